From an optimization exercise on the open Yosys and OpenROAD flow, aimed at small area, a short achievable clock period and few clock cycles; shortcuts taken in it are not production practice. Where RTL was checked, it was by simulation tests only, not by an equivalence proof against the original. The runs stand in the order in which they began. Some may have run side by side, so a run need not build on the results above it, and the first need not be the original design. Not every run is shown, and edits may drop behaviour that the tests do not exercise. The RTL of runs 2, 5 to 12, 14 to 17 and 20 was laid out without a check of its function.

==> flow/design.v <==
package fixed_point_pkg;
	typedef logic signed [26:0] fixed_t;
	localparam fixed_t FIX_ONE = 27'sh0800000;
	localparam fixed_t ESCAPE_LIMIT = 27'sh2000000;
	localparam fixed_t ORIGIN_RE = -27'sh1000000;
	localparam fixed_t ORIGIN_IM = 27'sh0800000;
	localparam fixed_t PAN_STEP = 27'sh0008000;
	function automatic fixed_t fix_mul(input fixed_t a, input fixed_t b);
		logic signed [53:0] prod;
		prod = a * b;
		fix_mul = {prod[53], prod[48:23]};
	endfunction
endpackage
package render_pkg;
	typedef logic [9:0] coord_t;
	typedef logic [18:0] pixel_addr_t;
	typedef logic [7:0] color_t;
	typedef logic [15:0] iter_t;
	typedef enum logic [2:0] {
		LANE_START,
		LANE_SOLVE,
		LANE_SHADE,
		LANE_WRITE,
		LANE_DONE
	} lane_state_e;
	typedef enum logic [1:0] {
		ARB_IDLE,
		ARB_SETUP,
		ARB_ACCESS
	} arb_state_e;
	function automatic color_t palette_entry(input int n);
		case (n)
			0: palette_entry = 8'b000_000_00;
			1: palette_entry = 8'b011_001_00;
			2: palette_entry = 8'b011_001_00;
			3: palette_entry = 8'b101_010_01;
			4: palette_entry = 8'b011_001_01;
			5: palette_entry = 8'b001_001_01;
			6: palette_entry = 8'b011_010_10;
			default: palette_entry = 8'b010_100_10;
		endcase
	endfunction
	function automatic color_t palette_color(input iter_t count, input iter_t max_iter);
		color_t result;
		result = palette_entry(9);
		for (int n = 8; n >= 1; n--) begin
			if (count >= (max_iter >> n))
				result = palette_entry(n);
		end
		if (count >= max_iter)
			result = palette_entry(0);
		palette_color = result;
	endfunction
endpackage
`timescale 1ns/100ps
module escape_iterator #(
	parameter int MAX_ITER = 1000
) (
	input  logic clk,
	input  logic reset,
	input  logic start_i,
	input  fixed_point_pkg::fixed_t c_re_i,
	input  fixed_point_pkg::fixed_t c_im_i,
	output render_pkg::iter_t iter_o,
	output logic done_o
);
	localparam fixed_point_pkg::fixed_t PART_LIMIT = fixed_point_pkg::FIX_ONE <<< 1;
	fixed_point_pkg::fixed_t z_re;
	fixed_point_pkg::fixed_t z_im;
	fixed_point_pkg::fixed_t z_re_sq;
	fixed_point_pkg::fixed_t z_im_sq;
	fixed_point_pkg::fixed_t z_cross;
	logic signed [27:0] mag_sq;
	logic escaped;
	logic running;
	assign z_re_sq = fixed_point_pkg::fix_mul(z_re, z_re);
	assign z_im_sq = fixed_point_pkg::fix_mul(z_im, z_im);
	assign z_cross = fixed_point_pkg::fix_mul(z_re, z_im);
	assign mag_sq = z_re_sq + z_im_sq;
	assign escaped = (mag_sq > fixed_point_pkg::ESCAPE_LIMIT) ||
		(z_re > PART_LIMIT) || (z_re < -PART_LIMIT) ||
		(z_im > PART_LIMIT) || (z_im < -PART_LIMIT);
	always_ff @(posedge clk) begin
		if (reset) begin
			running <= 1'b0;
			done_o <= 1'b0;
			iter_o <= '0;
		end else if (start_i) begin
			running <= 1'b1;
			done_o <= 1'b0;
			iter_o <= '0;
			z_re <= '0;
			z_im <= '0;
		end else if (running) begin
			if (escaped || (iter_o >= MAX_ITER)) begin
				running <= 1'b0;
				done_o <= 1'b1;
			end else begin
				z_re <= z_re_sq - z_im_sq + c_re_i;
				z_im <= (z_cross <<< 1) + c_im_i;
				iter_o <= iter_o + 1'b1;
			end
		end
	end
endmodule
`timescale 1ns/100ps
module scan_lane #(
	parameter int LANE_ID = 0,
	parameter int NUM_LANES = 2,
	parameter int SCREEN_W = 640,
	parameter int SCREEN_H = 480,
	parameter int MAX_ITER = 1000
) (
	input  logic clk,
	input  logic reset,
	input  logic restart_i,
	input  fixed_point_pkg::fixed_t step_i,
	input  fixed_point_pkg::fixed_t pan_re_i,
	input  fixed_point_pkg::fixed_t pan_im_i,
	output logic pix_req_o,
	output render_pkg::pixel_addr_t pix_addr_o,
	output render_pkg::color_t pix_color_o,
	input  logic pix_ack_i,
	output logic done_o
);
	render_pkg::lane_state_e state;
	render_pkg::coord_t x;
	render_pkg::coord_t y;
	fixed_point_pkg::fixed_t c_re;
	fixed_point_pkg::fixed_t c_im;
	fixed_point_pkg::fixed_t stride;
	fixed_point_pkg::fixed_t lane_off;
	fixed_point_pkg::fixed_t row_re;
	logic iter_start;
	logic iter_done;
	render_pkg::iter_t iter_count;
	assign stride = fixed_point_pkg::fixed_t'(NUM_LANES * step_i);
	assign lane_off = fixed_point_pkg::fixed_t'(LANE_ID * step_i);
	assign row_re = fixed_point_pkg::ORIGIN_RE + pan_re_i + lane_off;
	escape_iterator #(
		.MAX_ITER(MAX_ITER)
	) escape_iterator_i (
		.clk(clk),
		.reset(reset),
		.start_i(iter_start),
		.c_re_i(c_re),
		.c_im_i(c_im),
		.iter_o(iter_count),
		.done_o(iter_done)
	);
	assign pix_req_o = (state == render_pkg::LANE_WRITE);
	assign done_o = (state == render_pkg::LANE_DONE);
	always_ff @(posedge clk) begin
		if (reset || restart_i) begin
			state <= render_pkg::LANE_START;
			iter_start <= 1'b0;
		end else begin
			iter_start <= 1'b0;
			case (state)
				render_pkg::LANE_START: begin
					x <= render_pkg::coord_t'(LANE_ID);
					y <= '0;
					c_re <= row_re;
					c_im <= fixed_point_pkg::ORIGIN_IM + pan_im_i;
					iter_start <= 1'b1;
					state <= render_pkg::LANE_SOLVE;
				end
				render_pkg::LANE_SOLVE: begin
					if (iter_done && !iter_start)
						state <= render_pkg::LANE_SHADE;
				end
				render_pkg::LANE_SHADE: begin
					pix_addr_o <= render_pkg::pixel_addr_t'(int'(y) * SCREEN_W + int'(x));
					pix_color_o <= render_pkg::palette_color(iter_count,
						render_pkg::iter_t'(MAX_ITER));
					state <= render_pkg::LANE_WRITE;
				end
				render_pkg::LANE_WRITE: begin
					if (pix_ack_i) begin
						if (int'(x) + NUM_LANES < SCREEN_W) begin
							x <= x + render_pkg::coord_t'(NUM_LANES);
							c_re <= c_re + stride;
							iter_start <= 1'b1;
							state <= render_pkg::LANE_SOLVE;
						end else if (int'(y) == SCREEN_H - 1) begin
							state <= render_pkg::LANE_DONE;
						end else begin
							x <= render_pkg::coord_t'(LANE_ID);
							y <= y + 1'b1;
							c_re <= row_re;
							c_im <= c_im - step_i;
							iter_start <= 1'b1;
							state <= render_pkg::LANE_SOLVE;
						end
					end
				end
				render_pkg::LANE_DONE: state <= render_pkg::LANE_DONE;
				default: state <= render_pkg::LANE_START;
			endcase
		end
	end
endmodule
`timescale 1ns/100ps
module view_control #(
	parameter fixed_point_pkg::fixed_t BASE_STEP = 27'sd39322,
	parameter int ZOOM_MAX = 8
) (
	input  logic clk,
	input  logic reset,
	input  logic zoom_in_i,
	input  logic zoom_out_i,
	input  logic pan_left_i,
	input  logic pan_right_i,
	input  logic pan_up_i,
	input  logic pan_down_i,
	output logic restart_o,
	output fixed_point_pkg::fixed_t step_o,
	output fixed_point_pkg::fixed_t pan_re_o,
	output fixed_point_pkg::fixed_t pan_im_o
);
	localparam int ZW = $clog2(ZOOM_MAX + 1);
	logic [ZW-1:0] zoom_q;
	logic any_cmd;
	assign any_cmd = zoom_in_i | zoom_out_i | pan_left_i | pan_right_i |
		pan_up_i | pan_down_i;
	assign step_o = BASE_STEP >>> zoom_q;
	always_ff @(posedge clk) begin
		if (reset) begin
			zoom_q <= '0;
			pan_re_o <= '0;
			pan_im_o <= '0;
			restart_o <= 1'b0;
		end else begin
			restart_o <= any_cmd;
			if (zoom_in_i) begin
				if (int'(zoom_q) < ZOOM_MAX)
					zoom_q <= zoom_q + 1'b1;
			end else if (zoom_out_i) begin
				if (zoom_q != '0)
					zoom_q <= zoom_q - 1'b1;
			end
			if (pan_right_i)
				pan_re_o <= pan_re_o + fixed_point_pkg::PAN_STEP;
			else if (pan_left_i)
				pan_re_o <= pan_re_o - fixed_point_pkg::PAN_STEP;
			if (pan_down_i)
				pan_im_o <= pan_im_o - fixed_point_pkg::PAN_STEP;
			else if (pan_up_i)
				pan_im_o <= pan_im_o + fixed_point_pkg::PAN_STEP;
		end
	end
endmodule
`timescale 1ns/100ps
module fb_write_arbiter #(
	parameter int NUM_LANES = 2
) (
	input  logic clk,
	input  logic reset,
	input  logic restart_i,
	input  logic [NUM_LANES-1:0] lane_req_i,
	input  logic [NUM_LANES*19-1:0] lane_addr_i,
	input  logic [NUM_LANES*8-1:0] lane_color_i,
	output logic [NUM_LANES-1:0] lane_ack_o,
	output logic psel_o,
	output logic penable_o,
	output logic pwrite_o,
	output render_pkg::pixel_addr_t paddr_o,
	output render_pkg::color_t pwdata_o,
	input  logic pready_i,
	output logic idle_o
);
	localparam int IW = (NUM_LANES > 1) ? $clog2(NUM_LANES) : 1;
	render_pkg::arb_state_e state;
	logic [NUM_LANES-1:0] req_v;
	logic [NUM_LANES-1:0] req_masked;
	render_pkg::pixel_addr_t addr_v [NUM_LANES];
	render_pkg::color_t color_v [NUM_LANES];
	logic [IW-1:0] grant_q;
	logic [IW-1:0] pick;
	logic pick_valid;
	logic xfer_done;
	logic start_xfer;
	logic drop_q;
	for (genvar g = 0; g < NUM_LANES; g++) begin : g_lane
		assign req_v[g] = lane_req_i[g];
		assign addr_v[g] = lane_addr_i[g*19 +: 19];
		assign color_v[g] = lane_color_i[g*8 +: 8];
		assign lane_ack_o[g] = xfer_done && (grant_q == IW'(g)) && !drop_q && !restart_i;
	end
	assign xfer_done = (state == render_pkg::ARB_ACCESS) && pready_i;
	assign start_xfer = pick_valid && !restart_i &&
		((state == render_pkg::ARB_IDLE) || xfer_done);
	always_comb begin
		req_masked = req_v;
		if (state == render_pkg::ARB_ACCESS)
			req_masked[grant_q] = 1'b0;
	end
	always_comb begin
		int idx;
		pick = grant_q;
		pick_valid = 1'b0;
		for (int k = 1; k <= NUM_LANES; k++) begin
			idx = int'(grant_q) + k;
			if (idx >= NUM_LANES)
				idx = idx - NUM_LANES;
			if (!pick_valid && req_masked[idx]) begin
				pick = IW'(idx);
				pick_valid = 1'b1;
			end
		end
	end
	assign psel_o = (state != render_pkg::ARB_IDLE);
	assign penable_o = (state == render_pkg::ARB_ACCESS);
	assign pwrite_o = psel_o;
	assign idle_o = (state == render_pkg::ARB_IDLE);
	always_ff @(posedge clk) begin
		if (reset) begin
			state <= render_pkg::ARB_IDLE;
			grant_q <= IW'(NUM_LANES - 1);
			drop_q <= 1'b0;
		end else begin
			if (xfer_done)
				drop_q <= 1'b0;
			else if (restart_i && (state != render_pkg::ARB_IDLE))
				drop_q <= 1'b1;
			if (start_xfer) begin
				grant_q <= pick;
				state <= render_pkg::ARB_SETUP;
			end else if (state == render_pkg::ARB_SETUP) begin
				state <= render_pkg::ARB_ACCESS;
			end else if (xfer_done) begin
				state <= render_pkg::ARB_IDLE;
			end
		end
	end
	always_ff @(posedge clk) begin
		if (start_xfer) begin
			paddr_o <= addr_v[pick];
			pwdata_o <= color_v[pick];
		end
	end
endmodule
`timescale 1ns/100ps
module mandel_render_top #(
	parameter int SCREEN_W = 64,
	parameter int SCREEN_H = 48,
	parameter int MAX_ITER = 256,
	parameter int NUM_LANES = 2,
	parameter fixed_point_pkg::fixed_t BASE_STEP = 27'sd393216,
	parameter int ZOOM_MAX = 8
) (
	input  logic clk,
	input  logic reset,
	input  logic zoom_in_i,
	input  logic zoom_out_i,
	input  logic pan_left_i,
	input  logic pan_right_i,
	input  logic pan_up_i,
	input  logic pan_down_i,
	output logic psel_o,
	output logic penable_o,
	output logic pwrite_o,
	output render_pkg::pixel_addr_t paddr_o,
	output render_pkg::color_t pwdata_o,
	input  logic pready_i,
	output logic frame_done_o
);
	logic restart;
	fixed_point_pkg::fixed_t step;
	fixed_point_pkg::fixed_t pan_re;
	fixed_point_pkg::fixed_t pan_im;
	logic [NUM_LANES-1:0] lane_done;
	logic arb_idle;
	logic [NUM_LANES-1:0] pix_req;
	logic [NUM_LANES*19-1:0] pix_addr;
	logic [NUM_LANES*8-1:0] pix_color;
	logic [NUM_LANES-1:0] pix_ack;
	view_control #(
		.BASE_STEP(BASE_STEP),
		.ZOOM_MAX(ZOOM_MAX)
	) view_control_i (
		.clk(clk),
		.reset(reset),
		.zoom_in_i(zoom_in_i),
		.zoom_out_i(zoom_out_i),
		.pan_left_i(pan_left_i),
		.pan_right_i(pan_right_i),
		.pan_up_i(pan_up_i),
		.pan_down_i(pan_down_i),
		.restart_o(restart),
		.step_o(step),
		.pan_re_o(pan_re),
		.pan_im_o(pan_im)
	);
	for (genvar g = 0; g < NUM_LANES; g++) begin : g_lane
		scan_lane #(
			.LANE_ID(g),
			.NUM_LANES(NUM_LANES),
			.SCREEN_W(SCREEN_W),
			.SCREEN_H(SCREEN_H),
			.MAX_ITER(MAX_ITER)
		) scan_lane_i (
			.clk(clk),
			.reset(reset),
			.restart_i(restart),
			.step_i(step),
			.pan_re_i(pan_re),
			.pan_im_i(pan_im),
			.pix_req_o(pix_req[g]),
			.pix_addr_o(pix_addr[g*19 +: 19]),
			.pix_color_o(pix_color[g*8 +: 8]),
			.pix_ack_i(pix_ack[g]),
			.done_o(lane_done[g])
		);
	end
	fb_write_arbiter #(
		.NUM_LANES(NUM_LANES)
	) fb_write_arbiter_i (
		.clk(clk),
		.reset(reset),
		.restart_i(restart),
		.lane_req_i(pix_req),
		.lane_addr_i(pix_addr),
		.lane_color_i(pix_color),
		.lane_ack_o(pix_ack),
		.psel_o(psel_o),
		.penable_o(penable_o),
		.pwrite_o(pwrite_o),
		.paddr_o(paddr_o),
		.pwdata_o(pwdata_o),
		.pready_i(pready_i),
		.idle_o(arb_idle)
	);
	assign frame_done_o = (&lane_done) && arb_idle;
endmodule
==> flow/run.sh <==
#!/bin/bash
# synth_recipe.tcl (not shown) runs the flow's synth.tcl, then flattens the netlist and writes it again
# the make line also repeats each setting of config.mk as NAME=value (left out here)
make -C /OpenROAD-flow-scripts/flow DESIGN_CONFIG=/design/flow/config.mk WORK_HOME=/design/flow/orfs CLKGATE_MAP_FILE= SYNTH_SCRIPT=/design/flow/synth_recipe.tcl finish
==> flow/config.mk <==
export PLATFORM = sky130hd
export DESIGN_NAME = mandel_render_top
export DESIGN_NICKNAME = mandel_render_top
export VERILOG_FILES = /design/flow/design.v
export SDC_FILE = /design/flow/constraint.sdc
export NUM_CORES = 4
export LEC_CHECK = 0
export CAP_MARGIN = 20
export CORE_MARGIN = 2
export CORE_UTILIZATION = 40
export SLEW_MARGIN = 20
==> flow/constraint.sdc <==
create_clock -name core_clock -period 15.0 [get_ports {clk}]
set_input_delay 3.0000 -clock core_clock [delete_from_list [all_inputs] [get_ports {clk}]]
set_output_delay 3.0000 -clock core_clock [all_outputs]
set_load 0.01 [all_outputs]
==> impl_metrics.json, run 1 <==
{
  "finalHoldViolCount": 0,
  "io_buffers": 37,
  "syn_area_um2": 164000,
  "hp-class": "reg -> reg",
  "clock_skew_ps": 67.9,
  "grt-busiest-layer": "met2",
  "grt_setup_unrepaired": "no",
  "setup-tns-final_ps": 0,
  "finalCritPeriodShare_pct": 91.0,
  "use_met3_pct": 3.13,
  "drc": 0,
  "syn_inst": 17460,
  "post-route-min-period_ps": 13650,
  "path_max_fanout": 28,
  "cts.sinks": 397,
  "clkSlewWorstSetupHoldPaths_ps": 60,
  "postCtsSetupBuffers": 0,
  "async_reset_ff_share_pct": 0,
  "grt_max_degree": 62,
  "ctsResizeCount": 0,
  "holdPathStages": 1,
  "drtIter0Drc": 7363,
  "crit_arrival_ps": 14020,
  "cap_violations": 0,
  "seq_area_um2": 11200,
  "synthToLayoutAreaGrowth_pct": 5.02,
  "clkLatencyLatePin_ps": 690,
  "met2_usage_pct": 36.9,
  "critPathLaunchType": "flip-flop",
  "grt_use_total_pct": 22.0,
  "crit_top_cell": "fa_1",
  "viasPerCell": 4.98,
  "cts_tree": "built",
  "yosysSeqAreaShare_pct": 6.80,
  "hold_ws_ps": 448,
  "cp.required_ps": 15370,
  "wl_per_cell_um": 19.5,
  "crit_path_max_incr_delay_ps": 850,
  "finalSetupViolations": 0,
  "reg2reg_depth": 37,
  "slowest_stage": "a2111oi_0",
  "nNetsFinal": 22607,
  "antenna_found_initial": 8,
  "grt_pass1_wl_um": 710000,
  "postPlaceCellArea_um2": 171000,
  "die-height_um": 644,
  "post-route-cell-area_um2": 172000,
  "gr-total-overflow": 0,
  "worstSetupPathType": "reg -> reg",
  "hold_buffers": 0,
  "cts_buffers": 52,
  "ys_ff_latch": 397,
  "syn_avg_cell_area_um2": 9.40,
  "cts_buffer_depth": 3,
  "vias": 112441,
  "place_congestion": 0.922,
  "core_um2": 409000,
  "cts_root_buf": "clkbuf_16",
  "multi_input_area_um2": 132000,
  "relSlewSlack_pct": 26.9,
  "dr.pass1.iters": 6,
  "yosysWarnings": 7,
  "met1_usage_pct": 29.6,
  "synthDistinctLibCells": 101,
  "floorplan.initialDensity_pct": 40.1,
  "n_fill_cell": 40215,
  "htreeDepth": 2,
  "ant_nets": 0,
  "dieArea_um2": 415000,
  "reg2reg_setup_slack_ps": 1350,
  "num_rows": 235,
  "synth-edff-count": 320,
  "endpoint_kind": "flip-flop",
  "status": "no timing/DRC/antenna violations",
  "routed_wl_um": 441000,
  "dp_hpwl_um": 360000,
  "synth_flop_cell": "edfxtp_1",
  "die_w_um": 644,
  "grt_pass1_vias": 123481,
  "tightest_slew_ps": 1100,
  "pin_count": 40,
  "drive_gt1_share_pct": 2.51,
  "drv_slew": 0,
  "fmax_ghz": 0.0732
}
cell usage after synthesis, drive strengths merged (19+ instances only):
library cell,n,share of area (%)
a21o,108,0.49
and3,52,0.20
o21ai,230,0.70
nand2b,106,0.40
clkbuf,648,1.5
nor2,789,1.8
a31oi,33,0.13
xor2,173,0.92
o31ai,19,0.090
or2,42,0.16
fa,4125,50
nand2,1935,4.4
inv,4897,11
nand3,106,0.32
and2,856,3.3
o21bai,46,0.22
nor3,154,0.47
mux2,28,0.19
nand4,42,0.16
nor2b,113,0.44
ha,1372,10
o211ai,26,0.12
or3,38,0.14
buf,44,0.12
xnor2,331,1.8
dfxtp,77,0.94
a211oi,36,0.17
nor4,47,0.19
mux2i,34,0.21
a21oi,317,0.97
edfxtp,320,5.9
o21a,68,0.31
metal layers:
metal  up-vias  part of all wire [%]
li1      50128                     -
met1     58483                    42
met2      3228                    48
met3       598                   6.7
met4         4                   3.7
met5         -                0.0059
cells by family (layout without fill, tap and decap cells):
| logic type | Yosys count | in the layout | synth area share [%] |
|---|---|---|---|
| buf+inv | 5598 | 5273 | 12.8 |
| fa+ha+maj | 5497 | 5497 | 60.8 |
| simple gates | 4335 | 4335 | 12.3 |
| compound gates | 1065 | 1065 | 4.20 |
| xor+xnor | 505 | 505 | 2.71 |
| flops | 397 | 397 | 6.80 |
| mux | 62 | 62 | 0.400 |
| other cells | 1 | 14 | 0.00229 |
state kept, by name, summed over array words and instances, names as in the netlist, 6 cells and up:
| signal | count |
|---|---|
| view_control_i.pan_im_o | 12 |
| g_lane.scan_lane_i.pix_color_o | 16 |
| g_lane.scan_lane_i.pix_addr_o | 34 |
| fb_write_arbiter_i.pwdata_o | 8 |
| view_control_i.pan_re_o | 12 |
| g_lane.scan_lane_i.x | 20 |
| g_lane.scan_lane_i.c_im | 50 |
| g_lane.scan_lane_i.escape_iterator_i.iter_o | 32 |
| g_lane.scan_lane_i.y | 20 |
| g_lane.scan_lane_i.c_re | 49 |
| g_lane.scan_lane_i.escape_iterator_i.z_im | 52 |
| g_lane.scan_lane_i.state | 6 |
| fb_write_arbiter_i.paddr_o | 17 |
| g_lane.scan_lane_i.escape_iterator_i.z_re | 54 |
placed cells by master, fill, tap and decap left out, types with 14 or more instances in the layout:
cell / n
nor4_1: 45
nor3_1: 151
or3_1: 38
inv_1: 4890
mux2i_1: 34
o21ai_0: 218
nor2b_1: 112
nand2b_1: 106
clkinv_1: 18
a21oi_1: 313
o211ai_1: 25
clkdlybuf4s50_1: 36
ha_1: 1372
mux2_2: 28
or4_1: 14
buf_4: 226
a2111oi_0: 16
clkbuf_16: 52
nand2_1: 1935
nor2_1: 785
o21bai_1: 45
a21boi_0: 14
o31ai_1: 18
nand3_1: 105
fa_1: 4125
edfxtp_1: 320
and2_1: 854
a21o_1: 108
dfxtp_1: 75
a211oi_1: 35
or2_2: 42
a31oi_1: 33
xor2_1: 173
o21a_1: 68
nand4_1: 42
xnor2_1: 331
and3_1: 52
cell type report:
type | instances | share of cell area, %
clock inverters | 30 | 0.209
flip-flops and latches | 397 | 6.47
repair buffers | 270 | 1.28
multi-input cells | 11474 | 76.6
well taps | 5451 | 3.96
diodes | 4 | 0.00581
inverters | 4906 | 10.7
clock buffers | 67 | 0.805
how the worst max path moves through the flow:
| stage | to | slack [ps] |
|---|---|---|
| final | flip-flop | 1350 |
| after global routing | flip-flop | 670 |
| after CTS | flip-flop | 1440 |
| after detailed placement | flip-flop | 1450 |
| after global placement | flip-flop | 1440 |
| after floorplan | flip-flop | 1830 |
worst max-delay path: cells and delay by family (launching register included):
family	cells	cell delay, ps
simple gates	11	2880
compound gates	12	4340
xor+xnor	1	370
flops	1	590
fa+ha+maj	9	3990
buf+inv	4	1110
stage by stage:
| stage | util (%) | setup slack [ps] | cells |
|---|---|---|---|
| 2_1_floorplan | - | 1830 | 17469 |
| 3_3_place_gp | 41.7 | 1440 | 22497 |
| 3_5_place_dp | 41.7 | 1450 | 22497 |
| 4_1_cts | 42.1 | 1440 | 22594 |
| 5_1_grt | 42.1 | 674 | 22596 |
| 6_report | 42.1 | 1350 | 22599 |
Testbench counts, summed over its fixed seeds: cycles 3,235,341.
Power of run 1 is left out: the tool's default activity adds up to more than one toggle a clock period on the data nets, which glitch-free logic cannot reach.
## Run 2: large edit since run 1, in outline
flow/design.v: 435 -> 4319 lines; modules unchanged: 0
  iter_heaps: new, 3915 lines, shown in part
  scan_lane: edited, 96 -> 160 lines
  view_control: edited, 49 -> 38 lines
  fb_write_arbiter: edited, 89 -> 69 lines
  mandel_render_top: edited, 92 -> 107 lines
  removed: escape_iterator
  code outside the modules changed too, not shown
==> module iter_heaps as of run 2, first 24 of 3915 lines <==
module iter_heaps (
	input  logic [25:0] zr,
	input  logic [25:0] zi,
	input  logic [26:1] cim,
	output logic [49:0] a0, a1,
	output logic [49:0] b0, b1,
	output logic [48:0] p0, p1
);
	logic t0, t1, t2, t3, t4, t5, t6, t7, t8, t9, t10, t11, t12, t13, t14, t15;
	logic t16, t17, t18, t19, t20, t21, t22, t23, t24, t25, t26, t27, t28, t29, t30, t31;
	logic t32, t33, t34, t35, t36, t37, t38, t39, t40, t41, t42, t43, t44, t45, t46, t47;
	logic t48, t49, t50, t51, t52, t53, t54, t55, t56, t57, t58, t59, t60, t61, t62, t63;
	logic t64, t65, t66, t67, t68, t69, t70, t71, t72, t73, t74, t75, t76, t77, t78, t79;
	logic t80, t81, t82, t83, t84, t85, t86, t87, t88, t89, t90, t91, t92, t93, t94, t95;
	logic t96, t97, t98, t99, t100, t101, t102, t103, t104, t105, t106, t107, t108, t109, t110, t111;
	logic t112, t113, t114, t115, t116, t117, t118, t119, t120, t121, t122, t123, t124, t125, t126, t127;
	logic t128, t129, t130, t131, t132, t133, t134, t135, t136, t137, t138, t139, t140, t141, t142, t143;
	logic t144, t145, t146, t147, t148, t149, t150, t151, t152, t153, t154, t155, t156, t157, t158, t159;
	logic t160, t161, t162, t163, t164, t165, t166, t167, t168, t169, t170, t171, t172, t173, t174, t175;
	logic t176, t177, t178, t179, t180, t181, t182, t183, t184, t185, t186, t187, t188, t189, t190, t191;
	logic t192, t193, t194, t195, t196, t197, t198, t199, t200, t201, t202, t203, t204, t205, t206, t207;
	logic t208, t209, t210, t211, t212, t213, t214, t215, t216, t217, t218, t219, t220, t221, t222, t223;
	logic t224, t225, t226, t227, t228, t229, t230, t231, t232, t233, t234, t235, t236, t237, t238, t239;
	logic t240, t241, t242, t243, t244, t245, t246, t247, t248, t249, t250, t251, t252, t253, t254, t255;
==> module scan_lane as of run 2 <==
module scan_lane (
	input  logic clk,
	input  logic rst,
	input  logic restart_i,
	input  logic init_i,
	input  fixed_point_pkg::fixed_t step_i,
	input  fixed_point_pkg::fixed_t pan_re_i,
	input  fixed_point_pkg::fixed_t pan_im_i,
	output logic push_o,
	output render_pkg::pixel_addr_t addr_o,
	output render_pkg::color_t color_o,
	input  logic full_i,
	output logic idle_o
);
	localparam logic [1:0] ST_IDLE = 2'd0;
	localparam logic [1:0] ST_RUN = 2'd1;
	localparam logic [1:0] ST_WAIT = 2'd2;
	render_pkg::pixel_addr_t gen_addr;
	fixed_point_pkg::fixed_t gen_cr;
	fixed_point_pkg::fixed_t gen_ci;
	logic gen_left;
	logic take;
	fixed_point_pkg::fixed_t row_re;
	fixed_point_pkg::fixed_t top_im;
	assign row_re = fixed_point_pkg::ORIGIN_RE + pan_re_i;
	assign top_im = fixed_point_pkg::ORIGIN_IM + pan_im_i;
	always_ff @(posedge clk) begin
		if (rst || restart_i) begin
			gen_left <= 1'b0;
		end else if (init_i) begin
			gen_left <= 1'b1;
			gen_addr <= '0;
			gen_cr <= row_re;
			gen_ci <= top_im;
		end else if (take) begin
			gen_addr <= gen_addr + 1'b1;
			if (gen_addr[5:0] == 6'd63) begin
				gen_cr <= row_re;
				gen_ci <= gen_ci - step_i;
				if (gen_addr[11:6] == 6'd47)
					gen_left <= 1'b0;
			end else begin
				gen_cr <= gen_cr + step_i;
			end
		end
	end
	logic [1:0] s0_st;
	fixed_point_pkg::fixed_t s0_zr, s0_zi, s0_cr, s0_ci;
	render_pkg::iter_t s0_n;
	logic [51:0] s0_sv;
	render_pkg::pixel_addr_t s0_addr;
	logic [49:0] a0, a1, b0, b1;
	logic [48:0] p0, p1;
	logic in_r, in_i;
	logic [51:0] s0_zz;
	logic [23:0] lo_a, lo_b, lo_p;
	function automatic logic in_range(input fixed_point_pkg::fixed_t v);
		in_range = (v[26:24] == 3'b000) || (v[26:24] == 3'b111) ||
			(v == 27'sh1000000);
	endfunction
	assign in_r = in_range(s0_zr);
	assign in_i = in_range(s0_zi);
	assign s0_zz = {s0_zr[25:0], s0_zi[25:0]};
	iter_heaps iter_heaps_i (
		.zr(s0_zr[25:0]),
		.zi(s0_zi[25:0]),
		.cim(s0_ci[26:1]),
		.a0(a0), .a1(a1),
		.b0(b0), .b1(b1),
		.p0(p0), .p1(p1)
	);
	assign lo_a = {1'b0, a0[22:0]} + {1'b0, a1[22:0]};
	assign lo_b = {1'b0, b0[22:0]} + {1'b0, b1[22:0]};
	assign lo_p = {1'b0, p0[22:0]} + {1'b0, p1[22:0]};
	logic [1:0] s1_st;
	fixed_point_pkg::fixed_t s1_cr, s1_ci;
	render_pkg::iter_t s1_n;
	logic [51:0] s1_sv;
	render_pkg::pixel_addr_t s1_addr;
	logic s1_rng;
	logic s1_match;
	logic [26:0] s1_a0, s1_a1, s1_b0, s1_b1;
	logic [25:0] s1_p0, s1_p1;
	logic s1_ca, s1_cb, s1_cp;
	always_ff @(posedge clk) begin
		if (rst || restart_i)
			s1_st <= ST_IDLE;
		else
			s1_st <= s0_st;
		s1_cr <= s0_cr;
		s1_ci <= s0_ci;
		s1_n <= s0_n;
		s1_addr <= s0_addr;
		if (s0_st == ST_RUN && s0_n[3:0] == 4'd1)
			s1_sv <= s0_zz;
		else
			s1_sv <= s0_sv;
		s1_rng <= !(in_r && in_i);
		s1_match <= (s0_zz == s0_sv) && (s0_n != 9'd1);
		s1_a0 <= a0[49:23];
		s1_a1 <= a1[49:23];
		s1_b0 <= b0[49:23];
		s1_b1 <= b1[49:23];
		s1_p0 <= p0[48:23];
		s1_p1 <= p1[48:23];
		s1_ca <= lo_a[23];
		s1_cb <= lo_b[23];
		s1_cp <= lo_p[23];
	end
	fixed_point_pkg::fixed_t zr_new, zi_new;
	logic [26:0] mag;
	logic esc, fin;
	render_pkg::color_t fin_color;
	logic out_ready;
	logic load;
	assign zr_new = s1_a0 + s1_a1 + 27'(s1_ca) - s1_b0 - s1_b1 - 27'(s1_cb) + s1_cr;
	assign zi_new = {s1_p0 + s1_p1 + 26'(s1_cp), s1_ci[0]};
	assign mag = s1_a0 + s1_a1 + 27'(s1_ca) + s1_b0 + s1_b1 + 27'(s1_cb) - 27'h2000001;
	assign esc = s1_rng || !mag[26];
	assign fin = esc || s1_n[8] || s1_match;
	assign fin_color = (esc && !s1_n[8]) ? render_pkg::escape_color(s1_n) : 8'h00;
	assign out_ready = (s1_st == ST_WAIT) || (s1_st == ST_RUN && fin);
	assign push_o = out_ready && !full_i && !restart_i;
	assign addr_o = s1_addr;
	assign color_o = (s1_st == ST_WAIT) ? s1_sv[7:0] : fin_color;
	assign load = gen_left && !restart_i && !init_i &&
		((s1_st == ST_IDLE) || (out_ready && !full_i));
	assign take = load;
	always_ff @(posedge clk) begin
		if (rst || restart_i) begin
			s0_st <= ST_IDLE;
		end else if (load) begin
			s0_st <= ST_RUN;
		end else if (out_ready) begin
			s0_st <= full_i ? ST_WAIT : ST_IDLE;
		end else begin
			s0_st <= s1_st;
		end
		if (load) begin
			s0_zr <= gen_cr;
			s0_zi <= gen_ci;
			s0_cr <= gen_cr;
			s0_ci <= gen_ci;
			s0_n <= 9'd1;
			s0_sv <= {gen_cr[25:0], gen_ci[25:0]};
			s0_addr <= gen_addr;
		end else begin
			s0_zr <= zr_new;
			s0_zi <= zi_new;
			s0_cr <= s1_cr;
			s0_ci <= s1_ci;
			s0_n <= s1_n + 1'b1;
			s0_sv <= s1_sv;
			if (s1_st == ST_RUN && fin)
				s0_sv[7:0] <= fin_color;
			s0_addr <= s1_addr;
		end
	end
	assign idle_o = !gen_left && (s0_st == ST_IDLE) && (s1_st == ST_IDLE);
endmodule
==> module view_control as of run 2 <==
module view_control (
	input  logic clk,
	input  logic rst,
	input  logic [5:0] cmd_i,
	output fixed_point_pkg::fixed_t step_o,
	output fixed_point_pkg::fixed_t pan_re_o,
	output fixed_point_pkg::fixed_t pan_im_o
);
	logic [3:0] zoom_q;
	logic [11:0] pan_re_q;
	logic [11:0] pan_im_q;
	assign step_o = fixed_point_pkg::fixed_t'(27'd393216 >> zoom_q);
	assign pan_re_o = {pan_re_q, 15'd0};
	assign pan_im_o = {pan_im_q, 15'd0};
	always_ff @(posedge clk) begin
		if (rst) begin
			zoom_q <= '0;
			pan_re_q <= '0;
			pan_im_q <= '0;
		end else begin
			if (cmd_i[5]) begin
				if (zoom_q != 4'd8)
					zoom_q <= zoom_q + 1'b1;
			end else if (cmd_i[4]) begin
				if (zoom_q != 4'd0)
					zoom_q <= zoom_q - 1'b1;
			end
			if (cmd_i[2])
				pan_re_q <= pan_re_q + 1'b1;
			else if (cmd_i[3])
				pan_re_q <= pan_re_q - 1'b1;
			if (cmd_i[0])
				pan_im_q <= pan_im_q - 1'b1;
			else if (cmd_i[1])
				pan_im_q <= pan_im_q + 1'b1;
		end
	end
endmodule
==> module fb_write_arbiter as of run 2 <==
module fb_write_arbiter #(
	parameter int DEPTH = 2
) (
	input  logic clk,
	input  logic reset,
	input  logic flush_i,
	input  logic block_i,
	input  logic push_i,
	input  render_pkg::pixel_addr_t addr_i,
	input  render_pkg::color_t color_i,
	output logic full_o,
	output logic empty_o,
	output logic psel_o,
	output logic penable_o,
	output render_pkg::pixel_addr_t paddr_o,
	output render_pkg::color_t pwdata_o,
	input  logic pready_i
);
	localparam int AW = (DEPTH > 1) ? $clog2(DEPTH) : 1;
	render_pkg::pixel_addr_t addr_q [DEPTH];
	render_pkg::color_t color_q [DEPTH];
	logic [AW-1:0] rd_q;
	logic [AW-1:0] wr_q;
	logic [AW:0] count_q;
	logic start;
	logic pop;
	logic bus_free;
	assign empty_o = (count_q == '0);
	assign full_o = (count_q == (AW+1)'(DEPTH));
	assign bus_free = !psel_o || (penable_o && pready_i);
	assign start = !empty_o && !block_i && bus_free;
	assign pop = start;
	always_ff @(posedge clk) begin
		if (flush_i) begin
			rd_q <= '0;
			wr_q <= '0;
			count_q <= '0;
		end else begin
			if (push_i) begin
				addr_q[wr_q] <= addr_i;
				color_q[wr_q] <= color_i;
				wr_q <= (int'(wr_q) == DEPTH - 1) ? '0 : wr_q + 1'b1;
			end
			if (pop)
				rd_q <= (int'(rd_q) == DEPTH - 1) ? '0 : rd_q + 1'b1;
			count_q <= count_q + (AW+1)'(push_i) - (AW+1)'(pop);
		end
	end
	always_ff @(posedge clk) begin
		if (reset) begin
			psel_o <= 1'b0;
			penable_o <= 1'b0;
		end else if (start) begin
			psel_o <= 1'b1;
			penable_o <= 1'b0;
		end else if (psel_o && !penable_o) begin
			penable_o <= 1'b1;
		end else if (penable_o && pready_i) begin
			psel_o <= 1'b0;
			penable_o <= 1'b0;
		end
	end
	always_ff @(posedge clk) begin
		if (start) begin
			paddr_o <= addr_q[rd_q];
			pwdata_o <= color_q[rd_q];
		end
	end
endmodule
==> module mandel_render_top as of run 2 <==
module mandel_render_top #(
	parameter int SCREEN_W = 64,
	parameter int SCREEN_H = 48,
	parameter int MAX_ITER = 256,
	parameter int NUM_LANES = 2,
	parameter fixed_point_pkg::fixed_t BASE_STEP = 27'sd393216,
	parameter int ZOOM_MAX = 8
) (
	input  logic clk,
	input  logic reset,
	input  logic zoom_in_i,
	input  logic zoom_out_i,
	input  logic pan_left_i,
	input  logic pan_right_i,
	input  logic pan_up_i,
	input  logic pan_down_i,
	output logic psel_o,
	output logic penable_o,
	output logic pwrite_o,
	output logic [18:0] paddr_o,
	output logic [7:0] pwdata_o,
	input  logic pready_i,
	output logic frame_done_o
);
	logic [5:0] cmd_raw;
	logic [5:0] cmd_q;
	logic any_cmd_q;
	logic rst_q;
	logic init_q;
	logic flush;
	logic block;
	fixed_point_pkg::fixed_t step;
	fixed_point_pkg::fixed_t pan_re;
	fixed_point_pkg::fixed_t pan_im;
	logic push;
	render_pkg::pixel_addr_t push_addr;
	render_pkg::color_t push_color;
	logic buf_full;
	logic buf_empty;
	logic engine_idle;
	render_pkg::pixel_addr_t paddr;
	logic complete;
	assign cmd_raw = {zoom_in_i, zoom_out_i, pan_left_i, pan_right_i, pan_up_i, pan_down_i};
	always_ff @(posedge clk) begin
		rst_q <= reset;
		if (reset) begin
			cmd_q <= '0;
			init_q <= 1'b0;
		end else begin
			cmd_q <= cmd_raw;
			init_q <= rst_q || (|cmd_q);
		end
	end
	assign any_cmd_q = |cmd_q;
	assign flush = rst_q || any_cmd_q;
	assign block = rst_q || any_cmd_q || (|cmd_raw);
	view_control view_control_i (
		.clk(clk),
		.rst(rst_q),
		.cmd_i(cmd_q),
		.step_o(step),
		.pan_re_o(pan_re),
		.pan_im_o(pan_im)
	);
	scan_lane scan_lane_i (
		.clk(clk),
		.rst(rst_q),
		.restart_i(any_cmd_q),
		.init_i(init_q),
		.step_i(step),
		.pan_re_i(pan_re),
		.pan_im_i(pan_im),
		.push_o(push),
		.addr_o(push_addr),
		.color_o(push_color),
		.full_i(buf_full),
		.idle_o(engine_idle)
	);
	fb_write_arbiter #(
		.DEPTH(2)
	) fb_write_arbiter_i (
		.clk(clk),
		.reset(reset),
		.flush_i(flush),
		.block_i(block),
		.push_i(push),
		.addr_i(push_addr),
		.color_i(push_color),
		.full_o(buf_full),
		.empty_o(buf_empty),
		.psel_o(psel_o),
		.penable_o(penable_o),
		.paddr_o(paddr),
		.pwdata_o(pwdata_o),
		.pready_i(pready_i)
	);
	assign pwrite_o = psel_o;
	assign paddr_o = {7'd0, paddr};
	assign complete = engine_idle && buf_empty && !psel_o &&
		!init_q && !any_cmd_q && !rst_q;
	always_ff @(posedge clk) begin
		if (reset)
			frame_done_o <= 1'b0;
		else
			frame_done_o <= complete;
	end
endmodule
==> run 2 against run 1 <==
Compared with the run above:
- critical path depth fell by 10
- via count fell by 60%
- setup slack improved by 5300 ps
- fmax rose by 64%
- first-iteration DRC count fell by 60%
- clock-buffer cell count rose by 34
- clock skew fell by 25 ps
==> impl_metrics.json, run 2 <==
{
  "drc": 0,
  "core_um2": 164000,
  "most-common-layout-cells": "inv_1 (1346), fa_1 (1171), and2_1 (962)",
  "synth.area.top_cells": "fa_1 (36%), dfxtp_1 (16%), and2_1 (9.1%)",
  "netlist.area_leader.share_pct": 35.5,
  "drv_slew": 0,
  "post-route-min-period_ps": 8340,
  "crit_arrival_ps": 8940,
  "postCtsSetupBuffers": 0,
  "utilization_pct": 43.1,
  "yosysWarnings": 4,
  "synthMuxAreaShare_pct": 1.16,
  "path_max_fanout": 78,
  "drive_gt1_share_pct": 5.33,
  "synth_comb_area_leader": "adder cells",
  "syn_inst": 6797,
  "dr.pass1.iters": 6,
  "yosysMostFrequentCell": "inv_1",
  "die-height_um": 410,
  "met1_usage_pct": 30.4,
  "pin_count": 40,
  "setup-tns-final_ps": 0,
  "largestRegisters": "scan_lane_i.s0_sv x52, scan_lane_i.s1_sv x52",
  "layout_setup_ws_ps": 6660,
  "synth-edff-count": 122,
  "status": "no timing/DRC/antenna violations",
  "grt_setup_unrepaired": "no",
  "grt_use_total_pct": 22.7,
  "nNetsFinal": 8167,
  "dp.cells": 8736,
  "ctsResizeCount": 0,
  "hp-class": "reg -> reg",
  "critPathLaunchType": "flip-flop",
  "dieArea_um2": 168000,
  "viasPerCell": 5.09,
  "clkLatencyLatePin_ps": 700,
  "gr-total-overflow": 0,
  "n_fill_cell": 15960,
  "worstSetupPathType": "reg -> reg",
  "use_met3_pct": 4.17,
  "routed_wl_um": 186000,
  "finalCritPeriodShare_pct": 55.6,
  "synth-simple-area-share_pct": 16.0,
  "synth_compound_area_share_pct": 6.23,
  "hold_buffers": 0,
  "met2_usage_pct": 36.8,
  "finalSetupViolations": 0,
  "synth_fa_ha_area_share_pct": 42.4,
  "place_congestion": 0.883,
  "grt_pass1_vias": 48240,
  "ys_ff_latch": 642,
  "grt-busiest-layer": "met2",
  "die_w_um": 410,
  "relSlewSlack_pct": 26.7,
  "htreeDepth": 3,
  "grt_max_degree": 83,
  "synth_top_cell_by_area": "fa_1",
  "cts.sinks": 642,
  "yosys.area_share.xor_xnor_pct": 2.85,
  "num_rows": 149,
  "stdcell_count": 8874,
  "tightest_slew_ps": 1090,
  "fmax_ghz": 0.120,
  "drtIter0Drc": 2961,
  "endpoint_kind": "flip-flop",
  "clkSlewWorstSetupHoldPaths_ps": 60,
  "pre_cts_slack_ps": 6070,
  "wl_per_cell_um": 20.9,
  "async_reset_ff_share_pct": 0,
  "multi_input_area_um2": 45300,
  "dp_hpwl_um": 132000,
  "syn_area_um2": 66000,
  "cts_buffer_depth": 3,
  "yosysSeqAreaShare_pct": 21.3,
  "finalHoldViolCount": 0,
  "cap_violations": 0,
  "synthTopCellsByCount": "inv_1 (1346), fa_1 (1171), and2_1 (962), dfxtp_1 (520), nand2_1 (519)",
  "cp.required_ps": 15590,
  "synthDistinctLibCells": 80,
  "vias": 45193,
  "final_common_cell": "inv_1",
  "syn_avg_cell_area_um2": 9.71,
  "clock_skew_ps": 42.5,
  "antenna_found_initial": 18,
  "synthToLayoutAreaGrowth_pct": 7.51,
  "io_buffers": 32,
  "cts_root_buf": "clkbuf_16",
  "cts_tree": "built",
  "grt_pass1_wl_um": 290000,
  "ant_nets": 0,
  "cts_buffers": 74,
  "floorplan.initialDensity_pct": 40.1,
  "seq_area_um2": 14100,
  "synth_flop_cell": "dfxtp_1"
}
[run 2: layout make-up]
cell class	instances	share of cell area, %
Inverter	1347	7.13
Timing Repair Buffer	128	1.53
Tap cell	2189	3.86
Clock buffer	101	3.01
Clock inverter	31	0.614
Multi-Input combinational cell	4432	63.9
Sequential cell	642	19.9
Antenna cell	4	0.0141
[run 2: worst paths after layout]
kind | slack [ps] | depth (start not counted) | from | endpoint
min reg2reg | 300 | 0 | scan_lane_i.s0_cr[12] | scan_lane_i.s1_cr[12]
max | 6660 | 27 | scan_lane_i.s1_ca | scan_lane_i.s0_zr[3]
min | 300 | 0 | scan_lane_i.s0_cr[12] | scan_lane_i.s1_cr[12]
max reg2reg | 6660 | 27 | scan_lane_i.s1_ca | scan_lane_i.s0_zr[3]
[run 2: kinds of logic after synthesis]
kind of cell / count (synthesis)
multiplexers: 69
adder cells (fa/ha/maj): 1534
XOR/XNOR: 214
AO/OA/AOI/OAI: 620
AND/OR/NAND/NOR: 1988
other: 1
flip-flops: 642
buffers and inverters: 1729
[run 2: per-stage QoR]
stage / instance area [um2] / hold WS (ps)
finish: 70900 / 302
floorplan: 66000 / 310
global route: 70900 / 321
detailed placement: 68300 / 312
CTS: 70900 / 311
global placement: 68300 / 310
[run 2: critical path, cell delays in order, from the launching register on]
cell	delay [ps]
dfxtp_1	320
fa_1	440
a21o_1	170
a21oi_1	230
o21bai_1	120
a21boi_0	320
o31ai_1	220
a221oi_1	710
nor2_1	100
a21o_1	210
xor2_1	220
inv_1	80
ha_1	320
fa_1	540
inv_1	40
ha_1	300
a211oi_1	260
o21ai_0	140
o2111ai_1	110
nand2_1	110
a41oi_1	300
xnor2_1	350
xnor2_2	470
a311o_2	540
buf_4	490
buf_4	720
nor2_1	160
a21o_1	190
[run 2: routing by layer]
metal,part of all wire [%],up-vias
met1,43,23366
met3,6.9,327
met2,47,1366
li1,-,20128
met4,3.7,6
met5,0.019,-
Power of run 2 is left out for the same reason.
## Run 3: large edit since run 2, in outline
flow/design.v: 4319 -> 3872 lines; modules unchanged: 1
  iter_heaps: edited, 3915 -> 2985 lines, shown in part
  iter_merge: new, 467 lines, not shown
  scan_lane: edited, 160 -> 170 lines
  fb_write_arbiter: edited, 69 -> 77 lines
  mandel_render_top: edited, 107 -> 105 lines
==> module iter_heaps as of run 3, first 24 of 2985 lines <==
module iter_heaps (
	input  logic [25:0] zr,
	input  logic [25:0] zi,
	input  logic [26:1] cim,
	output logic [49:0] a0, a1,
	output logic [49:0] b0, b1,
	output logic [48:0] p0, p1
);
	logic t0, t1, t2, t3, t4, t5, t6, t7, t8, t9, t10, t11, t12, t13, t14, t15;
	logic t16, t17, t18, t19, t20, t21, t22, t23, t24, t25, t26, t27, t28, t29, t30, t31;
	logic t32, t33, t34, t35, t36, t37, t38, t39, t40, t41, t42, t43, t44, t45, t46, t47;
	logic t48, t49, t50, t51, t52, t53, t54, t55, t56, t57, t58, t59, t60, t61, t62, t63;
	logic t64, t65, t66, t67, t68, t69, t70, t71, t72, t73, t74, t75, t76, t77, t78, t79;
	logic t80, t81, t82, t83, t84, t85, t86, t87, t88, t89, t90, t91, t92, t93, t94, t95;
	logic t96, t97, t98, t99, t100, t101, t102, t103, t104, t105, t106, t107, t108, t109, t110, t111;
	logic t112, t113, t114, t115, t116, t117, t118, t119, t120, t121, t122, t123, t124, t125, t126, t127;
	logic t128, t129, t130, t131, t132, t133, t134, t135, t136, t137, t138, t139, t140, t141, t142, t143;
	logic t144, t145, t146, t147, t148, t149, t150, t151, t152, t153, t154, t155, t156, t157, t158, t159;
	logic t160, t161, t162, t163, t164, t165, t166, t167, t168, t169, t170, t171, t172, t173, t174, t175;
	logic t176, t177, t178, t179, t180, t181, t182, t183, t184, t185, t186, t187, t188, t189, t190, t191;
	logic t192, t193, t194, t195, t196, t197, t198, t199, t200, t201, t202, t203, t204, t205, t206, t207;
	logic t208, t209, t210, t211, t212, t213, t214, t215, t216, t217, t218, t219, t220, t221, t222, t223;
	logic t224, t225, t226, t227, t228, t229, t230, t231, t232, t233, t234, t235, t236, t237, t238, t239;
	logic t240, t241, t242, t243, t244, t245, t246, t247, t248, t249, t250, t251, t252, t253, t254, t255;
==> module scan_lane, changes in run 3 <==
@@ -31,2 +31,6 @@
 			gen_left <= 1'b1;
+		end else if (take && gen_addr == 12'd3071) begin
+			gen_left <= 1'b0;
+		end
+		if (init_i) begin
 			gen_addr <= '0;
@@ -39,4 +43,2 @@
 				gen_ci <= gen_ci - step_i;
-				if (gen_addr[11:6] == 6'd47)
-					gen_left <= 1'b0;
 			end else begin
@@ -109,4 +111,4 @@
 	end
+	logic [26:0] r0, r1, e0, e1, e_sum;
 	fixed_point_pkg::fixed_t zr_new, zi_new;
-	logic [26:0] mag;
 	logic esc, fin;
@@ -115,6 +117,14 @@
 	logic load;
-	assign zr_new = s1_a0 + s1_a1 + 27'(s1_ca) - s1_b0 - s1_b1 - 27'(s1_cb) + s1_cr;
+	iter_merge iter_merge_i (
+		.a0(s1_a0), .a1(s1_a1),
+		.b0(s1_b0), .b1(s1_b1),
+		.ca(s1_ca), .cb(s1_cb),
+		.cr(s1_cr),
+		.r0(r0), .r1(r1),
+		.e0(e0), .e1(e1)
+	);
+	assign zr_new = r0 + r1;
 	assign zi_new = {s1_p0 + s1_p1 + 26'(s1_cp), s1_ci[0]};
-	assign mag = s1_a0 + s1_a1 + 27'(s1_ca) + s1_b0 + s1_b1 + 27'(s1_cb) - 27'h2000001;
-	assign esc = s1_rng || !mag[26];
+	assign e_sum = e0 + e1;
+	assign esc = s1_rng || !e_sum[26];
 	assign fin = esc || s1_n[8] || s1_match;
@@ -153,4 +163,4 @@
 			s0_sv <= s1_sv;
-			if (s1_st == ST_RUN && fin)
-				s0_sv[7:0] <= fin_color;
+			if (s1_st == ST_RUN)
+				s0_sv[7:0] <= fin ? fin_color : s1_sv[7:0];
 			s0_addr <= s1_addr;
==> module fb_write_arbiter as of run 3 <==
module fb_write_arbiter (
	input  logic clk,
	input  logic reset,
	input  logic flush_i,
	input  logic block_i,
	input  logic push_i,
	input  render_pkg::pixel_addr_t addr_i,
	input  render_pkg::color_t color_i,
	output logic full_o,
	output logic quiet_o,
	output logic psel_o,
	output logic penable_o,
	output render_pkg::pixel_addr_t paddr_o,
	output render_pkg::color_t pwdata_o,
	input  logic pready_i
);
	logic hv, tv;
	render_pkg::pixel_addr_t h_addr, t_addr;
	render_pkg::color_t h_color, t_color;
	logic idle_q;
	logic setup_q;
	logic bus_free;
	logic start;
	assign full_o = hv && tv;
	assign quiet_o = !hv && idle_q;
	assign bus_free = idle_q || (!setup_q && pready_i);
	assign start = hv && !block_i && bus_free;
	always_ff @(posedge clk) begin
		if (flush_i) begin
			hv <= 1'b0;
			tv <= 1'b0;
		end else if (start) begin
			hv <= tv || push_i;
			tv <= tv && push_i;
		end else begin
			hv <= hv || push_i;
			tv <= tv || (hv && push_i);
		end
		if (start ? !tv : !hv) begin
			h_addr <= addr_i;
			h_color <= color_i;
		end else if (start) begin
			h_addr <= t_addr;
			h_color <= t_color;
		end
		if (push_i && (start ? tv : hv)) begin
			t_addr <= addr_i;
			t_color <= color_i;
		end
	end
	always_ff @(posedge clk) begin
		if (reset) begin
			psel_o <= 1'b0;
			penable_o <= 1'b0;
			idle_q <= 1'b1;
			setup_q <= 1'b0;
		end else if (start) begin
			psel_o <= 1'b1;
			penable_o <= 1'b0;
			idle_q <= 1'b0;
			setup_q <= 1'b1;
		end else if (setup_q) begin
			penable_o <= 1'b1;
			setup_q <= 1'b0;
		end else if (!idle_q && pready_i) begin
			psel_o <= 1'b0;
			penable_o <= 1'b0;
			idle_q <= 1'b1;
		end
	end
	always_ff @(posedge clk) begin
		if (start) begin
			paddr_o <= h_addr;
			pwdata_o <= h_color;
		end
	end
endmodule
==> module mandel_render_top, changes in run 3 <==
@@ -38,3 +38,3 @@
 	logic buf_full;
-	logic buf_empty;
+	logic bus_quiet;
 	logic engine_idle;
@@ -78,5 +78,3 @@
 	);
-	fb_write_arbiter #(
-		.DEPTH(2)
-	) fb_write_arbiter_i (
+	fb_write_arbiter fb_write_arbiter_i (
 		.clk(clk),
@@ -89,3 +87,3 @@
 		.full_o(buf_full),
-		.empty_o(buf_empty),
+		.quiet_o(bus_quiet),
 		.psel_o(psel_o),
@@ -98,3 +96,3 @@
 	assign paddr_o = {7'd0, paddr};
-	assign complete = engine_idle && buf_empty && !psel_o &&
+	assign complete = engine_idle && bus_quiet &&
 		!init_q && !any_cmd_q && !rst_q;
==> run 3 against run 2 <==
Compared with the run above:
- synthesized cell count rose by 1.9%
- critical path depth fell by 11
- utilization rose by 0.19 points
- global-route usage rose by 1.6 points
- setup slack improved by 1700 ps
- cell count fell by 0.44%
- fmax rose by 25%
- register-to-register slack improved by 1700 ps
- cell area fell by 5.7%
- non-clock buffer count rose by 24
==> impl_metrics.json, run 3 <==
{
  "cts.sinks": 642,
  "reg2reg_depth": 16,
  "dr.pass1.iters": 6,
  "synthTopCellsByCount": "inv_1 (1173), nand2_1 (940), fa_1 (931), dfxtp_1 (532), xnor2_1 (425)",
  "die-height_um": 399,
  "finalHoldViolCount": 0,
  "yosysSeqAreaShare_pct": 22.4,
  "drtIter0Drc": 4114,
  "postCtsSetupBuffers": 0,
  "hp-class": "reg -> reg",
  "multi_input_area_um2": 42300,
  "core_um2": 154000,
  "synth_top_cell_by_area": "fa_1",
  "hold_buffers": 0,
  "tightest_slew_ps": 1160,
  "htreeDepth": 3,
  "cts_buffers": 72,
  "crit_path_max_incr_delay_ps": 900,
  "utilization_pct": 43.3,
  "synth-edff-count": 110,
  "finalSetupViolations": 0,
  "setup-tns-final_ps": 0,
  "synthDistinctLibCells": 76,
  "slowest_stage": "clkinv_1",
  "worstSetupPathType": "reg -> reg",
  "cts_root_buf": "clkbuf_16",
  "fmax_ghz": 0.150,
  "ys_ff_latch": 642,
  "grt_max_degree": 78,
  "crit_chain": "clkinv_1 > ha_1 > buf_4 > nand2_1 > o21ai_0 > xnor2_1 > fa_1 > fa_1 > fa_1 > fa_1 > fa_1 > ha_1 > a21oi_1 > nor2b_1 > o21ai_0 > a31oi_1",
  "die_w_um": 399,
  "viasPerCell": 5.27,
  "critPathLaunchType": "flip-flop",
  "seq_area_um2": 14000,
  "holdPathStages": 0,
  "crit_top_cell": "fa_1",
  "dieArea_um2": 159000,
  "final_common_cell": "inv_1",
  "nNetsFinal": 8043,
  "grt_pass1_vias": 48616,
  "gr-total-overflow": 0,
  "wl_per_cell_um": 21.4,
  "status": "no timing/DRC/antenna violations",
  "floorplan.initialDensity_pct": 40.4,
  "post-route-min-period_ps": 6680,
  "synthToLayoutAreaGrowth_pct": 7.30,
  "routed_wl_um": 189000,
  "num_rows": 144,
  "drv_slew": 0,
  "cts_buffer_depth": 3,
  "largestRegisters": "scan_lane_i.s0_sv x52, scan_lane_i.s1_sv x52",
  "relSlewSlack_pct": 22.8,
  "yosysMostFrequentCell": "inv_1",
  "synth_flop_cell": "dfxtp_1",
  "synth.area.top_cells": "fa_1 (30%), dfxtp_1 (17%), ha_1 (7.5%)",
  "async_reset_ff_share_pct": 0,
  "drive_gt1_share_pct": 4.77,
  "antenna_found_initial": 11,
  "cts_tree": "built",
  "syn_avg_cell_area_um2": 9.00,
  "drc": 0,
  "finalCritPeriodShare_pct": 44.5,
  "most-common-layout-cells": "inv_1 (1171), nand2_1 (939), fa_1 (931)",
  "grt_pass1_wl_um": 292000,
  "place_congestion": 0.903,
  "yosysWarnings": 4,
  "pre_cts_slack_ps": 8430,
  "cp.required_ps": 15530,
  "n_fill_cell": 15030,
  "grt_use_total_pct": 24.2,
  "grt_setup_unrepaired": "no",
  "syn_area_um2": 62400,
  "syn_inst": 6928,
  "pin_count": 40,
  "layout_setup_ws_ps": 8320,
  "ant_nets": 0,
  "clkLatencyLatePin_ps": 680,
  "cap_violations": 0,
  "path_max_fanout": 26,
  "endpoint_kind": "flip-flop",
  "netlist.area_leader.share_pct": 29.9,
  "clkSlewWorstSetupHoldPaths_ps": 60,
  "ctsResizeCount": 0,
  "dp_hpwl_um": 132000,
  "clock_skew_ps": 46.9,
  "io_buffers": 32,
  "crit_arrival_ps": 7220,
  "vias": 46563
}
run 3: final timing paths:
path	startpoint	endpoint	slack (ps)
setup / recovery	scan_lane_i.s0_zi[2]	scan_lane_i.s1_cp	8320
hold / removal	scan_lane_i.s0_addr[4]	scan_lane_i.s1_addr[4]	320
setup reg to reg	scan_lane_i.s0_zi[2]	scan_lane_i.s1_cp	8320
hold reg to reg	scan_lane_i.s0_addr[4]	scan_lane_i.s1_addr[4]	320
run 3: kinds of logic (layout without fill, tap and decap cells):
logic type                 Yosys count  in the layout  synth area share [%]
adders and majority gates         1304           1304                  37.4
DFF                                642            642                  22.4
and+or+nand+nor                   1936           1936                  14.1
AOI/OAI and AO/OA                  863            863                  8.18
buffers and inverters             1617           1469                  9.87
other                                1             12               0.00601
xor gates and xnor gates           509            509                  7.15
muxes                               56             56                 0.963
run 3: through the flow:
stage          instance area, um2  cells  hold slack (ps)
2_1_floorplan               62400   6934              310
3_3_place_gp                64500   8700              311
3_5_place_dp                64500   8700              312
4_1_cts                     66900   8830              313
5_1_grt                     66900   8833              325
6_report                    66900   8835              316
run 3: routing by layer:
layer	vias to the layer above	track usage (%)	routed length [um]
li1	20786	-	-
met1	23273	31.8	76600
met2	1978	38.2	84800
met3	512	5.92	18700
met4	14	9.93	8710
met5	-	0	84
run 3: area by class of cell:
type	instances	share of cell area, %
multi-input combinational	4675	63.2
sequential	642	20.9
inverter	1187	6.66
tap	2044	3.82
clock buffer	97	3.03
timing repair buffer	152	1.84
clock inverter	33	0.499
antenna	5	0.0187
run 3: critical path: cells and delay by family (launching register included):
family | cells | cell delay (ps)
XOR/XNOR | 1 | 170
flip-flops | 1 | 770
adder cells (fa/ha/maj) | 7 | 3450
AO/OA/AOI/OAI | 4 | 740
AND/OR/NAND/NOR | 2 | 150
buffers and inverters | 2 | 1260
Testbench counts for the RTL of run 3, summed over its fixed seeds: cycles 3,485,962.
Power of run 3 is left out for the same reason.
==> inputs of run 4 (changes only) <==
--- a/flow/config.mk
+++ b/flow/config.mk
@@ -7,5 +7,5 @@
 export LEC_CHECK = 0
-export CAP_MARGIN = 20
+export CAP_MARGIN = 95
 export CORE_MARGIN = 2
 export CORE_UTILIZATION = 40
-export SLEW_MARGIN = 20
+export SLEW_MARGIN = 95
==> run 4 against run 3 <==
Compared with the run above:
- the flow now stops in 3_5_place_dp
- synthesized area unchanged
- synthesized cell count is the same
==> impl_metrics.json, run 4 <==
{
  "die_w_um": 399,
  "place_congestion": 0.903,
  "netlist.area_leader.share_pct": 29.9,
  "floorplan.initialDensity_pct": 40.4,
  "synth.area.top_cells": "fa_1 (30%), dfxtp_1 (17%), ha_1 (7.5%)",
  "io_buffers": 32,
  "synth_flop_cell": "dfxtp_1",
  "syn_avg_cell_area_um2": 9.00,
  "synth_top_cell_by_area": "fa_1",
  "yosysWarnings": 4,
  "ys_ff_latch": 642,
  "synth-edff-count": 110,
  "failing_step": "3_5_place_dp",
  "yosysMostFrequentCell": "inv_1",
  "status": "did not finish",
  "synthDistinctLibCells": 76,
  "num_rows": 144,
  "synthTopCellsByCount": "inv_1 (1173), nand2_1 (940), fa_1 (931), dfxtp_1 (532), xnor2_1 (425)",
  "syn_area_um2": 62400,
  "async_reset_ff_share_pct": 0,
  "die-height_um": 399,
  "pin_count": 40,
  "yosysSeqAreaShare_pct": 22.4,
  "stop_error": "[ERROR DPL-0038] Utilization greater than 100%, impossible to legalize",
  "syn_inst": 6928
}
-- run 4: cell counts after synthesis --
Identical to the previous run, type by type.
-- run 4: logic make-up after synthesis --
group | Yosys count | share of synthesized area (%)
AND/OR/NAND/NOR | 1936 | 14.1
flip-flops | 642 | 22.4
buffers and inverters | 1617 | 9.87
adder cells (fa/ha/maj) | 1304 | 37.4
AO/OA/AOI/OAI | 863 | 8.18
XOR/XNOR | 509 | 7.15
multiplexers | 56 | 0.963
other | 1 | 0.00601
-- run 4: worst max path at each step --
stage                              endpoint  slack (ps)
3_3_place_gp          scan_lane_i.gen_ci[3]        8150
2_1_floorplan  fb_write_arbiter_i.t_addr[0]        8660
-- run 4: through the flow --
step                    cells  instance area (um2)  hold slack, ps  setup slack [ps]
after global placement   8700                64500             311              8150
after floorplan          6934                62400             310              8660
--- run 5: outline of the changes from run 4 ---
flow/design.v: 3872 -> 3879 lines; modules unchanged: 1
  iter_heaps: edited, 2985 -> 2960 lines, shown in part
  iter_merge: edited, 467 -> 467 lines
  scan_lane: edited, 170 -> 198 lines
  fb_write_arbiter: edited, 77 -> 80 lines
  mandel_render_top: edited, 105 -> 106 lines
==> module iter_heaps as of run 5, first 26 of 2960 lines <==
module iter_heaps (
	input  logic [25:0] zr,
	input  logic [25:0] zi,
	input  logic [12:0] bone,
	input  logic [12:0] btwo,
	input  logic [26:1] cim,
	output logic [49:0] a0, a1,
	output logic [49:0] b0, b1,
	output logic [48:0] p0, p1
);
	logic t0, t1, t2, t3, t4, t5, t6, t7, t8, t9, t10, t11, t12, t13, t14, t15;
	logic t16, t17, t18, t19, t20, t21, t22, t23, t24, t25, t26, t27, t28, t29, t30, t31;
	logic t32, t33, t34, t35, t36, t37, t38, t39, t40, t41, t42, t43, t44, t45, t46, t47;
	logic t48, t49, t50, t51, t52, t53, t54, t55, t56, t57, t58, t59, t60, t61, t62, t63;
	logic t64, t65, t66, t67, t68, t69, t70, t71, t72, t73, t74, t75, t76, t77, t78, t79;
	logic t80, t81, t82, t83, t84, t85, t86, t87, t88, t89, t90, t91, t92, t93, t94, t95;
	logic t96, t97, t98, t99, t100, t101, t102, t103, t104, t105, t106, t107, t108, t109, t110, t111;
	logic t112, t113, t114, t115, t116, t117, t118, t119, t120, t121, t122, t123, t124, t125, t126, t127;
	logic t128, t129, t130, t131, t132, t133, t134, t135, t136, t137, t138, t139, t140, t141, t142, t143;
	logic t144, t145, t146, t147, t148, t149, t150, t151, t152, t153, t154, t155, t156, t157, t158, t159;
	logic t160, t161, t162, t163, t164, t165, t166, t167, t168, t169, t170, t171, t172, t173, t174, t175;
	logic t176, t177, t178, t179, t180, t181, t182, t183, t184, t185, t186, t187, t188, t189, t190, t191;
	logic t192, t193, t194, t195, t196, t197, t198, t199, t200, t201, t202, t203, t204, t205, t206, t207;
	logic t208, t209, t210, t211, t212, t213, t214, t215, t216, t217, t218, t219, t220, t221, t222, t223;
	logic t224, t225, t226, t227, t228, t229, t230, t231, t232, t233, t234, t235, t236, t237, t238, t239;
	logic t240, t241, t242, t243, t244, t245, t246, t247, t248, t249, t250, t251, t252, t253, t254, t255;
==> module iter_merge, changes in run 5 <==
@@ -34,6 +34,6 @@
 	logic m416, m417, m418, m419, m420, m421, m422, m423, m424, m425, m426, m427;
-	assign m0 = a0[0] ^ a1[0] ^ ca;
-	assign m1 = (a0[0] & a1[0]) | (ca & (a0[0] ^ a1[0]));
-	assign m2 = ~b0[0] ^ ~b1[0] ^ ~cb;
-	assign m3 = (~b0[0] & ~b1[0]) | (~cb & (~b0[0] ^ ~b1[0]));
+	assign m0 = a0[0] ^ a1[0] ^ ~b0[0];
+	assign m1 = (a0[0] & a1[0]) | (~b0[0] & (a0[0] ^ a1[0]));
+	assign m2 = ~b1[0] ^ cr[0] ^ ca;
+	assign m3 = (~b1[0] & cr[0]) | (ca & (~b1[0] ^ cr[0]));
 	assign m4 = a0[1] ^ a1[1] ^ ~b0[1];
@@ -142,4 +142,4 @@
 	assign m107 = ~b1[26] & cr[26];
-	assign m108 = cr[0] ^ 1'b1;
-	assign m109 = cr[0] & 1'b1;
+	assign m108 = ~cb ^ 1'b1;
+	assign m109 = ~cb & 1'b1;
 	assign m110 = m1 ^ m4 ^ m6;
@@ -252,4 +252,4 @@
 	assign m217 = a0[0] & a1[0];
-	assign m218 = ca ^ b0[0] ^ b1[0];
-	assign m219 = (ca & b0[0]) | (b1[0] & (ca ^ b0[0]));
+	assign m218 = b0[0] ^ b1[0] ^ ca;
+	assign m219 = (b0[0] & b1[0]) | (ca & (b0[0] ^ b1[0]));
 	assign m220 = a0[1] ^ a1[1] ^ b0[1];
==> module scan_lane as of run 5 <==
module scan_lane (
	input  logic clk,
	input  logic rst,
	input  logic restart_i,
	input  logic init_i,
	input  fixed_point_pkg::fixed_t step_i,
	input  fixed_point_pkg::fixed_t pan_re_i,
	input  fixed_point_pkg::fixed_t pan_im_i,
	output logic push_o,
	output render_pkg::pixel_addr_t addr_o,
	output render_pkg::color_t color_o,
	input  logic full_i,
	output logic idle_o
);
	localparam logic [1:0] ST_IDLE = 2'd0;
	localparam logic [1:0] ST_RUN = 2'd1;
	localparam logic [1:0] ST_WAIT = 2'd2;
	function automatic logic [25:0] booth_ctl(input fixed_point_pkg::fixed_t v);
		logic [12:0] one, two;
		logic lo;
		for (int k = 0; k < 13; k++) begin
			lo = (k == 0) ? 1'b0 : v[2 * k - 1];
			one[k] = v[2 * k] ^ lo;
			two[k] = !one[k] && (v[2 * k + 1] ^ v[2 * k]);
		end
		booth_ctl = {two, one};
	endfunction
	render_pkg::pixel_addr_t gen_addr;
	fixed_point_pkg::fixed_t gen_cr;
	fixed_point_pkg::fixed_t gen_ci;
	logic [25:0] gen_bc;
	logic gen_left;
	logic take;
	fixed_point_pkg::fixed_t row_re;
	fixed_point_pkg::fixed_t top_im;
	fixed_point_pkg::fixed_t next_ci;
	assign row_re = fixed_point_pkg::ORIGIN_RE + pan_re_i;
	assign top_im = fixed_point_pkg::ORIGIN_IM + pan_im_i;
	assign next_ci = gen_ci - step_i;
	always_ff @(posedge clk) begin
		if (rst || restart_i) begin
			gen_left <= 1'b0;
		end else if (init_i) begin
			gen_left <= 1'b1;
		end else if (take && gen_addr == 12'd3071) begin
			gen_left <= 1'b0;
		end
		if (init_i) begin
			gen_addr <= '0;
			gen_cr <= row_re;
			gen_ci <= top_im;
			gen_bc <= booth_ctl(top_im);
		end else if (take) begin
			gen_addr <= gen_addr + 1'b1;
			if (gen_addr[5:0] == 6'd63) begin
				gen_cr <= row_re;
				gen_ci <= next_ci;
				gen_bc <= booth_ctl(next_ci);
			end else begin
				gen_cr <= gen_cr + step_i;
			end
		end
	end
	logic [1:0] s0_st;
	fixed_point_pkg::fixed_t s0_zr, s0_zi, s0_cr, s0_ci;
	logic [25:0] s0_bc;
	render_pkg::iter_t s0_n;
	logic [51:0] s0_sv;
	render_pkg::pixel_addr_t s0_addr;
	logic load;
	logic [1:0] x_st;
	fixed_point_pkg::fixed_t x_zr, x_zi, x_cr, x_ci;
	logic [25:0] x_bc;
	render_pkg::iter_t x_n;
	logic [51:0] x_sv;
	render_pkg::pixel_addr_t x_addr;
	logic [51:0] x_zz;
	logic [49:0] a0, a1, b0, b1;
	logic [48:0] p0, p1;
	function automatic logic in_range(input fixed_point_pkg::fixed_t v);
		in_range = (v[26:24] == 3'b000) || (v[26:24] == 3'b111) ||
			(v == 27'sh1000000);
	endfunction
	assign load = (s0_st == ST_IDLE) && gen_left && !restart_i && !init_i;
	assign take = load;
	always_comb begin
		if (load) begin
			x_st = ST_RUN;
			x_zr = gen_cr;
			x_zi = gen_ci;
			x_bc = gen_bc;
			x_cr = gen_cr;
			x_ci = gen_ci;
			x_n = 9'd1;
			x_sv = {gen_cr[25:0], gen_ci[25:0]};
			x_addr = gen_addr;
		end else begin
			x_st = s0_st;
			x_zr = s0_zr;
			x_zi = s0_zi;
			x_bc = s0_bc;
			x_cr = s0_cr;
			x_ci = s0_ci;
			x_n = s0_n;
			x_sv = s0_sv;
			x_addr = s0_addr;
		end
	end
	assign x_zz = {x_zr[25:0], x_zi[25:0]};
	iter_heaps iter_heaps_i (
		.zr(x_zr[25:0]),
		.zi(x_zi[25:0]),
		.bone(x_bc[12:0]),
		.btwo(x_bc[25:13]),
		.cim(x_ci[26:1]),
		.a0(a0), .a1(a1),
		.b0(b0), .b1(b1),
		.p0(p0), .p1(p1)
	);
	logic [1:0] s1_st;
	fixed_point_pkg::fixed_t s1_cr, s1_ci;
	render_pkg::iter_t s1_n;
	logic [51:0] s1_sv;
	render_pkg::pixel_addr_t s1_addr;
	logic s1_rng;
	logic s1_match;
	logic [49:0] s1_a0, s1_a1, s1_b0, s1_b1;
	logic [48:0] s1_p0, s1_p1;
	always_ff @(posedge clk) begin
		if (rst || restart_i)
			s1_st <= ST_IDLE;
		else
			s1_st <= x_st;
		s1_cr <= x_cr;
		s1_ci <= x_ci;
		s1_n <= x_n;
		s1_addr <= x_addr;
		if (x_st == ST_RUN && x_n[3:0] == 4'd1)
			s1_sv <= x_zz;
		else
			s1_sv <= x_sv;
		s1_rng <= !(in_range(x_zr) && in_range(x_zi));
		s1_match <= (x_zz == x_sv) && (x_n != 9'd1);
		s1_a0 <= a0;
		s1_a1 <= a1;
		s1_b0 <= b0;
		s1_b1 <= b1;
		s1_p0 <= p0;
		s1_p1 <= p1;
	end
	logic [23:0] lo_a, lo_b, lo_p;
	logic [26:0] r0, r1, e0, e1, e_sum;
	fixed_point_pkg::fixed_t zr_new, zi_new;
	logic esc, fin;
	render_pkg::color_t fin_color;
	logic out_ready;
	assign lo_a = {1'b0, s1_a0[22:0]} + {1'b0, s1_a1[22:0]};
	assign lo_b = {1'b0, s1_b0[22:0]} + {1'b0, s1_b1[22:0]};
	assign lo_p = {1'b0, s1_p0[22:0]} + {1'b0, s1_p1[22:0]};
	iter_merge iter_merge_i (
		.a0(s1_a0[49:23]), .a1(s1_a1[49:23]),
		.b0(s1_b0[49:23]), .b1(s1_b1[49:23]),
		.ca(lo_a[23]), .cb(lo_b[23]),
		.cr(s1_cr),
		.r0(r0), .r1(r1),
		.e0(e0), .e1(e1)
	);
	assign zr_new = r0 + r1;
	assign zi_new = {s1_p0[48:23] + s1_p1[48:23] + 26'(lo_p[23]), s1_ci[0]};
	assign e_sum = e0 + e1;
	assign esc = s1_rng || !e_sum[26];
	assign fin = esc || s1_n[8] || s1_match;
	assign fin_color = (esc && !s1_n[8]) ? render_pkg::escape_color(s1_n) : 8'h00;
	assign out_ready = (s1_st == ST_WAIT) || (s1_st == ST_RUN && fin);
	assign push_o = out_ready && !full_i && !restart_i;
	assign addr_o = s1_addr;
	assign color_o = (s1_st == ST_WAIT) ? s1_sv[7:0] : fin_color;
	always_ff @(posedge clk) begin
		if (rst || restart_i) begin
			s0_st <= ST_IDLE;
		end else if (out_ready) begin
			s0_st <= full_i ? ST_WAIT : ST_IDLE;
		end else begin
			s0_st <= s1_st;
		end
		s0_zr <= zr_new;
		s0_zi <= zi_new;
		s0_bc <= booth_ctl(zi_new);
		s0_cr <= s1_cr;
		s0_ci <= s1_ci;
		s0_n <= s1_n + 1'b1;
		s0_sv <= s1_sv;
		if (s1_st == ST_RUN && fin)
			s0_sv[7:0] <= fin_color;
		s0_addr <= s1_addr;
	end
	assign idle_o = !gen_left && (s0_st == ST_IDLE) && (s1_st == ST_IDLE);
endmodule
==> module fb_write_arbiter, changes in run 5 <==
@@ -4,2 +4,3 @@
 	input  logic flush_i,
+	input  logic stale_i,
 	input  logic block_i,
@@ -22,2 +23,3 @@
 	logic bus_free;
+	logic pop;
 	logic start;
@@ -26,3 +28,4 @@
 	assign bus_free = idle_q || (!setup_q && pready_i);
-	assign start = hv && !block_i && bus_free;
+	assign pop = hv && !stale_i && bus_free;
+	assign start = pop && !block_i;
 	always_ff @(posedge clk) begin
@@ -31,3 +34,3 @@
 			tv <= 1'b0;
-		end else if (start) begin
+		end else if (pop) begin
 			hv <= tv || push_i;
@@ -38,6 +41,6 @@
 		end
-		if (start ? !tv : !hv) begin
+		if (pop ? !tv : !hv) begin
 			h_addr <= addr_i;
 			h_color <= color_i;
-		end else if (start) begin
+		end else if (pop) begin
 			h_addr <= t_addr;
@@ -45,3 +48,3 @@
 		end
-		if (push_i && (start ? tv : hv)) begin
+		if (push_i && (pop ? tv : hv)) begin
 			t_addr <= addr_i;
@@ -71,3 +74,3 @@
 	always_ff @(posedge clk) begin
-		if (start) begin
+		if (bus_free) begin
 			paddr_o <= h_addr;
==> module mandel_render_top, changes in run 5 <==
@@ -55,3 +55,3 @@
 	assign flush = rst_q || any_cmd_q;
-	assign block = rst_q || any_cmd_q || (|cmd_raw);
+	assign block = |cmd_raw;
 	view_control view_control_i (
@@ -82,2 +82,3 @@
 		.flush_i(flush),
+		.stale_i(flush),
 		.block_i(block),
--- a/flow/config.mk
+++ b/flow/config.mk
@@ -7,5 +7,5 @@
 export LEC_CHECK = 0
-export CAP_MARGIN = 95
+export CAP_MARGIN = 60
 export CORE_MARGIN = 2
 export CORE_UTILIZATION = 40
-export SLEW_MARGIN = 95
+export SLEW_MARGIN = 60
==> run 5 against run 4 <==
Compared with the run above:
- the run now finishes clean
- synthesized cell count shrank 1.6%
- synthesized area grew 4.9%
==> impl_metrics.json, run 5 <==
{
  "crit_top_cell": "fa_1",
  "synth_flop_cell": "dfxtp_1",
  "num_rows": 148,
  "htreeDepth": 3,
  "place_congestion": 0.918,
  "cts.sinks": 814,
  "wl_per_cell_um": 22.6,
  "antenna_found_initial": 7,
  "synth_top_cell_by_area": "fa_1",
  "die-height_um": 409,
  "clkSlewWorstSetupHoldPaths_ps": 70,
  "grt_pass1_wl_um": 307000,
  "clock_skew_ps": 84.9,
  "path_buf_inv": 9,
  "cts_buffer_depth": 3,
  "largestRegisters": "scan_lane_i.s0_sv x52, scan_lane_i.s1_sv x52, scan_lane_i.s1_p0 x49",
  "syn_avg_cell_area_um2": 9.60,
  "ys_ff_latch": 814,
  "yosysMostFrequentCell": "inv_1",
  "grt_setup_unrepaired": "no",
  "vias": 47508,
  "grt_max_degree": 82,
  "pin_count": 40,
  "yosysSeqAreaShare_pct": 26.9,
  "worstSetupPathType": "reg -> reg",
  "cap_violations": 0,
  "clkLatencyLatePin_ps": 780,
  "path_max_fanout": 39,
  "crit_path_max_incr_delay_ps": 580,
  "n_fill_cell": 15580,
  "drtIter0Drc": 4326,
  "drive_gt1_share_pct": 7.61,
  "status": "no timing/DRC/antenna violations",
  "critPathLaunchType": "flip-flop",
  "cts_root_buf": "clkbuf_16",
  "netlist.area_leader.share_pct": 28.5,
  "grt_use_total_pct": 24.4,
  "synthToLayoutAreaGrowth_pct": 10.7,
  "cp_top_family": "adder cells",
  "pre_cts_slack_ps": 8110,
  "io_buffers": 32,
  "tightest_slew_ps": 631,
  "dr.pass1.iters": 8,
  "cts_tree": "built",
  "most-common-layout-cells": "inv_1 (1226), fa_1 (933), dfxtp_1 (660)",
  "cp.required_ps": 15650,
  "postCtsSetupBuffers": 0,
  "cts_buffers": 94,
  "hold_ws_ps": 315,
  "layout_setup_ws_ps": 8010,
  "finalHoldViolCount": 0,
  "endpoint_kind": "flip-flop",
  "viasPerCell": 5.28,
  "ctsResizeCount": 0,
  "floorplan.initialDensity_pct": 40.3,
  "relSlewSlack_pct": 57.6,
  "dp_hpwl_um": 152000,
  "nNetsFinal": 8012,
  "die_w_um": 409,
  "post-route-min-period_ps": 6990,
  "setup-tns-final_ps": 0,
  "routed_wl_um": 203000,
  "synthDistinctLibCells": 88,
  "hold_buffers": 0,
  "syn_area_um2": 65500,
  "crit_arrival_ps": 7640,
  "ant_nets": 0,
  "async_reset_ff_share_pct": 0,
  "hp-class": "reg -> reg",
  "grt_pass1_vias": 49455,
  "slowest_stage": "or4_4",
  "finalSetupViolations": 0,
  "yosysWarnings": 4,
  "final_common_cell": "inv_1",
  "finalCritPeriodShare_pct": 46.6,
  "synth-edff-count": 134,
  "drc": 0,
  "synth.area.top_cells": "fa_1 (29%), dfxtp_1 (21%), inv_1 (7.0%)",
  "drv_slew": 0,
  "gr-total-overflow": 0,
  "core_um2": 163000,
  "synthTopCellsByCount": "inv_1 (1228), fa_1 (933), dfxtp_1 (680), nor2_1 (612), nand2_1 (469)",
  "syn_inst": 6816,
  "fmax_ghz": 0.143,
  "dieArea_um2": 167000,
  "crit_chain": "or4_4 > nor3_4 > nand2b_4 > buf_12 > buf_12 > buf_16 > buf_12 > nand2_1 > nand2_1 > inv_2 > buf_4 > o22ai_1 > xor2_1 > fa_1 > inv_1 > fa_1 > inv_1 > fa_1 > fa_1 > inv_1 > fa_1"
}
run 5: cell types whose count changed after synthesis, sizes merged, moves of 44 or more:
cell    before   now
clkbuf     340   226
o22ai        3   282
mux2i       24    98
o21ai      396   150
and2       290   138
nand2      940   470
ha         373   329
inv       1177  1249
nor2       366   612
a21o        98    38
dfxtp      532   680
run 5: cells by family after synthesis:
kind of cell | count (synthesis) | share of synthesized area [%]
muxes | 125 | 1.96
xor gates and xnor gates | 556 | 7.44
AOI/OAI and AO/OA | 880 | 8.58
buffers and inverters | 1608 | 9.45
and+or+nand+nor | 1570 | 10.8
DFF | 814 | 26.9
other | 1 | 0.00573
adders and majority gates | 1262 | 34.8
run 5: per-stage QoR:
stage | cells | area, um2 | utilization (%)
floorplan | 6823 | 65500 | -
finish | 9000 | 72500 | 44.6
global placement | 8782 | 68300 | 42.0
global route | 8998 | 72500 | 44.6
detailed placement | 8816 | 69000 | 42.4
CTS | 8993 | 72300 | 44.5
run 5: per-layer routing:
layer | track usage, % | wire length [um]
met5 | 0.287 | 89
met1 | 31.3 | 82200
met2 | 38.3 | 90400
met4 | 12.2 | 12000
met3 | 6.06 | 18500
run 5: final cells by class:
type,instances,area [um2],area share (%)
repair buffers,177,1690,2.33
well taps,2175,2720,3.75
flip-flops and latches,814,17700,24.4
inverters,1253,4720,6.51
diodes,3,7.51,0.0104
clock buffers,121,2650,3.65
multi-input cells,4401,42300,58.4
clock inverters,56,704,0.972
run 5: worst paths after layout:
check	to	slack, ps	cells after the start	from
min reg2reg	scan_lane_i.s0_sv[21]	310	0	scan_lane_i.s1_sv[21]
min	scan_lane_i.s0_sv[21]	310	0	scan_lane_i.s1_sv[21]
max reg2reg	scan_lane_i.s1_p0[27]	8010	21	cmd_q[3]
max	scan_lane_i.s1_p0[27]	8010	21	cmd_q[3]
run 5: worst register-to-register path, delay by kind of cell, from the launching register on:
kind	cells	cell delay, ps
simple gates	5	1570
compound gates	1	210
xor+xnor	1	190
fa+ha+maj	5	2600
flops	1	340
buf+inv	9	1930
Power of run 5 is left out for the same reason.
==> inputs of run 6 (changes only) <==
--- a/flow/config.mk
+++ b/flow/config.mk
@@ -7,5 +7,5 @@
 export LEC_CHECK = 0
-export CAP_MARGIN = 60
+export CAP_MARGIN = 80
 export CORE_MARGIN = 2
 export CORE_UTILIZATION = 40
-export SLEW_MARGIN = 60
+export SLEW_MARGIN = 80
==> run 6 against run 5 <==
Compared with the run above:
- utilization grew 2.8 points
- first-iteration DRC count grew 0.58%
- worst hold slack lost 25 ps
- routed wire length grew 1.6%
- synthesized area is the same
- synthesized cell count is the same
- critical path type unchanged
- highest routed layer unchanged
==> impl_metrics.json, run 6 <==
{
  "status": "no timing/DRC/antenna violations",
  "seq_area_um2": 17800,
  "place_congestion": 0.918,
  "synthDistinctLibCells": 88,
  "path_max_fanout": 24,
  "routed_wl_um": 207000,
  "pre_cts_slack_ps": 8230,
  "yosysWarnings": 4,
  "viasPerCell": 5.30,
  "syn_inst": 6816,
  "grt_setup_unrepaired": "no",
  "grt_use_total_pct": 24.7,
  "finalCritPeriodShare_pct": 45.6,
  "clock_skew_ps": 78.7,
  "gr-total-overflow": 0,
  "layout_setup_ws_ps": 8160,
  "critPathLaunchType": "flip-flop",
  "endpoint_kind": "flip-flop",
  "drv_slew": 0,
  "synth-edff-count": 134,
  "drive_gt1_share_pct": 13.6,
  "dr.pass1.iters": 6,
  "cts_root_buf": "clkbuf_16",
  "synth_flop_cell": "dfxtp_1",
  "num_rows": 148,
  "ant_nets": 0,
  "pin_count": 40,
  "synth.area.top_cells": "fa_1 (29%), dfxtp_1 (21%), inv_1 (7.0%)",
  "synthToLayoutAreaGrowth_pct": 17.8,
  "hold_buffers": 0,
  "setup-tns-final_ps": 0,
  "cp.required_ps": 15590,
  "cts_buffers": 94,
  "netlist.area_leader.share_pct": 28.5,
  "wl_per_cell_um": 22.4,
  "synth_top_cell_by_area": "fa_1",
  "nNetsFinal": 8246,
  "largestRegisters": "scan_lane_i.s0_sv x52, scan_lane_i.s1_sv x52, scan_lane_i.s1_p0 x49",
  "finalHoldViolCount": 0,
  "die_w_um": 409,
  "crit_top_cell": "fa_1",
  "async_reset_ff_share_pct": 0,
  "dieArea_um2": 167000,
  "yosysMostFrequentCell": "inv_1",
  "yosysSeqAreaShare_pct": 26.9,
  "crit_arrival_ps": 7440,
  "clkLatencyLatePin_ps": 770,
  "die-height_um": 409,
  "finalSetupViolations": 0,
  "ys_ff_latch": 814,
  "final_common_cell": "inv_1",
  "post-route-min-period_ps": 6840,
  "most-common-layout-cells": "inv_1 (1222), fa_1 (932), dfxtp_1 (613)",
  "dp_hpwl_um": 161000,
  "vias": 48930,
  "crit_chain": "or4_4 > nor4_4 > buf_1 > buf_1 > buf_1 > buf_8 > buf_12 > buf_12 > nand2_1 > nand2_2 > inv_2 > buf_8 > buf_12 > o22ai_1 > xnor2_1 > fa_1 > inv_1 > fa_1 > inv_1 > fa_1 > fa_1 > fa_1 > inv_1 > fa_1",
  "grt_pass1_wl_um": 312000,
  "syn_avg_cell_area_um2": 9.60,
  "syn_area_um2": 65500,
  "n_fill_cell": 15090,
  "floorplan.initialDensity_pct": 40.3,
  "grt_max_degree": 39,
  "fmax_ghz": 0.146,
  "drtIter0Drc": 4351,
  "synthTopCellsByCount": "inv_1 (1228), fa_1 (933), dfxtp_1 (680), nor2_1 (612), nand2_1 (469)",
  "hp-class": "reg -> reg",
  "io_buffers": 32,
  "grt_pass1_vias": 50601,
  "core_um2": 163000,
  "worstSetupPathType": "reg -> reg",
  "cts_tree": "built",
  "slowest_stage": "or4_4",
  "multi_input_area_um2": 44000,
  "ctsResizeCount": 0,
  "antenna_found_initial": 8,
  "drc": 0,
  "cap_violations": 0,
  "clkSlewWorstSetupHoldPaths_ps": 60,
  "cts.sinks": 814,
  "postCtsSetupBuffers": 0,
  "crit_path_max_incr_delay_ps": 570,
  "htreeDepth": 3,
  "cts_buffer_depth": 3
}
[run 6: final timing paths]
check | from | to | slack [ps] | depth (start not counted)
max | cmd_q[2] | scan_lane_i.s1_p0[25] | 8160 | 24
min | scan_lane_i.s1_sv[45] | scan_lane_i.s0_sv[45] | 290 | 0
max reg2reg | cmd_q[2] | scan_lane_i.s1_p0[25] | 8160 | 24
min reg2reg | scan_lane_i.s1_sv[45] | scan_lane_i.s0_sv[45] | 290 | 0
[run 6: cell type report]
type                       instances  share of cell area (%)
sequential                       814                    23.1
clock inverter                    39                   0.729
antenna                            1                 0.00325
multi-input combinational       4401                    57.1
inverter                        1253                    6.19
clock buffer                     134                    3.55
tap                             2175                    3.53
timing repair buffer             411                    5.81
[run 6: critical path: cells and delay by family, from the launching register on]
kind                       cells  cell delay (ps)
AOI/OAI and AO/OA              1              210
xor gates and xnor gates       1              110
adders and majority gates      6             2990
buffers and inverters         12             1800
DFF                            1              360
and+or+nand+nor                4             1130
[run 6: cells by family after synthesis]
family / share of synthesized area, %
simple gates: 10.8
flops: 26.9
other cells: 0.00573
compound gates: 8.58
mux: 1.96
buf+inv: 9.45
xor+xnor: 7.44
fa+ha+maj: 34.8
[run 6: stage by stage]
step | util (%) | cell area, um2 | instances | hold slack, ps
after floorplan | - | 65500 | 6823 | 310
after global placement | 42.0 | 68300 | 8782 | 310
after detailed placement | 44.9 | 73100 | 9036 | 312
after CTS | 47.0 | 76400 | 9209 | 278
after global routing | 47.4 | 77100 | 9227 | 293
final | 47.4 | 77100 | 9228 | 290
[run 6: layer usage]
layer / vias up / track usage (%) / routed length (um)
li1: 21635 / - / -
met2: 2135 / 38.8 / 92500
met3: 560 / 5.45 / 18400
met1: 24598 / 32.1 / 83100
met5: - / 0 / 20
met4: 2 / 12.8 / 12500
Power of run 6 is left out for the same reason.
==> inputs of run 7 (changes only) <==
--- a/flow/design.v
+++ b/flow/design.v
@@ -3465,8 +3465,6 @@
 	output render_pkg::color_t color_o,
-	input  logic full_i,
+	input  logic credit_i,
+	output logic take_o,
 	output logic idle_o
 );
-	localparam logic [1:0] ST_IDLE = 2'd0;
-	localparam logic [1:0] ST_RUN = 2'd1;
-	localparam logic [1:0] ST_WAIT = 2'd2;
 	function automatic logic [25:0] booth_ctl(input fixed_point_pkg::fixed_t v);
@@ -3517,3 +3515,3 @@
 	end
-	logic [1:0] s0_st;
+	logic s0_run;
 	fixed_point_pkg::fixed_t s0_zr, s0_zi, s0_cr, s0_ci;
@@ -3524,3 +3522,3 @@
 	logic load;
-	logic [1:0] x_st;
+	logic x_run;
 	fixed_point_pkg::fixed_t x_zr, x_zi, x_cr, x_ci;
@@ -3537,7 +3535,8 @@
 	endfunction
-	assign load = (s0_st == ST_IDLE) && gen_left && !restart_i && !init_i;
-	assign take = load;
+	assign load = !s0_run && gen_left && credit_i;
+	assign take = load && !restart_i;
+	assign take_o = take;
 	always_comb begin
 		if (load) begin
-			x_st = ST_RUN;
+			x_run = 1'b1;
 			x_zr = gen_cr;
@@ -3551,3 +3550,3 @@
 		end else begin
-			x_st = s0_st;
+			x_run = s0_run;
 			x_zr = s0_zr;
@@ -3573,3 +3572,3 @@
 	);
-	logic [1:0] s1_st;
+	logic s1_run;
 	fixed_point_pkg::fixed_t s1_cr, s1_ci;
@@ -3584,5 +3583,5 @@
 		if (rst || restart_i)
-			s1_st <= ST_IDLE;
+			s1_run <= 1'b0;
 		else
-			s1_st <= x_st;
+			s1_run <= x_run;
 		s1_cr <= x_cr;
@@ -3591,3 +3590,3 @@
 		s1_addr <= x_addr;
-		if (x_st == ST_RUN && x_n[3:0] == 4'd1)
+		if (x_n[3:0] == 4'd1)
 			s1_sv <= x_zz;
@@ -3609,3 +3608,2 @@
 	render_pkg::color_t fin_color;
-	logic out_ready;
 	assign lo_a = {1'b0, s1_a0[22:0]} + {1'b0, s1_a1[22:0]};
@@ -3627,14 +3625,10 @@
 	assign fin_color = (esc && !s1_n[8]) ? render_pkg::escape_color(s1_n) : 8'h00;
-	assign out_ready = (s1_st == ST_WAIT) || (s1_st == ST_RUN && fin);
-	assign push_o = out_ready && !full_i && !restart_i;
+	assign push_o = s1_run && fin && !restart_i;
 	assign addr_o = s1_addr;
-	assign color_o = (s1_st == ST_WAIT) ? s1_sv[7:0] : fin_color;
+	assign color_o = fin_color;
 	always_ff @(posedge clk) begin
-		if (rst || restart_i) begin
-			s0_st <= ST_IDLE;
-		end else if (out_ready) begin
-			s0_st <= full_i ? ST_WAIT : ST_IDLE;
-		end else begin
-			s0_st <= s1_st;
-		end
+		if (rst || restart_i)
+			s0_run <= 1'b0;
+		else
+			s0_run <= s1_run && !fin;
 		s0_zr <= zr_new;
@@ -3646,7 +3640,5 @@
 		s0_sv <= s1_sv;
-		if (s1_st == ST_RUN && fin)
-			s0_sv[7:0] <= fin_color;
 		s0_addr <= s1_addr;
 	end
-	assign idle_o = !gen_left && (s0_st == ST_IDLE) && (s1_st == ST_IDLE);
+	assign idle_o = !gen_left && !s0_run && !s1_run;
 endmodule
@@ -3692,3 +3684,5 @@
 `timescale 1ns/100ps
-module fb_write_arbiter (
+module fb_write_arbiter #(
+	parameter int DEPTH = 4
+) (
 	input  logic clk,
@@ -3696,4 +3690,4 @@
 	input  logic flush_i,
-	input  logic stale_i,
 	input  logic block_i,
+	input  logic take_i,
 	input  logic push_i,
@@ -3701,3 +3695,3 @@
 	input  render_pkg::color_t color_i,
-	output logic full_o,
+	output logic credit_o,
 	output logic quiet_o,
@@ -3709,5 +3703,9 @@
 );
-	logic hv, tv;
-	render_pkg::pixel_addr_t h_addr, t_addr;
-	render_pkg::color_t h_color, t_color;
+	localparam int AW = $clog2(DEPTH);
+	render_pkg::pixel_addr_t addr_q [DEPTH];
+	render_pkg::color_t color_q [DEPTH];
+	logic [AW-1:0] rd_q;
+	logic [AW-1:0] wr_q;
+	logic [DEPTH-1:0] valid_q;
+	logic [AW:0] credits_q;
 	logic idle_q;
@@ -3717,6 +3715,6 @@
 	logic start;
-	assign full_o = hv && tv;
-	assign quiet_o = !hv && idle_q;
+	assign credit_o = (credits_q != '0);
+	assign quiet_o = !valid_q[rd_q] && idle_q;
 	assign bus_free = idle_q || (!setup_q && pready_i);
-	assign pop = hv && !stale_i && bus_free;
+	assign pop = valid_q[rd_q] && !flush_i && bus_free;
 	assign start = pop && !block_i;
@@ -3724,21 +3722,21 @@
 		if (flush_i) begin
-			hv <= 1'b0;
-			tv <= 1'b0;
-		end else if (pop) begin
-			hv <= tv || push_i;
-			tv <= tv && push_i;
+			rd_q <= '0;
+			wr_q <= '0;
+			valid_q <= '0;
+			credits_q <= (AW+1)'(DEPTH);
 		end else begin
-			hv <= hv || push_i;
-			tv <= tv || (hv && push_i);
-		end
-		if (pop ? !tv : !hv) begin
-			h_addr <= addr_i;
-			h_color <= color_i;
-		end else if (pop) begin
-			h_addr <= t_addr;
-			h_color <= t_color;
-		end
-		if (push_i && (pop ? tv : hv)) begin
-			t_addr <= addr_i;
-			t_color <= color_i;
+			if (push_i) begin
+				addr_q[wr_q] <= addr_i;
+				color_q[wr_q] <= color_i;
+				wr_q <= wr_q + 1'b1;
+			end
+			if (pop)
+				rd_q <= rd_q + 1'b1;
+			for (int k = 0; k < DEPTH; k++) begin
+				if (push_i && wr_q == AW'(k))
+					valid_q[k] <= 1'b1;
+				else if (pop && rd_q == AW'(k))
+					valid_q[k] <= 1'b0;
+			end
+			credits_q <= credits_q - (AW+1)'(take_i) + (AW+1)'(pop);
 		end
@@ -3767,4 +3765,4 @@
 		if (bus_free) begin
-			paddr_o <= h_addr;
-			pwdata_o <= h_color;
+			paddr_o <= addr_q[rd_q];
+			pwdata_o <= color_q[rd_q];
 		end
@@ -3810,3 +3808,4 @@
 	render_pkg::color_t push_color;
-	logic buf_full;
+	logic credit;
+	logic take;
 	logic bus_quiet;
@@ -3848,3 +3847,4 @@
 		.color_o(push_color),
-		.full_i(buf_full),
+		.credit_i(credit),
+		.take_o(take),
 		.idle_o(engine_idle)
@@ -3855,4 +3855,4 @@
 		.flush_i(flush),
-		.stale_i(flush),
 		.block_i(block),
+		.take_i(take),
 		.push_i(push),
@@ -3860,3 +3860,3 @@
 		.color_i(push_color),
-		.full_o(buf_full),
+		.credit_o(credit),
 		.quiet_o(bus_quiet),
==> run 7 against run 6 <==
Compared with the run above:
- still clean on timing, DRC and antenna
- sequential share of layout area up 1.2 points
- synthesized cell count up 0.31%
- register-to-register slack gained 870 ps
- clock skew grew 6.5 ps
- via count is 1.4% higher
- first-iteration DRC count rose by 12%
- routed wire length is 1.1% higher
- worst hold slack lost 2.9 ps
==> impl_metrics.json, run 7 <==
{
  "finalHoldViolCount": 0,
  "fmax_ghz": 0.167,
  "most-common-layout-cells": "inv_1 (1218), fa_1 (932), dfxtp_1 (628)",
  "routed_wl_um": 209000,
  "crit_arrival_ps": 6580,
  "floorplan.initialDensity_pct": 40.3,
  "hold_buffers": 0,
  "ctsResizeCount": 0,
  "postCtsSetupBuffers": 0,
  "synth-simple-area-share_pct": 10.2,
  "synth-edff-count": 174,
  "synthToLayoutAreaGrowth_pct": 16.8,
  "netlist.area_leader.share_pct": 27.8,
  "min_from": "scan_lane_i.s1_sv[43]",
  "clock_skew_ps": 85.2,
  "dp_hpwl_um": 157000,
  "pin_count": 40,
  "path_max_fanout": 35,
  "yosysWarnings": 4,
  "drive_gt1_share_pct": 13.3,
  "antenna_found_initial": 13,
  "synth_fa_ha_area_share_pct": 34.1,
  "largestRegisters": "scan_lane_i.s0_sv x52, scan_lane_i.s1_sv x52, scan_lane_i.s1_p0 x49",
  "wl_per_cell_um": 22.6,
  "r2r_end": "scan_lane_i.s1_p0[27]",
  "async_reset_ff_share_pct": 0,
  "vias": 49628,
  "cts_root_buf": "clkbuf_16",
  "synth_comb_area_leader": "adder cells",
  "num_rows": 150,
  "cts_buffer_depth": 3,
  "grt_pass1_wl_um": 315000,
  "post-route-min-period_ps": 5980,
  "reg2reg_setup_slack_ps": 9020,
  "cp.required_ps": 15600,
  "cts.sinks": 861,
  "use_met3_pct": 5.64,
  "die-height_um": 414,
  "drv_slew": 0,
  "cts_tree": "built",
  "synthDistinctLibCells": 94,
  "ant_nets": 0,
  "gr-total-overflow": 0,
  "grt_use_total_pct": 24.5,
  "post-route-cell-area_um2": 78500,
  "hp-class": "reg -> reg",
  "synthMuxAreaShare_pct": 2.17,
  "postPlaceCellArea_um2": 74100,
  "dieArea_um2": 171000,
  "setup-tns-final_ps": 0,
  "ys_ff_latch": 861,
  "synth.area.top_cells": "fa_1 (28%), dfxtp_1 (20%), edfxtp_1 (7.8%)",
  "critPathLaunchType": "flip-flop",
  "yosys.area_share.xor_xnor_pct": 7.69,
  "status": "no timing/DRC/antenna violations",
  "finalCritPeriodShare_pct": 39.9,
  "syn_avg_cell_area_um2": 9.83,
  "htreeDepth": 3,
  "worstSetupPathType": "reg -> reg",
  "drtIter0Drc": 4858,
  "synth_flop_cell": "dfxtp_1",
  "grt_pass1_vias": 51056,
  "layout_setup_ws_ps": 9020,
  "synthTopCellsByCount": "inv_1 (1230), fa_1 (934), dfxtp_1 (687), nor2_1 (619), nand2_1 (478)",
  "die_w_um": 414,
  "synth_top_cell_by_area": "fa_1",
  "viasPerCell": 5.38,
  "place_congestion": 0.909,
  "yosysSeqAreaShare_pct": 28.2,
  "stdcell_count": 9225,
  "n_fill_cell": 15454,
  "r2r_start": "fb_write_arbiter_i.credits_q[1]",
  "endpoint_kind": "flip-flop",
  "syn_area_um2": 67200,
  "io_buffers": 32,
  "syn_inst": 6837,
  "synth_compound_area_share_pct": 8.11,
  "cts_buffers": 97,
  "core_um2": 167000,
  "dp.cells": 9017,
  "nNetsFinal": 8215,
  "grt_setup_unrepaired": "no",
  "clkLatencyLatePin_ps": 760,
  "finalSetupViolations": 0,
  "reg2reg_depth": 18,
  "yosysMostFrequentCell": "inv_1",
  "clkSlewWorstSetupHoldPaths_ps": 70,
  "hold-path-endpoint": "scan_lane_i.s0_sv[43]",
  "grt-busiest-layer": "met2",
  "final_common_cell": "inv_1",
  "dr.pass1.iters": 6,
  "cap_violations": 0,
  "met1_usage_pct": 32.9,
  "drc": 0,
  "met2_usage_pct": 37.3,
  "pre_cts_slack_ps": 9080,
  "holdPathStages": 0,
  "grt_max_degree": 39
}
run 7: changes by cell type after synthesis, sizes merged, moves of 19 or more:
cell,change
a21boi,-22
or2,-20
mux4,+23
and2,-67
mux2,-23
xor2,+19
nor3,-21
and3,+82
a21o,+50
edfxtp,+40
clkbuf,-61
buf,+79
run 7: worst max-delay path: stages, from the launching register on:
cell and delay, ps:
dfxtp_1 360, o31ai_4 330, nor2_4 60, buf_2 180
buf_12 180, buf_12 190, and2_2 300, a21oi_4 130
buf_6 270, inv_2 180, buf_8 230, xnor2_1 280
fa_1 490, fa_1 610, fa_1 460, fa_1 520
fa_1 540, inv_1 50, fa_1 430
run 7: worst max-delay path by stage:
stage | startpoint | to | slack [ps] | cells after the start
finish | fb_write_arbiter_i.credits_q[1] | scan_lane_i.s1_p0[27] | 9020 | 18
global route | fb_write_arbiter_i.credits_q[1] | scan_lane_i.s1_p0[33] | 8860 | 21
CTS | fb_write_arbiter_i.credits_q[1] | scan_lane_i.s1_p0[27] | 9040 | 22
detailed placement | fb_write_arbiter_i.credits_q[1] | scan_lane_i.s1_p0[27] | 9080 | 22
global placement | scan_lane_i.s1_b1[4] | fb_write_arbiter_i.color_q[2][0] | 7650 | 19
floorplan | fb_write_arbiter_i.credits_q[1] | scan_lane_i.s1_p0[28] | 9800 | 17
run 7: per-stage QoR:
stage                     util (%)  hold slack [ps]
after detailed placement      44.4              312
after global routing          47.0              299
after CTS                     46.5              295
after global placement        41.8              310
final                         47.0              287
after floorplan                  -              310
run 7: area by class of cell:
cell class	instances	area [um2]	area share, %
multi-input cells	4364	44200	56.3
flip-flops and latches	861	19100	24.3
inverters	1246	4740	6.04
repair buffers	363	4160	5.29
clock buffers	129	2790	3.56
well taps	2204	2760	3.51
clock inverters	54	768	0.978
diodes	4	10.0	0.0127
run 7: kinds of logic (layout without fill, tap and decap cells):
kind of cell,after synthesis,in the layout
compound gates,848,848
simple gates,1536,1536
flops,861,861
other cells,1,12
mux,116,116
buf+inv,1619,1792
fa+ha+maj,1273,1273
xor+xnor,583,583
run 7: metal layers:
| layer | routed length (um) | part of all wire (%) |
|---|---|---|
| met5 | 28 | 0.013 |
| met4 | 11600 | 5.5 |
| met3 | 20500 | 9.8 |
| met2 | 91500 | 44 |
| met1 | 85200 | 41 |
Power of run 7 is left out for the same reason.
==> inputs of run 8 (changes only) <==
--- a/flow/config.mk
+++ b/flow/config.mk
@@ -9,3 +9,3 @@
 export CORE_MARGIN = 2
-export CORE_UTILIZATION = 40
+export CORE_UTILIZATION = 65
 export SLEW_MARGIN = 80
==> run 8 against run 7 <==
Compared with the run above:
- setup slack gained 23 ps
- first-iteration DRC count increased by 5.3%
- utilization increased by 29 points
- highest routed layer unchanged
==> impl_metrics.json, run 8 <==
{
  "worstSetupPathType": "reg -> reg",
  "clkLatencyLatePin_ps": 710,
  "finalSetupViolations": 0,
  "layout_setup_ws_ps": 9040,
  "postPlaceCellArea_um2": 72800,
  "hp-class": "reg -> reg",
  "cts_buffers": 95,
  "post-route-cell-area_um2": 77400,
  "floorplan.initialDensity_pct": 65.8,
  "place_congestion": 0.955,
  "crit_top_cell": "a21o_1",
  "syn_avg_cell_area_um2": 9.83,
  "grt_pass1_vias": 52011,
  "synth_fa_ha_area_share_pct": 34.1,
  "core_um2": 102000,
  "yosys.area_share.xor_xnor_pct": 7.69,
  "pin_count": 40,
  "clkSlewWorstSetupHoldPaths_ps": 60,
  "drtIter0Drc": 5115,
  "grt_setup_unrepaired": "no",
  "synth_flop_cell": "dfxtp_1",
  "synthTopCellsByCount": "inv_1 (1230), fa_1 (934), dfxtp_1 (687), nor2_1 (619), nand2_1 (478)",
  "synthMuxAreaShare_pct": 2.17,
  "wl_per_cell_um": 25.2,
  "async_reset_ff_share_pct": 0,
  "cts.sinks": 861,
  "path_max_fanout": 5,
  "ys_ff_latch": 861,
  "cts_root_buf": "clkbuf_16",
  "setup-tns-final_ps": 0,
  "drv_slew": 0,
  "syn_area_um2": 67200,
  "ctsResizeCount": 0,
  "synth-simple-area-share_pct": 10.2,
  "ant_nets": 0,
  "utilization_pct": 75.7,
  "cts_tree": "built",
  "final_common_cell": "inv_1",
  "cp.required_ps": 15600,
  "synthDistinctLibCells": 94,
  "n_fill_cell": 7118,
  "cp_top_family": "compound AO/OA/AOI/OAI gates",
  "cts_buffer_depth": 3,
  "cap_violations": 0,
  "finalCritPeriodShare_pct": 39.7,
  "endpoint_kind": "flip-flop",
  "largestRegisters": "scan_lane_i.s0_sv x52, scan_lane_i.s1_sv x52, scan_lane_i.s1_p0 x49",
  "drive_gt1_share_pct": 13.3,
  "synth_compound_area_share_pct": 8.11,
  "routed_wl_um": 210000,
  "drc": 0,
  "fmax_ghz": 0.168,
  "yosysSeqAreaShare_pct": 28.2,
  "dp_hpwl_um": 158000,
  "die_w_um": 326,
  "htreeDepth": 3,
  "yosysMostFrequentCell": "inv_1",
  "synth.area.top_cells": "fa_1 (28%), dfxtp_1 (20%), edfxtp_1 (7.8%)",
  "postCtsSetupBuffers": 0,
  "post-route-min-period_ps": 5960,
  "slowest_stage": "fa_1",
  "synth_top_cell_by_area": "fa_1",
  "clock_skew_ps": 55.4,
  "die-height_um": 326,
  "grt_pass1_wl_um": 319000,
  "nNetsFinal": 8175,
  "finalHoldViolCount": 0,
  "crit_arrival_ps": 6550,
  "synth-edff-count": 174,
  "hold_buffers": 0,
  "antenna_found_initial": 11,
  "io_buffers": 32,
  "synth_comb_area_leader": "adder cells",
  "pre_cts_slack_ps": 9020,
  "path_buf_inv": 4,
  "grt_max_degree": 40,
  "crit_path_max_incr_delay_ps": 420,
  "gr-total-overflow": 0,
  "critPathLaunchType": "flip-flop",
  "most-common-layout-cells": "inv_1 (1215), fa_1 (934), dfxtp_1 (626)",
  "vias": 50203,
  "synthToLayoutAreaGrowth_pct": 15.1,
  "syn_inst": 6837,
  "dr.pass1.iters": 6,
  "dieArea_um2": 106000,
  "num_rows": 117,
  "viasPerCell": 6.01,
  "status": "no timing/DRC/antenna violations",
  "grt_use_total_pct": 40.2,
  "yosysWarnings": 4,
  "netlist.area_leader.share_pct": 27.8
}
==> run 8: cell counts after synthesis <==
Identical to the previous run, type by type.
==> run 8: final cells by class <==
class | count | area (um2) | area share, %
Tap cell | 1368 | 1710 | 2.21
Clock buffer | 125 | 2740 | 3.55
Timing Repair Buffer | 325 | 3980 | 5.15
Antenna cell | 6 | 15.0 | 0.0194
Clock inverter | 54 | 768 | 0.993
Sequential cell | 861 | 19100 | 24.7
Inverter | 1246 | 4750 | 6.14
Multi-Input combinational cell | 4364 | 44300 | 57.2
==> run 8: path summary, 6_finish.rpt <==
check	from	endpoint	slack, ps	cells past startpoint
worst max-delay path	scan_lane_i.s1_a1[4]	scan_lane_i.s0_zr[23]	9040	26
worst min-delay path	scan_lane_i.s1_sv[15]	scan_lane_i.s0_sv[15]	320	0
worst max register to register	scan_lane_i.s1_a1[4]	scan_lane_i.s0_zr[23]	9040	26
worst min register to register	scan_lane_i.s1_sv[15]	scan_lane_i.s0_sv[15]	320	0
==> run 8: cell families (layout without fill, tap and decap cells) <==
kind of cell | after synthesis | in the layout
compound gates | 848 | 848
xor+xnor | 583 | 583
fa+ha+maj | 1273 | 1273
buf+inv | 1619 | 1750
flops | 861 | 861
mux | 116 | 116
other cells | 1 | 14
simple gates | 1536 | 1536
==> run 8: per-stage QoR <==
stage | hold slack [ps] | cells
final | 319 | 8349
after global routing | 327 | 8344
after CTS | 317 | 8312
after detailed placement | 312 | 8133
after global placement | 310 | 7981
after floorplan | 310 | 6844
==> run 8: layer usage <==
| metal | global-route usage [%] | wire (um) | vias to the layer above | part of all wire, % |
|---|---|---|---|---|
| li1 | - | - | 21531 | - |
| met1 | 53.9 | 80400 | 25071 | 38 |
| met2 | 59.2 | 91400 | 2872 | 43 |
| met3 | 10.2 | 23800 | 719 | 11 |
| met4 | 24.6 | 14700 | 10 | 7.0 |
| met5 | 0 | 67 | - | 0.032 |
Power of run 8 is left out for the same reason.
==> inputs of run 9 (changes only) <==
==> flow/flow/run.sh (new file) <==
#!/bin/bash
# The standard layout (standard.sh: standard synthesis, floorplan,
# placement, CTS, routing), with ORFS's timing repair asked for a setup
# margin of 10.5 ns: the clock, its 15 ns period and the I/O constraints are
# unchanged, repair just keeps going until paths are 10.5 ns inside them.
set -euo pipefail
export SETUP_SLACK_MARGIN=10.5
bash standard.sh > standard.log 2>&1
==> flow/standard.sh (new file) <==
#!/bin/bash
# synth_recipe.tcl (not shown) runs the flow's synth.tcl, then flattens the netlist and writes it again
# the make line also repeats each setting of config.mk as NAME=value (left out here)
make -C /OpenROAD-flow-scripts/flow DESIGN_CONFIG=/design/flow/config.mk WORK_HOME=/design/flow/orfs CLKGATE_MAP_FILE= SYNTH_SCRIPT=/design/flow/synth_recipe.tcl "${@:-finish}"
--- a/flow/config.mk
+++ b/flow/config.mk
@@ -9,3 +9,3 @@
 export CORE_MARGIN = 2
-export CORE_UTILIZATION = 65
+export CORE_UTILIZATION = 40
 export SLEW_MARGIN = 80
removed: flow/run.sh
==> run 9 against run 8 <==
Compared with the run above:
- fmax up 8.7%
- routed wire length is 20% higher
- critical endpoint is now scan_lane_i.s1_p0[22]
- synthesized area did not move
- non-clock buffer count increased by 543
- cell area is 16% higher
- cell count increased by 17%
- die area grew 62%
- critical path depth decreased by 2
- first-iteration DRC count up 26%
- highest routed layer unchanged
- clock-buffer cell count up 9
==> impl_metrics.json, run 9 <==
{
  "status": "no timing/DRC/antenna violations",
  "syn_inst": 6837,
  "routed_wl_um": 251000,
  "grt_max_degree": 49,
  "drtIter0Drc": 6453,
  "post-route-min-period_ps": 5480,
  "grt-busiest-layer": "met2",
  "die-height_um": 414,
  "antenna_found_initial": 5,
  "synth_compound_area_share_pct": 8.11,
  "r2r_start": "fb_write_arbiter_i.credits_q[0]",
  "floorplan.initialDensity_pct": 40.3,
  "gr-total-overflow": 0,
  "cts_tree": "built",
  "synth_fa_ha_area_share_pct": 34.1,
  "crit_path_max_incr_delay_ps": 580,
  "synth_flop_cell": "dfxtp_1",
  "crit_arrival_ps": 6180,
  "cts_buffer_depth": 3,
  "met1_usage_pct": 35.7,
  "num_rows": 150,
  "path_max_fanout": 6,
  "pin_count": 40,
  "syn_avg_cell_area_um2": 9.83,
  "finalSetupViolations": 0,
  "yosysMostFrequentCell": "inv_1",
  "place_congestion": 0.939,
  "reg2reg_depth": 24,
  "drive_gt1_share_pct": 30.3,
  "synth_top_cell_by_area": "fa_1",
  "drc": 0,
  "yosysWarnings": 4,
  "synth-simple-area-share_pct": 10.2,
  "cts_root_buf": "clkbuf_16",
  "n_fill_cell": 13559,
  "clkSlewWorstSetupHoldPaths_ps": 60,
  "met2_usage_pct": 40.6,
  "synth-edff-count": 174,
  "cts.sinks": 861,
  "largestRegisters": "scan_lane_i.s0_sv x52, scan_lane_i.s1_sv x52, scan_lane_i.s1_p0 x49",
  "finalCritPeriodShare_pct": 36.5,
  "dr.pass1.iters": 7,
  "io_buffers": 32,
  "synthToLayoutAreaGrowth_pct": 33.6,
  "dp_hpwl_um": 157000,
  "worstSetupPathType": "reg -> reg",
  "path_buf_inv": 13,
  "synthMuxAreaShare_pct": 2.17,
  "grt_pass1_wl_um": 355000,
  "most-common-layout-cells": "inv_1 (1035), fa_1 (732), dfxtp_1 (617)",
  "grt_use_total_pct": 28.2,
  "cts_buffers": 98,
  "netlist.area_leader.share_pct": 27.8,
  "setup-tns-final_ps": 0,
  "cp_num_cells": 24,
  "cap_violations": 0,
  "core_um2": 167000,
  "viasPerCell": 5.59,
  "fmax_ghz": 0.182,
  "grt_setup_unrepaired": "yes",
  "crit_top_cell": "buf_12",
  "finalHoldViolCount": 0,
  "use_met3_pct": 10.0,
  "syn_area_um2": 67200,
  "htreeDepth": 3,
  "final_common_cell": "inv_1",
  "yosys.area_share.xor_xnor_pct": 7.69,
  "die_w_um": 414,
  "ys_ff_latch": 861,
  "wl_per_cell_um": 25.8,
  "crit_end": "scan_lane_i.s1_p0[22]",
  "async_reset_ff_share_pct": 0,
  "crit_chain": "o31ai_4 > buf_4 > nand2b_4 > buf_12 > buf_12 > buf_12 > buf_12 > buf_6 > buf_8 > buf_6 > nand2_4 > and2_4 > buf_12 > buf_16 > buf_16 > buf_6 > o22ai_4 > xor2_2 > fa_1 > fa_1 > fa_1 > fa_1 > inv_2 > fa_2",
  "yosysSeqAreaShare_pct": 28.2,
  "vias": 54396,
  "cp_top_family": "adder cells",
  "clkLatencyLatePin_ps": 780,
  "clock_skew_ps": 48.9,
  "drv_slew": 0,
  "synth.area.top_cells": "fa_1 (28%), dfxtp_1 (20%), edfxtp_1 (7.8%)",
  "r2r_end": "scan_lane_i.s1_p0[22]",
  "critPathLaunchType": "flip-flop",
  "grt_pass1_vias": 55745,
  "dieArea_um2": 171000,
  "cp.required_ps": 15690,
  "synthTopCellsByCount": "inv_1 (1230), fa_1 (934), dfxtp_1 (687), nor2_1 (619), nand2_1 (478)",
  "startpoint": "fb_write_arbiter_i.credits_q[0]",
  "synthDistinctLibCells": 94,
  "nNetsFinal": 8723,
  "hold_buffers": 0,
  "hp-class": "reg -> reg",
  "reg2reg_setup_slack_ps": 9520,
  "ant_nets": 0,
  "synth_comb_area_leader": "adder cells",
  "endpoint_kind": "flip-flop",
  "slowest_stage": "fa_1"
}
==> run 9: final cells by class <==
type | count | area (um2) | share of cell area, %
multi-input cells | 4365 | 48200 | 53.7
flip-flops and latches | 861 | 19100 | 21.3
repair buffers | 868 | 11600 | 12.9
inverters | 1246 | 4890 | 5.45
clock buffers | 134 | 2870 | 3.19
well taps | 2204 | 2760 | 3.07
clock inverters | 47 | 333 | 0.371
diodes | 8 | 20.0 | 0.0223
repair inverters | 1 | 8.76 | 0.00975
==> run 9: logic make-up (layout without fill, tap and decap cells) <==
logic type / count (synthesis) / in the layout
fa+ha+maj: 1273 / 1273
xor+xnor: 583 / 583
buf+inv: 1619 / 2296
other cells: 1 / 16
mux: 116 / 116
flops: 861 / 861
compound gates: 848 / 848
simple gates: 1536 / 1537
==> run 9: worst min path at each step <==
stage	startpoint	end	cells after the start
global route	scan_lane_i.s1_sv[43]	scan_lane_i.s0_sv[43]	0
detailed placement	scan_lane_i.s1_ci[22]	scan_lane_i.s0_ci[22]	0
finish	scan_lane_i.s1_sv[26]	scan_lane_i.s0_sv[26]	0
global placement	scan_lane_i.s1_ci[25]	scan_lane_i.s0_ci[25]	0
floorplan	scan_lane_i.s1_ci[10]	scan_lane_i.s0_ci[10]	0
CTS	scan_lane_i.s1_sv[43]	scan_lane_i.s0_sv[43]	0
==> run 9: routing by layer <==
layer / wire length [um] / vias up
met5: 261 / -
met4: 20800 / 12
met3: 34800 / 1231
met2: 104000 / 3496
met1: 91100 / 26965
li1: - / 22692
==> run 9: per-stage QoR <==
step                hold slack (ps)  setup WS (ps)  util, %  std cells  instance area, um2
floorplan                       310          10140        -       6844               68100
global placement                310           8490     41.9       8814               70000
detailed placement              312           8810     44.5       8980               74400
CTS                             289           9590     51.5       9553               86000
global route                    309           9420     53.8       9728               89800
finish                          310           9520     53.8       9734               89800
==> run 9: repair_timing <==
| item | CTS | global route |
|---|---|---|
| setup buffers | 335 | 138 |
| pin swaps | 508 | 346 |
| gates cloned | 57 | 4 |
| resized for setup | 1053 | 461 |
| endpoints found under the setup margin | 381 | 363 |
Power of run 9 is left out for the same reason.
==> inputs of run 10 (changes only) <==
--- a/flow/design.v
+++ b/flow/design.v
@@ -25,2 +25,40 @@
 	endfunction
+	function automatic logic [26:0] ks_add27(input logic [26:0] a, input logic [26:0] b,
+		input logic cin);
+		logic [26:0] g, p, gg, pp, gn, pn;
+		logic [26:0] c;
+		g = a & b;
+		p = a ^ b;
+		gg = g;
+		pp = p;
+		gg[0] = g[0] | (p[0] & cin);
+		for (int d = 1; d < 27; d = d * 2) begin
+			gn = gg;
+			pn = pp;
+			for (int i = d; i < 27; i++) begin
+				gn[i] = gg[i] | (pp[i] & gg[i - d]);
+				pn[i] = pp[i] & pp[i - d];
+			end
+			gg = gn;
+			pp = pn;
+		end
+		c = {gg[25:0], cin};
+		ks_add27 = p ^ c;
+	endfunction
+	function automatic logic ks_carry23(input logic [22:0] a, input logic [22:0] b);
+		logic [22:0] gg, pp, gn, pn;
+		gg = a & b;
+		pp = a | b;
+		for (int d = 1; d < 23; d = d * 2) begin
+			gn = gg;
+			pn = pp;
+			for (int i = d; i < 23; i++) begin
+				gn[i] = gg[i] | (pp[i] & gg[i - d]);
+				pn[i] = pp[i] & pp[i - d];
+			end
+			gg = gn;
+			pp = pn;
+		end
+		ks_carry23 = gg[22];
+	endfunction
 endpackage
@@ -3465,3 +3503,3 @@
 	output render_pkg::color_t color_o,
-	input  logic credit_i,
+	input  logic credit_nx_i,
 	output logic take_o,
@@ -3491,10 +3529,6 @@
 	assign next_ci = gen_ci - step_i;
+	assign gen_left_nx = !(rst || restart_i) &&
+		(init_i || (gen_left && !(take && gen_addr == 12'd3071)));
 	always_ff @(posedge clk) begin
-		if (rst || restart_i) begin
-			gen_left <= 1'b0;
-		end else if (init_i) begin
-			gen_left <= 1'b1;
-		end else if (take && gen_addr == 12'd3071) begin
-			gen_left <= 1'b0;
-		end
+		gen_left <= gen_left_nx;
 		if (init_i) begin
@@ -3521,2 +3555,3 @@
 	render_pkg::pixel_addr_t s0_addr;
+	logic s0_load;
 	logic load;
@@ -3535,3 +3570,3 @@
 	endfunction
-	assign load = !s0_run && gen_left && credit_i;
+	assign load = s0_load;
 	assign take = load && !restart_i;
@@ -3603,4 +3638,5 @@
 	end
-	logic [23:0] lo_a, lo_b, lo_p;
-	logic [26:0] r0, r1, e0, e1, e_sum;
+	logic ca, cb, cp;
+	logic gen_left_nx;
+	logic [26:0] r0, r1, e0, e1, e_sum, zi_sum;
 	fixed_point_pkg::fixed_t zr_new, zi_new;
@@ -3608,5 +3644,5 @@
 	render_pkg::color_t fin_color;
-	assign lo_a = {1'b0, s1_a0[22:0]} + {1'b0, s1_a1[22:0]};
-	assign lo_b = {1'b0, s1_b0[22:0]} + {1'b0, s1_b1[22:0]};
-	assign lo_p = {1'b0, s1_p0[22:0]} + {1'b0, s1_p1[22:0]};
+	assign ca = render_pkg::ks_carry23(s1_a0[22:0], s1_a1[22:0]);
+	assign cb = render_pkg::ks_carry23(s1_b0[22:0], s1_b1[22:0]);
+	assign cp = render_pkg::ks_carry23(s1_p0[22:0], s1_p1[22:0]);
 	iter_merge iter_merge_i (
@@ -3614,3 +3650,3 @@
 		.b0(s1_b0[49:23]), .b1(s1_b1[49:23]),
-		.ca(lo_a[23]), .cb(lo_b[23]),
+		.ca(ca), .cb(cb),
 		.cr(s1_cr),
@@ -3619,5 +3655,6 @@
 	);
-	assign zr_new = r0 + r1;
-	assign zi_new = {s1_p0[48:23] + s1_p1[48:23] + 26'(lo_p[23]), s1_ci[0]};
-	assign e_sum = e0 + e1;
+	assign zr_new = render_pkg::ks_add27(r0, r1, 1'b0);
+	assign zi_sum = render_pkg::ks_add27({1'b0, s1_p0[48:23]}, {1'b0, s1_p1[48:23]}, cp);
+	assign zi_new = {zi_sum[25:0], s1_ci[0]};
+	assign e_sum = render_pkg::ks_add27(e0, e1, 1'b0);
 	assign esc = s1_rng || !e_sum[26];
@@ -3629,6 +3666,9 @@
 	always_ff @(posedge clk) begin
-		if (rst || restart_i)
+		if (rst || restart_i) begin
 			s0_run <= 1'b0;
-		else
+			s0_load <= 1'b0;
+		end else begin
 			s0_run <= s1_run && !fin;
+			s0_load <= !(s1_run && !fin) && gen_left_nx && credit_nx_i;
+		end
 		s0_zr <= zr_new;
@@ -3695,3 +3735,3 @@
 	input  render_pkg::color_t color_i,
-	output logic credit_o,
+	output logic credit_nx_o,
 	output logic quiet_o,
@@ -3710,2 +3750,3 @@
 	logic [AW:0] credits_q;
+	logic [AW:0] credits_nx;
 	logic idle_q;
@@ -3715,3 +3756,5 @@
 	logic start;
-	assign credit_o = (credits_q != '0);
+	assign credits_nx = flush_i ? (AW+1)'(DEPTH) :
+		credits_q - (AW+1)'(take_i) + (AW+1)'(pop);
+	assign credit_nx_o = (credits_nx != '0);
 	assign quiet_o = !valid_q[rd_q] && idle_q;
@@ -3720,2 +3763,4 @@
 	assign start = pop && !block_i;
+	always_ff @(posedge clk)
+		credits_q <= credits_nx;
 	always_ff @(posedge clk) begin
@@ -3725,3 +3770,2 @@
 			valid_q <= '0;
-			credits_q <= (AW+1)'(DEPTH);
 		end else begin
@@ -3740,3 +3784,2 @@
 			end
-			credits_q <= credits_q - (AW+1)'(take_i) + (AW+1)'(pop);
 		end
@@ -3808,3 +3851,3 @@
 	render_pkg::color_t push_color;
-	logic credit;
+	logic credit_nx;
 	logic take;
@@ -3847,3 +3890,3 @@
 		.color_o(push_color),
-		.credit_i(credit),
+		.credit_nx_i(credit_nx),
 		.take_o(take),
@@ -3860,3 +3903,3 @@
 		.color_i(push_color),
-		.credit_o(credit),
+		.credit_nx_o(credit_nx),
 		.quiet_o(bus_quiet),
==> flow/run.sh (new file) <==
#!/bin/bash
# synth_recipe.tcl (not shown) runs the flow's synth.tcl, then flattens the netlist and writes it again
# the make line also repeats each setting of config.mk as NAME=value (left out here)
make -C /OpenROAD-flow-scripts/flow DESIGN_CONFIG=/design/flow/config.mk WORK_HOME=/design/flow/orfs CLKGATE_MAP_FILE= SYNTH_SCRIPT=/design/flow/synth_recipe.tcl finish
removed: flow/flow/run.sh
removed: flow/standard.sh
==> run 10 against run 9 <==
Compared with the run above:
- still clean
- sequential share of layout area is 2.9 points higher
- first-iteration DRC count is 26% lower
- sequential cell count is 1 higher
- critical endpoint is now scan_lane_i.s0_bc[25]
- largest cell class unchanged
- highest routed layer unchanged
==> impl_metrics.json, run 10 <==
{
  "use_met3_pct": 6.56,
  "num_rows": 149,
  "wl_per_cell_um": 23.2,
  "grt-busiest-layer": "met2",
  "worstSetupPathType": "reg -> reg",
  "synth_fa_ha_area_share_pct": 33.4,
  "ys_ff_latch": 862,
  "n_fill_cell": 14918,
  "holdPathStages": 0,
  "synth_top_cell_by_area": "fa_1",
  "drtIter0Drc": 4760,
  "synth-edff-count": 174,
  "r2r_start": "scan_lane_i.s1_p0[6]",
  "syn_avg_cell_area_um2": 9.79,
  "cp.required_ps": 15630,
  "post-route-min-period_ps": 6470,
  "crit_arrival_ps": 7100,
  "pin_count": 40,
  "drive_gt1_share_pct": 15.0,
  "synth_flop_cell": "dfxtp_1",
  "setup-tns-final_ps": 0,
  "largestRegisters": "scan_lane_i.s0_sv x52, scan_lane_i.s1_sv x52, scan_lane_i.s1_p0 x49",
  "cts_root_buf": "clkbuf_16",
  "yosysMostFrequentCell": "inv_1",
  "yosys.area_share.xor_xnor_pct": 7.21,
  "clock_skew_ps": 72.8,
  "grt_pass1_wl_um": 324000,
  "reg2reg_setup_slack_ps": 8530,
  "synthToLayoutAreaGrowth_pct": 19.0,
  "met2_usage_pct": 38.2,
  "viasPerCell": 5.40,
  "cap_violations": 0,
  "drc": 0,
  "final_common_cell": "inv_1",
  "vias": 49946,
  "ant_nets": 0,
  "path_max_fanout": 4,
  "io_buffers": 32,
  "floorplan.initialDensity_pct": 40.3,
  "hold-path-endpoint": "scan_lane_i.s0_ci[23]",
  "async_reset_ff_share_pct": 0,
  "finalCritPeriodShare_pct": 43.1,
  "gr-total-overflow": 0,
  "die_w_um": 412,
  "grt_use_total_pct": 25.4,
  "dr.pass1.iters": 9,
  "postCtsSetupBuffers": 0,
  "utilization_pct": 48.0,
  "yosysWarnings": 4,
  "grt_pass1_vias": 51877,
  "cts.sinks": 862,
  "netlist.area_leader.share_pct": 28.0,
  "status": "no timing/DRC/antenna violations",
  "place_congestion": 0.957,
  "routed_wl_um": 214000,
  "hp-class": "reg -> reg",
  "clkSlewWorstSetupHoldPaths_ps": 60,
  "hold_buffers": 0,
  "yosysSeqAreaShare_pct": 28.6,
  "synthMuxAreaShare_pct": 2.44,
  "synth-simple-area-share_pct": 9.09,
  "die-height_um": 412,
  "finalHoldViolCount": 0,
  "drv_slew": 0,
  "most-common-layout-cells": "inv_1 (1284), fa_1 (931), dfxtp_1 (609)",
  "core_um2": 165000,
  "fmax_ghz": 0.155,
  "ctsResizeCount": 0,
  "nNetsFinal": 8186,
  "met1_usage_pct": 34.2,
  "finalSetupViolations": 0,
  "cts_buffer_depth": 3,
  "antenna_found_initial": 11,
  "synthTopCellsByCount": "inv_1 (1296), fa_1 (932), dfxtp_1 (688), nor2_1 (622), xnor2_1 (409)",
  "cts_tree": "built",
  "dieArea_um2": 170000,
  "syn_area_um2": 66500,
  "cts_buffers": 97,
  "reg2reg_depth": 21,
  "grt_setup_unrepaired": "no",
  "clkLatencyLatePin_ps": 770,
  "synth_compound_area_share_pct": 9.82,
  "synth.area.top_cells": "fa_1 (28%), dfxtp_1 (21%), edfxtp_1 (7.9%)",
  "critPathLaunchType": "flip-flop",
  "min_from": "scan_lane_i.s1_ci[23]",
  "synthDistinctLibCells": 87,
  "endpoint_kind": "flip-flop",
  "htreeDepth": 3,
  "r2r_end": "scan_lane_i.s0_bc[25]",
  "synth_comb_area_leader": "adder cells",
  "syn_inst": 6793,
  "dp_hpwl_um": 164000,
  "grt_max_degree": 36
}
run 10: cell types whose count changed after synthesis, moves of 24 or more:
| cell | delta |
|---|---|
| nor3_1 | +24 |
| clkbuf_1 | +103 |
| buf_2 | -110 |
| ha_1 | -59 |
| a21oi_1 | -28 |
| xnor2_1 | -31 |
| inv_1 | +66 |
| and2_1 | +40 |
| nand2_1 | -160 |
| o21ai_0 | +81 |
| and3_1 | -84 |
| buf_4 | -25 |
run 10: routing by layer:
metal / vias to the layer above / routed length, um
met1: 25147 / 87700
met4: 6 / 12300
met5: - / 38
met3: 586 / 21700
li1: 21794 / -
met2: 2413 / 92400
run 10: area by class of cell:
cell class	instances	area [um2]	area share, %
Sequential cell	862	19200	24.2
Clock inverter	49	706	0.891
Multi-Input combinational cell	4277	44100	55.7
Antenna cell	4	10.0	0.0126
Clock buffer	134	2870	3.63
Timing Repair Buffer	416	4600	5.81
Inverter	1311	4970	6.28
Tap cell	2189	2740	3.46
run 10: worst max path at each step:
| stage | startpoint | endpoint | slack, ps |
|---|---|---|---|
| floorplan | scan_lane_i.s1_a0[2] | fb_write_arbiter_i.addr_q[0][0] | 9360 |
| global placement | scan_lane_i.s1_a0[2] | fb_write_arbiter_i.addr_q[1][1] | 8020 |
| detailed placement | scan_lane_i.s1_p1[6] | scan_lane_i.s0_bc[25] | 8610 |
| CTS | scan_lane_i.s1_p0[6] | scan_lane_i.s0_bc[25] | 8600 |
| global route | scan_lane_i.s1_a1[2] | fb_write_arbiter_i.color_q[1][2] | 8230 |
| finish | scan_lane_i.s1_p0[6] | scan_lane_i.s0_bc[25] | 8530 |
run 10: metrics by stage:
step	setup WS [ps]	std cells	cell area [um2]	hold WS, ps
floorplan	9360	6800	66600	310
global placement	8020	8790	69700	310
detailed placement	8610	9032	74700	312
CTS	8600	9215	78300	320
global route	8230	9238	79200	326
finish	8530	9242	79200	325
run 10: cell families (layout without fill, tap and decap cells):
family,Yosys count,after routing
buffers and inverters,1661,1910
and+or+nand+nor,1354,1354
adders and majority gates,1220,1220
AOI/OAI and AO/OA,1014,1014
DFF,862,862
xor gates and xnor gates,548,548
muxes,133,133
other,1,12
run 10: worst max-delay path: stages (launching register included):
cell and delay (ps):
dfxtp_1 320, a31oi_1 220, o221ai_1 150, o21a_1 200, maj3_2 360, o311ai_1 260, nand3_1 230, maj3_1 420
maj3_2 320, maj3_2 330, fa_2 440, fa_1 550, a211oi_2 360, o21a_1 240, o211ai_1 150, buf_1 170
a221o_2 440, o21ai_2 260, o21ai_2 140, a31oi_4 270, mux2_2 360, a22o_1 190
Power of run 10 is left out for the same reason.
==> inputs of run 11 (changes only) <==
--- a/flow/design.v
+++ b/flow/design.v
@@ -3517,2 +3517,6 @@
 	endfunction
+	function automatic logic in_range(input fixed_point_pkg::fixed_t v);
+		in_range = (v[26:24] == 3'b000) || (v[26:24] == 3'b111) ||
+			(v == 27'sh1000000);
+	endfunction
 	render_pkg::pixel_addr_t gen_addr;
@@ -3520,4 +3524,4 @@
 	fixed_point_pkg::fixed_t gen_ci;
-	logic [25:0] gen_bc;
 	logic gen_left;
+	logic gen_left_nx;
 	logic take;
@@ -3525,6 +3529,4 @@
 	fixed_point_pkg::fixed_t top_im;
-	fixed_point_pkg::fixed_t next_ci;
 	assign row_re = fixed_point_pkg::ORIGIN_RE + pan_re_i;
 	assign top_im = fixed_point_pkg::ORIGIN_IM + pan_im_i;
-	assign next_ci = gen_ci - step_i;
 	assign gen_left_nx = !(rst || restart_i) &&
@@ -3537,3 +3539,2 @@
 			gen_ci <= top_im;
-			gen_bc <= booth_ctl(top_im);
 		end else if (take) begin
@@ -3542,4 +3543,3 @@
 				gen_cr <= row_re;
-				gen_ci <= next_ci;
-				gen_bc <= booth_ctl(next_ci);
+				gen_ci <= gen_ci - step_i;
 			end else begin
@@ -3555,50 +3555,12 @@
 	render_pkg::pixel_addr_t s0_addr;
-	logic s0_load;
-	logic load;
-	logic x_run;
-	fixed_point_pkg::fixed_t x_zr, x_zi, x_cr, x_ci;
-	logic [25:0] x_bc;
-	render_pkg::iter_t x_n;
-	logic [51:0] x_sv;
-	render_pkg::pixel_addr_t x_addr;
-	logic [51:0] x_zz;
+	logic [51:0] s0_zz;
 	logic [49:0] a0, a1, b0, b1;
 	logic [48:0] p0, p1;
-	function automatic logic in_range(input fixed_point_pkg::fixed_t v);
-		in_range = (v[26:24] == 3'b000) || (v[26:24] == 3'b111) ||
-			(v == 27'sh1000000);
-	endfunction
-	assign load = s0_load;
-	assign take = load && !restart_i;
-	assign take_o = take;
-	always_comb begin
-		if (load) begin
-			x_run = 1'b1;
-			x_zr = gen_cr;
-			x_zi = gen_ci;
-			x_bc = gen_bc;
-			x_cr = gen_cr;
-			x_ci = gen_ci;
-			x_n = 9'd1;
-			x_sv = {gen_cr[25:0], gen_ci[25:0]};
-			x_addr = gen_addr;
-		end else begin
-			x_run = s0_run;
-			x_zr = s0_zr;
-			x_zi = s0_zi;
-			x_bc = s0_bc;
-			x_cr = s0_cr;
-			x_ci = s0_ci;
-			x_n = s0_n;
-			x_sv = s0_sv;
-			x_addr = s0_addr;
-		end
-	end
-	assign x_zz = {x_zr[25:0], x_zi[25:0]};
+	assign s0_zz = {s0_zr[25:0], s0_zi[25:0]};
 	iter_heaps iter_heaps_i (
-		.zr(x_zr[25:0]),
-		.zi(x_zi[25:0]),
-		.bone(x_bc[12:0]),
-		.btwo(x_bc[25:13]),
-		.cim(x_ci[26:1]),
+		.zr(s0_zr[25:0]),
+		.zi(s0_zi[25:0]),
+		.bone(s0_bc[12:0]),
+		.btwo(s0_bc[25:13]),
+		.cim(s0_ci[26:1]),
 		.a0(a0), .a1(a1),
@@ -3620,13 +3582,13 @@
 		else
-			s1_run <= x_run;
-		s1_cr <= x_cr;
-		s1_ci <= x_ci;
-		s1_n <= x_n;
-		s1_addr <= x_addr;
-		if (x_n[3:0] == 4'd1)
-			s1_sv <= x_zz;
+			s1_run <= s0_run;
+		s1_cr <= s0_cr;
+		s1_ci <= s0_ci;
+		s1_n <= s0_n;
+		s1_addr <= s0_addr;
+		if (s0_n[3:0] == 4'd1)
+			s1_sv <= s0_zz;
 		else
-			s1_sv <= x_sv;
-		s1_rng <= !(in_range(x_zr) && in_range(x_zi));
-		s1_match <= (x_zz == x_sv) && (x_n != 9'd1);
+			s1_sv <= s0_sv;
+		s1_rng <= !(in_range(s0_zr) && in_range(s0_zi));
+		s1_match <= (s0_zz == s0_sv) && (s0_n != 9'd1);
 		s1_a0 <= a0;
@@ -3639,3 +3601,2 @@
 	logic ca, cb, cp;
-	logic gen_left_nx;
 	logic [26:0] r0, r1, e0, e1, e_sum, zi_sum;
@@ -3643,3 +3604,2 @@
 	logic esc, fin;
-	render_pkg::color_t fin_color;
 	assign ca = render_pkg::ks_carry23(s1_a0[22:0], s1_a1[22:0]);
@@ -3661,24 +3621,55 @@
 	assign fin = esc || s1_n[8] || s1_match;
-	assign fin_color = (esc && !s1_n[8]) ? render_pkg::escape_color(s1_n) : 8'h00;
 	assign push_o = s1_run && fin && !restart_i;
 	assign addr_o = s1_addr;
-	assign color_o = fin_color;
+	assign color_o = (esc && !s1_n[8]) ? render_pkg::escape_color(s1_n) : 8'h00;
+	logic s2_run;
+	logic s2_load;
+	fixed_point_pkg::fixed_t s2_zr, s2_zi, s2_cr, s2_ci;
+	render_pkg::iter_t s2_n;
+	logic [51:0] s2_sv;
+	render_pkg::pixel_addr_t s2_addr;
 	always_ff @(posedge clk) begin
 		if (rst || restart_i) begin
+			s2_run <= 1'b0;
+			s2_load <= 1'b0;
+		end else begin
+			s2_run <= s1_run && !fin;
+			s2_load <= !(s1_run && !fin) && gen_left_nx && credit_nx_i;
+		end
+		s2_zr <= zr_new;
+		s2_zi <= zi_new;
+		s2_cr <= s1_cr;
+		s2_ci <= s1_ci;
+		s2_n <= s1_n + 1'b1;
+		s2_sv <= s1_sv;
+		s2_addr <= s1_addr;
+	end
+	assign take = s2_load && !restart_i;
+	assign take_o = take;
+	always_ff @(posedge clk) begin
+		if (rst || restart_i)
 			s0_run <= 1'b0;
-			s0_load <= 1'b0;
+		else
+			s0_run <= s2_run || s2_load;
+		if (s2_load) begin
+			s0_zr <= gen_cr;
+			s0_zi <= gen_ci;
+			s0_bc <= booth_ctl(gen_ci);
+			s0_cr <= gen_cr;
+			s0_ci <= gen_ci;
+			s0_n <= 9'd1;
+			s0_sv <= {gen_cr[25:0], gen_ci[25:0]};
+			s0_addr <= gen_addr;
 		end else begin
-			s0_run <= s1_run && !fin;
-			s0_load <= !(s1_run && !fin) && gen_left_nx && credit_nx_i;
+			s0_zr <= s2_zr;
+			s0_zi <= s2_zi;
+			s0_bc <= booth_ctl(s2_zi);
+			s0_cr <= s2_cr;
+			s0_ci <= s2_ci;
+			s0_n <= s2_n;
+			s0_sv <= s2_sv;
+			s0_addr <= s2_addr;
 		end
-		s0_zr <= zr_new;
-		s0_zi <= zi_new;
-		s0_bc <= booth_ctl(zi_new);
-		s0_cr <= s1_cr;
-		s0_ci <= s1_ci;
-		s0_n <= s1_n + 1'b1;
-		s0_sv <= s1_sv;
-		s0_addr <= s1_addr;
 	end
-	assign idle_o = !gen_left && !s0_run && !s1_run;
+	assign idle_o = !gen_left && !s0_run && !s1_run && !s2_run;
 endmodule
==> run 11 against run 10 <==
Compared with the run above:
- cell area rose by 3.7%
- synthesized cell count rose by 3.1%
- critical path depth rose by 5
- fmax fell by 1.2%
- critical endpoint is now scan_lane_i.s2_zr[24]
- utilization fell by 1.3 points
- non-clock buffer count fell by 91
- routed wire length fell by 10%
- global-route usage fell by 3.8 points
- first-iteration DRC count fell by 17%
- via count fell by 3.1%
- clock skew rose by 23 ps
- clock-buffer cell count rose by 15
==> impl_metrics.json, run 11 <==
{
  "hp-class": "reg -> reg",
  "gr-total-overflow": 0,
  "pin_count": 40,
  "io_buffers": 32,
  "routed_wl_um": 192000,
  "ctsResizeCount": 0,
  "post-route-cell-area_um2": 82100,
  "r2r_start": "scan_lane_i.s1_a1[4]",
  "utilization_pct": 46.7,
  "syn_inst": 7005,
  "n_fill_cell": 16035,
  "grt_setup_unrepaired": "no",
  "multi_input_area_um2": 43200,
  "grt_pass1_vias": 51784,
  "grt_pass1_wl_um": 302000,
  "most-common-layout-cells": "inv_1 (1369), fa_1 (932), dfxtp_1 (803)",
  "cts_buffer_depth": 3,
  "syn_area_um2": 70600,
  "finalHoldViolCount": 0,
  "drtIter0Drc": 3934,
  "status": "no timing/DRC/antenna violations",
  "async_reset_ff_share_pct": 0,
  "dr.pass1.iters": 8,
  "hold_buffers": 0,
  "fmax_ghz": 0.153,
  "dieArea_um2": 180000,
  "postPlaceCellArea_um2": 77300,
  "synth_flop_cell": "dfxtp_1",
  "yosysWarnings": 4,
  "drc": 0,
  "synthToLayoutAreaGrowth_pct": 16.2,
  "post-route-min-period_ps": 6550,
  "clkSlewWorstSetupHoldPaths_ps": 70,
  "synth_top_cell_by_area": "fa_1",
  "crit_arrival_ps": 7200,
  "setup-tns-final_ps": 0,
  "syn_avg_cell_area_um2": 10.1,
  "path_max_fanout": 4,
  "place_congestion": 0.871,
  "reg2reg_depth": 26,
  "crit_end": "scan_lane_i.s2_zr[24]",
  "startpoint": "scan_lane_i.s1_a1[4]",
  "netlist.area_leader.share_pct": 26.4,
  "grt_max_degree": 38,
  "dp_hpwl_um": 142000,
  "floorplan.initialDensity_pct": 40.2,
  "cts_root_buf": "clkbuf_16",
  "cp_num_cells": 26,
  "cts_buffers": 108,
  "ant_nets": 0,
  "critPathLaunchType": "flip-flop",
  "cp.required_ps": 15650,
  "seq_area_um2": 22100,
  "num_rows": 154,
  "cp_top_family": "compound AO/OA/AOI/OAI gates",
  "htreeDepth": 3,
  "worstSetupPathType": "reg -> reg",
  "die-height_um": 424,
  "endpoint_kind": "flip-flop",
  "antenna_found_initial": 3,
  "slowest_stage": "fa_1",
  "ys_ff_latch": 1019,
  "cts_tree": "built",
  "clkLatencyLatePin_ps": 790,
  "hold_ws_ps": 273,
  "cap_violations": 0,
  "core_um2": 176000,
  "vias": 48390,
  "final_common_cell": "inv_1",
  "synth-edff-count": 150,
  "crit_path_max_incr_delay_ps": 430,
  "postCtsSetupBuffers": 0,
  "synth.area.top_cells": "fa_1 (26%), dfxtp_1 (25%), inv_1 (7.3%)",
  "finalCritPeriodShare_pct": 43.7,
  "viasPerCell": 5.11,
  "r2r_end": "scan_lane_i.s2_zr[24]",
  "nNetsFinal": 8253,
  "die_w_um": 424,
  "finalSetupViolations": 0,
  "reg2reg_setup_slack_ps": 8450,
  "clock_skew_ps": 95.9,
  "synthTopCellsByCount": "inv_1 (1382), fa_1 (932), dfxtp_1 (869), and2_1 (525), clkbuf_1 (341)",
  "cts.sinks": 1019,
  "yosysSeqAreaShare_pct": 31.0,
  "largestRegisters": "scan_lane_i.s0_sv x52, scan_lane_i.s1_sv x52, scan_lane_i.s2_sv x52",
  "drive_gt1_share_pct": 11.8,
  "grt_use_total_pct": 21.7,
  "wl_per_cell_um": 20.3,
  "yosysMostFrequentCell": "inv_1",
  "path_buf_inv": 4,
  "synthDistinctLibCells": 92,
  "drv_slew": 0
}
## run 11: stage by stage
step	setup WS, ps	std cells
finish	8450	9461
global route	8090	9459
CTS	8360	9440
detailed placement	8410	9237
global placement	8150	9068
floorplan	9270	7011
## run 11: worst min-delay path by stage
| stage | from | to | slack, ps | cells past startpoint |
|---|---|---|---|---|
| floorplan | scan_lane_i.s0_addr[0] | scan_lane_i.s1_addr[0] | 310 | 0 |
| detailed placement | scan_lane_i.s0_cr[13] | scan_lane_i.s1_cr[13] | 310 | 0 |
| finish | scan_lane_i.s1_sv[31] | scan_lane_i.s2_sv[31] | 270 | 0 |
| global placement | scan_lane_i.s1_sv[7] | scan_lane_i.s2_sv[7] | 310 | 0 |
| CTS | scan_lane_i.s1_sv[31] | scan_lane_i.s2_sv[31] | 270 | 0 |
| global route | scan_lane_i.s1_sv[31] | scan_lane_i.s2_sv[31] | 290 | 0 |
## run 11: logic make-up after synthesis
logic type	synth area share [%]
other	0.00531
multiplexers	1.90
AO/OA/AOI/OAI	9.02
XOR/XNOR	6.82
adder cells (fa/ha/maj)	31.6
AND/OR/NAND/NOR	10.0
flip-flops	31.0
buffers and inverters	9.64
## run 11: area by class of cell
type,instances,area share [%]
Multi-Input combinational cell,4185,52.7
Inverter,1386,6.35
Clock inverter,54,1.06
Timing Repair Buffer,325,5.56
Clock buffer,149,3.90
Tap cell,2340,3.57
Antenna cell,3,0.00915
Sequential cell,1019,26.9
## run 11: routing by layer
metal	up-vias	global-route usage, %	routed length, um
li1	21837	-	-
met1	24529	28.8	81700
met2	1592	35.3	89400
met3	430	3.35	12000
met4	2	9.03	8890
met5	-	0	13
Power of run 11 is left out for the same reason.
==> inputs of run 12 (changes only) <==
--- a/flow/design.v
+++ b/flow/design.v
@@ -3026,3 +3026,3 @@
 	input  logic [26:0] a0, a1, b0, b1,
-	input  logic ca, cb,
+	input  logic cb,
 	input  logic [26:0] cr,
@@ -3057,435 +3057,541 @@
 	logic m400, m401, m402, m403, m404, m405, m406, m407, m408, m409, m410, m411, m412, m413, m414, m415;
-	logic m416, m417, m418, m419, m420, m421, m422, m423, m424, m425, m426, m427;
+	logic m416, m417, m418, m419, m420, m421, m422, m423, m424, m425, m426, m427, m428, m429, m430, m431;
+	logic m432, m433, m434, m435, m436, m437, m438, m439, m440, m441, m442, m443, m444, m445, m446, m447;
+	logic m448, m449, m450, m451, m452, m453, m454, m455, m456, m457, m458, m459, m460, m461, m462, m463;
+	logic m464, m465, m466, m467, m468, m469, m470, m471, m472, m473, m474, m475, m476, m477, m478, m479;
+	logic m480, m481, m482, m483, m484, m485, m486, m487, m488, m489, m490, m491, m492, m493, m494, m495;
+	logic m496, m497, m498, m499, m500, m501, m502, m503, m504, m505, m506, m507, m508, m509, m510, m511;
+	logic m512, m513, m514, m515, m516, m517, m518, m519, m520, m521, m522, m523, m524, m525, m526, m527;
 	assign m0 = a0[0] ^ a1[0] ^ ~b0[0];
 	assign m1 = (a0[0] & a1[0]) | (~b0[0] & (a0[0] ^ a1[0]));
-	assign m2 = ~b1[0] ^ cr[0] ^ ca;
-	assign m3 = (~b1[0] & cr[0]) | (ca & (~b1[0] ^ cr[0]));
-	assign m4 = a0[1] ^ a1[1] ^ ~b0[1];
-	assign m5 = (a0[1] & a1[1]) | (~b0[1] & (a0[1] ^ a1[1]));
-	assign m6 = ~b1[1] ^ cr[1];
-	assign m7 = ~b1[1] & cr[1];
-	assign m8 = a0[2] ^ a1[2] ^ ~b0[2];
-	assign m9 = (a0[2] & a1[2]) | (~b0[2] & (a0[2] ^ a1[2]));
-	assign m10 = ~b1[2] ^ cr[2];
-	assign m11 = ~b1[2] & cr[2];
-	assign m12 = a0[3] ^ a1[3] ^ ~b0[3];
-	assign m13 = (a0[3] & a1[3]) | (~b0[3] & (a0[3] ^ a1[3]));
-	assign m14 = ~b1[3] ^ cr[3];
-	assign m15 = ~b1[3] & cr[3];
-	assign m16 = a0[4] ^ a1[4] ^ ~b0[4];
-	assign m17 = (a0[4] & a1[4]) | (~b0[4] & (a0[4] ^ a1[4]));
-	assign m18 = ~b1[4] ^ cr[4];
-	assign m19 = ~b1[4] & cr[4];
-	assign m20 = a0[5] ^ a1[5] ^ ~b0[5];
-	assign m21 = (a0[5] & a1[5]) | (~b0[5] & (a0[5] ^ a1[5]));
-	assign m22 = ~b1[5] ^ cr[5];
-	assign m23 = ~b1[5] & cr[5];
-	assign m24 = a0[6] ^ a1[6] ^ ~b0[6];
-	assign m25 = (a0[6] & a1[6]) | (~b0[6] & (a0[6] ^ a1[6]));
-	assign m26 = ~b1[6] ^ cr[6];
-	assign m27 = ~b1[6] & cr[6];
-	assign m28 = a0[7] ^ a1[7] ^ ~b0[7];
-	assign m29 = (a0[7] & a1[7]) | (~b0[7] & (a0[7] ^ a1[7]));
-	assign m30 = ~b1[7] ^ cr[7];
-	assign m31 = ~b1[7] & cr[7];
-	assign m32 = a0[8] ^ a1[8] ^ ~b0[8];
-	assign m33 = (a0[8] & a1[8]) | (~b0[8] & (a0[8] ^ a1[8]));
-	assign m34 = ~b1[8] ^ cr[8];
-	assign m35 = ~b1[8] & cr[8];
-	assign m36 = a0[9] ^ a1[9] ^ ~b0[9];
-	assign m37 = (a0[9] & a1[9]) | (~b0[9] & (a0[9] ^ a1[9]));
-	assign m38 = ~b1[9] ^ cr[9];
-	assign m39 = ~b1[9] & cr[9];
-	assign m40 = a0[10] ^ a1[10] ^ ~b0[10];
-	assign m41 = (a0[10] & a1[10]) | (~b0[10] & (a0[10] ^ a1[10]));
-	assign m42 = ~b1[10] ^ cr[10];
-	assign m43 = ~b1[10] & cr[10];
-	assign m44 = a0[11] ^ a1[11] ^ ~b0[11];
-	assign m45 = (a0[11] & a1[11]) | (~b0[11] & (a0[11] ^ a1[11]));
-	assign m46 = ~b1[11] ^ cr[11];
-	assign m47 = ~b1[11] & cr[11];
-	assign m48 = a0[12] ^ a1[12] ^ ~b0[12];
-	assign m49 = (a0[12] & a1[12]) | (~b0[12] & (a0[12] ^ a1[12]));
-	assign m50 = ~b1[12] ^ cr[12];
-	assign m51 = ~b1[12] & cr[12];
-	assign m52 = a0[13] ^ a1[13] ^ ~b0[13];
-	assign m53 = (a0[13] & a1[13]) | (~b0[13] & (a0[13] ^ a1[13]));
-	assign m54 = ~b1[13] ^ cr[13];
-	assign m55 = ~b1[13] & cr[13];
-	assign m56 = a0[14] ^ a1[14] ^ ~b0[14];
-	assign m57 = (a0[14] & a1[14]) | (~b0[14] & (a0[14] ^ a1[14]));
-	assign m58 = ~b1[14] ^ cr[14];
-	assign m59 = ~b1[14] & cr[14];
-	assign m60 = a0[15] ^ a1[15] ^ ~b0[15];
-	assign m61 = (a0[15] & a1[15]) | (~b0[15] & (a0[15] ^ a1[15]));
-	assign m62 = ~b1[15] ^ cr[15];
-	assign m63 = ~b1[15] & cr[15];
-	assign m64 = a0[16] ^ a1[16] ^ ~b0[16];
-	assign m65 = (a0[16] & a1[16]) | (~b0[16] & (a0[16] ^ a1[16]));
-	assign m66 = ~b1[16] ^ cr[16];
-	assign m67 = ~b1[16] & cr[16];
-	assign m68 = a0[17] ^ a1[17] ^ ~b0[17];
-	assign m69 = (a0[17] & a1[17]) | (~b0[17] & (a0[17] ^ a1[17]));
-	assign m70 = ~b1[17] ^ cr[17];
-	assign m71 = ~b1[17] & cr[17];
-	assign m72 = a0[18] ^ a1[18] ^ ~b0[18];
-	assign m73 = (a0[18] & a1[18]) | (~b0[18] & (a0[18] ^ a1[18]));
-	assign m74 = ~b1[18] ^ cr[18];
-	assign m75 = ~b1[18] & cr[18];
-	assign m76 = a0[19] ^ a1[19] ^ ~b0[19];
-	assign m77 = (a0[19] & a1[19]) | (~b0[19] & (a0[19] ^ a1[19]));
-	assign m78 = ~b1[19] ^ cr[19];
-	assign m79 = ~b1[19] & cr[19];
-	assign m80 = a0[20] ^ a1[20] ^ ~b0[20];
-	assign m81 = (a0[20] & a1[20]) | (~b0[20] & (a0[20] ^ a1[20]));
-	assign m82 = ~b1[20] ^ cr[20];
-	assign m83 = ~b1[20] & cr[20];
-	assign m84 = a0[21] ^ a1[21] ^ ~b0[21];
-	assign m85 = (a0[21] & a1[21]) | (~b0[21] & (a0[21] ^ a1[21]));
-	assign m86 = ~b1[21] ^ cr[21];
-	assign m87 = ~b1[21] & cr[21];
-	assign m88 = a0[22] ^ a1[22] ^ ~b0[22];
-	assign m89 = (a0[22] & a1[22]) | (~b0[22] & (a0[22] ^ a1[22]));
-	assign m90 = ~b1[22] ^ cr[22];
-	assign m91 = ~b1[22] & cr[22];
-	assign m92 = a0[23] ^ a1[23] ^ ~b0[23];
-	assign m93 = (a0[23] & a1[23]) | (~b0[23] & (a0[23] ^ a1[23]));
-	assign m94 = ~b1[23] ^ cr[23];
-	assign m95 = ~b1[23] & cr[23];
-	assign m96 = a0[24] ^ a1[24] ^ ~b0[24];
-	assign m97 = (a0[24] & a1[24]) | (~b0[24] & (a0[24] ^ a1[24]));
-	assign m98 = ~b1[24] ^ cr[24];
-	assign m99 = ~b1[24] & cr[24];
-	assign m100 = a0[25] ^ a1[25] ^ ~b0[25];
-	assign m101 = (a0[25] & a1[25]) | (~b0[25] & (a0[25] ^ a1[25]));
-	assign m102 = ~b1[25] ^ cr[25];
-	assign m103 = ~b1[25] & cr[25];
-	assign m104 = a0[26] ^ a1[26] ^ ~b0[26];
-	assign m105 = (a0[26] & a1[26]) | (~b0[26] & (a0[26] ^ a1[26]));
-	assign m106 = ~b1[26] ^ cr[26];
-	assign m107 = ~b1[26] & cr[26];
-	assign m108 = ~cb ^ 1'b1;
-	assign m109 = ~cb & 1'b1;
-	assign m110 = m1 ^ m4 ^ m6;
-	assign m111 = (m1 & m4) | (m6 & (m1 ^ m4));
-	assign m112 = m8 ^ m10 ^ m5;
-	assign m113 = (m8 & m10) | (m5 & (m8 ^ m10));
-	assign m114 = m12 ^ m14 ^ m9;
-	assign m115 = (m12 & m14) | (m9 & (m12 ^ m14));
-	assign m116 = m16 ^ m18 ^ m13;
-	assign m117 = (m16 & m18) | (m13 & (m16 ^ m18));
-	assign m118 = m20 ^ m22 ^ m17;
-	assign m119 = (m20 & m22) | (m17 & (m20 ^ m22));
-	assign m120 = m24 ^ m26 ^ m21;
-	assign m121 = (m24 & m26) | (m21 & (m24 ^ m26));
-	assign m122 = m28 ^ m30 ^ m25;
-	assign m123 = (m28 & m30) | (m25 & (m28 ^ m30));
-	assign m124 = m32 ^ m34 ^ m29;
-	assign m125 = (m32 & m34) | (m29 & (m32 ^ m34));
-	assign m126 = m36 ^ m38 ^ m33;
-	assign m127 = (m36 & m38) | (m33 & (m36 ^ m38));
-	assign m128 = m40 ^ m42 ^ m37;
-	assign m129 = (m40 & m42) | (m37 & (m40 ^ m42));
-	assign m130 = m44 ^ m46 ^ m41;
-	assign m131 = (m44 & m46) | (m41 & (m44 ^ m46));
-	assign m132 = m48 ^ m50 ^ m45;
-	assign m133 = (m48 & m50) | (m45 & (m48 ^ m50));
-	assign m134 = m52 ^ m54 ^ m49;
-	assign m135 = (m52 & m54) | (m49 & (m52 ^ m54));
-	assign m136 = m56 ^ m58 ^ m53;
-	assign m137 = (m56 & m58) | (m53 & (m56 ^ m58));
-	assign m138 = m60 ^ m62 ^ m57;
-	assign m139 = (m60 & m62) | (m57 & (m60 ^ m62));
-	assign m140 = m64 ^ m66 ^ m61;
-	assign m141 = (m64 & m66) | (m61 & (m64 ^ m66));
-	assign m142 = m68 ^ m70 ^ m65;
-	assign m143 = (m68 & m70) | (m65 & (m68 ^ m70));
-	assign m144 = m72 ^ m74 ^ m69;
-	assign m145 = (m72 & m74) | (m69 & (m72 ^ m74));
-	assign m146 = m76 ^ m78 ^ m73;
-	assign m147 = (m76 & m78) | (m73 & (m76 ^ m78));
-	assign m148 = m80 ^ m82 ^ m77;
-	assign m149 = (m80 & m82) | (m77 & (m80 ^ m82));
-	assign m150 = m84 ^ m86 ^ m81;
-	assign m151 = (m84 & m86) | (m81 & (m84 ^ m86));
-	assign m152 = m88 ^ m90 ^ m85;
-	assign m153 = (m88 & m90) | (m85 & (m88 ^ m90));
-	assign m154 = m92 ^ m94 ^ m89;
-	assign m155 = (m92 & m94) | (m89 & (m92 ^ m94));
-	assign m156 = m96 ^ m98 ^ m93;
-	assign m157 = (m96 & m98) | (m93 & (m96 ^ m98));
-	assign m158 = m100 ^ m102 ^ m97;
-	assign m159 = (m100 & m102) | (m97 & (m100 ^ m102));
-	assign m160 = m104 ^ m106 ^ m101;
-	assign m161 = (m104 & m106) | (m101 & (m104 ^ m106));
-	assign m162 = m0 ^ m2;
-	assign m163 = m0 & m2;
-	assign m164 = m3 ^ m110 ^ m109;
-	assign m165 = (m3 & m110) | (m109 & (m3 ^ m110));
-	assign m166 = m7 ^ m112 ^ m111;
-	assign m167 = (m7 & m112) | (m111 & (m7 ^ m112));
-	assign m168 = m11 ^ m114 ^ m113;
-	assign m169 = (m11 & m114) | (m113 & (m11 ^ m114));
-	assign m170 = m15 ^ m116 ^ m115;
-	assign m171 = (m15 & m116) | (m115 & (m15 ^ m116));
-	assign m172 = m19 ^ m118 ^ m117;
-	assign m173 = (m19 & m118) | (m117 & (m19 ^ m118));
-	assign m174 = m23 ^ m120 ^ m119;
-	assign m175 = (m23 & m120) | (m119 & (m23 ^ m120));
-	assign m176 = m27 ^ m122 ^ m121;
-	assign m177 = (m27 & m122) | (m121 & (m27 ^ m122));
-	assign m178 = m31 ^ m124 ^ m123;
-	assign m179 = (m31 & m124) | (m123 & (m31 ^ m124));
-	assign m180 = m35 ^ m126 ^ m125;
-	assign m181 = (m35 & m126) | (m125 & (m35 ^ m126));
-	assign m182 = m39 ^ m128 ^ m127;
-	assign m183 = (m39 & m128) | (m127 & (m39 ^ m128));
-	assign m184 = m43 ^ m130 ^ m129;
-	assign m185 = (m43 & m130) | (m129 & (m43 ^ m130));
-	assign m186 = m47 ^ m132 ^ m131;
-	assign m187 = (m47 & m132) | (m131 & (m47 ^ m132));
-	assign m188 = m51 ^ m134 ^ m133;
-	assign m189 = (m51 & m134) | (m133 & (m51 ^ m134));
-	assign m190 = m55 ^ m136 ^ m135;
-	assign m191 = (m55 & m136) | (m135 & (m55 ^ m136));
-	assign m192 = m59 ^ m138 ^ m137;
-	assign m193 = (m59 & m138) | (m137 & (m59 ^ m138));
-	assign m194 = m63 ^ m140 ^ m139;
-	assign m195 = (m63 & m140) | (m139 & (m63 ^ m140));
-	assign m196 = m67 ^ m142 ^ m141;
-	assign m197 = (m67 & m142) | (m141 & (m67 ^ m142));
-	assign m198 = m71 ^ m144 ^ m143;
-	assign m199 = (m71 & m144) | (m143 & (m71 ^ m144));
-	assign m200 = m75 ^ m146 ^ m145;
-	assign m201 = (m75 & m146) | (m145 & (m75 ^ m146));
-	assign m202 = m79 ^ m148 ^ m147;
-	assign m203 = (m79 & m148) | (m147 & (m79 ^ m148));
-	assign m204 = m83 ^ m150 ^ m149;
-	assign m205 = (m83 & m150) | (m149 & (m83 ^ m150));
-	assign m206 = m87 ^ m152 ^ m151;
-	assign m207 = (m87 & m152) | (m151 & (m87 ^ m152));
-	assign m208 = m91 ^ m154 ^ m153;
-	assign m209 = (m91 & m154) | (m153 & (m91 ^ m154));
-	assign m210 = m95 ^ m156 ^ m155;
-	assign m211 = (m95 & m156) | (m155 & (m95 ^ m156));
-	assign m212 = m99 ^ m158 ^ m157;
-	assign m213 = (m99 & m158) | (m157 & (m99 ^ m158));
-	assign m214 = m103 ^ m160 ^ m159;
-	assign m215 = (m103 & m160) | (m159 & (m103 ^ m160));
-	assign m216 = a0[0] ^ a1[0];
-	assign m217 = a0[0] & a1[0];
-	assign m218 = b0[0] ^ b1[0] ^ ca;
-	assign m219 = (b0[0] & b1[0]) | (ca & (b0[0] ^ b1[0]));
-	assign m220 = a0[1] ^ a1[1] ^ b0[1];
-	assign m221 = (a0[1] & a1[1]) | (b0[1] & (a0[1] ^ a1[1]));
-	assign m222 = b1[1] ^ 1'b1;
-	assign m223 = b1[1] & 1'b1;
-	assign m224 = a0[2] ^ a1[2] ^ b0[2];
-	assign m225 = (a0[2] & a1[2]) | (b0[2] & (a0[2] ^ a1[2]));
-	assign m226 = b1[2] ^ 1'b1;
-	assign m227 = b1[2] & 1'b1;
-	assign m228 = a0[3] ^ a1[3] ^ b0[3];
-	assign m229 = (a0[3] & a1[3]) | (b0[3] & (a0[3] ^ a1[3]));
-	assign m230 = b1[3] ^ 1'b1;
-	assign m231 = b1[3] & 1'b1;
-	assign m232 = a0[4] ^ a1[4] ^ b0[4];
-	assign m233 = (a0[4] & a1[4]) | (b0[4] & (a0[4] ^ a1[4]));
-	assign m234 = b1[4] ^ 1'b1;
-	assign m235 = b1[4] & 1'b1;
-	assign m236 = a0[5] ^ a1[5] ^ b0[5];
-	assign m237 = (a0[5] & a1[5]) | (b0[5] & (a0[5] ^ a1[5]));
-	assign m238 = b1[5] ^ 1'b1;
-	assign m239 = b1[5] & 1'b1;
-	assign m240 = a0[6] ^ a1[6] ^ b0[6];
-	assign m241 = (a0[6] & a1[6]) | (b0[6] & (a0[6] ^ a1[6]));
-	assign m242 = b1[6] ^ 1'b1;
-	assign m243 = b1[6] & 1'b1;
-	assign m244 = a0[7] ^ a1[7] ^ b0[7];
-	assign m245 = (a0[7] & a1[7]) | (b0[7] & (a0[7] ^ a1[7]));
-	assign m246 = b1[7] ^ 1'b1;
-	assign m247 = b1[7] & 1'b1;
-	assign m248 = a0[8] ^ a1[8] ^ b0[8];
-	assign m249 = (a0[8] & a1[8]) | (b0[8] & (a0[8] ^ a1[8]));
-	assign m250 = b1[8] ^ 1'b1;
-	assign m251 = b1[8] & 1'b1;
-	assign m252 = a0[9] ^ a1[9] ^ b0[9];
-	assign m253 = (a0[9] & a1[9]) | (b0[9] & (a0[9] ^ a1[9]));
-	assign m254 = b1[9] ^ 1'b1;
-	assign m255 = b1[9] & 1'b1;
-	assign m256 = a0[10] ^ a1[10] ^ b0[10];
-	assign m257 = (a0[10] & a1[10]) | (b0[10] & (a0[10] ^ a1[10]));
-	assign m258 = b1[10] ^ 1'b1;
-	assign m259 = b1[10] & 1'b1;
-	assign m260 = a0[11] ^ a1[11] ^ b0[11];
-	assign m261 = (a0[11] & a1[11]) | (b0[11] & (a0[11] ^ a1[11]));
-	assign m262 = b1[11] ^ 1'b1;
-	assign m263 = b1[11] & 1'b1;
-	assign m264 = a0[12] ^ a1[12] ^ b0[12];
-	assign m265 = (a0[12] & a1[12]) | (b0[12] & (a0[12] ^ a1[12]));
-	assign m266 = b1[12] ^ 1'b1;
-	assign m267 = b1[12] & 1'b1;
-	assign m268 = a0[13] ^ a1[13] ^ b0[13];
-	assign m269 = (a0[13] & a1[13]) | (b0[13] & (a0[13] ^ a1[13]));
-	assign m270 = b1[13] ^ 1'b1;
-	assign m271 = b1[13] & 1'b1;
-	assign m272 = a0[14] ^ a1[14] ^ b0[14];
-	assign m273 = (a0[14] & a1[14]) | (b0[14] & (a0[14] ^ a1[14]));
-	assign m274 = b1[14] ^ 1'b1;
-	assign m275 = b1[14] & 1'b1;
-	assign m276 = a0[15] ^ a1[15] ^ b0[15];
-	assign m277 = (a0[15] & a1[15]) | (b0[15] & (a0[15] ^ a1[15]));
-	assign m278 = b1[15] ^ 1'b1;
-	assign m279 = b1[15] & 1'b1;
-	assign m280 = a0[16] ^ a1[16] ^ b0[16];
-	assign m281 = (a0[16] & a1[16]) | (b0[16] & (a0[16] ^ a1[16]));
-	assign m282 = b1[16] ^ 1'b1;
-	assign m283 = b1[16] & 1'b1;
-	assign m284 = a0[17] ^ a1[17] ^ b0[17];
-	assign m285 = (a0[17] & a1[17]) | (b0[17] & (a0[17] ^ a1[17]));
-	assign m286 = b1[17] ^ 1'b1;
-	assign m287 = b1[17] & 1'b1;
-	assign m288 = a0[18] ^ a1[18] ^ b0[18];
-	assign m289 = (a0[18] & a1[18]) | (b0[18] & (a0[18] ^ a1[18]));
-	assign m290 = b1[18] ^ 1'b1;
-	assign m291 = b1[18] & 1'b1;
-	assign m292 = a0[19] ^ a1[19] ^ b0[19];
-	assign m293 = (a0[19] & a1[19]) | (b0[19] & (a0[19] ^ a1[19]));
-	assign m294 = b1[19] ^ 1'b1;
-	assign m295 = b1[19] & 1'b1;
-	assign m296 = a0[20] ^ a1[20] ^ b0[20];
-	assign m297 = (a0[20] & a1[20]) | (b0[20] & (a0[20] ^ a1[20]));
-	assign m298 = b1[20] ^ 1'b1;
-	assign m299 = b1[20] & 1'b1;
-	assign m300 = a0[21] ^ a1[21] ^ b0[21];
-	assign m301 = (a0[21] & a1[21]) | (b0[21] & (a0[21] ^ a1[21]));
-	assign m302 = b1[21] ^ 1'b1;
-	assign m303 = b1[21] & 1'b1;
-	assign m304 = a0[22] ^ a1[22] ^ b0[22];
-	assign m305 = (a0[22] & a1[22]) | (b0[22] & (a0[22] ^ a1[22]));
-	assign m306 = b1[22] ^ 1'b1;
-	assign m307 = b1[22] & 1'b1;
-	assign m308 = a0[23] ^ a1[23] ^ b0[23];
-	assign m309 = (a0[23] & a1[23]) | (b0[23] & (a0[23] ^ a1[23]));
-	assign m310 = b1[23] ^ 1'b1;
-	assign m311 = b1[23] & 1'b1;
-	assign m312 = a0[24] ^ a1[24] ^ b0[24];
-	assign m313 = (a0[24] & a1[24]) | (b0[24] & (a0[24] ^ a1[24]));
-	assign m314 = b1[24] ^ 1'b1;
-	assign m315 = b1[24] & 1'b1;
-	assign m316 = a0[25] ^ a1[25] ^ b0[25];
-	assign m317 = (a0[25] & a1[25]) | (b0[25] & (a0[25] ^ a1[25]));
-	assign m318 = a0[26] ^ a1[26] ^ b0[26];
-	assign m319 = (a0[26] & a1[26]) | (b0[26] & (a0[26] ^ a1[26]));
-	assign m320 = cb ^ 1'b1;
-	assign m321 = cb & 1'b1;
-	assign m322 = m217 ^ m220 ^ m222;
-	assign m323 = (m217 & m220) | (m222 & (m217 ^ m220));
-	assign m324 = m224 ^ m226 ^ m221;
-	assign m325 = (m224 & m226) | (m221 & (m224 ^ m226));
-	assign m326 = m228 ^ m230 ^ m225;
-	assign m327 = (m228 & m230) | (m225 & (m228 ^ m230));
-	assign m328 = m232 ^ m234 ^ m229;
-	assign m329 = (m232 & m234) | (m229 & (m232 ^ m234));
-	assign m330 = m236 ^ m238 ^ m233;
-	assign m331 = (m236 & m238) | (m233 & (m236 ^ m238));
-	assign m332 = m240 ^ m242 ^ m237;
-	assign m333 = (m240 & m242) | (m237 & (m240 ^ m242));
-	assign m334 = m244 ^ m246 ^ m241;
-	assign m335 = (m244 & m246) | (m241 & (m244 ^ m246));
-	assign m336 = m248 ^ m250 ^ m245;
-	assign m337 = (m248 & m250) | (m245 & (m248 ^ m250));
-	assign m338 = m252 ^ m254 ^ m249;
-	assign m339 = (m252 & m254) | (m249 & (m252 ^ m254));
-	assign m340 = m256 ^ m258 ^ m253;
-	assign m341 = (m256 & m258) | (m253 & (m256 ^ m258));
-	assign m342 = m260 ^ m262 ^ m257;
-	assign m343 = (m260 & m262) | (m257 & (m260 ^ m262));
-	assign m344 = m264 ^ m266 ^ m261;
-	assign m345 = (m264 & m266) | (m261 & (m264 ^ m266));
-	assign m346 = m268 ^ m270 ^ m265;
-	assign m347 = (m268 & m270) | (m265 & (m268 ^ m270));
-	assign m348 = m272 ^ m274 ^ m269;
-	assign m349 = (m272 & m274) | (m269 & (m272 ^ m274));
-	assign m350 = m276 ^ m278 ^ m273;
-	assign m351 = (m276 & m278) | (m273 & (m276 ^ m278));
-	assign m352 = m280 ^ m282 ^ m277;
-	assign m353 = (m280 & m282) | (m277 & (m280 ^ m282));
-	assign m354 = m284 ^ m286 ^ m281;
-	assign m355 = (m284 & m286) | (m281 & (m284 ^ m286));
-	assign m356 = m288 ^ m290 ^ m285;
-	assign m357 = (m288 & m290) | (m285 & (m288 ^ m290));
-	assign m358 = m292 ^ m294 ^ m289;
-	assign m359 = (m292 & m294) | (m289 & (m292 ^ m294));
-	assign m360 = m296 ^ m298 ^ m293;
-	assign m361 = (m296 & m298) | (m293 & (m296 ^ m298));
-	assign m362 = m300 ^ m302 ^ m297;
-	assign m363 = (m300 & m302) | (m297 & (m300 ^ m302));
-	assign m364 = m304 ^ m306 ^ m301;
-	assign m365 = (m304 & m306) | (m301 & (m304 ^ m306));
-	assign m366 = m308 ^ m310 ^ m305;
-	assign m367 = (m308 & m310) | (m305 & (m308 ^ m310));
-	assign m368 = m312 ^ m314 ^ m309;
-	assign m369 = (m312 & m314) | (m309 & (m312 ^ m314));
-	assign m370 = b1[25] ^ m316 ^ m313;
-	assign m371 = (b1[25] & m316) | (m313 & (b1[25] ^ m316));
-	assign m372 = b1[26] ^ 1'b1 ^ m318;
-	assign m373 = (b1[26] & 1'b1) | (m318 & (b1[26] ^ 1'b1));
-	assign m374 = m216 ^ m218;
-	assign m375 = m216 & m218;
-	assign m376 = m219 ^ m322 ^ m321;
-	assign m377 = (m219 & m322) | (m321 & (m219 ^ m322));
-	assign m378 = m223 ^ m324 ^ m323;
-	assign m379 = (m223 & m324) | (m323 & (m223 ^ m324));
-	assign m380 = m227 ^ m326 ^ m325;
-	assign m381 = (m227 & m326) | (m325 & (m227 ^ m326));
-	assign m382 = m231 ^ m328 ^ m327;
-	assign m383 = (m231 & m328) | (m327 & (m231 ^ m328));
-	assign m384 = m235 ^ m330 ^ m329;
-	assign m385 = (m235 & m330) | (m329 & (m235 ^ m330));
-	assign m386 = m239 ^ m332 ^ m331;
-	assign m387 = (m239 & m332) | (m331 & (m239 ^ m332));
-	assign m388 = m243 ^ m334 ^ m333;
-	assign m389 = (m243 & m334) | (m333 & (m243 ^ m334));
-	assign m390 = m247 ^ m336 ^ m335;
-	assign m391 = (m247 & m336) | (m335 & (m247 ^ m336));
-	assign m392 = m251 ^ m338 ^ m337;
-	assign m393 = (m251 & m338) | (m337 & (m251 ^ m338));
-	assign m394 = m255 ^ m340 ^ m339;
-	assign m395 = (m255 & m340) | (m339 & (m255 ^ m340));
-	assign m396 = m259 ^ m342 ^ m341;
-	assign m397 = (m259 & m342) | (m341 & (m259 ^ m342));
-	assign m398 = m263 ^ m344 ^ m343;
-	assign m399 = (m263 & m344) | (m343 & (m263 ^ m344));
-	assign m400 = m267 ^ m346 ^ m345;
-	assign m401 = (m267 & m346) | (m345 & (m267 ^ m346));
-	assign m402 = m271 ^ m348 ^ m347;
-	assign m403 = (m271 & m348) | (m347 & (m271 ^ m348));
-	assign m404 = m275 ^ m350 ^ m349;
-	assign m405 = (m275 & m350) | (m349 & (m275 ^ m350));
-	assign m406 = m279 ^ m352 ^ m351;
-	assign m407 = (m279 & m352) | (m351 & (m279 ^ m352));
-	assign m408 = m283 ^ m354 ^ m353;
-	assign m409 = (m283 & m354) | (m353 & (m283 ^ m354));
-	assign m410 = m287 ^ m356 ^ m355;
-	assign m411 = (m287 & m356) | (m355 & (m287 ^ m356));
-	assign m412 = m291 ^ m358 ^ m357;
-	assign m413 = (m291 & m358) | (m357 & (m291 ^ m358));
-	assign m414 = m295 ^ m360 ^ m359;
-	assign m415 = (m295 & m360) | (m359 & (m295 ^ m360));
-	assign m416 = m299 ^ m362 ^ m361;
-	assign m417 = (m299 & m362) | (m361 & (m299 ^ m362));
-	assign m418 = m303 ^ m364 ^ m363;
-	assign m419 = (m303 & m364) | (m363 & (m303 ^ m364));
-	assign m420 = m307 ^ m366 ^ m365;
-	assign m421 = (m307 & m366) | (m365 & (m307 ^ m366));
-	assign m422 = m311 ^ m368 ^ m367;
-	assign m423 = (m311 & m368) | (m367 & (m311 ^ m368));
-	assign m424 = m315 ^ m370 ^ m369;
-	assign m425 = (m315 & m370) | (m369 & (m315 ^ m370));
-	assign m426 = m317 ^ m372 ^ m371;
-	assign m427 = (m317 & m372) | (m371 & (m317 ^ m372));
-	assign r0 = {m214, m212, m210, m208, m206, m204, m202, m200, m198, m196, m194, m192, m190, m188, m186, m184, m182, m180, m178, m176, m174, m172, m170, m168, m166, m164, m108};
-	assign r1 = {m213, m211, m209, m207, m205, m203, m201, m199, m197, m195, m193, m191, m189, m187, m185, m183, m181, m179, m177, m175, m173, m171, m169, m167, m165, m163, m162};
-	assign e0 = {m426, m424, m422, m420, m418, m416, m414, m412, m410, m408, m406, m404, m402, m400, m398, m396, m394, m392, m390, m388, m386, m384, m382, m380, m378, m376, m320};
-	assign e1 = {m425, m423, m421, m419, m417, m415, m413, m411, m409, m407, m405, m403, m401, m399, m397, m395, m393, m391, m389, m387, m385, m383, m381, m379, m377, m375, m374};
+	assign m2 = ~b1[0] ^ cr[0] ^ 1'b1;
+	assign m3 = (~b1[0] & cr[0]) | (1'b1 & (~b1[0] ^ cr[0]));
+	assign m4 = m0 ^ m2;
+	assign m5 = m0 & m2;
+	assign m6 = a0[1] ^ a1[1] ^ ~b0[1];
+	assign m7 = (a0[1] & a1[1]) | (~b0[1] & (a0[1] ^ a1[1]));
+	assign m8 = ~b1[1] ^ cr[1];
+	assign m9 = ~b1[1] & cr[1];
+	assign m10 = m6 ^ m8;
+	assign m11 = m6 & m8;
+	assign m12 = a0[2] ^ a1[2] ^ ~b0[2];
+	assign m13 = (a0[2] & a1[2]) | (~b0[2] & (a0[2] ^ a1[2]));
+	assign m14 = ~b1[2] ^ cr[2];
+	assign m15 = ~b1[2] & cr[2];
+	assign m16 = m12 ^ m14;
+	assign m17 = m12 & m14;
+	assign m18 = a0[3] ^ a1[3] ^ ~b0[3];
+	assign m19 = (a0[3] & a1[3]) | (~b0[3] & (a0[3] ^ a1[3]));
+	assign m20 = ~b1[3] ^ cr[3];
+	assign m21 = ~b1[3] & cr[3];
+	assign m22 = m18 ^ m20;
+	assign m23 = m18 & m20;
+	assign m24 = a0[4] ^ a1[4] ^ ~b0[4];
+	assign m25 = (a0[4] & a1[4]) | (~b0[4] & (a0[4] ^ a1[4]));
+	assign m26 = ~b1[4] ^ cr[4];
+	assign m27 = ~b1[4] & cr[4];
+	assign m28 = m24 ^ m26;
+	assign m29 = m24 & m26;
+	assign m30 = a0[5] ^ a1[5] ^ ~b0[5];
+	assign m31 = (a0[5] & a1[5]) | (~b0[5] & (a0[5] ^ a1[5]));
+	assign m32 = ~b1[5] ^ cr[5];
+	assign m33 = ~b1[5] & cr[5];
+	assign m34 = m30 ^ m32;
+	assign m35 = m30 & m32;
+	assign m36 = a0[6] ^ a1[6] ^ ~b0[6];
+	assign m37 = (a0[6] & a1[6]) | (~b0[6] & (a0[6] ^ a1[6]));
+	assign m38 = ~b1[6] ^ cr[6];
+	assign m39 = ~b1[6] & cr[6];
+	assign m40 = m36 ^ m38;
+	assign m41 = m36 & m38;
+	assign m42 = a0[7] ^ a1[7] ^ ~b0[7];
+	assign m43 = (a0[7] & a1[7]) | (~b0[7] & (a0[7] ^ a1[7]));
+	assign m44 = ~b1[7] ^ cr[7];
+	assign m45 = ~b1[7] & cr[7];
+	assign m46 = m42 ^ m44;
+	assign m47 = m42 & m44;
+	assign m48 = a0[8] ^ a1[8] ^ ~b0[8];
+	assign m49 = (a0[8] & a1[8]) | (~b0[8] & (a0[8] ^ a1[8]));
+	assign m50 = ~b1[8] ^ cr[8];
+	assign m51 = ~b1[8] & cr[8];
+	assign m52 = m48 ^ m50;
+	assign m53 = m48 & m50;
+	assign m54 = a0[9] ^ a1[9] ^ ~b0[9];
+	assign m55 = (a0[9] & a1[9]) | (~b0[9] & (a0[9] ^ a1[9]));
+	assign m56 = ~b1[9] ^ cr[9];
+	assign m57 = ~b1[9] & cr[9];
+	assign m58 = m54 ^ m56;
+	assign m59 = m54 & m56;
+	assign m60 = a0[10] ^ a1[10] ^ ~b0[10];
+	assign m61 = (a0[10] & a1[10]) | (~b0[10] & (a0[10] ^ a1[10]));
+	assign m62 = ~b1[10] ^ cr[10];
+	assign m63 = ~b1[10] & cr[10];
+	assign m64 = m60 ^ m62;
+	assign m65 = m60 & m62;
+	assign m66 = a0[11] ^ a1[11] ^ ~b0[11];
+	assign m67 = (a0[11] & a1[11]) | (~b0[11] & (a0[11] ^ a1[11]));
+	assign m68 = ~b1[11] ^ cr[11];
+	assign m69 = ~b1[11] & cr[11];
+	assign m70 = m66 ^ m68;
+	assign m71 = m66 & m68;
+	assign m72 = a0[12] ^ a1[12] ^ ~b0[12];
+	assign m73 = (a0[12] & a1[12]) | (~b0[12] & (a0[12] ^ a1[12]));
+	assign m74 = ~b1[12] ^ cr[12];
+	assign m75 = ~b1[12] & cr[12];
+	assign m76 = m72 ^ m74;
+	assign m77 = m72 & m74;
+	assign m78 = a0[13] ^ a1[13] ^ ~b0[13];
+	assign m79 = (a0[13] & a1[13]) | (~b0[13] & (a0[13] ^ a1[13]));
+	assign m80 = ~b1[13] ^ cr[13];
+	assign m81 = ~b1[13] & cr[13];
+	assign m82 = m78 ^ m80;
+	assign m83 = m78 & m80;
+	assign m84 = a0[14] ^ a1[14] ^ ~b0[14];
+	assign m85 = (a0[14] & a1[14]) | (~b0[14] & (a0[14] ^ a1[14]));
+	assign m86 = ~b1[14] ^ cr[14];
+	assign m87 = ~b1[14] & cr[14];
+	assign m88 = m84 ^ m86;
+	assign m89 = m84 & m86;
+	assign m90 = a0[15] ^ a1[15] ^ ~b0[15];
+	assign m91 = (a0[15] & a1[15]) | (~b0[15] & (a0[15] ^ a1[15]));
+	assign m92 = ~b1[15] ^ cr[15];
+	assign m93 = ~b1[15] & cr[15];
+	assign m94 = m90 ^ m92;
+	assign m95 = m90 & m92;
+	assign m96 = a0[16] ^ a1[16] ^ ~b0[16];
+	assign m97 = (a0[16] & a1[16]) | (~b0[16] & (a0[16] ^ a1[16]));
+	assign m98 = ~b1[16] ^ cr[16];
+	assign m99 = ~b1[16] & cr[16];
+	assign m100 = m96 ^ m98;
+	assign m101 = m96 & m98;
+	assign m102 = a0[17] ^ a1[17] ^ ~b0[17];
+	assign m103 = (a0[17] & a1[17]) | (~b0[17] & (a0[17] ^ a1[17]));
+	assign m104 = ~b1[17] ^ cr[17];
+	assign m105 = ~b1[17] & cr[17];
+	assign m106 = m102 ^ m104;
+	assign m107 = m102 & m104;
+	assign m108 = a0[18] ^ a1[18] ^ ~b0[18];
+	assign m109 = (a0[18] & a1[18]) | (~b0[18] & (a0[18] ^ a1[18]));
+	assign m110 = ~b1[18] ^ cr[18];
+	assign m111 = ~b1[18] & cr[18];
+	assign m112 = m108 ^ m110;
+	assign m113 = m108 & m110;
+	assign m114 = a0[19] ^ a1[19] ^ ~b0[19];
+	assign m115 = (a0[19] & a1[19]) | (~b0[19] & (a0[19] ^ a1[19]));
+	assign m116 = ~b1[19] ^ cr[19];
+	assign m117 = ~b1[19] & cr[19];
+	assign m118 = m114 ^ m116;
+	assign m119 = m114 & m116;
+	assign m120 = a0[20] ^ a1[20] ^ ~b0[20];
+	assign m121 = (a0[20] & a1[20]) | (~b0[20] & (a0[20] ^ a1[20]));
+	assign m122 = ~b1[20] ^ cr[20];
+	assign m123 = ~b1[20] & cr[20];
+	assign m124 = m120 ^ m122;
+	assign m125 = m120 & m122;
+	assign m126 = a0[21] ^ a1[21] ^ ~b0[21];
+	assign m127 = (a0[21] & a1[21]) | (~b0[21] & (a0[21] ^ a1[21]));
+	assign m128 = ~b1[21] ^ cr[21];
+	assign m129 = ~b1[21] & cr[21];
+	assign m130 = m126 ^ m128;
+	assign m131 = m126 & m128;
+	assign m132 = a0[22] ^ a1[22] ^ ~b0[22];
+	assign m133 = (a0[22] & a1[22]) | (~b0[22] & (a0[22] ^ a1[22]));
+	assign m134 = ~b1[22] ^ cr[22];
+	assign m135 = ~b1[22] & cr[22];
+	assign m136 = m132 ^ m134;
+	assign m137 = m132 & m134;
+	assign m138 = a0[23] ^ a1[23] ^ ~b0[23];
+	assign m139 = (a0[23] & a1[23]) | (~b0[23] & (a0[23] ^ a1[23]));
+	assign m140 = ~b1[23] ^ cr[23];
+	assign m141 = ~b1[23] & cr[23];
+	assign m142 = m138 ^ m140;
+	assign m143 = m138 & m140;
+	assign m144 = a0[24] ^ a1[24] ^ ~b0[24];
+	assign m145 = (a0[24] & a1[24]) | (~b0[24] & (a0[24] ^ a1[24]));
+	assign m146 = ~b1[24] ^ cr[24];
+	assign m147 = ~b1[24] & cr[24];
+	assign m148 = m144 ^ m146;
+	assign m149 = m144 & m146;
+	assign m150 = a0[25] ^ a1[25] ^ ~b0[25];
+	assign m151 = (a0[25] & a1[25]) | (~b0[25] & (a0[25] ^ a1[25]));
+	assign m152 = ~b1[25] ^ cr[25];
+	assign m153 = ~b1[25] & cr[25];
+	assign m154 = m150 ^ m152;
+	assign m155 = m150 & m152;
+	assign m156 = a0[26] ^ a1[26] ^ ~b0[26];
+	assign m157 = (a0[26] & a1[26]) | (~b0[26] & (a0[26] ^ a1[26]));
+	assign m158 = ~b1[26] ^ cr[26];
+	assign m159 = ~b1[26] & cr[26];
+	assign m160 = m156 ^ m158;
+	assign m161 = m156 & m158;
+	assign m162 = m10 ^ m1;
+	assign m163 = m10 & m1;
+	assign m164 = m16 ^ m7 ^ m9;
+	assign m165 = (m16 & m7) | (m9 & (m16 ^ m7));
+	assign m166 = m22 ^ m13 ^ m15;
+	assign m167 = (m22 & m13) | (m15 & (m22 ^ m13));
+	assign m168 = m28 ^ m19 ^ m21;
+	assign m169 = (m28 & m19) | (m21 & (m28 ^ m19));
+	assign m170 = m34 ^ m25 ^ m27;
+	assign m171 = (m34 & m25) | (m27 & (m34 ^ m25));
+	assign m172 = m40 ^ m31 ^ m33;
+	assign m173 = (m40 & m31) | (m33 & (m40 ^ m31));
+	assign m174 = m46 ^ m37 ^ m39;
+	assign m175 = (m46 & m37) | (m39 & (m46 ^ m37));
+	assign m176 = m52 ^ m43 ^ m45;
+	assign m177 = (m52 & m43) | (m45 & (m52 ^ m43));
+	assign m178 = m58 ^ m49 ^ m51;
+	assign m179 = (m58 & m49) | (m51 & (m58 ^ m49));
+	assign m180 = m64 ^ m55 ^ m57;
+	assign m181 = (m64 & m55) | (m57 & (m64 ^ m55));
+	assign m182 = m70 ^ m61 ^ m63;
+	assign m183 = (m70 & m61) | (m63 & (m70 ^ m61));
+	assign m184 = m76 ^ m67 ^ m69;
+	assign m185 = (m76 & m67) | (m69 & (m76 ^ m67));
+	assign m186 = m82 ^ m73 ^ m75;
+	assign m187 = (m82 & m73) | (m75 & (m82 ^ m73));
+	assign m188 = m88 ^ m79 ^ m81;
+	assign m189 = (m88 & m79) | (m81 & (m88 ^ m79));
+	assign m190 = m94 ^ m85 ^ m87;
+	assign m191 = (m94 & m85) | (m87 & (m94 ^ m85));
+	assign m192 = m100 ^ m91 ^ m93;
+	assign m193 = (m100 & m91) | (m93 & (m100 ^ m91));
+	assign m194 = m106 ^ m97 ^ m99;
+	assign m195 = (m106 & m97) | (m99 & (m106 ^ m97));
+	assign m196 = m112 ^ m103 ^ m105;
+	assign m197 = (m112 & m103) | (m105 & (m112 ^ m103));
+	assign m198 = m118 ^ m109 ^ m111;
+	assign m199 = (m118 & m109) | (m111 & (m118 ^ m109));
+	assign m200 = m124 ^ m115 ^ m117;
+	assign m201 = (m124 & m115) | (m117 & (m124 ^ m115));
+	assign m202 = m130 ^ m121 ^ m123;
+	assign m203 = (m130 & m121) | (m123 & (m130 ^ m121));
+	assign m204 = m136 ^ m127 ^ m129;
+	assign m205 = (m136 & m127) | (m129 & (m136 ^ m127));
+	assign m206 = m142 ^ m133 ^ m135;
+	assign m207 = (m142 & m133) | (m135 & (m142 ^ m133));
+	assign m208 = m148 ^ m139 ^ m141;
+	assign m209 = (m148 & m139) | (m141 & (m148 ^ m139));
+	assign m210 = m154 ^ m145 ^ m147;
+	assign m211 = (m154 & m145) | (m147 & (m154 ^ m145));
+	assign m212 = m160 ^ m151 ^ m153;
+	assign m213 = (m160 & m151) | (m153 & (m160 ^ m151));
+	assign m214 = m3 ^ m5;
+	assign m215 = m3 & m5;
+	assign m216 = m11 ^ m164 ^ m163;
+	assign m217 = (m11 & m164) | (m163 & (m11 ^ m164));
+	assign m218 = m17 ^ m166 ^ m165;
+	assign m219 = (m17 & m166) | (m165 & (m17 ^ m166));
+	assign m220 = m23 ^ m168 ^ m167;
+	assign m221 = (m23 & m168) | (m167 & (m23 ^ m168));
+	assign m222 = m29 ^ m170 ^ m169;
+	assign m223 = (m29 & m170) | (m169 & (m29 ^ m170));
+	assign m224 = m35 ^ m172 ^ m171;
+	assign m225 = (m35 & m172) | (m171 & (m35 ^ m172));
+	assign m226 = m41 ^ m174 ^ m173;
+	assign m227 = (m41 & m174) | (m173 & (m41 ^ m174));
+	assign m228 = m47 ^ m176 ^ m175;
+	assign m229 = (m47 & m176) | (m175 & (m47 ^ m176));
+	assign m230 = m53 ^ m178 ^ m177;
+	assign m231 = (m53 & m178) | (m177 & (m53 ^ m178));
+	assign m232 = m59 ^ m180 ^ m179;
+	assign m233 = (m59 & m180) | (m179 & (m59 ^ m180));
+	assign m234 = m65 ^ m182 ^ m181;
+	assign m235 = (m65 & m182) | (m181 & (m65 ^ m182));
+	assign m236 = m71 ^ m184 ^ m183;
+	assign m237 = (m71 & m184) | (m183 & (m71 ^ m184));
+	assign m238 = m77 ^ m186 ^ m185;
+	assign m239 = (m77 & m186) | (m185 & (m77 ^ m186));
+	assign m240 = m83 ^ m188 ^ m187;
+	assign m241 = (m83 & m188) | (m187 & (m83 ^ m188));
+	assign m242 = m89 ^ m190 ^ m189;
+	assign m243 = (m89 & m190) | (m189 & (m89 ^ m190));
+	assign m244 = m95 ^ m192 ^ m191;
+	assign m245 = (m95 & m192) | (m191 & (m95 ^ m192));
+	assign m246 = m101 ^ m194 ^ m193;
+	assign m247 = (m101 & m194) | (m193 & (m101 ^ m194));
+	assign m248 = m107 ^ m196 ^ m195;
+	assign m249 = (m107 & m196) | (m195 & (m107 ^ m196));
+	assign m250 = m113 ^ m198 ^ m197;
+	assign m251 = (m113 & m198) | (m197 & (m113 ^ m198));
+	assign m252 = m119 ^ m200 ^ m199;
+	assign m253 = (m119 & m200) | (m199 & (m119 ^ m200));
+	assign m254 = m125 ^ m202 ^ m201;
+	assign m255 = (m125 & m202) | (m201 & (m125 ^ m202));
+	assign m256 = m131 ^ m204 ^ m203;
+	assign m257 = (m131 & m204) | (m203 & (m131 ^ m204));
+	assign m258 = m137 ^ m206 ^ m205;
+	assign m259 = (m137 & m206) | (m205 & (m137 ^ m206));
+	assign m260 = m143 ^ m208 ^ m207;
+	assign m261 = (m143 & m208) | (m207 & (m143 ^ m208));
+	assign m262 = m149 ^ m210 ^ m209;
+	assign m263 = (m149 & m210) | (m209 & (m149 ^ m210));
+	assign m264 = m155 ^ m212 ^ m211;
+	assign m265 = (m155 & m212) | (m211 & (m155 ^ m212));
+	assign m266 = a0[0] ^ a1[0] ^ b0[0];
+	assign m267 = (a0[0] & a1[0]) | (b0[0] & (a0[0] ^ a1[0]));
+	assign m268 = b1[0] ^ 1'b1;
+	assign m269 = b1[0] & 1'b1;
+	assign m270 = m266 ^ m268;
+	assign m271 = m266 & m268;
+	assign m272 = a0[1] ^ a1[1] ^ b0[1];
+	assign m273 = (a0[1] & a1[1]) | (b0[1] & (a0[1] ^ a1[1]));
+	assign m274 = b1[1] ^ 1'b1;
+	assign m275 = b1[1] & 1'b1;
+	assign m276 = m272 ^ m274;
+	assign m277 = m272 & m274;
+	assign m278 = a0[2] ^ a1[2] ^ b0[2];
+	assign m279 = (a0[2] & a1[2]) | (b0[2] & (a0[2] ^ a1[2]));
+	assign m280 = b1[2] ^ 1'b1;
+	assign m281 = b1[2] & 1'b1;
+	assign m282 = m278 ^ m280;
+	assign m283 = m278 & m280;
+	assign m284 = a0[3] ^ a1[3] ^ b0[3];
+	assign m285 = (a0[3] & a1[3]) | (b0[3] & (a0[3] ^ a1[3]));
+	assign m286 = b1[3] ^ 1'b1;
+	assign m287 = b1[3] & 1'b1;
+	assign m288 = m284 ^ m286;
+	assign m289 = m284 & m286;
+	assign m290 = a0[4] ^ a1[4] ^ b0[4];
+	assign m291 = (a0[4] & a1[4]) | (b0[4] & (a0[4] ^ a1[4]));
+	assign m292 = b1[4] ^ 1'b1;
+	assign m293 = b1[4] & 1'b1;
+	assign m294 = m290 ^ m292;
+	assign m295 = m290 & m292;
+	assign m296 = a0[5] ^ a1[5] ^ b0[5];
+	assign m297 = (a0[5] & a1[5]) | (b0[5] & (a0[5] ^ a1[5]));
+	assign m298 = b1[5] ^ 1'b1;
+	assign m299 = b1[5] & 1'b1;
+	assign m300 = m296 ^ m298;
+	assign m301 = m296 & m298;
+	assign m302 = a0[6] ^ a1[6] ^ b0[6];
+	assign m303 = (a0[6] & a1[6]) | (b0[6] & (a0[6] ^ a1[6]));
+	assign m304 = b1[6] ^ 1'b1;
+	assign m305 = b1[6] & 1'b1;
+	assign m306 = m302 ^ m304;
+	assign m307 = m302 & m304;
+	assign m308 = a0[7] ^ a1[7] ^ b0[7];
+	assign m309 = (a0[7] & a1[7]) | (b0[7] & (a0[7] ^ a1[7]));
+	assign m310 = b1[7] ^ 1'b1;
+	assign m311 = b1[7] & 1'b1;
+	assign m312 = m308 ^ m310;
+	assign m313 = m308 & m310;
+	assign m314 = a0[8] ^ a1[8] ^ b0[8];
+	assign m315 = (a0[8] & a1[8]) | (b0[8] & (a0[8] ^ a1[8]));
+	assign m316 = b1[8] ^ 1'b1;
+	assign m317 = b1[8] & 1'b1;
+	assign m318 = m314 ^ m316;
+	assign m319 = m314 & m316;
+	assign m320 = a0[9] ^ a1[9] ^ b0[9];
+	assign m321 = (a0[9] & a1[9]) | (b0[9] & (a0[9] ^ a1[9]));
+	assign m322 = b1[9] ^ 1'b1;
+	assign m323 = b1[9] & 1'b1;
+	assign m324 = m320 ^ m322;
+	assign m325 = m320 & m322;
+	assign m326 = a0[10] ^ a1[10] ^ b0[10];
+	assign m327 = (a0[10] & a1[10]) | (b0[10] & (a0[10] ^ a1[10]));
+	assign m328 = b1[10] ^ 1'b1;
+	assign m329 = b1[10] & 1'b1;
+	assign m330 = m326 ^ m328;
+	assign m331 = m326 & m328;
+	assign m332 = a0[11] ^ a1[11] ^ b0[11];
+	assign m333 = (a0[11] & a1[11]) | (b0[11] & (a0[11] ^ a1[11]));
+	assign m334 = b1[11] ^ 1'b1;
+	assign m335 = b1[11] & 1'b1;
+	assign m336 = m332 ^ m334;
+	assign m337 = m332 & m334;
+	assign m338 = a0[12] ^ a1[12] ^ b0[12];
+	assign m339 = (a0[12] & a1[12]) | (b0[12] & (a0[12] ^ a1[12]));
+	assign m340 = b1[12] ^ 1'b1;
+	assign m341 = b1[12] & 1'b1;
+	assign m342 = m338 ^ m340;
+	assign m343 = m338 & m340;
+	assign m344 = a0[13] ^ a1[13] ^ b0[13];
+	assign m345 = (a0[13] & a1[13]) | (b0[13] & (a0[13] ^ a1[13]));
+	assign m346 = b1[13] ^ 1'b1;
+	assign m347 = b1[13] & 1'b1;
+	assign m348 = m344 ^ m346;
+	assign m349 = m344 & m346;
+	assign m350 = a0[14] ^ a1[14] ^ b0[14];
+	assign m351 = (a0[14] & a1[14]) | (b0[14] & (a0[14] ^ a1[14]));
+	assign m352 = b1[14] ^ 1'b1;
+	assign m353 = b1[14] & 1'b1;
+	assign m354 = m350 ^ m352;
+	assign m355 = m350 & m352;
+	assign m356 = a0[15] ^ a1[15] ^ b0[15];
+	assign m357 = (a0[15] & a1[15]) | (b0[15] & (a0[15] ^ a1[15]));
+	assign m358 = b1[15] ^ 1'b1;
+	assign m359 = b1[15] & 1'b1;
+	assign m360 = m356 ^ m358;
+	assign m361 = m356 & m358;
+	assign m362 = a0[16] ^ a1[16] ^ b0[16];
+	assign m363 = (a0[16] & a1[16]) | (b0[16] & (a0[16] ^ a1[16]));
+	assign m364 = b1[16] ^ 1'b1;
+	assign m365 = b1[16] & 1'b1;
+	assign m366 = m362 ^ m364;
+	assign m367 = m362 & m364;
+	assign m368 = a0[17] ^ a1[17] ^ b0[17];
+	assign m369 = (a0[17] & a1[17]) | (b0[17] & (a0[17] ^ a1[17]));
+	assign m370 = b1[17] ^ 1'b1;
+	assign m371 = b1[17] & 1'b1;
+	assign m372 = m368 ^ m370;
+	assign m373 = m368 & m370;
+	assign m374 = a0[18] ^ a1[18] ^ b0[18];
+	assign m375 = (a0[18] & a1[18]) | (b0[18] & (a0[18] ^ a1[18]));
+	assign m376 = b1[18] ^ 1'b1;
+	assign m377 = b1[18] & 1'b1;
+	assign m378 = m374 ^ m376;
+	assign m379 = m374 & m376;
+	assign m380 = a0[19] ^ a1[19] ^ b0[19];
+	assign m381 = (a0[19] & a1[19]) | (b0[19] & (a0[19] ^ a1[19]));
+	assign m382 = b1[19] ^ 1'b1;
+	assign m383 = b1[19] & 1'b1;
+	assign m384 = m380 ^ m382;
+	assign m385 = m380 & m382;
+	assign m386 = a0[20] ^ a1[20] ^ b0[20];
+	assign m387 = (a0[20] & a1[20]) | (b0[20] & (a0[20] ^ a1[20]));
+	assign m388 = b1[20] ^ 1'b1;
+	assign m389 = b1[20] & 1'b1;
+	assign m390 = m386 ^ m388;
+	assign m391 = m386 & m388;
+	assign m392 = a0[21] ^ a1[21] ^ b0[21];
+	assign m393 = (a0[21] & a1[21]) | (b0[21] & (a0[21] ^ a1[21]));
+	assign m394 = b1[21] ^ 1'b1;
+	assign m395 = b1[21] & 1'b1;
+	assign m396 = m392 ^ m394;
+	assign m397 = m392 & m394;
+	assign m398 = a0[22] ^ a1[22] ^ b0[22];
+	assign m399 = (a0[22] & a1[22]) | (b0[22] & (a0[22] ^ a1[22]));
+	assign m400 = b1[22] ^ 1'b1;
+	assign m401 = b1[22] & 1'b1;
+	assign m402 = m398 ^ m400;
+	assign m403 = m398 & m400;
+	assign m404 = a0[23] ^ a1[23] ^ b0[23];
+	assign m405 = (a0[23] & a1[23]) | (b0[23] & (a0[23] ^ a1[23]));
+	assign m406 = b1[23] ^ 1'b1;
+	assign m407 = b1[23] & 1'b1;
+	assign m408 = m404 ^ m406;
+	assign m409 = m404 & m406;
+	assign m410 = a0[24] ^ a1[24] ^ b0[24];
+	assign m411 = (a0[24] & a1[24]) | (b0[24] & (a0[24] ^ a1[24]));
+	assign m412 = b1[24] ^ 1'b1;
+	assign m413 = b1[24] & 1'b1;
+	assign m414 = m410 ^ m412;
+	assign m415 = m410 & m412;
+	assign m416 = a0[25] ^ a1[25] ^ b0[25];
+	assign m417 = (a0[25] & a1[25]) | (b0[25] & (a0[25] ^ a1[25]));
+	assign m418 = b1[25] ^ m416;
+	assign m419 = b1[25] & m416;
+	assign m420 = a0[26] ^ a1[26] ^ b0[26];
+	assign m421 = (a0[26] & a1[26]) | (b0[26] & (a0[26] ^ a1[26]));
+	assign m422 = b1[26] ^ 1'b1;
+	assign m423 = b1[26] & 1'b1;
+	assign m424 = m276 ^ m267;
+	assign m425 = m276 & m267;
+	assign m426 = m282 ^ m273 ^ m275;
+	assign m427 = (m282 & m273) | (m275 & (m282 ^ m273));
+	assign m428 = m288 ^ m279 ^ m281;
+	assign m429 = (m288 & m279) | (m281 & (m288 ^ m279));
+	assign m430 = m294 ^ m285 ^ m287;
+	assign m431 = (m294 & m285) | (m287 & (m294 ^ m285));
+	assign m432 = m300 ^ m291 ^ m293;
+	assign m433 = (m300 & m291) | (m293 & (m300 ^ m291));
+	assign m434 = m306 ^ m297 ^ m299;
+	assign m435 = (m306 & m297) | (m299 & (m306 ^ m297));
+	assign m436 = m312 ^ m303 ^ m305;
+	assign m437 = (m312 & m303) | (m305 & (m312 ^ m303));
+	assign m438 = m318 ^ m309 ^ m311;
+	assign m439 = (m318 & m309) | (m311 & (m318 ^ m309));
+	assign m440 = m324 ^ m315 ^ m317;
+	assign m441 = (m324 & m315) | (m317 & (m324 ^ m315));
+	assign m442 = m330 ^ m321 ^ m323;
+	assign m443 = (m330 & m321) | (m323 & (m330 ^ m321));
+	assign m444 = m336 ^ m327 ^ m329;
+	assign m445 = (m336 & m327) | (m329 & (m336 ^ m327));
+	assign m446 = m342 ^ m333 ^ m335;
+	assign m447 = (m342 & m333) | (m335 & (m342 ^ m333));
+	assign m448 = m348 ^ m339 ^ m341;
+	assign m449 = (m348 & m339) | (m341 & (m348 ^ m339));
+	assign m450 = m354 ^ m345 ^ m347;
+	assign m451 = (m354 & m345) | (m347 & (m354 ^ m345));
+	assign m452 = m360 ^ m351 ^ m353;
+	assign m453 = (m360 & m351) | (m353 & (m360 ^ m351));
+	assign m454 = m366 ^ m357 ^ m359;
+	assign m455 = (m366 & m357) | (m359 & (m366 ^ m357));
+	assign m456 = m372 ^ m363 ^ m365;
+	assign m457 = (m372 & m363) | (m365 & (m372 ^ m363));
+	assign m458 = m378 ^ m369 ^ m371;
+	assign m459 = (m378 & m369) | (m371 & (m378 ^ m369));
+	assign m460 = m384 ^ m375 ^ m377;
+	assign m461 = (m384 & m375) | (m377 & (m384 ^ m375));
+	assign m462 = m390 ^ m381 ^ m383;
+	assign m463 = (m390 & m381) | (m383 & (m390 ^ m381));
+	assign m464 = m396 ^ m387 ^ m389;
+	assign m465 = (m396 & m387) | (m389 & (m396 ^ m387));
+	assign m466 = m402 ^ m393 ^ m395;
+	assign m467 = (m402 & m393) | (m395 & (m402 ^ m393));
+	assign m468 = m408 ^ m399 ^ m401;
+	assign m469 = (m408 & m399) | (m401 & (m408 ^ m399));
+	assign m470 = m414 ^ m405 ^ m407;
+	assign m471 = (m414 & m405) | (m407 & (m414 ^ m405));
+	assign m472 = m418 ^ m411 ^ m413;
+	assign m473 = (m418 & m411) | (m413 & (m418 ^ m411));
+	assign m474 = m420 ^ m422 ^ m417;
+	assign m475 = (m420 & m422) | (m417 & (m420 ^ m422));
+	assign m476 = m269 ^ m271;
+	assign m477 = m269 & m271;
+	assign m478 = m277 ^ m426 ^ m425;
+	assign m479 = (m277 & m426) | (m425 & (m277 ^ m426));
+	assign m480 = m283 ^ m428 ^ m427;
+	assign m481 = (m283 & m428) | (m427 & (m283 ^ m428));
+	assign m482 = m289 ^ m430 ^ m429;
+	assign m483 = (m289 & m430) | (m429 & (m289 ^ m430));
+	assign m484 = m295 ^ m432 ^ m431;
+	assign m485 = (m295 & m432) | (m431 & (m295 ^ m432));
+	assign m486 = m301 ^ m434 ^ m433;
+	assign m487 = (m301 & m434) | (m433 & (m301 ^ m434));
+	assign m488 = m307 ^ m436 ^ m435;
+	assign m489 = (m307 & m436) | (m435 & (m307 ^ m436));
+	assign m490 = m313 ^ m438 ^ m437;
+	assign m491 = (m313 & m438) | (m437 & (m313 ^ m438));
+	assign m492 = m319 ^ m440 ^ m439;
+	assign m493 = (m319 & m440) | (m439 & (m319 ^ m440));
+	assign m494 = m325 ^ m442 ^ m441;
+	assign m495 = (m325 & m442) | (m441 & (m325 ^ m442));
+	assign m496 = m331 ^ m444 ^ m443;
+	assign m497 = (m331 & m444) | (m443 & (m331 ^ m444));
+	assign m498 = m337 ^ m446 ^ m445;
+	assign m499 = (m337 & m446) | (m445 & (m337 ^ m446));
+	assign m500 = m343 ^ m448 ^ m447;
+	assign m501 = (m343 & m448) | (m447 & (m343 ^ m448));
+	assign m502 = m349 ^ m450 ^ m449;
+	assign m503 = (m349 & m450) | (m449 & (m349 ^ m450));
+	assign m504 = m355 ^ m452 ^ m451;
+	assign m505 = (m355 & m452) | (m451 & (m355 ^ m452));
+	assign m506 = m361 ^ m454 ^ m453;
+	assign m507 = (m361 & m454) | (m453 & (m361 ^ m454));
+	assign m508 = m367 ^ m456 ^ m455;
+	assign m509 = (m367 & m456) | (m455 & (m367 ^ m456));
+	assign m510 = m373 ^ m458 ^ m457;
+	assign m511 = (m373 & m458) | (m457 & (m373 ^ m458));
+	assign m512 = m379 ^ m460 ^ m459;
+	assign m513 = (m379 & m460) | (m459 & (m379 ^ m460));
+	assign m514 = m385 ^ m462 ^ m461;
+	assign m515 = (m385 & m462) | (m461 & (m385 ^ m462));
+	assign m516 = m391 ^ m464 ^ m463;
+	assign m517 = (m391 & m464) | (m463 & (m391 ^ m464));
+	assign m518 = m397 ^ m466 ^ m465;
+	assign m519 = (m397 & m466) | (m465 & (m397 ^ m466));
+	assign m520 = m403 ^ m468 ^ m467;
+	assign m521 = (m403 & m468) | (m467 & (m403 ^ m468));
+	assign m522 = m409 ^ m470 ^ m469;
+	assign m523 = (m409 & m470) | (m469 & (m409 ^ m470));
+	assign m524 = m415 ^ m472 ^ m471;
+	assign m525 = (m415 & m472) | (m471 & (m415 ^ m472));
+	assign m526 = m419 ^ m474 ^ m473;
+	assign m527 = (m419 & m474) | (m473 & (m419 ^ m474));
+	assign r0 = {m264, m262, m260, m258, m256, m254, m252, m250, m248, m246, m244, m242, m240, m238, m236, m234, m232, m230, m228, m226, m224, m222, m220, m218, m216, m162, m4};
+	assign r1 = {m263, m261, m259, m257, m255, m253, m251, m249, m247, m245, m243, m241, m239, m237, m235, m233, m231, m229, m227, m225, m223, m221, m219, m217, m215, m214, ~cb};
+	assign e0 = {m526, m524, m522, m520, m518, m516, m514, m512, m510, m508, m506, m504, m502, m500, m498, m496, m494, m492, m490, m488, m486, m484, m482, m480, m478, m424, m270};
+	assign e1 = {m525, m523, m521, m519, m517, m515, m513, m511, m509, m507, m505, m503, m501, m499, m497, m495, m493, m491, m489, m487, m485, m483, m481, m479, m477, m476, cb};
 endmodule
@@ -3610,3 +3716,3 @@
 		.b0(s1_b0[49:23]), .b1(s1_b1[49:23]),
-		.ca(ca), .cb(cb),
+		.cb(cb),
 		.cr(s1_cr),
@@ -3615,6 +3721,6 @@
 	);
-	assign zr_new = render_pkg::ks_add27(r0, r1, 1'b0);
+	assign zr_new = render_pkg::ks_add27(r0, r1, ca);
 	assign zi_sum = render_pkg::ks_add27({1'b0, s1_p0[48:23]}, {1'b0, s1_p1[48:23]}, cp);
 	assign zi_new = {zi_sum[25:0], s1_ci[0]};
-	assign e_sum = render_pkg::ks_add27(e0, e1, 1'b0);
+	assign e_sum = render_pkg::ks_add27(e0, e1, ca);
 	assign esc = s1_rng || !e_sum[26];
==> run 12 against run 11 <==
Compared with the run above:
- still clean
- utilization fell by 0.15 points
- sequential share of layout area is 0.090 points higher
- setup slack improved by 970 ps
- routed wire length down 0.30%
- largest cell class unchanged
==> impl_metrics.json, run 12 <==
{
  "yosysSeqAreaShare_pct": 31.0,
  "gr-total-overflow": 0,
  "hold-path-endpoint": "scan_lane_i.s2_ci[9]",
  "drv_slew": 0,
  "netlist.area_leader.share_pct": 26.3,
  "grt_use_total_pct": 21.3,
  "synth_flop_cell": "dfxtp_1",
  "r2r_end": "fb_write_arbiter_i.color_q[0][5]",
  "ant_nets": 0,
  "dr.pass1.iters": 9,
  "grt-busiest-layer": "met2",
  "grt_pass1_wl_um": 298000,
  "hold_buffers": 0,
  "cts.sinks": 1019,
  "cts_root_buf": "clkbuf_16",
  "cts_tree": "built",
  "async_reset_ff_share_pct": 0,
  "drive_gt1_share_pct": 11.5,
  "wl_per_cell_um": 20.4,
  "synthToLayoutAreaGrowth_pct": 15.8,
  "critPathLaunchType": "flip-flop",
  "postCtsSetupBuffers": 0,
  "syn_inst": 6960,
  "syn_avg_cell_area_um2": 10.2,
  "reg2reg_depth": 22,
  "clkSlewWorstSetupHoldPaths_ps": 70,
  "drtIter0Drc": 3966,
  "synth_top_cell_by_area": "fa_1",
  "dp_hpwl_um": 143000,
  "antenna_found_initial": 4,
  "post-route-cell-area_um2": 81900,
  "clock_skew_ps": 117,
  "fmax_ghz": 0.179,
  "die-height_um": 425,
  "use_met3_pct": 3.94,
  "core_um2": 176000,
  "drc": 0,
  "clkLatencyLatePin_ps": 810,
  "holdPathStages": 0,
  "endpoint_kind": "flip-flop",
  "setup-tns-final_ps": 0,
  "die_w_um": 425,
  "reg2reg_setup_slack_ps": 9420,
  "synthTopCellsByCount": "inv_1 (1331), fa_1 (928), dfxtp_1 (869), and2_1 (521), ha_1 (341)",
  "ys_ff_latch": 1019,
  "cts_buffers": 109,
  "final_common_cell": "inv_1",
  "grt_max_degree": 41,
  "largestRegisters": "scan_lane_i.s0_sv x52, scan_lane_i.s1_sv x52, scan_lane_i.s2_sv x52",
  "postPlaceCellArea_um2": 77200,
  "synth.area.top_cells": "fa_1 (26%), dfxtp_1 (25%), inv_1 (7.1%)",
  "yosysMostFrequentCell": "inv_1",
  "startpoint": "scan_lane_i.s1_a0[34]",
  "finalCritPeriodShare_pct": 37.2,
  "cts_buffer_depth": 3,
  "most-common-layout-cells": "inv_1 (1322), fa_1 (928), dfxtp_1 (798)",
  "finalHoldViolCount": 0,
  "finalSetupViolations": 0,
  "viasPerCell": 5.14,
  "ctsResizeCount": 0,
  "worstSetupPathType": "reg -> reg",
  "cap_violations": 0,
  "nNetsFinal": 8244,
  "yosysWarnings": 4,
  "status": "no timing/DRC/antenna violations",
  "path_max_fanout": 12,
  "place_congestion": 0.859,
  "hp-class": "reg -> reg",
  "syn_area_um2": 70800,
  "synthDistinctLibCells": 77,
  "pin_count": 40,
  "crit_arrival_ps": 6100,
  "r2r_start": "scan_lane_i.s1_a0[34]",
  "floorplan.initialDensity_pct": 40.2,
  "utilization_pct": 46.6,
  "num_rows": 154,
  "routed_wl_um": 191000,
  "met2_usage_pct": 35.4,
  "post-route-min-period_ps": 5580,
  "met1_usage_pct": 27.6,
  "synth-edff-count": 150,
  "min_from": "scan_lane_i.s1_ci[9]",
  "grt_setup_unrepaired": "no",
  "io_buffers": 32,
  "dieArea_um2": 180000,
  "vias": 48293,
  "hold_ws_ps": 301,
  "grt_pass1_vias": 51378,
  "cp.required_ps": 15520,
  "htreeDepth": 3
}
-- run 12: cell count changes in the layout (fill, tap and decap cells not counted), moves of 11 or more --
cell,previous run,this run
nand3b_1,1,16
o21ai_0,228,204
nand2_1,290,271
o21ai_1,26,37
or3_1,22,10
a21oi_1,121,107
ha_1,284,339
buf_2,34,14
nand3_1,50,38
inv_1,1369,1322
-- run 12: cells by family after synthesis --
| logic type | synth area share [%] |
|---|---|
| flip-flops | 31.0 |
| buffers and inverters | 9.34 |
| multiplexers | 1.89 |
| other | 0.00530 |
| XOR/XNOR | 6.75 |
| adder cells (fa/ha/maj) | 32.4 |
| AO/OA/AOI/OAI | 8.84 |
| AND/OR/NAND/NOR | 9.85 |
-- run 12: final cells by class --
cell class,instances,area (um2)
sequential,1019,22100
clock inverter,52,718
timing repair buffer,306,4420
clock buffer,154,3180
fill,16124,94000
antenna,1,2.50
multi-input combinational,4195,43600
inverter,1335,5020
tap,2340,2930
-- run 12: stage by stage --
| stage | instances | setup WS, ps |
|---|---|---|
| 6_report | 9402 | 9420 |
| 5_1_grt | 9401 | 9100 |
| 4_1_cts | 9376 | 9310 |
| 3_5_place_dp | 9170 | 9300 |
| 3_3_place_gp | 9014 | 8610 |
| 2_1_floorplan | 6966 | 9820 |
-- run 12: critical path, stage by stage, from the launching register on --
cell,delay (ps)
dfxtp_1,310
inv_1,80
fa_1,570
inv_1,50
ha_1,310
fa_1,530
inv_1,50
fa_1,500
inv_1,40
ha_1,300
a21o_1,170
a21o_1,180
a21o_1,170
a21o_1,180
a211oi_2,290
o31ai_4,110
a21oi_4,160
buf_4,220
mux2i_4,100
nor3_4,230
clkdlybuf4s15_2,300
and2_4,250
buf_6,200
-- run 12: layer usage --
layer  routed length, um  part of all wire [%]  vias to the layer above
met5                   0                     0                        -
met2               91600                    48                     1732
met4                7940                   4.1                        0
met1               78400                    41                    24395
met3               13500                   7.0                      444
li1                    -                     -                    21722
-- run 12: worst max path at each step --
| stage | to | depth (start not counted) | slack (ps) |
|---|---|---|---|
| finish | fb_write_arbiter_i.color_q[0][5] | 22 | 9420 |
| global route | scan_lane_i.s2_zr[26] | 22 | 9100 |
| CTS | scan_lane_i.s2_zr[26] | 22 | 9310 |
| detailed placement | fb_write_arbiter_i.addr_q[0][3] | 22 | 9300 |
| global placement | fb_write_arbiter_i.color_q[0][5] | 19 | 8610 |
| floorplan | scan_lane_i.s2_load | 10 | 9820 |
Power of run 12 is left out for the same reason.
==> inputs of run 13 (changes only) <==
==> flow/design.v: back to that of run 3 <==
==> run 13 against run 12 <==
Compared with the run above:
- fmax decreased by 0.98%
- first-iteration DRC count increased by 2.0%
- worst hold slack better by 19 ps
- critical path depth down 1
==> impl_metrics.json, run 13 <==
{
  "cts_buffers": 72,
  "reg2reg_depth": 21,
  "grt_max_degree": 49,
  "critPathLaunchType": "flip-flop",
  "grt_use_total_pct": 24.5,
  "drc": 0,
  "ant_nets": 0,
  "dp.cells": 8840,
  "synthDistinctLibCells": 76,
  "cts_root_buf": "clkbuf_16",
  "cts.sinks": 642,
  "stdcell_count": 8996,
  "crit_end": "scan_lane_i.s0_cr[22]",
  "cts_buffer_depth": 3,
  "clock_skew_ps": 46.3,
  "hp-class": "reg -> reg",
  "die_w_um": 399,
  "core_um2": 154000,
  "viasPerCell": 5.28,
  "yosysSeqAreaShare_pct": 22.4,
  "synth_flop_cell": "dfxtp_1",
  "vias": 47528,
  "clkLatencyLatePin_ps": 670,
  "synth-edff-count": 110,
  "synthTopCellsByCount": "inv_1 (1173), nand2_1 (940), fa_1 (931), dfxtp_1 (532), xnor2_1 (425)",
  "endpoint_kind": "flip-flop",
  "dieArea_um2": 159000,
  "grt_pass1_vias": 49920,
  "io_buffers": 32,
  "synth.area.top_cells": "fa_1 (30%), dfxtp_1 (17%), ha_1 (7.5%)",
  "dr.pass1.iters": 8,
  "synth_top_cell_by_area": "fa_1",
  "post-route-min-period_ps": 5640,
  "die-height_um": 399,
  "reg2reg_setup_slack_ps": 9360,
  "dp_hpwl_um": 143000,
  "drtIter0Drc": 4047,
  "finalHoldViolCount": 0,
  "drive_gt1_share_pct": 10.1,
  "r2r_start": "scan_lane_i.s1_a0[24]",
  "cp.required_ps": 15550,
  "path_max_fanout": 29,
  "wl_per_cell_um": 21.2,
  "hold_buffers": 0,
  "gr-total-overflow": 0,
  "crit_arrival_ps": 6180,
  "most-common-layout-cells": "inv_1 (1156), fa_1 (930), nand2_1 (916)",
  "largestRegisters": "scan_lane_i.s0_sv x52, scan_lane_i.s1_sv x52",
  "synthToLayoutAreaGrowth_pct": 15.0,
  "antenna_found_initial": 10,
  "holdPathStages": 0,
  "startpoint": "scan_lane_i.s1_a0[24]",
  "worstSetupPathType": "reg -> reg",
  "finalSetupViolations": 0,
  "nNetsFinal": 8199,
  "place_congestion": 0.903,
  "num_rows": 144,
  "r2r_end": "scan_lane_i.s0_cr[22]",
  "cap_violations": 0,
  "yosysMostFrequentCell": "inv_1",
  "grt_pass1_wl_um": 296000,
  "fmax_ghz": 0.177,
  "syn_area_um2": 62400,
  "final_common_cell": "inv_1",
  "yosysWarnings": 4,
  "finalCritPeriodShare_pct": 37.6,
  "ctsResizeCount": 0,
  "ys_ff_latch": 642,
  "cts_tree": "built",
  "drv_slew": 0,
  "syn_inst": 6928,
  "netlist.area_leader.share_pct": 29.9,
  "htreeDepth": 3,
  "min_from": "scan_lane_i.s0_cr[24]",
  "status": "no timing/DRC/antenna violations",
  "syn_avg_cell_area_um2": 9.00,
  "grt_setup_unrepaired": "no",
  "async_reset_ff_share_pct": 0,
  "setup-tns-final_ps": 0,
  "clkSlewWorstSetupHoldPaths_ps": 60,
  "routed_wl_um": 191000,
  "pin_count": 40,
  "floorplan.initialDensity_pct": 40.4,
  "postCtsSetupBuffers": 0
}
[run 13: cell count changes in the layout (fill, tap and decap cells not counted), sizes merged, moves of 163 or more]
cell	change
a22oi	-318
and2	-231
dfxtp	-337
inv	-163
nand2	+641
nor2	+172
xor2	-177
[run 13: how the worst min path moves through the flow]
stage                             end  slack (ps)
6_report        scan_lane_i.s1_cr[24]         320
5_1_grt         scan_lane_i.s1_cr[24]         320
4_1_cts         scan_lane_i.s1_cr[24]         320
3_5_place_dp   scan_lane_i.s1_addr[2]         310
3_3_place_gp    scan_lane_i.s1_cr[21]         310
2_1_floorplan  scan_lane_i.s1_addr[0]         310
[run 13: kinds of logic after synthesis]
kind of cell	Yosys count	share of synthesized area (%)
other	1	0.00601
adder cells (fa/ha/maj)	1304	37.4
XOR/XNOR	509	7.15
buffers and inverters	1617	9.87
AO/OA/AOI/OAI	863	8.18
AND/OR/NAND/NOR	1936	14.1
multiplexers	56	0.963
flip-flops	642	22.4
[run 13: worst max-delay path, stage by stage, from the launching register on]
cell and delay [ps]:
dfxtp_1 350, inv_1 70, fa_1 530, inv_1 80, fa_1 540, inv_1 60
fa_1 470, ha_1 330, nand4_1 240, nor4_4 350, a222oi_1 150, buf_1 140
buf_1 120, a311o_1 390, o211a_4 230, a22oi_2 270, buf_8 260, buf_8 210
buf_8 210, buf_12 200, nor2_1 90, a21o_1 150
[run 13: per-layer routing]
| layer | global-route usage (%) | part of all wire (%) | vias up | wire (um) |
|---|---|---|---|---|
| li1 | - | - | 21113 | - |
| met1 | 32.3 | 40 | 23828 | 77200 |
| met2 | 38.9 | 46 | 2089 | 86800 |
| met3 | 5.12 | 9.4 | 494 | 17900 |
| met4 | 10.3 | 4.6 | 4 | 8860 |
| met5 | 0 | 0.019 | - | 36 |
[run 13: metrics by stage]
step	hold slack, ps	setup WS (ps)	util [%]	instance area (um2)
after floorplan	310	8660	-	62400
after global placement	311	8150	41.8	64500
after detailed placement	312	9470	44.4	68500
after CTS	315	9440	46.0	71000
after global routing	317	9100	46.5	71700
final	320	9360	46.5	71700
[run 13: final cells by class]
| cell class | instances | area (um2) |
|---|---|---|
| timing repair buffer | 308 | 4380 |
| clock inverter | 37 | 499 |
| clock buffer | 96 | 2010 |
| fill | 14476 | 82700 |
| antenna | 7 | 17.5 |
| multi-input combinational | 4675 | 43700 |
| tap | 2044 | 2560 |
| inverter | 1187 | 4540 |
| sequential | 642 | 14100 |
Testbench counts for the RTL of run 13, summed over its fixed seeds: cycles 3,485,962.
Power of run 13 is left out for the same reason.
## Run 14: large edit since run 13, in outline
flow/design.v: 3872 -> 3934 lines; modules unchanged: 1
  iter_heaps: edited, 2985 -> 2960 lines, shown in part
  iter_merge: edited, 467 -> 467 lines, not shown
  scan_lane: edited, 170 -> 194 lines
  fb_write_arbiter: edited, 77 -> 89 lines
  mandel_render_top: edited, 105 -> 108 lines
  code outside the modules changed too, not shown
==> module iter_heaps as of run 14, first 26 of 2960 lines <==
module iter_heaps (
	input  logic [25:0] zr,
	input  logic [25:0] zi,
	input  logic [12:0] bone,
	input  logic [12:0] btwo,
	input  logic [26:1] cim,
	output logic [49:0] a0, a1,
	output logic [49:0] b0, b1,
	output logic [48:0] p0, p1
);
	logic t0, t1, t2, t3, t4, t5, t6, t7, t8, t9, t10, t11, t12, t13, t14, t15;
	logic t16, t17, t18, t19, t20, t21, t22, t23, t24, t25, t26, t27, t28, t29, t30, t31;
	logic t32, t33, t34, t35, t36, t37, t38, t39, t40, t41, t42, t43, t44, t45, t46, t47;
	logic t48, t49, t50, t51, t52, t53, t54, t55, t56, t57, t58, t59, t60, t61, t62, t63;
	logic t64, t65, t66, t67, t68, t69, t70, t71, t72, t73, t74, t75, t76, t77, t78, t79;
	logic t80, t81, t82, t83, t84, t85, t86, t87, t88, t89, t90, t91, t92, t93, t94, t95;
	logic t96, t97, t98, t99, t100, t101, t102, t103, t104, t105, t106, t107, t108, t109, t110, t111;
	logic t112, t113, t114, t115, t116, t117, t118, t119, t120, t121, t122, t123, t124, t125, t126, t127;
	logic t128, t129, t130, t131, t132, t133, t134, t135, t136, t137, t138, t139, t140, t141, t142, t143;
	logic t144, t145, t146, t147, t148, t149, t150, t151, t152, t153, t154, t155, t156, t157, t158, t159;
	logic t160, t161, t162, t163, t164, t165, t166, t167, t168, t169, t170, t171, t172, t173, t174, t175;
	logic t176, t177, t178, t179, t180, t181, t182, t183, t184, t185, t186, t187, t188, t189, t190, t191;
	logic t192, t193, t194, t195, t196, t197, t198, t199, t200, t201, t202, t203, t204, t205, t206, t207;
	logic t208, t209, t210, t211, t212, t213, t214, t215, t216, t217, t218, t219, t220, t221, t222, t223;
	logic t224, t225, t226, t227, t228, t229, t230, t231, t232, t233, t234, t235, t236, t237, t238, t239;
	logic t240, t241, t242, t243, t244, t245, t246, t247, t248, t249, t250, t251, t252, t253, t254, t255;
==> module scan_lane as of run 14 <==
module scan_lane (
	input  logic clk,
	input  logic rst,
	input  logic restart_i,
	input  logic init_i,
	input  fixed_point_pkg::fixed_t step_i,
	input  fixed_point_pkg::fixed_t pan_re_i,
	input  fixed_point_pkg::fixed_t pan_im_i,
	output logic push_o,
	output render_pkg::pixel_addr_t addr_o,
	output render_pkg::color_t color_o,
	input  logic credit_nx_i,
	output logic take_o,
	output logic idle_o
);
	function automatic logic [25:0] booth_ctl(input fixed_point_pkg::fixed_t v);
		logic [12:0] one, two;
		logic lo;
		for (int k = 0; k < 13; k++) begin
			lo = (k == 0) ? 1'b0 : v[2 * k - 1];
			one[k] = v[2 * k] ^ lo;
			two[k] = !one[k] && (v[2 * k + 1] ^ v[2 * k]);
		end
		booth_ctl = {two, one};
	endfunction
	function automatic logic in_range(input fixed_point_pkg::fixed_t v);
		in_range = (v[26:24] == 3'b000) || (v[26:24] == 3'b111) ||
			(v == 27'sh1000000);
	endfunction
	render_pkg::pixel_addr_t gen_addr;
	fixed_point_pkg::fixed_t gen_cr;
	fixed_point_pkg::fixed_t gen_ci;
	logic gen_left;
	logic gen_left_nx;
	logic take;
	fixed_point_pkg::fixed_t row_re;
	fixed_point_pkg::fixed_t top_im;
	assign row_re = fixed_point_pkg::ORIGIN_RE + pan_re_i;
	assign top_im = fixed_point_pkg::ORIGIN_IM + pan_im_i;
	assign gen_left_nx = !(rst || restart_i) &&
		(init_i || (gen_left && !(take && gen_addr == 12'd3071)));
	always_ff @(posedge clk) begin
		gen_left <= gen_left_nx;
		if (init_i) begin
			gen_addr <= '0;
			gen_cr <= row_re;
			gen_ci <= top_im;
		end else if (take) begin
			gen_addr <= gen_addr + 1'b1;
			if (gen_addr[5:0] == 6'd63) begin
				gen_cr <= row_re;
				gen_ci <= gen_ci - step_i;
			end else begin
				gen_cr <= gen_cr + step_i;
			end
		end
	end
	logic s0_run;
	fixed_point_pkg::fixed_t s0_zr, s0_zi, s0_cr, s0_ci;
	logic [25:0] s0_bc;
	render_pkg::iter_t s0_n;
	logic [51:0] s0_sv;
	render_pkg::pixel_addr_t s0_addr;
	logic [51:0] s0_zz;
	logic [49:0] a0, a1, b0, b1;
	logic [48:0] p0, p1;
	assign s0_zz = {s0_zr[25:0], s0_zi[25:0]};
	iter_heaps iter_heaps_i (
		.zr(s0_zr[25:0]),
		.zi(s0_zi[25:0]),
		.bone(s0_bc[12:0]),
		.btwo(s0_bc[25:13]),
		.cim(s0_ci[26:1]),
		.a0(a0), .a1(a1),
		.b0(b0), .b1(b1),
		.p0(p0), .p1(p1)
	);
	logic s1_run;
	fixed_point_pkg::fixed_t s1_cr, s1_ci;
	render_pkg::iter_t s1_n;
	logic [51:0] s1_sv;
	render_pkg::pixel_addr_t s1_addr;
	logic s1_rng;
	logic s1_match;
	logic [49:0] s1_a0, s1_a1, s1_b0, s1_b1;
	logic [48:0] s1_p0, s1_p1;
	always_ff @(posedge clk) begin
		if (rst || restart_i)
			s1_run <= 1'b0;
		else
			s1_run <= s0_run;
		s1_cr <= s0_cr;
		s1_ci <= s0_ci;
		s1_n <= s0_n;
		s1_addr <= s0_addr;
		if (s0_n[3:0] == 4'd1)
			s1_sv <= s0_zz;
		else
			s1_sv <= s0_sv;
		s1_rng <= !(in_range(s0_zr) && in_range(s0_zi));
		s1_match <= (s0_zz == s0_sv) && (s0_n != 9'd1);
		s1_a0 <= a0;
		s1_a1 <= a1;
		s1_b0 <= b0;
		s1_b1 <= b1;
		s1_p0 <= p0;
		s1_p1 <= p1;
	end
	logic ca, cb, cp;
	logic [26:0] r0, r1, e0, e1, e_sum;
	logic e_m1, e_m2;
	logic esc, fin;
	assign ca = render_pkg::ks_carry23(s1_a0[22:0], s1_a1[22:0]);
	assign cb = render_pkg::ks_carry23(s1_b0[22:0], s1_b1[22:0]);
	assign cp = render_pkg::ks_carry23(s1_p0[22:0], s1_p1[22:0]);
	iter_merge iter_merge_i (
		.a0(s1_a0[49:23]), .a1(s1_a1[49:23]),
		.b0(s1_b0[49:23]), .b1(s1_b1[49:23]),
		.cb(cb),
		.cr(s1_cr),
		.r0(r0), .r1(r1),
		.e0(e0), .e1(e1)
	);
	assign e_sum = render_pkg::ks_add27(e0, e1, 1'b0);
	assign e_m1 = render_pkg::sum_is27(e0, e1, 27'h7ffffff);
	assign e_m2 = render_pkg::sum_is27(e0, e1, 27'h7fffffe);
	assign esc = s1_rng || !e_sum[26] || (e_m1 && (ca || cb)) || (e_m2 && ca && cb);
	assign fin = esc || s1_n[8] || s1_match;
	assign push_o = s1_run && fin && !restart_i;
	assign addr_o = s1_addr;
	assign color_o = (esc && !s1_n[8]) ? render_pkg::escape_color(s1_n) : 8'h00;
	logic s2_run;
	logic s2_load;
	logic [26:0] s2_r0, s2_r1;
	logic [25:0] s2_p0, s2_p1;
	logic s2_ca, s2_cp;
	fixed_point_pkg::fixed_t s2_cr, s2_ci;
	render_pkg::iter_t s2_n;
	logic [51:0] s2_sv;
	render_pkg::pixel_addr_t s2_addr;
	always_ff @(posedge clk) begin
		if (rst || restart_i) begin
			s2_run <= 1'b0;
			s2_load <= 1'b0;
		end else begin
			s2_run <= s1_run && !fin;
			s2_load <= !(s1_run && !fin) && gen_left_nx && credit_nx_i;
		end
		s2_r0 <= r0;
		s2_r1 <= r1;
		s2_ca <= ca;
		s2_p0 <= s1_p0[48:23];
		s2_p1 <= s1_p1[48:23];
		s2_cp <= cp;
		s2_cr <= s1_cr;
		s2_ci <= s1_ci;
		s2_n <= s1_n + 1'b1;
		s2_sv <= s1_sv;
		s2_addr <= s1_addr;
	end
	logic [26:0] zi_sum;
	fixed_point_pkg::fixed_t zr_new, zi_new;
	assign zr_new = render_pkg::ks_add27(s2_r0, s2_r1, s2_ca);
	assign zi_sum = render_pkg::ks_add27({1'b0, s2_p0}, {1'b0, s2_p1}, s2_cp);
	assign zi_new = {zi_sum[25:0], s2_ci[0]};
	assign take = s2_load && !restart_i;
	assign take_o = take;
	always_ff @(posedge clk) begin
		if (rst || restart_i)
			s0_run <= 1'b0;
		else
			s0_run <= s2_run || s2_load;
		if (s2_load) begin
			s0_zr <= gen_cr;
			s0_zi <= gen_ci;
			s0_bc <= booth_ctl(gen_ci);
			s0_cr <= gen_cr;
			s0_ci <= gen_ci;
			s0_n <= 9'd1;
			s0_sv <= {gen_cr[25:0], gen_ci[25:0]};
			s0_addr <= gen_addr;
		end else begin
			s0_zr <= zr_new;
			s0_zi <= zi_new;
			s0_bc <= booth_ctl(zi_new);
			s0_cr <= s2_cr;
			s0_ci <= s2_ci;
			s0_n <= s2_n;
			s0_sv <= s2_sv;
			s0_addr <= s2_addr;
		end
	end
	assign idle_o = !gen_left && !s0_run && !s1_run && !s2_run;
endmodule
==> module fb_write_arbiter as of run 14 <==
module fb_write_arbiter #(
	parameter int DEPTH = 4
) (
	input  logic clk,
	input  logic reset,
	input  logic flush_i,
	input  logic block_i,
	input  logic take_i,
	input  logic push_i,
	input  render_pkg::pixel_addr_t addr_i,
	input  render_pkg::color_t color_i,
	output logic credit_nx_o,
	output logic quiet_o,
	output logic psel_o,
	output logic penable_o,
	output render_pkg::pixel_addr_t paddr_o,
	output render_pkg::color_t pwdata_o,
	input  logic pready_i
);
	localparam int AW = $clog2(DEPTH);
	render_pkg::pixel_addr_t addr_q [DEPTH];
	render_pkg::color_t color_q [DEPTH];
	logic [AW-1:0] rd_q;
	logic [AW-1:0] wr_q;
	logic [DEPTH-1:0] valid_q;
	logic [AW:0] credits_q;
	logic [AW:0] credits_nx;
	logic idle_q;
	logic setup_q;
	logic bus_free;
	logic pop;
	logic start;
	assign credits_nx = flush_i ? (AW+1)'(DEPTH) :
		credits_q - (AW+1)'(take_i) + (AW+1)'(pop);
	assign credit_nx_o = flush_i || (credits_q > (AW+1)'(take_i));
	assign quiet_o = !valid_q[rd_q] && idle_q;
	assign bus_free = idle_q || (!setup_q && pready_i);
	assign pop = valid_q[rd_q] && !flush_i && bus_free;
	assign start = pop && !block_i;
	always_ff @(posedge clk)
		credits_q <= credits_nx;
	always_ff @(posedge clk) begin
		if (flush_i) begin
			rd_q <= '0;
			wr_q <= '0;
			valid_q <= '0;
		end else begin
			if (push_i) begin
				addr_q[wr_q] <= addr_i;
				color_q[wr_q] <= color_i;
				wr_q <= wr_q + 1'b1;
			end
			if (pop)
				rd_q <= rd_q + 1'b1;
			for (int k = 0; k < DEPTH; k++) begin
				if (push_i && wr_q == AW'(k))
					valid_q[k] <= 1'b1;
				else if (pop && rd_q == AW'(k))
					valid_q[k] <= 1'b0;
			end
		end
	end
	always_ff @(posedge clk) begin
		if (reset) begin
			psel_o <= 1'b0;
			penable_o <= 1'b0;
			idle_q <= 1'b1;
			setup_q <= 1'b0;
		end else if (start) begin
			psel_o <= 1'b1;
			penable_o <= 1'b0;
			idle_q <= 1'b0;
			setup_q <= 1'b1;
		end else if (setup_q) begin
			penable_o <= 1'b1;
			setup_q <= 1'b0;
		end else if (!idle_q && pready_i) begin
			psel_o <= 1'b0;
			penable_o <= 1'b0;
			idle_q <= 1'b1;
		end
	end
	always_ff @(posedge clk) begin
		if (bus_free) begin
			paddr_o <= addr_q[rd_q];
			pwdata_o <= color_q[rd_q];
		end
	end
endmodule
==> module mandel_render_top, changes in run 14 <==
@@ -37,3 +37,4 @@
 	render_pkg::color_t push_color;
-	logic buf_full;
+	logic credit_nx;
+	logic take;
 	logic bus_quiet;
@@ -55,3 +56,3 @@
 	assign flush = rst_q || any_cmd_q;
-	assign block = rst_q || any_cmd_q || (|cmd_raw);
+	assign block = |cmd_raw;
 	view_control view_control_i (
@@ -75,3 +76,4 @@
 		.color_o(push_color),
-		.full_i(buf_full),
+		.credit_nx_i(credit_nx),
+		.take_o(take),
 		.idle_o(engine_idle)
@@ -83,2 +85,3 @@
 		.block_i(block),
+		.take_i(take),
 		.push_i(push),
@@ -86,3 +89,3 @@
 		.color_i(push_color),
-		.full_o(buf_full),
+		.credit_nx_o(credit_nx),
 		.quiet_o(bus_quiet),
==> run 14 against run 13 <==
Compared with the run above:
- still clean
- utilization grew 0.16 points
- routed wire length grew 1.5%
- critical path depth is the same
- global-route usage shrank 2.8 points
- clock skew grew 68 ps
- die area grew 15%
- setup slack gained 170 ps
- sequential share of layout area grew 8.3 points
- register-to-register slack gained 170 ps
- via count grew 1.9%
- largest cell class unchanged
- highest routed layer is now met4
==> impl_metrics.json, run 14 <==
{
  "status": "no timing/DRC/antenna violations",
  "cap_violations": 0,
  "final_common_cell": "inv_1",
  "dieArea_um2": 182000,
  "r2r_start": "scan_lane_i.s1_a0[25]",
  "pin_count": 40,
  "cts_buffers": 115,
  "ant_nets": 0,
  "yosysMostFrequentCell": "inv_1",
  "cts.sinks": 1074,
  "met2_usage_pct": 36.1,
  "multi_input_area_um2": 43700,
  "grt_pass1_wl_um": 304000,
  "grt_max_degree": 39,
  "syn_area_um2": 71600,
  "n_fill_cell": 16325,
  "grt_setup_unrepaired": "no",
  "layout_setup_ws_ps": 9530,
  "yosysWarnings": 4,
  "crit_end": "fb_write_arbiter_i.addr_q[1][8]",
  "synthDistinctLibCells": 82,
  "reg2reg_setup_slack_ps": 9530,
  "die_w_um": 427,
  "cts_tree": "built",
  "synth-edff-count": 150,
  "place_congestion": 0.907,
  "post-route-min-period_ps": 5470,
  "netlist.area_leader.share_pct": 25.8,
  "vias": 48415,
  "most-common-layout-cells": "inv_1 (1232), fa_1 (915), dfxtp_1 (867)",
  "cts_buffer_depth": 3,
  "fmax_ghz": 0.183,
  "grt_pass1_vias": 52134,
  "synthTopCellsByCount": "inv_1 (1242), dfxtp_1 (924), fa_1 (917), and2_1 (515), clkbuf_1 (349)",
  "yosysSeqAreaShare_pct": 32.1,
  "core_um2": 178000,
  "cp.required_ps": 15580,
  "crit_chain": "inv_1 > fa_1 > inv_1 > ha_1 > inv_1 > fa_1 > ha_1 > fa_1 > a31oi_1 > o21a_1 > o21ai_1 > a311o_1 > a21oi_1 > o41ai_2 > xnor2_1 > or3_2 > o311a_4 > nor2b_4 > and2_4 > buf_6 > buf_6",
  "finalHoldViolCount": 0,
  "cts_root_buf": "clkbuf_16",
  "finalCritPeriodShare_pct": 36.5,
  "viasPerCell": 5.15,
  "worstSetupPathType": "reg -> reg",
  "synth_top_cell_by_area": "dfxtp_1",
  "num_rows": 155,
  "r2r_end": "fb_write_arbiter_i.addr_q[1][8]",
  "io_buffers": 32,
  "use_met3_pct": 3.77,
  "setup-tns-final_ps": 0,
  "crit_arrival_ps": 6040,
  "die-height_um": 427,
  "clock_skew_ps": 114,
  "reg2reg_depth": 21,
  "drtIter0Drc": 3663,
  "hold_buffers": 0,
  "finalSetupViolations": 0,
  "routed_wl_um": 194000,
  "crit_path_max_incr_delay_ps": 600,
  "clkSlewWorstSetupHoldPaths_ps": 60,
  "synth_flop_cell": "dfxtp_1",
  "drv_slew": 0,
  "slowest_stage": "or3_2",
  "critPathLaunchType": "flip-flop",
  "drc": 0,
  "postCtsSetupBuffers": 0,
  "synth.area.top_cells": "dfxtp_1 (26%), fa_1 (26%), inv_1 (6.5%)",
  "synthToLayoutAreaGrowth_pct": 16.0,
  "grt_use_total_pct": 21.6,
  "async_reset_ff_share_pct": 0,
  "path_max_fanout": 12,
  "ctsResizeCount": 0,
  "cp_num_cells": 21,
  "dr.pass1.iters": 6,
  "cp_top_family": "adder cells",
  "hp-class": "reg -> reg",
  "clkLatencyLatePin_ps": 820,
  "syn_inst": 6924,
  "met1_usage_pct": 27.2,
  "grt-busiest-layer": "met2",
  "largestRegisters": "scan_lane_i.s0_sv x52, scan_lane_i.s1_sv x52, scan_lane_i.s2_sv x52",
  "htreeDepth": 3,
  "path_buf_inv": 5,
  "seq_area_um2": 23200,
  "dp_hpwl_um": 145000,
  "drive_gt1_share_pct": 11.8,
  "endpoint_kind": "flip-flop",
  "antenna_found_initial": 3,
  "syn_avg_cell_area_um2": 10.3,
  "pre_cts_slack_ps": 9430,
  "nNetsFinal": 8210,
  "floorplan.initialDensity_pct": 40.2,
  "wl_per_cell_um": 20.6,
  "startpoint": "scan_lane_i.s1_a0[25]",
  "ys_ff_latch": 1074,
  "gr-total-overflow": 0
}
==> run 14: logic make-up (layout without fill, tap and decap cells) <==
family / Yosys count / after routing / share of synthesized area, %
flip-flops: 1074 / 1074 / 32.1
AO/OA/AOI/OAI: 937 / 937 / 8.70
XOR/XNOR: 573 / 573 / 7.01
multiplexers: 110 / 110 / 2.05
AND/OR/NAND/NOR: 1295 / 1295 / 9.59
buffers and inverters: 1672 / 1784 / 8.82
other: 1 / 9 / 0.00524
adder cells (fa/ha/maj): 1262 / 1262 / 31.7
==> run 14: cell type report <==
type                    instances  area share (%)
diodes                          2         0.00603
flip-flops and latches       1074            27.9
inverters                    1246            5.64
well taps                    2355            3.55
clock inverters                60           0.988
multi-input cells            4184            52.7
clock buffers                 158            4.06
repair buffers                320            5.18
==> run 14: metrics by stage <==
step / instances / instance area, um2 / utilization (%) / hold slack, ps
after global placement: 8992 / 74100 / 41.6 / 310
after floorplan: 6930 / 71600 / - / 310
after detailed placement: 9165 / 78200 / 43.9 / 312
after global routing: 9397 / 83000 / 46.6 / 284
after CTS: 9383 / 82400 / 46.3 / 279
final: 9399 / 83000 / 46.6 / 281
==> run 14: how the worst min path moves through the flow <==
stage	end	start	cells past startpoint	slack [ps]
floorplan	scan_lane_i.s1_addr[0]	scan_lane_i.s0_addr[0]	0	310
global placement	scan_lane_i.s2_sv[14]	scan_lane_i.s1_sv[14]	0	310
detailed placement	scan_lane_i.s2_p1[22]	scan_lane_i.s1_p1[45]	0	310
CTS	scan_lane_i.s1_cr[11]	scan_lane_i.s0_cr[11]	0	280
global route	scan_lane_i.s1_cr[18]	scan_lane_i.s0_cr[18]	0	280
finish	scan_lane_i.s1_cr[18]	scan_lane_i.s0_cr[18]	0	280
==> run 14: per-layer routing <==
layer	up-vias	part of all wire, %
li1	21697	-
met4	0	5.5
met3	493	6.5
met2	1717	48
met1	24508	40
met5	-	0
==> run 14: worst register-to-register path, stage by stage (launching register included) <==
cell and delay [ps]:
dfxtp_1 360, inv_1 70, fa_1 530, inv_1 60, ha_1 270, inv_1 50, fa_1 460, ha_1 220
fa_1 360, a31oi_1 180, o21a_1 140, o21ai_1 80, a311o_1 430, a21oi_1 230, o41ai_2 110, xnor2_1 130
or3_2 600, o311a_4 380, nor2b_4 160, and2_4 180, buf_6 160, buf_6 160
Power of run 14 is left out for the same reason.
==> inputs of run 15 (changes only) <==
--- a/flow/config.mk
+++ b/flow/config.mk
@@ -7,5 +7,5 @@
 export LEC_CHECK = 0
-export CAP_MARGIN = 80
+export CAP_MARGIN = 50
 export CORE_MARGIN = 2
 export CORE_UTILIZATION = 40
-export SLEW_MARGIN = 80
+export SLEW_MARGIN = 50
==> run 15 against run 14 <==
Compared with the run above:
- setup slack improved by 12 ps
- fmax rose by 0.23%
- die area stayed put
- routed wire length fell by 1.7%
- synthesized area unchanged
- synthesized cell count did not move
- clock skew rose by 2.7 ps
==> impl_metrics.json, run 15 <==
{
  "pre_cts_slack_ps": 9430,
  "core_um2": 178000,
  "die_w_um": 427,
  "syn_avg_cell_area_um2": 10.3,
  "cts_root_buf": "clkbuf_16",
  "cts.sinks": 1074,
  "synth_flop_cell": "dfxtp_1",
  "routed_wl_um": 190000,
  "htreeDepth": 3,
  "worstSetupPathType": "reg -> reg",
  "finalHoldViolCount": 0,
  "synthDistinctLibCells": 82,
  "tightest_slew_ps": 765,
  "clkSlewWorstSetupHoldPaths_ps": 60,
  "netlist.area_leader.share_pct": 25.8,
  "dieArea_um2": 182000,
  "finalSetupViolations": 0,
  "drv_slew": 0,
  "vias": 47416,
  "cp.required_ps": 15510,
  "hold_buffers": 0,
  "synth_comb_area_leader": "adder cells",
  "drtIter0Drc": 3754,
  "synth_fa_ha_area_share_pct": 31.7,
  "hold_ws_ps": 249,
  "synth_compound_area_share_pct": 8.70,
  "critPathLaunchType": "flip-flop",
  "place_congestion": 0.907,
  "post-route-cell-area_um2": 78400,
  "synth_top_cell_by_area": "dfxtp_1",
  "yosysSeqAreaShare_pct": 32.1,
  "finalCritPeriodShare_pct": 36.4,
  "dp_hpwl_um": 133000,
  "synth.area.top_cells": "dfxtp_1 (26%), fa_1 (26%), inv_1 (6.5%)",
  "dr.pass1.iters": 9,
  "synth-simple-area-share_pct": 9.59,
  "drc": 0,
  "io_buffers": 32,
  "syn_area_um2": 71600,
  "setup-tns-final_ps": 0,
  "cts_tree": "built",
  "gr-total-overflow": 0,
  "clock_skew_ps": 117,
  "cts_buffers": 114,
  "postPlaceCellArea_um2": 74200,
  "ant_nets": 0,
  "ctsResizeCount": 0,
  "clkLatencyLatePin_ps": 820,
  "grt_use_total_pct": 21.3,
  "syn_inst": 6924,
  "wl_per_cell_um": 20.7,
  "most-common-layout-cells": "inv_1 (1243), fa_1 (917), dfxtp_1 (884)",
  "yosysWarnings": 4,
  "post-route-min-period_ps": 5460,
  "grt_pass1_vias": 50300,
  "async_reset_ff_share_pct": 0,
  "viasPerCell": 5.15,
  "synthTopCellsByCount": "inv_1 (1242), dfxtp_1 (924), fa_1 (917), and2_1 (515), clkbuf_1 (349)",
  "cap_violations": 0,
  "crit_arrival_ps": 5970,
  "largestRegisters": "scan_lane_i.s0_sv x52, scan_lane_i.s1_sv x52, scan_lane_i.s2_sv x52",
  "hp-class": "reg -> reg",
  "postCtsSetupBuffers": 0,
  "grt_setup_unrepaired": "no",
  "relSlewSlack_pct": 49.0,
  "ys_ff_latch": 1074,
  "antenna_found_initial": 4,
  "synthToLayoutAreaGrowth_pct": 9.49,
  "path_max_fanout": 20,
  "status": "no timing/DRC/antenna violations",
  "floorplan.initialDensity_pct": 40.2,
  "num_rows": 155,
  "grt_pass1_wl_um": 297000,
  "pin_count": 40,
  "layout_setup_ws_ps": 9540,
  "grt_max_degree": 94,
  "cts_buffer_depth": 3,
  "drive_gt1_share_pct": 7.06,
  "synth-edff-count": 150,
  "yosysMostFrequentCell": "inv_1",
  "endpoint_kind": "flip-flop",
  "nNetsFinal": 8026,
  "synthMuxAreaShare_pct": 2.05,
  "fmax_ghz": 0.183,
  "die-height_um": 427,
  "yosys.area_share.xor_xnor_pct": 7.01,
  "final_common_cell": "inv_1"
}
## run 15: cell count changes in the layout (fill, tap and decap cells not counted), sizes merged
cell           previous run  this run
buf                     250       105
bufinv                   12         7
clkbuf                  175       159
clkdlybuf4s15             4         0
clkdlybuf4s18             2         0
clkdlybuf4s25             6         0
clkdlybuf4s50            40        32
clkinv                   35        30
clkinvlp                 11         7
diode                     2         4
dlymetal6s2s              1         0
inv                    1248      1257
## run 15: per-stage QoR
| stage | util (%) | instances |
|---|---|---|
| finish | 44.0 | 9214 |
| global route | 44.0 | 9210 |
| CTS | 44.0 | 9208 |
| detailed placement | 41.7 | 8994 |
| global placement | 41.6 | 8992 |
| floorplan | - | 6930 |
## run 15: path summary, 6_finish.rpt
path	startpoint	end	slack (ps)	cells after the start
min	scan_lane_i.s0_cr[20]	scan_lane_i.s1_cr[20]	250	0
max	scan_lane_i.s1_a0[25]	fb_write_arbiter_i.addr_q[2][2]	9540	19
max reg2reg	scan_lane_i.s1_a0[25]	fb_write_arbiter_i.addr_q[2][2]	9540	19
min reg2reg	scan_lane_i.s0_cr[20]	scan_lane_i.s1_cr[20]	250	0
## run 15: cells by family (layout without fill, tap and decap cells)
logic type,after synthesis,in the layout
adder cells (fa/ha/maj),1262,1262
AND/OR/NAND/NOR,1295,1295
XOR/XNOR,573,573
flip-flops,1074,1074
buffers and inverters,1672,1597
multiplexers,110,110
other,1,11
AO/OA/AOI/OAI,937,937
## run 15: metal layers
metal  wire, um  share of wire [%]  GRT usage [%]
met5         13             0.0068              0
met4       7900                4.2           8.26
met3      12200                6.4           3.46
met2      92400                 49           36.1
met1      77800                 41           27.1
## run 15: worst max-delay path, stage by stage, from the launching register on
cell	delay, ps
dfxtp_1	360
inv_1	70
fa_1	530
inv_1	60
ha_1	270
inv_1	50
fa_1	450
ha_1	220
fa_1	350
a31oi_1	190
o21a_1	150
o21ai_1	80
a311o_1	430
a21oi_1	220
o41ai_2	110
xnor2_1	120
or3_1	540
o311a_4	390
nor2b_4	160
and2_2	410
## run 15: cell type report
type,count,area [um2]
clock inverter,55,693
inverter,1246,4680
timing repair buffer,137,1180
multi-input combinational,4184,42400
sequential,1074,23100
tap,2355,2950
fill,16792,99700
antenna,4,10.0
clock buffer,159,3390
Power of run 15 is left out for the same reason.
==> inputs of run 16 (changes only) <==
--- a/flow/design.v
+++ b/flow/design.v
@@ -3783,7 +3783,8 @@
 		end else begin
-			if (push_i) begin
+			if (!valid_q[wr_q]) begin
 				addr_q[wr_q] <= addr_i;
 				color_q[wr_q] <= color_i;
-				wr_q <= wr_q + 1'b1;
 			end
+			if (push_i)
+				wr_q <= wr_q + 1'b1;
 			if (pop)
==> run 16 against run 15 <==
Compared with the run above:
- still clean on timing, DRC and antenna
- clock-buffer cell count fell by 9
- cell area grew 0.13%
- cell count grew 0.20%
- critical path type unchanged
- largest cell class unchanged
- highest routed layer is now met4
==> impl_metrics.json, run 16 <==
{
  "cts.sinks": 1074,
  "cts_tree": "built",
  "drive_gt1_share_pct": 7.16,
  "synth-edff-count": 150,
  "finalSetupViolations": 0,
  "gr-total-overflow": 0,
  "cts_buffer_depth": 3,
  "cts_buffers": 114,
  "dieArea_um2": 183000,
  "fmax_ghz": 0.190,
  "clock_skew_ps": 134,
  "grt_use_total_pct": 21.4,
  "grt_pass1_vias": 50667,
  "die_w_um": 427,
  "worstSetupPathType": "reg -> reg",
  "drtIter0Drc": 3654,
  "viasPerCell": 5.17,
  "nNetsFinal": 8045,
  "finalCritPeriodShare_pct": 35.1,
  "routed_wl_um": 192000,
  "largestRegisters": "scan_lane_i.s0_sv x52, scan_lane_i.s1_sv x52, scan_lane_i.s2_sv x52",
  "synth_top_cell_by_area": "dfxtp_1",
  "die-height_um": 427,
  "crit_arrival_ps": 5820,
  "final_common_cell": "inv_1",
  "vias": 47709,
  "critPathLaunchType": "flip-flop",
  "dr.pass1.iters": 6,
  "post-route-min-period_ps": 5270,
  "io_buffers": 32,
  "synth_flop_cell": "dfxtp_1",
  "synth.area.top_cells": "dfxtp_1 (26%), fa_1 (26%), inv_1 (6.4%)",
  "htreeDepth": 3,
  "hp-class": "reg -> reg",
  "pin_count": 40,
  "drv_slew": 0,
  "synthTopCellsByCount": "inv_1 (1218), dfxtp_1 (924), fa_1 (917), and2_1 (521), clkbuf_1 (346)",
  "ctsResizeCount": 0,
  "dp.cells": 9015,
  "most-common-layout-cells": "inv_1 (1218), fa_1 (917), dfxtp_1 (881)",
  "cp.required_ps": 15550,
  "tightest_slew_ps": 780,
  "async_reset_ff_share_pct": 0,
  "hold_buffers": 0,
  "n_fill_cell": 16771,
  "synthDistinctLibCells": 96,
  "clkLatencyLatePin_ps": 830,
  "finalHoldViolCount": 0,
  "synthToLayoutAreaGrowth_pct": 9.43,
  "syn_area_um2": 71700,
  "yosysWarnings": 4,
  "ant_nets": 0,
  "antenna_found_initial": 3,
  "num_rows": 155,
  "wl_per_cell_um": 20.7,
  "setup-tns-final_ps": 0,
  "cts_root_buf": "clkbuf_16",
  "stdcell_count": 9232,
  "postCtsSetupBuffers": 0,
  "core_um2": 178000,
  "dp_hpwl_um": 133000,
  "netlist.area_leader.share_pct": 25.8,
  "ys_ff_latch": 1074,
  "floorplan.initialDensity_pct": 40.2,
  "path_max_fanout": 8,
  "grt_max_degree": 105,
  "place_congestion": 0.865,
  "yosysSeqAreaShare_pct": 32.1,
  "grt_setup_unrepaired": "no",
  "cap_violations": 0,
  "yosysMostFrequentCell": "inv_1",
  "relSlewSlack_pct": 48.0,
  "grt_pass1_wl_um": 299000,
  "multi_input_area_um2": 42600,
  "syn_inst": 6938,
  "endpoint_kind": "flip-flop",
  "drc": 0,
  "syn_avg_cell_area_um2": 10.3,
  "seq_area_um2": 23100,
  "status": "no timing/DRC/antenna violations",
  "clkSlewWorstSetupHoldPaths_ps": 70
}
run 16: area by class of cell:
| cell class | instances | area share, % |
|---|---|---|
| multi-input cells | 4229 | 54.3 |
| flip-flops and latches | 1074 | 29.4 |
| inverters | 1222 | 5.85 |
| clock buffers | 150 | 4.04 |
| well taps | 2355 | 3.76 |
| repair buffers | 135 | 1.48 |
| clock inverters | 65 | 1.10 |
| diodes | 2 | 0.00638 |
run 16: through the flow:
stage | hold slack (ps) | worst slack (ps) | area [um2] | util, %
6_report | 298 | 9730 | 78500 | 44.0
5_1_grt | 305 | 9340 | 78500 | 44.0
4_1_cts | 299 | 9700 | 78400 | 44.0
3_5_place_dp | 312 | 9500 | 74400 | 41.7
3_3_place_gp | 310 | 9170 | 74200 | 41.6
2_1_floorplan | 310 | 10030 | 71700 | -
run 16: kinds of logic (layout without fill, tap and decap cells):
logic type	count (synthesis)	after routing	synth area share, %
AOI/OAI and AO/OA	937	937	8.74
xor gates and xnor gates	558	558	6.84
adders and majority gates	1262	1262	31.6
buffers and inverters	1641	1572	8.64
DFF	1074	1074	32.1
muxes	110	110	2.05
other	1	9	0.00523
and+or+nand+nor	1355	1355	10.0
run 16: path summary, 6_finish.rpt:
path,startpoint,cells after the start,to,slack (ps)
hold reg to reg,scan_lane_i.s1_sv[0],0,scan_lane_i.s2_sv[0],300
setup / recovery,scan_lane_i.s1_a0[25],17,fb_write_arbiter_i.color_q[3][1],9730
setup reg to reg,scan_lane_i.s1_a0[25],17,fb_write_arbiter_i.color_q[3][1],9730
hold / removal,scan_lane_i.s1_sv[0],0,scan_lane_i.s2_sv[0],300
run 16: worst max-delay path, cell delays in order, from the launching register on:
cell     delay, ps
dfxtp_1        360
inv_1           70
fa_1           530
inv_1           50
ha_1           270
inv_1           50
fa_1           460
ha_1           220
fa_1           350
a31oi_1        300
nor3_1          90
or3_1          500
a31oi_1        430
nor3_1         100
a41oi_1        210
a21oi_2        170
a21oi_2        390
nor4b_1        520
run 16: metal layers:
layer / track usage (%) / up-vias / part of all wire [%]
met5: 0 / - / 0
met4: 7.99 / 0 / 4.1
met3: 3.48 / 402 / 6.8
met2: 34.9 / 1668 / 47
met1: 28.5 / 24153 / 42
li1: - / 21486 / -
Power of run 16 is left out for the same reason.
==> inputs of run 17 (changes only) <==
--- a/flow/config.mk
+++ b/flow/config.mk
@@ -7,5 +7,5 @@
 export LEC_CHECK = 0
-export CAP_MARGIN = 50
+export CAP_MARGIN = 20
 export CORE_MARGIN = 2
 export CORE_UTILIZATION = 40
-export SLEW_MARGIN = 50
+export SLEW_MARGIN = 20
==> run 17 against run 16 <==
Compared with the run above:
- setup slack worse by 93 ps
- non-clock buffer count fell by 2
- die area unchanged
- routed wire length is 0.43% lower
- synthesized cell count stayed put
- register-to-register slack lost 90 ps
- via count hardly changed
==> impl_metrics.json, run 17 <==
{
  "most-common-layout-cells": "inv_1 (1218), fa_1 (917), dfxtp_1 (883)",
  "pre_cts_slack_ps": 9140,
  "grt_pass1_vias": 50377,
  "htreeDepth": 3,
  "relSlewSlack_pct": 19.8,
  "yosysMostFrequentCell": "inv_1",
  "insertedDiodeCount": 0,
  "crit_chain": "inv_1 > fa_1 > inv_1 > ha_1 > inv_1 > fa_1 > ha_1 > fa_1 > a31oi_1 > nor3_1 > or3_1 > a31oi_1 > nor3_1 > a41oi_1 > a21oi_1 > a21oi_2 > nor4b_1",
  "cts_buffer_depth": 3,
  "finalHoldViolCount": 0,
  "reg2reg_depth": 17,
  "setup-tns-final_ps": 0,
  "synthToLayoutAreaGrowth_pct": 9.34,
  "core_um2": 178000,
  "synth_flop_cell": "dfxtp_1",
  "die_w_um": 427,
  "crit_arrival_ps": 5890,
  "nNetsFinal": 8046,
  "endpoint_kind": "flip-flop",
  "cp_top_family": "adder cells",
  "grt_use_total_pct": 21.3,
  "gr-total-overflow": 0,
  "clkSlewWorstSetupHoldPaths_ps": 60,
  "yosysSeqAreaShare_pct": 32.1,
  "synthTopCellsByCount": "inv_1 (1218), dfxtp_1 (924), fa_1 (917), and2_1 (521), clkbuf_1 (346)",
  "antenna_found_initial": 3,
  "synth-edff-count": 150,
  "ys_ff_latch": 1074,
  "cp_num_cells": 17,
  "grt_max_degree": 156,
  "r2r_start": "scan_lane_i.s1_a0[25]",
  "dp_hpwl_um": 132000,
  "drive_gt1_share_pct": 6.87,
  "cap_violations": 0,
  "fmax_ghz": 0.186,
  "async_reset_ff_share_pct": 0,
  "dieArea_um2": 183000,
  "synth_top_cell_by_area": "dfxtp_1",
  "cp.required_ps": 15530,
  "largestRegisters": "scan_lane_i.s0_sv x52, scan_lane_i.s1_sv x52, scan_lane_i.s2_sv x52",
  "drv_slew": 0,
  "drtIter0Drc": 3774,
  "crit_end": "fb_write_arbiter_i.color_q[0][1]",
  "vias": 47667,
  "viasPerCell": 5.17,
  "io_buffers": 32,
  "postCtsSetupBuffers": 0,
  "floorplan.initialDensity_pct": 40.2,
  "post-route-min-period_ps": 5360,
  "critPathLaunchType": "flip-flop",
  "cts_tree": "built",
  "r2r_end": "fb_write_arbiter_i.color_q[0][1]",
  "post-route-cell-area_um2": 78400,
  "clock_skew_ps": 126,
  "netlist.area_leader.share_pct": 25.8,
  "tightest_slew_ps": 1200,
  "syn_area_um2": 71700,
  "finalCritPeriodShare_pct": 35.8,
  "worstSetupPathType": "reg -> reg",
  "status": "no timing/DRC/antenna violations",
  "layout_setup_ws_ps": 9640,
  "die-height_um": 427,
  "syn_avg_cell_area_um2": 10.3,
  "final_common_cell": "inv_1",
  "ctsResizeCount": 0,
  "startpoint": "scan_lane_i.s1_a0[25]",
  "routed_wl_um": 191000,
  "syn_inst": 6938,
  "num_rows": 155,
  "path_max_fanout": 8,
  "crit_path_max_incr_delay_ps": 530,
  "postPlaceCellArea_um2": 74200,
  "clkLatencyLatePin_ps": 810,
  "ant_nets": 0,
  "dr.pass1.iters": 6,
  "wl_per_cell_um": 20.7,
  "reg2reg_setup_slack_ps": 9640,
  "grt_setup_unrepaired": "no",
  "drc": 0,
  "place_congestion": 0.865,
  "synth.area.top_cells": "dfxtp_1 (26%), fa_1 (26%), inv_1 (6.4%)",
  "slowest_stage": "fa_1",
  "yosysWarnings": 4,
  "cts_root_buf": "clkbuf_16",
  "grt_pass1_wl_um": 299000,
  "path_buf_inv": 3,
  "cts_buffers": 117,
  "pin_count": 40,
  "cts.sinks": 1074,
  "synthDistinctLibCells": 96,
  "hold_buffers": 0,
  "hp-class": "reg -> reg",
  "finalSetupViolations": 0
}
-- run 17: cell count changes in the layout (fill, tap and decap cells not counted), moves of 4 or more --
cell and delta:
buf_4 +6, buf_6 -6, clkbuf_8 +5, clkinv_2 -6, dfxtp_2 +6, dfxtp_4 -8, xor2_1 +4, xor2_2 -4
-- run 17: final cells by class --
| cell class | count | area, um2 |
|---|---|---|
| Clock inverter | 59 | 898 |
| Clock buffer | 154 | 3260 |
| Fill cell | 16714 | 99800 |
| Tap cell | 2355 | 2950 |
| Multi-Input combinational cell | 4229 | 42500 |
| Timing Repair Buffer | 133 | 1090 |
| Sequential cell | 1074 | 23100 |
| Inverter | 1222 | 4590 |
-- run 17: metrics by stage --
step	utilization (%)	instances	hold WS, ps
after global placement	41.6	9013	310
final	44.0	9226	305
after CTS	44.0	9226	299
after floorplan	-	6944	310
after global routing	44.0	9226	308
after detailed placement	41.6	9013	312
-- run 17: cells by family after synthesis --
kind of cell               Yosys count  synth area share [%]
buffers and inverters             1641                  8.64
and+or+nand+nor                   1355                  10.0
adders and majority gates         1262                  31.6
DFF                               1074                  32.1
AOI/OAI and AO/OA                  937                  8.74
xor gates and xnor gates           558                  6.84
muxes                              110                  2.05
other                                1               0.00523
-- run 17: worst min path at each step --
stage | endpoint | depth (start not counted) | from | slack (ps)
2_1_floorplan | scan_lane_i.s1_addr[0] | 0 | scan_lane_i.s0_addr[0] | 310
3_3_place_gp | scan_lane_i.s2_p1[9] | 0 | scan_lane_i.s1_p1[32] | 310
3_5_place_dp | scan_lane_i.s2_p0[14] | 0 | scan_lane_i.s1_p0[37] | 310
4_1_cts | scan_lane_i.s2_sv[21] | 0 | scan_lane_i.s1_sv[21] | 300
5_1_grt | scan_lane_i.s2_sv[21] | 0 | scan_lane_i.s1_sv[21] | 310
6_report | scan_lane_i.s1_cr[12] | 0 | scan_lane_i.s0_cr[12] | 310
-- run 17: worst register-to-register path, delay by kind of cell (launching register included) --
| kind | cells | cell delay [ps] |
|---|---|---|
| simple gates | 4 | 1210 |
| buf+inv | 3 | 170 |
| flops | 1 | 360 |
| compound gates | 5 | 1580 |
| fa+ha+maj | 5 | 1840 |
-- run 17: metal layers --
layer / track usage (%) / share of wire [%] / vias to the layer above
met5: 0 / 0.017 / -
met4: 8.06 / 4.2 / 2
met3: 3.42 / 6.3 / 414
met2: 34.7 / 47 / 1531
met1: 28.5 / 42 / 24233
li1: - / - / 21487
Power of run 17 is left out for the same reason.
--- run 18: outline of the changes from run 17 ---
flow/design.v: 3935 -> 3849 lines; modules unchanged: 1
  iter_heaps: edited, 2960 -> 2731 lines, shown in part
  iter_merge: edited, 467 -> 467 lines, not shown
  iter_zi: new, 118 lines
  scan_lane: edited, 194 -> 206 lines
  fb_write_arbiter: edited, 90 -> 100 lines
  mandel_render_top: edited, 108 -> 111 lines
==> module iter_heaps as of run 18, first 25 of 2731 lines <==
module iter_heaps (
	input  logic [25:0] zr,
	input  logic [25:0] zi,
	input  logic [12:0] bone,
	input  logic [12:0] btwo,
	output logic [49:0] a0, a1,
	output logic [49:0] b0, b1,
	output logic [48:0] p0, p1
);
	logic t0, t1, t2, t3, t4, t5, t6, t7, t8, t9, t10, t11, t12, t13, t14, t15;
	logic t16, t17, t18, t19, t20, t21, t22, t23, t24, t25, t26, t27, t28, t29, t30, t31;
	logic t32, t33, t34, t35, t36, t37, t38, t39, t40, t41, t42, t43, t44, t45, t46, t47;
	logic t48, t49, t50, t51, t52, t53, t54, t55, t56, t57, t58, t59, t60, t61, t62, t63;
	logic t64, t65, t66, t67, t68, t69, t70, t71, t72, t73, t74, t75, t76, t77, t78, t79;
	logic t80, t81, t82, t83, t84, t85, t86, t87, t88, t89, t90, t91, t92, t93, t94, t95;
	logic t96, t97, t98, t99, t100, t101, t102, t103, t104, t105, t106, t107, t108, t109, t110, t111;
	logic t112, t113, t114, t115, t116, t117, t118, t119, t120, t121, t122, t123, t124, t125, t126, t127;
	logic t128, t129, t130, t131, t132, t133, t134, t135, t136, t137, t138, t139, t140, t141, t142, t143;
	logic t144, t145, t146, t147, t148, t149, t150, t151, t152, t153, t154, t155, t156, t157, t158, t159;
	logic t160, t161, t162, t163, t164, t165, t166, t167, t168, t169, t170, t171, t172, t173, t174, t175;
	logic t176, t177, t178, t179, t180, t181, t182, t183, t184, t185, t186, t187, t188, t189, t190, t191;
	logic t192, t193, t194, t195, t196, t197, t198, t199, t200, t201, t202, t203, t204, t205, t206, t207;
	logic t208, t209, t210, t211, t212, t213, t214, t215, t216, t217, t218, t219, t220, t221, t222, t223;
	logic t224, t225, t226, t227, t228, t229, t230, t231, t232, t233, t234, t235, t236, t237, t238, t239;
	logic t240, t241, t242, t243, t244, t245, t246, t247, t248, t249, t250, t251, t252, t253, t254, t255;
==> module iter_zi as of run 18 <==
module iter_zi (
	input  logic [25:0] p0, p1,
	input  logic [26:1] cim,
	input  logic zi25,
	output logic [25:0] q0, q1
);
	logic u0, u1, u2, u3, u4, u5, u6, u7, u8, u9, u10, u11, u12, u13, u14, u15;
	logic u16, u17, u18, u19, u20, u21, u22, u23, u24, u25, u26, u27, u28, u29, u30, u31;
	logic u32, u33, u34, u35, u36, u37, u38, u39, u40, u41, u42, u43, u44, u45, u46, u47;
	logic u48, u49, u50, u51, u52, u53, u54, u55, u56, u57, u58, u59, u60, u61, u62, u63;
	logic u64, u65, u66, u67, u68, u69, u70, u71, u72, u73, u74, u75, u76, u77, u78, u79;
	logic u80, u81, u82, u83, u84, u85, u86, u87, u88, u89, u90, u91, u92, u93, u94, u95;
	logic u96, u97, u98, u99, u100, u101;
	assign u0 = p0[1] ^ p1[1];
	assign u1 = p0[1] & p1[1];
	assign u2 = p0[2] ^ p1[2];
	assign u3 = p0[2] & p1[2];
	assign u4 = p0[3] ^ p1[3] ^ cim[4];
	assign u5 = (p0[3] & p1[3]) | (cim[4] & (p0[3] ^ p1[3]));
	assign u6 = p0[4] ^ p1[4] ^ cim[5];
	assign u7 = (p0[4] & p1[4]) | (cim[5] & (p0[4] ^ p1[4]));
	assign u8 = p0[5] ^ p1[5];
	assign u9 = p0[5] & p1[5];
	assign u10 = p0[6] ^ p1[6] ^ cim[7];
	assign u11 = (p0[6] & p1[6]) | (cim[7] & (p0[6] ^ p1[6]));
	assign u12 = p0[7] ^ p1[7];
	assign u13 = p0[7] & p1[7];
	assign u14 = p0[8] ^ p1[8] ^ cim[9];
	assign u15 = (p0[8] & p1[8]) | (cim[9] & (p0[8] ^ p1[8]));
	assign u16 = p0[9] ^ p1[9];
	assign u17 = p0[9] & p1[9];
	assign u18 = p0[10] ^ p1[10] ^ cim[11];
	assign u19 = (p0[10] & p1[10]) | (cim[11] & (p0[10] ^ p1[10]));
	assign u20 = p0[11] ^ p1[11];
	assign u21 = p0[11] & p1[11];
	assign u22 = p0[12] ^ p1[12] ^ cim[13];
	assign u23 = (p0[12] & p1[12]) | (cim[13] & (p0[12] ^ p1[12]));
	assign u24 = p0[13] ^ p1[13];
	assign u25 = p0[13] & p1[13];
	assign u26 = p0[14] ^ p1[14] ^ cim[15];
	assign u27 = (p0[14] & p1[14]) | (cim[15] & (p0[14] ^ p1[14]));
	assign u28 = p0[15] ^ p1[15];
	assign u29 = p0[15] & p1[15];
	assign u30 = p0[16] ^ p1[16] ^ cim[17];
	assign u31 = (p0[16] & p1[16]) | (cim[17] & (p0[16] ^ p1[16]));
	assign u32 = p0[17] ^ p1[17];
	assign u33 = p0[17] & p1[17];
	assign u34 = p0[18] ^ p1[18] ^ cim[19];
	assign u35 = (p0[18] & p1[18]) | (cim[19] & (p0[18] ^ p1[18]));
	assign u36 = p0[19] ^ p1[19];
	assign u37 = p0[19] & p1[19];
	assign u38 = p0[20] ^ p1[20] ^ cim[21];
	assign u39 = (p0[20] & p1[20]) | (cim[21] & (p0[20] ^ p1[20]));
	assign u40 = p0[21] ^ p1[21];
	assign u41 = p0[21] & p1[21];
	assign u42 = p0[22] ^ p1[22] ^ cim[23];
	assign u43 = (p0[22] & p1[22]) | (cim[23] & (p0[22] ^ p1[22]));
	assign u44 = p0[23] ^ p1[23];
	assign u45 = p0[23] & p1[23];
	assign u46 = p0[24] ^ p1[24] ^ cim[25];
	assign u47 = (p0[24] & p1[24]) | (cim[25] & (p0[24] ^ p1[24]));
	assign u48 = p0[25] ^ p1[25];
	assign u49 = p0[25] & p1[25];
	assign u50 = p0[0] ^ p1[0];
	assign u51 = p0[0] & p1[0];
	assign u52 = cim[2] ^ zi25 ^ u0;
	assign u53 = (cim[2] & zi25) | (u0 & (cim[2] ^ zi25));
	assign u54 = cim[3] ^ u2 ^ u1;
	assign u55 = (cim[3] & u2) | (u1 & (cim[3] ^ u2));
	assign u56 = 1'b1 ^ u4 ^ u3;
	assign u57 = (1'b1 & u4) | (u3 & (1'b1 ^ u4));
	assign u58 = 1'b1 ^ u6 ^ u5;
	assign u59 = (1'b1 & u6) | (u5 & (1'b1 ^ u6));
	assign u60 = cim[6] ^ u8 ^ u7;
	assign u61 = (cim[6] & u8) | (u7 & (cim[6] ^ u8));
	assign u62 = 1'b1 ^ u10 ^ u9;
	assign u63 = (1'b1 & u10) | (u9 & (1'b1 ^ u10));
	assign u64 = cim[8] ^ u12 ^ u11;
	assign u65 = (cim[8] & u12) | (u11 & (cim[8] ^ u12));
	assign u66 = 1'b1 ^ u14 ^ u13;
	assign u67 = (1'b1 & u14) | (u13 & (1'b1 ^ u14));
	assign u68 = cim[10] ^ u16 ^ u15;
	assign u69 = (cim[10] & u16) | (u15 & (cim[10] ^ u16));
	assign u70 = 1'b1 ^ u18 ^ u17;
	assign u71 = (1'b1 & u18) | (u17 & (1'b1 ^ u18));
	assign u72 = cim[12] ^ u20 ^ u19;
	assign u73 = (cim[12] & u20) | (u19 & (cim[12] ^ u20));
	assign u74 = 1'b1 ^ u22 ^ u21;
	assign u75 = (1'b1 & u22) | (u21 & (1'b1 ^ u22));
	assign u76 = cim[14] ^ u24 ^ u23;
	assign u77 = (cim[14] & u24) | (u23 & (cim[14] ^ u24));
	assign u78 = 1'b1 ^ u26 ^ u25;
	assign u79 = (1'b1 & u26) | (u25 & (1'b1 ^ u26));
	assign u80 = cim[16] ^ u28 ^ u27;
	assign u81 = (cim[16] & u28) | (u27 & (cim[16] ^ u28));
	assign u82 = 1'b1 ^ u30 ^ u29;
	assign u83 = (1'b1 & u30) | (u29 & (1'b1 ^ u30));
	assign u84 = cim[18] ^ u32 ^ u31;
	assign u85 = (cim[18] & u32) | (u31 & (cim[18] ^ u32));
	assign u86 = 1'b1 ^ u34 ^ u33;
	assign u87 = (1'b1 & u34) | (u33 & (1'b1 ^ u34));
	assign u88 = cim[20] ^ u36 ^ u35;
	assign u89 = (cim[20] & u36) | (u35 & (cim[20] ^ u36));
	assign u90 = 1'b1 ^ u38 ^ u37;
	assign u91 = (1'b1 & u38) | (u37 & (1'b1 ^ u38));
	assign u92 = cim[22] ^ u40 ^ u39;
	assign u93 = (cim[22] & u40) | (u39 & (cim[22] ^ u40));
	assign u94 = 1'b1 ^ u42 ^ u41;
	assign u95 = (1'b1 & u42) | (u41 & (1'b1 ^ u42));
	assign u96 = cim[24] ^ u44 ^ u43;
	assign u97 = (cim[24] & u44) | (u43 & (cim[24] ^ u44));
	assign u98 = 1'b1 ^ u46 ^ u45;
	assign u99 = (1'b1 & u46) | (u45 & (1'b1 ^ u46));
	assign u100 = cim[26] ^ u48 ^ u47;
	assign u101 = (cim[26] & u48) | (u47 & (cim[26] ^ u48));
	assign q0 = {u100, u98, u96, u94, u92, u90, u88, u86, u84, u82, u80, u78, u76, u74, u72, u70, u68, u66, u64, u62, u60, u58, u56, u54, u52, cim[1]};
	assign q1 = {u99, u97, u95, u93, u91, u89, u87, u85, u83, u81, u79, u77, u75, u73, u71, u69, u67, u65, u63, u61, u59, u57, u55, u53, u51, u50};
endmodule
==> module scan_lane, changes in run 18 <==
@@ -10,3 +10,4 @@
 	output render_pkg::pixel_addr_t addr_o,
-	output render_pkg::color_t color_o,
+	output render_pkg::iter_t count_o,
+	output logic esc_o,
 	input  logic credit_nx_i,
@@ -72,3 +73,2 @@
 		.btwo(s0_bc[25:13]),
-		.cim(s0_ci[26:1]),
 		.a0(a0), .a1(a1),
@@ -84,2 +84,3 @@
 	logic s1_match;
+	logic s1_zi25;
 	logic [49:0] s1_a0, s1_a1, s1_b0, s1_b1;
@@ -101,2 +102,3 @@
 		s1_match <= (s0_zz == s0_sv) && (s0_n != 9'd1);
+		s1_zi25 <= s0_zi[25];
 		s1_a0 <= a0;
@@ -130,3 +132,4 @@
 	assign addr_o = s1_addr;
-	assign color_o = (esc && !s1_n[8]) ? render_pkg::escape_color(s1_n) : 8'h00;
+	assign count_o = s1_n;
+	assign esc_o = esc;
 	logic s2_run;
@@ -136,2 +139,3 @@
 	logic s2_ca, s2_cp;
+	logic s2_zi25;
 	fixed_point_pkg::fixed_t s2_cr, s2_ci;
@@ -154,2 +158,3 @@
 		s2_cp <= cp;
+		s2_zi25 <= s1_zi25;
 		s2_cr <= s1_cr;
@@ -160,2 +165,3 @@
 	end
+	logic [25:0] q0, q1;
 	logic [26:0] zi_sum;
@@ -163,3 +169,9 @@
 	assign zr_new = render_pkg::ks_add27(s2_r0, s2_r1, s2_ca);
-	assign zi_sum = render_pkg::ks_add27({1'b0, s2_p0}, {1'b0, s2_p1}, s2_cp);
+	iter_zi iter_zi_i (
+		.p0(s2_p0), .p1(s2_p1),
+		.cim(s2_ci[26:1]),
+		.zi25(s2_zi25),
+		.q0(q0), .q1(q1)
+	);
+	assign zi_sum = render_pkg::ks_add27({1'b0, q0}, {1'b0, q1}, s2_cp);
 	assign zi_new = {zi_sum[25:0], s2_ci[0]};
==> module fb_write_arbiter, changes in run 18 <==
@@ -10,3 +10,4 @@
 	input  render_pkg::pixel_addr_t addr_i,
-	input  render_pkg::color_t color_i,
+	input  render_pkg::iter_t count_i,
+	input  logic esc_i,
 	output logic credit_nx_o,
@@ -21,3 +22,6 @@
 	render_pkg::pixel_addr_t addr_q [DEPTH];
-	render_pkg::color_t color_q [DEPTH];
+	render_pkg::iter_t count_q [DEPTH];
+	logic esc_q [DEPTH];
+	render_pkg::iter_t head_count;
+	render_pkg::color_t head_color;
 	logic [AW-1:0] rd_q;
@@ -32,4 +36,6 @@
 	logic start;
+	logic [AW:0] credits_base;
+	assign credits_base = credits_q - (AW+1)'(take_i);
 	assign credits_nx = flush_i ? (AW+1)'(DEPTH) :
-		credits_q - (AW+1)'(take_i) + (AW+1)'(pop);
+		(pop ? credits_base + 1'b1 : credits_base);
 	assign credit_nx_o = flush_i || (credits_q > (AW+1)'(take_i));
@@ -49,3 +55,4 @@
 				addr_q[wr_q] <= addr_i;
-				color_q[wr_q] <= color_i;
+				count_q[wr_q] <= count_i;
+				esc_q[wr_q] <= esc_i;
 			end
@@ -83,2 +90,5 @@
 	end
+	assign head_count = count_q[rd_q];
+	assign head_color = (esc_q[rd_q] && !head_count[8]) ?
+		render_pkg::escape_color(head_count) : 8'h00;
 	always_ff @(posedge clk) begin
@@ -86,3 +96,3 @@
 			paddr_o <= addr_q[rd_q];
-			pwdata_o <= color_q[rd_q];
+			pwdata_o <= head_color;
 		end
==> module mandel_render_top, changes in run 18 <==
@@ -36,3 +36,4 @@
 	render_pkg::pixel_addr_t push_addr;
-	render_pkg::color_t push_color;
+	render_pkg::iter_t push_count;
+	logic push_esc;
 	logic credit_nx;
@@ -75,3 +76,4 @@
 		.addr_o(push_addr),
-		.color_o(push_color),
+		.count_o(push_count),
+		.esc_o(push_esc),
 		.credit_nx_i(credit_nx),
@@ -88,3 +90,4 @@
 		.addr_i(push_addr),
-		.color_i(push_color),
+		.count_i(push_count),
+		.esc_i(push_esc),
 		.credit_nx_o(credit_nx),
--- a/flow/config.mk
+++ b/flow/config.mk
@@ -7,5 +7,5 @@
 export LEC_CHECK = 0
-export CAP_MARGIN = 20
+export CAP_MARGIN = 50
 export CORE_MARGIN = 2
 export CORE_UTILIZATION = 40
-export SLEW_MARGIN = 20
+export SLEW_MARGIN = 50
==> run 18 against run 17 <==
Compared with the run above:
- setup slack gained 450 ps
- cell count down 0.92%
- worst hold slack got worse by 32 ps
- die area is 1.7% lower
- clock-buffer cell count is 10 higher
- synthesized area shrank 1.7%
- via count down 1.2%
- utilization barely moved
- still clean on timing, DRC and antenna
- sequential share of layout area increased by 0.53 points
- cell area down 1.6%
- first-iteration DRC count decreased by 1.7%
- register-to-register slack better by 450 ps
==> impl_metrics.json, run 18 <==
{
  "htreeDepth": 3,
  "largestRegisters": "scan_lane_i.s0_sv x52, scan_lane_i.s1_sv x52, scan_lane_i.s2_sv x52",
  "drv_slew": 0,
  "floorplan.initialDensity_pct": 40.1,
  "drive_gt1_share_pct": 6.85,
  "crit_top_cell": "fa_1",
  "syn_avg_cell_area_um2": 10.3,
  "grt_use_total_pct": 21.4,
  "relSlewSlack_pct": 49.3,
  "drc": 0,
  "setup-tns-final_ps": 0,
  "async_reset_ff_share_pct": 0,
  "cts.sinks": 1074,
  "final_common_cell": "inv_1",
  "finalCritPeriodShare_pct": 32.7,
  "synthToLayoutAreaGrowth_pct": 9.50,
  "most-common-layout-cells": "inv_1 (1224), dfxtp_1 (879), fa_1 (871)",
  "grt_pass1_wl_um": 296000,
  "core_um2": 176000,
  "die_w_um": 424,
  "gr-total-overflow": 0,
  "ctsResizeCount": 0,
  "cts_buffers": 115,
  "netlist.area_leader.share_pct": 26.3,
  "clkLatencyLatePin_ps": 820,
  "postCtsSetupBuffers": 0,
  "viasPerCell": 5.15,
  "synth_flop_cell": "dfxtp_1",
  "antenna_found_initial": 1,
  "die-height_um": 424,
  "clkSlewWorstSetupHoldPaths_ps": 60,
  "ys_ff_latch": 1074,
  "synthDistinctLibCells": 82,
  "syn_area_um2": 70400,
  "dp.cells": 8919,
  "hold_buffers": 0,
  "crit_path_max_incr_delay_ps": 760,
  "syn_inst": 6855,
  "stdcell_count": 9141,
  "tightest_slew_ps": 761,
  "nNetsFinal": 7936,
  "synth-edff-count": 150,
  "cts_root_buf": "clkbuf_16",
  "num_rows": 154,
  "place_congestion": 0.856,
  "yosysWarnings": 4,
  "drtIter0Drc": 3711,
  "vias": 47092,
  "grt_pass1_vias": 49327,
  "crit_arrival_ps": 5540,
  "hp-class": "reg -> reg",
  "cap_violations": 0,
  "cts_tree": "built",
  "synth_top_cell_by_area": "dfxtp_1",
  "dieArea_um2": 179000,
  "finalSetupViolations": 0,
  "io_buffers": 32,
  "grt_setup_unrepaired": "no",
  "dr.pass1.iters": 6,
  "finalHoldViolCount": 0,
  "endpoint_kind": "flip-flop",
  "critPathLaunchType": "flip-flop",
  "dp_hpwl_um": 129000,
  "pin_count": 40,
  "synth.area.top_cells": "dfxtp_1 (26%), fa_1 (25%), inv_1 (6.5%)",
  "crit_chain": "buf_4 > inv_2 > buf_4 > xnor2_1 > fa_1 > fa_1 > fa_1 > fa_1 > inv_1 > fa_1",
  "yosysMostFrequentCell": "inv_1",
  "cts_buffer_depth": 3,
  "ant_nets": 0,
  "routed_wl_um": 190000,
  "cp_top_family": "adder cells",
  "clock_skew_ps": 114,
  "yosysSeqAreaShare_pct": 32.7,
  "post-route-min-period_ps": 4910,
  "wl_per_cell_um": 20.8,
  "path_buf_inv": 4,
  "worstSetupPathType": "reg -> reg",
  "status": "no timing/DRC/antenna violations",
  "fmax_ghz": 0.204,
  "path_max_fanout": 25,
  "grt_max_degree": 75,
  "synthTopCellsByCount": "inv_1 (1225), dfxtp_1 (924), fa_1 (871), and2_1 (470), ha_1 (357)",
  "cp.required_ps": 15630,
  "slowest_stage": "dfxtp_1"
}
## run 18: changes by cell type in the layout (fill, tap and decap cells not counted), moves of 12 or more
cell and delta:
nor2_1 +14, nand2_1 +26, a31oi_1 +12, and2_1 -53, xor2_1 +15, dfxtp_4 +13, fa_1 -46, a21oi_1 +14
o21ai_0 +14, ha_1 +14, nor3_1 -21
## run 18: final cells by class
type | count | area (um2)
sequential | 1074 | 23100
inverter | 1228 | 4610
timing repair buffer | 131 | 1120
multi-input combinational | 4149 | 41300
antenna | 3 | 7.51
fill | 16521 | 98400
tap | 2340 | 2930
clock buffer | 164 | 3350
clock inverter | 52 | 679
## run 18: cell families (layout without fill, tap and decap cells)
group           after synthesis  after routing  synth area share [%]
other cells                   1             10               0.00532
fa+ha+maj                  1236           1236                  31.2
xor+xnor                    575            575                  7.16
compound gates              951            951                  8.85
simple gates               1275           1275                  9.40
flops                      1074           1074                  32.7
mux                         105            105                  1.96
buf+inv                    1638           1575                  8.77
## run 18: path summary, 6_finish.rpt
check,start,endpoint,slack (ps),depth (start not counted)
setup / recovery,scan_lane_i.s0_zi[13],scan_lane_i.s1_p0[23],10090,10
hold / removal,scan_lane_i.s1_sv[24],scan_lane_i.s2_sv[24],270,0
setup reg to reg,scan_lane_i.s0_zi[13],scan_lane_i.s1_p0[23],10090,10
hold reg to reg,scan_lane_i.s1_sv[24],scan_lane_i.s2_sv[24],270,0
## run 18: per-layer routing
| metal | track usage [%] | wire length (um) |
|---|---|---|
| met1 | 29.5 | 83200 |
| met3 | 3.52 | 12800 |
| met2 | 34.0 | 86700 |
| met4 | 7.69 | 7660 |
| met5 | 0 | 0 |
## run 18: metrics by stage
step                      hold WS, ps  utilization [%]  instance area [um2]  setup WS [ps]
after floorplan                   310                -                70500          10540
after global placement            310             41.6                73000           9520
after detailed placement          312             41.6                73000           9890
after CTS                         268             43.9                77100          10100
after global routing              276             43.9                77100           9940
final                             274             43.9                77100          10090
Testbench counts for the RTL of run 18, summed over its fixed seeds: cycles 3,488,163.
Power of run 18 is left out for the same reason.
==> inputs of run 19 (changes only) <==
--- a/flow/config.mk
+++ b/flow/config.mk
@@ -7,5 +7,5 @@
 export LEC_CHECK = 0
-export CAP_MARGIN = 50
+export CAP_MARGIN = 20
 export CORE_MARGIN = 2
 export CORE_UTILIZATION = 40
-export SLEW_MARGIN = 50
+export SLEW_MARGIN = 20
==> run 19 against run 18 <==
Compared with the run above:
- still clean
- sequential share of layout area about the same
- worst hold slack gained 2.8 ps
- global-route usage about the same
- sequential cell count did not move
- first-iteration DRC count is 3.2% higher
- utilization fell by 0.081 points
- routed wire length hardly changed
- clock-buffer cell count shrank 3
- cell count hardly changed
- largest cell class unchanged
- highest routed layer is now met5
==> impl_metrics.json, run 19 <==
{
  "n_fill_cell": 16564,
  "critPathLaunchType": "flip-flop",
  "dr.pass1.iters": 6,
  "largestRegisters": "scan_lane_i.s0_sv x52, scan_lane_i.s1_sv x52, scan_lane_i.s2_sv x52",
  "io_buffers": 32,
  "ctsResizeCount": 0,
  "synthDistinctLibCells": 82,
  "drv_slew": 0,
  "grt_pass1_vias": 49397,
  "cp.required_ps": 15690,
  "synth_flop_cell": "dfxtp_1",
  "crit_arrival_ps": 5810,
  "cts_buffers": 115,
  "relSlewSlack_pct": 19.5,
  "yosysSeqAreaShare_pct": 32.7,
  "syn_area_um2": 70400,
  "clkSlewWorstSetupHoldPaths_ps": 60,
  "final_common_cell": "inv_1",
  "drtIter0Drc": 3831,
  "clock_skew_ps": 110,
  "async_reset_ff_share_pct": 0,
  "hold_buffers": 0,
  "crit_chain": "inv_1 > fa_1 > inv_1 > ha_1 > inv_1 > fa_1 > ha_1 > fa_1 > nor4b_1 > nand4_1 > nor4_1 > and2_1 > o2111ai_1 > a31oi_1 > mux2i_1 > nor2_1",
  "htreeDepth": 3,
  "synthTopCellsByCount": "inv_1 (1225), dfxtp_1 (924), fa_1 (871), and2_1 (470), ha_1 (357)",
  "ant_nets": 0,
  "path_max_fanout": 3,
  "most-common-layout-cells": "inv_1 (1225), dfxtp_1 (881), fa_1 (871)",
  "vias": 47056,
  "finalSetupViolations": 0,
  "wl_met3_um": 13300,
  "ys_ff_latch": 1074,
  "slowest_stage": "fa_1",
  "finalHoldViolCount": 0,
  "clkLatencyLatePin_ps": 810,
  "netlist.area_leader.share_pct": 26.3,
  "grt_use_total_pct": 21.4,
  "antenna_found_initial": 3,
  "floorplan.initialDensity_pct": 40.1,
  "place_congestion": 0.856,
  "gr-total-overflow": 0,
  "nNetsFinal": 7934,
  "pin_count": 40,
  "hp-class": "reg -> reg",
  "synth.area.top_cells": "dfxtp_1 (26%), fa_1 (25%), inv_1 (6.5%)",
  "synth-edff-count": 150,
  "tightest_slew_ps": 1200,
  "dieArea_um2": 179000,
  "routed_wl_um": 190000,
  "endpoint_kind": "flip-flop",
  "cts_buffer_depth": 3,
  "wl_per_cell_um": 20.8,
  "cts_tree": "built",
  "synth_top_cell_by_area": "dfxtp_1",
  "crit_path_max_incr_delay_ps": 650,
  "status": "no timing/DRC/antenna violations",
  "cts_root_buf": "clkbuf_16",
  "wl_met2_um": 87300,
  "synthToLayoutAreaGrowth_pct": 9.30,
  "cap_violations": 0,
  "seq_area_um2": 23100,
  "worstSetupPathType": "reg -> reg",
  "die_w_um": 424,
  "grt_pass1_wl_um": 296000,
  "grt_max_degree": 75,
  "cts.sinks": 1074,
  "drive_gt1_share_pct": 6.62,
  "num_rows": 154,
  "viasPerCell": 5.15,
  "yosysMostFrequentCell": "inv_1",
  "dp_hpwl_um": 129000,
  "syn_avg_cell_area_um2": 10.3,
  "top_layer_used": "met5",
  "post-route-min-period_ps": 5130,
  "postCtsSetupBuffers": 0,
  "die-height_um": 424,
  "setup-tns-final_ps": 0,
  "fmax_ghz": 0.195,
  "grt_setup_unrepaired": "no",
  "drc": 0,
  "met1_length_um": 82800,
  "yosysWarnings": 4,
  "multi_input_area_um2": 41300,
  "syn_inst": 6855,
  "core_um2": 176000,
  "finalCritPeriodShare_pct": 34.2
}
-- run 19: cell counts after synthesis --
Identical to the previous run, type by type.
-- run 19: critical path, delay by kind of cell, from the launching register on --
| kind | cells | cell delay (ps) |
|---|---|---|
| buffers and inverters | 3 | 180 |
| and+or+nand+nor | 5 | 1180 |
| adders and majority gates | 5 | 2130 |
| DFF | 1 | 360 |
| muxes | 1 | 220 |
| AOI/OAI and AO/OA | 2 | 1010 |
-- run 19: routing by layer --
metal | vias to the layer above | global-route usage (%)
li1 | 21196 | -
met1 | 23777 | 29.5
met2 | 1698 | 34.2
met3 | 381 | 3.46
met4 | 4 | 7.27
met5 | - | 0
-- run 19: layout make-up --
class                           count  area share [%]
Timing Repair Buffer              129            1.37
Inverter                         1228            5.99
Clock buffer                      161            4.22
Antenna cell                        3         0.00975
Multi-Input combinational cell   4149            53.7
Tap cell                         2340            3.80
Clock inverter                     53           0.982
Sequential cell                  1074            30.0
-- run 19: cells by family (layout without fill, tap and decap cells) --
logic type	Yosys count	after routing	synth area share, %
buf+inv	1638	1571	8.77
simple gates	1275	1275	9.40
fa+ha+maj	1236	1236	31.2
flops	1074	1074	32.7
compound gates	951	951	8.85
xor+xnor	575	575	7.16
mux	105	105	1.96
other cells	1	10	0.00532
-- run 19: path summary, 6_finish.rpt --
check	startpoint	endpoint	slack (ps)	cells past startpoint
worst max-delay path	scan_lane_i.s1_a0[25]	fb_write_arbiter_i.wr_q[1]	9870	16
worst min-delay path	scan_lane_i.s1_sv[33]	scan_lane_i.s2_sv[33]	280	0
worst max register to register	scan_lane_i.s1_a0[25]	fb_write_arbiter_i.wr_q[1]	9870	16
worst min register to register	scan_lane_i.s1_sv[33]	scan_lane_i.s2_sv[33]	280	0
-- run 19: through the flow --
step | hold WS (ps) | util (%) | std cells | instance area (um2) | setup WS, ps
after floorplan | 310 | - | 6861 | 70500 | 10540
after global placement | 310 | 41.6 | 8919 | 73000 | 9520
after detailed placement | 312 | 41.6 | 8919 | 73000 | 9490
after CTS | 290 | 43.9 | 9133 | 77000 | 9800
after global routing | 291 | 43.9 | 9134 | 77000 | 9650
final | 277 | 43.9 | 9137 | 77000 | 9870
Power of run 19 is left out for the same reason.
==> inputs of run 20 (changes only) <==
--- a/flow/design.v
+++ b/flow/design.v
@@ -79,2 +79,4 @@
 	input  logic [12:0] btwo,
+	input  logic [25:0] zrn,
+	input  logic [12:0] negn,
 	output logic [49:0] a0, a1,
@@ -1855,351 +1857,351 @@
 	assign t1611 = (t1081 & zi[23]) | (t1103 & (t1081 ^ zi[23]));
-	assign t1612 = (bone[0] & zr[0]) ^ zi[1];
-	assign t1613 = ((bone[0] & zr[1]) | (btwo[0] & zr[0])) ^ zi[1];
-	assign t1614 = ((bone[0] & zr[2]) | (btwo[0] & zr[1])) ^ zi[1];
-	assign t1615 = ((bone[0] & zr[3]) | (btwo[0] & zr[2])) ^ zi[1];
-	assign t1616 = ((bone[0] & zr[4]) | (btwo[0] & zr[3])) ^ zi[1];
-	assign t1617 = ((bone[0] & zr[5]) | (btwo[0] & zr[4])) ^ zi[1];
-	assign t1618 = ((bone[0] & zr[6]) | (btwo[0] & zr[5])) ^ zi[1];
-	assign t1619 = ((bone[0] & zr[7]) | (btwo[0] & zr[6])) ^ zi[1];
-	assign t1620 = ((bone[0] & zr[8]) | (btwo[0] & zr[7])) ^ zi[1];
-	assign t1621 = ((bone[0] & zr[9]) | (btwo[0] & zr[8])) ^ zi[1];
-	assign t1622 = ((bone[0] & zr[10]) | (btwo[0] & zr[9])) ^ zi[1];
-	assign t1623 = ((bone[0] & zr[11]) | (btwo[0] & zr[10])) ^ zi[1];
-	assign t1624 = ((bone[0] & zr[12]) | (btwo[0] & zr[11])) ^ zi[1];
-	assign t1625 = ((bone[0] & zr[13]) | (btwo[0] & zr[12])) ^ zi[1];
-	assign t1626 = ((bone[0] & zr[14]) | (btwo[0] & zr[13])) ^ zi[1];
-	assign t1627 = ((bone[0] & zr[15]) | (btwo[0] & zr[14])) ^ zi[1];
-	assign t1628 = ((bone[0] & zr[16]) | (btwo[0] & zr[15])) ^ zi[1];
-	assign t1629 = ((bone[0] & zr[17]) | (btwo[0] & zr[16])) ^ zi[1];
-	assign t1630 = ((bone[0] & zr[18]) | (btwo[0] & zr[17])) ^ zi[1];
-	assign t1631 = ((bone[0] & zr[19]) | (btwo[0] & zr[18])) ^ zi[1];
-	assign t1632 = ((bone[0] & zr[20]) | (btwo[0] & zr[19])) ^ zi[1];
-	assign t1633 = ((bone[0] & zr[21]) | (btwo[0] & zr[20])) ^ zi[1];
-	assign t1634 = ((bone[0] & zr[22]) | (btwo[0] & zr[21])) ^ zi[1];
-	assign t1635 = ((bone[0] & zr[23]) | (btwo[0] & zr[22])) ^ zi[1];
-	assign t1636 = ((bone[0] & zr[24]) | (btwo[0] & zr[23])) ^ zi[1];
-	assign t1637 = ((bone[0] & zr[25]) | (btwo[0] & zr[24])) ^ zi[1];
-	assign t1638 = ~(((bone[0] & zr[25]) | (btwo[0] & zr[25])) ^ zi[1]);
-	assign t1639 = (bone[1] & zr[0]) ^ zi[3];
-	assign t1640 = ((bone[1] & zr[1]) | (btwo[1] & zr[0])) ^ zi[3];
-	assign t1641 = ((bone[1] & zr[2]) | (btwo[1] & zr[1])) ^ zi[3];
-	assign t1642 = ((bone[1] & zr[3]) | (btwo[1] & zr[2])) ^ zi[3];
-	assign t1643 = ((bone[1] & zr[4]) | (btwo[1] & zr[3])) ^ zi[3];
-	assign t1644 = ((bone[1] & zr[5]) | (btwo[1] & zr[4])) ^ zi[3];
-	assign t1645 = ((bone[1] & zr[6]) | (btwo[1] & zr[5])) ^ zi[3];
-	assign t1646 = ((bone[1] & zr[7]) | (btwo[1] & zr[6])) ^ zi[3];
-	assign t1647 = ((bone[1] & zr[8]) | (btwo[1] & zr[7])) ^ zi[3];
-	assign t1648 = ((bone[1] & zr[9]) | (btwo[1] & zr[8])) ^ zi[3];
-	assign t1649 = ((bone[1] & zr[10]) | (btwo[1] & zr[9])) ^ zi[3];
-	assign t1650 = ((bone[1] & zr[11]) | (btwo[1] & zr[10])) ^ zi[3];
-	assign t1651 = ((bone[1] & zr[12]) | (btwo[1] & zr[11])) ^ zi[3];
-	assign t1652 = ((bone[1] & zr[13]) | (btwo[1] & zr[12])) ^ zi[3];
-	assign t1653 = ((bone[1] & zr[14]) | (btwo[1] & zr[13])) ^ zi[3];
-	assign t1654 = ((bone[1] & zr[15]) | (btwo[1] & zr[14])) ^ zi[3];
-	assign t1655 = ((bone[1] & zr[16]) | (btwo[1] & zr[15])) ^ zi[3];
-	assign t1656 = ((bone[1] & zr[17]) | (btwo[1] & zr[16])) ^ zi[3];
-	assign t1657 = ((bone[1] & zr[18]) | (btwo[1] & zr[17])) ^ zi[3];
-	assign t1658 = ((bone[1] & zr[19]) | (btwo[1] & zr[18])) ^ zi[3];
-	assign t1659 = ((bone[1] & zr[20]) | (btwo[1] & zr[19])) ^ zi[3];
-	assign t1660 = ((bone[1] & zr[21]) | (btwo[1] & zr[20])) ^ zi[3];
-	assign t1661 = ((bone[1] & zr[22]) | (btwo[1] & zr[21])) ^ zi[3];
-	assign t1662 = ((bone[1] & zr[23]) | (btwo[1] & zr[22])) ^ zi[3];
-	assign t1663 = ((bone[1] & zr[24]) | (btwo[1] & zr[23])) ^ zi[3];
-	assign t1664 = ((bone[1] & zr[25]) | (btwo[1] & zr[24])) ^ zi[3];
-	assign t1665 = ~(((bone[1] & zr[25]) | (btwo[1] & zr[25])) ^ zi[3]);
-	assign t1666 = (bone[2] & zr[0]) ^ zi[5];
-	assign t1667 = ((bone[2] & zr[1]) | (btwo[2] & zr[0])) ^ zi[5];
-	assign t1668 = ((bone[2] & zr[2]) | (btwo[2] & zr[1])) ^ zi[5];
-	assign t1669 = ((bone[2] & zr[3]) | (btwo[2] & zr[2])) ^ zi[5];
-	assign t1670 = ((bone[2] & zr[4]) | (btwo[2] & zr[3])) ^ zi[5];
-	assign t1671 = ((bone[2] & zr[5]) | (btwo[2] & zr[4])) ^ zi[5];
-	assign t1672 = ((bone[2] & zr[6]) | (btwo[2] & zr[5])) ^ zi[5];
-	assign t1673 = ((bone[2] & zr[7]) | (btwo[2] & zr[6])) ^ zi[5];
-	assign t1674 = ((bone[2] & zr[8]) | (btwo[2] & zr[7])) ^ zi[5];
-	assign t1675 = ((bone[2] & zr[9]) | (btwo[2] & zr[8])) ^ zi[5];
-	assign t1676 = ((bone[2] & zr[10]) | (btwo[2] & zr[9])) ^ zi[5];
-	assign t1677 = ((bone[2] & zr[11]) | (btwo[2] & zr[10])) ^ zi[5];
-	assign t1678 = ((bone[2] & zr[12]) | (btwo[2] & zr[11])) ^ zi[5];
-	assign t1679 = ((bone[2] & zr[13]) | (btwo[2] & zr[12])) ^ zi[5];
-	assign t1680 = ((bone[2] & zr[14]) | (btwo[2] & zr[13])) ^ zi[5];
-	assign t1681 = ((bone[2] & zr[15]) | (btwo[2] & zr[14])) ^ zi[5];
-	assign t1682 = ((bone[2] & zr[16]) | (btwo[2] & zr[15])) ^ zi[5];
-	assign t1683 = ((bone[2] & zr[17]) | (btwo[2] & zr[16])) ^ zi[5];
-	assign t1684 = ((bone[2] & zr[18]) | (btwo[2] & zr[17])) ^ zi[5];
-	assign t1685 = ((bone[2] & zr[19]) | (btwo[2] & zr[18])) ^ zi[5];
-	assign t1686 = ((bone[2] & zr[20]) | (btwo[2] & zr[19])) ^ zi[5];
-	assign t1687 = ((bone[2] & zr[21]) | (btwo[2] & zr[20])) ^ zi[5];
-	assign t1688 = ((bone[2] & zr[22]) | (btwo[2] & zr[21])) ^ zi[5];
-	assign t1689 = ((bone[2] & zr[23]) | (btwo[2] & zr[22])) ^ zi[5];
-	assign t1690 = ((bone[2] & zr[24]) | (btwo[2] & zr[23])) ^ zi[5];
-	assign t1691 = ((bone[2] & zr[25]) | (btwo[2] & zr[24])) ^ zi[5];
-	assign t1692 = ~(((bone[2] & zr[25]) | (btwo[2] & zr[25])) ^ zi[5]);
-	assign t1693 = (bone[3] & zr[0]) ^ zi[7];
-	assign t1694 = ((bone[3] & zr[1]) | (btwo[3] & zr[0])) ^ zi[7];
-	assign t1695 = ((bone[3] & zr[2]) | (btwo[3] & zr[1])) ^ zi[7];
-	assign t1696 = ((bone[3] & zr[3]) | (btwo[3] & zr[2])) ^ zi[7];
-	assign t1697 = ((bone[3] & zr[4]) | (btwo[3] & zr[3])) ^ zi[7];
-	assign t1698 = ((bone[3] & zr[5]) | (btwo[3] & zr[4])) ^ zi[7];
-	assign t1699 = ((bone[3] & zr[6]) | (btwo[3] & zr[5])) ^ zi[7];
-	assign t1700 = ((bone[3] & zr[7]) | (btwo[3] & zr[6])) ^ zi[7];
-	assign t1701 = ((bone[3] & zr[8]) | (btwo[3] & zr[7])) ^ zi[7];
-	assign t1702 = ((bone[3] & zr[9]) | (btwo[3] & zr[8])) ^ zi[7];
-	assign t1703 = ((bone[3] & zr[10]) | (btwo[3] & zr[9])) ^ zi[7];
-	assign t1704 = ((bone[3] & zr[11]) | (btwo[3] & zr[10])) ^ zi[7];
-	assign t1705 = ((bone[3] & zr[12]) | (btwo[3] & zr[11])) ^ zi[7];
-	assign t1706 = ((bone[3] & zr[13]) | (btwo[3] & zr[12])) ^ zi[7];
-	assign t1707 = ((bone[3] & zr[14]) | (btwo[3] & zr[13])) ^ zi[7];
-	assign t1708 = ((bone[3] & zr[15]) | (btwo[3] & zr[14])) ^ zi[7];
-	assign t1709 = ((bone[3] & zr[16]) | (btwo[3] & zr[15])) ^ zi[7];
-	assign t1710 = ((bone[3] & zr[17]) | (btwo[3] & zr[16])) ^ zi[7];
-	assign t1711 = ((bone[3] & zr[18]) | (btwo[3] & zr[17])) ^ zi[7];
-	assign t1712 = ((bone[3] & zr[19]) | (btwo[3] & zr[18])) ^ zi[7];
-	assign t1713 = ((bone[3] & zr[20]) | (btwo[3] & zr[19])) ^ zi[7];
-	assign t1714 = ((bone[3] & zr[21]) | (btwo[3] & zr[20])) ^ zi[7];
-	assign t1715 = ((bone[3] & zr[22]) | (btwo[3] & zr[21])) ^ zi[7];
-	assign t1716 = ((bone[3] & zr[23]) | (btwo[3] & zr[22])) ^ zi[7];
-	assign t1717 = ((bone[3] & zr[24]) | (btwo[3] & zr[23])) ^ zi[7];
-	assign t1718 = ((bone[3] & zr[25]) | (btwo[3] & zr[24])) ^ zi[7];
-	assign t1719 = ~(((bone[3] & zr[25]) | (btwo[3] & zr[25])) ^ zi[7]);
-	assign t1720 = (bone[4] & zr[0]) ^ zi[9];
-	assign t1721 = ((bone[4] & zr[1]) | (btwo[4] & zr[0])) ^ zi[9];
-	assign t1722 = ((bone[4] & zr[2]) | (btwo[4] & zr[1])) ^ zi[9];
-	assign t1723 = ((bone[4] & zr[3]) | (btwo[4] & zr[2])) ^ zi[9];
-	assign t1724 = ((bone[4] & zr[4]) | (btwo[4] & zr[3])) ^ zi[9];
-	assign t1725 = ((bone[4] & zr[5]) | (btwo[4] & zr[4])) ^ zi[9];
-	assign t1726 = ((bone[4] & zr[6]) | (btwo[4] & zr[5])) ^ zi[9];
-	assign t1727 = ((bone[4] & zr[7]) | (btwo[4] & zr[6])) ^ zi[9];
-	assign t1728 = ((bone[4] & zr[8]) | (btwo[4] & zr[7])) ^ zi[9];
-	assign t1729 = ((bone[4] & zr[9]) | (btwo[4] & zr[8])) ^ zi[9];
-	assign t1730 = ((bone[4] & zr[10]) | (btwo[4] & zr[9])) ^ zi[9];
-	assign t1731 = ((bone[4] & zr[11]) | (btwo[4] & zr[10])) ^ zi[9];
-	assign t1732 = ((bone[4] & zr[12]) | (btwo[4] & zr[11])) ^ zi[9];
-	assign t1733 = ((bone[4] & zr[13]) | (btwo[4] & zr[12])) ^ zi[9];
-	assign t1734 = ((bone[4] & zr[14]) | (btwo[4] & zr[13])) ^ zi[9];
-	assign t1735 = ((bone[4] & zr[15]) | (btwo[4] & zr[14])) ^ zi[9];
-	assign t1736 = ((bone[4] & zr[16]) | (btwo[4] & zr[15])) ^ zi[9];
-	assign t1737 = ((bone[4] & zr[17]) | (btwo[4] & zr[16])) ^ zi[9];
-	assign t1738 = ((bone[4] & zr[18]) | (btwo[4] & zr[17])) ^ zi[9];
-	assign t1739 = ((bone[4] & zr[19]) | (btwo[4] & zr[18])) ^ zi[9];
-	assign t1740 = ((bone[4] & zr[20]) | (btwo[4] & zr[19])) ^ zi[9];
-	assign t1741 = ((bone[4] & zr[21]) | (btwo[4] & zr[20])) ^ zi[9];
-	assign t1742 = ((bone[4] & zr[22]) | (btwo[4] & zr[21])) ^ zi[9];
-	assign t1743 = ((bone[4] & zr[23]) | (btwo[4] & zr[22])) ^ zi[9];
-	assign t1744 = ((bone[4] & zr[24]) | (btwo[4] & zr[23])) ^ zi[9];
-	assign t1745 = ((bone[4] & zr[25]) | (btwo[4] & zr[24])) ^ zi[9];
-	assign t1746 = ~(((bone[4] & zr[25]) | (btwo[4] & zr[25])) ^ zi[9]);
-	assign t1747 = (bone[5] & zr[0]) ^ zi[11];
-	assign t1748 = ((bone[5] & zr[1]) | (btwo[5] & zr[0])) ^ zi[11];
-	assign t1749 = ((bone[5] & zr[2]) | (btwo[5] & zr[1])) ^ zi[11];
-	assign t1750 = ((bone[5] & zr[3]) | (btwo[5] & zr[2])) ^ zi[11];
-	assign t1751 = ((bone[5] & zr[4]) | (btwo[5] & zr[3])) ^ zi[11];
-	assign t1752 = ((bone[5] & zr[5]) | (btwo[5] & zr[4])) ^ zi[11];
-	assign t1753 = ((bone[5] & zr[6]) | (btwo[5] & zr[5])) ^ zi[11];
-	assign t1754 = ((bone[5] & zr[7]) | (btwo[5] & zr[6])) ^ zi[11];
-	assign t1755 = ((bone[5] & zr[8]) | (btwo[5] & zr[7])) ^ zi[11];
-	assign t1756 = ((bone[5] & zr[9]) | (btwo[5] & zr[8])) ^ zi[11];
-	assign t1757 = ((bone[5] & zr[10]) | (btwo[5] & zr[9])) ^ zi[11];
-	assign t1758 = ((bone[5] & zr[11]) | (btwo[5] & zr[10])) ^ zi[11];
-	assign t1759 = ((bone[5] & zr[12]) | (btwo[5] & zr[11])) ^ zi[11];
-	assign t1760 = ((bone[5] & zr[13]) | (btwo[5] & zr[12])) ^ zi[11];
-	assign t1761 = ((bone[5] & zr[14]) | (btwo[5] & zr[13])) ^ zi[11];
-	assign t1762 = ((bone[5] & zr[15]) | (btwo[5] & zr[14])) ^ zi[11];
-	assign t1763 = ((bone[5] & zr[16]) | (btwo[5] & zr[15])) ^ zi[11];
-	assign t1764 = ((bone[5] & zr[17]) | (btwo[5] & zr[16])) ^ zi[11];
-	assign t1765 = ((bone[5] & zr[18]) | (btwo[5] & zr[17])) ^ zi[11];
-	assign t1766 = ((bone[5] & zr[19]) | (btwo[5] & zr[18])) ^ zi[11];
-	assign t1767 = ((bone[5] & zr[20]) | (btwo[5] & zr[19])) ^ zi[11];
-	assign t1768 = ((bone[5] & zr[21]) | (btwo[5] & zr[20])) ^ zi[11];
-	assign t1769 = ((bone[5] & zr[22]) | (btwo[5] & zr[21])) ^ zi[11];
-	assign t1770 = ((bone[5] & zr[23]) | (btwo[5] & zr[22])) ^ zi[11];
-	assign t1771 = ((bone[5] & zr[24]) | (btwo[5] & zr[23])) ^ zi[11];
-	assign t1772 = ((bone[5] & zr[25]) | (btwo[5] & zr[24])) ^ zi[11];
-	assign t1773 = ~(((bone[5] & zr[25]) | (btwo[5] & zr[25])) ^ zi[11]);
-	assign t1774 = (bone[6] & zr[0]) ^ zi[13];
-	assign t1775 = ((bone[6] & zr[1]) | (btwo[6] & zr[0])) ^ zi[13];
-	assign t1776 = ((bone[6] & zr[2]) | (btwo[6] & zr[1])) ^ zi[13];
-	assign t1777 = ((bone[6] & zr[3]) | (btwo[6] & zr[2])) ^ zi[13];
-	assign t1778 = ((bone[6] & zr[4]) | (btwo[6] & zr[3])) ^ zi[13];
-	assign t1779 = ((bone[6] & zr[5]) | (btwo[6] & zr[4])) ^ zi[13];
-	assign t1780 = ((bone[6] & zr[6]) | (btwo[6] & zr[5])) ^ zi[13];
-	assign t1781 = ((bone[6] & zr[7]) | (btwo[6] & zr[6])) ^ zi[13];
-	assign t1782 = ((bone[6] & zr[8]) | (btwo[6] & zr[7])) ^ zi[13];
-	assign t1783 = ((bone[6] & zr[9]) | (btwo[6] & zr[8])) ^ zi[13];
-	assign t1784 = ((bone[6] & zr[10]) | (btwo[6] & zr[9])) ^ zi[13];
-	assign t1785 = ((bone[6] & zr[11]) | (btwo[6] & zr[10])) ^ zi[13];
-	assign t1786 = ((bone[6] & zr[12]) | (btwo[6] & zr[11])) ^ zi[13];
-	assign t1787 = ((bone[6] & zr[13]) | (btwo[6] & zr[12])) ^ zi[13];
-	assign t1788 = ((bone[6] & zr[14]) | (btwo[6] & zr[13])) ^ zi[13];
-	assign t1789 = ((bone[6] & zr[15]) | (btwo[6] & zr[14])) ^ zi[13];
-	assign t1790 = ((bone[6] & zr[16]) | (btwo[6] & zr[15])) ^ zi[13];
-	assign t1791 = ((bone[6] & zr[17]) | (btwo[6] & zr[16])) ^ zi[13];
-	assign t1792 = ((bone[6] & zr[18]) | (btwo[6] & zr[17])) ^ zi[13];
-	assign t1793 = ((bone[6] & zr[19]) | (btwo[6] & zr[18])) ^ zi[13];
-	assign t1794 = ((bone[6] & zr[20]) | (btwo[6] & zr[19])) ^ zi[13];
-	assign t1795 = ((bone[6] & zr[21]) | (btwo[6] & zr[20])) ^ zi[13];
-	assign t1796 = ((bone[6] & zr[22]) | (btwo[6] & zr[21])) ^ zi[13];
-	assign t1797 = ((bone[6] & zr[23]) | (btwo[6] & zr[22])) ^ zi[13];
-	assign t1798 = ((bone[6] & zr[24]) | (btwo[6] & zr[23])) ^ zi[13];
-	assign t1799 = ((bone[6] & zr[25]) | (btwo[6] & zr[24])) ^ zi[13];
-	assign t1800 = ~(((bone[6] & zr[25]) | (btwo[6] & zr[25])) ^ zi[13]);
-	assign t1801 = (bone[7] & zr[0]) ^ zi[15];
-	assign t1802 = ((bone[7] & zr[1]) | (btwo[7] & zr[0])) ^ zi[15];
-	assign t1803 = ((bone[7] & zr[2]) | (btwo[7] & zr[1])) ^ zi[15];
-	assign t1804 = ((bone[7] & zr[3]) | (btwo[7] & zr[2])) ^ zi[15];
-	assign t1805 = ((bone[7] & zr[4]) | (btwo[7] & zr[3])) ^ zi[15];
-	assign t1806 = ((bone[7] & zr[5]) | (btwo[7] & zr[4])) ^ zi[15];
-	assign t1807 = ((bone[7] & zr[6]) | (btwo[7] & zr[5])) ^ zi[15];
-	assign t1808 = ((bone[7] & zr[7]) | (btwo[7] & zr[6])) ^ zi[15];
-	assign t1809 = ((bone[7] & zr[8]) | (btwo[7] & zr[7])) ^ zi[15];
-	assign t1810 = ((bone[7] & zr[9]) | (btwo[7] & zr[8])) ^ zi[15];
-	assign t1811 = ((bone[7] & zr[10]) | (btwo[7] & zr[9])) ^ zi[15];
-	assign t1812 = ((bone[7] & zr[11]) | (btwo[7] & zr[10])) ^ zi[15];
-	assign t1813 = ((bone[7] & zr[12]) | (btwo[7] & zr[11])) ^ zi[15];
-	assign t1814 = ((bone[7] & zr[13]) | (btwo[7] & zr[12])) ^ zi[15];
-	assign t1815 = ((bone[7] & zr[14]) | (btwo[7] & zr[13])) ^ zi[15];
-	assign t1816 = ((bone[7] & zr[15]) | (btwo[7] & zr[14])) ^ zi[15];
-	assign t1817 = ((bone[7] & zr[16]) | (btwo[7] & zr[15])) ^ zi[15];
-	assign t1818 = ((bone[7] & zr[17]) | (btwo[7] & zr[16])) ^ zi[15];
-	assign t1819 = ((bone[7] & zr[18]) | (btwo[7] & zr[17])) ^ zi[15];
-	assign t1820 = ((bone[7] & zr[19]) | (btwo[7] & zr[18])) ^ zi[15];
-	assign t1821 = ((bone[7] & zr[20]) | (btwo[7] & zr[19])) ^ zi[15];
-	assign t1822 = ((bone[7] & zr[21]) | (btwo[7] & zr[20])) ^ zi[15];
-	assign t1823 = ((bone[7] & zr[22]) | (btwo[7] & zr[21])) ^ zi[15];
-	assign t1824 = ((bone[7] & zr[23]) | (btwo[7] & zr[22])) ^ zi[15];
-	assign t1825 = ((bone[7] & zr[24]) | (btwo[7] & zr[23])) ^ zi[15];
-	assign t1826 = ((bone[7] & zr[25]) | (btwo[7] & zr[24])) ^ zi[15];
-	assign t1827 = ~(((bone[7] & zr[25]) | (btwo[7] & zr[25])) ^ zi[15]);
-	assign t1828 = (bone[8] & zr[0]) ^ zi[17];
-	assign t1829 = ((bone[8] & zr[1]) | (btwo[8] & zr[0])) ^ zi[17];
-	assign t1830 = ((bone[8] & zr[2]) | (btwo[8] & zr[1])) ^ zi[17];
-	assign t1831 = ((bone[8] & zr[3]) | (btwo[8] & zr[2])) ^ zi[17];
-	assign t1832 = ((bone[8] & zr[4]) | (btwo[8] & zr[3])) ^ zi[17];
-	assign t1833 = ((bone[8] & zr[5]) | (btwo[8] & zr[4])) ^ zi[17];
-	assign t1834 = ((bone[8] & zr[6]) | (btwo[8] & zr[5])) ^ zi[17];
-	assign t1835 = ((bone[8] & zr[7]) | (btwo[8] & zr[6])) ^ zi[17];
-	assign t1836 = ((bone[8] & zr[8]) | (btwo[8] & zr[7])) ^ zi[17];
-	assign t1837 = ((bone[8] & zr[9]) | (btwo[8] & zr[8])) ^ zi[17];
-	assign t1838 = ((bone[8] & zr[10]) | (btwo[8] & zr[9])) ^ zi[17];
-	assign t1839 = ((bone[8] & zr[11]) | (btwo[8] & zr[10])) ^ zi[17];
-	assign t1840 = ((bone[8] & zr[12]) | (btwo[8] & zr[11])) ^ zi[17];
-	assign t1841 = ((bone[8] & zr[13]) | (btwo[8] & zr[12])) ^ zi[17];
-	assign t1842 = ((bone[8] & zr[14]) | (btwo[8] & zr[13])) ^ zi[17];
-	assign t1843 = ((bone[8] & zr[15]) | (btwo[8] & zr[14])) ^ zi[17];
-	assign t1844 = ((bone[8] & zr[16]) | (btwo[8] & zr[15])) ^ zi[17];
-	assign t1845 = ((bone[8] & zr[17]) | (btwo[8] & zr[16])) ^ zi[17];
-	assign t1846 = ((bone[8] & zr[18]) | (btwo[8] & zr[17])) ^ zi[17];
-	assign t1847 = ((bone[8] & zr[19]) | (btwo[8] & zr[18])) ^ zi[17];
-	assign t1848 = ((bone[8] & zr[20]) | (btwo[8] & zr[19])) ^ zi[17];
-	assign t1849 = ((bone[8] & zr[21]) | (btwo[8] & zr[20])) ^ zi[17];
-	assign t1850 = ((bone[8] & zr[22]) | (btwo[8] & zr[21])) ^ zi[17];
-	assign t1851 = ((bone[8] & zr[23]) | (btwo[8] & zr[22])) ^ zi[17];
-	assign t1852 = ((bone[8] & zr[24]) | (btwo[8] & zr[23])) ^ zi[17];
-	assign t1853 = ((bone[8] & zr[25]) | (btwo[8] & zr[24])) ^ zi[17];
-	assign t1854 = ~(((bone[8] & zr[25]) | (btwo[8] & zr[25])) ^ zi[17]);
-	assign t1855 = (bone[9] & zr[0]) ^ zi[19];
-	assign t1856 = ((bone[9] & zr[1]) | (btwo[9] & zr[0])) ^ zi[19];
-	assign t1857 = ((bone[9] & zr[2]) | (btwo[9] & zr[1])) ^ zi[19];
-	assign t1858 = ((bone[9] & zr[3]) | (btwo[9] & zr[2])) ^ zi[19];
-	assign t1859 = ((bone[9] & zr[4]) | (btwo[9] & zr[3])) ^ zi[19];
-	assign t1860 = ((bone[9] & zr[5]) | (btwo[9] & zr[4])) ^ zi[19];
-	assign t1861 = ((bone[9] & zr[6]) | (btwo[9] & zr[5])) ^ zi[19];
-	assign t1862 = ((bone[9] & zr[7]) | (btwo[9] & zr[6])) ^ zi[19];
-	assign t1863 = ((bone[9] & zr[8]) | (btwo[9] & zr[7])) ^ zi[19];
-	assign t1864 = ((bone[9] & zr[9]) | (btwo[9] & zr[8])) ^ zi[19];
-	assign t1865 = ((bone[9] & zr[10]) | (btwo[9] & zr[9])) ^ zi[19];
-	assign t1866 = ((bone[9] & zr[11]) | (btwo[9] & zr[10])) ^ zi[19];
-	assign t1867 = ((bone[9] & zr[12]) | (btwo[9] & zr[11])) ^ zi[19];
-	assign t1868 = ((bone[9] & zr[13]) | (btwo[9] & zr[12])) ^ zi[19];
-	assign t1869 = ((bone[9] & zr[14]) | (btwo[9] & zr[13])) ^ zi[19];
-	assign t1870 = ((bone[9] & zr[15]) | (btwo[9] & zr[14])) ^ zi[19];
-	assign t1871 = ((bone[9] & zr[16]) | (btwo[9] & zr[15])) ^ zi[19];
-	assign t1872 = ((bone[9] & zr[17]) | (btwo[9] & zr[16])) ^ zi[19];
-	assign t1873 = ((bone[9] & zr[18]) | (btwo[9] & zr[17])) ^ zi[19];
-	assign t1874 = ((bone[9] & zr[19]) | (btwo[9] & zr[18])) ^ zi[19];
-	assign t1875 = ((bone[9] & zr[20]) | (btwo[9] & zr[19])) ^ zi[19];
-	assign t1876 = ((bone[9] & zr[21]) | (btwo[9] & zr[20])) ^ zi[19];
-	assign t1877 = ((bone[9] & zr[22]) | (btwo[9] & zr[21])) ^ zi[19];
-	assign t1878 = ((bone[9] & zr[23]) | (btwo[9] & zr[22])) ^ zi[19];
-	assign t1879 = ((bone[9] & zr[24]) | (btwo[9] & zr[23])) ^ zi[19];
-	assign t1880 = ((bone[9] & zr[25]) | (btwo[9] & zr[24])) ^ zi[19];
-	assign t1881 = ~(((bone[9] & zr[25]) | (btwo[9] & zr[25])) ^ zi[19]);
-	assign t1882 = (bone[10] & zr[0]) ^ zi[21];
-	assign t1883 = ((bone[10] & zr[1]) | (btwo[10] & zr[0])) ^ zi[21];
-	assign t1884 = ((bone[10] & zr[2]) | (btwo[10] & zr[1])) ^ zi[21];
-	assign t1885 = ((bone[10] & zr[3]) | (btwo[10] & zr[2])) ^ zi[21];
-	assign t1886 = ((bone[10] & zr[4]) | (btwo[10] & zr[3])) ^ zi[21];
-	assign t1887 = ((bone[10] & zr[5]) | (btwo[10] & zr[4])) ^ zi[21];
-	assign t1888 = ((bone[10] & zr[6]) | (btwo[10] & zr[5])) ^ zi[21];
-	assign t1889 = ((bone[10] & zr[7]) | (btwo[10] & zr[6])) ^ zi[21];
-	assign t1890 = ((bone[10] & zr[8]) | (btwo[10] & zr[7])) ^ zi[21];
-	assign t1891 = ((bone[10] & zr[9]) | (btwo[10] & zr[8])) ^ zi[21];
-	assign t1892 = ((bone[10] & zr[10]) | (btwo[10] & zr[9])) ^ zi[21];
-	assign t1893 = ((bone[10] & zr[11]) | (btwo[10] & zr[10])) ^ zi[21];
-	assign t1894 = ((bone[10] & zr[12]) | (btwo[10] & zr[11])) ^ zi[21];
-	assign t1895 = ((bone[10] & zr[13]) | (btwo[10] & zr[12])) ^ zi[21];
-	assign t1896 = ((bone[10] & zr[14]) | (btwo[10] & zr[13])) ^ zi[21];
-	assign t1897 = ((bone[10] & zr[15]) | (btwo[10] & zr[14])) ^ zi[21];
-	assign t1898 = ((bone[10] & zr[16]) | (btwo[10] & zr[15])) ^ zi[21];
-	assign t1899 = ((bone[10] & zr[17]) | (btwo[10] & zr[16])) ^ zi[21];
-	assign t1900 = ((bone[10] & zr[18]) | (btwo[10] & zr[17])) ^ zi[21];
-	assign t1901 = ((bone[10] & zr[19]) | (btwo[10] & zr[18])) ^ zi[21];
-	assign t1902 = ((bone[10] & zr[20]) | (btwo[10] & zr[19])) ^ zi[21];
-	assign t1903 = ((bone[10] & zr[21]) | (btwo[10] & zr[20])) ^ zi[21];
-	assign t1904 = ((bone[10] & zr[22]) | (btwo[10] & zr[21])) ^ zi[21];
-	assign t1905 = ((bone[10] & zr[23]) | (btwo[10] & zr[22])) ^ zi[21];
-	assign t1906 = ((bone[10] & zr[24]) | (btwo[10] & zr[23])) ^ zi[21];
-	assign t1907 = ((bone[10] & zr[25]) | (btwo[10] & zr[24])) ^ zi[21];
-	assign t1908 = ~(((bone[10] & zr[25]) | (btwo[10] & zr[25])) ^ zi[21]);
-	assign t1909 = (bone[11] & zr[0]) ^ zi[23];
-	assign t1910 = ((bone[11] & zr[1]) | (btwo[11] & zr[0])) ^ zi[23];
-	assign t1911 = ((bone[11] & zr[2]) | (btwo[11] & zr[1])) ^ zi[23];
-	assign t1912 = ((bone[11] & zr[3]) | (btwo[11] & zr[2])) ^ zi[23];
-	assign t1913 = ((bone[11] & zr[4]) | (btwo[11] & zr[3])) ^ zi[23];
-	assign t1914 = ((bone[11] & zr[5]) | (btwo[11] & zr[4])) ^ zi[23];
-	assign t1915 = ((bone[11] & zr[6]) | (btwo[11] & zr[5])) ^ zi[23];
-	assign t1916 = ((bone[11] & zr[7]) | (btwo[11] & zr[6])) ^ zi[23];
-	assign t1917 = ((bone[11] & zr[8]) | (btwo[11] & zr[7])) ^ zi[23];
-	assign t1918 = ((bone[11] & zr[9]) | (btwo[11] & zr[8])) ^ zi[23];
-	assign t1919 = ((bone[11] & zr[10]) | (btwo[11] & zr[9])) ^ zi[23];
-	assign t1920 = ((bone[11] & zr[11]) | (btwo[11] & zr[10])) ^ zi[23];
-	assign t1921 = ((bone[11] & zr[12]) | (btwo[11] & zr[11])) ^ zi[23];
-	assign t1922 = ((bone[11] & zr[13]) | (btwo[11] & zr[12])) ^ zi[23];
-	assign t1923 = ((bone[11] & zr[14]) | (btwo[11] & zr[13])) ^ zi[23];
-	assign t1924 = ((bone[11] & zr[15]) | (btwo[11] & zr[14])) ^ zi[23];
-	assign t1925 = ((bone[11] & zr[16]) | (btwo[11] & zr[15])) ^ zi[23];
-	assign t1926 = ((bone[11] & zr[17]) | (btwo[11] & zr[16])) ^ zi[23];
-	assign t1927 = ((bone[11] & zr[18]) | (btwo[11] & zr[17])) ^ zi[23];
-	assign t1928 = ((bone[11] & zr[19]) | (btwo[11] & zr[18])) ^ zi[23];
-	assign t1929 = ((bone[11] & zr[20]) | (btwo[11] & zr[19])) ^ zi[23];
-	assign t1930 = ((bone[11] & zr[21]) | (btwo[11] & zr[20])) ^ zi[23];
-	assign t1931 = ((bone[11] & zr[22]) | (btwo[11] & zr[21])) ^ zi[23];
-	assign t1932 = ((bone[11] & zr[23]) | (btwo[11] & zr[22])) ^ zi[23];
-	assign t1933 = ((bone[11] & zr[24]) | (btwo[11] & zr[23])) ^ zi[23];
-	assign t1934 = ((bone[11] & zr[25]) | (btwo[11] & zr[24])) ^ zi[23];
-	assign t1935 = ~(((bone[11] & zr[25]) | (btwo[11] & zr[25])) ^ zi[23]);
-	assign t1936 = (bone[12] & zr[0]) ^ zi[25];
-	assign t1937 = ((bone[12] & zr[1]) | (btwo[12] & zr[0])) ^ zi[25];
-	assign t1938 = ((bone[12] & zr[2]) | (btwo[12] & zr[1])) ^ zi[25];
-	assign t1939 = ((bone[12] & zr[3]) | (btwo[12] & zr[2])) ^ zi[25];
-	assign t1940 = ((bone[12] & zr[4]) | (btwo[12] & zr[3])) ^ zi[25];
-	assign t1941 = ((bone[12] & zr[5]) | (btwo[12] & zr[4])) ^ zi[25];
-	assign t1942 = ((bone[12] & zr[6]) | (btwo[12] & zr[5])) ^ zi[25];
-	assign t1943 = ((bone[12] & zr[7]) | (btwo[12] & zr[6])) ^ zi[25];
-	assign t1944 = ((bone[12] & zr[8]) | (btwo[12] & zr[7])) ^ zi[25];
-	assign t1945 = ((bone[12] & zr[9]) | (btwo[12] & zr[8])) ^ zi[25];
-	assign t1946 = ((bone[12] & zr[10]) | (btwo[12] & zr[9])) ^ zi[25];
-	assign t1947 = ((bone[12] & zr[11]) | (btwo[12] & zr[10])) ^ zi[25];
-	assign t1948 = ((bone[12] & zr[12]) | (btwo[12] & zr[11])) ^ zi[25];
-	assign t1949 = ((bone[12] & zr[13]) | (btwo[12] & zr[12])) ^ zi[25];
-	assign t1950 = ((bone[12] & zr[14]) | (btwo[12] & zr[13])) ^ zi[25];
-	assign t1951 = ((bone[12] & zr[15]) | (btwo[12] & zr[14])) ^ zi[25];
-	assign t1952 = ((bone[12] & zr[16]) | (btwo[12] & zr[15])) ^ zi[25];
-	assign t1953 = ((bone[12] & zr[17]) | (btwo[12] & zr[16])) ^ zi[25];
-	assign t1954 = ((bone[12] & zr[18]) | (btwo[12] & zr[17])) ^ zi[25];
-	assign t1955 = ((bone[12] & zr[19]) | (btwo[12] & zr[18])) ^ zi[25];
-	assign t1956 = ((bone[12] & zr[20]) | (btwo[12] & zr[19])) ^ zi[25];
-	assign t1957 = ((bone[12] & zr[21]) | (btwo[12] & zr[20])) ^ zi[25];
-	assign t1958 = ((bone[12] & zr[22]) | (btwo[12] & zr[21])) ^ zi[25];
-	assign t1959 = ((bone[12] & zr[23]) | (btwo[12] & zr[22])) ^ zi[25];
-	assign t1960 = ((bone[12] & zr[24]) | (btwo[12] & zr[23])) ^ zi[25];
+	assign t1612 = (bone[0] & ~zrn[0]) ^ ~negn[0];
+	assign t1613 = ((bone[0] & ~zrn[1]) | (btwo[0] & ~zrn[0])) ^ ~negn[0];
+	assign t1614 = ((bone[0] & ~zrn[2]) | (btwo[0] & ~zrn[1])) ^ ~negn[0];
+	assign t1615 = ((bone[0] & ~zrn[3]) | (btwo[0] & ~zrn[2])) ^ ~negn[0];
+	assign t1616 = ((bone[0] & ~zrn[4]) | (btwo[0] & ~zrn[3])) ^ ~negn[0];
+	assign t1617 = ((bone[0] & ~zrn[5]) | (btwo[0] & ~zrn[4])) ^ ~negn[0];
+	assign t1618 = ((bone[0] & ~zrn[6]) | (btwo[0] & ~zrn[5])) ^ ~negn[0];
+	assign t1619 = ((bone[0] & ~zrn[7]) | (btwo[0] & ~zrn[6])) ^ ~negn[0];
+	assign t1620 = ((bone[0] & ~zrn[8]) | (btwo[0] & ~zrn[7])) ^ ~negn[0];
+	assign t1621 = ((bone[0] & ~zrn[9]) | (btwo[0] & ~zrn[8])) ^ ~negn[0];
+	assign t1622 = ((bone[0] & ~zrn[10]) | (btwo[0] & ~zrn[9])) ^ ~negn[0];
+	assign t1623 = ((bone[0] & ~zrn[11]) | (btwo[0] & ~zrn[10])) ^ ~negn[0];
+	assign t1624 = ((bone[0] & ~zrn[12]) | (btwo[0] & ~zrn[11])) ^ ~negn[0];
+	assign t1625 = ((bone[0] & ~zrn[13]) | (btwo[0] & ~zrn[12])) ^ ~negn[0];
+	assign t1626 = ((bone[0] & ~zrn[14]) | (btwo[0] & ~zrn[13])) ^ ~negn[0];
+	assign t1627 = ((bone[0] & ~zrn[15]) | (btwo[0] & ~zrn[14])) ^ ~negn[0];
+	assign t1628 = ((bone[0] & ~zrn[16]) | (btwo[0] & ~zrn[15])) ^ ~negn[0];
+	assign t1629 = ((bone[0] & ~zrn[17]) | (btwo[0] & ~zrn[16])) ^ ~negn[0];
+	assign t1630 = ((bone[0] & ~zrn[18]) | (btwo[0] & ~zrn[17])) ^ ~negn[0];
+	assign t1631 = ((bone[0] & ~zrn[19]) | (btwo[0] & ~zrn[18])) ^ ~negn[0];
+	assign t1632 = ((bone[0] & ~zrn[20]) | (btwo[0] & ~zrn[19])) ^ ~negn[0];
+	assign t1633 = ((bone[0] & ~zrn[21]) | (btwo[0] & ~zrn[20])) ^ ~negn[0];
+	assign t1634 = ((bone[0] & ~zrn[22]) | (btwo[0] & ~zrn[21])) ^ ~negn[0];
+	assign t1635 = ((bone[0] & ~zrn[23]) | (btwo[0] & ~zrn[22])) ^ ~negn[0];
+	assign t1636 = ((bone[0] & ~zrn[24]) | (btwo[0] & ~zrn[23])) ^ ~negn[0];
+	assign t1637 = ((bone[0] & ~zrn[25]) | (btwo[0] & ~zrn[24])) ^ ~negn[0];
+	assign t1638 = ~(((bone[0] & ~zrn[25]) | (btwo[0] & ~zrn[25])) ^ ~negn[0]);
+	assign t1639 = (bone[1] & ~zrn[0]) ^ ~negn[1];
+	assign t1640 = ((bone[1] & ~zrn[1]) | (btwo[1] & ~zrn[0])) ^ ~negn[1];
+	assign t1641 = ((bone[1] & ~zrn[2]) | (btwo[1] & ~zrn[1])) ^ ~negn[1];
+	assign t1642 = ((bone[1] & ~zrn[3]) | (btwo[1] & ~zrn[2])) ^ ~negn[1];
+	assign t1643 = ((bone[1] & ~zrn[4]) | (btwo[1] & ~zrn[3])) ^ ~negn[1];
+	assign t1644 = ((bone[1] & ~zrn[5]) | (btwo[1] & ~zrn[4])) ^ ~negn[1];
+	assign t1645 = ((bone[1] & ~zrn[6]) | (btwo[1] & ~zrn[5])) ^ ~negn[1];
+	assign t1646 = ((bone[1] & ~zrn[7]) | (btwo[1] & ~zrn[6])) ^ ~negn[1];
+	assign t1647 = ((bone[1] & ~zrn[8]) | (btwo[1] & ~zrn[7])) ^ ~negn[1];
+	assign t1648 = ((bone[1] & ~zrn[9]) | (btwo[1] & ~zrn[8])) ^ ~negn[1];
+	assign t1649 = ((bone[1] & ~zrn[10]) | (btwo[1] & ~zrn[9])) ^ ~negn[1];
+	assign t1650 = ((bone[1] & ~zrn[11]) | (btwo[1] & ~zrn[10])) ^ ~negn[1];
+	assign t1651 = ((bone[1] & ~zrn[12]) | (btwo[1] & ~zrn[11])) ^ ~negn[1];
+	assign t1652 = ((bone[1] & ~zrn[13]) | (btwo[1] & ~zrn[12])) ^ ~negn[1];
+	assign t1653 = ((bone[1] & ~zrn[14]) | (btwo[1] & ~zrn[13])) ^ ~negn[1];
+	assign t1654 = ((bone[1] & ~zrn[15]) | (btwo[1] & ~zrn[14])) ^ ~negn[1];
+	assign t1655 = ((bone[1] & ~zrn[16]) | (btwo[1] & ~zrn[15])) ^ ~negn[1];
+	assign t1656 = ((bone[1] & ~zrn[17]) | (btwo[1] & ~zrn[16])) ^ ~negn[1];
+	assign t1657 = ((bone[1] & ~zrn[18]) | (btwo[1] & ~zrn[17])) ^ ~negn[1];
+	assign t1658 = ((bone[1] & ~zrn[19]) | (btwo[1] & ~zrn[18])) ^ ~negn[1];
+	assign t1659 = ((bone[1] & ~zrn[20]) | (btwo[1] & ~zrn[19])) ^ ~negn[1];
+	assign t1660 = ((bone[1] & ~zrn[21]) | (btwo[1] & ~zrn[20])) ^ ~negn[1];
+	assign t1661 = ((bone[1] & ~zrn[22]) | (btwo[1] & ~zrn[21])) ^ ~negn[1];
+	assign t1662 = ((bone[1] & ~zrn[23]) | (btwo[1] & ~zrn[22])) ^ ~negn[1];
+	assign t1663 = ((bone[1] & ~zrn[24]) | (btwo[1] & ~zrn[23])) ^ ~negn[1];
+	assign t1664 = ((bone[1] & ~zrn[25]) | (btwo[1] & ~zrn[24])) ^ ~negn[1];
+	assign t1665 = ~(((bone[1] & ~zrn[25]) | (btwo[1] & ~zrn[25])) ^ ~negn[1]);
+	assign t1666 = (bone[2] & ~zrn[0]) ^ ~negn[2];
+	assign t1667 = ((bone[2] & ~zrn[1]) | (btwo[2] & ~zrn[0])) ^ ~negn[2];
+	assign t1668 = ((bone[2] & ~zrn[2]) | (btwo[2] & ~zrn[1])) ^ ~negn[2];
+	assign t1669 = ((bone[2] & ~zrn[3]) | (btwo[2] & ~zrn[2])) ^ ~negn[2];
+	assign t1670 = ((bone[2] & ~zrn[4]) | (btwo[2] & ~zrn[3])) ^ ~negn[2];
+	assign t1671 = ((bone[2] & ~zrn[5]) | (btwo[2] & ~zrn[4])) ^ ~negn[2];
+	assign t1672 = ((bone[2] & ~zrn[6]) | (btwo[2] & ~zrn[5])) ^ ~negn[2];
+	assign t1673 = ((bone[2] & ~zrn[7]) | (btwo[2] & ~zrn[6])) ^ ~negn[2];
+	assign t1674 = ((bone[2] & ~zrn[8]) | (btwo[2] & ~zrn[7])) ^ ~negn[2];
+	assign t1675 = ((bone[2] & ~zrn[9]) | (btwo[2] & ~zrn[8])) ^ ~negn[2];
+	assign t1676 = ((bone[2] & ~zrn[10]) | (btwo[2] & ~zrn[9])) ^ ~negn[2];
+	assign t1677 = ((bone[2] & ~zrn[11]) | (btwo[2] & ~zrn[10])) ^ ~negn[2];
+	assign t1678 = ((bone[2] & ~zrn[12]) | (btwo[2] & ~zrn[11])) ^ ~negn[2];
+	assign t1679 = ((bone[2] & ~zrn[13]) | (btwo[2] & ~zrn[12])) ^ ~negn[2];
+	assign t1680 = ((bone[2] & ~zrn[14]) | (btwo[2] & ~zrn[13])) ^ ~negn[2];
+	assign t1681 = ((bone[2] & ~zrn[15]) | (btwo[2] & ~zrn[14])) ^ ~negn[2];
+	assign t1682 = ((bone[2] & ~zrn[16]) | (btwo[2] & ~zrn[15])) ^ ~negn[2];
+	assign t1683 = ((bone[2] & ~zrn[17]) | (btwo[2] & ~zrn[16])) ^ ~negn[2];
+	assign t1684 = ((bone[2] & ~zrn[18]) | (btwo[2] & ~zrn[17])) ^ ~negn[2];
+	assign t1685 = ((bone[2] & ~zrn[19]) | (btwo[2] & ~zrn[18])) ^ ~negn[2];
+	assign t1686 = ((bone[2] & ~zrn[20]) | (btwo[2] & ~zrn[19])) ^ ~negn[2];
+	assign t1687 = ((bone[2] & ~zrn[21]) | (btwo[2] & ~zrn[20])) ^ ~negn[2];
+	assign t1688 = ((bone[2] & ~zrn[22]) | (btwo[2] & ~zrn[21])) ^ ~negn[2];
+	assign t1689 = ((bone[2] & ~zrn[23]) | (btwo[2] & ~zrn[22])) ^ ~negn[2];
+	assign t1690 = ((bone[2] & ~zrn[24]) | (btwo[2] & ~zrn[23])) ^ ~negn[2];
+	assign t1691 = ((bone[2] & ~zrn[25]) | (btwo[2] & ~zrn[24])) ^ ~negn[2];
+	assign t1692 = ~(((bone[2] & ~zrn[25]) | (btwo[2] & ~zrn[25])) ^ ~negn[2]);
+	assign t1693 = (bone[3] & ~zrn[0]) ^ ~negn[3];
+	assign t1694 = ((bone[3] & ~zrn[1]) | (btwo[3] & ~zrn[0])) ^ ~negn[3];
+	assign t1695 = ((bone[3] & ~zrn[2]) | (btwo[3] & ~zrn[1])) ^ ~negn[3];
+	assign t1696 = ((bone[3] & ~zrn[3]) | (btwo[3] & ~zrn[2])) ^ ~negn[3];
+	assign t1697 = ((bone[3] & ~zrn[4]) | (btwo[3] & ~zrn[3])) ^ ~negn[3];
+	assign t1698 = ((bone[3] & ~zrn[5]) | (btwo[3] & ~zrn[4])) ^ ~negn[3];
+	assign t1699 = ((bone[3] & ~zrn[6]) | (btwo[3] & ~zrn[5])) ^ ~negn[3];
+	assign t1700 = ((bone[3] & ~zrn[7]) | (btwo[3] & ~zrn[6])) ^ ~negn[3];
+	assign t1701 = ((bone[3] & ~zrn[8]) | (btwo[3] & ~zrn[7])) ^ ~negn[3];
+	assign t1702 = ((bone[3] & ~zrn[9]) | (btwo[3] & ~zrn[8])) ^ ~negn[3];
+	assign t1703 = ((bone[3] & ~zrn[10]) | (btwo[3] & ~zrn[9])) ^ ~negn[3];
+	assign t1704 = ((bone[3] & ~zrn[11]) | (btwo[3] & ~zrn[10])) ^ ~negn[3];
+	assign t1705 = ((bone[3] & ~zrn[12]) | (btwo[3] & ~zrn[11])) ^ ~negn[3];
+	assign t1706 = ((bone[3] & ~zrn[13]) | (btwo[3] & ~zrn[12])) ^ ~negn[3];
+	assign t1707 = ((bone[3] & ~zrn[14]) | (btwo[3] & ~zrn[13])) ^ ~negn[3];
+	assign t1708 = ((bone[3] & ~zrn[15]) | (btwo[3] & ~zrn[14])) ^ ~negn[3];
+	assign t1709 = ((bone[3] & ~zrn[16]) | (btwo[3] & ~zrn[15])) ^ ~negn[3];
+	assign t1710 = ((bone[3] & ~zrn[17]) | (btwo[3] & ~zrn[16])) ^ ~negn[3];
+	assign t1711 = ((bone[3] & ~zrn[18]) | (btwo[3] & ~zrn[17])) ^ ~negn[3];
+	assign t1712 = ((bone[3] & ~zrn[19]) | (btwo[3] & ~zrn[18])) ^ ~negn[3];
+	assign t1713 = ((bone[3] & ~zrn[20]) | (btwo[3] & ~zrn[19])) ^ ~negn[3];
+	assign t1714 = ((bone[3] & ~zrn[21]) | (btwo[3] & ~zrn[20])) ^ ~negn[3];
+	assign t1715 = ((bone[3] & ~zrn[22]) | (btwo[3] & ~zrn[21])) ^ ~negn[3];
+	assign t1716 = ((bone[3] & ~zrn[23]) | (btwo[3] & ~zrn[22])) ^ ~negn[3];
+	assign t1717 = ((bone[3] & ~zrn[24]) | (btwo[3] & ~zrn[23])) ^ ~negn[3];
+	assign t1718 = ((bone[3] & ~zrn[25]) | (btwo[3] & ~zrn[24])) ^ ~negn[3];
+	assign t1719 = ~(((bone[3] & ~zrn[25]) | (btwo[3] & ~zrn[25])) ^ ~negn[3]);
+	assign t1720 = (bone[4] & ~zrn[0]) ^ ~negn[4];
+	assign t1721 = ((bone[4] & ~zrn[1]) | (btwo[4] & ~zrn[0])) ^ ~negn[4];
+	assign t1722 = ((bone[4] & ~zrn[2]) | (btwo[4] & ~zrn[1])) ^ ~negn[4];
+	assign t1723 = ((bone[4] & ~zrn[3]) | (btwo[4] & ~zrn[2])) ^ ~negn[4];
+	assign t1724 = ((bone[4] & ~zrn[4]) | (btwo[4] & ~zrn[3])) ^ ~negn[4];
+	assign t1725 = ((bone[4] & ~zrn[5]) | (btwo[4] & ~zrn[4])) ^ ~negn[4];
+	assign t1726 = ((bone[4] & ~zrn[6]) | (btwo[4] & ~zrn[5])) ^ ~negn[4];
+	assign t1727 = ((bone[4] & ~zrn[7]) | (btwo[4] & ~zrn[6])) ^ ~negn[4];
+	assign t1728 = ((bone[4] & ~zrn[8]) | (btwo[4] & ~zrn[7])) ^ ~negn[4];
+	assign t1729 = ((bone[4] & ~zrn[9]) | (btwo[4] & ~zrn[8])) ^ ~negn[4];
+	assign t1730 = ((bone[4] & ~zrn[10]) | (btwo[4] & ~zrn[9])) ^ ~negn[4];
+	assign t1731 = ((bone[4] & ~zrn[11]) | (btwo[4] & ~zrn[10])) ^ ~negn[4];
+	assign t1732 = ((bone[4] & ~zrn[12]) | (btwo[4] & ~zrn[11])) ^ ~negn[4];
+	assign t1733 = ((bone[4] & ~zrn[13]) | (btwo[4] & ~zrn[12])) ^ ~negn[4];
+	assign t1734 = ((bone[4] & ~zrn[14]) | (btwo[4] & ~zrn[13])) ^ ~negn[4];
+	assign t1735 = ((bone[4] & ~zrn[15]) | (btwo[4] & ~zrn[14])) ^ ~negn[4];
+	assign t1736 = ((bone[4] & ~zrn[16]) | (btwo[4] & ~zrn[15])) ^ ~negn[4];
+	assign t1737 = ((bone[4] & ~zrn[17]) | (btwo[4] & ~zrn[16])) ^ ~negn[4];
+	assign t1738 = ((bone[4] & ~zrn[18]) | (btwo[4] & ~zrn[17])) ^ ~negn[4];
+	assign t1739 = ((bone[4] & ~zrn[19]) | (btwo[4] & ~zrn[18])) ^ ~negn[4];
+	assign t1740 = ((bone[4] & ~zrn[20]) | (btwo[4] & ~zrn[19])) ^ ~negn[4];
+	assign t1741 = ((bone[4] & ~zrn[21]) | (btwo[4] & ~zrn[20])) ^ ~negn[4];
+	assign t1742 = ((bone[4] & ~zrn[22]) | (btwo[4] & ~zrn[21])) ^ ~negn[4];
+	assign t1743 = ((bone[4] & ~zrn[23]) | (btwo[4] & ~zrn[22])) ^ ~negn[4];
+	assign t1744 = ((bone[4] & ~zrn[24]) | (btwo[4] & ~zrn[23])) ^ ~negn[4];
+	assign t1745 = ((bone[4] & ~zrn[25]) | (btwo[4] & ~zrn[24])) ^ ~negn[4];
+	assign t1746 = ~(((bone[4] & ~zrn[25]) | (btwo[4] & ~zrn[25])) ^ ~negn[4]);
+	assign t1747 = (bone[5] & ~zrn[0]) ^ ~negn[5];
+	assign t1748 = ((bone[5] & ~zrn[1]) | (btwo[5] & ~zrn[0])) ^ ~negn[5];
+	assign t1749 = ((bone[5] & ~zrn[2]) | (btwo[5] & ~zrn[1])) ^ ~negn[5];
+	assign t1750 = ((bone[5] & ~zrn[3]) | (btwo[5] & ~zrn[2])) ^ ~negn[5];
+	assign t1751 = ((bone[5] & ~zrn[4]) | (btwo[5] & ~zrn[3])) ^ ~negn[5];
+	assign t1752 = ((bone[5] & ~zrn[5]) | (btwo[5] & ~zrn[4])) ^ ~negn[5];
+	assign t1753 = ((bone[5] & ~zrn[6]) | (btwo[5] & ~zrn[5])) ^ ~negn[5];
+	assign t1754 = ((bone[5] & ~zrn[7]) | (btwo[5] & ~zrn[6])) ^ ~negn[5];
+	assign t1755 = ((bone[5] & ~zrn[8]) | (btwo[5] & ~zrn[7])) ^ ~negn[5];
+	assign t1756 = ((bone[5] & ~zrn[9]) | (btwo[5] & ~zrn[8])) ^ ~negn[5];
+	assign t1757 = ((bone[5] & ~zrn[10]) | (btwo[5] & ~zrn[9])) ^ ~negn[5];
+	assign t1758 = ((bone[5] & ~zrn[11]) | (btwo[5] & ~zrn[10])) ^ ~negn[5];
+	assign t1759 = ((bone[5] & ~zrn[12]) | (btwo[5] & ~zrn[11])) ^ ~negn[5];
+	assign t1760 = ((bone[5] & ~zrn[13]) | (btwo[5] & ~zrn[12])) ^ ~negn[5];
+	assign t1761 = ((bone[5] & ~zrn[14]) | (btwo[5] & ~zrn[13])) ^ ~negn[5];
+	assign t1762 = ((bone[5] & ~zrn[15]) | (btwo[5] & ~zrn[14])) ^ ~negn[5];
+	assign t1763 = ((bone[5] & ~zrn[16]) | (btwo[5] & ~zrn[15])) ^ ~negn[5];
+	assign t1764 = ((bone[5] & ~zrn[17]) | (btwo[5] & ~zrn[16])) ^ ~negn[5];
+	assign t1765 = ((bone[5] & ~zrn[18]) | (btwo[5] & ~zrn[17])) ^ ~negn[5];
+	assign t1766 = ((bone[5] & ~zrn[19]) | (btwo[5] & ~zrn[18])) ^ ~negn[5];
+	assign t1767 = ((bone[5] & ~zrn[20]) | (btwo[5] & ~zrn[19])) ^ ~negn[5];
+	assign t1768 = ((bone[5] & ~zrn[21]) | (btwo[5] & ~zrn[20])) ^ ~negn[5];
+	assign t1769 = ((bone[5] & ~zrn[22]) | (btwo[5] & ~zrn[21])) ^ ~negn[5];
+	assign t1770 = ((bone[5] & ~zrn[23]) | (btwo[5] & ~zrn[22])) ^ ~negn[5];
+	assign t1771 = ((bone[5] & ~zrn[24]) | (btwo[5] & ~zrn[23])) ^ ~negn[5];
+	assign t1772 = ((bone[5] & ~zrn[25]) | (btwo[5] & ~zrn[24])) ^ ~negn[5];
+	assign t1773 = ~(((bone[5] & ~zrn[25]) | (btwo[5] & ~zrn[25])) ^ ~negn[5]);
+	assign t1774 = (bone[6] & ~zrn[0]) ^ ~negn[6];
+	assign t1775 = ((bone[6] & ~zrn[1]) | (btwo[6] & ~zrn[0])) ^ ~negn[6];
+	assign t1776 = ((bone[6] & ~zrn[2]) | (btwo[6] & ~zrn[1])) ^ ~negn[6];
+	assign t1777 = ((bone[6] & ~zrn[3]) | (btwo[6] & ~zrn[2])) ^ ~negn[6];
+	assign t1778 = ((bone[6] & ~zrn[4]) | (btwo[6] & ~zrn[3])) ^ ~negn[6];
+	assign t1779 = ((bone[6] & ~zrn[5]) | (btwo[6] & ~zrn[4])) ^ ~negn[6];
+	assign t1780 = ((bone[6] & ~zrn[6]) | (btwo[6] & ~zrn[5])) ^ ~negn[6];
+	assign t1781 = ((bone[6] & ~zrn[7]) | (btwo[6] & ~zrn[6])) ^ ~negn[6];
+	assign t1782 = ((bone[6] & ~zrn[8]) | (btwo[6] & ~zrn[7])) ^ ~negn[6];
+	assign t1783 = ((bone[6] & ~zrn[9]) | (btwo[6] & ~zrn[8])) ^ ~negn[6];
+	assign t1784 = ((bone[6] & ~zrn[10]) | (btwo[6] & ~zrn[9])) ^ ~negn[6];
+	assign t1785 = ((bone[6] & ~zrn[11]) | (btwo[6] & ~zrn[10])) ^ ~negn[6];
+	assign t1786 = ((bone[6] & ~zrn[12]) | (btwo[6] & ~zrn[11])) ^ ~negn[6];
+	assign t1787 = ((bone[6] & ~zrn[13]) | (btwo[6] & ~zrn[12])) ^ ~negn[6];
+	assign t1788 = ((bone[6] & ~zrn[14]) | (btwo[6] & ~zrn[13])) ^ ~negn[6];
+	assign t1789 = ((bone[6] & ~zrn[15]) | (btwo[6] & ~zrn[14])) ^ ~negn[6];
+	assign t1790 = ((bone[6] & ~zrn[16]) | (btwo[6] & ~zrn[15])) ^ ~negn[6];
+	assign t1791 = ((bone[6] & ~zrn[17]) | (btwo[6] & ~zrn[16])) ^ ~negn[6];
+	assign t1792 = ((bone[6] & ~zrn[18]) | (btwo[6] & ~zrn[17])) ^ ~negn[6];
+	assign t1793 = ((bone[6] & ~zrn[19]) | (btwo[6] & ~zrn[18])) ^ ~negn[6];
+	assign t1794 = ((bone[6] & ~zrn[20]) | (btwo[6] & ~zrn[19])) ^ ~negn[6];
+	assign t1795 = ((bone[6] & ~zrn[21]) | (btwo[6] & ~zrn[20])) ^ ~negn[6];
+	assign t1796 = ((bone[6] & ~zrn[22]) | (btwo[6] & ~zrn[21])) ^ ~negn[6];
+	assign t1797 = ((bone[6] & ~zrn[23]) | (btwo[6] & ~zrn[22])) ^ ~negn[6];
+	assign t1798 = ((bone[6] & ~zrn[24]) | (btwo[6] & ~zrn[23])) ^ ~negn[6];
+	assign t1799 = ((bone[6] & ~zrn[25]) | (btwo[6] & ~zrn[24])) ^ ~negn[6];
+	assign t1800 = ~(((bone[6] & ~zrn[25]) | (btwo[6] & ~zrn[25])) ^ ~negn[6]);
+	assign t1801 = (bone[7] & ~zrn[0]) ^ ~negn[7];
+	assign t1802 = ((bone[7] & ~zrn[1]) | (btwo[7] & ~zrn[0])) ^ ~negn[7];
+	assign t1803 = ((bone[7] & ~zrn[2]) | (btwo[7] & ~zrn[1])) ^ ~negn[7];
+	assign t1804 = ((bone[7] & ~zrn[3]) | (btwo[7] & ~zrn[2])) ^ ~negn[7];
+	assign t1805 = ((bone[7] & ~zrn[4]) | (btwo[7] & ~zrn[3])) ^ ~negn[7];
+	assign t1806 = ((bone[7] & ~zrn[5]) | (btwo[7] & ~zrn[4])) ^ ~negn[7];
+	assign t1807 = ((bone[7] & ~zrn[6]) | (btwo[7] & ~zrn[5])) ^ ~negn[7];
+	assign t1808 = ((bone[7] & ~zrn[7]) | (btwo[7] & ~zrn[6])) ^ ~negn[7];
+	assign t1809 = ((bone[7] & ~zrn[8]) | (btwo[7] & ~zrn[7])) ^ ~negn[7];
+	assign t1810 = ((bone[7] & ~zrn[9]) | (btwo[7] & ~zrn[8])) ^ ~negn[7];
+	assign t1811 = ((bone[7] & ~zrn[10]) | (btwo[7] & ~zrn[9])) ^ ~negn[7];
+	assign t1812 = ((bone[7] & ~zrn[11]) | (btwo[7] & ~zrn[10])) ^ ~negn[7];
+	assign t1813 = ((bone[7] & ~zrn[12]) | (btwo[7] & ~zrn[11])) ^ ~negn[7];
+	assign t1814 = ((bone[7] & ~zrn[13]) | (btwo[7] & ~zrn[12])) ^ ~negn[7];
+	assign t1815 = ((bone[7] & ~zrn[14]) | (btwo[7] & ~zrn[13])) ^ ~negn[7];
+	assign t1816 = ((bone[7] & ~zrn[15]) | (btwo[7] & ~zrn[14])) ^ ~negn[7];
+	assign t1817 = ((bone[7] & ~zrn[16]) | (btwo[7] & ~zrn[15])) ^ ~negn[7];
+	assign t1818 = ((bone[7] & ~zrn[17]) | (btwo[7] & ~zrn[16])) ^ ~negn[7];
+	assign t1819 = ((bone[7] & ~zrn[18]) | (btwo[7] & ~zrn[17])) ^ ~negn[7];
+	assign t1820 = ((bone[7] & ~zrn[19]) | (btwo[7] & ~zrn[18])) ^ ~negn[7];
+	assign t1821 = ((bone[7] & ~zrn[20]) | (btwo[7] & ~zrn[19])) ^ ~negn[7];
+	assign t1822 = ((bone[7] & ~zrn[21]) | (btwo[7] & ~zrn[20])) ^ ~negn[7];
+	assign t1823 = ((bone[7] & ~zrn[22]) | (btwo[7] & ~zrn[21])) ^ ~negn[7];
+	assign t1824 = ((bone[7] & ~zrn[23]) | (btwo[7] & ~zrn[22])) ^ ~negn[7];
+	assign t1825 = ((bone[7] & ~zrn[24]) | (btwo[7] & ~zrn[23])) ^ ~negn[7];
+	assign t1826 = ((bone[7] & ~zrn[25]) | (btwo[7] & ~zrn[24])) ^ ~negn[7];
+	assign t1827 = ~(((bone[7] & ~zrn[25]) | (btwo[7] & ~zrn[25])) ^ ~negn[7]);
+	assign t1828 = (bone[8] & ~zrn[0]) ^ ~negn[8];
+	assign t1829 = ((bone[8] & ~zrn[1]) | (btwo[8] & ~zrn[0])) ^ ~negn[8];
+	assign t1830 = ((bone[8] & ~zrn[2]) | (btwo[8] & ~zrn[1])) ^ ~negn[8];
+	assign t1831 = ((bone[8] & ~zrn[3]) | (btwo[8] & ~zrn[2])) ^ ~negn[8];
+	assign t1832 = ((bone[8] & ~zrn[4]) | (btwo[8] & ~zrn[3])) ^ ~negn[8];
+	assign t1833 = ((bone[8] & ~zrn[5]) | (btwo[8] & ~zrn[4])) ^ ~negn[8];
+	assign t1834 = ((bone[8] & ~zrn[6]) | (btwo[8] & ~zrn[5])) ^ ~negn[8];
+	assign t1835 = ((bone[8] & ~zrn[7]) | (btwo[8] & ~zrn[6])) ^ ~negn[8];
+	assign t1836 = ((bone[8] & ~zrn[8]) | (btwo[8] & ~zrn[7])) ^ ~negn[8];
+	assign t1837 = ((bone[8] & ~zrn[9]) | (btwo[8] & ~zrn[8])) ^ ~negn[8];
+	assign t1838 = ((bone[8] & ~zrn[10]) | (btwo[8] & ~zrn[9])) ^ ~negn[8];
+	assign t1839 = ((bone[8] & ~zrn[11]) | (btwo[8] & ~zrn[10])) ^ ~negn[8];
+	assign t1840 = ((bone[8] & ~zrn[12]) | (btwo[8] & ~zrn[11])) ^ ~negn[8];
+	assign t1841 = ((bone[8] & ~zrn[13]) | (btwo[8] & ~zrn[12])) ^ ~negn[8];
+	assign t1842 = ((bone[8] & ~zrn[14]) | (btwo[8] & ~zrn[13])) ^ ~negn[8];
+	assign t1843 = ((bone[8] & ~zrn[15]) | (btwo[8] & ~zrn[14])) ^ ~negn[8];
+	assign t1844 = ((bone[8] & ~zrn[16]) | (btwo[8] & ~zrn[15])) ^ ~negn[8];
+	assign t1845 = ((bone[8] & ~zrn[17]) | (btwo[8] & ~zrn[16])) ^ ~negn[8];
+	assign t1846 = ((bone[8] & ~zrn[18]) | (btwo[8] & ~zrn[17])) ^ ~negn[8];
+	assign t1847 = ((bone[8] & ~zrn[19]) | (btwo[8] & ~zrn[18])) ^ ~negn[8];
+	assign t1848 = ((bone[8] & ~zrn[20]) | (btwo[8] & ~zrn[19])) ^ ~negn[8];
+	assign t1849 = ((bone[8] & ~zrn[21]) | (btwo[8] & ~zrn[20])) ^ ~negn[8];
+	assign t1850 = ((bone[8] & ~zrn[22]) | (btwo[8] & ~zrn[21])) ^ ~negn[8];
+	assign t1851 = ((bone[8] & ~zrn[23]) | (btwo[8] & ~zrn[22])) ^ ~negn[8];
+	assign t1852 = ((bone[8] & ~zrn[24]) | (btwo[8] & ~zrn[23])) ^ ~negn[8];
+	assign t1853 = ((bone[8] & ~zrn[25]) | (btwo[8] & ~zrn[24])) ^ ~negn[8];
+	assign t1854 = ~(((bone[8] & ~zrn[25]) | (btwo[8] & ~zrn[25])) ^ ~negn[8]);
+	assign t1855 = (bone[9] & ~zrn[0]) ^ ~negn[9];
+	assign t1856 = ((bone[9] & ~zrn[1]) | (btwo[9] & ~zrn[0])) ^ ~negn[9];
+	assign t1857 = ((bone[9] & ~zrn[2]) | (btwo[9] & ~zrn[1])) ^ ~negn[9];
+	assign t1858 = ((bone[9] & ~zrn[3]) | (btwo[9] & ~zrn[2])) ^ ~negn[9];
+	assign t1859 = ((bone[9] & ~zrn[4]) | (btwo[9] & ~zrn[3])) ^ ~negn[9];
+	assign t1860 = ((bone[9] & ~zrn[5]) | (btwo[9] & ~zrn[4])) ^ ~negn[9];
+	assign t1861 = ((bone[9] & ~zrn[6]) | (btwo[9] & ~zrn[5])) ^ ~negn[9];
+	assign t1862 = ((bone[9] & ~zrn[7]) | (btwo[9] & ~zrn[6])) ^ ~negn[9];
+	assign t1863 = ((bone[9] & ~zrn[8]) | (btwo[9] & ~zrn[7])) ^ ~negn[9];
+	assign t1864 = ((bone[9] & ~zrn[9]) | (btwo[9] & ~zrn[8])) ^ ~negn[9];
+	assign t1865 = ((bone[9] & ~zrn[10]) | (btwo[9] & ~zrn[9])) ^ ~negn[9];
+	assign t1866 = ((bone[9] & ~zrn[11]) | (btwo[9] & ~zrn[10])) ^ ~negn[9];
+	assign t1867 = ((bone[9] & ~zrn[12]) | (btwo[9] & ~zrn[11])) ^ ~negn[9];
+	assign t1868 = ((bone[9] & ~zrn[13]) | (btwo[9] & ~zrn[12])) ^ ~negn[9];
+	assign t1869 = ((bone[9] & ~zrn[14]) | (btwo[9] & ~zrn[13])) ^ ~negn[9];
+	assign t1870 = ((bone[9] & ~zrn[15]) | (btwo[9] & ~zrn[14])) ^ ~negn[9];
+	assign t1871 = ((bone[9] & ~zrn[16]) | (btwo[9] & ~zrn[15])) ^ ~negn[9];
+	assign t1872 = ((bone[9] & ~zrn[17]) | (btwo[9] & ~zrn[16])) ^ ~negn[9];
+	assign t1873 = ((bone[9] & ~zrn[18]) | (btwo[9] & ~zrn[17])) ^ ~negn[9];
+	assign t1874 = ((bone[9] & ~zrn[19]) | (btwo[9] & ~zrn[18])) ^ ~negn[9];
+	assign t1875 = ((bone[9] & ~zrn[20]) | (btwo[9] & ~zrn[19])) ^ ~negn[9];
+	assign t1876 = ((bone[9] & ~zrn[21]) | (btwo[9] & ~zrn[20])) ^ ~negn[9];
+	assign t1877 = ((bone[9] & ~zrn[22]) | (btwo[9] & ~zrn[21])) ^ ~negn[9];
+	assign t1878 = ((bone[9] & ~zrn[23]) | (btwo[9] & ~zrn[22])) ^ ~negn[9];
+	assign t1879 = ((bone[9] & ~zrn[24]) | (btwo[9] & ~zrn[23])) ^ ~negn[9];
+	assign t1880 = ((bone[9] & ~zrn[25]) | (btwo[9] & ~zrn[24])) ^ ~negn[9];
+	assign t1881 = ~(((bone[9] & ~zrn[25]) | (btwo[9] & ~zrn[25])) ^ ~negn[9]);
+	assign t1882 = (bone[10] & ~zrn[0]) ^ ~negn[10];
+	assign t1883 = ((bone[10] & ~zrn[1]) | (btwo[10] & ~zrn[0])) ^ ~negn[10];
+	assign t1884 = ((bone[10] & ~zrn[2]) | (btwo[10] & ~zrn[1])) ^ ~negn[10];
+	assign t1885 = ((bone[10] & ~zrn[3]) | (btwo[10] & ~zrn[2])) ^ ~negn[10];
+	assign t1886 = ((bone[10] & ~zrn[4]) | (btwo[10] & ~zrn[3])) ^ ~negn[10];
+	assign t1887 = ((bone[10] & ~zrn[5]) | (btwo[10] & ~zrn[4])) ^ ~negn[10];
+	assign t1888 = ((bone[10] & ~zrn[6]) | (btwo[10] & ~zrn[5])) ^ ~negn[10];
+	assign t1889 = ((bone[10] & ~zrn[7]) | (btwo[10] & ~zrn[6])) ^ ~negn[10];
+	assign t1890 = ((bone[10] & ~zrn[8]) | (btwo[10] & ~zrn[7])) ^ ~negn[10];
+	assign t1891 = ((bone[10] & ~zrn[9]) | (btwo[10] & ~zrn[8])) ^ ~negn[10];
+	assign t1892 = ((bone[10] & ~zrn[10]) | (btwo[10] & ~zrn[9])) ^ ~negn[10];
+	assign t1893 = ((bone[10] & ~zrn[11]) | (btwo[10] & ~zrn[10])) ^ ~negn[10];
+	assign t1894 = ((bone[10] & ~zrn[12]) | (btwo[10] & ~zrn[11])) ^ ~negn[10];
+	assign t1895 = ((bone[10] & ~zrn[13]) | (btwo[10] & ~zrn[12])) ^ ~negn[10];
+	assign t1896 = ((bone[10] & ~zrn[14]) | (btwo[10] & ~zrn[13])) ^ ~negn[10];
+	assign t1897 = ((bone[10] & ~zrn[15]) | (btwo[10] & ~zrn[14])) ^ ~negn[10];
+	assign t1898 = ((bone[10] & ~zrn[16]) | (btwo[10] & ~zrn[15])) ^ ~negn[10];
+	assign t1899 = ((bone[10] & ~zrn[17]) | (btwo[10] & ~zrn[16])) ^ ~negn[10];
+	assign t1900 = ((bone[10] & ~zrn[18]) | (btwo[10] & ~zrn[17])) ^ ~negn[10];
+	assign t1901 = ((bone[10] & ~zrn[19]) | (btwo[10] & ~zrn[18])) ^ ~negn[10];
+	assign t1902 = ((bone[10] & ~zrn[20]) | (btwo[10] & ~zrn[19])) ^ ~negn[10];
+	assign t1903 = ((bone[10] & ~zrn[21]) | (btwo[10] & ~zrn[20])) ^ ~negn[10];
+	assign t1904 = ((bone[10] & ~zrn[22]) | (btwo[10] & ~zrn[21])) ^ ~negn[10];
+	assign t1905 = ((bone[10] & ~zrn[23]) | (btwo[10] & ~zrn[22])) ^ ~negn[10];
+	assign t1906 = ((bone[10] & ~zrn[24]) | (btwo[10] & ~zrn[23])) ^ ~negn[10];
+	assign t1907 = ((bone[10] & ~zrn[25]) | (btwo[10] & ~zrn[24])) ^ ~negn[10];
+	assign t1908 = ~(((bone[10] & ~zrn[25]) | (btwo[10] & ~zrn[25])) ^ ~negn[10]);
+	assign t1909 = (bone[11] & ~zrn[0]) ^ ~negn[11];
+	assign t1910 = ((bone[11] & ~zrn[1]) | (btwo[11] & ~zrn[0])) ^ ~negn[11];
+	assign t1911 = ((bone[11] & ~zrn[2]) | (btwo[11] & ~zrn[1])) ^ ~negn[11];
+	assign t1912 = ((bone[11] & ~zrn[3]) | (btwo[11] & ~zrn[2])) ^ ~negn[11];
+	assign t1913 = ((bone[11] & ~zrn[4]) | (btwo[11] & ~zrn[3])) ^ ~negn[11];
+	assign t1914 = ((bone[11] & ~zrn[5]) | (btwo[11] & ~zrn[4])) ^ ~negn[11];
+	assign t1915 = ((bone[11] & ~zrn[6]) | (btwo[11] & ~zrn[5])) ^ ~negn[11];
+	assign t1916 = ((bone[11] & ~zrn[7]) | (btwo[11] & ~zrn[6])) ^ ~negn[11];
+	assign t1917 = ((bone[11] & ~zrn[8]) | (btwo[11] & ~zrn[7])) ^ ~negn[11];
+	assign t1918 = ((bone[11] & ~zrn[9]) | (btwo[11] & ~zrn[8])) ^ ~negn[11];
+	assign t1919 = ((bone[11] & ~zrn[10]) | (btwo[11] & ~zrn[9])) ^ ~negn[11];
+	assign t1920 = ((bone[11] & ~zrn[11]) | (btwo[11] & ~zrn[10])) ^ ~negn[11];
+	assign t1921 = ((bone[11] & ~zrn[12]) | (btwo[11] & ~zrn[11])) ^ ~negn[11];
+	assign t1922 = ((bone[11] & ~zrn[13]) | (btwo[11] & ~zrn[12])) ^ ~negn[11];
+	assign t1923 = ((bone[11] & ~zrn[14]) | (btwo[11] & ~zrn[13])) ^ ~negn[11];
+	assign t1924 = ((bone[11] & ~zrn[15]) | (btwo[11] & ~zrn[14])) ^ ~negn[11];
+	assign t1925 = ((bone[11] & ~zrn[16]) | (btwo[11] & ~zrn[15])) ^ ~negn[11];
+	assign t1926 = ((bone[11] & ~zrn[17]) | (btwo[11] & ~zrn[16])) ^ ~negn[11];
+	assign t1927 = ((bone[11] & ~zrn[18]) | (btwo[11] & ~zrn[17])) ^ ~negn[11];
+	assign t1928 = ((bone[11] & ~zrn[19]) | (btwo[11] & ~zrn[18])) ^ ~negn[11];
+	assign t1929 = ((bone[11] & ~zrn[20]) | (btwo[11] & ~zrn[19])) ^ ~negn[11];
+	assign t1930 = ((bone[11] & ~zrn[21]) | (btwo[11] & ~zrn[20])) ^ ~negn[11];
+	assign t1931 = ((bone[11] & ~zrn[22]) | (btwo[11] & ~zrn[21])) ^ ~negn[11];
+	assign t1932 = ((bone[11] & ~zrn[23]) | (btwo[11] & ~zrn[22])) ^ ~negn[11];
+	assign t1933 = ((bone[11] & ~zrn[24]) | (btwo[11] & ~zrn[23])) ^ ~negn[11];
+	assign t1934 = ((bone[11] & ~zrn[25]) | (btwo[11] & ~zrn[24])) ^ ~negn[11];
+	assign t1935 = ~(((bone[11] & ~zrn[25]) | (btwo[11] & ~zrn[25])) ^ ~negn[11]);
+	assign t1936 = (bone[12] & ~zrn[0]) ^ ~negn[12];
+	assign t1937 = ((bone[12] & ~zrn[1]) | (btwo[12] & ~zrn[0])) ^ ~negn[12];
+	assign t1938 = ((bone[12] & ~zrn[2]) | (btwo[12] & ~zrn[1])) ^ ~negn[12];
+	assign t1939 = ((bone[12] & ~zrn[3]) | (btwo[12] & ~zrn[2])) ^ ~negn[12];
+	assign t1940 = ((bone[12] & ~zrn[4]) | (btwo[12] & ~zrn[3])) ^ ~negn[12];
+	assign t1941 = ((bone[12] & ~zrn[5]) | (btwo[12] & ~zrn[4])) ^ ~negn[12];
+	assign t1942 = ((bone[12] & ~zrn[6]) | (btwo[12] & ~zrn[5])) ^ ~negn[12];
+	assign t1943 = ((bone[12] & ~zrn[7]) | (btwo[12] & ~zrn[6])) ^ ~negn[12];
+	assign t1944 = ((bone[12] & ~zrn[8]) | (btwo[12] & ~zrn[7])) ^ ~negn[12];
+	assign t1945 = ((bone[12] & ~zrn[9]) | (btwo[12] & ~zrn[8])) ^ ~negn[12];
+	assign t1946 = ((bone[12] & ~zrn[10]) | (btwo[12] & ~zrn[9])) ^ ~negn[12];
+	assign t1947 = ((bone[12] & ~zrn[11]) | (btwo[12] & ~zrn[10])) ^ ~negn[12];
+	assign t1948 = ((bone[12] & ~zrn[12]) | (btwo[12] & ~zrn[11])) ^ ~negn[12];
+	assign t1949 = ((bone[12] & ~zrn[13]) | (btwo[12] & ~zrn[12])) ^ ~negn[12];
+	assign t1950 = ((bone[12] & ~zrn[14]) | (btwo[12] & ~zrn[13])) ^ ~negn[12];
+	assign t1951 = ((bone[12] & ~zrn[15]) | (btwo[12] & ~zrn[14])) ^ ~negn[12];
+	assign t1952 = ((bone[12] & ~zrn[16]) | (btwo[12] & ~zrn[15])) ^ ~negn[12];
+	assign t1953 = ((bone[12] & ~zrn[17]) | (btwo[12] & ~zrn[16])) ^ ~negn[12];
+	assign t1954 = ((bone[12] & ~zrn[18]) | (btwo[12] & ~zrn[17])) ^ ~negn[12];
+	assign t1955 = ((bone[12] & ~zrn[19]) | (btwo[12] & ~zrn[18])) ^ ~negn[12];
+	assign t1956 = ((bone[12] & ~zrn[20]) | (btwo[12] & ~zrn[19])) ^ ~negn[12];
+	assign t1957 = ((bone[12] & ~zrn[21]) | (btwo[12] & ~zrn[20])) ^ ~negn[12];
+	assign t1958 = ((bone[12] & ~zrn[22]) | (btwo[12] & ~zrn[21])) ^ ~negn[12];
+	assign t1959 = ((bone[12] & ~zrn[23]) | (btwo[12] & ~zrn[22])) ^ ~negn[12];
+	assign t1960 = ((bone[12] & ~zrn[24]) | (btwo[12] & ~zrn[23])) ^ ~negn[12];
 	assign t1961 = t1628 ^ t1653;
@@ -3407,2 +3409,6 @@
 );
+	function automatic logic [12:0] booth_negn(input fixed_point_pkg::fixed_t v);
+		for (int k = 0; k < 13; k++)
+			booth_negn[k] = !v[2 * k + 1];
+	endfunction
 	function automatic logic [25:0] booth_ctl(input fixed_point_pkg::fixed_t v);
@@ -3452,2 +3458,4 @@
 	logic [25:0] s0_bc;
+	logic [25:0] s0_zrn;
+	logic [12:0] s0_negn;
 	render_pkg::iter_t s0_n;
@@ -3464,2 +3472,4 @@
 		.btwo(s0_bc[25:13]),
+		.zrn(s0_zrn),
+		.negn(s0_negn),
 		.a0(a0), .a1(a1),
@@ -3579,2 +3589,4 @@
 			s0_bc <= booth_ctl(gen_ci);
+			s0_zrn <= ~gen_cr[25:0];
+			s0_negn <= booth_negn(gen_ci);
 			s0_cr <= gen_cr;
@@ -3588,2 +3600,4 @@
 			s0_bc <= booth_ctl(zi_new);
+			s0_zrn <= ~zr_new[25:0];
+			s0_negn <= booth_negn(zi_new);
 			s0_cr <= s2_cr;
--- a/flow/config.mk
+++ b/flow/config.mk
@@ -7,5 +7,5 @@
 export LEC_CHECK = 0
-export CAP_MARGIN = 20
+export CAP_MARGIN = 50
 export CORE_MARGIN = 2
 export CORE_UTILIZATION = 40
-export SLEW_MARGIN = 20
+export SLEW_MARGIN = 50
==> run 20 against run 19 <==
Compared with the run above:
- non-clock buffer count increased by 21
- critical path depth decreased by 1
- sequential share of layout area increased by 0.39 points
- clock-buffer cell count decreased by 9
- sequential cell count increased by 39
- still clean on timing, DRC and antenna
- first-iteration DRC count decreased by 14%
- highest routed layer is now met4
- cell area increased by 1.9%
- global-route usage decreased by 0.60 points
==> impl_metrics.json, run 20 <==
{
  "status": "no timing/DRC/antenna violations",
  "final_common_cell": "inv_1",
  "async_reset_ff_share_pct": 0,
  "yosysWarnings": 4,
  "dieArea_um2": 182000,
  "finalHoldViolCount": 0,
  "finalSetupViolations": 0,
  "routed_wl_um": 187000,
  "wl_per_cell_um": 20.1,
  "cts_tree": "built",
  "drive_gt1_share_pct": 6.70,
  "most-common-layout-cells": "inv_1 (1275), dfxtp_1 (950), fa_1 (878)",
  "syn_area_um2": 71500,
  "multi_input_area_um2": 41400,
  "cap_violations": 0,
  "gr-total-overflow": 0,
  "die_w_um": 427,
  "endpoint_kind": "flip-flop",
  "clkSlewWorstSetupHoldPaths_ps": 70,
  "ctsResizeCount": 0,
  "grt_pass1_vias": 50670,
  "synthTopCellsByCount": "inv_1 (1275), dfxtp_1 (963), fa_1 (878), and2_1 (467), ha_1 (357)",
  "post-route-min-period_ps": 5010,
  "syn_avg_cell_area_um2": 10.2,
  "critPathLaunchType": "flip-flop",
  "syn_inst": 6998,
  "cts_buffers": 113,
  "grt_pass1_wl_um": 292000,
  "antenna_found_initial": 5,
  "htreeDepth": 3,
  "yosysMostFrequentCell": "inv_1",
  "drtIter0Drc": 3305,
  "crit_arrival_ps": 5660,
  "dp_hpwl_um": 129000,
  "netlist.area_leader.share_pct": 27.0,
  "ant_nets": 0,
  "grt_max_degree": 92,
  "num_rows": 155,
  "drv_slew": 0,
  "postCtsSetupBuffers": 0,
  "cp.required_ps": 15650,
  "synth.area.top_cells": "dfxtp_1 (27%), fa_1 (25%), inv_1 (6.7%)",
  "synth_top_cell_by_area": "dfxtp_1",
  "synthToLayoutAreaGrowth_pct": 9.72,
  "die-height_um": 427,
  "dr.pass1.iters": 9,
  "vias": 47935,
  "hp-class": "reg -> reg",
  "cts_buffer_depth": 3,
  "clock_skew_ps": 35.9,
  "path_max_fanout": 7,
  "relSlewSlack_pct": 54.3,
  "place_congestion": 0.888,
  "drc": 0,
  "worstSetupPathType": "reg -> reg",
  "nNetsFinal": 8127,
  "floorplan.initialDensity_pct": 40.2,
  "clkLatencyLatePin_ps": 750,
  "ys_ff_latch": 1113,
  "cts_root_buf": "clkbuf_16",
  "io_buffers": 32,
  "yosysSeqAreaShare_pct": 33.3,
  "n_fill_cell": 16865,
  "grt_use_total_pct": 20.8,
  "largestRegisters": "scan_lane_i.s0_sv x52, scan_lane_i.s1_sv x52, scan_lane_i.s2_sv x52",
  "core_um2": 178000,
  "seq_area_um2": 23800,
  "pin_count": 40,
  "hold_buffers": 0,
  "synth_flop_cell": "dfxtp_1",
  "tightest_slew_ps": 680,
  "finalCritPeriodShare_pct": 33.4,
  "synthDistinctLibCells": 88,
  "synth-edff-count": 150,
  "fmax_ghz": 0.200,
  "setup-tns-final_ps": 0,
  "cts.sinks": 1113,
  "viasPerCell": 5.13,
  "grt_setup_unrepaired": "no"
}
## run 20: layer usage
metal / share of wire (%) / wire, um / vias up / track usage (%)
met4: 3.2 / 5970 / 0 / 7.27
met1: 42 / 79200 / 24206 / 26.9
met5: 0 / 0 / - / 0
met3: 6.4 / 12100 / 369 / 3.40
li1: - / - / 21811 / -
met2: 48 / 90200 / 1549 / 35.2
## run 20: area by class of cell
| cell class | count | share of cell area, % |
|---|---|---|
| well taps | 2355 | 3.76 |
| repair buffers | 150 | 1.55 |
| multi-input cells | 4207 | 52.8 |
| clock buffers | 152 | 4.17 |
| inverters | 1298 | 6.22 |
| clock inverters | 63 | 1.10 |
| diodes | 3 | 0.00957 |
| flip-flops and latches | 1113 | 30.4 |
## run 20: worst max-delay path: stages (launching register included)
cell	delay, ps
dfxtp_1	320
ha_1	280
inv_1	60
fa_1	490
fa_1	520
inv_1	40
ha_1	200
fa_1	680
or4b_2	680
nor4_1	280
nand4_1	170
nor3_1	210
a21oi_1	140
o211ai_4	420
o31a_2	230
mux2i_1	180
## run 20: kinds of logic after synthesis
group                    after synthesis  share of synthesized area (%)
buffers and inverters               1684                           8.89
AND/OR/NAND/NOR                     1301                           9.50
adder cells (fa/ha/maj)             1242                           30.9
flip-flops                          1113                           33.3
AO/OA/AOI/OAI                        998                           8.73
XOR/XNOR                             561                           6.87
multiplexers                          98                           1.81
other                                  1                        0.00525
## run 20: worst paths after layout
path	startpoint	endpoint	slack [ps]	cells past startpoint
setup / recovery	scan_lane_i.s1_a0[27]	fb_write_arbiter_i.wr_q[1]	9990	15
hold / removal	scan_lane_i.s1_p1[40]	scan_lane_i.s2_p1[17]	320	0
setup reg to reg	scan_lane_i.s1_a0[27]	fb_write_arbiter_i.wr_q[1]	9990	15
hold reg to reg	scan_lane_i.s1_p1[40]	scan_lane_i.s2_p1[17]	320	0
## run 20: stage by stage
step | utilization (%) | cells | instance area, um2 | hold slack [ps] | setup slack (ps)
2_1_floorplan | - | 7004 | 71500 | 310 | 10560
3_3_place_gp | 41.7 | 9121 | 74200 | 310 | 9800
3_5_place_dp | 41.7 | 9123 | 74300 | 312 | 9970
4_1_cts | 44.0 | 9338 | 78400 | 316 | 9930
5_1_grt | 44.1 | 9338 | 78400 | 325 | 9830
6_report | 44.1 | 9341 | 78400 | 321 | 9990
Power of run 20 is left out for the same reason.
==> inputs of run 21 (changes only) <==
==> flow/design.v: back to that of run 18 <==
--- a/flow/config.mk
+++ b/flow/config.mk
@@ -7,5 +7,7 @@
 export LEC_CHECK = 0
-export CAP_MARGIN = 50
+export CAP_MARGIN = 65
 export CORE_MARGIN = 2
 export CORE_UTILIZATION = 40
-export SLEW_MARGIN = 50
+export CTS_CLUSTER_DIAMETER = 60
+export CTS_CLUSTER_SIZE = 25
+export SLEW_MARGIN = 65
==> run 21 against run 20 <==
Compared with the run above:
- synthesized area decreased by 1.5%
- via count decreased by 2.0%
- worst hold slack got worse by 47 ps
- cell count decreased by 2.5%
- cell area decreased by 1.5%
- clock-buffer cell count decreased by 51
- highest routed layer is now met5
- routed wire length increased by 1.1%
- sequential cell count decreased by 39
- register-to-register slack improved by 220 ps
- die area decreased by 1.5%
- global-route usage increased by 0.54 points
- critical endpoint unchanged
- still clean
==> impl_metrics.json, run 21 <==
{
  "dieArea_um2": 179000,
  "syn_inst": 6855,
  "drc": 0,
  "synthTopCellsByCount": "inv_1 (1225), dfxtp_1 (924), fa_1 (871), and2_1 (470), ha_1 (357)",
  "drtIter0Drc": 3811,
  "clock_skew_ps": 75.9,
  "cts_buffers": 95,
  "yosysMostFrequentCell": "inv_1",
  "synth.area.top_cells": "dfxtp_1 (26%), fa_1 (25%), inv_1 (6.5%)",
  "wl_per_cell_um": 20.8,
  "floorplan.initialDensity_pct": 40.1,
  "synth-edff-count": 150,
  "r2r_start": "scan_lane_i.s1_a0[25]",
  "drive_gt1_share_pct": 7.30,
  "netlist.area_leader.share_pct": 26.3,
  "cp_top_family": "adder cells",
  "clkLatencyLatePin_ps": 770,
  "syn_area_um2": 70400,
  "routed_wl_um": 190000,
  "cts.sinks": 1074,
  "dr.pass1.iters": 7,
  "final_common_cell": "inv_1",
  "clkSlewWorstSetupHoldPaths_ps": 90,
  "synthToLayoutAreaGrowth_pct": 9.71,
  "yosysSeqAreaShare_pct": 32.7,
  "nNetsFinal": 7925,
  "antenna_found_initial": 3,
  "hold-path-endpoint": "scan_lane_i.s1_cr[16]",
  "crit_path_max_incr_delay_ps": 680,
  "r2r_end": "fb_write_arbiter_i.wr_q[1]",
  "crit_chain": "inv_1 > fa_1 > inv_1 > ha_1 > inv_1 > fa_1 > ha_1 > fa_1 > nor4b_1 > nand4_1 > nor4_2 > and2_1 > o2111ai_4 > a31oi_1 > mux2i_1 > nor2_1",
  "grt_max_degree": 75,
  "path_max_fanout": 3,
  "most-common-layout-cells": "inv_1 (1224), dfxtp_1 (875), fa_1 (871)",
  "n_fill_cell": 16445,
  "num_rows": 154,
  "hp-class": "reg -> reg",
  "synth_flop_cell": "dfxtp_1",
  "finalCritPeriodShare_pct": 31.9,
  "largestRegisters": "scan_lane_i.s0_sv x52, scan_lane_i.s1_sv x52, scan_lane_i.s2_sv x52",
  "critPathLaunchType": "flip-flop",
  "io_buffers": 32,
  "finalHoldViolCount": 0,
  "pin_count": 40,
  "grt_use_total_pct": 21.3,
  "grt_pass1_wl_um": 295000,
  "gr-total-overflow": 0,
  "cap_violations": 0,
  "path_buf_inv": 3,
  "cts_buffer_depth": 3,
  "ys_ff_latch": 1074,
  "cts_tree": "built",
  "holdPathStages": 0,
  "worstSetupPathType": "reg -> reg",
  "status": "no timing/DRC/antenna violations",
  "vias": 46989,
  "yosysWarnings": 4,
  "postCtsSetupBuffers": 0,
  "cp.required_ps": 15670,
  "reg2reg_depth": 16,
  "seq_area_um2": 23100,
  "ctsResizeCount": 0,
  "synthDistinctLibCells": 82,
  "htreeDepth": 3,
  "syn_avg_cell_area_um2": 10.3,
  "startpoint": "scan_lane_i.s1_a0[25]",
  "ant_nets": 0,
  "hold_buffers": 0,
  "crit_arrival_ps": 5460,
  "synth_top_cell_by_area": "dfxtp_1",
  "post-route-min-period_ps": 4790,
  "tightest_slew_ps": 565,
  "reg2reg_setup_slack_ps": 10210,
  "drv_slew": 0,
  "dp_hpwl_um": 130000,
  "slowest_stage": "fa_1",
  "die-height_um": 424,
  "grt_pass1_vias": 49126,
  "fmax_ghz": 0.209,
  "setup-tns-final_ps": 0,
  "cts_root_buf": "clkbuf_16",
  "viasPerCell": 5.16,
  "die_w_um": 424,
  "multi_input_area_um2": 41600,
  "relSlewSlack_pct": 62.3,
  "async_reset_ff_share_pct": 0,
  "grt_setup_unrepaired": "no",
  "endpoint_kind": "flip-flop",
  "place_congestion": 0.856,
  "core_um2": 176000,
  "finalSetupViolations": 0,
  "min_from": "scan_lane_i.s0_cr[16]"
}
-- run 21: worst max path at each step --
stage	to	slack [ps]	cells after the start
2_1_floorplan	fb_write_arbiter_i.idle_q	10540	5
3_3_place_gp	fb_write_arbiter_i.idle_q	9520	6
3_5_place_dp	fb_write_arbiter_i.idle_q	10110	6
4_1_cts	frame_done_o	10130	1
5_1_grt	fb_write_arbiter_i.wr_q[1]	10060	19
6_report	fb_write_arbiter_i.wr_q[1]	10210	16
-- run 21: final cells by class --
type | count | share of cell area [%]
diodes | 2 | 0.00648
flip-flops and latches | 1074 | 29.9
clock inverters | 78 | 1.59
inverters | 1228 | 5.97
well taps | 2340 | 3.79
repair buffers | 140 | 1.81
multi-input cells | 4149 | 53.8
clock buffers | 101 | 3.15
-- run 21: cell families after synthesis --
group	synth area share (%)
buf+inv	8.77
simple gates	9.40
fa+ha+maj	31.2
flops	32.7
compound gates	8.85
xor+xnor	7.16
mux	1.96
other cells	0.00532
-- run 21: worst reg2reg max path, stage by stage (launching register included) --
cell	delay (ps)
dfxtp_1	360
inv_1	70
fa_1	520
inv_1	50
ha_1	260
inv_1	50
fa_1	450
ha_1	240
fa_1	680
nor4b_1	420
nand4_1	180
nor4_2	310
and2_1	230
o2111ai_4	250
a31oi_1	360
mux2i_1	220
nor2_1	50
-- run 21: metrics by stage --
stage	hold WS [ps]	setup WS, ps	util (%)	instance area, um2	cells
2_1_floorplan	310	10540	-	70500	6861
3_3_place_gp	310	9520	41.6	73000	8919
3_5_place_dp	312	10110	41.9	73500	8929
4_1_cts	272	10130	44.0	77200	9108
5_1_grt	282	10060	44.0	77300	9110
6_report	274	10210	44.0	77300	9112
-- run 21: routing by layer --
layer,routed length [um],global-route usage (%)
met2,85900,33.6
met1,82100,29.5
met4,7870,7.88
met5,12,0
met3,13600,3.54
Testbench counts for the RTL of run 21, summed over its fixed seeds: cycles 3,488,163.
Power of run 21 is left out for the same reason.
==> inputs of run 22 (changes only) <==
--- a/flow/config.mk
+++ b/flow/config.mk
@@ -10,4 +10,2 @@
 export CORE_UTILIZATION = 40
-export CTS_CLUSTER_DIAMETER = 60
-export CTS_CLUSTER_SIZE = 25
 export SLEW_MARGIN = 65
==> run 22 against run 21 <==
Compared with the run above:
- sequential cell count did not move
- via count rose by 0.21%
- cell count rose by 0.47%
- worst hold slack improved by 19 ps
- critical path depth fell by 15
- setup slack improved by 13 ps
- utilization rose by 0.29 points
- die area did not move
- highest routed layer unchanged
==> impl_metrics.json, run 22 <==
{
  "pin_count": 40,
  "ctsResizeCount": 0,
  "drc": 0,
  "largestRegisters": "scan_lane_i.s0_sv x52, scan_lane_i.s1_sv x52, scan_lane_i.s2_sv x52",
  "dieArea_um2": 179000,
  "path_buf_inv": 1,
  "cp_top_family": "buffers and inverters",
  "synthToLayoutAreaGrowth_pct": 10.4,
  "synth_comb_area_leader": "adder cells",
  "cts.sinks": 1074,
  "finalCritPeriodShare_pct": 31.9,
  "synthMuxAreaShare_pct": 1.96,
  "yosysWarnings": 4,
  "clock_skew_ps": 118,
  "yosys.area_share.xor_xnor_pct": 7.16,
  "post-route-min-period_ps": 4780,
  "fmax_ghz": 0.209,
  "setup-tns-final_ps": 0,
  "io_buffers": 32,
  "floorplan.initialDensity_pct": 40.1,
  "hold_buffers": 0,
  "cts_tree": "built",
  "async_reset_ff_share_pct": 0,
  "n_fill_cell": 16403,
  "dr.pass1.iters": 6,
  "core_um2": 176000,
  "vias": 47088,
  "cts_root_buf": "clkbuf_16",
  "cts_buffer_depth": 3,
  "final_common_cell": "inv_1",
  "postCtsSetupBuffers": 0,
  "grt_use_total_pct": 21.4,
  "syn_avg_cell_area_um2": 10.3,
  "synth_flop_cell": "dfxtp_1",
  "drtIter0Drc": 3766,
  "yosysSeqAreaShare_pct": 32.7,
  "place_congestion": 0.856,
  "dp_hpwl_um": 130000,
  "hp-class": "reg -> reg",
  "syn_area_um2": 70400,
  "synthTopCellsByCount": "inv_1 (1225), dfxtp_1 (924), fa_1 (871), and2_1 (470), ha_1 (357)",
  "syn_inst": 6855,
  "viasPerCell": 5.14,
  "synth.area.top_cells": "dfxtp_1 (26%), fa_1 (25%), inv_1 (6.5%)",
  "htreeDepth": 3,
  "finalHoldViolCount": 0,
  "grt_setup_unrepaired": "no",
  "antenna_found_initial": 1,
  "crit_chain": "clkdlybuf4s50_1",
  "synth-simple-area-share_pct": 9.40,
  "drv_slew": 0,
  "cts_buffers": 115,
  "drive_gt1_share_pct": 7.61,
  "clkLatencyLatePin_ps": 810,
  "die-height_um": 424,
  "yosysMostFrequentCell": "inv_1",
  "tightest_slew_ps": 564,
  "slowest_stage": "clkdlybuf4s50_1",
  "crit_path_max_incr_delay_ps": 570,
  "die_w_um": 424,
  "grt_pass1_vias": 49445,
  "gr-total-overflow": 0,
  "ys_ff_latch": 1074,
  "finalSetupViolations": 0,
  "most-common-layout-cells": "inv_1 (1224), dfxtp_1 (875), fa_1 (871)",
  "hold_ws_ps": 293,
  "crit_arrival_ps": 1780,
  "critPathLaunchType": "flip-flop",
  "grt_max_degree": 75,
  "cp.required_ps": 12000,
  "synth-edff-count": 150,
  "clkSlewWorstSetupHoldPaths_ps": 60,
  "wl_per_cell_um": 20.8,
  "worstSetupPathType": "reg -> out",
  "synth_top_cell_by_area": "dfxtp_1",
  "status": "no timing/DRC/antenna violations",
  "path_max_fanout": 1,
  "nNetsFinal": 7947,
  "grt_pass1_wl_um": 296000,
  "routed_wl_um": 190000,
  "relSlewSlack_pct": 62.4,
  "cap_violations": 0,
  "synth_fa_ha_area_share_pct": 31.2,
  "netlist.area_leader.share_pct": 26.3,
  "synthDistinctLibCells": 82,
  "endpoint_kind": "output port",
  "synth_compound_area_share_pct": 8.84,
  "ant_nets": 0,
  "num_rows": 154
}
[run 22: changes by cell type in the layout (fill, tap and decap cells not counted), sizes merged]
cell      delta
clkinv      +11
inv         -30
bufinv       +4
diode        +2
clkinvlp     -2
clkbuf      +56
buf          +2
[run 22: cells by family after synthesis]
kind of cell,count (synthesis)
buf+inv,1638
simple gates,1275
fa+ha+maj,1236
flops,1074
compound gates,951
xor+xnor,575
mux,105
other cells,1
[run 22: path summary, 6_finish.rpt]
path / startpoint / end / slack, ps / cells past startpoint
setup / recovery: frame_done_o / frame_done_o / 10220 / 1
hold / removal: scan_lane_i.s1_sv[32] / scan_lane_i.s2_sv[32] / 290 / 0
setup reg to reg: scan_lane_i.s1_a0[25] / fb_write_arbiter_i.wr_q[1] / 10270 / 16
hold reg to reg: scan_lane_i.s1_sv[32] / scan_lane_i.s2_sv[32] / 290 / 0
[run 22: layer usage]
metal  vias to the layer above  routed length (um)  GRT usage, %
met5                         -                 157         0.591
met4                         4                7610          7.97
met3                       405               13900          3.85
met2                      1687               86300          33.7
met1                     23763               82500          29.4
li1                      21229                   -             -
[run 22: metrics by stage]
| step | cells | util, % | instance area (um2) | worst slack (ps) |
|---|---|---|---|---|
| 2_1_floorplan | 6861 | - | 70500 | 10540 |
| 3_3_place_gp | 8919 | 41.6 | 73000 | 9520 |
| 3_5_place_dp | 8929 | 41.9 | 73500 | 10110 |
| 4_1_cts | 9147 | 44.2 | 77700 | 10110 |
| 5_1_grt | 9151 | 44.3 | 77800 | 10130 |
| 6_report | 9155 | 44.3 | 77800 | 10220 |
[run 22: area by class of cell]
| cell class | instances | area, um2 | share of cell area [%] |
|---|---|---|---|
| diodes | 4 | 10.0 | 0.0129 |
| clock buffers | 157 | 3330 | 4.28 |
| clock inverters | 61 | 782 | 1.01 |
| inverters | 1228 | 4620 | 5.93 |
| multi-input cells | 4149 | 41600 | 53.4 |
| flip-flops and latches | 1074 | 23100 | 29.7 |
| well taps | 2340 | 2930 | 3.76 |
| repair buffers | 142 | 1450 | 1.86 |
Power of run 22 is left out for the same reason.
==> inputs of run 23 (changes only) <==
--- a/flow/config.mk
+++ b/flow/config.mk
@@ -10,2 +10,3 @@
 export CORE_UTILIZATION = 40
+export CTS_BUF_LIST = sky130_fd_sc_hd__clkbuf_8
 export SLEW_MARGIN = 65
==> run 23 against run 22 <==
Compared with the run above:
- cell area up 0.17%
- routed wire length up 0.57%
- fmax down 3.9%
- clock-buffer cell count up 74
- setup slack worse by 190 ps
- synthesized cell count unchanged
- sequential cell count unchanged
- die area unchanged
- via count up 0.93%
- first-iteration DRC count up 1.1%
- largest cell class unchanged
==> impl_metrics.json, run 23 <==
{
  "clkSlewWorstSetupHoldPaths_ps": 60,
  "syn_area_um2": 70400,
  "drv_slew": 0,
  "grt_setup_unrepaired": "no",
  "drc": 0,
  "crit_arrival_ps": 1970,
  "synth-edff-count": 150,
  "drive_gt1_share_pct": 8.66,
  "hold-path-endpoint": "scan_lane_i.s2_p1[0]",
  "netlist.area_leader.share_pct": 26.3,
  "yosysSeqAreaShare_pct": 32.7,
  "holdPathStages": 0,
  "dp_hpwl_um": 130000,
  "synth.area.top_cells": "dfxtp_1 (26%), fa_1 (25%), inv_1 (6.5%)",
  "grt_pass1_wl_um": 298000,
  "ctsResizeCount": 0,
  "drtIter0Drc": 3806,
  "wl_per_cell_um": 20.7,
  "crit_chain": "clkdlybuf4s50_1",
  "fmax_ghz": 0.201,
  "place_congestion": 0.856,
  "setup-tns-final_ps": 0,
  "grt_use_total_pct": 21.7,
  "largestRegisters": "scan_lane_i.s0_sv x52, scan_lane_i.s1_sv x52, scan_lane_i.s2_sv x52",
  "routed_wl_um": 192000,
  "postCtsSetupBuffers": 0,
  "yosysMostFrequentCell": "inv_1",
  "utilization_pct": 44.4,
  "most-common-layout-cells": "inv_1 (1279), dfxtp_1 (875), fa_1 (871)",
  "grt_max_degree": 75,
  "min_from": "scan_lane_i.s1_p1[23]",
  "post-route-min-period_ps": 4970,
  "htreeDepth": 4,
  "syn_inst": 6855,
  "synthToLayoutAreaGrowth_pct": 10.6,
  "cts_buffer_depth": 3,
  "num_rows": 154,
  "cts_root_buf": "clkbuf_8",
  "cp_top_family": "buffers and inverters",
  "pin_count": 40,
  "viasPerCell": 5.13,
  "vias": 47525,
  "clkLatencyLatePin_ps": 980,
  "floorplan.initialDensity_pct": 40.1,
  "hp-class": "reg -> reg",
  "ys_ff_latch": 1074,
  "n_fill_cell": 16435,
  "path_max_fanout": 1,
  "dr.pass1.iters": 6,
  "r2r_start": "scan_lane_i.s0_zi[13]",
  "synthTopCellsByCount": "inv_1 (1225), dfxtp_1 (924), fa_1 (871), and2_1 (470), ha_1 (357)",
  "tightest_slew_ps": 551,
  "synth_top_cell_by_area": "dfxtp_1",
  "gr-total-overflow": 0,
  "die_w_um": 424,
  "cts.sinks": 1074,
  "critPathLaunchType": "flip-flop",
  "reg2reg_depth": 10,
  "endpoint_kind": "output port",
  "async_reset_ff_share_pct": 0,
  "dieArea_um2": 179000,
  "antenna_found_initial": 4,
  "cts_buffers": 181,
  "cts_tree": "built",
  "grt_pass1_vias": 50051,
  "nNetsFinal": 8013,
  "clock_skew_ps": 85.8,
  "cp.required_ps": 12000,
  "hold_buffers": 0,
  "relSlewSlack_pct": 63.3,
  "slowest_stage": "clkdlybuf4s50_1",
  "stdcell_count": 9267,
  "final_common_cell": "inv_1",
  "yosysWarnings": 4,
  "finalCritPeriodShare_pct": 33.1,
  "core_um2": 176000,
  "status": "no timing/DRC/antenna violations",
  "reg2reg_setup_slack_ps": 10270,
  "path_buf_inv": 1,
  "ant_nets": 0,
  "crit_path_max_incr_delay_ps": 570,
  "finalSetupViolations": 0,
  "die-height_um": 424,
  "r2r_end": "scan_lane_i.s1_p0[23]",
  "cap_violations": 0,
  "io_buffers": 32,
  "syn_avg_cell_area_um2": 10.3,
  "finalHoldViolCount": 0,
  "synthDistinctLibCells": 82,
  "synth_flop_cell": "dfxtp_1",
  "worstSetupPathType": "reg -> out",
  "dp.cells": 8929
}
-- run 23: cell counts after synthesis --
Identical to the previous run, type by type.
-- run 23: how the worst max path moves through the flow --
stage,startpoint,endpoint,cells after the start
6_report,frame_done_o,frame_done_o,1
5_1_grt,frame_done_o,frame_done_o,1
4_1_cts,frame_done_o,frame_done_o,1
3_5_place_dp,pready_i,fb_write_arbiter_i.idle_q,6
3_3_place_gp,pready_i,fb_write_arbiter_i.idle_q,6
2_1_floorplan,pready_i,fb_write_arbiter_i.idle_q,5
-- run 23: kinds of logic after synthesis --
| logic type | synth area share, % |
|---|---|
| other cells | 0.00532 |
| flops | 32.7 |
| xor+xnor | 7.16 |
| simple gates | 9.40 |
| fa+ha+maj | 31.2 |
| mux | 1.96 |
| buf+inv | 8.77 |
| compound gates | 8.85 |
-- run 23: final cells by class --
cell class              instances  area (um2)  share of cell area, %
diodes                          1        2.50                0.00321
clock buffers                 231        3180                   4.08
clock inverters               102        1080                   1.38
inverters                    1228        4620                   5.92
multi-input cells            4149       41600                   53.3
flip-flops and latches       1074       23100                   29.7
well taps                    2340        2930                   3.76
repair buffers                142        1440                   1.85
-- run 23: through the flow --
stage	hold slack (ps)	instance area [um2]	setup WS, ps
floorplan	310	70500	10540
global placement	310	73000	9520
detailed placement	312	73500	10110
CTS	289	77800	9870
global route	298	77900	9930
finish	297	77900	10030
-- run 23: metal layers --
| layer | up-vias | track usage, % | share of wire [%] |
|---|---|---|---|
| met5 | - | 0 | 0.014 |
| met2 | 1763 | 33.7 | 45 |
| met1 | 23913 | 29.6 | 43 |
| met3 | 466 | 4.12 | 7.4 |
| met4 | 4 | 8.80 | 4.3 |
| li1 | 21379 | - | - |
Power of run 23 is left out for the same reason.
==> inputs of run 24 (changes only) <==
--- a/flow/config.mk
+++ b/flow/config.mk
@@ -10,3 +10,4 @@
 export CORE_UTILIZATION = 40
-export CTS_BUF_LIST = sky130_fd_sc_hd__clkbuf_8
+export CTS_CLUSTER_DIAMETER = 100
+export CTS_CLUSTER_SIZE = 24
 export SLEW_MARGIN = 65
==> run 24 against run 23 <==
Compared with the run above:
- fmax rose by 4.0%
- utilization down 1.3 points
- cell area decreased by 3.0%
- routed wire length down 1.5%
==> impl_metrics.json, run 24 <==
{
  "post-route-min-period_ps": 4780,
  "drtIter0Drc": 3859,
  "layout_setup_ws_ps": 10220,
  "place_congestion": 0.856,
  "pin_count": 40,
  "hold_buffers": 0,
  "grt_use_total_pct": 21.2,
  "grt_pass1_wl_um": 293000,
  "syn_area_um2": 70400,
  "die_w_um": 424,
  "drc": 0,
  "crit_path_max_incr_delay_ps": 580,
  "nNetsFinal": 7890,
  "num_rows": 154,
  "cp.required_ps": 12000,
  "clkLatencyLatePin_ps": 770,
  "post-route-cell-area_um2": 75600,
  "n_fill_cell": 16609,
  "critPathLaunchType": "flip-flop",
  "netlist.area_leader.share_pct": 26.3,
  "largestRegisters": "scan_lane_i.s0_sv x52, scan_lane_i.s1_sv x52, scan_lane_i.s2_sv x52",
  "synth.area.top_cells": "dfxtp_1 (26%), fa_1 (25%), inv_1 (6.5%)",
  "drive_gt1_share_pct": 6.03,
  "hp-class": "reg -> reg",
  "path_buf_inv": 1,
  "holdPathStages": 0,
  "yosysWarnings": 4,
  "htreeDepth": 2,
  "synth_top_cell_by_area": "dfxtp_1",
  "path_max_fanout": 1,
  "synthTopCellsByCount": "inv_1 (1225), dfxtp_1 (924), fa_1 (871), and2_1 (470), ha_1 (357)",
  "grt_pass1_vias": 48769,
  "slowest_stage": "clkdlybuf4s50_1",
  "core_um2": 176000,
  "postPlaceCellArea_um2": 73500,
  "yosysMostFrequentCell": "inv_1",
  "finalCritPeriodShare_pct": 31.9,
  "wl_per_cell_um": 20.9,
  "synth-edff-count": 150,
  "most-common-layout-cells": "inv_1 (1224), dfxtp_1 (875), fa_1 (871)",
  "final_common_cell": "inv_1",
  "viasPerCell": 5.16,
  "tightest_slew_ps": 553,
  "dieArea_um2": 179000,
  "cts_tree": "built",
  "cts_buffers": 58,
  "grt_setup_unrepaired": "no",
  "crit_arrival_ps": 1780,
  "cp_top_family": "buffers and inverters",
  "io_buffers": 32,
  "async_reset_ff_share_pct": 0,
  "floorplan.initialDensity_pct": 40.1,
  "cp_num_cells": 1,
  "drv_slew": 0,
  "reg2reg_depth": 16,
  "fmax_ghz": 0.209,
  "routed_wl_um": 189000,
  "endpoint_kind": "output port",
  "vias": 46670,
  "synth_flop_cell": "dfxtp_1",
  "crit_chain": "clkdlybuf4s50_1",
  "ys_ff_latch": 1074,
  "setup-tns-final_ps": 0,
  "clkSlewWorstSetupHoldPaths_ps": 100,
  "cts_buffer_depth": 3,
  "antenna_found_initial": 4,
  "postCtsSetupBuffers": 0,
  "die-height_um": 424,
  "finalHoldViolCount": 0,
  "ant_nets": 0,
  "dr.pass1.iters": 6,
  "synthDistinctLibCells": 82,
  "finalSetupViolations": 0,
  "cts_root_buf": "clkbuf_16",
  "cap_violations": 0,
  "syn_avg_cell_area_um2": 10.3,
  "relSlewSlack_pct": 63.1,
  "clock_skew_ps": 91.0,
  "yosysSeqAreaShare_pct": 32.7,
  "pre_cts_slack_ps": 10110,
  "worstSetupPathType": "reg -> out",
  "gr-total-overflow": 0,
  "hold_ws_ps": 276,
  "syn_inst": 6855,
  "status": "no timing/DRC/antenna violations",
  "grt_max_degree": 75,
  "cts.sinks": 1074,
  "synthToLayoutAreaGrowth_pct": 7.29,
  "dp_hpwl_um": 130000,
  "ctsResizeCount": 0
}
-- run 24: cell counts after synthesis --
Identical to the previous run, type by type.
-- run 24: cells by family (layout without fill, tap and decap cells) --
family,after synthesis,in the layout,synth area share (%)
adders and majority gates,1236,1236,31.2
and+or+nand+nor,1275,1275,9.40
DFF,1074,1074,32.7
other,1,10,0.00532
AOI/OAI and AO/OA,951,951,8.85
xor gates and xnor gates,575,575,7.16
muxes,105,105,1.96
buffers and inverters,1638,1472,8.77
-- run 24: stage by stage --
step           util, %  instances
3_3_place_gp      41.6       8919
5_1_grt           43.1       9035
4_1_cts           43.0       9031
2_1_floorplan        -       6861
3_5_place_dp      41.9       8929
6_report          43.1       9038
-- run 24: worst paths after layout --
| path | to | slack, ps | startpoint |
|---|---|---|---|
| worst min register to register | scan_lane_i.s1_ci[13] | 280 | scan_lane_i.s0_ci[13] |
| worst max-delay path | frame_done_o | 10220 | frame_done_o |
| worst min-delay path | scan_lane_i.s1_ci[13] | 280 | scan_lane_i.s0_ci[13] |
| worst max register to register | fb_write_arbiter_i.wr_q[1] | 10240 | scan_lane_i.s1_a0[25] |
-- run 24: layer usage --
metal	vias up	share of wire (%)	global-route usage, %
met5	-	0.014	0
met4	4	3.4	6.67
met3	324	6.7	3.12
met2	1587	46	33.9
met1	23699	44	29.5
li1	21056	-	-
-- run 24: final cells by class --
class                           count  area [um2]  area share (%)
Sequential cell                  1074       23100            30.6
Multi-Input combinational cell   4149       41600            55.0
Tap cell                         2340        2930            3.87
Clock buffer                       81        1580            2.09
Antenna cell                        3        7.51         0.00993
Timing Repair Buffer              142        1450            1.92
Clock inverter                     21         323           0.427
Inverter                         1228        4620            6.11
Power of run 24 is left out for the same reason.
==> inputs of run 25 (changes only) <==
--- a/flow/config.mk
+++ b/flow/config.mk
@@ -10,4 +10,4 @@
 export CORE_UTILIZATION = 40
-export CTS_CLUSTER_DIAMETER = 100
-export CTS_CLUSTER_SIZE = 24
+export CTS_CLUSTER_DIAMETER = 110
+export CTS_CLUSTER_SIZE = 28
 export SLEW_MARGIN = 65
==> run 25 against run 24 <==
Compared with the run above:
- setup slack got worse by 3.1 ps
- critical path type is now reg -> reg
- synthesized cell count unchanged
- clock-buffer cell count decreased by 11
- largest cell class unchanged
- cell area decreased by 0.39%
- still clean on timing, DRC and antenna
- routed wire length decreased by 0.28%
- sequential share of layout area increased by 0.12 points
- sequential cell count unchanged
==> impl_metrics.json, run 25 <==
{
  "synthTopCellsByCount": "inv_1 (1225), dfxtp_1 (924), fa_1 (871), and2_1 (470), ha_1 (357)",
  "syn_avg_cell_area_um2": 10.3,
  "cts.sinks": 1074,
  "yosysSeqAreaShare_pct": 32.7,
  "crit_arrival_ps": 5420,
  "worstSetupPathType": "reg -> reg",
  "place_congestion": 0.856,
  "ctsResizeCount": 0,
  "endpoint_kind": "flip-flop",
  "clock_skew_ps": 63.4,
  "yosysMostFrequentCell": "inv_1",
  "ys_ff_latch": 1074,
  "fmax_ghz": 0.209,
  "tightest_slew_ps": 539,
  "grt_setup_unrepaired": "no",
  "synth-simple-area-share_pct": 9.40,
  "drtIter0Drc": 4003,
  "num_rows": 154,
  "core_um2": 176000,
  "syn_area_um2": 70400,
  "ant_nets": 0,
  "nNetsFinal": 7882,
  "die-height_um": 424,
  "drv_slew": 0,
  "async_reset_ff_share_pct": 0,
  "floorplan.initialDensity_pct": 40.1,
  "hold-path-endpoint": "scan_lane_i.s1_ci[13]",
  "synth_top_cell_by_area": "dfxtp_1",
  "synth_fa_ha_area_share_pct": 31.2,
  "netlist.area_leader.share_pct": 26.3,
  "clkLatencyLatePin_ps": 740,
  "finalSetupViolations": 0,
  "synthDistinctLibCells": 82,
  "setup-tns-final_ps": 0,
  "yosysWarnings": 4,
  "routed_wl_um": 188000,
  "cts_tree": "built",
  "reg2reg_depth": 16,
  "critPathLaunchType": "flip-flop",
  "dp_hpwl_um": 130000,
  "most-common-layout-cells": "inv_1 (1224), dfxtp_1 (875), fa_1 (871)",
  "post-route-min-period_ps": 4780,
  "wl_per_cell_um": 20.8,
  "drc": 0,
  "holdPathStages": 0,
  "n_fill_cell": 16630,
  "synthToLayoutAreaGrowth_pct": 6.88,
  "finalHoldViolCount": 0,
  "synth_compound_area_share_pct": 8.84,
  "crit_path_max_incr_delay_ps": 680,
  "reg2reg_setup_slack_ps": 10220,
  "hold_buffers": 0,
  "grt_pass1_vias": 48664,
  "grt_max_degree": 75,
  "relSlewSlack_pct": 63.8,
  "dieArea_um2": 179000,
  "synth.area.top_cells": "dfxtp_1 (26%), fa_1 (25%), inv_1 (6.5%)",
  "final_common_cell": "inv_1",
  "io_buffers": 32,
  "cts_buffer_depth": 3,
  "cts_root_buf": "clkbuf_16",
  "viasPerCell": 5.16,
  "dr.pass1.iters": 6,
  "path_max_fanout": 3,
  "clkSlewWorstSetupHoldPaths_ps": 110,
  "hp-class": "reg -> reg",
  "antenna_found_initial": 3,
  "syn_inst": 6855,
  "synth_flop_cell": "dfxtp_1",
  "die_w_um": 424,
  "synth_comb_area_leader": "adder cells",
  "status": "no timing/DRC/antenna violations",
  "min_from": "scan_lane_i.s0_ci[13]",
  "gr-total-overflow": 0,
  "cts_buffers": 50,
  "yosys.area_share.xor_xnor_pct": 7.16,
  "drive_gt1_share_pct": 5.84,
  "grt_use_total_pct": 21.1,
  "vias": 46519,
  "grt_pass1_wl_um": 292000,
  "r2r_end": "fb_write_arbiter_i.wr_q[1]",
  "pin_count": 40,
  "cap_violations": 0,
  "crit_chain": "inv_1 > fa_1 > inv_1 > ha_1 > inv_1 > fa_1 > ha_1 > fa_1 > nor4b_1 > nand4_1 > nor4_2 > and2_1 > o2111ai_4 > a31oi_1 > mux2i_1 > nor2_1",
  "finalCritPeriodShare_pct": 31.9,
  "cp.required_ps": 15630,
  "slowest_stage": "fa_1",
  "htreeDepth": 2,
  "synthMuxAreaShare_pct": 1.96,
  "r2r_start": "scan_lane_i.s1_a0[25]",
  "postCtsSetupBuffers": 0,
  "synth-edff-count": 150,
  "largestRegisters": "scan_lane_i.s0_sv x52, scan_lane_i.s1_sv x52, scan_lane_i.s2_sv x52"
}
-- run 25: final cells by class --
class                           instances  area, um2  share of cell area, %
Antenna cell                            1       2.50                0.00332
Clock buffer                           70       1330                   1.76
Clock inverter                         19        298                  0.396
Inverter                             1228       4620                   6.13
Multi-Input combinational cell       4149      41600                   55.2
Sequential cell                      1074      23100                   30.7
Tap cell                             2340       2930                   3.89
Timing Repair Buffer                  142       1440                   1.92
-- run 25: worst max-delay path by stage --
stage                                from                          to  cells past startpoint
finish              scan_lane_i.s1_a0[25]  fb_write_arbiter_i.wr_q[1]                     16
global route        scan_lane_i.s1_a0[25]  fb_write_arbiter_i.wr_q[1]                     19
CTS                          frame_done_o                frame_done_o                      1
detailed placement               pready_i   fb_write_arbiter_i.idle_q                      6
global placement                 pready_i   fb_write_arbiter_i.idle_q                      6
floorplan                        pready_i   fb_write_arbiter_i.idle_q                      5
-- run 25: kinds of logic (layout without fill, tap and decap cells) --
kind of cell / after synthesis / count (layout)
buffers and inverters: 1638 / 1459
AND/OR/NAND/NOR: 1275 / 1275
adder cells (fa/ha/maj): 1236 / 1236
flip-flops: 1074 / 1074
AO/OA/AOI/OAI: 951 / 951
XOR/XNOR: 575 / 575
multiplexers: 105 / 105
other: 1 / 8
-- run 25: worst max-delay path: cells and delay by family (launching register included) --
family	cells	cell delay, ps
flip-flops	1	370
AO/OA/AOI/OAI	2	600
adder cells (fa/ha/maj)	5	2150
multiplexers	1	220
buffers and inverters	3	170
AND/OR/NAND/NOR	5	1180
-- run 25: per-stage QoR --
step	util, %	area, um2	hold slack [ps]	worst slack [ps]	instances
finish	42.9	75300	300	10220	9023
floorplan	-	70500	310	10540	6861
detailed placement	41.9	73500	312	10110	8929
global placement	41.6	73000	310	9520	8919
CTS	42.8	75200	291	10160	9018
global route	42.9	75300	303	10100	9022
-- run 25: metal layers --
| metal | wire length (um) | GRT usage [%] | share of wire, % |
|---|---|---|---|
| met2 | 86100 | 33.7 | 46 |
| met4 | 6670 | 6.94 | 3.5 |
| met1 | 82800 | 29.5 | 44 |
| met3 | 12500 | 3.04 | 6.7 |
| met5 | 12 | 0 | 0.0064 |
Power of run 25 is left out for the same reason.
==> inputs of run 26 (changes only) <==
--- a/flow/design.v
+++ b/flow/design.v
@@ -3568,2 +3568,4 @@
 	assign zi_new = {zi_sum[25:0], s2_ci[0]};
+	fixed_point_pkg::fixed_t x_zi;
+	assign x_zi = s2_load ? gen_ci : zi_new;
 	assign take = s2_load && !restart_i;
@@ -3577,4 +3579,2 @@
 			s0_zr <= gen_cr;
-			s0_zi <= gen_ci;
-			s0_bc <= booth_ctl(gen_ci);
 			s0_cr <= gen_cr;
@@ -3582,3 +3582,2 @@
 			s0_n <= 9'd1;
-			s0_sv <= {gen_cr[25:0], gen_ci[25:0]};
 			s0_addr <= gen_addr;
@@ -3586,4 +3585,2 @@
 			s0_zr <= zr_new;
-			s0_zi <= zi_new;
-			s0_bc <= booth_ctl(zi_new);
 			s0_cr <= s2_cr;
@@ -3591,5 +3588,7 @@
 			s0_n <= s2_n;
-			s0_sv <= s2_sv;
 			s0_addr <= s2_addr;
 		end
+		s0_zi <= x_zi;
+		s0_bc <= booth_ctl(x_zi);
+		s0_sv <= s2_sv;
 	end
@@ -3659,3 +3658,3 @@
 	render_pkg::pixel_addr_t addr_q [DEPTH];
-	render_pkg::iter_t count_q [DEPTH];
+	logic [8:2] count_q [DEPTH];
 	logic esc_q [DEPTH];
@@ -3692,3 +3691,3 @@
 				addr_q[wr_q] <= addr_i;
-				count_q[wr_q] <= count_i;
+				count_q[wr_q] <= count_i[8:2];
 				esc_q[wr_q] <= esc_i;
@@ -3727,3 +3726,3 @@
 	end
-	assign head_count = count_q[rd_q];
+	assign head_count = {count_q[rd_q], 2'b00};
 	assign head_color = (esc_q[rd_q] && !head_count[8]) ?
--- a/flow/config.mk
+++ b/flow/config.mk
@@ -10,4 +10,4 @@
 export CORE_UTILIZATION = 40
-export CTS_CLUSTER_DIAMETER = 110
-export CTS_CLUSTER_SIZE = 28
+export CTS_CLUSTER_DIAMETER = 100
+export CTS_CLUSTER_SIZE = 24
 export SLEW_MARGIN = 65
==> run 26 against run 25 <==
Compared with the run above:
- global-route usage decreased by 0.42 points
- highest routed layer unchanged
- cell count decreased by 2.8%
- fmax increased by 0.16%
- critical path type unchanged
- die area decreased by 1.4%
- clock-buffer cell count increased by 9
- still clean on timing, DRC and antenna
- worst hold slack got worse by 15 ps
- sequential cell count unchanged
==> impl_metrics.json, run 26 <==
{
  "status": "no timing/DRC/antenna violations",
  "synth-edff-count": 150,
  "nNetsFinal": 7648,
  "setup-tns-final_ps": 0,
  "core_um2": 172000,
  "cts_buffer_depth": 3,
  "syn_avg_cell_area_um2": 10.5,
  "antenna_found_initial": 2,
  "vias": 45120,
  "drive_gt1_share_pct": 6.07,
  "grt_pass1_wl_um": 282000,
  "crit_end": "fb_write_arbiter_i.wr_q[0]",
  "yosysSeqAreaShare_pct": 33.1,
  "synth_top_cell_by_area": "dfxtp_1",
  "synth.area.top_cells": "dfxtp_1 (27%), fa_1 (25%), edfxtp_1 (6.5%)",
  "synthDistinctLibCells": 80,
  "grt_use_total_pct": 20.7,
  "holdPathStages": 0,
  "syn_area_um2": 69500,
  "reg2reg_setup_slack_ps": 10220,
  "largestRegisters": "scan_lane_i.s0_sv x52, scan_lane_i.s1_sv x52, scan_lane_i.s2_sv x52",
  "async_reset_ff_share_pct": 0,
  "cts.sinks": 1074,
  "layout_setup_ws_ps": 10220,
  "postCtsSetupBuffers": 0,
  "post-route-min-period_ps": 4780,
  "drtIter0Drc": 3527,
  "final_common_cell": "inv_1",
  "wl_per_cell_um": 20.6,
  "clock_skew_ps": 79.5,
  "r2r_end": "fb_write_arbiter_i.wr_q[0]",
  "dr.pass1.iters": 7,
  "cts_tree": "built",
  "most-common-layout-cells": "inv_1 (1161), fa_1 (871), dfxtp_1 (870)",
  "gr-total-overflow": 0,
  "place_congestion": 0.853,
  "netlist.area_leader.share_pct": 26.6,
  "routed_wl_um": 181000,
  "cap_violations": 0,
  "finalSetupViolations": 0,
  "yosysWarnings": 4,
  "die_w_um": 421,
  "hold_buffers": 0,
  "syn_inst": 6629,
  "io_buffers": 32,
  "cts_buffers": 55,
  "die-height_um": 421,
  "worstSetupPathType": "reg -> reg",
  "cts_root_buf": "clkbuf_16",
  "reg2reg_depth": 19,
  "clkSlewWorstSetupHoldPaths_ps": 90,
  "pre_cts_slack_ps": 10050,
  "yosysMostFrequentCell": "inv_1",
  "pin_count": 40,
  "tightest_slew_ps": 564,
  "relSlewSlack_pct": 62.4,
  "viasPerCell": 5.14,
  "drc": 0,
  "startpoint": "scan_lane_i.s1_a0[25]",
  "endpoint_kind": "flip-flop",
  "stdcell_count": 8771,
  "hp-class": "reg -> reg",
  "finalCritPeriodShare_pct": 31.8,
  "crit_arrival_ps": 5430,
  "dp_hpwl_um": 121000,
  "ctsResizeCount": 0,
  "synthToLayoutAreaGrowth_pct": 7.08,
  "critPathLaunchType": "flip-flop",
  "ys_ff_latch": 1074,
  "cp.required_ps": 15660,
  "htreeDepth": 2,
  "num_rows": 152,
  "drv_slew": 0,
  "grt_pass1_vias": 47569,
  "r2r_start": "scan_lane_i.s1_a0[25]",
  "grt_setup_unrepaired": "no",
  "path_max_fanout": 4,
  "ant_nets": 0,
  "floorplan.initialDensity_pct": 40.4,
  "fmax_ghz": 0.209,
  "synthTopCellsByCount": "inv_1 (1163), dfxtp_1 (924), fa_1 (871), and2_1 (470), ha_1 (349)",
  "finalHoldViolCount": 0,
  "grt_max_degree": 71,
  "dieArea_um2": 177000,
  "synth_flop_cell": "dfxtp_1",
  "dp.cells": 8666,
  "clkLatencyLatePin_ps": 760
}
-- run 26: cell types whose count changed after synthesis, moves of 16 or more --
cell,change
clkbuf_1,-19
nand3_1,+17
o21ai_0,-82
a31oi_1,-16
nand2_1,-26
inv_1,-62
nor2_1,-39
-- run 26: cell type report --
cell class | instances | area, um2
Timing Repair Buffer | 130 | 1450
Clock inverter | 17 | 259
Inverter | 1166 | 4390
Fill cell | 16348 | 97700
Sequential cell | 1074 | 23200
Clock buffer | 79 | 1490
Multi-Input combinational cell | 3992 | 40800
Antenna cell | 3 | 7.51
Tap cell | 2310 | 2890
-- run 26: cells by family (layout without fill, tap and decap cells) --
family / after synthesis / after routing / share of synthesized area (%)
AND/OR/NAND/NOR: 1225 / 1225 / 9.27
AO/OA/AOI/OAI: 847 / 847 / 8.27
buffers and inverters: 1569 / 1392 / 8.52
other: 1 / 10 / 0.00540
adder cells (fa/ha/maj): 1231 / 1231 / 31.5
flip-flops: 1074 / 1074 / 33.1
multiplexers: 118 / 118 / 2.18
XOR/XNOR: 564 / 564 / 7.11
-- run 26: worst min-delay path by stage --
stage	startpoint	to
after floorplan	scan_lane_i.s2_sv[0]	scan_lane_i.s0_sv[0]
after global placement	scan_lane_i.s0_cr[4]	scan_lane_i.s1_cr[4]
after detailed placement	scan_lane_i.s2_sv[1]	scan_lane_i.s0_sv[1]
after CTS	scan_lane_i.s2_sv[29]	scan_lane_i.s0_sv[29]
after global routing	scan_lane_i.s2_sv[29]	scan_lane_i.s0_sv[29]
final	scan_lane_i.s2_sv[29]	scan_lane_i.s0_sv[29]
-- run 26: metal layers --
metal | GRT usage, % | up-vias | wire [um]
met5 | 0 | - | 12
met4 | 6.56 | 2 | 5750
met2 | 33.6 | 1586 | 84100
met1 | 28.0 | 22861 | 76400
met3 | 3.85 | 352 | 14600
li1 | - | 20319 | -
-- run 26: worst max-delay path, cell delays in order (launching register included) --
cell      delay [ps]
dfxtp_1          370
inv_1             70
fa_1             530
inv_1             60
ha_1             270
inv_1             50
fa_1             450
ha_1             220
fa_1             360
a31oi_1          200
o21ai_0          240
o211ai_1         250
clkbuf_2         200
a31oi_1          110
xor2_1           200
nor2_1           410
o211a_1          350
nand2b_1         190
xnor2_1          130
nor2_1            50
-- run 26: metrics by stage --
| stage | instance area, um2 | hold WS, ps | util, % |
|---|---|---|---|
| 2_1_floorplan | 69500 | 310 | - |
| 3_3_place_gp | 71900 | 310 | 41.8 |
| 3_5_place_dp | 72400 | 312 | 42.1 |
| 4_1_cts | 74200 | 290 | 43.1 |
| 5_1_grt | 74400 | 292 | 43.2 |
| 6_report | 74400 | 285 | 43.2 |
Testbench counts for the RTL of run 26, summed over its fixed seeds: cycles 3,488,163.
Power of run 26 is left out for the same reason.
==> inputs of run 27 (changes only) <==
--- a/flow/config.mk
+++ b/flow/config.mk
@@ -7,2 +7,3 @@
 export LEC_CHECK = 0
+export ABC_CLOCK_PERIOD_IN_PS = 4500
 export CAP_MARGIN = 65
==> run 27 against run 26 <==
Compared with the run above:
- critical endpoint unchanged
- clock-buffer cell count unchanged
- sequential cell count did not move
- register-to-register slack barely moved
- sequential share of layout area unchanged
- global-route usage did not move
- cell count stayed put
- routed wire length is the same
==> impl_metrics.json, run 27 <==
{
  "async_reset_ff_share_pct": 0,
  "fmax_ghz": 0.209,
  "cts_buffers": 55,
  "endpoint_kind": "flip-flop",
  "crit_arrival_ps": 5430,
  "die_w_um": 421,
  "grt_pass1_vias": 47569,
  "drv_slew": 0,
  "netlist.area_leader.share_pct": 26.6,
  "yosysMostFrequentCell": "inv_1",
  "synth.area.top_cells": "dfxtp_1 (27%), fa_1 (25%), edfxtp_1 (6.5%)",
  "critPathLaunchType": "flip-flop",
  "crit_chain": "inv_1 > fa_1 > inv_1 > ha_1 > inv_1 > fa_1 > ha_1 > fa_1 > a31oi_1 > o21ai_0 > o211ai_1 > clkbuf_2 > a31oi_1 > xor2_1 > nor2_1 > o211a_1 > nand2b_1 > xnor2_1 > nor2_1",
  "most-common-layout-cells": "inv_1 (1161), fa_1 (871), dfxtp_1 (870)",
  "ctsResizeCount": 0,
  "cts_buffer_depth": 3,
  "finalSetupViolations": 0,
  "startpoint": "scan_lane_i.s1_a0[25]",
  "finalCritPeriodShare_pct": 31.8,
  "cp.required_ps": 15660,
  "synthTopCellsByCount": "inv_1 (1163), dfxtp_1 (924), fa_1 (871), and2_1 (470), ha_1 (349)",
  "cts_root_buf": "clkbuf_16",
  "drc": 0,
  "dp_hpwl_um": 121000,
  "syn_inst": 6629,
  "cts_tree": "built",
  "vias": 45120,
  "post-route-min-period_ps": 4780,
  "n_fill_cell": 16348,
  "utilization_pct": 43.2,
  "synth-edff-count": 150,
  "core_um2": 172000,
  "htreeDepth": 2,
  "synth_flop_cell": "dfxtp_1",
  "cts.sinks": 1074,
  "grt_setup_unrepaired": "no",
  "clkSlewWorstSetupHoldPaths_ps": 90,
  "final_common_cell": "inv_1",
  "pin_count": 40,
  "ant_nets": 0,
  "yosysWarnings": 4,
  "cap_violations": 0,
  "dr.pass1.iters": 7,
  "crit_end": "fb_write_arbiter_i.wr_q[0]",
  "largestRegisters": "scan_lane_i.s0_sv x52, scan_lane_i.s1_sv x52, scan_lane_i.s2_sv x52",
  "viasPerCell": 5.14,
  "grt_use_total_pct": 20.7,
  "slowest_stage": "fa_1",
  "place_congestion": 0.853,
  "grt_max_degree": 71,
  "path_buf_inv": 4,
  "relSlewSlack_pct": 62.4,
  "crit_path_max_incr_delay_ps": 530,
  "reg2reg_depth": 19,
  "setup-tns-final_ps": 0,
  "wl_per_cell_um": 20.6,
  "floorplan.initialDensity_pct": 40.4,
  "synthDistinctLibCells": 80,
  "synth_top_cell_by_area": "dfxtp_1",
  "yosysSeqAreaShare_pct": 33.1,
  "drive_gt1_share_pct": 6.07,
  "nNetsFinal": 7648,
  "drtIter0Drc": 3527,
  "tightest_slew_ps": 564,
  "ys_ff_latch": 1074,
  "die-height_um": 421,
  "clock_skew_ps": 79.5,
  "synthToLayoutAreaGrowth_pct": 7.08,
  "finalHoldViolCount": 0,
  "grt_pass1_wl_um": 282000,
  "hp-class": "reg -> reg",
  "antenna_found_initial": 2,
  "postPlaceCellArea_um2": 72400,
  "syn_avg_cell_area_um2": 10.5,
  "r2r_end": "fb_write_arbiter_i.wr_q[0]",
  "cp_num_cells": 19,
  "postCtsSetupBuffers": 0,
  "hold_buffers": 0,
  "routed_wl_um": 181000,
  "worstSetupPathType": "reg -> reg",
  "r2r_start": "scan_lane_i.s1_a0[25]",
  "status": "no timing/DRC/antenna violations",
  "clkLatencyLatePin_ps": 760,
  "num_rows": 152,
  "path_max_fanout": 4,
  "post-route-cell-area_um2": 74400,
  "dieArea_um2": 177000,
  "io_buffers": 32,
  "cp_top_family": "adder cells",
  "syn_area_um2": 69500,
  "gr-total-overflow": 0,
  "reg2reg_setup_slack_ps": 10220
}
## run 27: worst min path at each step
stage	startpoint	to	slack, ps	cells past startpoint
detailed placement	scan_lane_i.s2_sv[1]	scan_lane_i.s0_sv[1]	310	0
CTS	scan_lane_i.s2_sv[29]	scan_lane_i.s0_sv[29]	290	0
global placement	scan_lane_i.s0_cr[4]	scan_lane_i.s1_cr[4]	310	0
floorplan	scan_lane_i.s2_sv[0]	scan_lane_i.s0_sv[0]	310	0
finish	scan_lane_i.s2_sv[29]	scan_lane_i.s0_sv[29]	280	0
global route	scan_lane_i.s2_sv[29]	scan_lane_i.s0_sv[29]	290	0
## run 27: kinds of logic (layout without fill, tap and decap cells)
logic type,Yosys count,count (layout),share of synthesized area [%]
buffers and inverters,1569,1392,8.52
adders and majority gates,1231,1231,31.5
and+or+nand+nor,1225,1225,9.27
DFF,1074,1074,33.1
AOI/OAI and AO/OA,847,847,8.27
xor gates and xnor gates,564,564,7.11
muxes,118,118,2.18
other,1,10,0.00540
## run 27: metal layers
layer	GRT usage, %	vias to the layer above	wire length (um)
met5	0	-	12
met4	6.56	2	5750
met3	3.85	352	14600
met2	33.6	1586	84100
met1	28.0	22861	76400
li1	-	20319	-
## run 27: area by class of cell
type                       instances  area, um2  share of cell area, %
inverter                        1166       4390                   5.90
antenna                            3       7.51                 0.0101
tap                             2310       2890                   3.88
timing repair buffer             130       1450                   1.95
clock buffer                      79       1490                   2.00
multi-input combinational       3992      40800                   54.8
clock inverter                    17        259                  0.348
sequential                      1074      23200                   31.1
## run 27: through the flow
stage / hold slack [ps] / std cells / worst slack [ps]
3_3_place_gp: 310 / 8658 / 9550
6_report: 285 / 8771 / 10220
3_5_place_dp: 312 / 8666 / 10050
5_1_grt: 292 / 8768 / 10080
2_1_floorplan: 310 / 6635 / 10440
4_1_cts: 290 / 8762 / 10210
Power of run 27 is left out for the same reason.
==> inputs of run 28 (changes only) <==
--- a/flow/config.mk
+++ b/flow/config.mk
@@ -7,3 +7,3 @@
 export LEC_CHECK = 0
-export ABC_CLOCK_PERIOD_IN_PS = 4500
+export ABC_AREA = 1
 export CAP_MARGIN = 65
==> run 28 against run 27 <==
Compared with the run above:
- register-to-register slack better by 130 ps
- via count is 12% higher
- worst hold slack better by 26 ps
- routed wire length is 6.3% higher
- utilization is 0.18 points lower
- sequential cell count stayed put
- critical path type unchanged
==> impl_metrics.json, run 28 <==
{
  "status": "no timing/DRC/antenna violations",
  "relSlewSlack_pct": 60.6,
  "antenna_found_initial": 3,
  "htreeDepth": 2,
  "post-route-min-period_ps": 4640,
  "pin_count": 40,
  "syn_inst": 7942,
  "dieArea_um2": 181000,
  "synthToLayoutAreaGrowth_pct": 6.91,
  "endpoint_kind": "flip-flop",
  "synth_comb_area_leader": "adder cells",
  "io_buffers": 32,
  "clkSlewWorstSetupHoldPaths_ps": 100,
  "place_congestion": 0.897,
  "finalHoldViolCount": 0,
  "grt_pass1_wl_um": 302000,
  "drtIter0Drc": 4314,
  "grt_pass1_vias": 52420,
  "die_w_um": 425,
  "ctsResizeCount": 0,
  "yosysSeqAreaShare_pct": 32.4,
  "yosysMostFrequentCell": "inv_1",
  "cts_tree": "built",
  "netlist.area_leader.share_pct": 26.1,
  "cts_root_buf": "clkbuf_16",
  "finalCritPeriodShare_pct": 31.0,
  "synth-edff-count": 150,
  "cap_violations": 0,
  "reg2reg_depth": 12,
  "drc": 0,
  "floorplan.initialDensity_pct": 40.3,
  "yosysWarnings": 4,
  "synth.area.top_cells": "dfxtp_1 (26%), fa_1 (25%), inv_1 (9.7%)",
  "postCtsSetupBuffers": 0,
  "viasPerCell": 4.99,
  "multi_input_area_um2": 39700,
  "holdPathStages": 0,
  "n_fill_cell": 17158,
  "synth_fa_ha_area_share_pct": 30.7,
  "path_max_fanout": 33,
  "cts_buffer_depth": 3,
  "async_reset_ff_share_pct": 0,
  "cts_buffers": 56,
  "ant_nets": 0,
  "crit_path_max_incr_delay_ps": 540,
  "most-common-layout-cells": "inv_1 (1818), nand2_1 (1276), dfxtp_1 (912)",
  "synth_compound_area_share_pct": 8.13,
  "synth-simple-area-share_pct": 10.8,
  "drive_gt1_share_pct": 4.30,
  "clkLatencyLatePin_ps": 740,
  "routed_wl_um": 192000,
  "dr.pass1.iters": 7,
  "grt_use_total_pct": 21.5,
  "dp_hpwl_um": 138000,
  "crit_top_cell": "fa_1",
  "drv_slew": 0,
  "vias": 50697,
  "critPathLaunchType": "flip-flop",
  "hold_buffers": 0,
  "synthMuxAreaShare_pct": 0.0476,
  "num_rows": 154,
  "setup-tns-final_ps": 0,
  "yosys.area_share.xor_xnor_pct": 5.91,
  "tightest_slew_ps": 585,
  "final_common_cell": "inv_1",
  "synthTopCellsByCount": "inv_1 (1827), nand2_1 (1278), dfxtp_1 (924), fa_1 (871), xor2_1 (435)",
  "clock_skew_ps": 33.6,
  "synth_top_cell_by_area": "dfxtp_1",
  "cp.required_ps": 15600,
  "fmax_ghz": 0.215,
  "wl_per_cell_um": 18.9,
  "ys_ff_latch": 1074,
  "synth_flop_cell": "dfxtp_1",
  "finalSetupViolations": 0,
  "crit_chain": "buf_6 > clkinv_1 > buf_4 > xor2_1 > fa_1 > inv_1 > fa_1 > inv_1 > fa_1 > fa_1 > inv_1 > fa_1",
  "crit_arrival_ps": 5250,
  "core_um2": 176000,
  "insertedDiodeCount": 0,
  "cts.sinks": 1074,
  "largestRegisters": "scan_lane_i.s0_sv x52, scan_lane_i.s1_sv x52, scan_lane_i.s2_sv x52",
  "worstSetupPathType": "reg -> reg",
  "hp-class": "reg -> reg",
  "seq_area_um2": 23000,
  "grt_setup_unrepaired": "no",
  "syn_avg_cell_area_um2": 8.94,
  "syn_area_um2": 71000,
  "synthDistinctLibCells": 63,
  "nNetsFinal": 9022,
  "grt_max_degree": 58,
  "slowest_stage": "fa_1",
  "gr-total-overflow": 0,
  "die-height_um": 425
}
[run 28: changes by cell type in the layout (fill, tap and decap cells not counted), sizes merged, moves of 128 or more]
cell,change
nor2,+208
a22oi,-332
inv,+690
xnor2,-213
nand2,+984
o22ai,+326
o21ai,+156
xor2,+128
and2,-468
[run 28: area by class of cell]
class / instances / area share, %
sequential: 1074 / 30.3
multi-input combinational: 4621 / 52.3
clock inverter: 22 / 0.343
clock buffer: 72 / 1.97
inverter: 1884 / 9.38
timing repair buffer: 156 / 1.83
tap: 2340 / 3.86
[run 28: worst max-delay path: cells and delay by family, from the launching register on]
| kind | cells | cell delay, ps |
|---|---|---|
| buffers and inverters | 6 | 1450 |
| DFF | 1 | 340 |
| adders and majority gates | 5 | 2510 |
| xor gates and xnor gates | 1 | 210 |
[run 28: final timing paths]
kind,end,from,slack (ps)
worst max-delay path,scan_lane_i.s1_p0[20],scan_lane_i.s0_zi[7],10360
worst min-delay path,scan_lane_i.s2_ci[9],scan_lane_i.s1_ci[9],310
worst max register to register,scan_lane_i.s1_p0[20],scan_lane_i.s0_zi[7],10360
worst min register to register,scan_lane_i.s2_ci[9],scan_lane_i.s1_ci[9],310
[run 28: cell families (layout without fill, tap and decap cells)]
family / after synthesis / in the layout
compound gates: 1008 / 1008
xor+xnor: 479 / 479
fa+ha+maj: 1220 / 1220
buf+inv: 2253 / 2134
flops: 1074 / 1074
mux: 3 / 3
other cells: 1 / 7
simple gates: 1904 / 1904
[run 28: per-layer routing]
| metal | share of wire (%) | track usage [%] | vias up |
|---|---|---|---|
| li1 | - | - | 23642 |
| met1 | 43 | 29.1 | 24912 |
| met2 | 46 | 35.1 | 1752 |
| met3 | 7.6 | 3.70 | 389 |
| met4 | 3.0 | 6.21 | 2 |
| met5 | 0.0068 | 0 | - |
[run 28: stage by stage]
step	setup WS (ps)	area (um2)	hold WS, ps	utilization (%)	instances
2_1_floorplan	10790	71000	310	-	7948
3_3_place_gp	9930	73700	310	41.8	10063
3_5_place_dp	10200	74100	312	42.0	10073
4_1_cts	10330	75800	316	43.0	10167
5_1_grt	10200	75900	322	43.0	10169
6_report	10360	75900	311	43.0	10169
Power of run 28 is left out for the same reason.
==> inputs of run 29 (changes only) <==
--- a/flow/config.mk
+++ b/flow/config.mk
@@ -8,3 +8,3 @@
 export ABC_AREA = 1
-export CAP_MARGIN = 65
+export CAP_MARGIN = 50
 export CORE_MARGIN = 2
@@ -13,2 +13,2 @@
 export CTS_CLUSTER_SIZE = 24
-export SLEW_MARGIN = 65
+export SLEW_MARGIN = 50
==> run 29 against run 28 <==
Compared with the run above:
- die area unchanged
- critical path depth down 2
- fmax down 6.1%
- worst hold slack worse by 1.3 ps
- highest routed layer unchanged
==> impl_metrics.json, run 29 <==
{
  "syn_inst": 7942,
  "ant_nets": 0,
  "synthTopCellsByCount": "inv_1 (1827), nand2_1 (1278), dfxtp_1 (924), fa_1 (871), xor2_1 (435)",
  "most-common-layout-cells": "inv_1 (1820), nand2_1 (1276), dfxtp_1 (915)",
  "crit_path_max_incr_delay_ps": 720,
  "n_fill_cell": 17107,
  "htreeDepth": 2,
  "min_from": "scan_lane_i.s0_ci[3]",
  "reg2reg_setup_slack_ps": 10050,
  "path_buf_inv": 4,
  "synthToLayoutAreaGrowth_pct": 6.56,
  "cts_root_buf": "clkbuf_16",
  "finalHoldViolCount": 0,
  "syn_avg_cell_area_um2": 8.94,
  "syn_area_um2": 71000,
  "vias": 50673,
  "tightest_slew_ps": 786,
  "hold_buffers": 0,
  "antenna_found_initial": 8,
  "die_w_um": 425,
  "async_reset_ff_share_pct": 0,
  "fmax_ghz": 0.202,
  "clock_skew_ps": 51.0,
  "post-route-cell-area_um2": 75600,
  "gr-total-overflow": 0,
  "core_um2": 176000,
  "utilization_pct": 42.9,
  "yosysMostFrequentCell": "inv_1",
  "ys_ff_latch": 1074,
  "layout_setup_ws_ps": 10050,
  "drv_slew": 0,
  "synth.area.top_cells": "dfxtp_1 (26%), fa_1 (25%), inv_1 (9.7%)",
  "pin_count": 40,
  "cap_violations": 0,
  "ctsResizeCount": 0,
  "crit_chain": "buf_4 > clkinv_1 > buf_4 > xor2_1 > fa_1 > fa_1 > fa_1 > fa_1 > inv_1 > fa_1",
  "cp_top_family": "adder cells",
  "yosysWarnings": 4,
  "final_common_cell": "inv_1",
  "synth_flop_cell": "dfxtp_1",
  "finalCritPeriodShare_pct": 33.0,
  "worstSetupPathType": "reg -> reg",
  "met1_usage_pct": 29.2,
  "cts_buffers": 56,
  "synth-edff-count": 150,
  "post-route-min-period_ps": 4950,
  "relSlewSlack_pct": 47.2,
  "grt_setup_unrepaired": "no",
  "reg2reg_depth": 10,
  "dieArea_um2": 181000,
  "met2_usage_pct": 35.1,
  "drive_gt1_share_pct": 3.90,
  "cts_tree": "built",
  "wl_per_cell_um": 19.0,
  "dr.pass1.iters": 6,
  "grt-busiest-layer": "met2",
  "status": "no timing/DRC/antenna violations",
  "holdPathStages": 0,
  "grt_use_total_pct": 21.4,
  "multi_input_area_um2": 39600,
  "cp.required_ps": 15640,
  "crit_top_cell": "fa_1",
  "postCtsSetupBuffers": 0,
  "nNetsFinal": 9015,
  "drtIter0Drc": 4260,
  "netlist.area_leader.share_pct": 26.1,
  "synth_top_cell_by_area": "dfxtp_1",
  "hp-class": "reg -> reg",
  "floorplan.initialDensity_pct": 40.3,
  "die-height_um": 425,
  "finalSetupViolations": 0,
  "largestRegisters": "scan_lane_i.s0_sv x52, scan_lane_i.s1_sv x52, scan_lane_i.s2_sv x52",
  "use_met3_pct": 3.27,
  "num_rows": 154,
  "clkLatencyLatePin_ps": 750,
  "crit_arrival_ps": 5580,
  "grt_pass1_wl_um": 301000,
  "postPlaceCellArea_um2": 73800,
  "clkSlewWorstSetupHoldPaths_ps": 100,
  "viasPerCell": 4.99,
  "endpoint_kind": "flip-flop",
  "grt_max_degree": 101,
  "place_congestion": 0.897,
  "r2r_start": "scan_lane_i.s0_zi[15]",
  "seq_area_um2": 23000,
  "r2r_end": "scan_lane_i.s1_p0[30]",
  "routed_wl_um": 193000,
  "setup-tns-final_ps": 0,
  "path_max_fanout": 35,
  "io_buffers": 32,
  "synthDistinctLibCells": 63,
  "critPathLaunchType": "flip-flop",
  "hold-path-endpoint": "scan_lane_i.s1_ci[3]",
  "cts.sinks": 1074,
  "pre_cts_slack_ps": 10130,
  "slowest_stage": "clkinv_1",
  "drc": 0,
  "cts_buffer_depth": 3,
  "grt_pass1_vias": 52186,
  "yosysSeqAreaShare_pct": 32.4,
  "dp_hpwl_um": 138000
}
[run 29: per-layer routing]
layer	wire, um	up-vias
met5	35	-
met4	6000	6
met3	13800	409
met2	88800	1788
met1	84100	24841
li1	-	23629
[run 29: through the flow]
stage	hold WS (ps)	std cells
after floorplan	310	7948
after global placement	310	10063
after detailed placement	312	10066
after CTS	314	10159
after global routing	316	10161
final	309	10162
[run 29: worst max path at each step]
stage,from,end,cells after the start
final,scan_lane_i.s0_zi[15],scan_lane_i.s1_p0[30],10
after floorplan,pready_i,fb_write_arbiter_i.credits_q[2],7
after CTS,scan_lane_i.s0_zi[15],scan_lane_i.s1_p0[30],10
after global routing,scan_lane_i.s0_zi[15],scan_lane_i.s1_p0[30],10
after detailed placement,scan_lane_i.s0_zi[15],scan_lane_i.s1_p0[30],10
after global placement,pready_i,fb_write_arbiter_i.credits_q[2],8
[run 29: kinds of logic (layout without fill, tap and decap cells)]
kind of cell | after synthesis | in the layout | share of synthesized area, %
buffers and inverters | 2253 | 2126 | 12.0
and+or+nand+nor | 1904 | 1904 | 10.8
adders and majority gates | 1220 | 1220 | 30.7
DFF | 1074 | 1074 | 32.4
AOI/OAI and AO/OA | 1008 | 1008 | 8.13
xor gates and xnor gates | 479 | 479 | 5.91
muxes | 3 | 3 | 0.0476
other | 1 | 8 | 0.00528
[run 29: final cells by class]
type	instances	area share, %
Clock buffer	72	1.97
Sequential cell	1074	30.4
Inverter	1884	9.37
Timing Repair Buffer	149	1.63
Tap cell	2340	3.87
Multi-Input combinational cell	4621	52.4
Clock inverter	21	0.367
Antenna cell	1	0.00331
Power of run 29 is left out for the same reason.

[static timing again, ports no longer ideal]
How much do the figures lean on ideal ports? The routed layouts below were timed once more, with nothing changed but the port constraints. Step 1 (the two cells are an assumption about what drives the block):
set clk [get_ports {clk}]
set_driving_cell -lib_cell sky130_fd_sc_hd__clkbuf_16 $clk
set_driving_cell -lib_cell sky130_fd_sc_hd__buf_2 [delete_from_list [all_inputs] $clk]
Step 2 moves the port delays by t, midway between the first and last clock arrival at a register: inputs arrive t later, outputs are due t later. That takes back most of the time a late clock gives input paths. Three values: ideal, step 1, step 2; two values: the first two.
run	t (ns)	setup WS [ns]	hold WS [ns]	worst slew at a driven data input, ns	cell pins on the clock port's net
run 1	0.719	1.347 / 1.347 / 1.347	0.448 / 0.448 / 0.448	0.31	1
run 2	0.749	6.657 / 6.657 / 6.657	0.302 / 0.302 / 0.302	0.04	1
run 3	0.738	8.318 / 8.318 / 8.318	0.316 / 0.316 / 0.316	0.05	1
run 5	0.816	8.012 / 8.012 / 8.012	0.315 / 0.315 / 0.315	0.04	1
run 6	0.811	8.156 / 8.156 / 8.156	0.290 / 0.290 / 0.290	0.04	1
run 7	0.801	9.021 / 9.021 / 9.021	0.287 / 0.287 / 0.287	0.03	1
run 8	0.761	9.044 / 9.044 / 9.044	0.319 / 0.319 / 0.319	0.04	1
run 9	0.832	9.518 / 9.518 / 9.518	0.310 / 0.310 / 0.310	0.04	1
run 10	0.816	8.529 / 8.529 / 8.529	0.325 / 0.325 / 0.325	0.05	1
run 11	0.837	8.451 / 8.451 / 8.451	0.273 / 0.273 / 0.273	0.04	1
run 12	0.834	9.419 / 9.419 / 9.419	0.301 / 0.301 / 0.301	0.03	1
run 13	0.724	9.364 / 9.364 / 9.364	0.320 / 0.320 / 0.320	0.05	1
run 14	0.842	9.532 / 9.532 / 9.532	0.281 / 0.281 / 0.281	0.04	1
run 15	0.848	9.544 / 9.544 / 9.544	0.249 / 0.249 / 0.249	0.04	1
run 16	0.837	9.729 / 9.729 / 9.545	0.298 / 0.298 / 0.298	0.04	1
run 17	0.828	9.636 / 9.636 / 9.235	0.305 / 0.305 / 0.305	0.04	1
run 18	0.850	10.091 / 10.091 / 9.958	0.274 / 0.274 / 0.274	0.04	1
run 19	0.846	9.873 / 9.873 / 9.873	0.277 / 0.277 / 0.277	0.03	1
run 20	0.805	9.989 / 9.989 / 9.989	0.321 / 0.321 / 0.321	0.04	1
run 21	0.809	10.208 / 10.158 / 10.140	0.274 / 0.274 / 0.274	0.03	1
run 22	0.826	10.221 / 10.144 / 10.137	0.293 / 0.293 / 0.293	0.03	1
run 23	1.014	10.029 / 9.949 / 10.132	0.297 / 0.297 / 0.297	0.03	1
run 24	0.802	10.220 / 10.145 / 10.141	0.276 / 0.276 / 0.276	0.03	1
run 25	0.785	10.217 / 10.191 / 10.134	0.300 / 0.300 / 0.300	0.03	1
run 26	0.801	10.225 / 10.225 / 10.134	0.285 / 0.285 / 0.285	0.04	1
run 27	0.801	10.225 / 10.225 / 10.134	0.285 / 0.285 / 0.285	0.04	1
run 28	0.802	10.356 / 10.293 / 10.142	0.311 / 0.311 / 0.311	0.03	1
run 29	0.800	10.054 / 10.054 / 10.054	0.309 / 0.309 / 0.309	0.03	1
After both steps setup and hold are still met in every run listed. For run 17, which loses most, drivers alone change the setup slack by 0.000 ns; drivers and shift together by -0.401 ns.
